This is an optimization exercise on Yosys and OpenROAD, whose aim is small area, not a production implementation. Only simulation tests tie the RTL to the original design; equivalence was not proved. Runs are listed by start time; runs that overlapped did not see each other's results, and the first one shown may already differ from the original design. Not every run is shown, and edits may drop behaviour that the tests do not exercise. In runs 19 to 35 and 37 to 46 the design's own scripts or RTL, not TritonCTS, make the clock network. The clock port is modelled as an ideal driver, which makes a skipped or thinned clock tree look cheaper than it is; a real chip needs a root buffer or a tree.

==> design.v <==
module rb_window_stream #(
    parameter int PIXEL_WIDTH = 8,
    parameter int K           = 3,
    parameter int IMG_WIDTH   = 128,
    parameter int IMG_HEIGHT  = 128
) (
    input  logic                                 clk,
    input  logic                                 rst,
    input  logic                                 in_valid,
    output logic                                 in_ready,
    input  logic [PIXEL_WIDTH-1:0]               in_pixel,
    input  logic                                 in_sof,
    output logic                                 out_valid,
    input  logic                                 out_ready,
    output logic [K*PIXEL_WIDTH-1:0]             out_col,
    output logic [$clog2(IMG_WIDTH)-1:0]         out_x,
    output logic [$clog2(IMG_HEIGHT)-1:0]        out_y,
    output logic                                 out_eof
);
    localparam int XW    = $clog2(IMG_WIDTH);
    localparam int YW    = $clog2(IMG_HEIGHT);
    localparam int PW    = PIXEL_WIDTH;
    localparam int LANES = K - 1;
    localparam int LW    = (LANES > 1) ? $clog2(LANES) : 1;
    localparam logic [XW-1:0] X_LAST = XW'(IMG_WIDTH - 1);
    localparam logic [YW-1:0] Y_LAST = YW'(IMG_HEIGHT - 1);
    localparam logic [YW-1:0] Y_PRIM = YW'(K - 1);
    localparam logic [LW-1:0] L_LAST = LW'(LANES - 1);
    logic [XW-1:0] x_reg, x_next, x_eff;
    logic [YW-1:0] y_reg, y_next, y_eff;
    logic [LW-1:0] lane_reg, lane_next, lane_eff;
    logic          s1_valid_reg;
    logic [PW-1:0] s1_pixel_reg;
    logic [XW-1:0] s1_x_reg;
    logic [YW-1:0] s1_y_reg;
    logic [LW-1:0] s1_lane_reg;
    logic              out_valid_reg;
    logic [K*PW-1:0]   out_col_reg;
    logic [XW-1:0]     out_x_reg;
    logic [YW-1:0]     out_y_reg;
    logic              out_eof_reg;
    logic              adv;
    logic              accept;
    logic [LANES*PW-1:0] rd_flat;
    logic [LANES*PW-1:0] rot_data;
    assign adv        = !out_valid_reg || out_ready;
    assign in_ready   = adv && !rst;
    assign accept     = in_valid && adv && !rst;
    assign x_eff    = in_sof ? '0 : x_reg;
    assign y_eff    = in_sof ? '0 : y_reg;
    assign lane_eff = in_sof ? '0 : lane_reg;
    always_comb begin
        x_next    = x_reg;
        y_next    = y_reg;
        lane_next = lane_reg;
        if (accept) begin
            if (x_eff == X_LAST) begin
                x_next = '0;
                if (y_eff == Y_LAST) begin
                    y_next    = '0;
                    lane_next = '0;
                end else begin
                    y_next    = y_eff + YW'(1);
                    lane_next = (lane_eff == L_LAST) ? '0 : lane_eff + LW'(1);
                end
            end else begin
                x_next    = x_eff + XW'(1);
                y_next    = y_eff;
                lane_next = lane_eff;
            end
        end
    end
    generate
        for (genvar gi = 0; gi < LANES; gi++) begin : g_lane
            logic [PW-1:0] mem [IMG_WIDTH];
            logic [PW-1:0] rd_reg;
            always_ff @(posedge clk) begin
                if (accept) begin
                    rd_reg <= mem[x_eff];
                    if (lane_eff == LW'(gi)) begin
                        mem[x_eff] <= in_pixel;
                    end
                end
            end
            assign rd_flat[gi*PW +: PW] = rd_reg;
        end
    endgenerate
    generate
        for (genvar gi = 0; gi < LANES; gi++) begin : g_rot
            logic [LW:0]   sum;
            logic [LW-1:0] sel;
            assign sum = {1'b0, s1_lane_reg} + (LW+1)'(gi);
            assign sel = (sum >= (LW+1)'(LANES)) ? LW'(sum - (LW+1)'(LANES)) : sum[LW-1:0];
            assign rot_data[gi*PW +: PW] = rd_flat[sel*PW +: PW];
        end
    endgenerate
    always_ff @(posedge clk) begin
        if (accept) begin
            s1_pixel_reg <= in_pixel;
            s1_x_reg     <= x_eff;
            s1_y_reg     <= y_eff;
            s1_lane_reg  <= lane_eff;
        end
    end
    always_ff @(posedge clk) begin
        if (rst) begin
            x_reg         <= '0;
            y_reg         <= '0;
            lane_reg      <= '0;
            s1_valid_reg  <= 1'b0;
            out_valid_reg <= 1'b0;
            out_col_reg   <= '0;
            out_x_reg     <= '0;
            out_y_reg     <= '0;
            out_eof_reg   <= 1'b0;
        end else begin
            x_reg    <= x_next;
            y_reg    <= y_next;
            lane_reg <= lane_next;
            if (adv) begin
                s1_valid_reg  <= accept;
                out_valid_reg <= s1_valid_reg && (s1_y_reg >= Y_PRIM);
                out_col_reg   <= {s1_pixel_reg, rot_data};
                out_x_reg     <= s1_x_reg;
                out_y_reg     <= s1_y_reg;
                out_eof_reg   <= s1_valid_reg && (s1_x_reg == X_LAST) && (s1_y_reg == Y_LAST);
            end
        end
    end
    assign out_valid = out_valid_reg;
    assign out_col   = out_col_reg;
    assign out_x     = out_x_reg;
    assign out_y     = out_y_reg;
    assign out_eof   = out_eof_reg;
endmodule
==> run.sh <==
#!/bin/bash
# synth_recipe.tcl (not shown) runs the flow's synth.tcl, then flattens the netlist and writes it again
# the make line also repeats each setting of config.mk as NAME=value (left out here)
make -C /OpenROAD-flow-scripts/flow DESIGN_CONFIG=/design/flow/config.mk WORK_HOME=/design/flow/orfs CLKGATE_MAP_FILE= SYNTH_SCRIPT=/design/flow/synth_recipe.tcl finish
==> config.mk <==
export PLATFORM = sky130hd
export DESIGN_NAME = rb_window_stream
export DESIGN_NICKNAME = rb_window_stream
export VERILOG_FILES = /design/flow/design.v
export SDC_FILE = /design/flow/constraint.sdc
export NUM_CORES = 4
export LEC_CHECK = 0
export CAP_MARGIN = 20
export CORE_MARGIN = 2
export CORE_UTILIZATION = 40
export SLEW_MARGIN = 20
==> constraint.sdc <==
create_clock -name core_clock -period 5.0 [get_ports {clk}]
set_input_delay 1.0000 -clock core_clock [delete_from_list [all_inputs] [get_ports {clk}]]
set_output_delay 1.0000 -clock core_clock [all_outputs]
set_load 0.01 [all_outputs]
==> results.txt, run 1 <==
top post-synthesis cells by area edfxtp_1, mux2i_1, a22oi_1, nor2_1, a221oi_1; hold path start out_x_reg[0]; Iter 0 DRT Violations 10854; first-pass GRT wire length 424000 µm; die area 211000 µm²; Post-Syn Nets 5107; R2R cell count 8; Max FO, Critical Path 42; Port Buffers 53; core area 207000 µm²; die width 460 µm; Syn Area/Cell 16.3 µm²; pin count of the biggest net entering global routing 121; RePlAce Congestion 0.983; Slew Viols, Final 0; Clock Pin Slew Worst Setup and Hold Paths 0.06 ns; vias per inst 6.55; main flop type after synthesis edfxtp_1; slowest cell on the critical path dfxtp_4; final hold vios 0; quantity of gates resized following cts 0; endpoints failing setup 0; final wirelength 311000 µm; share of cells above drive strength 1 0.162; crit path buf inv count 2; asr flop ratio synth 0; Crit path largest cell delay 0.87 ns; Final min period 4.46 ns; Final Skew 0.0518 ns; area occupied by multi-input gates 17600 µm²; start of the worst register-to-register path x_reg[1]; Die Ht 460 µm; max_slew headroom 0.154; DRT Pass-1 Iters 6; GRT Resource Usage Total 0.289; Synth Cell Area 83100 µm²; final worst-path cycle share 0.893; worst-margin pin slew 1.27 ns; grt ovf 0; setup TNS 0 ns; CP Class flip-flop to flip-flop; largest area contributor in the netlist edfxtp_1; CTS root buf clkbuf_16; outcome timing/DRC/antenna clean; CP required 5.58 ns; TritonCTS clock tree done; number of synthesized flops with an enable pin 2087; Critical Path AT 5.05 ns; Reg-to-Reg End g_lane[0].rd_reg[3]; setup slack, reg-to-reg 0.54 ns; cts bufs inserted 211; Layout area overhead 16.2%; H-Tree Depth 4; nets 5464; row cnt 167; sequential cell area 63800 µm²; worst hold endpoint out_x_reg[0]; clock tree sinks 2143; post-synthesis sequential element count 2143; WL/cell 37.2 µm; DR vias 54712; Initial Utilization 0.402; vias in the first global route 51117; post-DP HPWL 195000 µm; Critical Path Start x_reg[1]; count of cell types in the netlist 85; crit end category flip-flop; Seq/Total Area, Yosys 0.768; RSZ-0062 raised after global routing no; Critical Path Start Type flip-flop; post-synth top area share 0.754; CTS Hold Bufs 0; post-route ant nets 0; # DRC 0; Clk Latency, worst-skew pair 0.90 ns; Ports 54; Fmax 224 MHz; Critical Path, Cell by Cell inv_2, nand2_2, buf_4, o22ai_1, nor3_1, o22ai_1, a211oi_1, o211ai_1; Setup Buffers After CTS 0; initial antenna violation count 17; crit-path leading delay family compound AO/OA/AOI/OAI gates; worst hold path type flip-flop to flip-flop; Clock Path Buffers 3; max cap viols 0; FILL cells 17624; Hold Path Depth 2; Most common cell on crit path o22ai_1; cell count after synthesis 5092; max FFs per register 2048; number of synthesis warnings 1
-- metal layers --
metal / GRT usage / routed length [µm]
met5: 0 / 69
met4: 0.149 / 19000
met3: 0.0922 / 46000
met2: 0.417 / 132000
met1: 0.391 / 114000
-- layout make-up --
type,count,area share
flip-flops and latches,2143,0.661
well taps,2704,0.0350
repair buffers,521,0.0484
inverters,15,0.000609
diodes,17,0.000440
clock inverters,133,0.0154
clock buffers,263,0.0571
multi-input cells,2557,0.182
-- cell families (layout without fill, tap and decap cells) --
group,Yosys count,count (layout),share of synthesized area
multiplexers,401,401,0.0522
adder cells (fa/ha/maj),2,2,0.000301
AND/OR/NAND/NOR,792,792,0.0411
AO/OA/AOI/OAI,1361,1361,0.116
buffers and inverters,392,932,0.0222
other,0,17,0
XOR/XNOR,1,1,0.000105
flip-flops,2143,2143,0.768
-- cells in the mapped netlist, types with 10 or more instances --
cell / count
nand2b_1: 12
mux2_2: 50
nor2b_1: 12
a2111oi_0: 14
o21ai_0: 156
nand2_1: 180
nor2_1: 464
a31oi_1: 19
nand4_1: 10
mux2i_1: 329
nor3_1: 19
nand3_1: 24
dfxtp_1: 56
o31ai_1: 14
a21oi_1: 184
buf_2: 106
buf_1: 47
o221ai_1: 45
a22o_1: 45
inv_1: 10
buf_6: 13
o22a_1: 19
a22oi_1: 343
buf_4: 39
clkbuf_1: 172
edfxtp_1: 2087
a211oi_1: 71
o22ai_1: 183
nor4_1: 11
a221oi_1: 135
a221o_1: 17
a222oi_1: 28
o2bb2ai_1: 20
o211ai_1: 10
mux4_2: 21
-- worst max path at each step --
stage / endpoint / slack (ns) / depth (start not counted)
global route: g_lane[0].rd_reg[3] / 0.59 / 8
CTS: g_lane[0].rd_reg[0] / 0.84 / 9
detailed placement: g_lane[0].rd_reg[0] / 0.40 / 9
floorplan: y_reg[4] / 1.28 / 14
finish: g_lane[0].rd_reg[3] / 0.54 / 8
global placement: g_lane[1].rd_reg[6] / 0.46 / 9
-- layout by cell type (no fill, tap or decap), types with 46 or more instances in the layout --
cell type | Yosys | final
nor2_1 | 464 | 452
a221oi_1 | 135 | 135
a22oi_1 | 343 | 343
edfxtp_1 | 2087 | 2087
clkbuf_16 | 0 | 213
mux2_2 | 50 | 50
clkbuf_1 | 172 | 50
buf_12 | 0 | 46
dfxtp_1 | 56 | 53
o22ai_1 | 183 | 183
clkinv_1 | 2 | 46
mux2i_1 | 329 | 329
o21ai_0 | 156 | 156
buf_4 | 39 | 420
nand2_1 | 180 | 177
a211oi_1 | 71 | 71
a21oi_1 | 184 | 184
-- metrics by stage --
step	setup slack, ns	utilization	std cells	hold slack [ns]	instance area, µm²
4_1_cts	0.837	0.467	8334	0.453	96500
5_1_grt	0.590	0.467	8337	0.480	96500
3_3_place_gp	0.465	0.433	7938	0.438	89500
3_5_place_dp	0.402	0.433	7938	0.444	89500
2_1_floorplan	1.28	-	5092	0.443	83100
6_report	0.536	0.467	8353	0.451	96600
-- worst reg2reg max path, cell delays in order (launching register included) --
cell,delay (ns)
dfxtp_4,0.87
inv_2,0.61
nand2_2,0.47
buf_4,0.27
o22ai_1,0.15
nor3_1,0.63
o22ai_1,0.18
a211oi_1,0.82
o211ai_1,0.15
Power of run 1 is not shown: the default activity estimate is doubtful for this run.
==> run 2: changes to the inputs <==
==> design.v (replaced) <==
module rb_window_stream #(
    parameter int PIXEL_WIDTH = 8,
    parameter int K           = 3,
    parameter int IMG_WIDTH   = 128,
    parameter int IMG_HEIGHT  = 128
) (
    input  logic                                 clk,
    input  logic                                 rst,
    input  logic                                 in_valid,
    output logic                                 in_ready,
    input  logic [PIXEL_WIDTH-1:0]               in_pixel,
    input  logic                                 in_sof,
    output logic                                 out_valid,
    input  logic                                 out_ready,
    output logic [K*PIXEL_WIDTH-1:0]             out_col,
    output logic [$clog2(IMG_WIDTH)-1:0]         out_x,
    output logic [$clog2(IMG_HEIGHT)-1:0]        out_y,
    output logic                                 out_eof
);
    localparam int XW    = $clog2(IMG_WIDTH);
    localparam int YW    = $clog2(IMG_HEIGHT);
    localparam int PW    = PIXEL_WIDTH;
    localparam int DEPTH = (K - 1) * IMG_WIDTH + 1;    
    localparam logic [XW-1:0] X_LAST = XW'(IMG_WIDTH - 1);
    localparam logic [YW-1:0] Y_LAST = YW'(IMG_HEIGHT - 1);
    localparam logic [YW-1:0] Y_PRIM = YW'(K - 1);
    logic              adv;
    logic              accept;
    logic              move;        
    logic              s1_valid_reg;
    logic              s1_sof_reg;
    logic [PW-1:0]     s1_pixel_reg;
    logic              out_full_reg;
    logic [XW-1:0]     out_x_reg;   
    logic [YW-1:0]     out_y_reg;
    logic [XW-1:0]     s1_x;
    logic [YW-1:0]     s1_y;
    logic [PW-1:0]     sr [DEPTH];
    assign adv    = !out_valid || out_ready;
    assign in_ready = adv && !rst;
    assign accept = in_valid && adv && !rst;
    assign move   = adv && s1_valid_reg;
    always_comb begin
        if (s1_sof_reg) begin
            s1_x = '0;
            s1_y = '0;
        end else if (out_x_reg == X_LAST) begin
            s1_x = '0;
            s1_y = (out_y_reg == Y_LAST) ? '0 : out_y_reg + YW'(1);
        end else begin
            s1_x = out_x_reg + XW'(1);
            s1_y = out_y_reg;
        end
    end
    always_ff @(posedge clk) begin
        if (accept) begin
            s1_pixel_reg <= in_pixel;
            s1_sof_reg   <= in_sof;
        end
    end
    always_ff @(posedge clk) begin
        if (move) begin
            sr[0] <= s1_pixel_reg;
            for (int i = 1; i < DEPTH; i++) sr[i] <= sr[i-1];
        end
    end
    always_ff @(posedge clk) begin
        if (rst) begin
            s1_valid_reg <= 1'b0;
            out_full_reg <= 1'b0;
            out_x_reg    <= X_LAST;
            out_y_reg    <= Y_LAST;
        end else begin
            if (adv) begin
                s1_valid_reg <= accept;
                out_full_reg <= s1_valid_reg;
            end
            if (move) begin
                out_x_reg <= s1_x;
                out_y_reg <= s1_y;
            end
        end
    end
    assign out_valid = out_full_reg && (out_y_reg >= Y_PRIM);
    assign out_x     = out_x_reg;
    assign out_y     = out_y_reg;
    assign out_eof   = (out_x_reg == X_LAST) && (out_y_reg == Y_LAST);
    generate
        for (genvar k = 0; k < K; k++) begin : g_col
            assign out_col[(K-1-k)*PW +: PW] = sr[k*IMG_WIDTH];
        end
    endgenerate
endmodule
==> results.txt, run 2 <==
multiplexer share of the synthesized area 0.000159 (was 0.0522); top post-synthesis cells by area edfxtp_1, dfxtp_1, nor2_1, a311o_1, ha_1 (was edfxtp_1, mux2i_1, a22oi_1, nor2_1, a221oi_1); R2R cell count 7 (was 8); Fmax 268 MHz (was 224 MHz); FILL cells 12371 (was 17624); worst-margin pin slew 1.05 ns (was 1.27 ns); Max FO, Critical Path 158 (was 42); Crit path largest cell delay 0.84 ns (was 0.87 ns); outcome timing/DRC/antenna clean (unchanged); Synth Cell Area 63000 µm² (was 83100 µm²); row cnt 145 (was 167); post-synth top area share 0.985 (was 0.754); setup slack, reg-to-reg 1.27 ns (was 0.54 ns); count of cell types in the netlist 40 (was 85); Slew Viols, Final 0 (unchanged); cell count after synthesis 2174 (was 5092); Final WS setup 1.27 ns (was 0.536 ns); Port Buffers 53 (unchanged); critical path endpoint sr[127][0] (was g_lane[0].rd_reg[3]); WL/cell 15.5 µm (was 37.2 µm); crit end category flip-flop (unchanged); first-pass GRT wire length 114000 µm (was 424000 µm); Ports 54 (unchanged); Critical Path AT 4.13 ns (was 5.05 ns); Clock Pin Slew Worst Setup and Hold Paths 0.06 ns (about the same); RePlAce Congestion 0.730 (was 0.983); simple-gate share of the synthesized area 0.00344 (was 0.0411); start of the worst register-to-register path out_y_reg[1] (was x_reg[1]); Iter 0 DRT Violations 2001 (was 10854); number of synthesis warnings 2 (was 1); largest family of logic cells by synthesized area compound AO/OA/AOI/OAI gates (unchanged); post-route ant nets 0 (unchanged); max FFs per register 2056 (was 2048); XOR/XNOR share of the synthesized area 0 (was 0.000105); core area 156000 µm² (was 207000 µm²); vias per inst 4.46 (was 6.55); die width 401 µm (was 460 µm); die area 161000 µm² (was 211000 µm²); GRT Resource Usage Total 0.0876 (was 0.289); Layout area overhead 15.4% (was 16.2%); Setup Buffers After CTS 0 (unchanged); worst hold slack 0.393 ns (was 0.451 ns); max_slew headroom 0.303 (was 0.154); post-DP HPWL 28400 µm (was 195000 µm); TritonCTS clock tree done (unchanged); final worst-path cycle share 0.746 (was 0.893); Initial Utilization 0.403 (was 0.402); DRT Pass-1 Iters 5 (was 6); setup TNS 0 ns (unchanged); most frequent cells in the layout edfxtp_1, clkbuf_16, clkdlybuf4s50_1 (was edfxtp_1, nor2_1, buf_4); CTS root buf clkbuf_16 (unchanged); Critical Path Start Type flip-flop (unchanged); Place WS 0.845 ns (was 0.402 ns); Final Skew 0.0264 ns (was 0.0518 ns); number of synthesized flops with an enable pin 2065 (was 2087); final wirelength 72300 µm (was 311000 µm); most instantiated cells after synthesis edfxtp_1, dfxtp_1, nor2_1 (was edfxtp_1, nor2_1, a22oi_1); largest area contributor in the netlist edfxtp_1 (unchanged); final hold vios 0 (unchanged); Critical Path, Cell by Cell ha_1, nor4_4, a22oi_2, clkinvlp_4, buf_12, buf_12, buf_16 (was inv_2, nand2_2, buf_4, o22ai_1, nor3_1, o22ai_1, a211oi_1, o211ai_1); n_diodes 0 (was 17); worst hold path type flip-flop to flip-flop (unchanged); pin count of the biggest net entering global routing 216 (was 121); Post-Syn Nets 2190 (was 5107); max cap viols 0 (unchanged); Most common cell on crit path buf_12 (was o22ai_1); clock tree sinks 2081 (was 2143); Clk Latency, worst-skew pair 0.79 ns (was 0.90 ns); hold path start sr[226][6] (was out_x_reg[0]); # DRC 0 (unchanged); Critical Path Start out_y_reg[1] (was x_reg[1]); Reg-to-Reg End sr[127][0] (was g_lane[0].rd_reg[3]); grt ovf 0 (unchanged); H-Tree Depth 4 (unchanged); endpoints failing setup 0 (unchanged); nets 2455 (was 5464); CP required 5.40 ns (was 5.58 ns); main flop type after synthesis edfxtp_1 (unchanged); Die Ht 401 µm (was 460 µm); CTS Hold Bufs 0 (unchanged); post-synthesis sequential element count 2081 (was 2143); post-synthesis adder-cell area fraction 0.000596 (was 0.000301); DR vias 20722 (was 54712); Syn Area/Cell 29.0 µm² (was 16.3 µm²); complex-gate fraction of the synthesized area 0.00421 (was 0.116); RSZ-0062 raised after global routing no (unchanged); asr flop ratio synth 0 (unchanged); share of cells above drive strength 1 0.118 (was 0.162); Final min period 3.73 ns (was 4.46 ns); slowest cell on the critical path a22oi_2 (was dfxtp_4); most numerous cell in the Yosys netlist edfxtp_1 (unchanged); most common cell after layout, fill and taps aside edfxtp_1 (unchanged); Clock Path Buffers 3 (unchanged); quantity of gates resized following cts 0 (unchanged); cts bufs inserted 195 (was 211); CP Class flip-flop to flip-flop (unchanged); vias in the first global route 20347 (was 51117); Seq/Total Area, Yosys 0.990 (was 0.768); initial antenna violation count 0 (was 17)
==> run 2: stage by stage <==
stage / area (µm²) / util / instances
final: 72600 / 0.465 / 4650
after global placement: 66300 / 0.424 / 4298
after global routing: 72600 / 0.465 / 4650
after floorplan: 63000 / - / 2174
after detailed placement: 66300 / 0.424 / 4298
after CTS: 72600 / 0.465 / 4648
==> run 2: worst min path at each step <==
| stage | to | cells after the start |
|---|---|---|
| after detailed placement | sr[100][3] | 0 |
| after CTS | sr[227][6] | 0 |
| after global placement | sr[17][7] | 0 |
| after floorplan | sr[0][0] | 0 |
| final | sr[227][6] | 0 |
| after global routing | sr[85][1] | 0 |
==> run 2: cells by family (layout without fill, tap and decap cells) <==
kind of cell / count (synthesis) / after routing
fa+ha+maj: 3 / 3
buf+inv: 19 / 437
flops: 2081 / 2081
mux: 1 / 1
simple gates: 37 / 37
compound gates: 33 / 33
==> run 2: worst max-delay path, delay by kind of cell, from the launching register on <==
family | cells | cell delay [ns]
flip-flops | 1 | 0.52
adder cells (fa/ha/maj) | 1 | 0.27
buffers and inverters | 4 | 1.41
AO/OA/AOI/OAI | 1 | 0.84
AND/OR/NAND/NOR | 1 | 0.06
==> run 2: layout make-up <==
cell class / instances / area [µm²] / area share
well taps: 2058 / 2570 / 0.0354
multi-input cells: 74 / 537 / 0.00739
clock inverters: 122 / 1230 / 0.0170
clock buffers: 228 / 5050 / 0.0695
inverters: 9 / 37.5 / 0.000517
flip-flops and latches: 2081 / 62300 / 0.858
repair buffers: 78 / 883 / 0.0122
==> run 2: metal layers <==
layer  vias up  share of wire  track usage
met5         -              0            0
met4         0          0.028       0.0377
met3       178          0.049       0.0280
met2       379           0.41        0.112
met1     10734           0.52        0.136
li1       9431              -            -
Power of run 2 is not shown: the default activity estimate is doubtful for this run.
==> run 3: changes to the inputs <==
--- a/config.mk
+++ b/config.mk
@@ -7,5 +7,6 @@
 export LEC_CHECK = 0
 export CAP_MARGIN = 20
 export CORE_MARGIN = 2
-export CORE_UTILIZATION = 40
+export CORE_UTILIZATION = 60
+export CTS_BUF_LIST = sky130_fd_sc_hd__clkbuf_8
 export SLEW_MARGIN = 20
==> results.txt, run 3 <==
start of the worst register-to-register path out_y_reg[0] (was out_y_reg[1]); largest area contributor in the netlist edfxtp_1 (unchanged); Ports 54 (unchanged); max cap viols 0 (unchanged); first-pass GRT wire length 116000 µm (was 114000 µm); post-route ant nets 0 (unchanged); Fmax 260 MHz (was 268 MHz); vias in the first global route 21743 (was 20347); Final Skew 0.0454 ns (was 0.0264 ns); setup slack, reg-to-reg 1.72 ns (was 1.27 ns); Critical Path Start Type flip-flop (unchanged); die width 328 µm (was 401 µm); Final min period 3.84 ns (was 3.73 ns); cell count after synthesis 2174 (unchanged); Syn Area/Cell 29.0 µm² (unchanged); max FFs per register 2056 (unchanged); Reg-to-Reg End sr[140][1] (was sr[127][0]); Setup Buffers After CTS 0 (unchanged); TritonCTS clock tree done (unchanged); final wirelength 73500 µm (was 72300 µm); endpoints failing setup 0 (unchanged); non-filler cells, final 4202 (was 4650); Post-Syn Nets 2190 (unchanged); Place WS 1.13 ns (was 0.845 ns); FILL cells 6258 (was 12371); CP required 4.00 ns (was 5.40 ns); asr flop ratio synth 0 (unchanged); RePlAce Congestion 0.704 (was 0.730); post-synth top area share 0.985 (unchanged); grt ovf 0 (unchanged); vias per inst 5.11 (was 4.46); CTS Hold Bufs 0 (unchanged); final worst-path cycle share 0.768 (was 0.746); initial antenna violation count 2 (was 0); Die Ht 328 µm (was 401 µm); outcome timing/DRC/antenna clean (unchanged); GRT Resource Usage Total 0.137 (was 0.0876); Clk Latency, worst-skew pair 0.92 ns (was 0.79 ns); Layout area overhead 13.3% (was 15.4%); CP Class flip-flop to output pin (was flip-flop to flip-flop); Post-Route Utilization 0.687 (was 0.465); R2R cell count 8 (was 7); Clock Path Buffers 4 (was 3); H-Tree Depth 5 (was 4); worst-margin pin slew 0.721 ns (was 1.05 ns); share of cells above drive strength 1 0.151 (was 0.118); most common cell after layout, fill and taps aside edfxtp_1 (unchanged); DRT Pass-1 Iters 5 (unchanged); most frequent cells in the layout edfxtp_1, clkbuf_8, inv_1 (was edfxtp_1, clkbuf_16, clkdlybuf4s50_1); WL/cell 17.5 µm (was 15.5 µm); setup TNS 0 ns (unchanged); # DRC 0 (unchanged); CTS root buf clkbuf_8 (was clkbuf_16); top post-synthesis cells by area edfxtp_1, dfxtp_1, nor2_1, a311o_1, ha_1 (unchanged); post-synthesis sequential element count 2081 (unchanged); row cnt 118 (was 145); Final WS setup 1.16 ns (was 1.27 ns); max_slew headroom 0.520 (was 0.303); DR vias 21462 (was 20722); most instantiated cells after synthesis edfxtp_1, dfxtp_1, nor2_1 (unchanged); number of synthesized flops with an enable pin 2065 (unchanged); Clock Pin Slew Worst Setup and Hold Paths 0.06 ns (about the same); pin count of the biggest net entering global routing 138 (was 216); final hold vios 0 (unchanged); Critical Path AT 2.84 ns (was 4.13 ns); placed cells 3653 (was 4298); die area 108000 µm² (was 161000 µm²); crit end category output pin (was flip-flop); Seq/Total Area, Yosys 0.990 (unchanged); nets 2617 (was 2455); Initial Utilization 0.607 (was 0.403); RSZ-0062 raised after global routing no (unchanged); Slew Viols, Final 0 (unchanged); main flop type after synthesis edfxtp_1 (unchanged); most numerous cell in the Yosys netlist edfxtp_1 (unchanged); worst hold endpoint sr[12][7] (was sr[227][6]); Port Buffers 53 (unchanged); worst hold path type flip-flop to flip-flop (unchanged); sequential cell area 62300 µm² (unchanged); count of cell types in the netlist 40 (unchanged); Synth Cell Area 63000 µm² (unchanged); post-DP HPWL 30100 µm (was 28400 µm); Hold Path Depth 0 (unchanged); quantity of gates resized following cts 0 (unchanged); Max FO, Critical Path 8 (was 158); Iter 0 DRT Violations 1838 (was 2001); hold path start sr[11][7] (was sr[226][6]); area occupied by multi-input gates 537 µm² (unchanged); core area 104000 µm² (was 156000 µm²); number of synthesis warnings 2 (unchanged); cts bufs inserted 326 (was 195); clock tree sinks 2081 (unchanged)
## run 3: changes by cell type in the layout (fill, tap and decap cells not counted), moves of 12 or more
cell       previous run  this run
clkbuf_8              0       332
clkbuf_16           197         0
inv_1                 8       106
clkinv_1             43        85
clkbuf_1             31         0
buf_4                13        35
bufinv_16            19         1
clkinv_2             34        22
## run 3: cell families after synthesis
kind of cell,Yosys count,share of synthesized area
compound gates,33,0.00421
fa+ha+maj,3,0.000596
buf+inv,19,0.00145
flops,2081,0.990
mux,1,0.000159
simple gates,37,0.00344
## run 3: final cells by class
type	count	share of cell area
Inverter	9	0.000526
Clock buffer	332	0.0641
Timing Repair Buffer	109	0.0170
Multi-Input combinational cell	74	0.00753
Tap cell	1380	0.0242
Clock inverter	216	0.0128
Antenna cell	1	0.0000351
Sequential cell	2081	0.874
## run 3: metal layers
layer | share of wire | GRT usage | vias to the layer above
met5 | 0 | 0 | -
li1 | - | - | 9803
met1 | 0.52 | 0.225 | 11020
met4 | 0.028 | 0.0690 | 0
met3 | 0.044 | 0.0382 | 195
met2 | 0.41 | 0.170 | 444
## run 3: worst max-delay path by stage
stage / start / to / depth (start not counted)
final: out_y_reg[1] / out_eof / 5
after detailed placement: out_ready / sr[185][1] / 8
after floorplan: out_ready / sr[0][0] / 4
after CTS: out_y_reg[1] / out_eof / 5
after global routing: out_y_reg[1] / out_eof / 5
after global placement: out_ready / sr[206][1] / 8
## run 3: worst max-delay path, stage by stage (launching register included)
cell and delay [ns]:
dfxtp_1 0.53, ha_1 0.26, and3_1 0.31, nand4_1 0.17
nor2_1 0.13, clkdlybuf4s50_1 0.56
## run 3: stage by stage
stage	area [µm²]	hold WS [ns]
finish	71300	0.389
global route	71300	0.400
CTS	71300	0.385
detailed placement	65800	0.405
global placement	65800	0.401
floorplan	63000	0.400
Power of run 3 is not shown: the default activity estimate is doubtful for this run.
==> run 4: changes to the inputs <==
--- a/config.mk
+++ b/config.mk
@@ -8,5 +8,7 @@
 export CAP_MARGIN = 20
 export CORE_MARGIN = 2
 export CORE_UTILIZATION = 60
-export CTS_BUF_LIST = sky130_fd_sc_hd__clkbuf_8
+export CTS_BUF_LIST = sky130_fd_sc_hd__clkbuf_16
+export CTS_CLUSTER_DIAMETER = 60
+export CTS_CLUSTER_SIZE = 30
 export SLEW_MARGIN = 20
==> results.txt, run 4 <==
worst hold path type flip-flop to flip-flop (unchanged); most instantiated cells after synthesis edfxtp_1, dfxtp_1, nor2_1 (unchanged); Clk Latency, worst-skew pair 0.74 ns (was 0.92 ns); Critical Path AT 2.66 ns (was 2.84 ns); # DRC 0 (unchanged); number of synthesis warnings 2 (unchanged); WL/cell 17.9 µm (was 17.5 µm); Crit path largest cell delay 0.56 ns (about the same); Clock Pin Slew Worst Setup and Hold Paths 0.08 ns (was 0.06 ns); Initial Utilization 0.607 (unchanged); worst-margin pin slew 0.714 ns (was 0.721 ns); max FFs per register 2056 (unchanged); post-DP HPWL 30100 µm (unchanged); CTS Hold Bufs 0 (unchanged); CTS root buf clkbuf_16 (was clkbuf_8); R2R cell count 8 (unchanged); most frequent cells in the layout edfxtp_1, clkbuf_16, clkdlybuf4s50_1 (was edfxtp_1, clkbuf_8, inv_1); H-Tree Depth 4 (was 5); top post-synthesis cells by area edfxtp_1, dfxtp_1, nor2_1, a311o_1, ha_1 (unchanged); n_diodes 0 (was 1); Clock Path Buffers 3 (was 4); share of cells above drive strength 1 0.117 (was 0.151); Post-Syn Nets 2190 (unchanged); die width 328 µm (unchanged); FILL cells 6175 (was 6258); crit end category output pin (unchanged); post-route ant nets 0 (unchanged); cts bufs inserted 134 (was 326); slowest cell on the critical path clkdlybuf4s50_1 (unchanged); Synth Cell Area 63000 µm² (unchanged); nets 2425 (was 2617); vias in the first global route 19829 (was 21743); CP required 4.00 ns (about the same); met2 usage 0.168 (was 0.170); post-synthesis sequential element count 2081 (unchanged); DR vias 20400 (was 21462); GR Layer Usage met1 0.222 (was 0.225); cell count after synthesis 2174 (unchanged); Hold Path Depth 0 (unchanged); sequential cell area 62300 µm² (unchanged); number of synthesized flops with an enable pin 2065 (unchanged); grt peak-use layer met1 (unchanged); Max FO, Critical Path 8 (unchanged); final wirelength 69800 µm (was 73500 µm); final hold vios 0 (unchanged); Final Skew 0.0237 ns (was 0.0454 ns); Fmax 273 MHz (was 260 MHz); largest area contributor in the netlist edfxtp_1 (unchanged); Die Ht 328 µm (unchanged); asr flop ratio synth 0 (unchanged); RSZ-0062 raised after global routing no (unchanged); CP Class flip-flop to output pin (unchanged); Setup Buffers After CTS 0 (unchanged); core area 104000 µm² (unchanged); GRT Resource Usage Total 0.131 (was 0.137); Ports 54 (unchanged); Port Buffers 53 (unchanged); initial antenna violation count 2 (unchanged); met3 Use GR 0.0286 (was 0.0382); count of cell types in the netlist 40 (unchanged); max_slew headroom 0.524 (was 0.520); Layout area overhead 12.1% (was 13.3%); first-pass GRT wire length 111000 µm (was 116000 µm); most common cell after layout, fill and taps aside edfxtp_1 (unchanged); die area 108000 µm² (unchanged); row cnt 118 (unchanged); main flop type after synthesis edfxtp_1 (unchanged); Iter 0 DRT Violations 2026 (was 1838); clock tree sinks 2081 (unchanged); TritonCTS clock tree done (unchanged); DRT Pass-1 Iters 5 (unchanged); max cap viols 0 (unchanged); most numerous cell in the Yosys netlist edfxtp_1 (unchanged); Post-Route Utilization 0.680 (was 0.687); grt ovf 0 (unchanged); Seq/Total Area, Yosys 0.990 (unchanged); area occupied by multi-input gates 537 µm² (unchanged); setup TNS 0 ns (unchanged); Slew Viols, Final 0 (unchanged); post-synth top area share 0.985 (unchanged); vias per inst 5.24 (was 5.11); Critical Path, Cell by Cell ha_1, and3_1, nand4_1, nor2_1, clkdlybuf4s50_1 (unchanged); quantity of gates resized following cts 0 (unchanged); Syn Area/Cell 29.0 µm² (unchanged); final worst-path cycle share 0.732 (was 0.768); Critical Path Start Type flip-flop (unchanged); outcome timing/DRC/antenna clean (unchanged); RePlAce Congestion 0.704 (unchanged); pin count of the biggest net entering global routing 138 (unchanged); Final min period 3.66 ns (was 3.84 ns); endpoints failing setup 0 (unchanged)
[run 4: cell type report]
type,count,area share
clock inverters,102,0.0171
inverters,9,0.000532
repair buffers,109,0.0172
multi-input cells,74,0.00761
flip-flops and latches,2081,0.883
well taps,1380,0.0245
clock buffers,141,0.0500
[run 4: critical path, delay by kind of cell (launching register included)]
family	cells	cell delay, ns
adder cells (fa/ha/maj)	1	0.25
buffers and inverters	1	0.56
flip-flops	1	0.52
AND/OR/NAND/NOR	3	0.60
[run 4: cell families (layout without fill, tap and decap cells)]
group,count (synthesis),count (layout),synth area share
AOI/OAI and AO/OA,33,33,0.00421
muxes,1,1,0.000159
buffers and inverters,19,361,0.00145
DFF,2081,2081,0.990
adders and majority gates,3,3,0.000596
and+or+nand+nor,37,37,0.00344
[run 4: layer usage]
metal / part of all wire / routed length, µm
met5: 0 / 0
met4: 0.024 / 1710
met3: 0.036 / 2490
met2: 0.41 / 28600
met1: 0.53 / 37100
[run 4: final timing paths]
check / start / end / slack, ns
hold / removal: sr[75][1] / sr[76][1] / 0.40
setup reg to reg: out_y_reg[0] / sr[158][1] / 1.72
hold reg to reg: sr[75][1] / sr[76][1] / 0.40
setup / recovery: out_y_reg[1] / out_eof / 1.34
[run 4: per-stage QoR]
stage	cells	setup slack [ns]	hold slack [ns]	area, µm²
floorplan	2174	-28.03	0.400	63000
global placement	3653	1.19	0.401	65800
detailed placement	3653	1.13	0.405	65800
CTS	3896	1.29	0.393	70600
global route	3896	1.17	0.407	70600
finish	3896	1.34	0.401	70600
Power of run 4 is not shown: the default activity estimate is doubtful for this run.
==> run 5: changes to the inputs <==
--- a/config.mk
+++ b/config.mk
@@ -8,7 +8,7 @@
 export CAP_MARGIN = 20
 export CORE_MARGIN = 2
 export CORE_UTILIZATION = 60
-export CTS_BUF_LIST = sky130_fd_sc_hd__clkbuf_16
-export CTS_CLUSTER_DIAMETER = 60
-export CTS_CLUSTER_SIZE = 30
+export CTS_BUF_LIST = sky130_fd_sc_hd__clkbuf_8
+export CTS_CLUSTER_DIAMETER = 50
+export CTS_CLUSTER_SIZE = 20
 export SLEW_MARGIN = 20
==> results.txt, run 5 <==
outcome timing/DRC/antenna clean (unchanged); GRT Resource Usage Total 0.129 (was 0.131); grt ovf 0 (unchanged); most frequent cells in the layout edfxtp_1, clkbuf_8, clkdlybuf4s50_1 (was edfxtp_1, clkbuf_16, clkdlybuf4s50_1); first-pass GRT wire length 109000 µm (was 111000 µm); row cnt 118 (unchanged); final hold vios 0 (unchanged); Post-Syn Nets 2190 (unchanged); final worst-path cycle share 0.752 (was 0.732); number of synthesized flops with an enable pin 2065 (unchanged); Clock Pin Slew Worst Setup and Hold Paths 0.11 ns (was 0.08 ns); vias in the first global route 19805 (was 19829); post-synth top area share 0.985 (unchanged); max_slew headroom 0.518 (was 0.524); Initial Utilization 0.607 (unchanged); largest area contributor in the netlist edfxtp_1 (unchanged); Clock Path Buffers 3 (unchanged); max cap viols 0 (unchanged); Iter 0 DRT Violations 2106 (was 2026); cell count after synthesis 2174 (unchanged); cts bufs inserted 145 (was 134); RePlAce Congestion 0.704 (unchanged); Ports 54 (unchanged); DR vias 20317 (was 20400); number of synthesis warnings 2 (unchanged); WL/cell 17.8 µm (was 17.9 µm); Slew Viols, Final 0 (unchanged); Post-Route Utilization 0.665 (was 0.680); count of cell types in the netlist 40 (unchanged); TritonCTS clock tree done (unchanged); CTS Hold Bufs 0 (unchanged); post-route ant nets 0 (unchanged); Critical Path Start Type flip-flop (unchanged); Setup Buffers After CTS 0 (unchanged); most numerous cell in the Yosys netlist edfxtp_1 (unchanged); DRT Pass-1 Iters 5 (unchanged); # DRC 0 (unchanged); setup TNS 0 ns (unchanged); Layout area overhead 9.62% (was 12.1%); CP Class flip-flop to output pin (unchanged); clock tree sinks 2081 (unchanged); Final Skew 0.0272 ns (was 0.0237 ns); die area 108000 µm² (unchanged); Die Ht 328 µm (unchanged); most instantiated cells after synthesis edfxtp_1, dfxtp_1, nor2_1 (unchanged); vias per inst 5.20 (was 5.24); share of cells above drive strength 1 0.119 (was 0.117); post-synthesis sequential element count 2081 (unchanged); final wirelength 69600 µm (was 69800 µm); quantity of gates resized following cts 0 (unchanged); post-DP HPWL 30100 µm (unchanged); most common cell after layout, fill and taps aside edfxtp_1 (unchanged); Max FO, Critical Path 8 (unchanged); worst-margin pin slew 0.724 ns (was 0.714 ns); core area 104000 µm² (unchanged); worst hold path type flip-flop to flip-flop (unchanged); die width 328 µm (unchanged); Port Buffers 53 (unchanged); Critical Path AT 2.76 ns (was 2.66 ns); nets 2436 (was 2425); pin count of the biggest net entering global routing 138 (unchanged); initial antenna violation count 2 (unchanged); H-Tree Depth 4 (unchanged); main flop type after synthesis edfxtp_1 (unchanged); Clk Latency, worst-skew pair 0.84 ns (was 0.74 ns); CP required 4.00 ns (about the same); top post-synthesis cells by area edfxtp_1, dfxtp_1, nor2_1, a311o_1, ha_1 (unchanged); max FFs per register 2056 (unchanged); endpoints failing setup 0 (unchanged); Seq/Total Area, Yosys 0.990 (unchanged); Synth Cell Area 63000 µm² (unchanged); crit end category output pin (unchanged); CTS root buf clkbuf_8 (was clkbuf_16); asr flop ratio synth 0 (unchanged); Final min period 3.76 ns (was 3.66 ns); Syn Area/Cell 29.0 µm² (unchanged); Fmax 266 MHz (was 273 MHz); RSZ-0062 raised after global routing no (unchanged)
-- run 5: cell counts after synthesis --
No cell type changed its count.
-- run 5: final cells by class --
class / instances / area, µm²
repair buffers: 109 / 1210
diodes: 1 / 2.50
well taps: 1380 / 1730
fillers: 6350 / 34800
flip-flops and latches: 2081 / 62300
clock inverters: 97 / 997
clock buffers: 157 / 2160
inverters: 9 / 37.5
multi-input cells: 74 / 537
-- run 5: path summary, 6_finish.rpt --
| path | start | to | slack (ns) | cells after the start |
|---|---|---|---|---|
| worst max-delay path | out_y_reg[1] | out_eof | 1.24 | 5 |
| worst min-delay path | sr[21][3] | sr[22][3] | 0.42 | 0 |
| worst max register to register | out_y_reg[0] | sr[127][1] | 1.71 | 8 |
| worst min register to register | sr[21][3] | sr[22][3] | 0.42 | 0 |
-- run 5: metal layers --
| metal | up-vias | part of all wire | global-route usage |
|---|---|---|---|
| met5 | - | 0 | 0 |
| met4 | 0 | 0.023 | 0.0509 |
| met3 | 133 | 0.039 | 0.0309 |
| met2 | 289 | 0.40 | 0.163 |
| met1 | 10573 | 0.54 | 0.220 |
| li1 | 9322 | - | - |
-- run 5: worst max-delay path, stage by stage, from the launching register on --
cell	delay, ns
dfxtp_1	0.53
ha_1	0.25
and3_1	0.31
nand4_1	0.16
nor2_1	0.13
clkdlybuf4s50_1	0.56
-- run 5: logic make-up (layout without fill, tap and decap cells) --
logic type               Yosys count  count (layout)  share of synthesized area
flip-flops                      2081            2081                      0.990
AO/OA/AOI/OAI                     33              33                    0.00421
other                              0               1                          0
AND/OR/NAND/NOR                   37              37                    0.00344
adder cells (fa/ha/maj)            3               3                   0.000596
multiplexers                       1               1                   0.000159
buffers and inverters             19             372                    0.00145
-- run 5: through the flow --
step	hold slack [ns]	worst slack [ns]	cells	instance area [µm²]
2_1_floorplan	0.400	-28.03	2174	63000
3_5_place_dp	0.405	1.13	3653	65800
3_3_place_gp	0.401	1.19	3653	65800
4_1_cts	0.415	1.15	3907	69000
5_1_grt	0.416	1.03	3908	69000
6_report	0.416	1.24	3908	69000
Power of run 5 is not shown: the default activity estimate is doubtful for this run.
==> run 6: changes to the inputs <==
==> flow/run.sh (new file) <==
#!/bin/bash
# Standard layout, with the clock tree built from fewer, larger sink clusters and
# without dummy loads.
set -euo pipefail
export CTS_ARGS="-sink_clustering_enable -repair_clock_nets -sink_clustering_size 30 -sink_clustering_max_diameter 60 -buf_list sky130_fd_sc_hd__clkbuf_16 -dont_use_dummy_load"
bash standard.sh > standard.log 2>&1
==> standard.sh (new file) <==
#!/bin/bash
# synth_recipe.tcl (not shown) runs the flow's synth.tcl, then flattens the netlist and writes it again
# the make line also repeats each setting of config.mk as NAME=value (left out here)
make -C /OpenROAD-flow-scripts/flow DESIGN_CONFIG=/design/flow/config.mk WORK_HOME=/design/flow/orfs CLKGATE_MAP_FILE= SYNTH_SCRIPT=/design/flow/synth_recipe.tcl "${@:-finish}"
--- a/config.mk
+++ b/config.mk
@@ -8,7 +8,4 @@
 export CAP_MARGIN = 20
 export CORE_MARGIN = 2
 export CORE_UTILIZATION = 60
-export CTS_BUF_LIST = sky130_fd_sc_hd__clkbuf_8
-export CTS_CLUSTER_DIAMETER = 50
-export CTS_CLUSTER_SIZE = 20
 export SLEW_MARGIN = 20
removed: run.sh
==> results.txt, run 6 <==
outcome timing/DRC/antenna clean (unchanged); Setup Buffers After CTS 0 (unchanged); RePlAce Congestion 0.704 (unchanged); first-pass GRT wire length 109000 µm (about the same); cts bufs inserted 134 (was 145); Layout area overhead 9.92% (was 9.62%); CTS Hold Bufs 0 (unchanged); Clock Pin Slew Worst Setup and Hold Paths 0.07 ns (was 0.11 ns); number of synthesis warnings 2 (unchanged); post-placement cell area 65800 µm² (unchanged); crit end category output pin (unchanged); Max FO, Critical Path 8 (unchanged); Port Buffers 53 (unchanged); largest area contributor in the netlist edfxtp_1 (unchanged); WL/cell 18.2 µm (was 17.8 µm); max cap viols 0 (unchanged); Final min period 3.63 ns (was 3.76 ns); Critical Path, Cell by Cell ha_1, and3_1, nand4_1, nor2_1, clkdlybuf4s50_1 (unchanged); most numerous cell in the Yosys netlist edfxtp_1 (unchanged); vias per inst 5.34 (was 5.20); met3 Use GR 0.0289 (was 0.0309); quantity of gates resized following cts 0 (unchanged); Critical Path AT 2.63 ns (was 2.76 ns); met2 usage 0.164 (was 0.163); final hold vios 0 (unchanged); Iter 0 DRT Violations 2081 (was 2106); post-synth top area share 0.985 (unchanged); vias in the first global route 19709 (was 19805); asr flop ratio synth 0 (unchanged); Fmax 275 MHz (was 266 MHz); crit path buf inv count 1 (unchanged); post-route ant nets 0 (unchanged); worst-margin pin slew 0.723 ns (was 0.724 ns); post-route cell area 69200 µm² (was 69000 µm²); Post-Syn Nets 2190 (unchanged); DRT Pass-1 Iters 6 (was 5); Initial Utilization 0.607 (unchanged); CP Class flip-flop to output pin (unchanged); max FFs per register 2056 (unchanged); H-Tree Depth 4 (unchanged); setup TNS 0 ns (unchanged); n_diodes 0 (was 1); worst hold path type flip-flop to flip-flop (unchanged); grt ovf 0 (unchanged); count of cell types in the netlist 40 (unchanged); # DRC 0 (unchanged); number of synthesized flops with an enable pin 2065 (unchanged); Clock Path Buffers 3 (unchanged); final worst-path cycle share 0.727 (was 0.752); FILL cells 6286 (was 6350); Seq/Total Area, Yosys 0.990 (unchanged); Final Skew 0.0464 ns (was 0.0272 ns); CTS root buf clkbuf_16 (was clkbuf_8); main flop type after synthesis edfxtp_1 (unchanged); die area 108000 µm² (unchanged); Synth Cell Area 63000 µm² (unchanged); grt peak-use layer met1 (unchanged); endpoints failing setup 0 (unchanged); post-synthesis sequential element count 2081 (unchanged); clock tree sinks 2081 (unchanged); Clk Latency, worst-skew pair 0.74 ns (was 0.84 ns); top post-synthesis cells by area edfxtp_1, dfxtp_1, nor2_1, a311o_1, ha_1 (unchanged); sequential cell area 62300 µm² (unchanged); final wirelength 69000 µm (was 69600 µm); die width 328 µm (unchanged); post-DP HPWL 30100 µm (unchanged); initial antenna violation count 1 (was 2); slowest cell on the critical path clkdlybuf4s50_1 (unchanged); share of cells above drive strength 1 0.0814 (was 0.119); GRT Resource Usage Total 0.129 (about the same); Ports 54 (unchanged); core area 104000 µm² (unchanged); GR Layer Usage met1 0.220 (about the same); RSZ-0062 raised after global routing no (unchanged); crit-path leading delay family simple AND/OR/NAND/NOR gates (unchanged); Die Ht 328 µm (unchanged); DR vias 20218 (was 20317); cell count after synthesis 2174 (unchanged); Syn Area/Cell 29.0 µm² (unchanged); row cnt 118 (unchanged); max_slew headroom 0.518 (about the same); Slew Viols, Final 0 (unchanged); most common cell after layout, fill and taps aside edfxtp_1 (unchanged); TritonCTS clock tree done (unchanged); pin count of the biggest net entering global routing 138 (unchanged); nets 2425 (was 2436); Critical Path Start Type flip-flop (unchanged); most instantiated cells after synthesis edfxtp_1, dfxtp_1, nor2_1 (unchanged); area occupied by multi-input gates 537 µm² (unchanged); Crit path largest cell delay 0.56 ns (about the same); most frequent cells in the layout edfxtp_1, clkbuf_16, clkdlybuf4s50_1 (was edfxtp_1, clkbuf_8, clkdlybuf4s50_1); CP required 4.00 ns (about the same)
run 6: cell counts after synthesis:
Identical to the previous run, type by type.
run 6: cell families (layout without fill, tap and decap cells):
logic type                 count (synthesis)  after routing  share of synthesized area
DFF                                     2081           2081                      0.990
muxes                                      1              1                   0.000159
buffers and inverters                     19            252                    0.00145
AOI/OAI and AO/OA                         33             33                    0.00421
and+or+nand+nor                           37             37                    0.00344
adders and majority gates                  3              3                   0.000596
run 6: worst paths after layout:
| kind | depth (start not counted) | endpoint | startpoint | slack, ns |
|---|---|---|---|---|
| max | 5 | out_eof | out_y_reg[1] | 1.37 |
| min | 0 | sr[175][6] | sr[174][6] | 0.39 |
| max reg2reg | 9 | sr[213][1] | out_y_reg[0] | 1.77 |
| min reg2reg | 0 | sr[175][6] | sr[174][6] | 0.39 |
run 6: per-stage QoR:
stage                      util  hold WS [ns]  std cells  setup WS, ns
final                     0.667         0.392       3787          1.37
after global routing      0.667         0.396       3787          1.20
after CTS                 0.667         0.394       3787          1.33
after detailed placement  0.634         0.405       3653          1.13
after global placement    0.634         0.401       3653          1.19
after floorplan               -         0.400       2174        -28.03
run 6: layout make-up:
cell class,instances,area share
clock buffers,134,0.0485
multi-input cells,74,0.00776
inverters,9,0.000542
flip-flops and latches,2081,0.901
repair buffers,109,0.0175
well taps,1380,0.0250
run 6: routing by layer:
metal | share of wire | up-vias
met3 | 0.036 | 122
li1 | - | 9217
met1 | 0.53 | 10572
met4 | 0.023 | 0
met2 | 0.41 | 307
met5 | 0 | -
Power of run 6 is not shown: the default activity estimate is doubtful for this run.
==> run 7: changes to the inputs <==
==> flow/run.sh (replaced) <==
#!/bin/bash
# Standard layout, with the clock tree built from fewer, larger sink clusters and
# without dummy loads.
set -euo pipefail
export CTS_ARGS="-sink_clustering_enable -repair_clock_nets -sink_clustering_size 40 -sink_clustering_max_diameter 60 -buf_list sky130_fd_sc_hd__clkbuf_16 -dont_use_dummy_load"
bash standard.sh > standard.log 2>&1
==> results.txt, run 7 <==
outcome timing/DRC/antenna clean (unchanged); die width 328 µm (unchanged); number of synthesis warnings 2 (unchanged); CP required 4.00 ns (about the same); Initial Utilization 0.607 (unchanged); H-Tree Depth 4 (unchanged); number of synthesized flops with an enable pin 2065 (unchanged); count of cell types in the netlist 40 (unchanged); Iter 0 DRT Violations 2081 (unchanged); FILL cells 6286 (unchanged); critical path endpoint out_eof (unchanged); Slew Viols, Final 0 (unchanged); Post-Syn Nets 2190 (unchanged); Layout area overhead 9.92% (unchanged); main flop type after synthesis edfxtp_1 (unchanged); DRT Pass-1 Iters 6 (unchanged); RePlAce Congestion 0.704 (unchanged); crit end category output pin (unchanged); Clk Latency, worst-skew pair 0.74 ns (about the same); CTS root buf clkbuf_16 (unchanged); cell count after synthesis 2174 (unchanged); endpoints failing setup 0 (unchanged); Final Skew 0.0464 ns (unchanged); Critical Path, Cell by Cell ha_1, and3_1, nand4_1, nor2_1, clkdlybuf4s50_1 (unchanged); first-pass GRT wire length 109000 µm (unchanged); Synth Cell Area 63000 µm² (unchanged); asr flop ratio synth 0 (unchanged); setup slack, reg-to-reg 1.77 ns (about the same); start of the worst register-to-register path out_y_reg[0] (unchanged); CTS Hold Bufs 0 (unchanged); worst hold path type flip-flop to flip-flop (unchanged); grt ovf 0 (unchanged); RSZ-0062 raised after global routing no (unchanged); Seq/Total Area, Yosys 0.990 (unchanged); WL/cell 18.2 µm (unchanged); Post-Route Utilization 0.667 (unchanged); most instantiated cells after synthesis edfxtp_1, dfxtp_1, nor2_1 (unchanged); Fmax 275 MHz (unchanged); Port Buffers 53 (unchanged); Critical Path Start out_y_reg[1] (unchanged); vias per inst 5.34 (unchanged); Die Ht 328 µm (unchanged); final hold vios 0 (unchanged); final wirelength 69000 µm (unchanged); Ports 54 (unchanged); vias in the first global route 19709 (unchanged); die area 108000 µm² (unchanged); setup TNS 0 ns (unchanged); pin count of the biggest net entering global routing 138 (unchanged); quantity of gates resized following cts 0 (unchanged); GRT Resource Usage Total 0.129 (unchanged); # DRC 0 (unchanged); clock tree sinks 2081 (unchanged); row cnt 118 (unchanged); worst-margin pin slew 0.723 ns (unchanged); Max FO, Critical Path 8 (unchanged); post-placement cell area 65800 µm² (unchanged); initial antenna violation count 1 (unchanged); R2R cell count 9 (unchanged); most common cell after layout, fill and taps aside edfxtp_1 (unchanged); Clock Pin Slew Worst Setup and Hold Paths 0.07 ns (about the same); core area 104000 µm² (unchanged); Final min period 3.63 ns (unchanged); max_slew headroom 0.518 (unchanged); critical path depth 5 (unchanged); most frequent cells in the layout edfxtp_1, clkbuf_16, clkdlybuf4s50_1 (unchanged); Critical Path Start Type flip-flop (unchanged); post-route cell area 69200 µm² (unchanged); post-route ant nets 0 (unchanged); TritonCTS clock tree done (unchanged); Setup Buffers After CTS 0 (unchanged); DR vias 20218 (unchanged); Clock Path Buffers 3 (unchanged); most numerous cell in the Yosys netlist edfxtp_1 (unchanged); slowest cell on the critical path clkdlybuf4s50_1 (unchanged); max FFs per register 2056 (unchanged); share of cells above drive strength 1 0.0814 (unchanged); Hold Path Depth 0 (unchanged); final worst-path cycle share 0.727 (unchanged); Critical Path AT 2.63 ns (about the same); post-DP HPWL 30100 µm (unchanged); Reg-to-Reg End sr[213][1] (unchanged); post-synthesis sequential element count 2081 (unchanged); CP Class flip-flop to output pin (unchanged); largest area contributor in the netlist edfxtp_1 (unchanged); Crit path largest cell delay 0.56 ns (about the same); post-synth top area share 0.985 (unchanged); sequential cell area 62300 µm² (unchanged); n_diodes 0 (unchanged); cts bufs inserted 134 (unchanged); max cap viols 0 (unchanged); Syn Area/Cell 29.0 µm² (unchanged); area occupied by multi-input gates 537 µm² (unchanged); top post-synthesis cells by area edfxtp_1, dfxtp_1, nor2_1, a311o_1, ha_1 (unchanged); crit path buf inv count 1 (unchanged); crit-path leading delay family simple AND/OR/NAND/NOR gates (unchanged); nets 2425 (unchanged)
run 7: cell counts in the layout (fill, tap and decap cells not counted):
No cell type changed its count.
run 7: through the flow:
stage	setup slack, ns	std cells	hold WS, ns
after floorplan	-28.03	2174	0.400
after global placement	1.19	3653	0.401
after detailed placement	1.13	3653	0.405
after CTS	1.33	3787	0.394
after global routing	1.20	3787	0.396
final	1.37	3787	0.392
run 7: worst min-delay path by stage:
stage / end / slack [ns] / start
after floorplan: sr[0][0] / 0.40 / s1_pixel_reg[0]
after global placement: sr[2][4] / 0.40 / sr[1][4]
after global routing: sr[7][2] / 0.40 / sr[6][2]
after CTS: sr[6][7] / 0.39 / sr[5][7]
after detailed placement: sr[105][3] / 0.40 / sr[104][3]
final: sr[175][6] / 0.39 / sr[174][6]
run 7: cells by family (layout without fill, tap and decap cells):
kind of cell	Yosys count	count (layout)	share of synthesized area
adder cells (fa/ha/maj)	3	3	0.000596
AO/OA/AOI/OAI	33	33	0.00421
flip-flops	2081	2081	0.990
AND/OR/NAND/NOR	37	37	0.00344
multiplexers	1	1	0.000159
buffers and inverters	19	252	0.00145
run 7: cell type report:
cell class              instances  share of cell area
clock buffers                 134              0.0485
multi-input cells              74             0.00776
well taps                    1380              0.0250
repair buffers                109              0.0175
inverters                       9            0.000542
flip-flops and latches       2081               0.901
run 7: worst reg2reg max path: cells and delay by family, from the launching register on:
| family | cells | cell delay, ns |
|---|---|---|
| simple gates | 1 | 0.21 |
| fa+ha+maj | 1 | 0.25 |
| flops | 1 | 0.43 |
| buf+inv | 6 | 1.87 |
| compound gates | 1 | 0.12 |
run 7: per-layer routing:
metal / vias up / track usage / routed length (µm)
met3: 122 / 0.0289 / 2490
met5: - / 0 / 0
met1: 10572 / 0.220 / 36800
li1: 9217 / - / -
met2: 307 / 0.164 / 28100
met4: 0 / 0.0490 / 1590
Power of run 7 is not shown: the default activity estimate is doubtful for this run.
==> run 8: changes to the inputs <==
==> flow/run.sh (replaced) <==
#!/bin/bash
# Standard layout, with the clock tree built from fewer, larger sink clusters and
# without dummy loads.
set -euo pipefail
export CTS_ARGS="-sink_clustering_enable -repair_clock_nets -sink_clustering_size 40 -sink_clustering_max_diameter 55 -buf_list sky130_fd_sc_hd__clkbuf_16 -dont_use_dummy_load"
bash standard.sh > standard.log 2>&1
--- a/config.mk
+++ b/config.mk
@@ -7,5 +7,5 @@
 export LEC_CHECK = 0
 export CAP_MARGIN = 20
 export CORE_MARGIN = 2
-export CORE_UTILIZATION = 60
+export CORE_UTILIZATION = 80
 export SLEW_MARGIN = 20
==> results.txt, run 8 <==
outcome aborted with a tool error (was timing/DRC/antenna clean); Fail Step detailed placement; stop err [ERROR DPL-0033] detailed placement checks failed during check placement.; number of synthesis warnings 2 (unchanged); number of synthesized flops with an enable pin 2065 (unchanged); Die Ht 285 µm (was 328 µm); die width 285 µm (was 328 µm); main flop type after synthesis edfxtp_1 (unchanged); Port Buffers 53 (unchanged); post-synthesis sequential element count 2081 (unchanged); Ports 54 (unchanged); asr flop ratio synth 0 (unchanged); Initial Utilization 0.810 (was 0.607); Syn Area/Cell 29.0 µm² (unchanged); Synth Cell Area 63000 µm² (unchanged); post-synth top area share 0.985 (unchanged); most numerous cell in the Yosys netlist edfxtp_1 (unchanged); post-DP HPWL 56200 µm (was 30100 µm); count of cell types in the netlist 40 (unchanged); RePlAce Congestion 0.715 (was 0.704); most instantiated cells after synthesis edfxtp_1, dfxtp_1, nor2_1 (unchanged); row cnt 102 (was 118); cell count after synthesis 2174 (unchanged); largest area contributor in the netlist edfxtp_1 (unchanged); Seq/Total Area, Yosys 0.990 (unchanged); Post-Syn Nets 2190 (unchanged); top post-synthesis cells by area edfxtp_1, dfxtp_1, nor2_1, a311o_1, ha_1 (unchanged)
==> run 8: cells by family after synthesis <==
family / after synthesis / synth area share
simple gates: 37 / 0.00344
fa+ha+maj: 3 / 0.000596
buf+inv: 19 / 0.00145
mux: 1 / 0.000159
flops: 2081 / 0.990
compound gates: 33 / 0.00421
==> run 8: worst max path at each step <==
stage	start	endpoint	slack, ns	depth (start not counted)
global placement	out_ready	sr[125][0]	1.47	8
floorplan	out_ready	sr[0][0]	-28.03	4
==> run 8: metrics by stage <==
step / setup WS (ns) / instances / hold slack, ns
floorplan: -28.03 / 2174 / 0.400
global placement: 1.47 / 3299 / 0.400
==> run 9: changes to the inputs <==
==> flow/run.sh (replaced) <==
#!/bin/bash
# Standard layout, with the clock tree built from fewer, larger sink clusters and
# without dummy loads.
set -euo pipefail
export CTS_ARGS="-sink_clustering_enable -repair_clock_nets -sink_clustering_size 40 -sink_clustering_max_diameter 50 -buf_list sky130_fd_sc_hd__clkbuf_16 -dont_use_dummy_load"
bash standard.sh > standard.log 2>&1
--- a/config.mk
+++ b/config.mk
@@ -7,5 +7,5 @@
 export LEC_CHECK = 0
 export CAP_MARGIN = 20
 export CORE_MARGIN = 2
-export CORE_UTILIZATION = 80
+export CORE_UTILIZATION = 75
 export SLEW_MARGIN = 20
==> results.txt, run 9 <==
largest area contributor in the netlist edfxtp_1 (unchanged); Seq/Total Area, Yosys 0.990 (unchanged); Synth Cell Area 63000 µm² (unchanged); cts bufs inserted 142; quantity of gates resized following cts 0; post-placement cell area 65300 µm²; post-DP HPWL 29800 µm (was 56200 µm); Syn Area/Cell 29.0 µm² (unchanged); Ports 54 (unchanged); Initial Utilization 0.755 (was 0.810); post-synth top area share 0.985 (unchanged); count of cell types in the netlist 40 (unchanged); main flop type after synthesis edfxtp_1 (unchanged); number of synthesis warnings 2 (unchanged); most numerous cell in the Yosys netlist edfxtp_1 (unchanged); outcome aborted with a tool error (unchanged); row cnt 106 (was 102); most instantiated cells after synthesis edfxtp_1, dfxtp_1, nor2_1 (unchanged); Clock Path Buffers 3; top post-synthesis cells by area edfxtp_1, dfxtp_1, nor2_1, a311o_1, ha_1 (unchanged); H-Tree Depth 4; die width 294 µm (was 285 µm); cell count after synthesis 2174 (unchanged); number of synthesized flops with an enable pin 2065 (unchanged); Fail Step clock tree synthesis (was detailed placement); post-synthesis sequential element count 2081 (unchanged); Port Buffers 53 (unchanged); Setup Buffers After CTS 0; Place WS 1.10 ns; Post-Syn Nets 2190 (unchanged); Die Ht 294 µm (was 285 µm); placed cells 3347; RePlAce Congestion 0.742 (was 0.715); stop err [ERROR DPL-0033] detailed placement checks failed during check placement. (unchanged); clock tree sinks 2081; CTS root buf clkbuf_16; asr flop ratio synth 0 (unchanged); CTS Hold Bufs 0
-- run 9: cell families after synthesis --
group | share of synthesized area
DFF | 0.990
AOI/OAI and AO/OA | 0.00421
adders and majority gates | 0.000596
buffers and inverters | 0.00145
and+or+nand+nor | 0.00344
muxes | 0.000159
-- run 9: how the worst max path moves through the flow --
| stage | from | end | slack, ns |
|---|---|---|---|
| 2_1_floorplan | out_ready | sr[0][0] | -28.03 |
| 3_3_place_gp | out_ready | sr[161][0] | 1.16 |
| 3_5_place_dp | out_ready | sr[161][0] | 1.10 |
-- run 9: per-stage QoR --
step	util	hold slack, ns
floorplan	-	0.400
global placement	0.783	0.400
detailed placement	0.783	0.405
==> run 10: changes to the inputs <==
==> flow/run.sh (replaced) <==
#!/bin/bash
# Standard layout, with the clock tree built from fewer, larger sink clusters and
# without dummy loads.
set -euo pipefail
export CTS_ARGS="-sink_clustering_enable -repair_clock_nets -sink_clustering_size 40 -sink_clustering_max_diameter 55 -buf_list sky130_fd_sc_hd__clkbuf_16 -dont_use_dummy_load"
bash standard.sh > standard.log 2>&1
--- a/config.mk
+++ b/config.mk
@@ -7,5 +7,5 @@
 export LEC_CHECK = 0
 export CAP_MARGIN = 20
 export CORE_MARGIN = 2
-export CORE_UTILIZATION = 75
+export CORE_UTILIZATION = 70
 export SLEW_MARGIN = 20
==> results.txt, run 10 <==
CTS Hold Bufs 0 (unchanged); Clock Pin Slew Worst Setup and Hold Paths 0.10 ns; Final Skew 0.0446 ns; core area 88800 µm²; Ports 54 (unchanged); GRT Resource Usage Total 0.146; max_slew headroom 0.315; vias per inst 5.65; clock tree sinks 2081 (unchanged); main flop type after synthesis edfxtp_1 (unchanged); number of synthesized flops with an enable pin 2065 (unchanged); CTS root buf clkbuf_16 (unchanged); vias in the first global route 19000; Port Buffers 53 (unchanged); setup TNS 0 ns; largest area contributor in the netlist edfxtp_1 (unchanged); most frequent cells in the layout edfxtp_1, clkbuf_16, clkdlybuf4s50_1; Critical Path Start Type flip-flop; Layout area overhead 9.08%; met2 WL 27400 µm; Metal-1 WL 35800 µm; worst-margin pin slew 1.03 ns; final worst-path cycle share 0.723; count of cell types in the netlist 40 (unchanged); top post-synthesis cells by area edfxtp_1, dfxtp_1, nor2_1, a311o_1, ha_1 (unchanged); quantity of gates resized following cts 0 (unchanged); max FFs per register 2056; post-synthesis sequential element count 2081 (unchanged); max cap viols 0; Final min period 3.61 ns; asr flop ratio synth 0 (unchanged); DRT Pass-1 Iters 5; final hold vios 0; H-Tree Depth 4 (unchanged); Clock Path Buffers 3 (unchanged); Fmax 277 MHz; most numerous cell in the Yosys netlist edfxtp_1 (unchanged); Setup Buffers After CTS 0 (unchanged); crit end category output pin; most common cell after layout, fill and taps aside edfxtp_1; Max FO, Critical Path 8; pin count of the biggest net entering global routing 169; Met3 Wirelength 2890 µm; die width 304 µm (was 294 µm); CP required 4.00 ns; Iter 0 DRT Violations 2107; WL/cell 19.1 µm; post-route ant nets 0; most instantiated cells after synthesis edfxtp_1, dfxtp_1, nor2_1 (unchanged); top routing layer used met4; worst hold path type flip-flop to flip-flop; Initial Utilization 0.709 (was 0.755); first-pass GRT wire length 105000 µm; grt ovf 0; post-DP HPWL 27400 µm (was 29800 µm); cts bufs inserted 136 (was 142); RSZ-0062 raised after global routing no; nets 2399; Die Ht 304 µm (was 294 µm); Syn Area/Cell 29.0 µm² (unchanged); Clk Latency, worst-skew pair 0.74 ns; DR vias 20029; Slew Viols, Final 0; final wirelength 67600 µm; Critical Path AT 2.61 ns; Post-Syn Nets 2190 (unchanged); Synth Cell Area 63000 µm² (unchanged); CP Class flip-flop to output pin; RePlAce Congestion 0.723 (was 0.742); die area 92300 µm²; post-synth top area share 0.985 (unchanged); initial antenna violation count 3; endpoints failing setup 0; share of cells above drive strength 1 0.0714; Seq/Total Area, Yosys 0.990 (unchanged); cell count after synthesis 2174 (unchanged); # DRC 0; n_diodes 0; number of synthesis warnings 2 (unchanged); row cnt 109 (was 106); TritonCTS clock tree done; outcome timing/DRC/antenna clean (was aborted with a tool error)
run 10: cell counts after synthesis:
No cell type changed its count.
run 10: path summary, 6_finish.rpt:
check	endpoint	slack [ns]	depth (start not counted)	start
worst max register to register	sr[96][2]	1.87	8	out_y_reg[0]
worst max-delay path	out_eof	1.39	5	out_y_reg[1]
worst min-delay path	sr[74][3]	0.37	0	sr[73][3]
worst min register to register	sr[74][3]	0.37	0	sr[73][3]
run 10: worst max-delay path, stage by stage, from the launching register on:
cell             delay, ns
dfxtp_1               0.51
ha_1                  0.25
and3_1                0.30
nand4_1               0.16
nor2_1                0.15
clkdlybuf4s50_1       0.55
run 10: kinds of logic after synthesis:
logic type	synth area share
AOI/OAI and AO/OA	0.00421
adders and majority gates	0.000596
buffers and inverters	0.00145
DFF	0.990
muxes	0.000159
and+or+nand+nor	0.00344
run 10: through the flow:
stage	utilization	hold WS, ns	std cells	cell area, µm²	setup WS [ns]
3_3_place_gp	0.735	0.401	3410	65300	1.43
5_1_grt	0.773	0.374	3546	68700	1.18
2_1_floorplan	-	0.400	2174	63000	-28.03
4_1_cts	0.773	0.371	3546	68700	1.32
3_5_place_dp	0.735	0.405	3410	65300	1.36
6_report	0.773	0.375	3546	68700	1.39
run 10: layout make-up:
class / count / area (µm²)
sequential: 2081 / 62300
tap: 1165 / 1460
inverter: 9 / 37.5
fill: 4334 / 20100
clock buffer: 136 / 3400
multi-input combinational: 74 / 537
timing repair buffer: 81 / 903
run 10: per-layer routing:
metal | vias to the layer above | GRT usage
li1 | 9145 | -
met1 | 10401 | 0.254
met2 | 370 | 0.187
met3 | 113 | 0.0304
met4 | 0 | 0.0580
met5 | - | 0
Power of run 10 is not shown: the default activity estimate is doubtful for this run.
==> run 11: changes to the inputs <==
==> flow/run.sh (replaced) <==
#!/bin/bash
# Standard layout, with the clock tree built from fewer, larger sink clusters and
# without dummy loads, and the smallest buffer on each port.
set -euo pipefail
export CTS_ARGS="-sink_clustering_enable -repair_clock_nets -sink_clustering_size 35 -sink_clustering_max_diameter 60 -buf_list sky130_fd_sc_hd__clkbuf_16 -dont_use_dummy_load"
export BUFFER_PORTS_ARGS="-buffer_cell sky130_fd_sc_hd__buf_1"
bash standard.sh > standard.log 2>&1
--- a/config.mk
+++ b/config.mk
@@ -5,7 +5,7 @@
 export SDC_FILE = /design/flow/constraint.sdc
 export NUM_CORES = 4
 export LEC_CHECK = 0
-export CAP_MARGIN = 20
+export CAP_MARGIN = 0
 export CORE_MARGIN = 2
-export CORE_UTILIZATION = 70
-export SLEW_MARGIN = 20
+export CORE_UTILIZATION = 75
+export SLEW_MARGIN = 0
==> results.txt, run 11 <==
die area 86300 µm² (was 92300 µm²); clock tree sinks 2081 (unchanged); most numerous cell in the Yosys netlist edfxtp_1 (unchanged); Iter 0 DRT Violations 1875 (was 2107); Setup Buffers After CTS 0 (unchanged); vias in the first global route 19286 (was 19000); crit end category flip-flop (was output pin); pin count of the biggest net entering global routing 165 (was 169); hold path start sr[93][6] (was sr[73][3]); largest area contributor in the netlist edfxtp_1 (unchanged); number of synthesis warnings 2 (unchanged); top post-synthesis cells by area edfxtp_1, dfxtp_1, nor2_1, a311o_1, ha_1 (unchanged); main flop type after synthesis edfxtp_1 (unchanged); most common cell after layout, fill and taps aside edfxtp_1 (unchanged); H-Tree Depth 3 (was 4); most instantiated cells after synthesis edfxtp_1, dfxtp_1, nor2_1 (unchanged); row cnt 106 (was 109); CTS Hold Bufs 0 (unchanged); max_slew headroom 0.454 (was 0.315); cts bufs inserted 98 (was 136); vias per inst 5.81 (was 5.65); Clock Pin Slew Worst Setup and Hold Paths 0.12 ns (was 0.10 ns); quantity of gates resized following cts 0 (unchanged); cell count after synthesis 2174 (unchanged); GRT Resource Usage Total 0.173 (was 0.146); Fmax 285 MHz (was 277 MHz); setup TNS 0 ns (unchanged); Synth Cell Area 63000 µm² (unchanged); Max FO, Critical Path 80 (was 8); Port Buffers 53 (unchanged); Post-Syn Nets 2190 (unchanged); Clk Latency, worst-skew pair 0.68 ns (was 0.74 ns); worst hold path type flip-flop to flip-flop (unchanged); sequential cell area 62300 µm² (unchanged); post-synthesis sequential element count 2081 (unchanged); Clock Path Buffers 3 (unchanged); count of cell types in the netlist 40 (unchanged); Initial Utilization 0.755 (was 0.709); Seq/Total Area, Yosys 0.990 (unchanged); R2R cell count 9 (was 8); CTS root buf clkbuf_16 (unchanged); Layout area overhead 7.11% (was 9.08%); start of the worst register-to-register path out_y_reg[0] (unchanged); CP required 5.29 ns (was 4.00 ns); first-pass GRT wire length 112000 µm (was 105000 µm); worst-margin pin slew 0.819 ns (was 1.03 ns); nets 2372 (was 2399); Reg-to-Reg End sr[143][1] (was sr[96][2]); FILL cells 3721 (was 4334); share of cells above drive strength 1 0.0607 (was 0.0714); max FFs per register 2056 (unchanged); Final Skew 0.0580 ns (was 0.0446 ns); DRT Pass-1 Iters 5 (unchanged); Critical Path Start Type flip-flop (unchanged); DR vias 19958 (was 20029); WL/cell 21.7 µm (was 19.1 µm); number of synthesized flops with an enable pin 2065 (unchanged); Final min period 3.50 ns (was 3.61 ns); initial antenna violation count 0 (was 3); Syn Area/Cell 29.0 µm² (unchanged); final worst-path cycle share 0.701 (was 0.723); outcome timing/DRC/antenna clean (unchanged); RSZ-0062 raised after global routing no (unchanged); worst hold endpoint sr[94][6] (was sr[74][3]); most frequent cells in the layout edfxtp_1, clkbuf_16, buf_1 (was edfxtp_1, clkbuf_16, clkdlybuf4s50_1); asr flop ratio synth 0 (unchanged); Critical Path AT 3.80 ns (was 2.61 ns); CP Class flip-flop to flip-flop (was flip-flop to output pin); Slew Viols, Final 0 (unchanged); RePlAce Congestion 0.732 (was 0.723); # DRC 0 (unchanged); core area 83400 µm² (was 88800 µm²); die width 294 µm (was 304 µm); post-route ant nets 0 (unchanged); Hold Path Depth 0 (unchanged); Ports 54 (unchanged); grt ovf 0 (unchanged); area occupied by multi-input gates 537 µm² (unchanged); Die Ht 294 µm (was 304 µm); final hold vios 0 (unchanged); final wirelength 74600 µm (was 67600 µm); TritonCTS clock tree done (unchanged); post-synth top area share 0.985 (unchanged); post-DP HPWL 29700 µm (was 27400 µm); max cap viols 0 (unchanged); endpoints failing setup 0 (unchanged); setup slack, reg-to-reg 1.50 ns (was 1.87 ns)
[run 11: cell count changes in the layout (fill, tap and decap cells not counted), sizes merged]
cell	delta
buf	+64
clkbuf	-38
clkdlybuf4s50	-53
diode	+1
[run 11: how the worst max path moves through the flow]
stage	start	cells after the start	endpoint	slack (ns)
finish	out_y_reg[0]	9	sr[143][1]	1.50
global placement	out_ready	8	sr[177][1]	1.45
detailed placement	out_ready	8	sr[141][1]	1.34
floorplan	out_ready	4	sr[0][0]	-28.03
global route	out_y_reg[0]	9	sr[127][1]	1.25
CTS	out_y_reg[0]	9	sr[127][1]	1.52
[run 11: cell families (layout without fill, tap and decap cells)]
family / after synthesis / in the layout / synth area share
adder cells (fa/ha/maj): 3 / 3 / 0.000596
other: 0 / 1 / 0
multiplexers: 1 / 1 / 0.000159
buffers and inverters: 19 / 199 / 0.00145
AO/OA/AOI/OAI: 33 / 33 / 0.00421
flip-flops: 2081 / 2081 / 0.990
AND/OR/NAND/NOR: 37 / 37 / 0.00344
[run 11: per-stage QoR]
step	instances	instance area [µm²]	hold WS (ns)	setup slack (ns)	utilization
after global routing	3434	67400	0.373	1.25	0.808
after global placement	3336	65000	0.400	1.45	0.779
final	3435	67400	0.367	1.50	0.808
after CTS	3434	67400	0.363	1.52	0.808
after detailed placement	3336	65000	0.405	1.34	0.779
after floorplan	2174	63000	0.400	-28.03	-
[run 11: layout make-up]
cell class              instances  share of cell area
repair buffers                 92              0.0106
well taps                    1080              0.0200
inverters                       9            0.000557
clock buffers                  98              0.0364
multi-input cells              74             0.00796
flip-flops and latches       2081               0.924
diodes                          1           0.0000371
[run 11: critical path: stages, from the launching register on]
cell and delay (ns):
dfxtp_1 0.45, inv_1 0.11, ha_1 0.24, nor4_4 0.25
a22oi_2 0.12, buf_4 0.22, clkinvlp_4 0.34, buf_12 0.36
buf_12 0.42, buf_4 0.54
[run 11: routing by layer]
metal / up-vias / wire length, µm / track usage
met5: - / 0 / 0
li1: 9088 / - / -
met4: 0 / 1150 / 0.0397
met1: 10389 / 35900 / 0.282
met2: 376 / 34300 / 0.256
met3: 105 / 3140 / 0.0304
Power of run 11 is not shown: the default activity estimate is doubtful for this run.
==> run 12: changes to the inputs <==
--- a/config.mk
+++ b/config.mk
@@ -5,7 +5,7 @@
 export SDC_FILE = /design/flow/constraint.sdc
 export NUM_CORES = 4
 export LEC_CHECK = 0
-export CAP_MARGIN = 0
+export CAP_MARGIN = 20
 export CORE_MARGIN = 2
 export CORE_UTILIZATION = 75
-export SLEW_MARGIN = 0
+export SLEW_MARGIN = 20
==> results.txt, run 12 <==
most common cell after layout, fill and taps aside edfxtp_1 (unchanged); multiplexer share of the synthesized area 0.000159 (unchanged); CTS Hold Bufs 0 (unchanged); cell count after synthesis 2174 (unchanged); clock tree sinks 2081 (unchanged); row cnt 106 (unchanged); post-route ant nets 0 (unchanged); final hold vios 0 (unchanged); GRT Resource Usage Total 0.173 (unchanged); RSZ-0062 raised after global routing no (unchanged); Critical Path Start Type flip-flop (unchanged); nets 2372 (unchanged); Port Buffers 53 (unchanged); worst hold path type flip-flop to flip-flop (unchanged); Clock Path Buffers 3 (unchanged); Post-Syn Nets 2190 (unchanged); vias per inst 5.81 (unchanged); largest area contributor in the netlist edfxtp_1 (unchanged); asr flop ratio synth 0 (unchanged); Syn Area/Cell 29.0 µm² (unchanged); number of synthesized flops with an enable pin 2065 (unchanged); RePlAce Congestion 0.732 (unchanged); max FFs per register 2056 (unchanged); Max FO, Critical Path 80 (unchanged); share of cells above drive strength 1 0.0607 (unchanged); final worst-path cycle share 0.701 (unchanged); most frequent cells in the layout edfxtp_1, clkbuf_16, buf_1 (unchanged); post-DP HPWL 29700 µm (unchanged); DRT Pass-1 Iters 5 (unchanged); worst-margin pin slew 0.819 ns (unchanged); setup TNS 0 ns (unchanged); hold path start sr[93][6] (unchanged); post-synth top area share 0.985 (unchanged); Setup Buffers After CTS 0 (unchanged); DR vias 19958 (unchanged); main flop type after synthesis edfxtp_1 (unchanged); Seq/Total Area, Yosys 0.990 (unchanged); R2R cell count 9 (unchanged); post-synthesis sequential element count 2081 (unchanged); CP required 5.29 ns (about the same); final wirelength 74600 µm (unchanged); Final Skew 0.0580 ns (unchanged); number of synthesis warnings 2 (unchanged); Fmax 285 MHz (unchanged); post-synthesis adder-cell area fraction 0.000596 (unchanged); Iter 0 DRT Violations 1875 (unchanged); core area 83400 µm² (unchanged); Final WS setup 1.50 ns (unchanged); Initial Utilization 0.755 (unchanged); Die Ht 294 µm (unchanged); WL/cell 21.7 µm (unchanged); Place WS 1.34 ns (unchanged); top post-synthesis cells by area edfxtp_1, dfxtp_1, nor2_1, a311o_1, ha_1 (unchanged); most numerous cell in the Yosys netlist edfxtp_1 (unchanged); quantity of gates resized following cts 0 (unchanged); endpoints failing setup 0 (unchanged); Reg-to-Reg End sr[143][1] (unchanged); Critical Path AT 3.80 ns (about the same); grt ovf 0 (unchanged); vias in the first global route 19286 (unchanged); pin count of the biggest net entering global routing 165 (unchanged); complex-gate fraction of the synthesized area 0.00421 (unchanged); Ports 54 (unchanged); die width 294 µm (unchanged); most instantiated cells after synthesis edfxtp_1, dfxtp_1, nor2_1 (unchanged); largest family of logic cells by synthesized area compound AO/OA/AOI/OAI gates (unchanged); TritonCTS clock tree done (unchanged); setup slack, reg-to-reg 1.50 ns (about the same); Slew Viols, Final 0 (unchanged); Post-Route Utilization 0.808 (unchanged); crit end category flip-flop (unchanged); Clk Latency, worst-skew pair 0.68 ns (about the same); max cap viols 0 (unchanged); Synth Cell Area 63000 µm² (unchanged); Hold Path Depth 0 (unchanged); die area 86300 µm² (unchanged); # DRC 0 (unchanged); count of cell types in the netlist 40 (unchanged); cts bufs inserted 98 (unchanged); Layout area overhead 7.11% (unchanged); H-Tree Depth 3 (unchanged); max_slew headroom 0.454 (unchanged); Clock Pin Slew Worst Setup and Hold Paths 0.12 ns (about the same); XOR/XNOR share of the synthesized area 0 (unchanged); worst hold endpoint sr[94][6] (unchanged); start of the worst register-to-register path out_y_reg[0] (unchanged); CTS root buf clkbuf_16 (unchanged); initial antenna violation count 0 (unchanged); first-pass GRT wire length 112000 µm (unchanged); simple-gate share of the synthesized area 0.00344 (unchanged); CP Class flip-flop to flip-flop (unchanged); outcome timing/DRC/antenna clean (unchanged); Final min period 3.50 ns (unchanged)
[run 12: worst max-delay path, cell delays in order, from the launching register on]
cell        delay, ns
dfxtp_1          0.45
inv_1            0.11
ha_1             0.24
nor4_4           0.25
a22oi_2          0.12
buf_4            0.22
clkinvlp_4       0.34
buf_12           0.36
buf_12           0.42
buf_4            0.54
[run 12: how the worst max path moves through the flow]
stage                       startpoint    endpoint  slack (ns)
after floorplan              out_ready    sr[0][0]      -28.03
after global placement       out_ready  sr[177][1]        1.45
after detailed placement     out_ready  sr[141][1]        1.34
after CTS                 out_y_reg[0]  sr[127][1]        1.52
after global routing      out_y_reg[0]  sr[127][1]        1.25
final                     out_y_reg[0]  sr[143][1]        1.50
[run 12: metrics by stage]
| stage | hold WS [ns] | area (µm²) | cells |
|---|---|---|---|
| after floorplan | 0.400 | 63000 | 2174 |
| after global placement | 0.400 | 65000 | 3336 |
| after detailed placement | 0.405 | 65000 | 3336 |
| after CTS | 0.363 | 67400 | 3434 |
| after global routing | 0.373 | 67400 | 3434 |
| final | 0.367 | 67400 | 3435 |
[run 12: layout make-up]
type | instances | area [µm²]
clock buffers | 98 | 2450
fillers | 3721 | 16000
flip-flops and latches | 2081 | 62300
well taps | 1080 | 1350
repair buffers | 92 | 717
diodes | 1 | 2.50
inverters | 9 | 37.5
multi-input cells | 74 | 537
[run 12: kinds of logic (layout without fill, tap and decap cells)]
group                    after synthesis  count (layout)
multiplexers                           1               1
adder cells (fa/ha/maj)                3               3
other                                  0               1
buffers and inverters                 19             199
AND/OR/NAND/NOR                       37              37
flip-flops                          2081            2081
AO/OA/AOI/OAI                         33              33
[run 12: per-layer routing]
| metal | share of wire | GRT usage |
|---|---|---|
| met3 | 0.042 | 0.0304 |
| met1 | 0.48 | 0.282 |
| met5 | 0 | 0 |
| met4 | 0.015 | 0.0397 |
| met2 | 0.46 | 0.256 |
Power of run 12 is not shown: the default activity estimate is doubtful for this run.
==> run 13: changes to the inputs <==
--- a/config.mk
+++ b/config.mk
@@ -5,7 +5,8 @@
 export SDC_FILE = /design/flow/constraint.sdc
 export NUM_CORES = 4
 export LEC_CHECK = 0
-export CAP_MARGIN = 20
+export CAP_MARGIN = 0
 export CORE_MARGIN = 2
 export CORE_UTILIZATION = 75
-export SLEW_MARGIN = 20
+export GPL_TIMING_DRIVEN = 0
+export SLEW_MARGIN = 0
==> results.txt, run 13 <==
# DRC 0 (unchanged); crit end category flip-flop (unchanged); Ports 54 (unchanged); initial antenna violation count 0 (unchanged); row cnt 106 (unchanged); Final Skew 0.0587 ns (was 0.0580 ns); Setup Buffers After CTS 0 (unchanged); die area 86300 µm² (unchanged); most common cell after layout, fill and taps aside edfxtp_1 (unchanged); CP required 5.33 ns (was 5.29 ns); clock tree sinks 2081 (unchanged); Crit path largest cell delay 0.58 ns (was 0.54 ns); setup TNS 0 ns (unchanged); Fmax 221 MHz (was 285 MHz); Iter 0 DRT Violations 1976 (was 1875); Metal-1 WL 37400 µm (was 35900 µm); asr flop ratio synth 0 (unchanged); Critical Path AT 4.85 ns (was 3.80 ns); crit-path leading delay family buffers and inverters (unchanged); Critical Path, Cell by Cell inv_1, ha_1, nor4_4, a22oi_2, buf_6, clkinvlp_4, buf_12, buf_12, buf_12, buf_12, buf_12, buf_12, buf_12 (was inv_1, ha_1, nor4_4, a22oi_2, buf_4, clkinvlp_4, buf_12, buf_12, buf_4); number of synthesized flops with an enable pin 2065 (unchanged); RePlAce Congestion 0.732 (about the same); final hold vios 0 (unchanged); Initial Utilization 0.755 (unchanged); Max FO, Critical Path 50 (was 80); worst hold path type flip-flop to flip-flop (unchanged); post-synth top area share 0.985 (unchanged); max FFs per register 2056 (unchanged); Seq/Total Area, Yosys 0.990 (unchanged); Met3 Wirelength 2810 µm (was 3140 µm); most frequent cells in the layout edfxtp_1, clkbuf_16, buf_1 (unchanged); CTS Hold Bufs 0 (unchanged); final worst-path cycle share 0.905 (was 0.701); Layout area overhead 7.89% (was 7.11%); Clk Latency, worst-skew pair 0.69 ns (was 0.68 ns); most instantiated cells after synthesis edfxtp_1, dfxtp_1, nor2_1 (unchanged); number of synthesis warnings 2 (unchanged); first-pass GRT wire length 121000 µm (was 112000 µm); vias in the first global route 20529 (was 19286); post-DP HPWL 29700 µm (about the same); die width 294 µm (unchanged); top post-synthesis cells by area edfxtp_1, dfxtp_1, nor2_1, a311o_1, ha_1 (unchanged); Final min period 4.52 ns (was 3.50 ns); max_slew headroom 0.437 (was 0.454); post-synthesis sequential element count 2081 (unchanged); most numerous cell in the Yosys netlist edfxtp_1 (unchanged); count of cell types in the netlist 40 (unchanged); RSZ-0062 raised after global routing no (unchanged); share of cells above drive strength 1 0.0662 (was 0.0607); grt ovf 0 (unchanged); slowest cell on the critical path clkinvlp_4 (was buf_4); main flop type after synthesis edfxtp_1 (unchanged); GRT Resource Usage Total 0.186 (was 0.173); Port Buffers 52 (was 53); Clock Path Buffers 3 (unchanged); endpoints failing setup 0 (unchanged); DR vias 20430 (was 19958); TritonCTS clock tree done (unchanged); top routing layer used met4 (unchanged); Clock Pin Slew Worst Setup and Hold Paths 0.11 ns (was 0.12 ns); Synth Cell Area 63000 µm² (unchanged); cts bufs inserted 99 (was 98); worst-margin pin slew 0.843 ns (was 0.819 ns); cell count after synthesis 2174 (unchanged); setup slack, reg-to-reg 0.48 ns (was 1.50 ns); DRT Pass-1 Iters 5 (unchanged); met2 WL 37500 µm (was 34300 µm); CTS root buf clkbuf_16 (unchanged); pin count of the biggest net entering global routing 55 (was 165); outcome timing/DRC/antenna clean (unchanged); vias per inst 5.92 (was 5.81); H-Tree Depth 3 (unchanged); max cap viols 0 (unchanged); quantity of gates resized following cts 0 (unchanged); largest area contributor in the netlist edfxtp_1 (unchanged); post-route ant nets 0 (unchanged); Critical Path Start Type flip-flop (unchanged); crit path buf inv count 10 (was 6); Die Ht 294 µm (unchanged); Most common cell on crit path buf_12; core area 83400 µm² (unchanged); Post-Syn Nets 2190 (unchanged); Slew Viols, Final 0 (unchanged); nets 2389 (was 2372); WL/cell 23.0 µm (was 21.7 µm); CP Class flip-flop to flip-flop (unchanged); Syn Area/Cell 29.0 µm² (unchanged); final wirelength 79500 µm (was 74600 µm)
## run 13: cell counts after synthesis
No cell type changed its count.
## run 13: cells by family (layout without fill, tap and decap cells)
| logic type | Yosys count | in the layout | share of synthesized area |
|---|---|---|---|
| adders and majority gates | 3 | 3 | 0.000596 |
| AOI/OAI and AO/OA | 33 | 33 | 0.00421 |
| and+or+nand+nor | 37 | 37 | 0.00344 |
| buffers and inverters | 19 | 216 | 0.00145 |
| DFF | 2081 | 2081 | 0.990 |
| other | 0 | 1 | 0 |
| muxes | 1 | 1 | 0.000159 |
## run 13: worst register-to-register path, stage by stage (launching register included)
cell and delay [ns]:
dfxtp_1 0.47, inv_1 0.10, ha_1 0.24, nor4_4 0.23, a22oi_2 0.21, buf_6 0.20, clkinvlp_4 0.58, buf_12 0.32
buf_12 0.30, buf_12 0.30, buf_12 0.30, buf_12 0.34, buf_12 0.29, buf_12 0.30
## run 13: layout make-up
class	instances	area, µm²
buffer	10	57.6
fill	3561	15500
antenna	1	2.50
multi-input combinational	74	537
sequential	2081	62300
timing repair buffer	98	1120
clock buffer	99	2480
tap	1080	1350
inverter	9	37.5
## run 13: per-stage QoR
stage / std cells / instance area, µm² / worst slack [ns] / hold WS [ns] / utilization
floorplan: 2174 / 63000 / -28.03 / 0.400 / -
global placement: 3306 / 64500 / -35.39 / 0.401 / 0.773
detailed placement: 3352 / 65400 / 0.418 / 0.405 / 0.784
CTS: 3451 / 67900 / 0.421 / 0.364 / 0.814
global route: 3451 / 67900 / 0.0554 / 0.383 / 0.814
finish: 3452 / 67900 / 0.475 / 0.372 / 0.814
## run 13: worst paths after layout
check               end         start  depth (start not counted)
min reg2reg   sr[39][1]     sr[38][1]                          0
min           sr[39][1]     sr[38][1]                          0
max reg2reg  sr[138][5]  out_y_reg[0]                         13
max          sr[138][5]  out_y_reg[0]                         13
## run 13: routing by layer
metal,global-route usage,vias to the layer above
met5,0,-
met4,0.0426,0
met3,0.0276,127
met2,0.287,466
met1,0.296,10708
li1,-,9129
Power of run 13 is not shown: the default activity estimate is doubtful for this run.
==> run 14: changes to the inputs <==
--- a/flow/run.sh
+++ b/flow/run.sh
@@ -4,4 +4,5 @@
 set -euo pipefail
 export CTS_ARGS="-sink_clustering_enable -repair_clock_nets -sink_clustering_size 35 -sink_clustering_max_diameter 60 -buf_list sky130_fd_sc_hd__clkbuf_16 -dont_use_dummy_load"
 export BUFFER_PORTS_ARGS="-buffer_cell sky130_fd_sc_hd__buf_1"
+export PRE_GLOBAL_PLACE_TCL="$PWD/flow/small_bufs.tcl"
 bash standard.sh > standard.log 2>&1
==> flow/small_bufs.tcl (new file) <==
# Keep placement's buffering to the smaller buffers.
set_dont_use {sky130_fd_sc_hd__buf_6 sky130_fd_sc_hd__buf_8 sky130_fd_sc_hd__buf_12 sky130_fd_sc_hd__buf_16 sky130_fd_sc_hd__bufinv_8 sky130_fd_sc_hd__bufinv_16 sky130_fd_sc_hd__bufbuf_8 sky130_fd_sc_hd__bufbuf_16}
--- a/config.mk
+++ b/config.mk
@@ -5,8 +5,7 @@
 export SDC_FILE = /design/flow/constraint.sdc
 export NUM_CORES = 4
 export LEC_CHECK = 0
-export CAP_MARGIN = 0
+export CAP_MARGIN = 20
 export CORE_MARGIN = 2
 export CORE_UTILIZATION = 75
-export GPL_TIMING_DRIVEN = 0
-export SLEW_MARGIN = 0
+export SLEW_MARGIN = 20
==> results.txt, run 14 <==
initial antenna violation count 3 (was 0); cell count after synthesis 2174 (unchanged); largest area contributor in the netlist edfxtp_1 (unchanged); Final min period 3.19 ns (was 4.52 ns); crit path buf inv count 2 (was 10); crit end category output pin (was flip-flop); most frequent cells in the layout edfxtp_1, clkbuf_16, buf_1 (unchanged); post-DP HPWL 31500 µm (was 29700 µm); number of synthesized flops with an enable pin 2065 (unchanged); Fmax 314 MHz (was 221 MHz); asr flop ratio synth 0 (unchanged); max FFs per register 2056 (unchanged); Setup Buffers After CTS 0 (unchanged); Slew Viols, Final 0 (unchanged); Clock Pin Slew Worst Setup and Hold Paths 0.09 ns (was 0.11 ns); die width 294 µm (unchanged); DR vias 20047 (was 20430); post-route ant nets 0 (unchanged); CTS root buf clkbuf_16 (unchanged); nets 2418 (was 2389); final wirelength 72700 µm (was 79500 µm); first-pass GRT wire length 111000 µm (was 121000 µm); Initial Utilization 0.755 (unchanged); final worst-path cycle share 0.638 (was 0.905); worst hold slack 0.362 ns (was 0.372 ns); GRT Resource Usage Total 0.169 (was 0.186); Clk Latency, worst-skew pair 0.68 ns (was 0.69 ns); Post-Syn Nets 2190 (unchanged); Max FO, Critical Path 6 (was 50); outcome timing/DRC/antenna clean (unchanged); n_diodes 0 (was 1); CTS Hold Bufs 0 (unchanged); endpoints failing setup 0 (unchanged); main flop type after synthesis edfxtp_1 (unchanged); Die Ht 294 µm (unchanged); grt ovf 0 (unchanged); max cap viols 0 (unchanged); RSZ-0062 raised after global routing no (unchanged); crit-path leading delay family flip-flops (was buffers and inverters); most numerous cell in the Yosys netlist edfxtp_1 (unchanged); vias per inst 5.76 (was 5.92); most instantiated cells after synthesis edfxtp_1, dfxtp_1, nor2_1 (unchanged); core area 83400 µm² (unchanged); Port Buffers 53 (was 52); Synth Cell Area 63000 µm² (unchanged); H-Tree Depth 3 (unchanged); die area 86300 µm² (unchanged); Final Skew 0.0790 ns (was 0.0587 ns); post-synthesis sequential element count 2081 (unchanged); quantity of gates resized following cts 0 (unchanged); number of synthesis warnings 2 (unchanged); Crit path largest cell delay 0.48 ns (was 0.58 ns); row cnt 106 (unchanged); vias in the first global route 19494 (was 20529); setup slack, reg-to-reg 1.86 ns (was 0.48 ns); worst-margin pin slew 0.959 ns (was 0.843 ns); most common cell after layout, fill and taps aside edfxtp_1 (unchanged); cts bufs inserted 97 (was 99); count of cell types in the netlist 40 (unchanged); share of cells above drive strength 1 0.0733 (was 0.0662); post-synth top area share 0.985 (unchanged); # DRC 0 (unchanged); Critical Path, Cell by Cell inv_1, ha_1, nor4_4, a21oi_1, nor2_1, buf_1 (was inv_1, ha_1, nor4_4, a22oi_2, buf_6, clkinvlp_4, buf_12, buf_12, buf_12, buf_12, buf_12, buf_12, buf_12); pin count of the biggest net entering global routing 65 (was 55); Layout area overhead 7.05% (was 7.89%); TritonCTS clock tree done (unchanged); worst hold path type flip-flop to flip-flop (unchanged); CP Class flip-flop to output pin (was flip-flop to flip-flop); max_slew headroom 0.361 (was 0.437); Ports 54 (unchanged); RePlAce Congestion 0.761 (was 0.732); Syn Area/Cell 29.0 µm² (unchanged); clock tree sinks 2081 (unchanged); Critical Path AT 2.19 ns (was 4.85 ns); final hold vios 0 (unchanged); Seq/Total Area, Yosys 0.990 (unchanged); Critical Path Start Type flip-flop (unchanged); Clock Path Buffers 3 (unchanged); top post-synthesis cells by area edfxtp_1, dfxtp_1, nor2_1, a311o_1, ha_1 (unchanged); CP required 4.00 ns (was 5.33 ns); WL/cell 20.9 µm (was 23.0 µm); DRT Pass-1 Iters 5 (unchanged); setup TNS 0 ns (unchanged); Iter 0 DRT Violations 1710 (was 1976); slowest cell on the critical path dfxtp_1 (was clkinvlp_4)
==> run 14: cell counts after synthesis <==
No cell type changed its count.
==> run 14: final timing paths <==
kind,from,cells past startpoint,end
worst max-delay path,out_y_reg[0],6,in_ready
worst min register to register,sr[58][2],0,sr[59][2]
worst max register to register,out_y_reg[0],7,sr[149][6]
worst min-delay path,sr[58][2],0,sr[59][2]
==> run 14: layout make-up <==
cell class | count | area (µm²)
tap | 1080 | 1350
fill | 3758 | 16000
timing repair buffer | 139 | 708
multi-input combinational | 74 | 537
inverter | 9 | 37.5
clock buffer | 97 | 2430
sequential | 2081 | 62300
==> run 14: metal layers <==
metal	vias up	track usage	routed length, µm
met5	-	0	0
met1	10411	0.276	35500
met4	0	0.0421	1390
met2	369	0.252	33100
met3	94	0.0282	2670
li1	9173	-	-
==> run 14: logic make-up (layout without fill, tap and decap cells) <==
| group | Yosys count | count (layout) | share of synthesized area |
|---|---|---|---|
| flip-flops | 2081 | 2081 | 0.990 |
| adder cells (fa/ha/maj) | 3 | 3 | 0.000596 |
| multiplexers | 1 | 1 | 0.000159 |
| buffers and inverters | 19 | 245 | 0.00145 |
| AO/OA/AOI/OAI | 33 | 33 | 0.00421 |
| AND/OR/NAND/NOR | 37 | 37 | 0.00344 |
==> run 14: stage by stage <==
stage	worst slack [ns]	cells	cell area [µm²]	utilization
final	1.81	3480	67400	0.808
after global routing	1.62	3480	67400	0.808
after CTS	1.77	3480	67400	0.808
after detailed placement	1.77	3383	65000	0.779
after global placement	1.87	3383	65000	0.779
after floorplan	-28.03	2174	63000	-
==> run 14: worst reg2reg max path: stages (launching register included) <==
cell        delay, ns
dfxtp_1          0.48
inv_1            0.11
ha_1             0.24
nor4_4           0.22
a22oi_2          0.17
clkinvlp_4       0.30
buf_4            0.51
buf_2            0.73
Power of run 14 is not shown: the default activity estimate is doubtful for this run.
==> run 15: changes to the inputs <==
==> flow/run.sh (replaced) <==
#!/bin/bash
# Standard layout, with the clock tree built from fewer, larger sink clusters and
# without dummy loads, the smallest buffer on each port, and placement's
# buffering kept to the smaller buffers.
set -euo pipefail
export CTS_ARGS="-sink_clustering_enable -repair_clock_nets -sink_clustering_size 35 -sink_clustering_max_diameter 60 -buf_list {sky130_fd_sc_hd__clkbuf_8 sky130_fd_sc_hd__clkbuf_16} -dont_use_dummy_load"
export BUFFER_PORTS_ARGS="-buffer_cell sky130_fd_sc_hd__buf_1"
export PRE_GLOBAL_PLACE_TCL="$PWD/flow/small_bufs.tcl"
bash standard.sh > standard.log 2>&1
==> results.txt, run 15 <==
most numerous cell in the Yosys netlist edfxtp_1 (unchanged); Ports 54 (unchanged); Syn Area/Cell 29.0 µm² (unchanged); Max FO, Critical Path 6 (unchanged); Fmax 314 MHz (unchanged); TritonCTS clock tree done (unchanged); DRT Pass-1 Iters 5 (unchanged); final hold vios 0 (unchanged); post-placement cell area 65000 µm² (unchanged); grt ovf 0 (unchanged); vias in the first global route 19494 (unchanged); Seq/Total Area, Yosys 0.990 (unchanged); count of cell types in the netlist 40 (unchanged); final wirelength 72700 µm (unchanged); CP Class flip-flop to output pin (unchanged); main flop type after synthesis edfxtp_1 (unchanged); GRT Resource Usage Total 0.169 (unchanged); cts bufs inserted 97 (unchanged); largest area contributor in the netlist edfxtp_1 (unchanged); max FFs per register 2056 (unchanged); top post-synthesis cells by area edfxtp_1, dfxtp_1, nor2_1, a311o_1, ha_1 (unchanged); vias per inst 5.76 (unchanged); Clock Path Buffers 3 (unchanged); Synth Cell Area 63000 µm² (unchanged); WL/cell 20.9 µm (unchanged); CTS root buf clkbuf_16 (unchanged); worst-margin pin slew 0.959 ns (unchanged); die area 86300 µm² (unchanged); die width 294 µm (unchanged); number of synthesized flops with an enable pin 2065 (unchanged); asr flop ratio synth 0 (unchanged); max cap viols 0 (unchanged); placed cells 3383 (unchanged); most frequent cells in the layout edfxtp_1, clkbuf_16, buf_1 (unchanged); final worst-path cycle share 0.638 (unchanged); Post-Route Utilization 0.808 (unchanged); most common cell after layout, fill and taps aside edfxtp_1 (unchanged); number of synthesis warnings 2 (unchanged); initial antenna violation count 3 (unchanged); RePlAce Congestion 0.761 (unchanged); post-synth top area share 0.985 (unchanged); post-route cell area 67400 µm² (unchanged); share of cells above drive strength 1 0.0733 (unchanged); most instantiated cells after synthesis edfxtp_1, dfxtp_1, nor2_1 (unchanged); post-DP HPWL 31500 µm (unchanged); Clk Latency, worst-skew pair 0.68 ns (about the same); max_slew headroom 0.361 (unchanged); crit end category output pin (unchanged); Clock Pin Slew Worst Setup and Hold Paths 0.09 ns (about the same); setup TNS 0 ns (unchanged); worst hold path type flip-flop to flip-flop (unchanged); first-pass GRT wire length 111000 µm (unchanged); Iter 0 DRT Violations 1710 (unchanged); Final min period 3.19 ns (unchanged); post-route ant nets 0 (unchanged); FILL cells 3758 (unchanged); Setup Buffers After CTS 0 (unchanged); Port Buffers 53 (unchanged); Initial Utilization 0.755 (unchanged); core area 83400 µm² (unchanged); pin count of the biggest net entering global routing 65 (unchanged); non-filler cells, final 3480 (unchanged); nets 2418 (unchanged); Final Skew 0.0790 ns (unchanged); row cnt 106 (unchanged); Critical Path AT 2.19 ns (about the same); CP required 4.00 ns (about the same); DR vias 20047 (unchanged); Post-Syn Nets 2190 (unchanged); RSZ-0062 raised after global routing no (unchanged); outcome timing/DRC/antenna clean (unchanged); quantity of gates resized following cts 0 (unchanged); H-Tree Depth 3 (unchanged); n_diodes 0 (unchanged); post-synthesis sequential element count 2081 (unchanged); endpoints failing setup 0 (unchanged); Critical Path Start Type flip-flop (unchanged); # DRC 0 (unchanged); Die Ht 294 µm (unchanged); Layout area overhead 7.05% (unchanged); clock tree sinks 2081 (unchanged); Slew Viols, Final 0 (unchanged); cell count after synthesis 2174 (unchanged); CTS Hold Bufs 0 (unchanged)
## run 15: per-layer routing
metal | vias up | wire length (µm) | GRT usage
met5 | - | 0 | 0
met4 | 0 | 1390 | 0.0421
met3 | 94 | 2670 | 0.0282
met2 | 369 | 33100 | 0.252
met1 | 10411 | 35500 | 0.276
li1 | 9173 | - | -
## run 15: cell type report
cell class	count	area, µm²	share of cell area
Tap cell	1080	1350	0.0201
Timing Repair Buffer	139	708	0.0105
Clock buffer	97	2430	0.0360
Inverter	9	37.5	0.000557
Multi-Input combinational cell	74	537	0.00796
Sequential cell	2081	62300	0.925
## run 15: final timing paths
check / startpoint / end / slack, ns / cells past startpoint
worst max-delay path: out_y_reg[0] / in_ready / 1.81 / 6
worst min-delay path: sr[58][2] / sr[59][2] / 0.36 / 0
worst max register to register: out_y_reg[0] / sr[149][6] / 1.86 / 7
worst min register to register: sr[58][2] / sr[59][2] / 0.36 / 0
## run 15: critical path, stage by stage (launching register included)
cell and delay, ns:
dfxtp_1 0.48, inv_1 0.11, ha_1 0.24, nor4_4 0.22
a21oi_1 0.18, nor2_1 0.15, buf_1 0.17
## run 15: metrics by stage
stage	hold slack, ns	setup WS (ns)
floorplan	0.400	-28.03
global placement	0.400	1.87
detailed placement	0.405	1.77
CTS	0.357	1.77
global route	0.365	1.62
finish	0.362	1.81
## run 15: logic make-up after synthesis
group	count (synthesis)	share of synthesized area
fa+ha+maj	3	0.000596
buf+inv	19	0.00145
compound gates	33	0.00421
flops	2081	0.990
mux	1	0.000159
simple gates	37	0.00344
Power of run 15 is not shown: the default activity estimate is doubtful for this run.
==> run 16: changes to the inputs <==
==> flow/run.sh (replaced) <==
#!/bin/bash
# Standard layout, with the clock tree built from fewer, larger sink clusters and
# without dummy loads, the smallest buffer on each port, and placement's
# buffering kept to the smaller buffers.
set -euo pipefail
export CTS_ARGS="-sink_clustering_enable -repair_clock_nets -sink_clustering_size 35 -sink_clustering_max_diameter 50 -buf_list sky130_fd_sc_hd__clkbuf_16 -dont_use_dummy_load"
export BUFFER_PORTS_ARGS="-buffer_cell sky130_fd_sc_hd__buf_1"
export PRE_GLOBAL_PLACE_TCL="$PWD/flow/small_bufs.tcl"
bash standard.sh > standard.log 2>&1
--- a/config.mk
+++ b/config.mk
@@ -8,4 +8,5 @@
 export CAP_MARGIN = 20
 export CORE_MARGIN = 2
 export CORE_UTILIZATION = 75
+export PLACE_DENSITY = 0.85
 export SLEW_MARGIN = 20
==> results.txt, run 16 <==
die width 294 µm (unchanged); row cnt 106 (unchanged); endpoints failing setup 0 (unchanged); TritonCTS clock tree done (unchanged); Iter 0 DRT Violations 2608 (was 1710); post-synthesis sequential element count 2081 (unchanged); DRT Pass-1 Iters 5 (unchanged); Layout area overhead 8.65% (was 7.05%); Port Buffers 53 (unchanged); GRT Resource Usage Total 0.246 (was 0.169); number of synthesized flops with an enable pin 2065 (unchanged); Final min period 3.82 ns (was 3.19 ns); die area 86300 µm² (unchanged); initial antenna violation count 1 (was 3); cell count after synthesis 2174 (unchanged); Die Ht 294 µm (unchanged); worst-margin pin slew 1.07 ns (was 0.959 ns); count of cell types in the netlist 40 (unchanged); outcome timing/DRC/antenna clean (unchanged); asr flop ratio synth 0 (unchanged); post-synth top area share 0.985 (unchanged); post-synthesis adder-cell area fraction 0.000596 (unchanged); RePlAce Congestion 0.760 (was 0.761); Most common cell on crit path buf_2; XOR/XNOR share of the synthesized area 0 (unchanged); Synth Cell Area 63000 µm² (unchanged); WL/cell 29.5 µm (was 20.9 µm); Initial Utilization 0.755 (unchanged); Crit path largest cell delay 0.70 ns (was 0.48 ns); Critical Path Start out_y_reg[0] (unchanged); hold path start sr[29][1] (was sr[58][2]); largest family of logic cells by synthesized area compound AO/OA/AOI/OAI gates (unchanged); CTS Hold Bufs 0 (unchanged); crit end category flip-flop (was output pin); R2R cell count 8 (was 7); multiplexer share of the synthesized area 0.000159 (unchanged); nets 2449 (was 2418); RSZ-0062 raised after global routing no (unchanged); max FFs per register 2056 (unchanged); first-pass GRT wire length 152000 µm (was 111000 µm); worst hold endpoint sr[30][1] (was sr[59][2]); final hold vios 0 (unchanged); Clock Pin Slew Worst Setup and Hold Paths 0.12 ns (was 0.09 ns); vias per inst 6.31 (was 5.76); main flop type after synthesis edfxtp_1 (unchanged); CP required 5.34 ns (was 4.00 ns); Clock Path Buffers 3 (unchanged); Max FO, Critical Path 43 (was 6); Seq/Total Area, Yosys 0.990 (unchanged); Setup Buffers After CTS 0 (unchanged); vias in the first global route 22559 (was 19494); most instantiated cells after synthesis edfxtp_1, dfxtp_1, nor2_1 (unchanged); post-DP HPWL 38900 µm (was 31500 µm); CP Class flip-flop to flip-flop (was flip-flop to output pin); H-Tree Depth 4 (was 3); max cap viols 0 (unchanged); # DRC 0 (unchanged); Reg-to-Reg End sr[151][1] (was sr[149][6]); cts bufs inserted 140 (was 97); final worst-path cycle share 0.765 (was 0.638); worst hold path type flip-flop to flip-flop (unchanged); start of the worst register-to-register path out_y_reg[0] (unchanged); Slew Viols, Final 0 (unchanged); Syn Area/Cell 29.0 µm² (unchanged); Final Skew 0.0834 ns (was 0.0790 ns); Critical Path Start Type flip-flop (unchanged); Hold Path Depth 0 (unchanged); pin count of the biggest net entering global routing 64 (was 65); Ports 54 (unchanged); Fmax 262 MHz (was 314 MHz); CTS root buf clkbuf_16 (unchanged); max_slew headroom 0.287 (was 0.361); quantity of gates resized following cts 0 (unchanged); DR vias 22164 (was 20047); setup slack, reg-to-reg 1.18 ns (was 1.86 ns); most common cell after layout, fill and taps aside edfxtp_1 (unchanged); number of synthesis warnings 2 (unchanged); Critical Path AT 4.16 ns (was 2.19 ns); Critical Path, Cell by Cell inv_1, ha_1, nor4_4, a22oi_2, clkinvlp_4, buf_2, buf_4, buf_2 (was inv_1, ha_1, nor4_4, a21oi_1, nor2_1, buf_1); final wirelength 104000 µm (was 72700 µm); n_diodes 0 (unchanged); post-route ant nets 0 (unchanged); slowest cell on the critical path buf_2 (was dfxtp_1); setup TNS 0 ns (unchanged); complex-gate fraction of the synthesized area 0.00421 (unchanged); clock tree sinks 2081 (unchanged); grt ovf 0 (unchanged); share of cells above drive strength 1 0.0856 (was 0.0733); simple-gate share of the synthesized area 0.00344 (unchanged); core area 83400 µm² (unchanged); Clk Latency, worst-skew pair 0.75 ns (was 0.68 ns); most frequent cells in the layout edfxtp_1, clkbuf_16, buf_1 (unchanged); most numerous cell in the Yosys netlist edfxtp_1 (unchanged); top post-synthesis cells by area edfxtp_1, dfxtp_1, nor2_1, a311o_1, ha_1 (unchanged); Post-Syn Nets 2190 (unchanged); largest area contributor in the netlist edfxtp_1 (unchanged)
[run 16: cell counts after synthesis]
No cell type changed its count.
[run 16: cells by family after synthesis]
kind of cell / after synthesis
muxes: 1
adders and majority gates: 3
and+or+nand+nor: 37
buffers and inverters: 19
DFF: 2081
AOI/OAI and AO/OA: 33
[run 16: worst max path at each step]
stage / to / slack, ns / depth (start not counted)
2_1_floorplan: sr[0][0] / -28.03 / 4
3_3_place_gp: sr[142][1] / 1.41 / 7
3_5_place_dp: sr[143][1] / 1.25 / 7
4_1_cts: sr[133][1] / 1.19 / 8
5_1_grt: sr[133][1] / 1.02 / 8
6_report: sr[151][1] / 1.18 / 8
[run 16: per-stage QoR]
stage               area (µm²)  hold WS, ns  instances   util  worst slack, ns
detailed placement       64900        0.405       3370  0.778             1.25
floorplan                63000        0.400       2174      -           -28.03
finish                   68400        0.362       3511  0.820             1.18
global route             68400        0.363       3511  0.820             1.02
CTS                      68400        0.362       3510  0.820             1.19
global placement         64900        0.400       3370  0.778             1.41
[run 16: worst max-delay path: cells and delay by family, from the launching register on]
kind | cells | cell delay, ns
buf+inv | 5 | 2.21
flops | 1 | 0.46
simple gates | 1 | 0.29
fa+ha+maj | 1 | 0.26
compound gates | 1 | 0.22
[run 16: cell type report]
class	count	area (µm²)
clock buffer	140	3500
fill	3357	15000
inverter	9	37.5
multi-input combinational	74	537
sequential	2081	62300
tap	1080	1350
timing repair buffer	127	634
[run 16: layer usage]
layer / track usage / up-vias / share of wire
met4: 0.0677 / 0 / 0.024
li1: - / 9246 / -
met3: 0.0348 / 192 / 0.054
met5: 0 / - / 0
met2: 0.393 / 953 / 0.50
met1: 0.376 / 11773 / 0.43
Power of run 16 is not shown: the default activity estimate is doubtful for this run.
==> run 17: changes to the inputs <==
==> flow/run.sh (replaced) <==
#!/bin/bash
# Standard layout, with the clock tree built from fewer, larger sink clusters and
# without dummy loads, the smallest buffer on each port, and placement's
# buffering kept to the smaller buffers.
set -euo pipefail
export CTS_ARGS="-sink_clustering_enable -repair_clock_nets -sink_clustering_size 30 -sink_clustering_max_diameter 100 -buf_list sky130_fd_sc_hd__clkbuf_16 -dont_use_dummy_load"
export BUFFER_PORTS_ARGS="-buffer_cell sky130_fd_sc_hd__buf_1"
export PRE_GLOBAL_PLACE_TCL="$PWD/flow/small_bufs.tcl"
bash standard.sh > standard.log 2>&1
--- a/config.mk
+++ b/config.mk
@@ -8,5 +8,4 @@
 export CAP_MARGIN = 20
 export CORE_MARGIN = 2
 export CORE_UTILIZATION = 75
-export PLACE_DENSITY = 0.85
 export SLEW_MARGIN = 20
==> results.txt, run 17 <==
RePlAce Congestion 0.761 (was 0.760); Clock Path Buffers 3 (unchanged); Setup Buffers After CTS 0 (unchanged); Max FO, Critical Path 6 (was 43); Critical Path AT 2.20 ns (was 4.16 ns); vias per inst 5.72 (was 6.31); crit end category output pin (was flip-flop); vias in the first global route 18867 (was 22559); Fmax 312 MHz (was 262 MHz); Clock Pin Slew Worst Setup and Hold Paths 0.11 ns (was 0.12 ns); endpoints failing setup 0 (unchanged); Final Skew 0.0456 ns (was 0.0834 ns); number of synthesis warnings 2 (unchanged); Clk Latency, worst-skew pair 0.67 ns (was 0.75 ns); max cap viols 0 (unchanged); most common cell after layout, fill and taps aside edfxtp_1 (unchanged); setup TNS 0 ns (unchanged); row cnt 106 (unchanged); grt ovf 0 (unchanged); Ports 54 (unchanged); die area 86300 µm² (unchanged); n_diodes 0 (unchanged); Slew Viols, Final 0 (unchanged); CP Class flip-flop to output pin (was flip-flop to flip-flop); TritonCTS clock tree done (unchanged); Synth Cell Area 63000 µm² (unchanged); worst-margin pin slew 1.02 ns (was 1.07 ns); pin count of the biggest net entering global routing 65 (was 64); Initial Utilization 0.755 (unchanged); share of cells above drive strength 1 0.0663 (was 0.0856); CTS Hold Bufs 0 (unchanged); Port Buffers 53 (unchanged); final hold vios 0 (unchanged); # DRC 0 (unchanged); crit-path leading delay family flip-flops (was buffers and inverters); FILL cells 3814 (was 3357); Seq/Total Area, Yosys 0.990 (unchanged); post-synthesis sequential element count 2081 (unchanged); WL/cell 19.7 µm (was 29.5 µm); core area 83400 µm² (unchanged); Critical Path Start Type flip-flop (unchanged); Critical Path, Cell by Cell inv_1, ha_1, nor4_4, a21oi_1, nor2_1, buf_1 (was inv_1, ha_1, nor4_4, a22oi_2, clkinvlp_4, buf_2, buf_4, buf_2); RSZ-0062 raised after global routing no (unchanged); top post-synthesis cells by area edfxtp_1, dfxtp_1, nor2_1, a311o_1, ha_1 (unchanged); first-pass GRT wire length 105000 µm (was 152000 µm); initial antenna violation count 1 (unchanged); Layout area overhead 6.34% (was 8.65%); count of cell types in the netlist 40 (unchanged); max_slew headroom 0.319 (was 0.287); Die Ht 294 µm (unchanged); slowest cell on the critical path dfxtp_1 (was buf_2); max FFs per register 2056 (unchanged); largest area contributor in the netlist edfxtp_1 (unchanged); clock tree sinks 2081 (unchanged); CTS root buf clkbuf_16 (unchanged); post-synth top area share 0.985 (unchanged); most numerous cell in the Yosys netlist edfxtp_1 (unchanged); die width 294 µm (unchanged); DRT Pass-1 Iters 5 (unchanged); number of synthesized flops with an enable pin 2065 (unchanged); Final min period 3.20 ns (was 3.82 ns); most instantiated cells after synthesis edfxtp_1, dfxtp_1, nor2_1 (unchanged); worst hold path type flip-flop to flip-flop (unchanged); main flop type after synthesis edfxtp_1 (unchanged); Crit path largest cell delay 0.49 ns (was 0.70 ns); crit path buf inv count 2 (was 5); outcome timing/DRC/antenna clean (unchanged); DR vias 19806 (was 22164); asr flop ratio synth 0 (unchanged); Syn Area/Cell 29.0 µm² (unchanged); final wirelength 68300 µm (was 104000 µm); GRT Resource Usage Total 0.158 (was 0.246); Post-Syn Nets 2190 (unchanged); CP required 4.00 ns (was 5.34 ns); post-DP HPWL 31500 µm (was 38900 µm); most frequent cells in the layout edfxtp_1, clkbuf_16, buf_1 (unchanged); cts bufs inserted 79 (was 140); nets 2400 (was 2449); final worst-path cycle share 0.640 (was 0.765); cell count after synthesis 2174 (unchanged); Iter 0 DRT Violations 1705 (was 2608); post-route ant nets 0 (unchanged); quantity of gates resized following cts 0 (unchanged); H-Tree Depth 3 (was 4)
-- run 17: cell type report --
class | count | area (µm²) | share of cell area
repair buffers | 139 | 708 | 0.0106
well taps | 1080 | 1350 | 0.0202
inverters | 9 | 37.5 | 0.000561
flip-flops and latches | 2081 | 62300 | 0.931
multi-input cells | 74 | 537 | 0.00802
clock buffers | 79 | 1980 | 0.0295
-- run 17: final timing paths --
path	slack, ns	to	startpoint	cells after the start
min	0.38	sr[165][3]	sr[164][3]	0
min reg2reg	0.38	sr[165][3]	sr[164][3]	0
max reg2reg	1.90	sr[144][6]	out_y_reg[0]	7
max	1.80	in_ready	out_y_reg[0]	6
-- run 17: cells by family (layout without fill, tap and decap cells) --
| group | after synthesis | after routing | synth area share |
|---|---|---|---|
| AOI/OAI and AO/OA | 33 | 33 | 0.00421 |
| adders and majority gates | 3 | 3 | 0.000596 |
| buffers and inverters | 19 | 227 | 0.00145 |
| DFF | 2081 | 2081 | 0.990 |
| muxes | 1 | 1 | 0.000159 |
| and+or+nand+nor | 37 | 37 | 0.00344 |
-- run 17: metrics by stage --
step | utilization | hold WS, ns | area [µm²] | cells | setup slack, ns
final | 0.802 | 0.384 | 66900 | 3462 | 1.80
after global routing | 0.802 | 0.394 | 66900 | 3462 | 1.64
after CTS | 0.802 | 0.383 | 66900 | 3462 | 1.75
after detailed placement | 0.779 | 0.405 | 65000 | 3383 | 1.77
after global placement | 0.779 | 0.400 | 65000 | 3383 | 1.87
after floorplan | - | 0.400 | 63000 | 2174 | -28.03
-- run 17: worst register-to-register path: stages, from the launching register on --
cell        delay, ns
dfxtp_1          0.49
inv_1            0.11
ha_1             0.24
nor4_4           0.21
a22oi_2          0.16
clkinvlp_4       0.30
buf_4            0.50
buf_2            0.69
-- run 17: layer usage --
layer  GRT usage  wire length [µm]  part of all wire
met5           0                 0                 0
met4      0.0460              1520             0.022
met3      0.0257              2520             0.037
met2       0.223             29500              0.43
met1       0.268             34700              0.51
Power of run 17 is not shown: the default activity estimate is doubtful for this run.
==> run 18: changes to the inputs <==
==> flow/run.sh (replaced) <==
#!/bin/bash
# Standard layout, with the clock tree built from fewer, larger sink clusters and
# without dummy loads, the smallest buffer on each port, and placement's
# buffering kept to the smaller buffers.
set -euo pipefail
export CTS_ARGS="-sink_clustering_enable -repair_clock_nets -sink_clustering_size 35 -sink_clustering_max_diameter 80 -buf_list sky130_fd_sc_hd__clkbuf_16 -dont_use_dummy_load"
export BUFFER_PORTS_ARGS="-buffer_cell sky130_fd_sc_hd__buf_1"
export PRE_GLOBAL_PLACE_TCL="$PWD/flow/small_bufs.tcl"
bash standard.sh > standard.log 2>&1
==> results.txt, run 18 <==
share of cells above drive strength 1 0.0624 (was 0.0663); number of synthesis warnings 2 (unchanged); DR vias 19655 (was 19806); max_slew headroom 0.385 (was 0.319); quantity of gates resized following cts 0 (unchanged); start of the worst register-to-register path out_y_reg[0] (unchanged); grt ovf 0 (unchanged); most common cell after layout, fill and taps aside edfxtp_1 (unchanged); Final Skew 0.0371 ns (was 0.0456 ns); CP Class flip-flop to output pin (unchanged); R2R cell count 7 (unchanged); die area 86300 µm² (unchanged); non-filler cells, final 3452 (was 3462); Ports 54 (unchanged); CTS Hold Bufs 0 (unchanged); H-Tree Depth 3 (unchanged); final wirelength 67400 µm (was 68300 µm); Fmax 317 MHz (was 312 MHz); post-synth top area share 0.985 (unchanged); post-route ant nets 0 (unchanged); Seq/Total Area, Yosys 0.990 (unchanged); Layout area overhead 5.94% (was 6.34%); core area 83400 µm² (unchanged); setup TNS 0 ns (unchanged); WL/cell 19.5 µm (was 19.7 µm); clock tree sinks 2081 (unchanged); asr flop ratio synth 0 (unchanged); Place WS 1.77 ns (unchanged); most numerous cell in the Yosys netlist edfxtp_1 (unchanged); largest area contributor in the netlist edfxtp_1 (unchanged); Die Ht 294 µm (unchanged); pin count of the biggest net entering global routing 65 (unchanged); most instantiated cells after synthesis edfxtp_1, dfxtp_1, nor2_1 (unchanged); Final WS setup 1.85 ns (was 1.80 ns); max cap viols 0 (unchanged); Post-Syn Nets 2190 (unchanged); RePlAce Congestion 0.761 (unchanged); Clock Path Buffers 3 (unchanged); worst-margin pin slew 0.922 ns (was 1.02 ns); TritonCTS clock tree done (unchanged); Port Buffers 53 (unchanged); Reg-to-Reg End sr[134][6] (was sr[144][6]); outcome timing/DRC/antenna clean (unchanged); # DRC 0 (unchanged); most frequent cells in the layout edfxtp_1, clkbuf_16, buf_1 (unchanged); top post-synthesis cells by area edfxtp_1, dfxtp_1, nor2_1, a311o_1, ha_1 (unchanged); CP required 4.00 ns (about the same); n_diodes 0 (unchanged); GRT Resource Usage Total 0.156 (was 0.158); Iter 0 DRT Violations 1716 (was 1705); max FFs per register 2056 (unchanged); main flop type after synthesis edfxtp_1 (unchanged); endpoints failing setup 0 (unchanged); RSZ-0062 raised after global routing no (unchanged); Setup Buffers After CTS 0 (unchanged); worst hold endpoint sr[221][0] (was sr[165][3]); initial antenna violation count 1 (unchanged); die width 294 µm (unchanged); Final min period 3.15 ns (was 3.20 ns); Clock Pin Slew Worst Setup and Hold Paths 0.11 ns (about the same); final hold vios 0 (unchanged); Critical Path Start Type flip-flop (unchanged); worst hold path type flip-flop to flip-flop (unchanged); vias per inst 5.69 (was 5.72); post-placement cell area 65000 µm² (unchanged); row cnt 106 (unchanged); post-DP HPWL 31500 µm (unchanged); DRT Pass-1 Iters 5 (unchanged); post-route cell area 66700 µm² (was 66900 µm²); Syn Area/Cell 29.0 µm² (unchanged); Synth Cell Area 63000 µm² (unchanged); setup slack, reg-to-reg 1.94 ns (was 1.90 ns); count of cell types in the netlist 40 (unchanged); vias in the first global route 18663 (was 18867); nets 2390 (was 2400); Slew Viols, Final 0 (unchanged); placed cells 3383 (unchanged); Max FO, Critical Path 6 (unchanged); Hold Path Depth 0 (unchanged); CTS root buf clkbuf_16 (unchanged); hold path start sr[220][0] (was sr[164][3]); Clk Latency, worst-skew pair 0.64 ns (was 0.67 ns); crit end category output pin (unchanged); final worst-path cycle share 0.630 (was 0.640); number of synthesized flops with an enable pin 2065 (unchanged); Critical Path AT 2.15 ns (was 2.20 ns); post-synthesis sequential element count 2081 (unchanged); cts bufs inserted 69 (was 79); Initial Utilization 0.755 (unchanged); first-pass GRT wire length 104000 µm (was 105000 µm); cell count after synthesis 2174 (unchanged)
run 18: worst max path at each step:
stage	from	to	slack, ns	depth (start not counted)
final	out_y_reg[0]	in_ready	1.85	6
after global placement	out_ready	sr[140][6]	1.87	6
after floorplan	out_ready	sr[0][0]	-28.03	4
after detailed placement	out_ready	sr[139][6]	1.77	6
after CTS	out_y_reg[0]	in_ready	1.80	6
after global routing	out_y_reg[0]	sr[139][6]	1.67	7
run 18: layer usage:
layer | vias to the layer above | share of wire | track usage
met5 | - | 0 | 0
met3 | 81 | 0.035 | 0.0233
met4 | 0 | 0.015 | 0.0388
met2 | 253 | 0.43 | 0.221
li1 | 9113 | - | -
met1 | 10208 | 0.52 | 0.266
run 18: area by class of cell:
class	instances	area, µm²
fill	3845	16700
sequential	2081	62300
tap	1080	1350
timing repair buffer	139	708
inverter	9	37.5
clock buffer	69	1730
multi-input combinational	74	537
run 18: logic make-up after synthesis:
family                     Yosys count  synth area share
buffers and inverters               19           0.00145
DFF                               2081             0.990
muxes                                1          0.000159
and+or+nand+nor                     37           0.00344
AOI/OAI and AO/OA                   33           0.00421
adders and majority gates            3          0.000596
run 18: critical path: stages (launching register included):
cell and delay, ns:
dfxtp_1 0.49, inv_1 0.11, ha_1 0.24, nor4_4 0.22, a21oi_1 0.18, nor2_1 0.14, buf_1 0.17
run 18: through the flow:
step / hold slack, ns / utilization
finish: 0.408 / 0.799
global route: 0.414 / 0.799
CTS: 0.403 / 0.799
detailed placement: 0.405 / 0.779
global placement: 0.400 / 0.779
floorplan: 0.400 / -
Power of run 18 is not shown: the default activity estimate is doubtful for this run.
==> run 19: changes to the inputs <==
==> flow/run.sh (replaced) <==
#!/bin/bash
# Standard layout, except: the clock tree is built by hand as 64 balanced leaf
# clusters under 8 mid-level buffers and one root buffer (flow/cts_hook.tcl),
# each port gets the smallest buffer, and placement's buffering is kept to the
# smaller buffers.
set -euo pipefail
export PRE_CTS_TCL="$PWD/flow/cts_hook.tcl"
export BUFFER_PORTS_ARGS="-buffer_cell sky130_fd_sc_hd__buf_1"
export PRE_GLOBAL_PLACE_TCL="$PWD/flow/small_bufs.tcl"
bash standard.sh > standard.log 2>&1
==> flow/clock_tree.tcl (new file) <==
# Build a clock tree by hand: group the flip-flops by recursive bisection into
# leaf clusters, give each a clkbuf at the cluster's centre, and drive the
# leaves from a few mid-level buffers and one root buffer on the clock port.
proc ct_center {insts} {
  set sx 0; set sy 0; set n 0
  foreach i $insts {
    set b [$i getBBox]
    set sx [expr {$sx + ([$b xMin] + [$b xMax]) / 2.0}]
    set sy [expr {$sy + ([$b yMin] + [$b yMax]) / 2.0}]
    incr n
  }
  return [list [expr {int($sx / $n)}] [expr {int($sy / $n)}]]
}
proc ct_split {items depth} {
  # items: list of {inst x y}; returns list of groups, 2^depth of them
  if {$depth == 0} { return [list $items] }
  set xs [lmap e $items {lindex $e 1}]; set ys [lmap e $items {lindex $e 2}]
  set dx [expr {[tcl::mathfunc::max {*}$xs] - [tcl::mathfunc::min {*}$xs]}]
  set dy [expr {[tcl::mathfunc::max {*}$ys] - [tcl::mathfunc::min {*}$ys]}]
  set k [expr {$dx >= $dy ? 1 : 2}]
  set s [lsort -real -index $k $items]
  set h [expr {[llength $s] / 2}]
  return [concat [ct_split [lrange $s 0 [expr {$h-1}]] [expr {$depth-1}]] [ct_split [lrange $s $h end] [expr {$depth-1}]]]
}
proc ct_place {inst x y} {
  $inst setLocation $x $y
  $inst setPlacementStatus PLACED
}
proc ct_build {leaf_depth mid_depth leaf_master mid_master root_master} {
  set block [ord::get_db_block]
  set db [ord::get_db]
  set clknet [$block findNet clk]
  set items {}
  foreach it [$clknet getITerms] {
    if {[$it isInputSignal] || [$it getSigType] eq "CLOCK" || 1} {
      set inst [$it getInst]
      if {[[$inst getMaster] isSequential]} {
        set b [$inst getBBox]
        lappend items [list $it [expr {([$b xMin]+[$b xMax])/2}] [expr {([$b yMin]+[$b yMax])/2}]]
      }
    }
  }
  puts "CT sinks [llength $items]"
  set lm [$db findMaster $leaf_master]
  set mm [$db findMaster $mid_master]
  set rm [$db findMaster $root_master]
  set groups [ct_split $items $leaf_depth]
  set per_mid [expr {1 << ($leaf_depth - $mid_depth)}]
  set leaves {}
  set gi 0
  foreach g $groups {
    set net [odb::dbNet_create $block "ct_leaf_${gi}_clk"]
    $net setSigType CLOCK
    set buf [odb::dbInst_create $block $lm "ct_leaf_${gi}"]
    foreach e $g { set it [lindex $e 0]; $it disconnect; $it connect $net }
    [$buf findITerm X] connect $net
    set sx 0; set sy 0
    foreach e $g { set sx [expr {$sx + [lindex $e 1]}]; set sy [expr {$sy + [lindex $e 2]}] }
    set cx [expr {int($sx / [llength $g])}]; set cy [expr {int($sy / [llength $g])}]
    ct_place $buf $cx $cy
    lappend leaves [list [$buf findITerm A] $cx $cy]
    incr gi
  }
  # mid level: group the leaves the same way
  set mgroups [ct_split $leaves $mid_depth]
  set mids {}
  set mi 0
  foreach g $mgroups {
    set net [odb::dbNet_create $block "ct_mid_${mi}_clk"]
    $net setSigType CLOCK
    set buf [odb::dbInst_create $block $mm "ct_mid_${mi}"]
    foreach e $g { [lindex $e 0] connect $net }
    [$buf findITerm X] connect $net
    set sx 0; set sy 0
    foreach e $g { set sx [expr {$sx + [lindex $e 1]}]; set sy [expr {$sy + [lindex $e 2]}] }
    set cx [expr {int($sx / [llength $g])}]; set cy [expr {int($sy / [llength $g])}]
    ct_place $buf $cx $cy
    lappend mids [list [$buf findITerm A] $cx $cy]
    incr mi
  }
  set net [odb::dbNet_create $block "ct_root_clk"]
  $net setSigType CLOCK
  set buf [odb::dbInst_create $block $rm "ct_root"]
  foreach e $mids { [lindex $e 0] connect $net }
  [$buf findITerm X] connect $net
  set sx 0; set sy 0
  foreach e $mids { set sx [expr {$sx + [lindex $e 1]}]; set sy [expr {$sy + [lindex $e 2]}] }
  ct_place $buf [expr {int($sx / [llength $mids])}] [expr {int($sy / [llength $mids])}]
  [$buf findITerm A] connect $clknet
  puts "CT leaves [llength $groups] mids [llength $mgroups]"
}
==> flow/cts_hook.tcl (new file) <==
# Runs before clock_tree_synthesis in ORFS's cts.tcl: builds the clock tree by
# hand (flow/clock_tree.tcl) and turns the CTS call that follows into a no-op;
# the rest of the CTS step (legalisation, timing repair) runs as usual.
source [file join [file dirname [info script]] clock_tree.tcl]
ct_build 6 3 sky130_fd_sc_hd__clkbuf_16 sky130_fd_sc_hd__clkbuf_16 sky130_fd_sc_hd__clkbuf_16
set_propagated_clock [all_clocks]
rename clock_tree_synthesis ""
proc clock_tree_synthesis {args} { puts "clock_tree_synthesis skipped: tree built by flow/clock_tree.tcl" }
==> results.txt, run 19 <==
endpoints failing setup 0 (unchanged); DR vias 19664 (was 19655); post-synth top area share 0.985 (unchanged); Initial Utilization 0.755 (unchanged); Place WS 1.77 ns (unchanged); Final min period 3.20 ns (was 3.15 ns); worst-margin pin slew 0.932 ns (was 0.922 ns); number of synthesis warnings 2 (unchanged); Critical Path Start out_y_reg[0] (unchanged); Critical Path, Cell by Cell inv_1, ha_1, nor4_4, a21oi_1, nor2_1, buf_1 (unchanged); start of the worst register-to-register path out_y_reg[0] (unchanged); Layout area overhead 6.10% (was 5.94%); Iter 0 DRT Violations 1753 (was 1716); vias in the first global route 18379 (was 18663); main flop type after synthesis edfxtp_1 (unchanged); number of synthesized flops with an enable pin 2065 (unchanged); max cap viols 0 (unchanged); RePlAce Congestion 0.761 (unchanged); post-DP HPWL 31500 µm (unchanged); grt ovf 0 (unchanged); most common cell after layout, fill and taps aside edfxtp_1 (unchanged); post-route ant nets 0 (unchanged); Post-Syn Nets 2190 (unchanged); pin count of the biggest net entering global routing 65 (unchanged); WL/cell 19.1 µm (was 19.5 µm); row cnt 106 (unchanged); Critical Path AT 2.20 ns (was 2.15 ns); crit-path leading delay family flip-flops (unchanged); post-synthesis sequential element count 2081 (unchanged); RSZ-0062 raised after global routing no (unchanged); Critical Path Start Type flip-flop (unchanged); most instantiated cells after synthesis edfxtp_1, dfxtp_1, nor2_1 (unchanged); quantity of gates resized following cts 0 (unchanged); Clock Pin Slew Worst Setup and Hold Paths 0.11 ns (about the same); count of cell types in the netlist 40 (unchanged); post-placement cell area 65000 µm² (unchanged); Die Ht 294 µm (unchanged); Ports 54 (unchanged); worst hold slack 0.414 ns (was 0.408 ns); final hold vios 0 (unchanged); nets 2394 (was 2390); DRT Pass-1 Iters 5 (unchanged); asr flop ratio synth 0 (unchanged); max_slew headroom 0.378 (was 0.385); CP required 4.00 ns (about the same); GRT Resource Usage Total 0.148 (was 0.156); Reg-to-Reg End sr[140][6] (was sr[134][6]); die area 86300 µm² (unchanged); Syn Area/Cell 29.0 µm² (unchanged); Port Buffers 53 (unchanged); die width 294 µm (unchanged); initial antenna violation count 0 (was 1); first-pass GRT wire length 102000 µm (was 104000 µm); n_diodes 0 (unchanged); worst hold path type flip-flop to flip-flop (unchanged); Fmax 313 MHz (was 317 MHz); post-route cell area 66800 µm² (was 66700 µm²); Setup Buffers After CTS 0 (unchanged); Max FO, Critical Path 6 (unchanged); vias per inst 5.69 (about the same); Slew Viols, Final 0 (unchanged); cell count after synthesis 2174 (unchanged); largest area contributor in the netlist edfxtp_1 (unchanged); share of cells above drive strength 1 0.0640 (was 0.0624); final wirelength 66000 µm (was 67400 µm); core area 83400 µm² (unchanged); critical path depth 6 (unchanged); final worst-path cycle share 0.640 (was 0.630); R2R cell count 7 (unchanged); outcome timing/DRC/antenna clean (unchanged); setup slack, reg-to-reg 1.93 ns (was 1.94 ns); slowest cell on the critical path dfxtp_1 (unchanged); crit end category output pin (unchanged); most frequent cells in the layout edfxtp_1, clkbuf_16, buf_1 (unchanged); Crit path largest cell delay 0.49 ns (about the same); critical path endpoint in_ready (unchanged); top post-synthesis cells by area edfxtp_1, dfxtp_1, nor2_1, a311o_1, ha_1 (unchanged); Clk Latency, worst-skew pair 0.66 ns (was 0.64 ns); Synth Cell Area 63000 µm² (unchanged); setup TNS 0 ns (unchanged); most numerous cell in the Yosys netlist edfxtp_1 (unchanged); Seq/Total Area, Yosys 0.990 (unchanged); max FFs per register 2056 (unchanged); Final Skew 0.0225 ns (was 0.0371 ns); Final WS setup 1.80 ns (was 1.85 ns); CTS Hold Bufs 0 (unchanged); Hold Path Depth 0 (unchanged); crit path buf inv count 2 (unchanged); # DRC 0 (unchanged); CP Class flip-flop to output pin (unchanged)
-- run 19: routing by layer --
layer  global-route usage  part of all wire
met1                0.256              0.51
met2                0.216              0.43
met3               0.0167             0.032
met4               0.0289             0.022
met5                    0                 0
-- run 19: cells by family after synthesis --
logic type / share of synthesized area
DFF: 0.990
and+or+nand+nor: 0.00344
AOI/OAI and AO/OA: 0.00421
buffers and inverters: 0.00145
adders and majority gates: 0.000596
muxes: 0.000159
-- run 19: how the worst min path moves through the flow --
stage / start / endpoint / slack [ns]
2_1_floorplan: s1_pixel_reg[0] / sr[0][0] / 0.40
3_3_place_gp: sr[217][4] / sr[218][4] / 0.40
3_5_place_dp: sr[99][0] / sr[100][0] / 0.40
4_1_cts: sr[22][6] / sr[23][6] / 0.42
5_1_grt: sr[90][1] / sr[91][1] / 0.43
6_report: sr[185][2] / sr[186][2] / 0.41
-- run 19: area by class of cell --
class,instances,area (µm²)
sequential,2081,62300
fill,3831,16600
buffer,73,1830
tap,1080,1350
timing repair buffer,139,708
multi-input combinational,74,537
inverter,9,37.5
-- run 19: metrics by stage --
| stage | std cells | util |
|---|---|---|
| final | 3456 | 0.801 |
| after floorplan | 2174 | - |
| after detailed placement | 3383 | 0.779 |
| after global placement | 3383 | 0.779 |
| after global routing | 3456 | 0.801 |
| after CTS | 3456 | 0.801 |
Power of run 19 is not shown: the default activity estimate is doubtful for this run.
==> run 20: changes to the inputs <==
==> flow/run.sh (replaced) <==
#!/bin/bash
# Standard layout, except: the clock tree is built by hand as 96 balanced leaf
# clusters under 12 mid-level buffers and one root buffer (flow/cts_hook.tcl),
# each port gets the smallest buffer, and placement's buffering is kept to the
# smaller buffers.
set -euo pipefail
export PRE_CTS_TCL="$PWD/flow/cts_hook.tcl"
export BUFFER_PORTS_ARGS="-buffer_cell sky130_fd_sc_hd__buf_1"
export PRE_GLOBAL_PLACE_TCL="$PWD/flow/small_bufs.tcl"
bash standard.sh > standard.log 2>&1
==> flow/clock_tree.tcl (replaced) <==
# Builds the clock tree by hand: the flip-flops are split by recursive
# bisection into equal-sized leaf clusters, each driven by a clock buffer at
# its centre; the buffers of each level are grouped the same way under the
# next level's buffers, and one root buffer on the clock port drives the top.
proc ct_split {items n} {
  # items: list of {iterm x y}; returns n groups of near-equal size, split
  # recursively across the wider side of their bounding box
  if {$n <= 1} { return [list $items] }
  set xs [lmap e $items {lindex $e 1}]; set ys [lmap e $items {lindex $e 2}]
  set dx [expr {[tcl::mathfunc::max {*}$xs] - [tcl::mathfunc::min {*}$xs]}]
  set dy [expr {[tcl::mathfunc::max {*}$ys] - [tcl::mathfunc::min {*}$ys]}]
  set k [expr {$dx >= $dy ? 1 : 2}]
  set s [lsort -real -index $k $items]
  set n1 [expr {$n / 2}]
  set h [expr {([llength $s] * $n1 + $n / 2) / $n}]
  return [concat [ct_split [lrange $s 0 [expr {$h-1}]] $n1] [ct_split [lrange $s $h end] [expr {$n - $n1}]]]
}

# Drive each group of a level from a new buffer at the group's centre; returns
# the new buffers' inputs as the next level's items.
proc ct_level {groups master prefix} {
  set block [ord::get_db_block]
  set m [[ord::get_db] findMaster $master]
  set next {}
  set i 0
  foreach g $groups {
    set net [odb::dbNet_create $block "${prefix}_${i}_clk"]
    $net setSigType CLOCK
    set buf [odb::dbInst_create $block $m "${prefix}_${i}"]
    foreach e $g {
      set it [lindex $e 0]
      if {[$it getNet] ne "NULL"} { $it disconnect }
      $it connect $net
    }
    [$buf findITerm X] connect $net
    set sx 0; set sy 0
    foreach e $g { set sx [expr {$sx + [lindex $e 1]}]; set sy [expr {$sy + [lindex $e 2]}] }
    set cx [expr {int($sx / [llength $g])}]; set cy [expr {int($sy / [llength $g])}]
    $buf setLocation $cx $cy
    $buf setPlacementStatus PLACED
    lappend next [list [$buf findITerm A] $cx $cy]
    incr i
  }
  return $next
}

# levels: list of {count master}, from the leaves up; the last level should
# have count 1 (the root buffer), whose input goes on the clock net.
proc ct_build {clk_net_name levels} {
  set block [ord::get_db_block]
  set clknet [$block findNet $clk_net_name]
  set items {}
  foreach it [$clknet getITerms] {
    set inst [$it getInst]
    if {[[$inst getMaster] isSequential]} {
      set b [$inst getBBox]
      lappend items [list $it [expr {([$b xMin]+[$b xMax])/2}] [expr {([$b yMin]+[$b yMax])/2}]]
    }
  }
  puts "clock tree: [llength $items] flip-flops"
  set li 0
  foreach lv $levels {
    lassign $lv n master
    set items [ct_level [ct_split $items $n] $master "ct_l${li}"]
    puts "clock tree: level $li, [llength $items] x $master"
    incr li
  }
  foreach e $items { [lindex $e 0] connect $clknet }
}
==> flow/cts_hook.tcl (replaced) <==
# Runs before clock_tree_synthesis in ORFS's cts.tcl: builds the clock tree by
# hand (flow/clock_tree.tcl) and turns the CTS call that follows into a no-op;
# the rest of the CTS step (legalisation, timing repair) runs as usual.
source [file join [file dirname [info script]] clock_tree.tcl]
ct_build clk {{96 sky130_fd_sc_hd__clkbuf_8} {12 sky130_fd_sc_hd__clkbuf_8} {1 sky130_fd_sc_hd__clkbuf_16}}
set_propagated_clock [all_clocks]
rename clock_tree_synthesis ""
proc clock_tree_synthesis {args} { puts "clock_tree_synthesis skipped: tree built by flow/clock_tree.tcl" }
==> results.txt, run 20 <==
Post-Syn Nets 2190 (unchanged); Clock Pin Slew Worst Setup and Hold Paths 0.12 ns (was 0.11 ns); Ports 54 (unchanged); top post-synthesis cells by area edfxtp_1, dfxtp_1, nor2_1, a311o_1, ha_1 (unchanged); post-DP HPWL 31500 µm (unchanged); CP Class flip-flop to output pin (unchanged); # DRC 0 (unchanged); Final Skew 0.0287 ns (was 0.0225 ns); final wirelength 65300 µm (was 66000 µm); Critical Path AT 2.24 ns (was 2.20 ns); Syn Area/Cell 29.0 µm² (unchanged); most numerous cell in the Yosys netlist edfxtp_1 (unchanged); Slew Viols, Final 0 (unchanged); Critical Path Start Type flip-flop (unchanged); post-route ant nets 0 (unchanged); Final WS setup 1.76 ns (was 1.80 ns); setup slack, reg-to-reg 1.93 ns (about the same); area occupied by multi-input gates 537 µm² (unchanged); post-placement cell area 65000 µm² (unchanged); Setup Buffers After CTS 0 (unchanged); Die Ht 294 µm (unchanged); pin count of the biggest net entering global routing 65 (unchanged); nets 2430 (was 2394); asr flop ratio synth 0 (unchanged); first-pass GRT wire length 101000 µm (was 102000 µm); Final min period 3.24 ns (was 3.20 ns); CTS Hold Bufs 0 (unchanged); vias in the first global route 18578 (was 18379); Synth Cell Area 63000 µm² (unchanged); post-synth top area share 0.985 (unchanged); die width 294 µm (unchanged); core area 83400 µm² (unchanged); final hold vios 0 (unchanged); initial antenna violation count 1 (was 0); Fmax 308 MHz (was 313 MHz); cell count after synthesis 2174 (unchanged); endpoints failing setup 0 (unchanged); RSZ-0062 raised after global routing no (unchanged); WL/cell 18.7 µm (was 19.1 µm); max_slew headroom 0.385 (was 0.378); most common cell after layout, fill and taps aside edfxtp_1 (unchanged); most frequent cells in the layout edfxtp_1, clkbuf_8, buf_1 (was edfxtp_1, clkbuf_16, buf_1); grt ovf 0 (unchanged); most instantiated cells after synthesis edfxtp_1, dfxtp_1, nor2_1 (unchanged); worst-margin pin slew 0.923 ns (was 0.932 ns); RePlAce Congestion 0.761 (unchanged); main flop type after synthesis edfxtp_1 (unchanged); quantity of gates resized following cts 0 (unchanged); placed cells 3383 (unchanged); final worst-path cycle share 0.649 (was 0.640); largest area contributor in the netlist edfxtp_1 (unchanged); number of synthesized flops with an enable pin 2065 (unchanged); max FFs per register 2056 (unchanged); sequential cell area 62300 µm² (unchanged); non-filler cells, final 3492 (was 3456); Iter 0 DRT Violations 1524 (was 1753); worst hold path type flip-flop to flip-flop (unchanged); Place WS 1.77 ns (unchanged); number of synthesis warnings 2 (unchanged); Max FO, Critical Path 6 (unchanged); Port Buffers 53 (unchanged); count of cell types in the netlist 40 (unchanged); post-route cell area 66500 µm² (was 66800 µm²); outcome timing/DRC/antenna clean (unchanged); share of cells above drive strength 1 0.0779 (was 0.0640); post-synthesis sequential element count 2081 (unchanged); GRT Resource Usage Total 0.147 (was 0.148); CP required 4.00 ns (about the same); FILL cells 3794 (was 3831); crit end category output pin (unchanged); max cap viols 0 (unchanged); Seq/Total Area, Yosys 0.990 (unchanged); die area 86300 µm² (unchanged); Layout area overhead 5.60% (was 6.10%); DR vias 19813 (was 19664); vias per inst 5.67 (was 5.69); row cnt 106 (unchanged); DRT Pass-1 Iters 6 (was 5); Initial Utilization 0.755 (unchanged); setup TNS 0 ns (unchanged); Clk Latency, worst-skew pair 0.70 ns (was 0.66 ns); n_diodes 0 (unchanged)
run 20: cell counts after synthesis:
No cell type changed its count.
run 20: cells by family after synthesis:
kind of cell | Yosys count | share of synthesized area
AO/OA/AOI/OAI | 33 | 0.00421
AND/OR/NAND/NOR | 37 | 0.00344
multiplexers | 1 | 0.000159
flip-flops | 2081 | 0.990
buffers and inverters | 19 | 0.00145
adder cells (fa/ha/maj) | 3 | 0.000596
run 20: final cells by class:
| class | count | area share |
|---|---|---|
| multi-input cells | 74 | 0.00807 |
| well taps | 1080 | 0.0203 |
| repair buffers | 139 | 0.0107 |
| flip-flops and latches | 2081 | 0.938 |
| plain buffers | 109 | 0.0227 |
| inverters | 9 | 0.000565 |
run 20: path summary, 6_finish.rpt:
kind,start,endpoint,cells past startpoint
min,sr[214][3],sr[215][3],0
max,out_y_reg[0],in_ready,6
min reg2reg,sr[214][3],sr[215][3],0
max reg2reg,out_y_reg[0],sr[155][6],7
run 20: critical path: stages, from the launching register on:
cell     delay [ns]
dfxtp_1        0.49
inv_1          0.11
ha_1           0.24
nor4_4         0.22
a21oi_1        0.18
nor2_1         0.15
buf_1          0.17
run 20: through the flow:
step	utilization	hold slack [ns]
global placement	0.779	0.400
global route	0.797	0.417
detailed placement	0.779	0.405
finish	0.797	0.407
floorplan	-	0.400
CTS	0.797	0.388
run 20: metal layers:
| layer | part of all wire | up-vias | track usage |
|---|---|---|---|
| met4 | 0.023 | 0 | 0.0340 |
| met1 | 0.51 | 10228 | 0.257 |
| met5 | 0 | - | 0 |
| met3 | 0.039 | 112 | 0.0211 |
| li1 | - | 9172 | - |
| met2 | 0.43 | 301 | 0.208 |
Power of run 20 is not shown: the default activity estimate is doubtful for this run.
==> run 21: changes to the inputs <==
--- a/flow/clock_tree.tcl
+++ b/flow/clock_tree.tcl
@@ -67,3 +67,27 @@
   }
   foreach e $items { [lindex $e 0] connect $clknet }
 }
+
+# Swap each buffer of a level whose worst flip-flop clock-pin slew (estimated
+# from placement) is over limit_ps for a stronger master.
+proc ct_upsize {prefix limit_ps master} {
+  set block [ord::get_db_block]
+  set m [[ord::get_db] findMaster $master]
+  set_propagated_clock [all_clocks]
+  estimate_parasitics -placement
+  worst_slack -max
+  set n 0
+  foreach inst [$block getInsts] {
+    if {![string match "${prefix}_*" [$inst getName]]} { continue }
+    set net [[$inst findITerm X] getNet]
+    set worst 0
+    foreach p [get_pins -of_objects [get_nets [$net getName]] -filter "direction == input"] {
+      foreach a {slew_max_rise slew_max_fall} {
+        set s [expr {[sta::time_ui_sta [get_property $p $a]] * 1e12}]
+        if {$s > $worst} { set worst $s }
+      }
+    }
+    if {$worst > $limit_ps} { $inst swapMaster $m; incr n }
+  }
+  puts "clock tree: $n of level $prefix swapped to $master"
+}
==> flow/cts_hook.tcl (replaced) <==
# Runs before clock_tree_synthesis in ORFS's cts.tcl: builds the clock tree by
# hand (flow/clock_tree.tcl) and turns the CTS call that follows into a no-op;
# the rest of the CTS step (legalisation, timing repair) runs as usual.
source [file join [file dirname [info script]] clock_tree.tcl]
ct_build clk {{96 sky130_fd_sc_hd__clkbuf_8} {12 sky130_fd_sc_hd__clkbuf_8} {3 sky130_fd_sc_hd__clkbuf_16} {1 sky130_fd_sc_hd__clkbuf_16}}
set_propagated_clock [all_clocks]
rename clock_tree_synthesis ""
proc clock_tree_synthesis {args} { puts "clock_tree_synthesis skipped: tree built by flow/clock_tree.tcl" }
==> results.txt, run 21 <==
non-filler cells, final 3495 (was 3492); met2 WL 27700 µm (was 27800 µm); Clock Pin Slew Worst Setup and Hold Paths 0.12 ns (about the same); final wirelength 65500 µm (was 65300 µm); FILL cells 3787 (was 3794); Critical Path, Cell by Cell inv_1, ha_1, nor4_4, a21oi_1, nor2_1, buf_1 (unchanged); final hold vios 0 (unchanged); Clk Latency, worst-skew pair 0.74 ns (was 0.70 ns); number of synthesized flops with an enable pin 2065 (unchanged); post-DP HPWL 31500 µm (unchanged); post-route ant nets 0 (unchanged); worst hold path type flip-flop to flip-flop (unchanged); Fmax 305 MHz (was 308 MHz); endpoints failing setup 0 (unchanged); largest area contributor in the netlist edfxtp_1 (unchanged); cell count after synthesis 2174 (unchanged); core area 83400 µm² (unchanged); grt ovf 0 (unchanged); DR vias 19737 (was 19813); # DRC 0 (unchanged); vias in the first global route 18623 (was 18578); nets 2433 (was 2430); Hold Path Depth 0 (unchanged); asr flop ratio synth 0 (unchanged); Final Skew 0.0320 ns (was 0.0287 ns); RSZ-0062 raised after global routing no (unchanged); Seq/Total Area, Yosys 0.990 (unchanged); initial antenna violation count 1 (unchanged); share of cells above drive strength 1 0.0791 (was 0.0779); Syn Area/Cell 29.0 µm² (unchanged); n_diodes 0 (unchanged); Critical Path Start Type flip-flop (unchanged); GRT Resource Usage Total 0.148 (was 0.147); CP Class flip-flop to output pin (unchanged); CTS Hold Bufs 0 (unchanged); pin count of the biggest net entering global routing 65 (unchanged); setup TNS 0 ns (unchanged); most common cell after layout, fill and taps aside edfxtp_1 (unchanged); CP required 4.00 ns (about the same); R2R cell count 7 (unchanged); Layout area overhead 5.72% (was 5.60%); Final min period 3.28 ns (was 3.24 ns); post-route cell area 66600 µm² (was 66500 µm²); max cap viols 0 (unchanged); Iter 0 DRT Violations 1512 (was 1524); Setup Buffers After CTS 0 (unchanged); crit-path leading delay family flip-flops (unchanged); Crit path largest cell delay 0.49 ns (about the same); critical path depth 6 (unchanged); Critical Path AT 2.28 ns (was 2.24 ns); post-placement cell area 65000 µm² (unchanged); main flop type after synthesis edfxtp_1 (unchanged); DRT Pass-1 Iters 5 (was 6); outcome timing/DRC/antenna clean (unchanged); die area 86300 µm² (unchanged); number of synthesis warnings 2 (unchanged); row cnt 106 (unchanged); Synth Cell Area 63000 µm² (unchanged); post-synth top area share 0.985 (unchanged); max FFs per register 2056 (unchanged); Die Ht 294 µm (unchanged); WL/cell 18.7 µm (about the same); RePlAce Congestion 0.761 (unchanged); placed cells 3383 (unchanged); Met3 Wirelength 2720 µm (was 2570 µm); first-pass GRT wire length 101000 µm (about the same); max_slew headroom 0.400 (was 0.385); Ports 54 (unchanged); Max FO, Critical Path 6 (unchanged); most instantiated cells after synthesis edfxtp_1, dfxtp_1, nor2_1 (unchanged); post-synthesis sequential element count 2081 (unchanged); Metal-1 WL 33400 µm (about the same); worst-margin pin slew 0.901 ns (was 0.923 ns); count of cell types in the netlist 40 (unchanged); crit path buf inv count 2 (unchanged); Port Buffers 53 (unchanged); top post-synthesis cells by area edfxtp_1, dfxtp_1, nor2_1, a311o_1, ha_1 (unchanged); top routing layer used met4 (unchanged); die width 294 µm (unchanged); Post-Syn Nets 2190 (unchanged); Slew Viols, Final 0 (unchanged); slowest cell on the critical path dfxtp_1 (unchanged); crit end category output pin (unchanged); final worst-path cycle share 0.656 (was 0.649); most numerous cell in the Yosys netlist edfxtp_1 (unchanged); vias per inst 5.65 (was 5.67); quantity of gates resized following cts 0 (unchanged); most frequent cells in the layout edfxtp_1, clkbuf_8, buf_1 (unchanged); Initial Utilization 0.755 (unchanged)
## run 21: worst paths after layout
| path | from | end | slack [ns] |
|---|---|---|---|
| min reg2reg | sr[214][3] | sr[215][3] | 0.41 |
| min | sr[214][3] | sr[215][3] | 0.41 |
| max | out_y_reg[0] | in_ready | 1.72 |
| max reg2reg | out_y_reg[0] | sr[155][6] | 1.94 |
## run 21: through the flow
step                setup WS [ns]   util  hold WS (ns)
floorplan                  -28.03      -         0.400
global placement             1.87  0.779         0.400
detailed placement           1.77  0.779         0.405
CTS                          1.65  0.798         0.346
global route                 1.56  0.798         0.359
finish                       1.72  0.798         0.408
## run 21: area by class of cell
cell class | instances | area, µm² | share of cell area
Timing Repair Buffer | 139 | 708 | 0.0106
Tap cell | 1080 | 1350 | 0.0203
Buffer | 112 | 1590 | 0.0238
Multi-Input combinational cell | 74 | 537 | 0.00807
Sequential cell | 2081 | 62300 | 0.937
Inverter | 9 | 37.5 | 0.000564
## run 21: kinds of logic (layout without fill, tap and decap cells)
kind of cell	after synthesis	in the layout	share of synthesized area
flip-flops	2081	2081	0.990
adder cells (fa/ha/maj)	3	3	0.000596
AO/OA/AOI/OAI	33	33	0.00421
buffers and inverters	19	260	0.00145
multiplexers	1	1	0.000159
AND/OR/NAND/NOR	37	37	0.00344
## run 21: worst reg2reg max path, cell delays in order (launching register included)
cell and delay, ns:
dfxtp_1 0.49, inv_1 0.11, ha_1 0.24, nor4_4 0.22
a22oi_2 0.16, clkinvlp_4 0.30, buf_4 0.49, buf_2 0.69
## run 21: per-layer routing
layer	vias to the layer above	GRT usage
li1	9170	-
met5	-	0
met2	296	0.208
met1	10156	0.257
met3	115	0.0227
met4	0	0.0357
Power of run 21 is not shown: the default activity estimate is doubtful for this run.
==> run 22: changes to the inputs <==
==> flow/cts_hook.tcl (replaced) <==
# Runs before clock_tree_synthesis in ORFS's cts.tcl: builds the clock tree by
# hand (flow/clock_tree.tcl) and turns the CTS call that follows into a no-op;
# the rest of the CTS step (legalisation, timing repair) runs as usual.
source [file join [file dirname [info script]] clock_tree.tcl]
ct_build clk {{104 sky130_fd_sc_hd__clkbuf_8} {13 sky130_fd_sc_hd__clkbuf_8} {1 sky130_fd_sc_hd__clkbuf_16}}
set_propagated_clock [all_clocks]
rename clock_tree_synthesis ""
proc clock_tree_synthesis {args} { puts "clock_tree_synthesis skipped: tree built by flow/clock_tree.tcl" }
==> results.txt, run 22 <==
Syn Area/Cell 29.0 µm² (unchanged); row cnt 106 (unchanged); WL/cell 18.8 µm (was 18.7 µm); Max FO, Critical Path 6 (unchanged); # DRC 0 (unchanged); pin count of the biggest net entering global routing 65 (unchanged); vias in the first global route 18763 (was 18623); post-route ant nets 0 (unchanged); Post-Syn Nets 2190 (unchanged); outcome timing/DRC/antenna clean (unchanged); Layout area overhead 5.80% (was 5.72%); Fmax 308 MHz (was 305 MHz); die area 86300 µm² (unchanged); DRT Pass-1 Iters 5 (unchanged); final worst-path cycle share 0.649 (was 0.656); most instantiated cells after synthesis edfxtp_1, dfxtp_1, nor2_1 (unchanged); crit end category output pin (unchanged); quantity of gates resized following cts 0 (unchanged); final hold vios 0 (unchanged); RePlAce Congestion 0.761 (unchanged); first-pass GRT wire length 102000 µm (was 101000 µm); GRT Resource Usage Total 0.150 (was 0.148); Critical Path AT 2.24 ns (was 2.28 ns); Post-Route Utilization 0.798 (about the same); final wirelength 66000 µm (was 65500 µm); Crit path largest cell delay 0.49 ns (about the same); die width 294 µm (unchanged); Slew Viols, Final 0 (unchanged); cell count after synthesis 2174 (unchanged); CP required 4.00 ns (about the same); Die Ht 294 µm (unchanged); endpoints failing setup 0 (unchanged); Critical Path, Cell by Cell inv_1, ha_1, nor4_4, a21oi_1, nor2_1, buf_1 (unchanged); vias per inst 5.64 (was 5.65); post-synthesis sequential element count 2081 (unchanged); Clock Pin Slew Worst Setup and Hold Paths 0.12 ns (about the same); most frequent cells in the layout edfxtp_1, clkbuf_8, buf_1 (unchanged); Iter 0 DRT Violations 1488 (was 1512); share of cells above drive strength 1 0.0814 (was 0.0791); asr flop ratio synth 0 (unchanged); Final min period 3.24 ns (was 3.28 ns); Initial Utilization 0.755 (unchanged); Hold Path Depth 0 (unchanged); Seq/Total Area, Yosys 0.990 (unchanged); Ports 54 (unchanged); most common cell after layout, fill and taps aside edfxtp_1 (unchanged); max cap viols 0 (unchanged); Final Skew 0.0283 ns (was 0.0320 ns); R2R cell count 7 (unchanged); number of synthesis warnings 2 (unchanged); count of cell types in the netlist 40 (unchanged); largest area contributor in the netlist edfxtp_1 (unchanged); RSZ-0062 raised after global routing no (unchanged); post-synth top area share 0.985 (unchanged); worst hold path type flip-flop to flip-flop (unchanged); post-route cell area 66600 µm² (about the same); most numerous cell in the Yosys netlist edfxtp_1 (unchanged); CTS Hold Bufs 0 (unchanged); grt ovf 0 (unchanged); max_slew headroom 0.388 (was 0.400); CP Class flip-flop to output pin (unchanged); nets 2439 (was 2433); main flop type after synthesis edfxtp_1 (unchanged); core area 83400 µm² (unchanged); setup TNS 0 ns (unchanged); Clk Latency, worst-skew pair 0.70 ns (was 0.74 ns); number of synthesized flops with an enable pin 2065 (unchanged); top post-synthesis cells by area edfxtp_1, dfxtp_1, nor2_1, a311o_1, ha_1 (unchanged); Port Buffers 53 (unchanged); post-placement cell area 65000 µm² (unchanged); Setup Buffers After CTS 0 (unchanged); initial antenna violation count 2 (was 1); Synth Cell Area 63000 µm² (unchanged); post-DP HPWL 31500 µm (unchanged); slowest cell on the critical path dfxtp_1 (unchanged); DR vias 19759 (was 19737); worst-margin pin slew 0.918 ns (was 0.901 ns); max FFs per register 2056 (unchanged); Critical Path Start Type flip-flop (unchanged); n_diodes 0 (unchanged)
## run 22: area by class of cell
| cell class | count | area, µm² |
|---|---|---|
| repair buffers | 139 | 708 |
| multi-input cells | 74 | 537 |
| flip-flops and latches | 2081 | 62300 |
| inverters | 9 | 37.5 |
| well taps | 1080 | 1350 |
| plain buffers | 118 | 1640 |
| fillers | 3781 | 16800 |
## run 22: path summary, 6_finish.rpt
path	start	end	slack, ns
max	out_y_reg[0]	in_ready	1.76
min reg2reg	sr[157][4]	sr[158][4]	0.42
max reg2reg	out_y_reg[0]	sr[135][6]	1.92
min	sr[157][4]	sr[158][4]	0.42
## run 22: routing by layer
layer / track usage / wire (µm) / up-vias
met4: 0.0382 / 1700 / 0
met1: 0.257 / 33600 / 10153
li1: - / - / 9188
met5: 0 / 0 / -
met2: 0.212 / 28100 / 291
met3: 0.0224 / 2570 / 127
## run 22: cells by family after synthesis
group	Yosys count	share of synthesized area
compound gates	33	0.00421
buf+inv	19	0.00145
fa+ha+maj	3	0.000596
simple gates	37	0.00344
mux	1	0.000159
flops	2081	0.990
## run 22: worst max-delay path, delay by kind of cell (launching register included)
family	cells	cell delay, ns
adder cells (fa/ha/maj)	1	0.24
buffers and inverters	2	0.28
flip-flops	1	0.49
AO/OA/AOI/OAI	1	0.18
AND/OR/NAND/NOR	2	0.36
## run 22: per-stage QoR
stage | worst slack [ns] | hold WS [ns] | instances
2_1_floorplan | -28.03 | 0.400 | 2174
3_3_place_gp | 1.87 | 0.400 | 3383
3_5_place_dp | 1.77 | 0.405 | 3383
4_1_cts | 1.68 | 0.377 | 3501
5_1_grt | 1.60 | 0.395 | 3501
6_report | 1.76 | 0.417 | 3501
Power of run 22 is not shown: the default activity estimate is doubtful for this run.
==> run 23: changes to the inputs <==
--- a/config.mk
+++ b/config.mk
@@ -5,6 +5,7 @@
 export SDC_FILE = /design/flow/constraint.sdc
 export NUM_CORES = 4
 export LEC_CHECK = 0
+export ABC_AREA = 1
 export CAP_MARGIN = 20
 export CORE_MARGIN = 2
 export CORE_UTILIZATION = 75
==> results.txt, run 23 <==
hold path start sr[252][3] (was sr[157][4]); final wirelength 66900 µm (was 66000 µm); DR vias 19940 (was 19759); Final min period 3.31 ns (was 3.24 ns); row cnt 106 (unchanged); WL/cell 19.0 µm (was 18.8 µm); outcome timing/DRC/antenna clean (unchanged); Clk Latency, worst-skew pair 0.72 ns (was 0.70 ns); CTS Hold Bufs 0 (unchanged); Critical Path Start Type flip-flop (unchanged); die area 86300 µm² (about the same); Post-Syn Nets 2233 (was 2190); Synth Cell Area 63000 µm² (about the same); post-synth top area share 0.984 (was 0.985); post-DP HPWL 30400 µm (was 31500 µm); DRT Pass-1 Iters 5 (unchanged); worst hold endpoint sr[253][3] (was sr[158][4]); post-synthesis sequential element count 2081 (unchanged); vias in the first global route 18710 (was 18763); most numerous cell in the Yosys netlist edfxtp_1 (unchanged); setup TNS 0 ns (unchanged); final worst-path cycle share 0.663 (was 0.649); Die Ht 294 µm (about the same); max cap viols 0 (unchanged); worst hold slack 0.412 ns (was 0.417 ns); Seq/Total Area, Yosys 0.989 (was 0.990); endpoints failing setup 0 (unchanged); setup slack, reg-to-reg 1.94 ns (was 1.92 ns); core area 83400 µm² (unchanged); Iter 0 DRT Violations 1461 (was 1488); Critical Path AT 2.31 ns (was 2.24 ns); RePlAce Congestion 0.777 (was 0.761); main flop type after synthesis edfxtp_1 (unchanged); GRT Resource Usage Total 0.150 (about the same); CP required 4.00 ns (about the same); count of cell types in the netlist 27 (was 40); worst-margin pin slew 0.994 ns (was 0.918 ns); max FFs per register 2056 (unchanged); Slew Viols, Final 0 (unchanged); post-route ant nets 0 (unchanged); asr flop ratio synth 0 (unchanged); nets 2457 (was 2439); most common cell after layout, fill and taps aside edfxtp_1 (unchanged); Syn Area/Cell 28.4 µm² (was 29.0 µm²); Setup Buffers After CTS 0 (unchanged); share of cells above drive strength 1 0.0693 (was 0.0814); Ports 54 (unchanged); final hold vios 0 (unchanged); # DRC 0 (unchanged); R2R cell count 8 (was 7); most instantiated cells after synthesis edfxtp_1, nand2_1, nand3_1 (was edfxtp_1, dfxtp_1, nor2_1); Clock Pin Slew Worst Setup and Hold Paths 0.12 ns (about the same); CP Class flip-flop to output pin (unchanged); Reg-to-Reg End sr[189][3] (was sr[135][6]); first-pass GRT wire length 102000 µm (about the same); top post-synthesis cells by area edfxtp_1, dfxtp_1, nand2_1, nand3_1, nor2_1 (was edfxtp_1, dfxtp_1, nor2_1, a311o_1, ha_1); quantity of gates resized following cts 0 (unchanged); grt ovf 0 (unchanged); cell count after synthesis 2217 (was 2174); Hold Path Depth 0 (unchanged); max_slew headroom 0.337 (was 0.388); n_diodes 0 (unchanged); initial antenna violation count 2 (unchanged); crit end category output pin (unchanged); number of synthesized flops with an enable pin 2065 (unchanged); Layout area overhead 5.59% (was 5.80%); number of synthesis warnings 2 (unchanged); Final Skew 0.0404 ns (was 0.0283 ns); most frequent cells in the layout edfxtp_1, clkbuf_8, buf_1 (unchanged); pin count of the biggest net entering global routing 152 (was 65); start of the worst register-to-register path out_y_reg[0] (unchanged); worst hold path type flip-flop to flip-flop (unchanged); die width 294 µm (about the same); RSZ-0062 raised after global routing no (unchanged); Fmax 302 MHz (was 308 MHz); vias per inst 5.67 (was 5.64); Port Buffers 53 (unchanged); Max FO, Critical Path 7 (was 6); Initial Utilization 0.755 (about the same); largest area contributor in the netlist edfxtp_1 (unchanged)
[run 23: worst max-delay path: stages, from the launching register on]
cell and delay [ns]:
dfxtp_1 0.48, ha_1 0.22, nand2_1 0.08, nor2_1 0.24, nand2_1 0.22, nor2_1 0.17
buf_1 0.17
[run 23: cells by family (layout without fill, tap and decap cells)]
family	count (synthesis)	in the layout	share of synthesized area
AOI/OAI and AO/OA	6	6	0.000576
xor gates and xnor gates	1	1	0.000139
adders and majority gates	3	3	0.000596
buffers and inverters	23	245	0.00153
DFF	2081	2081	0.989
and+or+nand+nor	103	103	0.00767
[run 23: worst max path at each step]
| stage | from | endpoint | cells after the start |
|---|---|---|---|
| after detailed placement | out_ready | sr[142][1] | 6 |
| after global routing | out_y_reg[1] | out_eof | 6 |
| after global placement | out_ready | sr[247][2] | 6 |
| after floorplan | out_ready | sr[0][0] | 5 |
| after CTS | out_y_reg[1] | out_eof | 6 |
| final | out_y_reg[0] | out_eof | 6 |
[run 23: area by class of cell]
cell class                      count  area, µm²
Tap cell                         1080       1350
Buffer                            118       1640
Sequential cell                  2081      62300
Multi-Input combinational cell    113        566
Fill cell                        3829      16900
Timing Repair Buffer              107        517
Inverter                           20        114
[run 23: stage by stage]
stage               setup slack (ns)  std cells  instance area, µm²   util
floorplan                      -1.05       2217               63000      -
global placement                1.84       3401               64900  0.778
detailed placement              1.74       3401               64900  0.778
CTS                             1.69       3519               66500  0.797
global route                    1.53       3519               66500  0.797
finish                          1.69       3519               66500  0.797
[run 23: routing by layer]
metal	part of all wire	vias up	wire, µm	global-route usage
li1	-	9205	-	-
met1	0.52	10301	34500	0.260
met2	0.42	317	28100	0.210
met3	0.039	117	2630	0.0218
met4	0.026	0	1740	0.0370
met5	0	-	0	0
Power of run 23 is not shown: the default activity estimate is doubtful for this run.
==> run 24: changes to the inputs <==
==> flow/run.sh (replaced) <==
#!/bin/bash
# Standard layout, except: the clock tree is built by hand as 104 balanced leaf
# clusters under 13 mid-level buffers and one root buffer (flow/cts_hook.tcl);
# the shift register's enable is buffered by hand (flow/resize_hook.tcl), with
# placement not timing-driven so that it adds no buffers of its own; and each
# port gets the smallest buffer.
set -euo pipefail
export PRE_CTS_TCL="$PWD/flow/cts_hook.tcl"
export PRE_RESIZE_TCL="$PWD/flow/resize_hook.tcl"
export BUFFER_PORTS_ARGS="-buffer_cell sky130_fd_sc_hd__buf_1"
bash standard.sh > standard.log 2>&1
==> flow/cts_hook.tcl (replaced) <==
# Runs before clock_tree_synthesis in ORFS's cts.tcl: builds the clock tree by
# hand (flow/trees.tcl) and turns the CTS call that follows into a no-op; the
# rest of the CTS step (legalisation, timing repair) runs as usual.
source [file join [file dirname [info script]] trees.tcl]
tr_clock clk {{104 sky130_fd_sc_hd__clkbuf_8} {13 sky130_fd_sc_hd__clkbuf_8} {1 sky130_fd_sc_hd__clkbuf_16}}
set_propagated_clock [all_clocks]
rename clock_tree_synthesis ""
proc clock_tree_synthesis {args} { puts "clock_tree_synthesis skipped: tree built by flow/trees.tcl" }
==> flow/resize_hook.tcl (new file) <==
# Runs before repair_design in ORFS's resize.tcl: buffers the shift register's
# enable (the net with the most sinks) by hand as 24 clusters under 3
# mid-level buffers (flow/trees.tcl), and keeps repair_design to the smaller
# buffers.
source [file join [file dirname [info script]] trees.tcl]
set_dont_use {sky130_fd_sc_hd__buf_6 sky130_fd_sc_hd__buf_8 sky130_fd_sc_hd__buf_12 sky130_fd_sc_hd__buf_16 sky130_fd_sc_hd__bufinv_8 sky130_fd_sc_hd__bufinv_16 sky130_fd_sc_hd__bufbuf_8 sky130_fd_sc_hd__bufbuf_16}
tr_fanout {{24 sky130_fd_sc_hd__buf_4} {3 sky130_fd_sc_hd__buf_4}}
==> flow/trees.tcl (new file) <==
# Hand-built buffer trees. The sinks of a net are split by recursive bisection
# into equal-sized clusters, each driven by a buffer at its centre; the
# buffers of each level are grouped the same way under the next level's.

proc tr_split {items n} {
  # items: list of {iterm x y}; returns n groups of near-equal size, split
  # recursively across the wider side of their bounding box
  if {$n <= 1} { return [list $items] }
  set xs [lmap e $items {lindex $e 1}]; set ys [lmap e $items {lindex $e 2}]
  set dx [expr {[tcl::mathfunc::max {*}$xs] - [tcl::mathfunc::min {*}$xs]}]
  set dy [expr {[tcl::mathfunc::max {*}$ys] - [tcl::mathfunc::min {*}$ys]}]
  set k [expr {$dx >= $dy ? 1 : 2}]
  set s [lsort -real -index $k $items]
  set n1 [expr {$n / 2}]
  set h [expr {([llength $s] * $n1 + $n / 2) / $n}]
  return [concat [tr_split [lrange $s 0 [expr {$h-1}]] $n1] [tr_split [lrange $s $h end] [expr {$n - $n1}]]]
}

# Drive each group from a new buffer at the group's centre; returns the new
# buffers' inputs as the next level's items.
proc tr_level {groups master prefix sigtype} {
  set block [ord::get_db_block]
  set m [[ord::get_db] findMaster $master]
  set next {}
  set i 0
  foreach g $groups {
    set net [odb::dbNet_create $block "${prefix}_${i}_net"]
    $net setSigType $sigtype
    set buf [odb::dbInst_create $block $m "${prefix}_${i}"]
    foreach e $g {
      set it [lindex $e 0]
      if {[$it getNet] ne "NULL"} { $it disconnect }
      $it connect $net
    }
    [$buf findITerm X] connect $net
    set sx 0; set sy 0
    foreach e $g { set sx [expr {$sx + [lindex $e 1]}]; set sy [expr {$sy + [lindex $e 2]}] }
    set cx [expr {int($sx / [llength $g])}]; set cy [expr {int($sy / [llength $g])}]
    $buf setLocation $cx $cy
    $buf setPlacementStatus PLACED
    lappend next [list [$buf findITerm A] $cx $cy]
    incr i
  }
  return $next
}

proc tr_item {it} {
  set b [[$it getInst] getBBox]
  return [list $it [expr {([$b xMin]+[$b xMax])/2}] [expr {([$b yMin]+[$b yMax])/2}]]
}

# Build the tree for net's sinks (iterms); levels: list of {count master}
# from the leaves up. The top level's inputs go back on net.
proc tr_build {net sinks levels prefix sigtype} {
  set items [lmap it $sinks {tr_item $it}]
  puts "buffer tree $prefix: [llength $items] sinks on [$net getName]"
  set li 0
  foreach lv $levels {
    lassign $lv n master
    set items [tr_level [tr_split $items $n] $master "${prefix}_l${li}" $sigtype]
    puts "buffer tree $prefix: level $li, [llength $items] x $master"
    incr li
  }
  foreach e $items { [lindex $e 0] connect $net }
}

# The clock tree: every flip-flop's clock pin on the clock net.
proc tr_clock {clk_net_name levels} {
  set net [[ord::get_db_block] findNet $clk_net_name]
  set sinks {}
  foreach it [$net getITerms] {
    if {[[[$it getInst] getMaster] isSequential]} { lappend sinks $it }
  }
  tr_build $net $sinks $levels ct CLOCK
}

# The signal net with the most sinks (the shift register's enable).
proc tr_widest_net {} {
  set best NULL; set bn 0
  foreach net [[ord::get_db_block] getNets] {
    if {[$net getSigType] ne "SIGNAL"} { continue }
    set n [llength [$net getITerms]]
    if {$n > $bn} { set bn $n; set best $net }
  }
  return $best
}

proc tr_fanout {levels} {
  set net [tr_widest_net]
  set sinks {}
  foreach it [$net getITerms] {
    if {[$it getIoType] eq "INPUT"} { lappend sinks $it }
  }
  tr_build $net $sinks $levels ft SIGNAL
}
--- a/config.mk
+++ b/config.mk
@@ -5,8 +5,8 @@
 export SDC_FILE = /design/flow/constraint.sdc
 export NUM_CORES = 4
 export LEC_CHECK = 0
-export ABC_AREA = 1
 export CAP_MARGIN = 20
 export CORE_MARGIN = 2
 export CORE_UTILIZATION = 75
+export GPL_TIMING_DRIVEN = 0
 export SLEW_MARGIN = 20
removed: flow/clock_tree.tcl
removed: flow/small_bufs.tcl
==> results.txt, run 24 <==
die area 86300 µm² (about the same); quantity of gates resized following cts 0 (unchanged); final worst-path cycle share 0.705 (was 0.663); Fmax 284 MHz (was 302 MHz); n_diodes 0 (unchanged); Clk Latency, worst-skew pair 0.69 ns (was 0.72 ns); Ports 54 (unchanged); post-DP HPWL 27000 µm (was 30400 µm); Iter 0 DRT Violations 1403 (was 1461); grt peak-use layer met1 (unchanged); Post-Syn Nets 2190 (was 2233); most frequent cells in the layout edfxtp_1, clkbuf_8, buf_1 (unchanged); GR Layer Usage met1 0.255 (was 0.260); met2 usage 0.190 (was 0.210); max cap viols 0 (unchanged); worst hold path type flip-flop to flip-flop (unchanged); most numerous cell in the Yosys netlist edfxtp_1 (unchanged); Seq/Total Area, Yosys 0.990 (was 0.989); initial antenna violation count 0 (was 2); post-synth top area share 0.985 (was 0.984); RSZ-0062 raised after global routing no (unchanged); post-route ant nets 0 (unchanged); R2R cell count 10 (was 8); Clock Pin Slew Worst Setup and Hold Paths 0.12 ns (about the same); # DRC 0 (unchanged); Final Skew 0.0349 ns (was 0.0404 ns); post-synthesis sequential element count 2081 (unchanged); crit end category flip-flop (was output pin); row cnt 106 (unchanged); Initial Utilization 0.755 (about the same); top post-synthesis cells by area edfxtp_1, dfxtp_1, nor2_1, a311o_1, ha_1 (was edfxtp_1, dfxtp_1, nand2_1, nand3_1, nor2_1); DR vias 19796 (was 19940); start of the worst register-to-register path out_y_reg[0] (unchanged); DRT Pass-1 Iters 8 (was 5); die width 294 µm (about the same); Syn Area/Cell 29.0 µm² (was 28.4 µm²); most common cell after layout, fill and taps aside edfxtp_1 (unchanged); vias per inst 5.74 (was 5.67); Post-Route Utilization 0.795 (was 0.797); RePlAce Congestion 0.732 (was 0.777); met3 Use GR 0.0207 (was 0.0218); count of cell types in the netlist 40 (was 27); GRT Resource Usage Total 0.142 (was 0.150); setup slack, reg-to-reg 1.48 ns (was 1.94 ns); Slew Viols, Final 0 (unchanged); cell count after synthesis 2174 (was 2217); number of synthesized flops with an enable pin 2065 (unchanged); Port Buffers 52 (was 53); vias in the first global route 18355 (was 18710); pin count of the biggest net entering global routing 87 (was 152); core area 83400 µm² (unchanged); Reg-to-Reg End out_x_reg[4] (was sr[189][3]); CP required 5.59 ns (was 4.00 ns); share of cells above drive strength 1 0.0662 (was 0.0693); CP Class flip-flop to flip-flop (was flip-flop to output pin); first-pass GRT wire length 98900 µm (was 102000 µm); outcome timing/DRC/antenna clean (unchanged); non-filler cells, final 3451 (was 3519); number of synthesis warnings 2 (unchanged); final hold vios 0 (unchanged); hold path start sr[195][2] (was sr[252][3]); Max FO, Critical Path 86 (was 7); Die Ht 294 µm (about the same); worst-margin pin slew 1.00 ns (was 0.994 ns); Synth Cell Area 63000 µm² (about the same); Critical Path Start Type flip-flop (unchanged); main flop type after synthesis edfxtp_1 (unchanged); Hold Path Depth 0 (unchanged); worst hold endpoint sr[196][2] (was sr[253][3]); nets 2389 (was 2457); final wirelength 63500 µm (was 66900 µm); setup TNS 0 ns (unchanged); endpoints failing setup 0 (unchanged); asr flop ratio synth 0 (unchanged); largest area contributor in the netlist edfxtp_1 (unchanged); WL/cell 18.4 µm (was 19.0 µm); most instantiated cells after synthesis edfxtp_1, dfxtp_1, nor2_1 (was edfxtp_1, nand2_1, nand3_1); Layout area overhead 5.39% (was 5.59%); Final min period 3.52 ns (was 3.31 ns); grt ovf 0 (unchanged); Setup Buffers After CTS 0 (unchanged); Critical Path AT 4.12 ns (was 2.31 ns); max_slew headroom 0.331 (was 0.337); CTS Hold Bufs 0 (unchanged); max FFs per register 2056 (unchanged); FILL cells 3772 (was 3829); placed cells 3333 (was 3401)
-- run 24: cell count changes after synthesis, sizes merged, moves of 3 or more --
cell	change
a211o	+4
a311o	+4
a31oi	+4
buf	+5
inv	-11
nand2	-47
nand3	-18
nor2	-10
nor3	+3
nor3b	-3
o21ai	+3
o31a	+4
-- run 24: per-stage QoR --
step                hold slack [ns]  instance area, µm²  worst slack [ns]
floorplan                     0.400               63000            -28.03
global placement              0.401               64500            -35.39
detailed placement            0.405               64700              1.35
CTS                           0.390               66300              1.48
global route                  0.408               66300              1.27
finish                        0.419               66300              1.48
-- run 24: worst max-delay path by stage --
| stage | from | end | slack [ns] | depth (start not counted) |
|---|---|---|---|---|
| final | out_y_reg[0] | out_x_reg[4] | 1.48 | 10 |
| after global routing | out_y_reg[0] | out_x_reg[4] | 1.27 | 10 |
| after CTS | out_y_reg[0] | out_x_reg[4] | 1.48 | 10 |
| after detailed placement | out_ready | out_x_reg[4] | 1.35 | 9 |
| after global placement | out_ready | sr[252][5] | -35.39 | 5 |
| after floorplan | out_ready | sr[0][0] | -28.03 | 4 |
-- run 24: cell type report --
cell class                 instances  area [µm²]  share of cell area
buffer                           155        1900              0.0286
inverter                           9        37.5            0.000566
multi-input combinational         74         537             0.00809
sequential                      2081       62300               0.939
tap                             1080        1350              0.0204
timing repair buffer              52         195             0.00294
-- run 24: logic make-up (layout without fill, tap and decap cells) --
logic type               count (synthesis)  after routing  share of synthesized area
multiplexers                             1              1                   0.000159
buffers and inverters                   19            216                    0.00145
adder cells (fa/ha/maj)                  3              3                   0.000596
flip-flops                            2081           2081                      0.990
AO/OA/AOI/OAI                           33             33                    0.00421
AND/OR/NAND/NOR                         37             37                    0.00344
-- run 24: layer usage --
| metal | vias up | part of all wire |
|---|---|---|
| met5 | - | 0 |
| li1 | 9082 | - |
| met1 | 10231 | 0.52 |
| met3 | 125 | 0.040 |
| met2 | 358 | 0.41 |
| met4 | 0 | 0.028 |
-- run 24: critical path, cell delays in order, from the launching register on --
cell and delay, ns:
dfxtp_1 0.47, inv_1 0.10, ha_1 0.24, nor4_4 0.23
a22oi_2 0.20, buf_6 0.18, clkinvlp_4 0.26, buf_4 0.32
buf_4 0.82, o21ai_0 0.22, a211o_1 0.36
Power of run 24 is not shown: the default activity estimate is doubtful for this run.
==> run 25: changes to the inputs <==
==> flow/cts_hook.tcl (replaced) <==
# Runs before clock_tree_synthesis in ORFS's cts.tcl: builds the clock tree by
# hand (flow/trees.tcl) and turns the CTS call that follows into a no-op; the
# rest of the CTS step (legalisation, timing repair) runs as usual.
source [file join [file dirname [info script]] trees.tcl]
tr_clock clk {{104 sky130_fd_sc_hd__clkbuf_8} {13 sky130_fd_sc_hd__clkbuf_8} {4 sky130_fd_sc_hd__clkbuf_8} {1 sky130_fd_sc_hd__clkbuf_16}}
set_propagated_clock [all_clocks]
rename clock_tree_synthesis ""
proc clock_tree_synthesis {args} { puts "clock_tree_synthesis skipped: tree built by flow/trees.tcl" }
==> results.txt, run 25 <==
asr flop ratio synth 0 (unchanged); FILL cells 3760 (was 3772); CP required 5.68 ns (was 5.59 ns); die area 86300 µm² (unchanged); RSZ-0062 raised after global routing no (unchanged); max FFs per register 2056 (unchanged); pin count of the biggest net entering global routing 87 (unchanged); worst hold slack 0.380 ns (was 0.419 ns); share of cells above drive strength 1 0.0678 (was 0.0662); endpoints failing setup 0 (unchanged); setup TNS 0 ns (unchanged); vias in the first global route 18383 (was 18355); post-route ant nets 0 (unchanged); grt ovf 0 (unchanged); number of synthesis warnings 2 (unchanged); Critical Path AT 4.19 ns (was 4.12 ns); core area 83400 µm² (unchanged); die width 294 µm (unchanged); Final min period 3.51 ns (was 3.52 ns); Synth Cell Area 63000 µm² (unchanged); Seq/Total Area, Yosys 0.990 (unchanged); most instantiated cells after synthesis edfxtp_1, dfxtp_1, nor2_1 (unchanged); RePlAce Congestion 0.732 (unchanged); post-DP HPWL 27000 µm (unchanged); final worst-path cycle share 0.702 (was 0.705); count of cell types in the netlist 40 (unchanged); WL/cell 18.4 µm (about the same); Slew Viols, Final 0 (unchanged); Max FO, Critical Path 86 (unchanged); crit end category flip-flop (unchanged); max_slew headroom 0.332 (was 0.331); slowest cell on the critical path buf_4 (unchanged); initial antenna violation count 1 (was 0); most common cell after layout, fill and taps aside edfxtp_1 (unchanged); Crit path largest cell delay 0.82 ns (about the same); CP Class flip-flop to flip-flop (unchanged); Iter 0 DRT Violations 1397 (was 1403); max cap viols 0 (unchanged); post-synthesis sequential element count 2081 (unchanged); top post-synthesis cells by area edfxtp_1, dfxtp_1, nor2_1, a311o_1, ha_1 (unchanged); quantity of gates resized following cts 0 (unchanged); most numerous cell in the Yosys netlist edfxtp_1 (unchanged); Clk Latency, worst-skew pair 0.78 ns (was 0.69 ns); Final Skew 0.0725 ns (was 0.0349 ns); CTS Hold Bufs 0 (unchanged); Ports 54 (unchanged); DRT Pass-1 Iters 6 (was 8); GRT Resource Usage Total 0.143 (was 0.142); largest area contributor in the netlist edfxtp_1 (unchanged); Fmax 285 MHz (was 284 MHz); cell count after synthesis 2174 (unchanged); number of synthesized flops with an enable pin 2065 (unchanged); Initial Utilization 0.755 (unchanged); Syn Area/Cell 29.0 µm² (unchanged); Setup Buffers After CTS 0 (unchanged); row cnt 106 (unchanged); Most common cell on crit path buf_4 (unchanged); nets 2393 (was 2389); # DRC 0 (unchanged); most frequent cells in the layout edfxtp_1, clkbuf_8, buf_1 (unchanged); Layout area overhead 5.49% (was 5.39%); Die Ht 294 µm (unchanged); Post-Syn Nets 2190 (unchanged); final wirelength 63800 µm (was 63500 µm); vias per inst 5.73 (was 5.74); outcome timing/DRC/antenna clean (unchanged); main flop type after synthesis edfxtp_1 (unchanged); final hold vios 0 (unchanged); first-pass GRT wire length 99200 µm (was 98900 µm); worst hold path type primary input to flip-flop (was flip-flop to flip-flop); post-synth top area share 0.985 (unchanged); Port Buffers 52 (unchanged); Critical Path, Cell by Cell inv_1, ha_1, nor4_4, a22oi_2, buf_6, clkinvlp_4, buf_4, buf_4, o21ai_0, a211o_1 (unchanged); DR vias 19813 (was 19796); worst-margin pin slew 1.00 ns (about the same); Critical Path Start Type flip-flop (unchanged); Clock Pin Slew Worst Setup and Hold Paths 0.12 ns (about the same)
-- run 25: final timing paths --
path | slack, ns | from | cells after the start | to
worst min-delay path | 0.38 | in_sof | 1 | s1_sof_reg
worst min register to register | 0.40 | sr[109][4] | 0 | sr[110][4]
worst max register to register | 1.49 | out_y_reg[0] | 10 | out_x_reg[4]
worst max-delay path | 1.49 | out_y_reg[0] | 10 | out_x_reg[4]
-- run 25: per-stage QoR --
step,worst slack [ns],utilization,area (µm²),instances
after global routing,1.27,0.796,66400,3455
after CTS,1.48,0.796,66400,3455
after floorplan,-28.03,-,63000,2174
after global placement,-35.39,0.773,64500,3306
final,1.49,0.796,66400,3456
after detailed placement,1.35,0.776,64700,3333
-- run 25: logic make-up after synthesis --
logic type,Yosys count,share of synthesized area
DFF,2081,0.990
AOI/OAI and AO/OA,33,0.00421
adders and majority gates,3,0.000596
muxes,1,0.000159
and+or+nand+nor,37,0.00344
buffers and inverters,19,0.00145
-- run 25: layout make-up --
type | instances | area (µm²) | area share
Buffer | 159 | 1950 | 0.0294
Inverter | 9 | 37.5 | 0.000565
Antenna cell | 1 | 2.50 | 0.0000377
Multi-Input combinational cell | 74 | 537 | 0.00808
Timing Repair Buffer | 52 | 195 | 0.00294
Tap cell | 1080 | 1350 | 0.0203
Sequential cell | 2081 | 62300 | 0.939
-- run 25: worst max-delay path: cells and delay by family, from the launching register on --
kind / cells / cell delay [ns]
DFF: 1 / 0.47
AOI/OAI and AO/OA: 3 / 0.78
buffers and inverters: 5 / 1.67
and+or+nand+nor: 1 / 0.22
adders and majority gates: 1 / 0.24
-- run 25: metal layers --
metal | global-route usage | up-vias | wire [µm]
li1 | - | 9094 | -
met1 | 0.255 | 10220 | 33000
met2 | 0.190 | 353 | 26100
met3 | 0.0230 | 146 | 2750
met4 | 0.0387 | 0 | 1830
met5 | 0 | - | 0
Power of run 25 is not shown: the default activity estimate is doubtful for this run.
==> run 26: changes to the inputs <==
==> flow/cts_hook.tcl (replaced) <==
# Runs before clock_tree_synthesis in ORFS's cts.tcl: builds the clock tree by
# hand (flow/trees.tcl) and turns the CTS call that follows into a no-op; the
# rest of the CTS step (legalisation, timing repair) runs as usual.
source [file join [file dirname [info script]] trees.tcl]
tr_clock clk {{104 sky130_fd_sc_hd__clkbuf_8} {13 sky130_fd_sc_hd__clkbuf_16} {1 sky130_fd_sc_hd__clkbuf_16}}
set_propagated_clock [all_clocks]
rename clock_tree_synthesis ""
proc clock_tree_synthesis {args} { puts "clock_tree_synthesis skipped: tree built by flow/trees.tcl" }
==> results.txt, run 26 <==
GRT Resource Usage Total 0.142 (was 0.143); max FFs per register 2056 (unchanged); crit path buf inv count 5 (unchanged); Iter 0 DRT Violations 1430 (was 1397); area occupied by multi-input gates 537 µm² (unchanged); worst-margin pin slew 0.999 ns (was 1.00 ns); first-pass GRT wire length 98900 µm (was 99200 µm); number of synthesis warnings 2 (unchanged); initial antenna violation count 0 (was 1); FILL cells 3757 (was 3760); R2R cell count 10 (unchanged); crit-path leading delay family buffers and inverters (unchanged); post-DP HPWL 27000 µm (unchanged); slowest cell on the critical path buf_4 (unchanged); Critical Path AT 4.11 ns (was 4.19 ns); cell count after synthesis 2174 (unchanged); final hold vios 0 (unchanged); setup TNS 0 ns (unchanged); Initial Utilization 0.755 (unchanged); asr flop ratio synth 0 (unchanged); Max FO, Critical Path 86 (unchanged); die area 86300 µm² (unchanged); CP required 5.60 ns (was 5.68 ns); sequential cell area 62300 µm² (unchanged); most common cell after layout, fill and taps aside edfxtp_1 (unchanged); count of cell types in the netlist 40 (unchanged); quantity of gates resized following cts 0 (unchanged); max_slew headroom 0.334 (was 0.332); Port Buffers 52 (unchanged); DRT Pass-1 Iters 5 (was 6); CP Class flip-flop to flip-flop (unchanged); endpoints failing setup 0 (unchanged); Critical Path, Cell by Cell inv_1, ha_1, nor4_4, a22oi_2, buf_6, clkinvlp_4, buf_4, buf_4, o21ai_0, a211o_1 (unchanged); Final WS setup 1.49 ns (about the same); start of the worst register-to-register path out_y_reg[0] (unchanged); Slew Viols, Final 0 (unchanged); Clk Latency, worst-skew pair 0.70 ns (was 0.78 ns); post-route ant nets 0 (unchanged); most instantiated cells after synthesis edfxtp_1, dfxtp_1, nor2_1 (unchanged); RSZ-0062 raised after global routing no (unchanged); post-synth top area share 0.985 (unchanged); DR vias 19804 (was 19813); grt ovf 0 (unchanged); largest area contributor in the netlist edfxtp_1 (unchanged); met3 Use GR 0.0233 (was 0.0230); Ports 54 (unchanged); Critical Path Start Type flip-flop (unchanged); most numerous cell in the Yosys netlist edfxtp_1 (unchanged); Place WS 1.35 ns (unchanged); Die Ht 294 µm (unchanged); Post-Syn Nets 2190 (unchanged); worst hold slack 0.417 ns (was 0.380 ns); final wirelength 63500 µm (was 63800 µm); nets 2389 (was 2393); WL/cell 18.4 µm (about the same); met2 usage 0.190 (about the same); final worst-path cycle share 0.702 (about the same); row cnt 106 (unchanged); Final min period 3.51 ns (about the same); worst hold path type flip-flop to flip-flop (was primary input to flip-flop); Syn Area/Cell 29.0 µm² (unchanged); Fmax 285 MHz (about the same); Reg-to-Reg End out_x_reg[4] (unchanged); GR Layer Usage met1 0.254 (was 0.255); RePlAce Congestion 0.732 (unchanged); Setup Buffers After CTS 0 (unchanged); vias per inst 5.74 (was 5.73); crit end category flip-flop (unchanged); max cap viols 0 (unchanged); worst hold endpoint sr[223][5] (was s1_sof_reg); vias in the first global route 18329 (was 18383); Clock Pin Slew Worst Setup and Hold Paths 0.12 ns (about the same); Hold Path Depth 0 (was 1); share of cells above drive strength 1 0.0662 (was 0.0678); n_diodes 0 (was 1); main flop type after synthesis edfxtp_1 (unchanged); # DRC 0 (unchanged); Layout area overhead 5.63% (was 5.49%); outcome timing/DRC/antenna clean (unchanged); post-synthesis sequential element count 2081 (unchanged); Final Skew 0.0233 ns (was 0.0725 ns); Most common cell on crit path buf_4 (unchanged); Crit path largest cell delay 0.81 ns (was 0.82 ns); grt peak-use layer met1 (unchanged); CTS Hold Bufs 0 (unchanged); hold path start sr[222][5] (was in_sof); pin count of the biggest net entering global routing 87 (unchanged); die width 294 µm (unchanged); core area 83400 µm² (unchanged); Seq/Total Area, Yosys 0.990 (unchanged); number of synthesized flops with an enable pin 2065 (unchanged); setup slack, reg-to-reg 1.49 ns (about the same); most frequent cells in the layout edfxtp_1, clkbuf_8, buf_1 (unchanged); Synth Cell Area 63000 µm² (unchanged); top post-synthesis cells by area edfxtp_1, dfxtp_1, nor2_1, a311o_1, ha_1 (unchanged)
[run 26: layout make-up]
type / count / area share
Sequential cell: 2081 / 0.937
Buffer: 155 / 0.0307
Tap cell: 1080 / 0.0203
Multi-Input combinational cell: 74 / 0.00807
Timing Repair Buffer: 52 / 0.00294
Inverter: 9 / 0.000565
[run 26: metal layers]
| layer | vias to the layer above | wire length (µm) |
|---|---|---|
| met5 | - | 0 |
| met4 | 0 | 1750 |
| met3 | 147 | 2780 |
| met2 | 370 | 26000 |
| met1 | 10205 | 32900 |
| li1 | 9082 | - |
[run 26: how the worst max path moves through the flow]
| stage | from | cells after the start | to |
|---|---|---|---|
| after floorplan | out_ready | 4 | sr[0][0] |
| after global placement | out_ready | 5 | sr[252][5] |
| after detailed placement | out_ready | 9 | out_x_reg[4] |
| after CTS | out_y_reg[0] | 10 | out_x_reg[4] |
| after global routing | out_y_reg[0] | 10 | out_x_reg[4] |
| final | out_y_reg[0] | 10 | out_x_reg[4] |
[run 26: cell families after synthesis]
kind of cell,count (synthesis),synth area share
flops,2081,0.990
simple gates,37,0.00344
compound gates,33,0.00421
buf+inv,19,0.00145
fa+ha+maj,3,0.000596
mux,1,0.000159
[run 26: stage by stage]
| stage | std cells | utilization | cell area, µm² |
|---|---|---|---|
| 6_report | 3451 | 0.797 | 66500 |
| 4_1_cts | 3451 | 0.797 | 66500 |
| 3_3_place_gp | 3306 | 0.773 | 64500 |
| 2_1_floorplan | 2174 | - | 63000 |
| 5_1_grt | 3451 | 0.797 | 66500 |
| 3_5_place_dp | 3333 | 0.776 | 64700 |
Power of run 26 is not shown: the default activity estimate is doubtful for this run.
==> run 27: changes to the inputs <==
==> flow/cts_hook.tcl (replaced) <==
# Runs before clock_tree_synthesis in ORFS's cts.tcl: builds the clock tree by
# hand (flow/trees.tcl) and turns the CTS call that follows into a no-op; the
# rest of the CTS step (legalisation, timing repair) runs as usual.
source [file join [file dirname [info script]] trees.tcl]
tr_clock clk {{104 sky130_fd_sc_hd__clkbuf_8} {13 sky130_fd_sc_hd__clkbuf_8} {1 sky130_fd_sc_hd__clkbuf_16}}
set_propagated_clock [all_clocks]
rename clock_tree_synthesis ""
proc clock_tree_synthesis {args} { puts "clock_tree_synthesis skipped: tree built by flow/trees.tcl" }
--- a/flow/trees.tcl
+++ b/flow/trees.tcl
@@ -74,12 +74,18 @@
   tr_build $net $sinks $levels ct CLOCK
 }
 
-# The signal net with the most sinks (the shift register's enable).
+# The signal net with the most sinks (the shift register's enable); nets
+# that reach a clock pin are skipped.
 proc tr_widest_net {} {
   set best NULL; set bn 0
   foreach net [[ord::get_db_block] getNets] {
     if {[$net getSigType] ne "SIGNAL"} { continue }
-    set n [llength [$net getITerms]]
+    set its [$net getITerms]
+    set n [llength $its]
+    if {$n <= $bn} { continue }
+    set clock 0
+    foreach it $its { if {[[$it getMTerm] getSigType] eq "CLOCK"} { set clock 1; break } }
+    if {$clock} { continue }
     if {$n > $bn} { set bn $n; set best $net }
   }
   return $best
==> results.txt, run 27 <==
outcome timing/DRC/antenna clean (unchanged); top post-synthesis cells by area edfxtp_1, dfxtp_1, nor2_1, a311o_1, ha_1 (unchanged); CP required 5.59 ns (was 5.60 ns); DR vias 19796 (was 19804); die width 294 µm (unchanged); # DRC 0 (unchanged); start of the worst register-to-register path out_y_reg[0] (unchanged); Final min period 3.52 ns (was 3.51 ns); GRT Resource Usage Total 0.142 (about the same); Ports 54 (unchanged); DRT Pass-1 Iters 8 (was 5); post-DP HPWL 27000 µm (unchanged); quantity of gates resized following cts 0 (unchanged); initial antenna violation count 0 (unchanged); Met3 Wirelength 2510 µm (was 2780 µm); WL/cell 18.4 µm (about the same); die area 86300 µm² (unchanged); Critical Path Start Type flip-flop (unchanged); Synth Cell Area 63000 µm² (unchanged); top routing layer used met4 (unchanged); Slew Viols, Final 0 (unchanged); max_slew headroom 0.331 (was 0.334); post-synthesis sequential element count 2081 (unchanged); Post-Route Utilization 0.795 (was 0.797); critical path endpoint out_x_reg[4] (unchanged); post-synth top area share 0.985 (unchanged); cell count after synthesis 2174 (unchanged); Fmax 284 MHz (was 285 MHz); Place WS 1.35 ns (unchanged); Final Skew 0.0349 ns (was 0.0233 ns); worst hold path type flip-flop to flip-flop (unchanged); Syn Area/Cell 29.0 µm² (unchanged); nets 2389 (unchanged); CTS Hold Bufs 0 (unchanged); setup TNS 0 ns (unchanged); Final WS setup 1.48 ns (was 1.49 ns); most common cell after layout, fill and taps aside edfxtp_1 (unchanged); RePlAce Congestion 0.732 (unchanged); setup slack, reg-to-reg 1.48 ns (was 1.49 ns); main flop type after synthesis edfxtp_1 (unchanged); Seq/Total Area, Yosys 0.990 (unchanged); endpoints failing setup 0 (unchanged); largest area contributor in the netlist edfxtp_1 (unchanged); asr flop ratio synth 0 (unchanged); Die Ht 294 µm (unchanged); vias per inst 5.74 (about the same); RSZ-0062 raised after global routing no (unchanged); met2 WL 26200 µm (was 26000 µm); most numerous cell in the Yosys netlist edfxtp_1 (unchanged); max cap viols 0 (unchanged); final wirelength 63500 µm (about the same); FILL cells 3772 (was 3757); count of cell types in the netlist 40 (unchanged); grt ovf 0 (unchanged); Initial Utilization 0.755 (unchanged); Post-Syn Nets 2190 (unchanged); CP Class flip-flop to flip-flop (unchanged); Port Buffers 52 (unchanged); Clk Latency, worst-skew pair 0.69 ns (was 0.70 ns); number of synthesized flops with an enable pin 2065 (unchanged); first-pass GRT wire length 98900 µm (about the same); core area 83400 µm² (unchanged); vias in the first global route 18355 (was 18329); Reg-to-Reg End out_x_reg[4] (unchanged); most frequent cells in the layout edfxtp_1, clkbuf_8, buf_1 (unchanged); crit end category flip-flop (unchanged); max FFs per register 2056 (unchanged); pin count of the biggest net entering global routing 87 (unchanged); Critical Path AT 4.12 ns (was 4.11 ns); Setup Buffers After CTS 0 (unchanged); most instantiated cells after synthesis edfxtp_1, dfxtp_1, nor2_1 (unchanged); Max FO, Critical Path 86 (unchanged); n_diodes 0 (unchanged); worst-margin pin slew 1.00 ns (was 0.999 ns); Metal-1 WL 33000 µm (was 32900 µm); Iter 0 DRT Violations 1403 (was 1430); R2R cell count 10 (unchanged); share of cells above drive strength 1 0.0662 (unchanged); final hold vios 0 (unchanged); number of synthesis warnings 2 (unchanged); row cnt 106 (unchanged); Critical Path Start out_y_reg[0] (unchanged); post-route ant nets 0 (unchanged); Layout area overhead 5.39% (was 5.63%); Clock Pin Slew Worst Setup and Hold Paths 0.12 ns (about the same); final worst-path cycle share 0.705 (was 0.702)
## run 27: area by class of cell
cell class / instances / area, µm² / area share
Buffer: 155 / 1900 / 0.0286
Inverter: 9 / 37.5 / 0.000566
Multi-Input combinational cell: 74 / 537 / 0.00809
Sequential cell: 2081 / 62300 / 0.939
Tap cell: 1080 / 1350 / 0.0204
Timing Repair Buffer: 52 / 195 / 0.00294
## run 27: worst max-delay path: stages (launching register included)
cell,delay (ns)
dfxtp_1,0.47
inv_1,0.10
ha_1,0.24
nor4_4,0.23
a22oi_2,0.20
buf_6,0.18
clkinvlp_4,0.26
buf_4,0.32
buf_4,0.82
o21ai_0,0.22
a211o_1,0.36
## run 27: per-stage QoR
| stage | area, µm² | hold slack [ns] | std cells |
|---|---|---|---|
| after global routing | 66300 | 0.408 | 3451 |
| after global placement | 64500 | 0.401 | 3306 |
| after CTS | 66300 | 0.390 | 3451 |
| after detailed placement | 64700 | 0.405 | 3333 |
| final | 66300 | 0.419 | 3451 |
| after floorplan | 63000 | 0.400 | 2174 |
## run 27: per-layer routing
layer | vias to the layer above | global-route usage
li1 | 9082 | -
met3 | 125 | 0.0207
met4 | 0 | 0.0387
met5 | - | 0
met1 | 10231 | 0.255
met2 | 358 | 0.190
## run 27: worst min path at each step
stage / startpoint / end / slack, ns / depth (start not counted)
3_3_place_gp: sr[1][1] / sr[2][1] / 0.40 / 0
4_1_cts: in_sof / s1_sof_reg / 0.39 / 1
3_5_place_dp: sr[104][7] / sr[105][7] / 0.40 / 0
6_report: sr[195][2] / sr[196][2] / 0.42 / 0
5_1_grt: in_sof / s1_sof_reg / 0.41 / 1
2_1_floorplan: s1_pixel_reg[0] / sr[0][0] / 0.40 / 0
## run 27: kinds of logic after synthesis
kind of cell / after synthesis / share of synthesized area
compound gates: 33 / 0.00421
fa+ha+maj: 3 / 0.000596
buf+inv: 19 / 0.00145
flops: 2081 / 0.990
mux: 1 / 0.000159
simple gates: 37 / 0.00344
Power of run 27 is not shown: the default activity estimate is doubtful for this run.
==> run 28: changes to the inputs <==
==> flow/cts_hook.tcl (replaced) <==
# Runs at the start of ORFS's cts.tcl: builds the clock tree by hand
# (flow/trees.tcl) and turns the CTS call that follows, and the cloning of
# clock inverters before it, into no-ops; the rest of the CTS step
# (legalisation, timing repair) runs as usual.
source [file join [file dirname [info script]] trees.tcl]
tr_clock clk {{96 sky130_fd_sc_hd__inv_8} {12 sky130_fd_sc_hd__inv_16} {2 sky130_fd_sc_hd__clkbuf_16} {1 sky130_fd_sc_hd__clkbuf_16}}
set_propagated_clock [all_clocks]
rename repair_clock_inverters ""
proc repair_clock_inverters {args} { puts "repair_clock_inverters skipped: tree built by flow/trees.tcl" }
rename clock_tree_synthesis ""
proc clock_tree_synthesis {args} { puts "clock_tree_synthesis skipped: tree built by flow/trees.tcl" }
--- a/flow/trees.tcl
+++ b/flow/trees.tcl
@@ -32,7 +32,9 @@
       if {[$it getNet] ne "NULL"} { $it disconnect }
       $it connect $net
     }
-    [$buf findITerm X] connect $net
+    foreach it [$buf getITerms] {
+      if {[$it getIoType] eq "OUTPUT"} { $it connect $net }
+    }
     set sx 0; set sy 0
     foreach e $g { set sx [expr {$sx + [lindex $e 1]}]; set sy [expr {$sy + [lindex $e 2]}] }
     set cx [expr {int($sx / [llength $g])}]; set cy [expr {int($sy / [llength $g])}]
==> results.txt, run 28 <==
GR Layer Usage met1 0.259 (was 0.255); crit end category flip-flop (unchanged); GRT Resource Usage Total 0.142 (about the same); final wirelength 63300 µm (was 63500 µm); max FFs per register 2056 (unchanged); max_slew headroom 0.329 (was 0.331); Max FO, Critical Path 86 (unchanged); cell count after synthesis 2174 (unchanged); RSZ-0062 raised after global routing no (unchanged); most frequent cells in the layout edfxtp_1, inv_8, buf_1 (was edfxtp_1, clkbuf_8, buf_1); first-pass GRT wire length 98900 µm (about the same); Final Skew 0.0215 ns (was 0.0349 ns); Critical Path AT 4.14 ns (was 4.12 ns); Iter 0 DRT Violations 1534 (was 1403); Crit path largest cell delay 0.81 ns (was 0.82 ns); most instantiated cells after synthesis edfxtp_1, dfxtp_1, nor2_1 (unchanged); post-synth top area share 0.985 (unchanged); Ports 54 (unchanged); CP Class flip-flop to flip-flop (unchanged); worst-margin pin slew 1.01 ns (was 1.00 ns); quantity of gates resized following cts 0 (unchanged); core area 83400 µm² (unchanged); Synth Cell Area 63000 µm² (unchanged); share of cells above drive strength 1 0.0635 (was 0.0662); vias in the first global route 18304 (was 18355); setup TNS 0 ns (unchanged); die area 86300 µm² (unchanged); Final min period 3.54 ns (was 3.52 ns); max cap viols 0 (unchanged); worst hold path type flip-flop to flip-flop (unchanged); crit-path leading delay family buffers and inverters (unchanged); Port Buffers 52 (unchanged); Critical Path, Cell by Cell inv_1, ha_1, nor4_4, a22oi_2, buf_6, clkinvlp_4, buf_4, buf_4, o21ai_0, a211o_1 (unchanged); nets 2382 (was 2389); post-route ant nets 0 (unchanged); WL/cell 18.4 µm (about the same); slowest cell on the critical path buf_4 (unchanged); asr flop ratio synth 0 (unchanged); crit path buf inv count 5 (unchanged); post-DP HPWL 27000 µm (unchanged); initial antenna violation count 0 (unchanged); met3 Use GR 0.0181 (was 0.0207); count of cell types in the netlist 40 (unchanged); most numerous cell in the Yosys netlist edfxtp_1 (unchanged); Setup Buffers After CTS 0 (unchanged); outcome timing/DRC/antenna clean (unchanged); met2 usage 0.186 (was 0.190); grt ovf 0 (unchanged); most common cell after layout, fill and taps aside edfxtp_1 (unchanged); # DRC 0 (unchanged); RePlAce Congestion 0.732 (unchanged); DR vias 19883 (was 19796); Critical Path Start Type flip-flop (unchanged); Layout area overhead 5.01% (was 5.39%); top post-synthesis cells by area edfxtp_1, dfxtp_1, nor2_1, a311o_1, ha_1 (unchanged); CP required 5.61 ns (was 5.59 ns); Slew Viols, Final 0 (unchanged); number of synthesized flops with an enable pin 2065 (unchanged); final hold vios 0 (unchanged); Clock Pin Slew Worst Setup and Hold Paths 0.11 ns (was 0.12 ns); Initial Utilization 0.755 (unchanged); Final WS setup 1.46 ns (was 1.48 ns); CTS Hold Bufs 0 (unchanged); number of synthesis warnings 2 (unchanged); Die Ht 294 µm (unchanged); DRT Pass-1 Iters 6 (was 8); Clk Latency, worst-skew pair 0.71 ns (was 0.69 ns); die width 294 µm (unchanged); largest area contributor in the netlist edfxtp_1 (unchanged); vias per inst 5.77 (was 5.74); Most common cell on crit path buf_4 (unchanged); Post-Syn Nets 2190 (unchanged); n_diodes 0 (unchanged); endpoints failing setup 0 (unchanged); grt peak-use layer met1 (unchanged); post-synthesis sequential element count 2081 (unchanged); Post-Route Utilization 0.792 (was 0.795); row cnt 106 (unchanged); Seq/Total Area, Yosys 0.990 (unchanged); Place WS 1.35 ns (unchanged); Syn Area/Cell 29.0 µm² (unchanged); final worst-path cycle share 0.707 (was 0.705); Fmax 283 MHz (was 284 MHz); main flop type after synthesis edfxtp_1 (unchanged); pin count of the biggest net entering global routing 87 (unchanged)
## run 28: cell counts after synthesis
No cell type changed its count.
## run 28: path summary, 6_finish.rpt
path | from | endpoint | slack, ns | cells past startpoint
setup / recovery | out_y_reg[0] | out_x_reg[4] | 1.46 | 10
hold / removal | sr[213][5] | sr[214][5] | 0.42 | 0
setup reg to reg | out_y_reg[0] | out_x_reg[4] | 1.46 | 10
hold reg to reg | sr[213][5] | sr[214][5] | 0.42 | 0
## run 28: routing by layer
metal  part of all wire  vias to the layer above
li1                   -                     9150
met1               0.53                    10220
met2               0.41                      354
met3              0.037                      159
met4              0.032                        0
met5                  0                        -
## run 28: cell type report
| type | count | area [µm²] |
|---|---|---|
| fill | 3870 | 17300 |
| buffer | 40 | 335 |
| sequential | 2081 | 62300 |
| inverter | 117 | 1360 |
| tap | 1080 | 1350 |
| timing repair buffer | 52 | 195 |
| multi-input combinational | 74 | 537 |
## run 28: cell families (layout without fill, tap and decap cells)
| family | after synthesis | count (layout) | synth area share |
|---|---|---|---|
| compound gates | 33 | 33 | 0.00421 |
| simple gates | 37 | 37 | 0.00344 |
| buf+inv | 19 | 209 | 0.00145 |
| mux | 1 | 1 | 0.000159 |
| flops | 2081 | 2081 | 0.990 |
| fa+ha+maj | 3 | 3 | 0.000596 |
## run 28: per-stage QoR
stage	cells	hold slack, ns	instance area (µm²)
6_report	3444	0.417	66100
5_1_grt	3444	0.410	66100
3_5_place_dp	3333	0.405	64700
3_3_place_gp	3306	0.401	64500
2_1_floorplan	2174	0.400	63000
4_1_cts	3444	0.416	66100
Power of run 28 is not shown: the default activity estimate is doubtful for this run.
==> run 29: changes to the inputs <==
--- a/flow/cts_hook.tcl
+++ b/flow/cts_hook.tcl
@@ -3,7 +3,7 @@
 # clock inverters before it, into no-ops; the rest of the CTS step
 # (legalisation, timing repair) runs as usual.
 source [file join [file dirname [info script]] trees.tcl]
-tr_clock clk {{96 sky130_fd_sc_hd__inv_8} {12 sky130_fd_sc_hd__inv_16} {2 sky130_fd_sc_hd__clkbuf_16} {1 sky130_fd_sc_hd__clkbuf_16}}
+tr_clock clk {{96 sky130_fd_sc_hd__inv_8} {12 sky130_fd_sc_hd__inv_16} {1 sky130_fd_sc_hd__clkbuf_16}}
 set_propagated_clock [all_clocks]
 rename repair_clock_inverters ""
 proc repair_clock_inverters {args} { puts "repair_clock_inverters skipped: tree built by flow/trees.tcl" }
==> results.txt, run 29 <==
Reg-to-Reg End out_x_reg[4] (unchanged); post-synth top area share 0.985 (unchanged); Layout area overhead 4.94% (was 5.01%); Die Ht 294 µm (unchanged); most instantiated cells after synthesis edfxtp_1, dfxtp_1, nor2_1 (unchanged); R2R cell count 10 (unchanged); post-synthesis sequential element count 2081 (unchanged); largest family of logic cells by synthesized area compound AO/OA/AOI/OAI gates (unchanged); worst hold path type primary input to flip-flop (was flip-flop to flip-flop); vias per inst 5.76 (was 5.77); first-pass GRT wire length 98900 µm (about the same); Max FO, Critical Path 86 (unchanged); max cap viols 0 (unchanged); die area 86300 µm² (unchanged); GRT Resource Usage Total 0.142 (about the same); final worst-path cycle share 0.700 (was 0.707); Hold Path Depth 1 (was 0); outcome timing/DRC/antenna clean (unchanged); Initial Utilization 0.755 (unchanged); DR vias 19813 (was 19883); Fmax 286 MHz (was 283 MHz); die width 294 µm (unchanged); setup slack, reg-to-reg 1.50 ns (was 1.46 ns); post-route cell area 66100 µm² (about the same); Final Skew 0.0219 ns (was 0.0215 ns); max FFs per register 2056 (unchanged); Setup Buffers After CTS 0 (unchanged); start of the worst register-to-register path out_y_reg[0] (unchanged); DRT Pass-1 Iters 5 (was 6); number of synthesized flops with an enable pin 2065 (unchanged); Critical Path Start Type flip-flop (unchanged); simple-gate share of the synthesized area 0.00344 (unchanged); final hold vios 0 (unchanged); nets 2380 (was 2382); n_diodes 0 (unchanged); Final min period 3.50 ns (was 3.54 ns); # DRC 0 (unchanged); asr flop ratio synth 0 (unchanged); WL/cell 18.4 µm (about the same); CP Class flip-flop to flip-flop (unchanged); Clock Pin Slew Worst Setup and Hold Paths 0.11 ns (about the same); CP required 5.70 ns (was 5.61 ns); CTS Hold Bufs 0 (unchanged); count of cell types in the netlist 40 (unchanged); post-placement cell area 64700 µm² (unchanged); cell count after synthesis 2174 (unchanged); worst hold endpoint s1_sof_reg (was sr[214][5]); post-route ant nets 0 (unchanged); share of cells above drive strength 1 0.0627 (was 0.0635); quantity of gates resized following cts 0 (unchanged); post-synthesis adder-cell area fraction 0.000596 (unchanged); initial antenna violation count 0 (unchanged); setup TNS 0 ns (unchanged); XOR/XNOR share of the synthesized area 0 (unchanged); most common cell after layout, fill and taps aside edfxtp_1 (unchanged); core area 83400 µm² (unchanged); multiplexer share of the synthesized area 0.000159 (unchanged); complex-gate fraction of the synthesized area 0.00421 (unchanged); most numerous cell in the Yosys netlist edfxtp_1 (unchanged); max_slew headroom 0.329 (about the same); main flop type after synthesis edfxtp_1 (unchanged); pin count of the biggest net entering global routing 87 (unchanged); worst-margin pin slew 1.01 ns (about the same); Seq/Total Area, Yosys 0.990 (unchanged); top post-synthesis cells by area edfxtp_1, dfxtp_1, nor2_1, a311o_1, ha_1 (unchanged); final wirelength 63300 µm (about the same); crit end category flip-flop (unchanged); worst hold slack 0.361 ns (was 0.417 ns); row cnt 106 (unchanged); vias in the first global route 18290 (was 18304); Post-Syn Nets 2190 (unchanged); Slew Viols, Final 0 (unchanged); grt ovf 0 (unchanged); most frequent cells in the layout edfxtp_1, inv_8, buf_1 (unchanged); Ports 54 (unchanged); Clk Latency, worst-skew pair 0.80 ns (was 0.71 ns); endpoints failing setup 0 (unchanged); Iter 0 DRT Violations 1539 (was 1534); RSZ-0062 raised after global routing no (unchanged); hold path start in_sof (was sr[213][5]); number of synthesis warnings 2 (unchanged); Critical Path AT 4.20 ns (was 4.14 ns); largest area contributor in the netlist edfxtp_1 (unchanged); Syn Area/Cell 29.0 µm² (unchanged); post-DP HPWL 27000 µm (unchanged); RePlAce Congestion 0.732 (unchanged); Synth Cell Area 63000 µm² (unchanged); Port Buffers 52 (unchanged)
[run 29: cell counts after synthesis]
No cell type changed its count.
[run 29: critical path, stage by stage (launching register included)]
cell and delay [ns]:
dfxtp_1 0.47, inv_1 0.11, ha_1 0.24, nor4_4 0.22
a22oi_2 0.20, buf_6 0.19, clkinvlp_4 0.26, buf_4 0.31
buf_4 0.81, o21ai_0 0.22, a211o_1 0.35
[run 29: cell families (layout without fill, tap and decap cells)]
kind of cell / after synthesis / count (layout)
AND/OR/NAND/NOR: 37 / 37
adder cells (fa/ha/maj): 3 / 3
multiplexers: 1 / 1
AO/OA/AOI/OAI: 33 / 33
buffers and inverters: 19 / 207
flip-flops: 2081 / 2081
[run 29: metal layers]
layer / track usage / up-vias / wire, µm
li1: - / 9145 / -
met1: 0.259 / 10171 / 33400
met2: 0.186 / 349 / 25700
met3: 0.0187 / 148 / 2350
met4: 0.0408 / 0 / 1900
met5: 0 / - / 0
[run 29: cell type report]
cell class	count	area [µm²]
Sequential cell	2081	62300
Fill cell	3875	17400
Timing Repair Buffer	52	195
Inverter	117	1360
Multi-Input combinational cell	74	537
Tap cell	1080	1350
Buffer	38	285
[run 29: through the flow]
stage	utilization	setup slack (ns)	cells
after floorplan	-	-28.03	2174
after global placement	0.773	-35.39	3306
after detailed placement	0.776	1.35	3333
after CTS	0.792	1.49	3442
after global routing	0.792	1.27	3442
final	0.792	1.50	3442
[run 29: worst max path at each step]
stage | cells after the start | from | end | slack, ns
floorplan | 4 | out_ready | sr[0][0] | -28.03
global placement | 5 | out_ready | sr[252][5] | -35.39
detailed placement | 9 | out_ready | out_x_reg[4] | 1.35
CTS | 10 | out_y_reg[0] | out_x_reg[4] | 1.49
global route | 10 | out_y_reg[0] | out_x_reg[4] | 1.27
finish | 10 | out_y_reg[0] | out_x_reg[4] | 1.50
Power of run 29 is not shown: the default activity estimate is doubtful for this run.
==> run 30: changes to the inputs <==
--- a/flow/cts_hook.tcl
+++ b/flow/cts_hook.tcl
@@ -3,7 +3,7 @@
 # clock inverters before it, into no-ops; the rest of the CTS step
 # (legalisation, timing repair) runs as usual.
 source [file join [file dirname [info script]] trees.tcl]
-tr_clock clk {{96 sky130_fd_sc_hd__inv_8} {12 sky130_fd_sc_hd__inv_16} {1 sky130_fd_sc_hd__clkbuf_16}}
+tr_clock clk {{88 sky130_fd_sc_hd__inv_8} {11 sky130_fd_sc_hd__inv_16} {1 sky130_fd_sc_hd__clkbuf_16}}
 set_propagated_clock [all_clocks]
 rename repair_clock_inverters ""
 proc repair_clock_inverters {args} { puts "repair_clock_inverters skipped: tree built by flow/trees.tcl" }
==> results.txt, run 30 <==
Hold Path Depth 1 (unchanged); Max FO, Critical Path 86 (unchanged); top post-synthesis cells by area edfxtp_1, dfxtp_1, nor2_1, a311o_1, ha_1 (unchanged); vias in the first global route 18164 (was 18290); post-synthesis sequential element count 2081 (unchanged); nets 2371 (was 2380); Final min period 3.53 ns (was 3.50 ns); final wirelength 62700 µm (was 63300 µm); Die Ht 294 µm (unchanged); Port Buffers 52 (unchanged); grt ovf 0 (unchanged); start of the worst register-to-register path out_y_reg[0] (unchanged); Final Skew 0.0286 ns (was 0.0219 ns); max cap viols 0 (unchanged); # DRC 0 (unchanged); core area 83400 µm² (unchanged); number of synthesized flops with an enable pin 2065 (unchanged); first-pass GRT wire length 98400 µm (was 98900 µm); post-DP HPWL 27000 µm (unchanged); Initial Utilization 0.755 (unchanged); most instantiated cells after synthesis edfxtp_1, dfxtp_1, nor2_1 (unchanged); hold path start in_pixel[7] (was in_sof); worst hold endpoint s1_pixel_reg[7] (was s1_sof_reg); placed cells 3333 (unchanged); initial antenna violation count 0 (unchanged); non-filler cells, final 3433 (was 3442); worst-margin pin slew 0.998 ns (was 1.01 ns); max FFs per register 2056 (unchanged); n_diodes 0 (unchanged); die area 86300 µm² (unchanged); main flop type after synthesis edfxtp_1 (unchanged); CP Class flip-flop to flip-flop (unchanged); asr flop ratio synth 0 (unchanged); vias per inst 5.73 (was 5.76); Fmax 283 MHz (was 286 MHz); Synth Cell Area 63000 µm² (unchanged); FILL cells 3906 (was 3875); CTS Hold Bufs 0 (unchanged); largest area contributor in the netlist edfxtp_1 (unchanged); CP required 5.67 ns (was 5.70 ns); RePlAce Congestion 0.732 (unchanged); most numerous cell in the Yosys netlist edfxtp_1 (unchanged); crit end category flip-flop (unchanged); endpoints failing setup 0 (unchanged); WL/cell 18.3 µm (was 18.4 µm); quantity of gates resized following cts 0 (unchanged); Iter 0 DRT Violations 1489 (was 1539); post-synth top area share 0.985 (unchanged); setup TNS 0 ns (unchanged); DR vias 19669 (was 19813); max_slew headroom 0.334 (was 0.329); R2R cell count 10 (unchanged); post-route ant nets 0 (unchanged); Clk Latency, worst-skew pair 0.77 ns (was 0.80 ns); outcome timing/DRC/antenna clean (unchanged); number of synthesis warnings 2 (unchanged); row cnt 106 (unchanged); final worst-path cycle share 0.706 (was 0.700); RSZ-0062 raised after global routing no (unchanged); count of cell types in the netlist 40 (unchanged); Post-Syn Nets 2190 (unchanged); Syn Area/Cell 29.0 µm² (unchanged); Critical Path Start Type flip-flop (unchanged); Layout area overhead 4.76% (was 4.94%); Ports 54 (unchanged); final hold vios 0 (unchanged); pin count of the biggest net entering global routing 87 (unchanged); worst hold path type primary input to flip-flop (unchanged); Setup Buffers After CTS 0 (unchanged); setup slack, reg-to-reg 1.47 ns (was 1.50 ns); Slew Viols, Final 0 (unchanged); GRT Resource Usage Total 0.141 (was 0.142); Critical Path AT 4.20 ns (about the same); Seq/Total Area, Yosys 0.990 (unchanged); most common cell after layout, fill and taps aside edfxtp_1 (unchanged); Reg-to-Reg End out_x_reg[4] (unchanged); share of cells above drive strength 1 0.0591 (was 0.0627); most frequent cells in the layout edfxtp_1, inv_8, buf_1 (unchanged); cell count after synthesis 2174 (unchanged); die width 294 µm (unchanged); Clock Pin Slew Worst Setup and Hold Paths 0.12 ns (was 0.11 ns); DRT Pass-1 Iters 6 (was 5)
==> run 30: final cells by class <==
class                      count  area (µm²)  share of cell area
sequential                  2081       62300               0.945
inverter                     108        1250              0.0189
buffer                        38         285             0.00433
multi-input combinational     74         537             0.00814
tap                         1080        1350              0.0205
timing repair buffer          52         195             0.00296
==> run 30: critical path: stages, from the launching register on <==
cell and delay (ns):
dfxtp_1 0.47, inv_1 0.10, ha_1 0.24, nor4_4 0.23
a22oi_2 0.20, buf_6 0.18, clkinvlp_4 0.26, buf_4 0.31
buf_4 0.82, o21ai_0 0.22, a211o_1 0.35
==> run 30: kinds of logic after synthesis <==
group,after synthesis,synth area share
buf+inv,19,0.00145
mux,1,0.000159
flops,2081,0.990
simple gates,37,0.00344
fa+ha+maj,3,0.000596
compound gates,33,0.00421
==> run 30: routing by layer <==
layer	vias up	global-route usage	wire length [µm]
met5	-	0	0
met1	10114	0.255	32800
met2	318	0.189	26000
met4	0	0.0345	1620
met3	124	0.0200	2320
li1	9113	-	-
==> run 30: metrics by stage <==
| stage | hold WS (ns) | setup slack [ns] | cell area, µm² | util |
|---|---|---|---|---|
| detailed placement | 0.405 | 1.35 | 64700 | 0.776 |
| global placement | 0.401 | -35.39 | 64500 | 0.773 |
| global route | 0.348 | 1.27 | 65900 | 0.791 |
| CTS | 0.328 | 1.49 | 65900 | 0.791 |
| finish | 0.386 | 1.47 | 65900 | 0.791 |
| floorplan | 0.400 | -28.03 | 63000 | - |
==> run 30: worst max path at each step <==
stage	from	endpoint	slack [ns]	cells after the start
6_report	out_y_reg[0]	out_x_reg[4]	1.47	10
5_1_grt	out_y_reg[0]	out_x_reg[4]	1.27	10
4_1_cts	out_y_reg[0]	out_x_reg[4]	1.49	10
3_5_place_dp	out_ready	out_x_reg[4]	1.35	9
3_3_place_gp	out_ready	sr[252][5]	-35.39	5
2_1_floorplan	out_ready	sr[0][0]	-28.03	4
Power of run 30 is not shown: the default activity estimate is doubtful for this run.
==> run 31: changes to the inputs <==
--- a/flow/cts_hook.tcl
+++ b/flow/cts_hook.tcl
@@ -3,7 +3,7 @@
 # clock inverters before it, into no-ops; the rest of the CTS step
 # (legalisation, timing repair) runs as usual.
 source [file join [file dirname [info script]] trees.tcl]
-tr_clock clk {{88 sky130_fd_sc_hd__inv_8} {11 sky130_fd_sc_hd__inv_16} {1 sky130_fd_sc_hd__clkbuf_16}}
+tr_clock clk {{80 sky130_fd_sc_hd__inv_8} {10 sky130_fd_sc_hd__inv_16} {2 sky130_fd_sc_hd__clkbuf_16} {1 sky130_fd_sc_hd__clkbuf_16}}
 set_propagated_clock [all_clocks]
 rename repair_clock_inverters ""
 proc repair_clock_inverters {args} { puts "repair_clock_inverters skipped: tree built by flow/trees.tcl" }
==> results.txt, run 31 <==
grt ovf 0 (unchanged); Iter 0 DRT Violations 1572 (was 1489); vias in the first global route 18127 (was 18164); # DRC 0 (unchanged); Synth Cell Area 63000 µm² (unchanged); non-filler cells, final 3426 (was 3433); Final Skew 0.0259 ns (was 0.0286 ns); Critical Path Start Type flip-flop (unchanged); die width 294 µm (unchanged); n_diodes 0 (unchanged); crit end category flip-flop (unchanged); number of synthesized flops with an enable pin 2065 (unchanged); Crit path largest cell delay 0.81 ns (was 0.82 ns); setup slack, reg-to-reg 1.48 ns (was 1.47 ns); Critical Path AT 4.11 ns (was 4.20 ns); most instantiated cells after synthesis edfxtp_1, dfxtp_1, nor2_1 (unchanged); Critical Path, Cell by Cell inv_1, ha_1, nor4_4, a22oi_2, buf_6, clkinvlp_4, buf_4, buf_4, o21ai_0, a211o_1 (unchanged); post-DP HPWL 27000 µm (unchanged); share of cells above drive strength 1 0.0563 (was 0.0591); Clock Pin Slew Worst Setup and Hold Paths 0.12 ns (about the same); final hold vios 0 (unchanged); Fmax 284 MHz (was 283 MHz); Slew Viols, Final 0 (unchanged); first-pass GRT wire length 98500 µm (was 98400 µm); endpoints failing setup 0 (unchanged); largest area contributor in the netlist edfxtp_1 (unchanged); most frequent cells in the layout edfxtp_1, inv_8, buf_1 (unchanged); placed cells 3333 (unchanged); hold path start sr[3][2] (was in_pixel[7]); Post-Route Utilization 0.790 (was 0.791); RSZ-0062 raised after global routing no (unchanged); CP Class flip-flop to flip-flop (unchanged); WL/cell 18.4 µm (was 18.3 µm); Initial Utilization 0.755 (unchanged); final worst-path cycle share 0.705 (was 0.706); Seq/Total Area, Yosys 0.990 (unchanged); Ports 54 (unchanged); Max FO, Critical Path 86 (unchanged); post-synth top area share 0.985 (unchanged); post-synthesis sequential element count 2081 (unchanged); Layout area overhead 4.66% (was 4.76%); slowest cell on the critical path buf_4 (unchanged); quantity of gates resized following cts 0 (unchanged); crit path buf inv count 5 (unchanged); FILL cells 3916 (was 3906); vias per inst 5.78 (was 5.73); most numerous cell in the Yosys netlist edfxtp_1 (unchanged); main flop type after synthesis edfxtp_1 (unchanged); core area 83400 µm² (unchanged); Final min period 3.52 ns (was 3.53 ns); number of synthesis warnings 2 (unchanged); Port Buffers 52 (unchanged); start of the worst register-to-register path out_y_reg[0] (unchanged); Hold Path Depth 0 (was 1); crit-path leading delay family buffers and inverters (unchanged); asr flop ratio synth 0 (unchanged); post-route ant nets 0 (unchanged); CTS Hold Bufs 0 (unchanged); worst-margin pin slew 0.999 ns (was 0.998 ns); outcome timing/DRC/antenna clean (unchanged); most common cell after layout, fill and taps aside edfxtp_1 (unchanged); Syn Area/Cell 29.0 µm² (unchanged); Post-Syn Nets 2190 (unchanged); Clk Latency, worst-skew pair 0.69 ns (was 0.77 ns); R2R cell count 10 (unchanged); nets 2364 (was 2371); count of cell types in the netlist 40 (unchanged); row cnt 106 (unchanged); max cap viols 0 (unchanged); initial antenna violation count 0 (unchanged); final wirelength 63000 µm (was 62700 µm); Die Ht 294 µm (unchanged); setup TNS 0 ns (unchanged); pin count of the biggest net entering global routing 87 (unchanged); cell count after synthesis 2174 (unchanged); Reg-to-Reg End out_x_reg[4] (unchanged); top post-synthesis cells by area edfxtp_1, dfxtp_1, nor2_1, a311o_1, ha_1 (unchanged); worst hold endpoint sr[4][2] (was s1_pixel_reg[7]); Setup Buffers After CTS 0 (unchanged); Most common cell on crit path buf_4 (unchanged); worst hold path type flip-flop to flip-flop (was primary input to flip-flop); DRT Pass-1 Iters 6 (unchanged); CP required 5.59 ns (was 5.67 ns); DR vias 19809 (was 19669); max FFs per register 2056 (unchanged); die area 86300 µm² (unchanged); GRT Resource Usage Total 0.142 (was 0.141); max_slew headroom 0.334 (about the same); RePlAce Congestion 0.732 (unchanged)
[run 31: worst max path at each step]
stage / end / startpoint / cells after the start
floorplan: sr[0][0] / out_ready / 4
global placement: sr[252][5] / out_ready / 5
detailed placement: out_x_reg[4] / out_ready / 9
CTS: out_x_reg[4] / out_y_reg[0] / 10
global route: out_x_reg[4] / out_y_reg[0] / 10
finish: out_x_reg[4] / out_y_reg[0] / 10
[run 31: logic make-up (layout without fill, tap and decap cells)]
| logic type | count (synthesis) | in the layout | share of synthesized area |
|---|---|---|---|
| adder cells (fa/ha/maj) | 3 | 3 | 0.000596 |
| multiplexers | 1 | 1 | 0.000159 |
| flip-flops | 2081 | 2081 | 0.990 |
| buffers and inverters | 19 | 191 | 0.00145 |
| AO/OA/AOI/OAI | 33 | 33 | 0.00421 |
| AND/OR/NAND/NOR | 37 | 37 | 0.00344 |
[run 31: per-layer routing]
| layer | global-route usage | routed length, µm | vias to the layer above |
|---|---|---|---|
| li1 | - | - | 9106 |
| met3 | 0.0200 | 2490 | 144 |
| met5 | 0 | 0 | - |
| met1 | 0.258 | 32900 | 10206 |
| met4 | 0.0366 | 1810 | 0 |
| met2 | 0.187 | 25900 | 353 |
[run 31: worst register-to-register path, delay by kind of cell (launching register included)]
family,cells,cell delay [ns]
and+or+nand+nor,1,0.22
buffers and inverters,5,1.66
DFF,1,0.47
AOI/OAI and AO/OA,3,0.82
adders and majority gates,1,0.24
[run 31: per-stage QoR]
| step | cell area [µm²] | hold slack (ns) | setup WS (ns) |
|---|---|---|---|
| floorplan | 63000 | 0.400 | -28.03 |
| global placement | 64500 | 0.401 | -35.39 |
| detailed placement | 64700 | 0.405 | 1.35 |
| CTS | 65900 | 0.418 | 1.49 |
| global route | 65900 | 0.425 | 1.27 |
| finish | 65900 | 0.419 | 1.48 |
[run 31: area by class of cell]
cell class	instances	area, µm²	area share
flip-flops and latches	2081	62300	0.946
well taps	1080	1350	0.0205
inverters	99	1140	0.0173
multi-input cells	74	537	0.00815
plain buffers	40	335	0.00509
repair buffers	52	195	0.00296
Power of run 31 is not shown: the default activity estimate is doubtful for this run.
==> run 32: changes to the inputs <==
--- a/flow/cts_hook.tcl
+++ b/flow/cts_hook.tcl
@@ -3,7 +3,7 @@
 # clock inverters before it, into no-ops; the rest of the CTS step
 # (legalisation, timing repair) runs as usual.
 source [file join [file dirname [info script]] trees.tcl]
-tr_clock clk {{80 sky130_fd_sc_hd__inv_8} {10 sky130_fd_sc_hd__inv_16} {2 sky130_fd_sc_hd__clkbuf_16} {1 sky130_fd_sc_hd__clkbuf_16}}
+tr_clock clk {{56 sky130_fd_sc_hd__inv_12} {8 sky130_fd_sc_hd__inv_16} {2 sky130_fd_sc_hd__clkbuf_16} {1 sky130_fd_sc_hd__clkbuf_16}}
 set_propagated_clock [all_clocks]
 rename repair_clock_inverters ""
 proc repair_clock_inverters {args} { puts "repair_clock_inverters skipped: tree built by flow/trees.tcl" }
==> results.txt, run 32 <==
outcome timing/DRC/antenna clean (unchanged); most instantiated cells after synthesis edfxtp_1, dfxtp_1, nor2_1 (unchanged); most frequent cells in the layout edfxtp_1, inv_12, buf_1 (was edfxtp_1, inv_8, buf_1); vias in the first global route 17956 (was 18127); Seq/Total Area, Yosys 0.990 (unchanged); nets 2338 (was 2364); worst hold path type flip-flop to flip-flop (unchanged); post-placement cell area 64700 µm² (unchanged); core area 83400 µm² (unchanged); quantity of gates resized following cts 0 (unchanged); top post-synthesis cells by area edfxtp_1, dfxtp_1, nor2_1, a311o_1, ha_1 (unchanged); final worst-path cycle share 0.703 (was 0.705); Port Buffers 52 (unchanged); post-DP HPWL 27000 µm (unchanged); Setup Buffers After CTS 0 (unchanged); Layout area overhead 4.62% (was 4.66%); most common cell after layout, fill and taps aside edfxtp_1 (unchanged); Final Skew 0.0278 ns (was 0.0259 ns); crit path buf inv count 5 (unchanged); grt ovf 0 (unchanged); final wirelength 62900 µm (was 63000 µm); Slew Viols, Final 0 (unchanged); Post-Syn Nets 2190 (unchanged); # DRC 0 (unchanged); count of cell types in the netlist 40 (unchanged); Most common cell on crit path buf_4 (unchanged); Clk Latency, worst-skew pair 0.66 ns (was 0.69 ns); main flop type after synthesis edfxtp_1 (unchanged); post-route ant nets 0 (unchanged); post-synthesis sequential element count 2081 (unchanged); row cnt 106 (unchanged); crit-path leading delay family buffers and inverters (unchanged); Initial Utilization 0.755 (unchanged); setup TNS 0 ns (unchanged); most numerous cell in the Yosys netlist edfxtp_1 (unchanged); max cap viols 0 (unchanged); initial antenna violation count 0 (unchanged); die area 86300 µm² (unchanged); Final min period 3.51 ns (was 3.52 ns); post-route cell area 65900 µm² (about the same); RSZ-0062 raised after global routing no (unchanged); CTS Hold Bufs 0 (unchanged); n_diodes 0 (unchanged); share of cells above drive strength 1 0.0457 (was 0.0563); slowest cell on the critical path buf_4 (unchanged); Ports 54 (unchanged); Fmax 285 MHz (was 284 MHz); max FFs per register 2056 (unchanged); WL/cell 18.5 µm (was 18.4 µm); endpoints failing setup 0 (unchanged); Critical Path, Cell by Cell inv_1, ha_1, nor4_4, a22oi_2, buf_6, clkinvlp_4, buf_4, buf_4, o21ai_0, a211o_1 (unchanged); RePlAce Congestion 0.732 (unchanged); Critical Path Start Type flip-flop (unchanged); Critical Path AT 4.08 ns (was 4.11 ns); Syn Area/Cell 29.0 µm² (unchanged); CP Class flip-flop to flip-flop (unchanged); worst hold slack 0.423 ns (was 0.419 ns); asr flop ratio synth 0 (unchanged); Synth Cell Area 63000 µm² (unchanged); GRT Resource Usage Total 0.140 (was 0.142); Iter 0 DRT Violations 1360 (was 1572); Clock Pin Slew Worst Setup and Hold Paths 0.13 ns (was 0.12 ns); number of synthesis warnings 2 (unchanged); CP required 5.57 ns (was 5.59 ns); die width 294 µm (unchanged); final hold vios 0 (unchanged); first-pass GRT wire length 97500 µm (was 98500 µm); FILL cells 3912 (was 3916); largest area contributor in the netlist edfxtp_1 (unchanged); Die Ht 294 µm (unchanged); crit end category flip-flop (unchanged); post-synth top area share 0.985 (unchanged); area occupied by multi-input gates 537 µm² (unchanged); DR vias 19578 (was 19809); pin count of the biggest net entering global routing 87 (unchanged); DRT Pass-1 Iters 7 (was 6); max_slew headroom 0.333 (was 0.334); vias per inst 5.76 (was 5.78); number of synthesized flops with an enable pin 2065 (unchanged); worst-margin pin slew 1.00 ns (was 0.999 ns); cell count after synthesis 2174 (unchanged); Crit path largest cell delay 0.80 ns (was 0.81 ns); Max FO, Critical Path 86 (unchanged); sequential cell area 62300 µm² (unchanged)
-- run 32: per-layer routing --
metal / part of all wire / global-route usage / up-vias
met5: 0 / 0 / -
met4: 0.021 / 0.0279 / 0
met3: 0.034 / 0.0180 / 96
met2: 0.42 / 0.193 / 275
met1: 0.52 / 0.252 / 10182
li1: - / - / 9025
-- run 32: path summary, 6_finish.rpt --
path	from	to	slack, ns	cells past startpoint
setup / recovery	out_y_reg[0]	out_x_reg[4]	1.49	10
hold / removal	sr[225][5]	sr[226][5]	0.42	0
setup reg to reg	out_y_reg[0]	out_x_reg[4]	1.49	10
hold reg to reg	sr[225][5]	sr[226][5]	0.42	0
-- run 32: cell families after synthesis --
kind of cell | Yosys count | share of synthesized area
mux | 1 | 0.000159
compound gates | 33 | 0.00421
buf+inv | 19 | 0.00145
fa+ha+maj | 3 | 0.000596
flops | 2081 | 0.990
simple gates | 37 | 0.00344
-- run 32: cell type report --
type | instances | area share
buffer | 40 | 0.00509
inverter | 73 | 0.0168
multi-input combinational | 74 | 0.00815
sequential | 2081 | 0.946
tap | 1080 | 0.0205
timing repair buffer | 52 | 0.00296
-- run 32: stage by stage --
stage	worst slack, ns	utilization	cells
after floorplan	-28.03	-	2174
after CTS	1.49	0.789	3400
after global routing	1.28	0.789	3400
after detailed placement	1.35	0.776	3333
final	1.49	0.789	3400
after global placement	-35.39	0.773	3306
Power of run 32 is not shown: the default activity estimate is doubtful for this run.
==> run 33: changes to the inputs <==
--- a/flow/cts_hook.tcl
+++ b/flow/cts_hook.tcl
@@ -3,7 +3,7 @@
 # clock inverters before it, into no-ops; the rest of the CTS step
 # (legalisation, timing repair) runs as usual.
 source [file join [file dirname [info script]] trees.tcl]
-tr_clock clk {{56 sky130_fd_sc_hd__inv_12} {8 sky130_fd_sc_hd__inv_16} {2 sky130_fd_sc_hd__clkbuf_16} {1 sky130_fd_sc_hd__clkbuf_16}}
+tr_clock clk {{64 sky130_fd_sc_hd__inv_12} {8 sky130_fd_sc_hd__inv_16} {2 sky130_fd_sc_hd__clkbuf_16} {1 sky130_fd_sc_hd__clkbuf_16}}
 set_propagated_clock [all_clocks]
 rename repair_clock_inverters ""
 proc repair_clock_inverters {args} { puts "repair_clock_inverters skipped: tree built by flow/trees.tcl" }
==> results.txt, run 33 <==
worst-margin pin slew 1.00 ns (about the same); Clock Pin Slew Worst Setup and Hold Paths 0.11 ns (was 0.13 ns); Port Buffers 52 (unchanged); final wirelength 63900 µm (was 62900 µm); Synth Cell Area 63000 µm² (unchanged); row cnt 106 (unchanged); post-synthesis sequential element count 2081 (unchanged); setup slack, reg-to-reg 1.48 ns (was 1.49 ns); top post-synthesis cells by area edfxtp_1, dfxtp_1, nor2_1, a311o_1, ha_1 (unchanged); core area 83400 µm² (unchanged); worst hold path type flip-flop to flip-flop (unchanged); post-synth top area share 0.985 (unchanged); GRT Resource Usage Total 0.143 (was 0.140); n_diodes 0 (unchanged); crit path buf inv count 5 (unchanged); slowest cell on the critical path buf_4 (unchanged); die width 294 µm (unchanged); pin count of the biggest net entering global routing 87 (unchanged); outcome timing/DRC/antenna clean (unchanged); max cap viols 0 (unchanged); nets 2346 (was 2338); initial antenna violation count 0 (unchanged); Ports 54 (unchanged); final hold vios 0 (unchanged); number of synthesis warnings 2 (unchanged); max_slew headroom 0.331 (was 0.333); DRT Pass-1 Iters 6 (was 7); Setup Buffers After CTS 0 (unchanged); vias per inst 5.75 (was 5.76); worst hold endpoint sr[29][5] (was sr[226][5]); RePlAce Congestion 0.732 (unchanged); quantity of gates resized following cts 0 (unchanged); main flop type after synthesis edfxtp_1 (unchanged); start of the worst register-to-register path out_y_reg[0] (unchanged); Hold Path Depth 0 (unchanged); crit end category flip-flop (unchanged); share of cells above drive strength 1 0.0490 (was 0.0457); Iter 0 DRT Violations 1494 (was 1360); DR vias 19599 (was 19578); Die Ht 294 µm (unchanged); CP required 5.56 ns (was 5.57 ns); Syn Area/Cell 29.0 µm² (unchanged); Most common cell on crit path buf_4 (unchanged); asr flop ratio synth 0 (unchanged); Fmax 284 MHz (was 285 MHz); die area 86300 µm² (unchanged); Max FO, Critical Path 86 (unchanged); Post-Syn Nets 2190 (unchanged); endpoints failing setup 0 (unchanged); number of synthesized flops with an enable pin 2065 (unchanged); cell count after synthesis 2174 (unchanged); CTS Hold Bufs 0 (unchanged); most frequent cells in the layout edfxtp_1, inv_12, buf_1 (unchanged); Critical Path AT 4.08 ns (about the same); CP Class flip-flop to flip-flop (unchanged); most common cell after layout, fill and taps aside edfxtp_1 (unchanged); crit-path leading delay family buffers and inverters (unchanged); max FFs per register 2056 (unchanged); # DRC 0 (unchanged); Reg-to-Reg End out_x_reg[4] (unchanged); hold path start sr[28][5] (was sr[225][5]); Clk Latency, worst-skew pair 0.66 ns (about the same); R2R cell count 10 (unchanged); Seq/Total Area, Yosys 0.990 (unchanged); final worst-path cycle share 0.703 (about the same); post-DP HPWL 27000 µm (unchanged); grt ovf 0 (unchanged); Critical Path, Cell by Cell inv_1, ha_1, nor4_4, a22oi_2, buf_6, clkinvlp_4, buf_4, buf_4, o21ai_0, a211o_1 (unchanged); Critical Path Start Type flip-flop (unchanged); Final Skew 0.0238 ns (was 0.0278 ns); RSZ-0062 raised after global routing no (unchanged); Initial Utilization 0.755 (unchanged); first-pass GRT wire length 98800 µm (was 97500 µm); Layout area overhead 4.82% (was 4.62%); setup TNS 0 ns (unchanged); post-route ant nets 0 (unchanged); count of cell types in the netlist 40 (unchanged); most instantiated cells after synthesis edfxtp_1, dfxtp_1, nor2_1 (unchanged); Slew Viols, Final 0 (unchanged); worst hold slack 0.419 ns (was 0.423 ns); most numerous cell in the Yosys netlist edfxtp_1 (unchanged); Crit path largest cell delay 0.82 ns (was 0.80 ns); Final min period 3.52 ns (was 3.51 ns); largest area contributor in the netlist edfxtp_1 (unchanged); WL/cell 18.8 µm (was 18.5 µm); vias in the first global route 18003 (was 17956)
[run 33: cell counts after synthesis]
Identical to the previous run, type by type.
[run 33: stage by stage]
| step | instance area (µm²) | setup slack (ns) | util | instances |
|---|---|---|---|---|
| finish | 66000 | 1.48 | 0.791 | 3408 |
| global route | 66000 | 1.28 | 0.791 | 3408 |
| CTS | 66000 | 1.49 | 0.791 | 3408 |
| detailed placement | 64700 | 1.35 | 0.776 | 3333 |
| global placement | 64500 | -35.39 | 0.773 | 3306 |
| floorplan | 63000 | -28.03 | - | 2174 |
[run 33: final cells by class]
type                    count  area, µm²
well taps                1080       1350
fillers                  3894      17400
repair buffers             52        195
plain buffers              40        335
inverters                  81       1240
multi-input cells          74        537
flip-flops and latches   2081      62300
[run 33: worst reg2reg max path, stage by stage, from the launching register on]
cell and delay, ns:
dfxtp_1 0.46, inv_1 0.10, ha_1 0.24, nor4_4 0.22
a22oi_2 0.20, buf_6 0.18, clkinvlp_4 0.26, buf_4 0.31
buf_4 0.82, o21ai_0 0.26, a211o_1 0.35
[run 33: logic make-up after synthesis]
kind of cell | after synthesis | synth area share
buffers and inverters | 19 | 0.00145
muxes | 1 | 0.000159
and+or+nand+nor | 37 | 0.00344
DFF | 2081 | 0.990
adders and majority gates | 3 | 0.000596
AOI/OAI and AO/OA | 33 | 0.00421
[run 33: layer usage]
metal | part of all wire | track usage | vias up | wire [µm]
li1 | - | - | 9049 | -
met1 | 0.52 | 0.253 | 10172 | 33400
met2 | 0.42 | 0.198 | 267 | 26900
met3 | 0.027 | 0.0144 | 111 | 1760
met4 | 0.029 | 0.0366 | 0 | 1830
met5 | 0 | 0 | - | 0
[run 33: how the worst max path moves through the flow]
stage,from,end,slack [ns],depth (start not counted)
3_5_place_dp,out_ready,out_x_reg[4],1.35,9
3_3_place_gp,out_ready,sr[252][5],-35.39,5
2_1_floorplan,out_ready,sr[0][0],-28.03,4
5_1_grt,out_y_reg[0],out_x_reg[4],1.28,10
6_report,out_y_reg[0],out_x_reg[4],1.48,10
4_1_cts,out_y_reg[0],out_x_reg[4],1.49,10
Power of run 33 is not shown: the default activity estimate is doubtful for this run.
==> run 34: changes to the inputs <==
==> flow/run.sh (replaced) <==
#!/bin/bash
# Standard layout (standard.sh), except:
# - the clock tree is built by hand (flow/cts_hook.tcl, flow/trees.tcl): the
#   flip-flops are split into 64 equal clusters, each driven by an inverter,
#   under 8 inverters and two levels of clock buffers, so every flip-flop sees
#   two inversions and the same number of stages;
# - the shift register's enable is buffered by hand (flow/resize_hook.tcl),
#   with placement not timing-driven so that it adds no buffers of its own;
# - each port gets the smallest buffer.
set -euo pipefail
export PRE_CTS_TCL="$PWD/flow/cts_hook.tcl"
export PRE_RESIZE_TCL="$PWD/flow/resize_hook.tcl"
export BUFFER_PORTS_ARGS="-buffer_cell sky130_fd_sc_hd__buf_1"
bash standard.sh > standard.log 2>&1
==> results.txt, run 34 <==
outcome timing/DRC/antenna clean (unchanged); GRT Resource Usage Total 0.143 (unchanged); crit end category flip-flop (unchanged); Iter 0 DRT Violations 1494 (unchanged); Clock Pin Slew Worst Setup and Hold Paths 0.11 ns (about the same); XOR/XNOR share of the synthesized area 0 (unchanged); Layout area overhead 4.82% (unchanged); Crit path largest cell delay 0.82 ns (about the same); vias in the first global route 18003 (unchanged); Clk Latency, worst-skew pair 0.66 ns (about the same); CP Class flip-flop to flip-flop (unchanged); post-route ant nets 0 (unchanged); quantity of gates resized following cts 0 (unchanged); most numerous cell in the Yosys netlist edfxtp_1 (unchanged); Critical Path Start Type flip-flop (unchanged); Critical Path AT 4.08 ns (about the same); R2R cell count 10 (unchanged); multiplexer share of the synthesized area 0.000159 (unchanged); pin count of the biggest net entering global routing 87 (unchanged); Critical Path, Cell by Cell inv_1, ha_1, nor4_4, a22oi_2, buf_6, clkinvlp_4, buf_4, buf_4, o21ai_0, a211o_1 (unchanged); Setup Buffers After CTS 0 (unchanged); Most common cell on crit path buf_4 (unchanged); top post-synthesis cells by area edfxtp_1, dfxtp_1, nor2_1, a311o_1, ha_1 (unchanged); Slew Viols, Final 0 (unchanged); max cap viols 0 (unchanged); final wirelength 63900 µm (unchanged); grt ovf 0 (unchanged); WL/cell 18.8 µm (unchanged); setup TNS 0 ns (unchanged); Final Skew 0.0238 ns (unchanged); number of synthesized flops with an enable pin 2065 (unchanged); largest family of logic cells by synthesized area compound AO/OA/AOI/OAI gates (unchanged); CTS Hold Bufs 0 (unchanged); core area 83400 µm² (unchanged); Final min period 3.52 ns (unchanged); post-synth top area share 0.985 (unchanged); max_slew headroom 0.331 (unchanged); post-route cell area 66000 µm² (unchanged); start of the worst register-to-register path out_y_reg[0] (unchanged); largest area contributor in the netlist edfxtp_1 (unchanged); row cnt 106 (unchanged); worst hold slack 0.419 ns (unchanged); complex-gate fraction of the synthesized area 0.00421 (unchanged); Seq/Total Area, Yosys 0.990 (unchanged); nets 2346 (unchanged); RePlAce Congestion 0.732 (unchanged); post-synthesis sequential element count 2081 (unchanged); slowest cell on the critical path buf_4 (unchanged); post-placement cell area 64700 µm² (unchanged); most frequent cells in the layout edfxtp_1, inv_12, buf_1 (unchanged); worst-margin pin slew 1.00 ns (unchanged); Port Buffers 52 (unchanged); Critical Path Start out_y_reg[0] (unchanged); DR vias 19599 (unchanged); die area 86300 µm² (unchanged); Reg-to-Reg End out_x_reg[4] (unchanged); vias per inst 5.75 (unchanged); Fmax 284 MHz (unchanged); Syn Area/Cell 29.0 µm² (unchanged); Die Ht 294 µm (unchanged); count of cell types in the netlist 40 (unchanged); die width 294 µm (unchanged); FILL cells 3894 (unchanged); worst hold path type flip-flop to flip-flop (unchanged); share of cells above drive strength 1 0.0490 (unchanged); n_diodes 0 (unchanged); cell count after synthesis 2174 (unchanged); critical path endpoint out_x_reg[4] (unchanged); post-synthesis adder-cell area fraction 0.000596 (unchanged); number of synthesis warnings 2 (unchanged); initial antenna violation count 0 (unchanged); Post-Syn Nets 2190 (unchanged); Ports 54 (unchanged); CP required 5.56 ns (about the same); endpoints failing setup 0 (unchanged); Post-Route Utilization 0.791 (unchanged); Max FO, Critical Path 86 (unchanged); DRT Pass-1 Iters 6 (unchanged); # DRC 0 (unchanged); Synth Cell Area 63000 µm² (unchanged); RSZ-0062 raised after global routing no (unchanged); setup slack, reg-to-reg 1.48 ns (about the same); first-pass GRT wire length 98800 µm (unchanged); Initial Utilization 0.755 (unchanged); post-DP HPWL 27000 µm (unchanged); most common cell after layout, fill and taps aside edfxtp_1 (unchanged); final hold vios 0 (unchanged); asr flop ratio synth 0 (unchanged); most instantiated cells after synthesis edfxtp_1, dfxtp_1, nor2_1 (unchanged); final worst-path cycle share 0.703 (unchanged); simple-gate share of the synthesized area 0.00344 (unchanged); main flop type after synthesis edfxtp_1 (unchanged); max FFs per register 2056 (unchanged)
-- run 34: cell counts after synthesis --
No cell type changed its count.
-- run 34: cell families after synthesis --
group	count (synthesis)
flip-flops	2081
AND/OR/NAND/NOR	37
AO/OA/AOI/OAI	33
buffers and inverters	19
adder cells (fa/ha/maj)	3
multiplexers	1
-- run 34: layout make-up --
class,count,area [µm²],area share
buffer,40,335,0.00508
multi-input combinational,74,537,0.00813
tap,1080,1350,0.0205
sequential,2081,62300,0.945
inverter,81,1240,0.0188
timing repair buffer,52,195,0.00296
-- run 34: how the worst min path moves through the flow --
stage | from | end | slack, ns | cells past startpoint
floorplan | s1_pixel_reg[0] | sr[0][0] | 0.40 | 0
global placement | sr[1][1] | sr[2][1] | 0.40 | 0
detailed placement | sr[104][7] | sr[105][7] | 0.40 | 0
CTS | sr[25][2] | sr[26][2] | 0.42 | 0
global route | sr[199][4] | sr[200][4] | 0.43 | 0
finish | sr[28][5] | sr[29][5] | 0.42 | 0
-- run 34: per-stage QoR --
stage	cells	setup WS (ns)
after global placement	3306	-35.39
after global routing	3408	1.28
after CTS	3408	1.49
after floorplan	2174	-28.03
final	3408	1.48
after detailed placement	3333	1.35
-- run 34: critical path: cells and delay by family (launching register included) --
kind | cells | cell delay, ns
buffers and inverters | 5 | 1.67
AOI/OAI and AO/OA | 3 | 0.78
DFF | 1 | 0.46
adders and majority gates | 1 | 0.24
and+or+nand+nor | 1 | 0.22
-- run 34: per-layer routing --
layer / global-route usage / part of all wire
met3: 0.0144 / 0.027
met2: 0.198 / 0.42
met1: 0.253 / 0.52
met5: 0 / 0
met4: 0.0366 / 0.029
Power of run 34 is not shown: the default activity estimate is doubtful for this run.
==> run 35: changes to the inputs <==
--- a/flow/resize_hook.tcl
+++ b/flow/resize_hook.tcl
@@ -4,4 +4,4 @@
 # buffers.
 source [file join [file dirname [info script]] trees.tcl]
 set_dont_use {sky130_fd_sc_hd__buf_6 sky130_fd_sc_hd__buf_8 sky130_fd_sc_hd__buf_12 sky130_fd_sc_hd__buf_16 sky130_fd_sc_hd__bufinv_8 sky130_fd_sc_hd__bufinv_16 sky130_fd_sc_hd__bufbuf_8 sky130_fd_sc_hd__bufbuf_16}
-tr_fanout {{24 sky130_fd_sc_hd__buf_4} {3 sky130_fd_sc_hd__buf_4}}
+tr_fanout {{24 sky130_fd_sc_hd__inv_4} {3 sky130_fd_sc_hd__inv_4}}
==> results.txt, run 35 <==
outcome timing/DRC/antenna clean (unchanged); setup slack, reg-to-reg 1.71 ns (was 1.48 ns); top post-synthesis cells by area edfxtp_1, dfxtp_1, nor2_1, a311o_1, ha_1 (unchanged); CP required 4.00 ns (was 5.56 ns); area occupied by multi-input gates 537 µm² (unchanged); Slew Viols, Final 0 (unchanged); Critical Path AT 2.31 ns (was 4.08 ns); number of synthesized flops with an enable pin 2065 (unchanged); most common cell after layout, fill and taps aside edfxtp_1 (unchanged); start of the worst register-to-register path out_y_reg[0] (unchanged); first-pass GRT wire length 97900 µm (was 98800 µm); Post-Syn Nets 2190 (unchanged); initial antenna violation count 0 (unchanged); number of synthesis warnings 2 (unchanged); max cap viols 0 (unchanged); nets 2346 (unchanged); vias per inst 5.78 (was 5.75); main flop type after synthesis edfxtp_1 (unchanged); CTS Hold Bufs 0 (unchanged); die width 294 µm (unchanged); vias in the first global route 17936 (was 18003); WL/cell 18.6 µm (was 18.8 µm); post-synth top area share 0.985 (unchanged); R2R cell count 10 (unchanged); Final Skew 0.0110 ns (was 0.0238 ns); hold path start sr[25][2] (was sr[28][5]); Clock Pin Slew Worst Setup and Hold Paths 0.11 ns (about the same); CP Class flip-flop to output pin (was flip-flop to flip-flop); Setup Buffers After CTS 0 (unchanged); post-synthesis sequential element count 2081 (unchanged); Reg-to-Reg End out_x_reg[4] (unchanged); Layout area overhead 4.77% (was 4.82%); worst-margin pin slew 0.987 ns (was 1.00 ns); # DRC 0 (unchanged); DR vias 19691 (was 19599); grt ovf 0 (unchanged); die area 86300 µm² (unchanged); Hold Path Depth 0 (unchanged); max FFs per register 2056 (unchanged); final hold vios 0 (unchanged); Syn Area/Cell 29.0 µm² (unchanged); final worst-path cycle share 0.662 (was 0.703); Clk Latency, worst-skew pair 0.65 ns (was 0.66 ns); row cnt 106 (unchanged); most instantiated cells after synthesis edfxtp_1, dfxtp_1, nor2_1 (unchanged); setup TNS 0 ns (unchanged); Max FO, Critical Path 8 (was 86); count of cell types in the netlist 40 (unchanged); most frequent cells in the layout edfxtp_1, inv_12, buf_1 (unchanged); Fmax 302 MHz (was 284 MHz); quantity of gates resized following cts 0 (unchanged); Final min period 3.31 ns (was 3.52 ns); FILL cells 3867 (was 3894); DRT Pass-1 Iters 5 (was 6); max_slew headroom 0.342 (was 0.331); most numerous cell in the Yosys netlist edfxtp_1 (unchanged); share of cells above drive strength 1 0.0490 (unchanged); endpoints failing setup 0 (unchanged); Port Buffers 52 (unchanged); RSZ-0062 raised after global routing no (unchanged); post-DP HPWL 26900 µm (was 27000 µm); post-route ant nets 0 (unchanged); worst hold path type flip-flop to flip-flop (unchanged); core area 83400 µm² (unchanged); largest area contributor in the netlist edfxtp_1 (unchanged); sequential cell area 62300 µm² (unchanged); Critical Path Start Type flip-flop (unchanged); Ports 54 (unchanged); n_diodes 0 (unchanged); Initial Utilization 0.755 (unchanged); asr flop ratio synth 0 (unchanged); Seq/Total Area, Yosys 0.990 (unchanged); pin count of the biggest net entering global routing 87 (unchanged); final wirelength 63300 µm (was 63900 µm); worst hold endpoint sr[26][2] (was sr[29][5]); cell count after synthesis 2174 (unchanged); Iter 0 DRT Violations 1546 (was 1494); GRT Resource Usage Total 0.141 (was 0.143); Die Ht 294 µm (unchanged); Synth Cell Area 63000 µm² (unchanged); RePlAce Congestion 0.732 (unchanged); crit end category output pin (was flip-flop)
run 35: cell counts after synthesis:
Identical to the previous run, type by type.
run 35: cells by family after synthesis:
kind of cell,count (synthesis),synth area share
DFF,2081,0.990
and+or+nand+nor,37,0.00344
AOI/OAI and AO/OA,33,0.00421
buffers and inverters,19,0.00145
adders and majority gates,3,0.000596
muxes,1,0.000159
run 35: critical path, stage by stage (launching register included):
cell and delay [ns]:
dfxtp_1 0.55, ha_1 0.28, and3_1 0.18, buf_2 0.16, nand4_1 0.16, nor2_1 0.16, buf_1 0.17
run 35: worst max path at each step:
stage | start | endpoint | cells past startpoint
finish | out_y_reg[1] | out_eof | 6
global route | out_y_reg[0] | out_x_reg[4] | 10
CTS | out_y_reg[0] | out_x_reg[4] | 10
detailed placement | out_ready | out_x_reg[5] | 9
global placement | out_ready | sr[252][5] | 5
floorplan | out_ready | sr[0][0] | 4
run 35: cell type report:
type,instances,share of cell area
Multi-Input combinational cell,74,0.00814
Inverter,108,0.0213
Timing Repair Buffer,52,0.00296
Buffer,13,0.00201
Tap cell,1080,0.0205
Sequential cell,2081,0.945
run 35: metal layers:
layer,wire length (µm),track usage,share of wire,vias up
met5,0,0,0,-
met4,1580,0.0297,0.025,0
met3,2350,0.0167,0.037,122
met2,27000,0.198,0.43,341
met1,32400,0.249,0.51,10155
li1,-,-,-,9073
run 35: per-stage QoR:
step           utilization  worst slack, ns  cells  hold slack (ns)  cell area [µm²]
2_1_floorplan            -           -28.03   2174            0.400            63000
3_3_place_gp         0.773           -35.39   3306            0.401            64500
3_5_place_dp         0.775             1.37   3333            0.405            64700
4_1_cts              0.791             1.59   3408            0.419            66000
5_1_grt              0.791             1.37   3408            0.429            66000
6_report             0.791             1.69   3408            0.418            66000
Power of run 35 is not shown: the default activity estimate is doubtful for this run.
==> run 36: changes to the inputs <==
--- a/config.mk
+++ b/config.mk
@@ -7,6 +7,6 @@
 export LEC_CHECK = 0
 export CAP_MARGIN = 20
 export CORE_MARGIN = 2
-export CORE_UTILIZATION = 75
+export CORE_UTILIZATION = 78
 export GPL_TIMING_DRIVEN = 0
 export SLEW_MARGIN = 20
==> results.txt, run 36 <==
cell count after synthesis 2174 (unchanged); number of synthesis warnings 2 (unchanged); Fail Step detailed placement; Initial Utilization 0.785 (was 0.755); RePlAce Congestion 0.716 (was 0.732); Port Buffers 52 (unchanged); post-DP HPWL 37000 µm (was 26900 µm); outcome aborted with a tool error (was timing/DRC/antenna clean); largest area contributor in the netlist edfxtp_1 (unchanged); post-synthesis sequential element count 2081 (unchanged); stop err [ERROR DPL-0033] detailed placement checks failed during check placement.; row cnt 104 (was 106); top post-synthesis cells by area edfxtp_1, dfxtp_1, nor2_1, a311o_1, ha_1 (unchanged); asr flop ratio synth 0 (unchanged); Syn Area/Cell 29.0 µm² (unchanged); main flop type after synthesis edfxtp_1 (unchanged); Ports 54 (unchanged); most instantiated cells after synthesis edfxtp_1, dfxtp_1, nor2_1 (unchanged); Seq/Total Area, Yosys 0.990 (unchanged); number of synthesized flops with an enable pin 2065 (unchanged); Post-Syn Nets 2190 (unchanged); die width 288 µm (was 294 µm); count of cell types in the netlist 40 (unchanged); Die Ht 288 µm (was 294 µm); most numerous cell in the Yosys netlist edfxtp_1 (unchanged); post-synth top area share 0.985 (unchanged); Synth Cell Area 63000 µm² (unchanged)
run 36: cells by family after synthesis:
| group | count (synthesis) | share of synthesized area |
|---|---|---|
| muxes | 1 | 0.000159 |
| and+or+nand+nor | 37 | 0.00344 |
| adders and majority gates | 3 | 0.000596 |
| AOI/OAI and AO/OA | 33 | 0.00421 |
| buffers and inverters | 19 | 0.00145 |
| DFF | 2081 | 0.990 |
run 36: through the flow:
stage	cells	area [µm²]	hold WS [ns]	setup slack, ns
2_1_floorplan	2174	63000	0.400	-28.03
3_3_place_gp	3286	64500	0.403	-35.32
run 36: how the worst min path moves through the flow:
stage,from,endpoint,slack (ns)
global placement,sr[1][1],sr[2][1],0.40
floorplan,s1_pixel_reg[0],sr[0][0],0.40
==> run 37: changes to the inputs <==
--- a/flow/run.sh
+++ b/flow/run.sh
@@ -9,6 +9,7 @@
 # - each port gets the smallest buffer.
 set -euo pipefail
 export PRE_CTS_TCL="$PWD/flow/cts_hook.tcl"
+export PRE_GLOBAL_PLACE_TCL="$PWD/flow/place_hook.tcl"
 export PRE_RESIZE_TCL="$PWD/flow/resize_hook.tcl"
 export BUFFER_PORTS_ARGS="-buffer_cell sky130_fd_sc_hd__buf_1"
 bash standard.sh > standard.log 2>&1
==> flow/place_hook.tcl (new file) <==
# Runs at the start of ORFS's global_place.tcl, before the ports are buffered:
# removes the buffers that synthesis put in (timing-driven placement would do
# this itself; this flow's placement is not timing-driven).
remove_buffers
--- a/config.mk
+++ b/config.mk
@@ -7,6 +7,6 @@
 export LEC_CHECK = 0
 export CAP_MARGIN = 20
 export CORE_MARGIN = 2
-export CORE_UTILIZATION = 78
+export CORE_UTILIZATION = 75
 export GPL_TIMING_DRIVEN = 0
 export SLEW_MARGIN = 20
==> results.txt, run 37 <==
pin count of the biggest net entering global routing 87; CP Class flip-flop to flip-flop; CTS Hold Bufs 0; grt ovf 0; Critical Path Start Type flip-flop; number of synthesized flops with an enable pin 2065 (unchanged); Seq/Total Area, Yosys 0.990 (unchanged); hold path start sr[185][5]; Slew Viols, Final 0; RePlAce Congestion 0.710 (was 0.716); post-route cell area 65900 µm²; Reg-to-Reg End out_x_reg[5]; crit end category flip-flop; Port Buffers 53 (was 52); R2R cell count 8; non-filler cells, final 3399; top post-synthesis cells by area edfxtp_1, dfxtp_1, nor2_1, a311o_1, ha_1 (unchanged); post-placement cell area 64600 µm²; n_diodes 0; most common cell after layout, fill and taps aside edfxtp_1; Syn Area/Cell 29.0 µm² (unchanged); Hold Path Depth 0; final wirelength 63800 µm; Synth Cell Area 63000 µm² (unchanged); Layout area overhead 4.68%; WL/cell 18.8 µm; Setup Buffers After CTS 0; max FFs per register 2056; endpoints failing setup 0; Place WS 0.769 ns; Final WS setup 1.12 ns; Post-Syn Nets 2190 (unchanged); CP required 5.56 ns; most instantiated cells after synthesis edfxtp_1, dfxtp_1, nor2_1 (unchanged); Clock Pin Slew Worst Setup and Hold Paths 0.11 ns; worst-margin pin slew 1.01 ns; vias per inst 5.75; placed cells 3324; DR vias 19559; setup slack, reg-to-reg 1.12 ns; core area 83400 µm²; Clk Latency, worst-skew pair 0.67 ns; quantity of gates resized following cts 0; asr flop ratio synth 0 (unchanged); Initial Utilization 0.755 (was 0.785); GRT Resource Usage Total 0.144; worst hold path type flip-flop to flip-flop; Max FO, Critical Path 86; post-DP HPWL 27000 µm (was 37000 µm); Ports 54 (unchanged); post-synth top area share 0.985 (unchanged); Critical Path AT 4.43 ns; RSZ-0062 raised after global routing no; setup TNS 0 ns; post-route ant nets 0; outcome timing/DRC/antenna clean (was aborted with a tool error); row cnt 106 (was 104); vias in the first global route 17912; count of cell types in the netlist 40 (unchanged); initial antenna violation count 0; die area 86300 µm²; die width 294 µm (was 288 µm); post-synthesis sequential element count 2081 (unchanged); cell count after synthesis 2174 (unchanged); DRT Pass-1 Iters 6; Final min period 3.88 ns; most numerous cell in the Yosys netlist edfxtp_1 (unchanged); share of cells above drive strength 1 0.0466; number of synthesis warnings 2 (unchanged); Final Skew 0.0276 ns; final worst-path cycle share 0.775; worst hold endpoint sr[186][5]; Fmax 258 MHz; most frequent cells in the layout edfxtp_1, inv_12, buf_1; main flop type after synthesis edfxtp_1 (unchanged); max cap viols 0; nets 2337; # DRC 0; Iter 0 DRT Violations 1719; max_slew headroom 0.326; start of the worst register-to-register path out_y_reg[1]; FILL cells 3907; first-pass GRT wire length 99500 µm; final hold vios 0; Die Ht 294 µm (was 288 µm); largest area contributor in the netlist edfxtp_1 (unchanged)
-- run 37: cell counts after synthesis --
No cell type changed its count.
-- run 37: critical path, stage by stage (launching register included) --
cell and delay (ns):
dfxtp_1 0.54, ha_1 0.27, nor4_4 0.06, a22oi_2 0.81, clkinvlp_4 0.73, inv_4 0.47
inv_4 0.40, a211oi_1 0.33, nor3_1 0.08
-- run 37: metal layers --
metal,up-vias,GRT usage,part of all wire
met3,109,0.0129,0.031
li1,9029,-,-
met4,0,0.0355,0.027
met2,312,0.202,0.43
met5,-,0,0
met1,10109,0.257,0.52
-- run 37: layout make-up --
type	count	area (µm²)	share of cell area
plain buffers	3	75.1	0.00114
flip-flops and latches	2081	62300	0.946
inverters	108	1410	0.0214
multi-input cells	74	537	0.00815
repair buffers	53	199	0.00302
well taps	1080	1350	0.0205
-- run 37: logic make-up after synthesis --
group | Yosys count | synth area share
flip-flops | 2081 | 0.990
adder cells (fa/ha/maj) | 3 | 0.000596
buffers and inverters | 19 | 0.00145
AND/OR/NAND/NOR | 37 | 0.00344
multiplexers | 1 | 0.000159
AO/OA/AOI/OAI | 33 | 0.00421
-- run 37: how the worst max path moves through the flow --
stage | start | endpoint | slack (ns) | cells past startpoint
detailed placement | out_ready | out_x_reg[5] | 0.77 | 8
global route | out_y_reg[1] | out_x_reg[5] | 0.82 | 8
floorplan | out_ready | sr[0][0] | -28.03 | 4
global placement | out_ready | sr[247][5] | -36.09 | 4
finish | out_y_reg[1] | out_x_reg[5] | 1.12 | 8
CTS | out_y_reg[1] | out_x_reg[5] | 1.17 | 8
-- run 37: per-stage QoR --
step                hold WS (ns)   util
CTS                        0.424  0.790
detailed placement         0.405  0.775
global route               0.429  0.790
floorplan                  0.400      -
global placement           0.402  0.773
finish                     0.420  0.790
Power of run 37 is not shown: the default activity estimate is doubtful for this run.
==> run 38: changes to the inputs <==
--- a/flow/run.sh
+++ b/flow/run.sh
@@ -6,6 +6,8 @@
 #   two inversions and the same number of stages;
 # - the shift register's enable is buffered by hand (flow/resize_hook.tcl),
 #   with placement not timing-driven so that it adds no buffers of its own;
+# - synthesis's buffers are removed before placement (flow/place_hook.tcl),
+#   as timing-driven placement would do;
 # - each port gets the smallest buffer.
 set -euo pipefail
 export PRE_CTS_TCL="$PWD/flow/cts_hook.tcl"
==> flow/resize_hook.tcl (replaced) <==
# Runs before repair_design in ORFS's resize.tcl: buffers the shift register's
# enable (the net with the most sinks) by hand as 24 clusters, each driven by
# an inverter, under 3 inverters (flow/trees.tcl), and keeps repair_design to
# the smaller buffers.
source [file join [file dirname [info script]] trees.tcl]
set_dont_use {sky130_fd_sc_hd__buf_6 sky130_fd_sc_hd__buf_8 sky130_fd_sc_hd__buf_12 sky130_fd_sc_hd__buf_16 sky130_fd_sc_hd__bufinv_8 sky130_fd_sc_hd__bufinv_16 sky130_fd_sc_hd__bufbuf_8 sky130_fd_sc_hd__bufbuf_16}
tr_fanout {{24 sky130_fd_sc_hd__inv_4} {3 sky130_fd_sc_hd__inv_4}}
==> results.txt, run 38 <==
final wirelength 63800 µm (unchanged); post-route ant nets 0 (unchanged); Port Buffers 53 (unchanged); post-route cell area 65900 µm² (unchanged); core area 83400 µm² (unchanged); n_diodes 0 (unchanged); Syn Area/Cell 29.0 µm² (unchanged); Slew Viols, Final 0 (unchanged); post-synthesis sequential element count 2081 (unchanged); Layout area overhead 4.68% (unchanged); GRT Resource Usage Total 0.144 (unchanged); grt ovf 0 (unchanged); critical path endpoint out_x_reg[5] (unchanged); vias per inst 5.75 (unchanged); Fmax 258 MHz (unchanged); most frequent cells in the layout edfxtp_1, inv_12, buf_1 (unchanged); max FFs per register 2056 (unchanged); max_slew headroom 0.326 (unchanged); sequential cell area 62300 µm² (unchanged); Clk Latency, worst-skew pair 0.67 ns (about the same); R2R cell count 8 (unchanged); row cnt 106 (unchanged); Synth Cell Area 63000 µm² (unchanged); Seq/Total Area, Yosys 0.990 (unchanged); crit end category flip-flop (unchanged); pin count of the biggest net entering global routing 87 (unchanged); most instantiated cells after synthesis edfxtp_1, dfxtp_1, nor2_1 (unchanged); Critical Path Start out_y_reg[1] (unchanged); number of synthesis warnings 2 (unchanged); Critical Path Start Type flip-flop (unchanged); setup slack, reg-to-reg 1.12 ns (about the same); Clock Pin Slew Worst Setup and Hold Paths 0.11 ns (about the same); number of synthesized flops with an enable pin 2065 (unchanged); post-synth top area share 0.985 (unchanged); RePlAce Congestion 0.710 (unchanged); outcome timing/DRC/antenna clean (unchanged); most common cell after layout, fill and taps aside edfxtp_1 (unchanged); CP required 5.56 ns (about the same); worst-margin pin slew 1.01 ns (unchanged); most numerous cell in the Yosys netlist edfxtp_1 (unchanged); area occupied by multi-input gates 537 µm² (unchanged); Ports 54 (unchanged); setup TNS 0 ns (unchanged); Final Skew 0.0276 ns (unchanged); Max FO, Critical Path 86 (unchanged); DRT Pass-1 Iters 6 (unchanged); die area 86300 µm² (unchanged); die width 294 µm (unchanged); post-placement cell area 64600 µm² (unchanged); worst hold path type flip-flop to flip-flop (unchanged); cell count after synthesis 2174 (unchanged); main flop type after synthesis edfxtp_1 (unchanged); top post-synthesis cells by area edfxtp_1, dfxtp_1, nor2_1, a311o_1, ha_1 (unchanged); first-pass GRT wire length 99500 µm (unchanged); Reg-to-Reg End out_x_reg[5] (unchanged); quantity of gates resized following cts 0 (unchanged); post-DP HPWL 27000 µm (unchanged); endpoints failing setup 0 (unchanged); initial antenna violation count 0 (unchanged); vias in the first global route 17912 (unchanged); CTS Hold Bufs 0 (unchanged); Post-Syn Nets 2190 (unchanged); Iter 0 DRT Violations 1719 (unchanged); Setup Buffers After CTS 0 (unchanged); FILL cells 3907 (unchanged); # DRC 0 (unchanged); count of cell types in the netlist 40 (unchanged); final worst-path cycle share 0.775 (unchanged); start of the worst register-to-register path out_y_reg[1] (unchanged); max cap viols 0 (unchanged); RSZ-0062 raised after global routing no (unchanged); Die Ht 294 µm (unchanged); Initial Utilization 0.755 (unchanged); nets 2337 (unchanged); final hold vios 0 (unchanged); Final min period 3.88 ns (unchanged); CP Class flip-flop to flip-flop (unchanged); WL/cell 18.8 µm (unchanged); Critical Path AT 4.43 ns (about the same); DR vias 19559 (unchanged); largest area contributor in the netlist edfxtp_1 (unchanged); share of cells above drive strength 1 0.0466 (unchanged); asr flop ratio synth 0 (unchanged)
## run 38: logic make-up after synthesis
family / synth area share
buf+inv: 0.00145
simple gates: 0.00344
compound gates: 0.00421
flops: 0.990
fa+ha+maj: 0.000596
mux: 0.000159
## run 38: worst max-delay path, cell delays in order (launching register included)
cell and delay (ns):
dfxtp_1 0.54, ha_1 0.27, nor4_4 0.06, a22oi_2 0.81, clkinvlp_4 0.73, inv_4 0.47, inv_4 0.40, a211oi_1 0.33
nor3_1 0.08
## run 38: through the flow
| step | cells | util | setup WS [ns] | hold slack, ns |
|---|---|---|---|---|
| after floorplan | 2174 | - | -28.03 | 0.400 |
| after global placement | 3297 | 0.773 | -36.09 | 0.402 |
| after detailed placement | 3324 | 0.775 | 0.769 | 0.405 |
| after CTS | 3399 | 0.790 | 1.17 | 0.424 |
| after global routing | 3399 | 0.790 | 0.822 | 0.429 |
| final | 3399 | 0.790 | 1.12 | 0.420 |
## run 38: worst min-delay path by stage
stage | cells past startpoint | start | slack, ns | to
floorplan | 0 | s1_pixel_reg[0] | 0.40 | sr[0][0]
global placement | 0 | sr[1][1] | 0.40 | sr[2][1]
detailed placement | 0 | sr[99][7] | 0.40 | sr[100][7]
CTS | 0 | sr[39][2] | 0.42 | sr[40][2]
global route | 0 | sr[230][4] | 0.43 | sr[231][4]
finish | 0 | sr[185][5] | 0.42 | sr[186][5]
## run 38: layer usage
| metal | global-route usage | up-vias | share of wire |
|---|---|---|---|
| met1 | 0.257 | 10109 | 0.52 |
| met2 | 0.202 | 312 | 0.43 |
| met3 | 0.0129 | 109 | 0.031 |
| li1 | - | 9029 | - |
| met5 | 0 | - | 0 |
| met4 | 0.0355 | 0 | 0.027 |
## run 38: final cells by class
type / instances / share of cell area
timing repair buffer: 53 / 0.00302
buffer: 3 / 0.00114
tap: 1080 / 0.0205
sequential: 2081 / 0.946
multi-input combinational: 74 / 0.00815
inverter: 108 / 0.0214
Power of run 38 is not shown: the default activity estimate is doubtful for this run.
==> run 39: changes to the inputs <==
--- a/config.mk
+++ b/config.mk
@@ -5,6 +5,7 @@
 export SDC_FILE = /design/flow/constraint.sdc
 export NUM_CORES = 4
 export LEC_CHECK = 0
+export ABC_AREA = 1
 export CAP_MARGIN = 20
 export CORE_MARGIN = 2
 export CORE_UTILIZATION = 75
==> results.txt, run 39 <==
outcome timing/DRC/antenna clean (unchanged); start of the worst register-to-register path out_y_reg[0] (was out_y_reg[1]); core area 83400 µm² (unchanged); Crit path largest cell delay 0.51 ns (was 0.81 ns); Final Skew 0.0258 ns (was 0.0276 ns); Hold Path Depth 0 (unchanged); max FFs per register 2056 (unchanged); most frequent cells in the layout edfxtp_1, inv_12, buf_1 (unchanged); die area 86300 µm² (about the same); initial antenna violation count 0 (unchanged); first-pass GRT wire length 98300 µm (was 99500 µm); nets 2387 (was 2337); Final min period 3.31 ns (was 3.88 ns); Fmax 302 MHz (was 258 MHz); Layout area overhead 4.77% (was 4.68%); DR vias 19676 (was 19559); hold path start sr[23][3] (was sr[185][5]); Initial Utilization 0.755 (about the same); Die Ht 294 µm (about the same); WL/cell 18.5 µm (was 18.8 µm); Post-Syn Nets 2233 (was 2190); Clk Latency, worst-skew pair 0.66 ns (was 0.67 ns); Reg-to-Reg End sr[43][4] (was out_x_reg[5]); share of cells above drive strength 1 0.0477 (was 0.0466); Slew Viols, Final 0 (unchanged); final hold vios 0 (unchanged); Syn Area/Cell 28.4 µm² (was 29.0 µm²); grt ovf 0 (unchanged); most instantiated cells after synthesis edfxtp_1, nand2_1, nand3_1 (was edfxtp_1, dfxtp_1, nor2_1); RSZ-0062 raised after global routing no (unchanged); CP required 4.00 ns (was 5.56 ns); top post-synthesis cells by area edfxtp_1, dfxtp_1, nand2_1, nand3_1, nor2_1 (was edfxtp_1, dfxtp_1, nor2_1, a311o_1, ha_1); setup TNS 0 ns (unchanged); vias per inst 5.70 (was 5.75); Seq/Total Area, Yosys 0.989 (was 0.990); Port Buffers 53 (unchanged); complex-gate fraction of the synthesized area 0.000576 (was 0.00421); most numerous cell in the Yosys netlist edfxtp_1 (unchanged); number of synthesis warnings 2 (unchanged); final wirelength 63700 µm (was 63800 µm); post-route ant nets 0 (unchanged); post-DP HPWL 27900 µm (was 27000 µm); GRT Resource Usage Total 0.142 (was 0.144); vias in the first global route 17905 (was 17912); Max FO, Critical Path 7 (was 86); max cap viols 0 (unchanged); n_diodes 0 (unchanged); post-synthesis adder-cell area fraction 0.000596 (about the same); asr flop ratio synth 0 (unchanged); Critical Path AT 2.31 ns (was 4.43 ns); Critical Path Start Type flip-flop (unchanged); main flop type after synthesis edfxtp_1 (unchanged); Clock Pin Slew Worst Setup and Hold Paths 0.11 ns (about the same); RePlAce Congestion 0.743 (was 0.710); worst hold endpoint sr[24][3] (was sr[186][5]); number of synthesized flops with an enable pin 2065 (unchanged); endpoints failing setup 0 (unchanged); cell count after synthesis 2217 (was 2174); slowest cell on the critical path dfxtp_1 (was a22oi_2); row cnt 106 (unchanged); worst-margin pin slew 0.981 ns (was 1.01 ns); crit end category output pin (was flip-flop); Iter 0 DRT Violations 1677 (was 1719); post-synth top area share 0.984 (was 0.985); Setup Buffers After CTS 0 (unchanged); count of cell types in the netlist 27 (was 40); CP Class flip-flop to output pin (was flip-flop to flip-flop); die width 294 µm (about the same); Synth Cell Area 63000 µm² (about the same); XOR/XNOR share of the synthesized area 0.000139 (was 0); multiplexer share of the synthesized area 0 (was 0.000159); worst hold path type flip-flop to flip-flop (unchanged); most common cell after layout, fill and taps aside edfxtp_1 (unchanged); largest family of logic cells by synthesized area simple AND/OR/NAND/NOR gates (was compound AO/OA/AOI/OAI gates); post-synthesis sequential element count 2081 (unchanged); Critical Path, Cell by Cell ha_1, nand2_1, nor2_1, nand2_1, nor2_1, buf_1 (was ha_1, nor4_4, a22oi_2, clkinvlp_4, inv_4, inv_4, a211oi_1, nor3_1); simple-gate share of the synthesized area 0.00767 (was 0.00344); CTS Hold Bufs 0 (unchanged); # DRC 0 (unchanged); setup slack, reg-to-reg 2.09 ns (was 1.12 ns); quantity of gates resized following cts 0 (unchanged); max_slew headroom 0.346 (was 0.326); pin count of the biggest net entering global routing 87 (unchanged); DRT Pass-1 Iters 8 (was 6); R2R cell count 9 (was 8); final worst-path cycle share 0.662 (was 0.775); largest area contributor in the netlist edfxtp_1 (unchanged); Ports 54 (unchanged)
==> run 39: changes by cell type in the layout (fill, tap and decap cells not counted), moves of 3 or more <==
cell     change
a211o_1      -4
a311o_1      -4
a31oi_1      -4
inv_1        +8
nand2_1     +45
nand3_1     +16
nor2_1       +7
nor3_1       -3
nor3b_1      +3
o21ai_0      -3
o31a_1       -4
==> run 39: worst max-delay path, delay by kind of cell (launching register included) <==
family                     cells  cell delay [ns]
and+or+nand+nor                4             0.73
DFF                            1             0.51
buffers and inverters          1             0.17
adders and majority gates      1             0.25
==> run 39: per-stage QoR <==
stage / area, µm² / setup slack, ns / util / instances / hold slack [ns]
2_1_floorplan: 63000 / -1.05 / - / 2217 / 0.400
3_3_place_gp: 64500 / -2.51 / 0.774 / 3347 / 0.404
3_5_place_dp: 64700 / 1.90 / 0.776 / 3374 / 0.405
4_1_cts: 66000 / 1.74 / 0.791 / 3449 / 0.411
5_1_grt: 66000 / 1.53 / 0.791 / 3449 / 0.430
6_report: 66000 / 1.69 / 0.791 / 3449 / 0.409
==> run 39: layout make-up <==
type | count | area (µm²)
flip-flops and latches | 2081 | 62300
fillers | 3946 | 17400
inverters | 119 | 1470
well taps | 1080 | 1350
multi-input cells | 113 | 566
repair buffers | 53 | 199
plain buffers | 3 | 75.1
==> run 39: cell families (layout without fill, tap and decap cells) <==
kind of cell             count (synthesis)  in the layout
AO/OA/AOI/OAI                            6              6
AND/OR/NAND/NOR                        103            103
adder cells (fa/ha/maj)                  3              3
flip-flops                            2081           2081
buffers and inverters                   23            175
XOR/XNOR                                 1              1
==> run 39: how the worst max path moves through the flow <==
stage                       from         end  slack (ns)  cells after the start
detailed placement     out_ready    sr[2][7]        1.90                      7
CTS                 out_y_reg[0]     out_eof        1.74                      6
finish              out_y_reg[0]     out_eof        1.69                      6
floorplan              out_ready    sr[0][0]       -1.05                      5
global route        out_y_reg[0]     out_eof        1.53                      6
global placement       out_ready  sr[256][2]       -2.51                      5
==> run 39: per-layer routing <==
metal / global-route usage / wire, µm
met5: 0 / 0
met4: 0.0281 / 1500
met3: 0.0156 / 2130
met2: 0.201 / 27000
met1: 0.251 / 33100
Power of run 39 is not shown: the default activity estimate is doubtful for this run.
==> run 40: changes to the inputs <==
--- a/flow/cts_hook.tcl
+++ b/flow/cts_hook.tcl
@@ -3,7 +3,7 @@
 # clock inverters before it, into no-ops; the rest of the CTS step
 # (legalisation, timing repair) runs as usual.
 source [file join [file dirname [info script]] trees.tcl]
-tr_clock clk {{64 sky130_fd_sc_hd__inv_12} {8 sky130_fd_sc_hd__inv_16} {2 sky130_fd_sc_hd__clkbuf_16} {1 sky130_fd_sc_hd__clkbuf_16}}
+tr_clock clk {{64 sky130_fd_sc_hd__inv_12} {8 sky130_fd_sc_hd__inv_12} {2 sky130_fd_sc_hd__clkbuf_16} {1 sky130_fd_sc_hd__clkbuf_16}}
 set_propagated_clock [all_clocks]
 rename repair_clock_inverters ""
 proc repair_clock_inverters {args} { puts "repair_clock_inverters skipped: tree built by flow/trees.tcl" }
--- a/config.mk
+++ b/config.mk
@@ -5,7 +5,6 @@
 export SDC_FILE = /design/flow/constraint.sdc
 export NUM_CORES = 4
 export LEC_CHECK = 0
-export ABC_AREA = 1
 export CAP_MARGIN = 20
 export CORE_MARGIN = 2
 export CORE_UTILIZATION = 75
==> results.txt, run 40 <==
max_slew headroom 0.313 (was 0.346); vias in the first global route 17908 (was 17905); DR vias 19512 (was 19676); RePlAce Congestion 0.710 (was 0.743); Fmax 258 MHz (was 302 MHz); Initial Utilization 0.755 (about the same); Seq/Total Area, Yosys 0.990 (was 0.989); number of synthesized flops with an enable pin 2065 (unchanged); row cnt 106 (unchanged); post-DP HPWL 27000 µm (was 27900 µm); CP required 5.54 ns (was 4.00 ns); crit end category flip-flop (was output pin); die area 86300 µm² (about the same); setup slack, reg-to-reg 1.13 ns (was 2.09 ns); quantity of gates resized following cts 0 (unchanged); setup TNS 0 ns (unchanged); max FFs per register 2056 (unchanged); grt ovf 0 (unchanged); number of synthesis warnings 2 (unchanged); start of the worst register-to-register path out_y_reg[1] (was out_y_reg[0]); post-route ant nets 0 (unchanged); GRT Resource Usage Total 0.144 (was 0.142); die width 294 µm (about the same); core area 83400 µm² (unchanged); share of cells above drive strength 1 0.0466 (was 0.0477); Critical Path AT 4.41 ns (was 2.31 ns); hold path start sr[221][4] (was sr[23][3]); worst-margin pin slew 1.03 ns (was 0.981 ns); critical path endpoint out_x_reg[5] (was out_eof); final wirelength 63800 µm (was 63700 µm); largest area contributor in the netlist edfxtp_1 (unchanged); outcome timing/DRC/antenna clean (unchanged); Met3 Wirelength 1880 µm (was 2130 µm); Synth Cell Area 63000 µm² (about the same); WL/cell 18.8 µm (was 18.5 µm); RSZ-0062 raised after global routing no (unchanged); post-synthesis sequential element count 2081 (unchanged); most common cell after layout, fill and taps aside edfxtp_1 (unchanged); CP Class flip-flop to flip-flop (was flip-flop to output pin); Clock Pin Slew Worst Setup and Hold Paths 0.11 ns (about the same); Final Skew 0.0275 ns (was 0.0258 ns); first-pass GRT wire length 99600 µm (was 98300 µm); Final min period 3.87 ns (was 3.31 ns); Max FO, Critical Path 86 (was 7); cell count after synthesis 2174 (was 2217); final worst-path cycle share 0.774 (was 0.662); met2 WL 27000 µm (about the same); post-synth top area share 0.985 (was 0.984); Layout area overhead 4.64% (was 4.77%); Ports 54 (unchanged); count of cell types in the netlist 40 (was 27); Critical Path Start out_y_reg[1] (was out_y_reg[0]); vias per inst 5.74 (was 5.70); most instantiated cells after synthesis edfxtp_1, dfxtp_1, nor2_1 (was edfxtp_1, nand2_1, nand3_1); Syn Area/Cell 29.0 µm² (was 28.4 µm²); R2R cell count 8 (was 9); n_diodes 0 (unchanged); top routing layer used met4 (unchanged); Clk Latency, worst-skew pair 0.65 ns (was 0.66 ns); main flop type after synthesis edfxtp_1 (unchanged); most numerous cell in the Yosys netlist edfxtp_1 (unchanged); Post-Syn Nets 2190 (was 2233); Metal-1 WL 33200 µm (was 33100 µm); final hold vios 0 (unchanged); Critical Path Start Type flip-flop (unchanged); DRT Pass-1 Iters 5 (was 8); FILL cells 3909 (was 3946); Reg-to-Reg End out_x_reg[5] (was sr[43][4]); asr flop ratio synth 0 (unchanged); top post-synthesis cells by area edfxtp_1, dfxtp_1, nor2_1, a311o_1, ha_1 (was edfxtp_1, dfxtp_1, nand2_1, nand3_1, nor2_1); endpoints failing setup 0 (unchanged); Iter 0 DRT Violations 1741 (was 1677); # DRC 0 (unchanged); worst hold path type flip-flop to flip-flop (unchanged); Setup Buffers After CTS 0 (unchanged); max cap viols 0 (unchanged); initial antenna violation count 0 (unchanged); CTS Hold Bufs 0 (unchanged); Port Buffers 53 (unchanged); most frequent cells in the layout edfxtp_1, inv_12, buf_1 (unchanged); nets 2337 (was 2387); Slew Viols, Final 0 (unchanged); pin count of the biggest net entering global routing 87 (unchanged); Die Ht 294 µm (about the same)
run 40: changes by cell type in the layout (fill, tap and decap cells not counted), sizes merged, moves of 10 or more:
cell	delta
nand2	-47
nand3	-18
inv	-12
nor2	-10
run 40: area by class of cell:
cell class                      instances  area (µm²)  share of cell area
Tap cell                             1080        1350              0.0205
Timing Repair Buffer                   53         199             0.00302
Buffer                                  3        75.1             0.00114
Inverter                              108        1380              0.0209
Sequential cell                      2081       62300               0.946
Multi-Input combinational cell         74         537             0.00815
run 40: per-layer routing:
| metal | up-vias | track usage |
|---|---|---|
| li1 | 9028 | - |
| met1 | 10097 | 0.257 |
| met2 | 285 | 0.202 |
| met3 | 102 | 0.0133 |
| met4 | 0 | 0.0353 |
| met5 | - | 0 |
run 40: critical path, stage by stage, from the launching register on:
cell        delay, ns
dfxtp_1          0.53
ha_1             0.27
nor4_4           0.06
a22oi_2          0.83
clkinvlp_4       0.73
inv_4            0.47
inv_4            0.41
a211oi_1         0.33
nor3_1           0.08
run 40: logic make-up after synthesis:
group / count (synthesis) / share of synthesized area
compound gates: 33 / 0.00421
fa+ha+maj: 3 / 0.000596
mux: 1 / 0.000159
simple gates: 37 / 0.00344
buf+inv: 19 / 0.00145
flops: 2081 / 0.990
run 40: stage by stage:
stage / utilization / cell area (µm²) / std cells / setup WS, ns / hold slack, ns
after global routing: 0.790 / 65900 / 3399 / 0.822 / 0.431
final: 0.790 / 65900 / 3399 / 1.13 / 0.423
after CTS: 0.790 / 65900 / 3399 / 1.17 / 0.424
after floorplan: - / 63000 / 2174 / -28.03 / 0.400
after detailed placement: 0.775 / 64600 / 3324 / 0.769 / 0.405
after global placement: 0.773 / 64500 / 3297 / -36.09 / 0.402
run 40: how the worst min path moves through the flow:
stage                             to  slack, ns  cells after the start
after floorplan             sr[0][0]       0.40                      0
after global placement      sr[2][1]       0.40                      0
after detailed placement  sr[100][7]       0.40                      0
after CTS                  sr[40][2]       0.42                      0
after global routing      sr[231][4]       0.43                      0
final                     sr[222][4]       0.42                      0
Power of run 40 is not shown: the default activity estimate is doubtful for this run.
==> run 41: changes to the inputs <==
--- a/flow/cts_hook.tcl
+++ b/flow/cts_hook.tcl
@@ -3,7 +3,7 @@
 # clock inverters before it, into no-ops; the rest of the CTS step
 # (legalisation, timing repair) runs as usual.
 source [file join [file dirname [info script]] trees.tcl]
-tr_clock clk {{64 sky130_fd_sc_hd__inv_12} {8 sky130_fd_sc_hd__inv_12} {2 sky130_fd_sc_hd__clkbuf_16} {1 sky130_fd_sc_hd__clkbuf_16}}
+tr_clock clk {{64 sky130_fd_sc_hd__inv_12} {8 sky130_fd_sc_hd__inv_12} {2 sky130_fd_sc_hd__clkbuf_8} {1 sky130_fd_sc_hd__clkbuf_16}}
 set_propagated_clock [all_clocks]
 rename repair_clock_inverters ""
 proc repair_clock_inverters {args} { puts "repair_clock_inverters skipped: tree built by flow/trees.tcl" }
==> results.txt, run 41 <==
outcome timing/DRC/antenna clean (unchanged); start of the worst register-to-register path out_y_reg[1] (unchanged); Ports 54 (unchanged); Hold Path Depth 0 (unchanged); Clock Pin Slew Worst Setup and Hold Paths 0.11 ns (about the same); Syn Area/Cell 29.0 µm² (unchanged); Crit path largest cell delay 0.81 ns (was 0.83 ns); RSZ-0062 raised after global routing no (unchanged); Slew Viols, Final 0 (unchanged); Critical Path AT 4.47 ns (was 4.41 ns); setup slack, reg-to-reg 1.15 ns (was 1.13 ns); largest family of logic cells by synthesized area compound AO/OA/AOI/OAI gates (unchanged); final hold vios 0 (unchanged); WL/cell 18.8 µm (about the same); GRT Resource Usage Total 0.144 (about the same); most instantiated cells after synthesis edfxtp_1, dfxtp_1, nor2_1 (unchanged); max_slew headroom 0.328 (was 0.313); Critical Path Start Type flip-flop (unchanged); crit end category flip-flop (unchanged); vias in the first global route 17908 (unchanged); R2R cell count 8 (unchanged); Most common cell on crit path inv_4 (unchanged); vias per inst 5.75 (was 5.74); Seq/Total Area, Yosys 0.990 (unchanged); Layout area overhead 4.60% (was 4.64%); DRT Pass-1 Iters 6 (was 5); pin count of the biggest net entering global routing 87 (unchanged); count of cell types in the netlist 40 (unchanged); # DRC 0 (unchanged); die area 86300 µm² (unchanged); asr flop ratio synth 0 (unchanged); post-synth top area share 0.985 (unchanged); XOR/XNOR share of the synthesized area 0 (unchanged); Reg-to-Reg End out_x_reg[5] (unchanged); Initial Utilization 0.755 (unchanged); max FFs per register 2056 (unchanged); Critical Path, Cell by Cell ha_1, nor4_4, a22oi_2, clkinvlp_4, inv_4, inv_4, a211oi_1, nor3_1 (unchanged); slowest cell on the critical path a22oi_2 (unchanged); simple-gate share of the synthesized area 0.00344 (unchanged); worst hold endpoint sr[186][5] (was sr[222][4]); CP required 5.63 ns (was 5.54 ns); Synth Cell Area 63000 µm² (unchanged); quantity of gates resized following cts 0 (unchanged); CTS Hold Bufs 0 (unchanged); row cnt 106 (unchanged); CP Class flip-flop to flip-flop (unchanged); grt ovf 0 (unchanged); DR vias 19529 (was 19512); most common cell after layout, fill and taps aside edfxtp_1 (unchanged); area occupied by multi-input gates 537 µm² (unchanged); nets 2337 (unchanged); Port Buffers 53 (unchanged); number of synthesized flops with an enable pin 2065 (unchanged); sequential cell area 62300 µm² (unchanged); worst-margin pin slew 1.01 ns (was 1.03 ns); met2 usage 0.202 (about the same); RePlAce Congestion 0.710 (unchanged); Max FO, Critical Path 86 (unchanged); most numerous cell in the Yosys netlist edfxtp_1 (unchanged); most frequent cells in the layout edfxtp_1, inv_12, buf_1 (unchanged); Setup Buffers After CTS 0 (unchanged); endpoints failing setup 0 (unchanged); GR Layer Usage met1 0.257 (about the same); worst hold path type flip-flop to flip-flop (unchanged); post-synthesis sequential element count 2081 (unchanged); initial antenna violation count 0 (unchanged); post-route ant nets 0 (unchanged); met3 Use GR 0.0134 (was 0.0133); die width 294 µm (unchanged); max cap viols 0 (unchanged); grt peak-use layer met1 (unchanged); Die Ht 294 µm (unchanged); FILL cells 3909 (unchanged); hold path start sr[185][5] (was sr[221][4]); Fmax 260 MHz (was 258 MHz); largest area contributor in the netlist edfxtp_1 (unchanged); core area 83400 µm² (unchanged); setup TNS 0 ns (unchanged); first-pass GRT wire length 99500 µm (was 99600 µm); main flop type after synthesis edfxtp_1 (unchanged); Final min period 3.85 ns (was 3.87 ns); cell count after synthesis 2174 (unchanged); share of cells above drive strength 1 0.0466 (unchanged); final worst-path cycle share 0.769 (was 0.774); post-synthesis adder-cell area fraction 0.000596 (unchanged); top post-synthesis cells by area edfxtp_1, dfxtp_1, nor2_1, a311o_1, ha_1 (unchanged); post-DP HPWL 27000 µm (unchanged); Clk Latency, worst-skew pair 0.74 ns (was 0.65 ns); Final Skew 0.0309 ns (was 0.0275 ns); Iter 0 DRT Violations 1743 (was 1741); n_diodes 0 (unchanged); multiplexer share of the synthesized area 0.000159 (unchanged); number of synthesis warnings 2 (unchanged); Post-Syn Nets 2190 (unchanged); final wirelength 63800 µm (about the same); complex-gate fraction of the synthesized area 0.00421 (unchanged)
run 41: cell type report:
| type | count | share of cell area |
|---|---|---|
| flip-flops and latches | 2081 | 0.947 |
| plain buffers | 3 | 0.000798 |
| multi-input cells | 74 | 0.00815 |
| repair buffers | 53 | 0.00302 |
| inverters | 108 | 0.0209 |
| well taps | 1080 | 0.0205 |
run 41: through the flow:
step                      setup WS (ns)  hold WS [ns]  instance area, µm²   util  cells
after floorplan                  -28.03         0.400               63000      -   2174
after global placement           -36.09         0.402               64500  0.773   3297
after detailed placement          0.769         0.405               64600  0.775   3324
after CTS                          1.17         0.371               65800  0.789   3399
after global routing              0.822         0.377               65800  0.789   3399
final                              1.15         0.419               65800  0.789   3399
run 41: worst max-delay path by stage:
stage                      start            to  slack (ns)  cells past startpoint
global route        out_y_reg[1]  out_x_reg[5]        0.82                      8
detailed placement     out_ready  out_x_reg[5]        0.77                      8
CTS                 out_y_reg[1]  out_x_reg[5]        1.17                      8
finish              out_y_reg[1]  out_x_reg[5]        1.15                      8
floorplan              out_ready      sr[0][0]      -28.03                      4
global placement       out_ready    sr[247][5]      -36.09                      4
run 41: logic make-up (layout without fill, tap and decap cells):
group / Yosys count / count (layout)
compound gates: 33 / 33
fa+ha+maj: 3 / 3
buf+inv: 19 / 164
flops: 2081 / 2081
mux: 1 / 1
simple gates: 37 / 37
run 41: worst max-delay path, delay by kind of cell, from the launching register on:
| family | cells | cell delay, ns |
|---|---|---|
| and+or+nand+nor | 2 | 0.14 |
| buffers and inverters | 3 | 1.61 |
| adders and majority gates | 1 | 0.27 |
| DFF | 1 | 0.53 |
| AOI/OAI and AO/OA | 2 | 1.14 |
run 41: per-layer routing:
metal	vias up	part of all wire
met2	320	0.42
met3	106	0.032
li1	9023	-
met4	0	0.027
met1	10080	0.52
met5	-	0
Power of run 41 is not shown: the default activity estimate is doubtful for this run.
==> run 42: changes to the inputs <==
--- a/flow/cts_hook.tcl
+++ b/flow/cts_hook.tcl
@@ -3,7 +3,7 @@
 # clock inverters before it, into no-ops; the rest of the CTS step
 # (legalisation, timing repair) runs as usual.
 source [file join [file dirname [info script]] trees.tcl]
-tr_clock clk {{64 sky130_fd_sc_hd__inv_12} {8 sky130_fd_sc_hd__inv_12} {2 sky130_fd_sc_hd__clkbuf_8} {1 sky130_fd_sc_hd__clkbuf_16}}
+tr_clock clk {{60 sky130_fd_sc_hd__inv_12} {8 sky130_fd_sc_hd__inv_12} {2 sky130_fd_sc_hd__clkbuf_16} {1 sky130_fd_sc_hd__clkbuf_16}}
 set_propagated_clock [all_clocks]
 rename repair_clock_inverters ""
 proc repair_clock_inverters {args} { puts "repair_clock_inverters skipped: tree built by flow/trees.tcl" }
==> results.txt, run 42 <==
Seq/Total Area, Yosys 0.990 (unchanged); vias per inst 5.74 (was 5.75); Setup Buffers After CTS 0 (unchanged); final hold vios 0 (unchanged); crit path buf inv count 3 (unchanged); Max FO, Critical Path 86 (unchanged); worst hold path type flip-flop to flip-flop (unchanged); n_diodes 0 (unchanged); Fmax 259 MHz (was 260 MHz); DRT Pass-1 Iters 4 (was 6); Layout area overhead 4.53% (was 4.60%); GR Layer Usage met1 0.255 (was 0.257); Synth Cell Area 63000 µm² (unchanged); slowest cell on the critical path a22oi_2 (unchanged); post-route ant nets 0 (unchanged); share of cells above drive strength 1 0.0449 (was 0.0466); Crit path largest cell delay 0.83 ns (was 0.81 ns); Clk Latency, worst-skew pair 0.65 ns (was 0.74 ns); RSZ-0062 raised after global routing no (unchanged); die width 294 µm (unchanged); initial antenna violation count 0 (unchanged); Syn Area/Cell 29.0 µm² (unchanged); Final WS setup 1.15 ns (about the same); most instantiated cells after synthesis edfxtp_1, dfxtp_1, nor2_1 (unchanged); Place WS 0.769 ns (unchanged); quantity of gates resized following cts 0 (unchanged); setup TNS 0 ns (unchanged); Initial Utilization 0.755 (unchanged); grt ovf 0 (unchanged); cell count after synthesis 2174 (unchanged); most common cell after layout, fill and taps aside edfxtp_1 (unchanged); RePlAce Congestion 0.710 (unchanged); Die Ht 294 µm (unchanged); vias in the first global route 17829 (was 17908); worst-margin pin slew 1.03 ns (was 1.01 ns); top post-synthesis cells by area edfxtp_1, dfxtp_1, nor2_1, a311o_1, ha_1 (unchanged); Ports 54 (unchanged); final worst-path cycle share 0.771 (was 0.769); Iter 0 DRT Violations 1663 (was 1743); met2 usage 0.200 (was 0.202); post-DP HPWL 27000 µm (unchanged); core area 83400 µm² (unchanged); Clock Pin Slew Worst Setup and Hold Paths 0.11 ns (about the same); Final Skew 0.0297 ns (was 0.0309 ns); die area 86300 µm² (unchanged); CTS Hold Bufs 0 (unchanged); Post-Syn Nets 2190 (unchanged); Critical Path AT 4.39 ns (was 4.47 ns); max FFs per register 2056 (unchanged); first-pass GRT wire length 98900 µm (was 99500 µm); number of synthesis warnings 2 (unchanged); Critical Path, Cell by Cell ha_1, nor4_4, a22oi_2, clkinvlp_4, inv_4, inv_4, a211oi_1, nor3_1 (unchanged); post-placement cell area 64600 µm² (unchanged); CP Class flip-flop to flip-flop (unchanged); nets 2333 (was 2337); # DRC 0 (unchanged); most numerous cell in the Yosys netlist edfxtp_1 (unchanged); met3 Use GR 0.0148 (was 0.0134); worst hold slack 0.408 ns (was 0.419 ns); most frequent cells in the layout edfxtp_1, inv_12, buf_1 (unchanged); pin count of the biggest net entering global routing 87 (unchanged); endpoints failing setup 0 (unchanged); post-route cell area 65800 µm² (about the same); post-synthesis sequential element count 2081 (unchanged); main flop type after synthesis edfxtp_1 (unchanged); outcome timing/DRC/antenna clean (unchanged); crit-path leading delay family buffers and inverters (unchanged); number of synthesized flops with an enable pin 2065 (unchanged); CP required 5.53 ns (was 5.63 ns); max_slew headroom 0.315 (was 0.328); Final min period 3.86 ns (was 3.85 ns); GRT Resource Usage Total 0.143 (was 0.144); WL/cell 18.7 µm (was 18.8 µm); Most common cell on crit path inv_4 (unchanged); max cap viols 0 (unchanged); grt peak-use layer met1 (unchanged); post-synth top area share 0.985 (unchanged); final wirelength 63400 µm (was 63800 µm); DR vias 19495 (was 19529); count of cell types in the netlist 40 (unchanged); Port Buffers 53 (unchanged); row cnt 106 (unchanged); asr flop ratio synth 0 (unchanged); crit end category flip-flop (unchanged); largest area contributor in the netlist edfxtp_1 (unchanged); Critical Path Start Type flip-flop (unchanged); Slew Viols, Final 0 (unchanged)
==> run 42: cell count changes in the layout (fill, tap and decap cells not counted), sizes merged <==
cell	delta
inv	-4
==> run 42: path summary, 6_finish.rpt <==
path	slack, ns	cells past startpoint	from	endpoint
min	0.41	0	sr[37][1]	sr[38][1]
max	1.15	8	out_y_reg[1]	out_x_reg[5]
max reg2reg	1.15	8	out_y_reg[1]	out_x_reg[5]
min reg2reg	0.41	0	sr[37][1]	sr[38][1]
==> run 42: kinds of logic (layout without fill, tap and decap cells) <==
kind of cell	count (synthesis)	count (layout)	share of synthesized area
flip-flops	2081	2081	0.990
adder cells (fa/ha/maj)	3	3	0.000596
buffers and inverters	19	160	0.00145
multiplexers	1	1	0.000159
AND/OR/NAND/NOR	37	37	0.00344
AO/OA/AOI/OAI	33	33	0.00421
==> run 42: through the flow <==
stage	cells	utilization
global placement	3297	0.773
detailed placement	3324	0.775
CTS	3395	0.789
finish	3395	0.789
floorplan	2174	-
global route	3395	0.789
==> run 42: layout make-up <==
cell class	count	area, µm²
Multi-Input combinational cell	74	537
Timing Repair Buffer	53	199
Inverter	104	1310
Buffer	3	75.1
Tap cell	1080	1350
Sequential cell	2081	62300
Fill cell	3931	17600
==> run 42: layer usage <==
layer / part of all wire / vias to the layer above / routed length [µm]
met5: 0 / - / 0
met4: 0.024 / 0 / 1520
met3: 0.031 / 95 / 1990
met2: 0.42 / 263 / 26900
met1: 0.52 / 10111 / 33000
li1: - / 9026 / -
Power of run 42 is not shown: the default activity estimate is doubtful for this run.
==> run 43: changes to the inputs <==
--- a/flow/cts_hook.tcl
+++ b/flow/cts_hook.tcl
@@ -3,7 +3,7 @@
 # clock inverters before it, into no-ops; the rest of the CTS step
 # (legalisation, timing repair) runs as usual.
 source [file join [file dirname [info script]] trees.tcl]
-tr_clock clk {{60 sky130_fd_sc_hd__inv_12} {8 sky130_fd_sc_hd__inv_12} {2 sky130_fd_sc_hd__clkbuf_16} {1 sky130_fd_sc_hd__clkbuf_16}}
+tr_clock clk {{60 sky130_fd_sc_hd__inv_12} {6 sky130_fd_sc_hd__inv_12} {2 sky130_fd_sc_hd__clkbuf_8} {1 sky130_fd_sc_hd__clkbuf_16}}
 set_propagated_clock [all_clocks]
 rename repair_clock_inverters ""
 proc repair_clock_inverters {args} { puts "repair_clock_inverters skipped: tree built by flow/trees.tcl" }
==> results.txt, run 43 <==
Syn Area/Cell 29.0 µm² (unchanged); Final WS setup 1.16 ns (was 1.15 ns); Seq/Total Area, Yosys 0.990 (unchanged); post-route cell area 65700 µm² (was 65800 µm²); most numerous cell in the Yosys netlist edfxtp_1 (unchanged); worst-margin pin slew 1.01 ns (was 1.03 ns); vias per inst 5.73 (was 5.74); placed cells 3324 (unchanged); post-route ant nets 0 (unchanged); CTS Hold Bufs 0 (unchanged); row cnt 106 (unchanged); Final Skew 0.0216 ns (was 0.0297 ns); WL/cell 18.7 µm (about the same); Setup Buffers After CTS 0 (unchanged); number of synthesized flops with an enable pin 2065 (unchanged); final wirelength 63400 µm (about the same); vias in the first global route 17821 (was 17829); Place WS 0.769 ns (unchanged); # DRC 0 (unchanged); max FFs per register 2056 (unchanged); DRT Pass-1 Iters 5 (was 4); max_slew headroom 0.329 (was 0.315); CP Class flip-flop to flip-flop (unchanged); CP required 5.62 ns (was 5.53 ns); crit end category flip-flop (unchanged); Port Buffers 53 (unchanged); FILL cells 3910 (was 3931); max cap viols 0 (unchanged); most frequent cells in the layout edfxtp_1, inv_12, buf_1 (unchanged); most common cell after layout, fill and taps aside edfxtp_1 (unchanged); quantity of gates resized following cts 0 (unchanged); worst hold path type flip-flop to flip-flop (unchanged); cell count after synthesis 2174 (unchanged); start of the worst register-to-register path out_y_reg[1] (unchanged); RePlAce Congestion 0.710 (unchanged); largest area contributor in the netlist edfxtp_1 (unchanged); Initial Utilization 0.755 (unchanged); post-placement cell area 64600 µm² (unchanged); post-DP HPWL 27000 µm (unchanged); Die Ht 294 µm (unchanged); RSZ-0062 raised after global routing no (unchanged); die width 294 µm (unchanged); setup TNS 0 ns (unchanged); Clk Latency, worst-skew pair 0.73 ns (was 0.65 ns); endpoints failing setup 0 (unchanged); Critical Path Start Type flip-flop (unchanged); Max FO, Critical Path 86 (unchanged); post-synthesis sequential element count 2081 (unchanged); Slew Viols, Final 0 (unchanged); count of cell types in the netlist 40 (unchanged); Final min period 3.84 ns (was 3.86 ns); grt ovf 0 (unchanged); number of synthesis warnings 2 (unchanged); sequential cell area 62300 µm² (unchanged); area occupied by multi-input gates 537 µm² (unchanged); DR vias 19440 (was 19495); n_diodes 0 (unchanged); Synth Cell Area 63000 µm² (unchanged); Fmax 260 MHz (was 259 MHz); most instantiated cells after synthesis edfxtp_1, dfxtp_1, nor2_1 (unchanged); GRT Resource Usage Total 0.142 (was 0.143); Critical Path Start out_y_reg[1] (unchanged); Layout area overhead 4.45% (was 4.53%); top post-synthesis cells by area edfxtp_1, dfxtp_1, nor2_1, a311o_1, ha_1 (unchanged); asr flop ratio synth 0 (unchanged); die area 86300 µm² (unchanged); initial antenna violation count 0 (unchanged); outcome timing/DRC/antenna clean (unchanged); first-pass GRT wire length 98700 µm (was 98900 µm); Ports 54 (unchanged); Post-Syn Nets 2190 (unchanged); Iter 0 DRT Violations 1623 (was 1663); pin count of the biggest net entering global routing 87 (unchanged); main flop type after synthesis edfxtp_1 (unchanged); final worst-path cycle share 0.768 (was 0.771); Clock Pin Slew Worst Setup and Hold Paths 0.12 ns (was 0.11 ns); final hold vios 0 (unchanged); post-synth top area share 0.985 (unchanged); hold path start sr[192][4] (was sr[37][1]); nets 2331 (was 2333); Critical Path AT 4.46 ns (was 4.39 ns); non-filler cells, final 3393 (was 3395); core area 83400 µm² (unchanged); share of cells above drive strength 1 0.0441 (was 0.0449)
run 43: cell families after synthesis:
group	count (synthesis)	share of synthesized area
AO/OA/AOI/OAI	33	0.00421
multiplexers	1	0.000159
buffers and inverters	19	0.00145
adder cells (fa/ha/maj)	3	0.000596
AND/OR/NAND/NOR	37	0.00344
flip-flops	2081	0.990
run 43: final cells by class:
type,instances,area share
Inverter,102,0.0195
Multi-Input combinational cell,74,0.00816
Tap cell,1080,0.0206
Buffer,3,0.000799
Timing Repair Buffer,53,0.00303
Sequential cell,2081,0.948
run 43: per-layer routing:
layer / share of wire / GRT usage / vias up
met5: 0 / 0 / -
met4: 0.019 / 0.0253 / 0
met3: 0.038 / 0.0189 / 86
met2: 0.42 / 0.199 / 272
met1: 0.52 / 0.254 / 10059
li1: - / - / 9023
run 43: critical path, cell delays in order (launching register included):
cell,delay [ns]
dfxtp_1,0.54
ha_1,0.27
nor4_4,0.06
a22oi_2,0.81
clkinvlp_4,0.72
inv_4,0.47
inv_4,0.43
a211oi_1,0.33
nor3_1,0.08
run 43: path summary, 6_finish.rpt:
| check | endpoint | slack [ns] | cells after the start |
|---|---|---|---|
| worst max register to register | out_x_reg[5] | 1.16 | 8 |
| worst max-delay path | out_x_reg[5] | 1.16 | 8 |
| worst min register to register | sr[193][4] | 0.42 | 0 |
| worst min-delay path | sr[193][4] | 0.42 | 0 |
run 43: metrics by stage:
step / utilization / hold WS (ns)
6_report: 0.788 / 0.422
5_1_grt: 0.788 / 0.384
4_1_cts: 0.788 / 0.366
3_5_place_dp: 0.775 / 0.405
3_3_place_gp: 0.773 / 0.402
2_1_floorplan: - / 0.400
Power of run 43 is not shown: the default activity estimate is doubtful for this run.
==> run 44: changes to the inputs <==
--- a/flow/cts_hook.tcl
+++ b/flow/cts_hook.tcl
@@ -3,7 +3,7 @@
 # clock inverters before it, into no-ops; the rest of the CTS step
 # (legalisation, timing repair) runs as usual.
 source [file join [file dirname [info script]] trees.tcl]
-tr_clock clk {{60 sky130_fd_sc_hd__inv_12} {6 sky130_fd_sc_hd__inv_12} {2 sky130_fd_sc_hd__clkbuf_8} {1 sky130_fd_sc_hd__clkbuf_16}}
+tr_clock clk {{60 sky130_fd_sc_hd__inv_12} {8 sky130_fd_sc_hd__inv_12} {2 sky130_fd_sc_hd__clkbuf_8} {1 sky130_fd_sc_hd__clkbuf_16}}
 set_propagated_clock [all_clocks]
 rename repair_clock_inverters ""
 proc repair_clock_inverters {args} { puts "repair_clock_inverters skipped: tree built by flow/trees.tcl" }
==> results.txt, run 44 <==
outcome timing/DRC/antenna clean (unchanged); Seq/Total Area, Yosys 0.990 (unchanged); nets 2333 (was 2331); vias in the first global route 17813 (was 17821); R2R cell count 8 (unchanged); post-synthesis sequential element count 2081 (unchanged); Fmax 257 MHz (was 260 MHz); Post-Syn Nets 2190 (unchanged); post-placement cell area 64600 µm² (unchanged); Layout area overhead 4.50% (was 4.45%); die width 294 µm (unchanged); die area 86300 µm² (unchanged); start of the worst register-to-register path out_y_reg[1] (unchanged); GRT Resource Usage Total 0.142 (about the same); Final Skew 0.0335 ns (was 0.0216 ns); most common cell after layout, fill and taps aside edfxtp_1 (unchanged); CP Class flip-flop to flip-flop (unchanged); Synth Cell Area 63000 µm² (unchanged); post-synth top area share 0.985 (unchanged); top post-synthesis cells by area edfxtp_1, dfxtp_1, nor2_1, a311o_1, ha_1 (unchanged); Critical Path Start Type flip-flop (unchanged); Max FO, Critical Path 86 (unchanged); DRT Pass-1 Iters 6 (was 5); post-route ant nets 0 (unchanged); final wirelength 63100 µm (was 63400 µm); Clock Pin Slew Worst Setup and Hold Paths 0.12 ns (about the same); Critical Path AT 4.51 ns (was 4.46 ns); Setup Buffers After CTS 0 (unchanged); pin count of the biggest net entering global routing 87 (unchanged); max cap viols 0 (unchanged); RSZ-0062 raised after global routing no (unchanged); initial antenna violation count 0 (unchanged); CTS Hold Bufs 0 (unchanged); worst-margin pin slew 1.05 ns (was 1.01 ns); row cnt 106 (unchanged); RePlAce Congestion 0.710 (unchanged); number of synthesized flops with an enable pin 2065 (unchanged); max_slew headroom 0.300 (was 0.329); first-pass GRT wire length 98500 µm (was 98700 µm); largest area contributor in the netlist edfxtp_1 (unchanged); WL/cell 18.6 µm (was 18.7 µm); Hold Path Depth 0 (unchanged); final worst-path cycle share 0.778 (was 0.768); setup TNS 0 ns (unchanged); Die Ht 294 µm (unchanged); worst hold endpoint sr[238][1] (was sr[193][4]); core area 83400 µm² (unchanged); DR vias 19489 (was 19440); max FFs per register 2056 (unchanged); crit end category flip-flop (unchanged); final hold vios 0 (unchanged); n_diodes 0 (unchanged); Port Buffers 53 (unchanged); # DRC 0 (unchanged); CP required 5.62 ns (about the same); post-DP HPWL 27000 µm (unchanged); vias per inst 5.74 (was 5.73); setup slack, reg-to-reg 1.11 ns (was 1.16 ns); Clk Latency, worst-skew pair 0.73 ns (about the same); main flop type after synthesis edfxtp_1 (unchanged); Syn Area/Cell 29.0 µm² (unchanged); endpoints failing setup 0 (unchanged); Slew Viols, Final 0 (unchanged); cell count after synthesis 2174 (unchanged); post-route cell area 65800 µm² (was 65700 µm²); count of cell types in the netlist 40 (unchanged); hold path start sr[237][1] (was sr[192][4]); Reg-to-Reg End out_x_reg[5] (unchanged); Iter 0 DRT Violations 1718 (was 1623); Initial Utilization 0.755 (unchanged); Final min period 3.89 ns (was 3.84 ns); worst hold path type flip-flop to flip-flop (unchanged); most instantiated cells after synthesis edfxtp_1, dfxtp_1, nor2_1 (unchanged); most frequent cells in the layout edfxtp_1, inv_12, buf_1 (unchanged); number of synthesis warnings 2 (unchanged); share of cells above drive strength 1 0.0449 (was 0.0441); quantity of gates resized following cts 0 (unchanged); Ports 54 (unchanged); grt ovf 0 (unchanged); asr flop ratio synth 0 (unchanged); most numerous cell in the Yosys netlist edfxtp_1 (unchanged)
run 44: changes by cell type in the layout (fill, tap and decap cells not counted):
cell,before,now
inv_12,66,68
run 44: area by class of cell:
| class | instances | area, µm² |
|---|---|---|
| flip-flops and latches | 2081 | 62300 |
| plain buffers | 3 | 52.6 |
| multi-input cells | 74 | 537 |
| inverters | 104 | 1310 |
| well taps | 1080 | 1350 |
| fillers | 3923 | 17600 |
| repair buffers | 53 | 199 |
run 44: through the flow:
step                      setup WS (ns)   util  std cells  hold slack (ns)
final                              1.11  0.789       3395            0.414
after CTS                          1.15  0.789       3395            0.384
after detailed placement          0.769  0.775       3324            0.405
after global routing              0.810  0.789       3395            0.389
after floorplan                  -28.03      -       2174            0.400
after global placement           -36.09  0.773       3297            0.402
run 44: worst max path at each step:
stage / from / endpoint / slack [ns]
after floorplan: out_ready / sr[0][0] / -28.03
after global placement: out_ready / sr[247][5] / -36.09
after detailed placement: out_ready / out_x_reg[5] / 0.77
after CTS: out_y_reg[1] / out_x_reg[5] / 1.15
after global routing: out_y_reg[1] / out_x_reg[5] / 0.81
final: out_y_reg[1] / out_x_reg[5] / 1.11
run 44: cells by family after synthesis:
logic type | count (synthesis) | synth area share
buffers and inverters | 19 | 0.00145
AOI/OAI and AO/OA | 33 | 0.00421
DFF | 2081 | 0.990
and+or+nand+nor | 37 | 0.00344
adders and majority gates | 3 | 0.000596
muxes | 1 | 0.000159
run 44: worst max-delay path, cell delays in order, from the launching register on:
cell and delay (ns):
dfxtp_1 0.53, ha_1 0.27, nor4_4 0.06, a22oi_2 0.84
clkinvlp_4 0.74, inv_4 0.47, inv_4 0.43, a211oi_1 0.33
nor3_1 0.08
run 44: routing by layer:
layer | share of wire | vias up | GRT usage | wire (µm)
met3 | 0.032 | 104 | 0.0148 | 2010
li1 | - | 9019 | - | -
met1 | 0.52 | 10091 | 0.254 | 32800
met5 | 0 | - | 0 | 0
met4 | 0.024 | 0 | 0.0292 | 1510
met2 | 0.42 | 275 | 0.199 | 26700
Power of run 44 is not shown: the default activity estimate is doubtful for this run.
==> run 45: changes to the inputs <==
--- a/flow/run.sh
+++ b/flow/run.sh
@@ -1,7 +1,7 @@
 #!/bin/bash
 # Standard layout (standard.sh), except:
 # - the clock tree is built by hand (flow/cts_hook.tcl, flow/trees.tcl): the
-#   flip-flops are split into 64 equal clusters, each driven by an inverter,
+#   flip-flops are split into 60 equal clusters, each driven by an inverter,
 #   under 8 inverters and two levels of clock buffers, so every flip-flop sees
 #   two inversions and the same number of stages;
 # - the shift register's enable is buffered by hand (flow/resize_hook.tcl),
--- a/flow/trees.tcl
+++ b/flow/trees.tcl
@@ -1,6 +1,7 @@
 # Hand-built buffer trees. The sinks of a net are split by recursive bisection
-# into equal-sized clusters, each driven by a buffer at its centre; the
-# buffers of each level are grouped the same way under the next level's.
+# into equal-sized clusters, each driven by a buffer or inverter at its
+# centre; the cells of each level are grouped the same way under the next
+# level's. A tree of inverters needs an even number of inverting levels.
 
 proc tr_split {items n} {
   # items: list of {iterm x y}; returns n groups of near-equal size, split
@@ -16,8 +17,8 @@
   return [concat [tr_split [lrange $s 0 [expr {$h-1}]] $n1] [tr_split [lrange $s $h end] [expr {$n - $n1}]]]
 }
 
-# Drive each group from a new buffer at the group's centre; returns the new
-# buffers' inputs as the next level's items.
+# Drive each group from a new cell (buffer or inverter) at the group's centre;
+# returns the new cells' inputs as the next level's items.
 proc tr_level {groups master prefix sigtype} {
   set block [ord::get_db_block]
   set m [[ord::get_db] findMaster $master]
==> results.txt, run 45 <==
Final Skew 0.0335 ns (unchanged); FILL cells 3923 (unchanged); Ports 54 (unchanged); number of synthesized flops with an enable pin 2065 (unchanged); Initial Utilization 0.755 (unchanged); worst-margin pin slew 1.05 ns (unchanged); Hold Path Depth 0 (unchanged); post-synthesis sequential element count 2081 (unchanged); Post-Syn Nets 2190 (unchanged); setup TNS 0 ns (unchanged); Max FO, Critical Path 86 (unchanged); final wirelength 63100 µm (unchanged); main flop type after synthesis edfxtp_1 (unchanged); R2R cell count 8 (unchanged); Port Buffers 53 (unchanged); endpoints failing setup 0 (unchanged); XOR/XNOR share of the synthesized area 0 (unchanged); DRT Pass-1 Iters 6 (unchanged); quantity of gates resized following cts 0 (unchanged); DR vias 19489 (unchanged); row cnt 106 (unchanged); most instantiated cells after synthesis edfxtp_1, dfxtp_1, nor2_1 (unchanged); most frequent cells in the layout edfxtp_1, inv_12, buf_1 (unchanged); core area 83400 µm² (unchanged); Iter 0 DRT Violations 1718 (unchanged); largest family of logic cells by synthesized area compound AO/OA/AOI/OAI gates (unchanged); final hold vios 0 (unchanged); Syn Area/Cell 29.0 µm² (unchanged); non-filler cells, final 3395 (unchanged); placed cells 3324 (unchanged); nets 2333 (unchanged); Setup Buffers After CTS 0 (unchanged); # DRC 0 (unchanged); count of cell types in the netlist 40 (unchanged); worst hold path type flip-flop to flip-flop (unchanged); max FFs per register 2056 (unchanged); n_diodes 0 (unchanged); outcome timing/DRC/antenna clean (unchanged); RePlAce Congestion 0.710 (unchanged); max_slew headroom 0.300 (unchanged); vias in the first global route 17813 (unchanged); Layout area overhead 4.50% (unchanged); top post-synthesis cells by area edfxtp_1, dfxtp_1, nor2_1, a311o_1, ha_1 (unchanged); Clock Pin Slew Worst Setup and Hold Paths 0.12 ns (about the same); simple-gate share of the synthesized area 0.00344 (unchanged); Final min period 3.89 ns (unchanged); post-DP HPWL 27000 µm (unchanged); grt ovf 0 (unchanged); crit end category flip-flop (unchanged); complex-gate fraction of the synthesized area 0.00421 (unchanged); largest area contributor in the netlist edfxtp_1 (unchanged); die width 294 µm (unchanged); initial antenna violation count 0 (unchanged); CP Class flip-flop to flip-flop (unchanged); number of synthesis warnings 2 (unchanged); multiplexer share of the synthesized area 0.000159 (unchanged); post-route ant nets 0 (unchanged); share of cells above drive strength 1 0.0449 (unchanged); most common cell after layout, fill and taps aside edfxtp_1 (unchanged); post-synth top area share 0.985 (unchanged); GRT Resource Usage Total 0.142 (unchanged); Final WS setup 1.11 ns (unchanged); post-synthesis adder-cell area fraction 0.000596 (unchanged); most numerous cell in the Yosys netlist edfxtp_1 (unchanged); CTS Hold Bufs 0 (unchanged); die area 86300 µm² (unchanged); max cap viols 0 (unchanged); Seq/Total Area, Yosys 0.990 (unchanged); CP required 5.62 ns (about the same); Synth Cell Area 63000 µm² (unchanged); worst hold slack 0.414 ns (unchanged); Place WS 0.769 ns (unchanged); Die Ht 294 µm (unchanged); WL/cell 18.6 µm (unchanged); cell count after synthesis 2174 (unchanged); Critical Path Start Type flip-flop (unchanged); final worst-path cycle share 0.778 (unchanged); Clk Latency, worst-skew pair 0.73 ns (about the same); first-pass GRT wire length 98500 µm (unchanged); Fmax 257 MHz (unchanged); RSZ-0062 raised after global routing no (unchanged); Slew Viols, Final 0 (unchanged); pin count of the biggest net entering global routing 87 (unchanged); vias per inst 5.74 (unchanged); Critical Path AT 4.51 ns (about the same); asr flop ratio synth 0 (unchanged)
[run 45: cell counts after synthesis]
Identical to the previous run, type by type.
[run 45: final cells by class]
cell class	instances	area (µm²)	area share
buffer	3	52.6	0.000799
timing repair buffer	53	199	0.00302
inverter	104	1310	0.0200
sequential	2081	62300	0.948
multi-input combinational	74	537	0.00816
tap	1080	1350	0.0205
[run 45: final timing paths]
kind                startpoint           end  slack [ns]
setup / recovery  out_y_reg[1]  out_x_reg[5]        1.11
hold / removal      sr[237][1]    sr[238][1]        0.41
setup reg to reg  out_y_reg[1]  out_x_reg[5]        1.11
hold reg to reg     sr[237][1]    sr[238][1]        0.41
[run 45: layer usage]
layer	up-vias	global-route usage	wire, µm
met2	275	0.199	26700
li1	9019	-	-
met5	-	0	0
met3	104	0.0148	2010
met1	10091	0.254	32800
met4	0	0.0292	1510
[run 45: cell families (layout without fill, tap and decap cells)]
group | count (synthesis) | after routing
AOI/OAI and AO/OA | 33 | 33
adders and majority gates | 3 | 3
buffers and inverters | 19 | 160
DFF | 2081 | 2081
muxes | 1 | 1
and+or+nand+nor | 37 | 37
[run 45: worst max-delay path: stages (launching register included)]
cell and delay (ns):
dfxtp_1 0.53, ha_1 0.27, nor4_4 0.06, a22oi_2 0.84, clkinvlp_4 0.74, inv_4 0.47
inv_4 0.43, a211oi_1 0.33, nor3_1 0.08
[run 45: stage by stage]
stage / cell area [µm²] / util
floorplan: 63000 / -
global placement: 64500 / 0.773
detailed placement: 64600 / 0.775
CTS: 65800 / 0.789
global route: 65800 / 0.789
finish: 65800 / 0.789
Power of run 45 is not shown: the default activity estimate is doubtful for this run.
==> run 46: changes to the inputs <==
--- a/config.mk
+++ b/config.mk
@@ -5,6 +5,7 @@
 export SDC_FILE = /design/flow/constraint.sdc
 export NUM_CORES = 4
 export LEC_CHECK = 0
+export ABC_CLOCK_PERIOD_IN_PS = 20000
 export CAP_MARGIN = 20
 export CORE_MARGIN = 2
 export CORE_UTILIZATION = 75
==> results.txt, run 46 <==
outcome timing/DRC/antenna clean (unchanged); most numerous cell in the Yosys netlist edfxtp_1 (unchanged); Iter 0 DRT Violations 1718 (unchanged); max_slew headroom 0.300 (unchanged); RSZ-0062 raised after global routing no (unchanged); GRT Resource Usage Total 0.142 (unchanged); DR vias 19489 (unchanged); most instantiated cells after synthesis edfxtp_1, dfxtp_1, nor2_1 (unchanged); Post-Syn Nets 2190 (unchanged); vias in the first global route 17813 (unchanged); number of synthesis warnings 2 (unchanged); die width 294 µm (unchanged); Port Buffers 53 (unchanged); top post-synthesis cells by area edfxtp_1, dfxtp_1, nor2_1, a311o_1, ha_1 (unchanged); Syn Area/Cell 29.0 µm² (unchanged); Clk Latency, worst-skew pair 0.73 ns (about the same); Fmax 257 MHz (unchanged); post-route ant nets 0 (unchanged); largest area contributor in the netlist edfxtp_1 (unchanged); nets 2333 (unchanged); post-DP HPWL 27000 µm (unchanged); DRT Pass-1 Iters 6 (unchanged); CP Class flip-flop to flip-flop (unchanged); Max FO, Critical Path 86 (unchanged); Initial Utilization 0.755 (unchanged); # DRC 0 (unchanged); initial antenna violation count 0 (unchanged); Seq/Total Area, Yosys 0.990 (unchanged); first-pass GRT wire length 98500 µm (unchanged); most common cell after layout, fill and taps aside edfxtp_1 (unchanged); grt ovf 0 (unchanged); die area 86300 µm² (unchanged); worst hold path type flip-flop to flip-flop (unchanged); multiplexer share of the synthesized area 0.000159 (unchanged); area occupied by multi-input gates 537 µm² (unchanged); XOR/XNOR share of the synthesized area 0 (unchanged); complex-gate fraction of the synthesized area 0.00421 (unchanged); Ports 54 (unchanged); pin count of the biggest net entering global routing 87 (unchanged); Setup Buffers After CTS 0 (unchanged); post-synthesis adder-cell area fraction 0.000596 (unchanged); CP required 5.62 ns (about the same); post-synth top area share 0.985 (unchanged); number of synthesized flops with an enable pin 2065 (unchanged); Final Skew 0.0335 ns (unchanged); Critical Path Start Type flip-flop (unchanged); share of cells above drive strength 1 0.0449 (unchanged); count of cell types in the netlist 40 (unchanged); max cap viols 0 (unchanged); final wirelength 63100 µm (unchanged); Critical Path AT 4.51 ns (about the same); simple-gate share of the synthesized area 0.00344 (unchanged); worst hold slack 0.414 ns (unchanged); row cnt 106 (unchanged); Slew Viols, Final 0 (unchanged); main flop type after synthesis edfxtp_1 (unchanged); Layout area overhead 4.50% (unchanged); max FFs per register 2056 (unchanged); asr flop ratio synth 0 (unchanged); most frequent cells in the layout edfxtp_1, inv_12, buf_1 (unchanged); Clock Pin Slew Worst Setup and Hold Paths 0.12 ns (about the same); worst-margin pin slew 1.05 ns (unchanged); Final min period 3.89 ns (unchanged); quantity of gates resized following cts 0 (unchanged); setup TNS 0 ns (unchanged); crit end category flip-flop (unchanged); largest family of logic cells by synthesized area compound AO/OA/AOI/OAI gates (unchanged); core area 83400 µm² (unchanged); final worst-path cycle share 0.778 (unchanged); n_diodes 0 (unchanged); RePlAce Congestion 0.710 (unchanged); vias per inst 5.74 (unchanged); FILL cells 3923 (unchanged); final hold vios 0 (unchanged); endpoints failing setup 0 (unchanged); cell count after synthesis 2174 (unchanged); sequential cell area 62300 µm² (unchanged); Synth Cell Area 63000 µm² (unchanged); CTS Hold Bufs 0 (unchanged); Die Ht 294 µm (unchanged); post-synthesis sequential element count 2081 (unchanged); WL/cell 18.6 µm (unchanged)
-- run 46: critical path, stage by stage (launching register included) --
cell and delay, ns:
dfxtp_1 0.53, ha_1 0.27, nor4_4 0.06, a22oi_2 0.84, clkinvlp_4 0.74, inv_4 0.47
inv_4 0.43, a211oi_1 0.33, nor3_1 0.08
-- run 46: through the flow --
step	std cells	setup slack, ns	instance area (µm²)	util
after floorplan	2174	-28.03	63000	-
after global placement	3297	-36.09	64500	0.773
after detailed placement	3324	0.769	64600	0.775
after CTS	3395	1.15	65800	0.789
after global routing	3395	0.810	65800	0.789
final	3395	1.11	65800	0.789
-- run 46: kinds of logic (layout without fill, tap and decap cells) --
family,after synthesis,in the layout
DFF,2081,2081
muxes,1,1
and+or+nand+nor,37,37
AOI/OAI and AO/OA,33,33
adders and majority gates,3,3
buffers and inverters,19,160
-- run 46: metal layers --
metal  wire, µm  vias up  GRT usage
met2      26700      275      0.199
met3       2010      104     0.0148
met4       1510        0     0.0292
li1           -     9019          -
met5          0        -          0
met1      32800    10091      0.254
-- run 46: cell type report --
| type | instances | area share |
|---|---|---|
| flip-flops and latches | 2081 | 0.948 |
| well taps | 1080 | 0.0205 |
| inverters | 104 | 0.0200 |
| multi-input cells | 74 | 0.00816 |
| repair buffers | 53 | 0.00302 |
| plain buffers | 3 | 0.000799 |
-- run 46: path summary, 6_finish.rpt --
path,endpoint,slack (ns),startpoint,depth (start not counted)
max,out_x_reg[5],1.11,out_y_reg[1],8
min,sr[238][1],0.41,sr[237][1],0
max reg2reg,out_x_reg[5],1.11,out_y_reg[1],8
min reg2reg,sr[238][1],0.41,sr[237][1],0
Power of run 46 is not shown: the default activity estimate is doubtful for this run.

==> re-timing with driven ports <==
How much do the figures lean on ideal ports? The routed layouts below were timed once more, with nothing changed but the port constraints.
Step 1, drivers: a clkbuf_16 drives clk and a buf_2 each remaining input, both assumed.
Step 2 also shifts input and output timing later by t, the mid clock arrival at the registers, as if the neighbouring blocks saw the same clock.
a / b / c = no drivers / after step 1 / after step 2; a / b = the first two.
run	shift t [ns]	setup WS [ns]	latest minus earliest clock arrival (ns)	pins driven straight from the clock port
run 1	0.967	0.536 / 0.536 / 0.075	0.052 / 0.052	1
run 2	0.840	1.269 / 1.228 / 0.583	0.034 / 0.034	1
run 3	0.957	1.159 / 1.097 / 1.166	0.059 / 0.059	1
run 4	0.795	1.341 / 1.271 / 1.159	0.034 / 0.034	1
run 5	0.884	1.238 / 1.174 / 1.144	0.031 / 0.032	1
run 6	0.782	1.366 / 1.296 / 1.151	0.054 / 0.054	1
run 7	0.782	1.366 / 1.296 / 1.151	0.054 / 0.054	1
run 10	0.776	1.385 / 1.318 / 1.352	0.055 / 0.055	1
run 11	0.712	1.495 / 1.495 / 1.384	0.069 / 0.069	1
run 12	0.712	1.495 / 1.495 / 1.384	0.069 / 0.069	1
run 13	0.715	0.475 / 0.475 / 0.390	0.076 / 0.076	1
run 14	0.712	1.811 / 1.744 / 1.767	0.087 / 0.087	1
run 15	0.712	1.811 / 1.744 / 1.767	0.087 / 0.087	1
run 16	0.773	1.177 / 1.177 / 1.119	0.103 / 0.102	1
run 17	0.707	1.799 / 1.736 / 1.837	0.047 / 0.046	1
run 18	0.689	1.849 / 1.782 / 1.849	0.045 / 0.044	1
run 19	0.718	1.801 / 1.737 / 1.853	0.024 / 0.023	1
run 20	0.744	1.757 / 1.694 / 1.855	0.029 / 0.028	1
run 21	0.794	1.722 / 1.658 / 1.866	0.037 / 0.037	1
run 22	0.754	1.757 / 1.689 / 1.854	0.033 / 0.033	1
run 23	0.772	1.685 / 1.615 / 1.749	0.041 / 0.041	1
run 24	0.744	1.475 / 1.475 / 1.411	0.035 / 0.035	1
run 25	0.812	1.491 / 1.482 / 1.438	0.072 / 0.073	1
run 26	0.759	1.489 / 1.489 / 1.429	0.024 / 0.024	1
run 27	0.744	1.475 / 1.475 / 1.411	0.035 / 0.035	1
run 28	0.772	1.465 / 1.465 / 1.389	0.023 / 0.023	1
run 29	0.857	1.498 / 1.446 / 1.431	0.023 / 0.023	1
run 30	0.822	1.472 / 1.472 / 1.416	0.029 / 0.030	1
run 31	0.741	1.476 / 1.476 / 1.406	0.026 / 0.026	1
run 32	0.717	1.487 / 1.487 / 1.428	0.027 / 0.028	1
run 33	0.719	1.484 / 1.484 / 1.395	0.027 / 0.026	1
run 34	0.719	1.484 / 1.484 / 1.395	0.027 / 0.026	1
run 35	0.710	1.689 / 1.626 / 1.553	0.015 / 0.015	1
run 37	0.724	1.124 / 1.124 / 0.794	0.027 / 0.028	1
run 38	0.724	1.124 / 1.124 / 0.794	0.027 / 0.028	1
run 39	0.710	1.691 / 1.627 / 1.940	0.028 / 0.028	1
run 40	0.708	1.131 / 1.131 / 0.789	0.027 / 0.027	1
run 41	0.794	1.153 / 1.153 / 0.818	0.031 / 0.031	1
run 42	0.699	1.145 / 1.145 / 0.805	0.035 / 0.036	1
run 43	0.781	1.160 / 1.160 / 0.823	0.024 / 0.024	1
run 44	0.777	1.108 / 1.108 / 0.777	0.034 / 0.034	1
run 45	0.777	1.108 / 1.108 / 0.777	0.034 / 0.034	1
run 46	0.777	1.108 / 1.108 / 0.777	0.034 / 0.034	1
After both steps setup and hold are still met in every run listed. For run 2, which loses most, drivers alone change the setup slack by -0.041 ns; drivers and shift together by -0.686 ns.
